Source: an optimization exercise on an open RTL-to-GDS flow (aim: small area, a short achievable clock period and few clock cycles per item). Production flows keep margins and buffers that such runs may drop.
At most, simulation tests tie the RTL to the original design; equivalence was not proved.
The runs stand in the order in which they began. Some may have run side by side, so a run need not build on the results above it, and the first need not be the original design.
Not every run is shown, and edits may drop behaviour that the tests do not exercise.
No functional check of the RTL was part of runs 5, 6, 9, 11, 12, 24, 27, 30 and 31.

==> design.v <==
`timescale 1ns/1ps
module fft_input_buffer (
   input  logic                clk,
   input  logic                rst_n,
   input  logic [15:0]         in_x,
   input  logic                in_nd,
   input  logic                frame_release,
   input  logic [3:0]          rd_addr0,
   input  logic [3:0]          rd_addr1,
   output logic [15:0]         in_rd0,
   output logic [15:0]         in_rd1,
   output logic                frame_ready,
   output logic                overflow
);
   localparam int FFT_N    = 16;
   localparam int FFT_LOG2 = 4;
   logic [15:0]         mem [2][FFT_N];
   logic [3:0]          wr_addr;
   logic                wr_bank;
   logic                rd_bank;
   logic [1:0]          full;
   always_ff @(posedge clk) begin
      if (in_nd)
      begin
         mem[wr_bank][wr_addr] <= in_x;
      end
   end
   always_ff @(posedge clk or negedge rst_n) begin
      if (!rst_n)
      begin
         wr_addr  <= '0;
         wr_bank  <= 1'b0;
         rd_bank  <= 1'b0;
         full     <= '0;
         overflow <= 1'b0;
      end
      else
      begin
         if (in_nd)
         begin
            if (full[wr_bank])
            begin
               overflow <= 1'b1;
            end
            wr_addr <= wr_addr + FFT_LOG2'(1);
            if (&wr_addr)
            begin
               full[wr_bank] <= 1'b1;
               wr_bank       <= ~wr_bank;
            end
         end
         if (frame_release)
         begin
            full[rd_bank] <= 1'b0;
            rd_bank       <= ~rd_bank;
         end
      end
   end
   assign frame_ready = full[rd_bank];
   assign in_rd0      = mem[rd_bank][rd_addr0];
   assign in_rd1      = mem[rd_bank][rd_addr1];
endmodule
`timescale 1ns/1ps
module fft_stage_control (
   input  logic                clk,
   input  logic                rst_n,
   input  logic                frame_ready,
   input  logic                operands_ready,
   output logic [2:0]          tf_addr,
   output logic                tf_addr_nd,
   output logic                x_nd,
   output logic                stage_advance,
   output logic                frame_release,
   output logic                first_stage,
   output logic                last_stage,
   output logic                last_pair,
   output logic                rd_bank,
   output logic [3:0]          rd_addr0,
   output logic [3:0]          rd_addr1,
   output logic [3:0]          out0_addr,
   output logic [3:0]          out1_addr
);
   localparam int FFT_LOG2 = 4;
   localparam logic [1:0] ST_INIT = 2'd0;
   localparam logic [1:0] ST_IDLE = 2'd1;
   localparam logic [1:0] ST_CALC = 2'd2;
   localparam logic [1:0] ST_SEND = 2'd3;
   logic [1:0]          state;
   logic [3:0]          s_cnt;
   logic [3:0]          series_mask;
   logic [3:0]          k_part;
   logic                last_pos;
   assign out1_addr   = {1'b1, out0_addr[FFT_LOG2-2:0]};
   assign k_part      = out0_addr & ~series_mask;
   assign rd_addr0    = (out0_addr & series_mask) | (k_part << 1);
   assign rd_addr1    = rd_addr0 + s_cnt;
   assign tf_addr     = k_part[2:0];
   assign first_stage = s_cnt[FFT_LOG2-1];
   assign last_stage  = s_cnt[0];
   assign last_pos    = &out1_addr;
   assign last_pair   = last_stage & last_pos;
   always_ff @(posedge clk or negedge rst_n) begin
      if (!rst_n)
      begin
         state         <= ST_INIT;
         s_cnt         <= '0;
         series_mask   <= '0;
         out0_addr     <= '0;
         rd_bank       <= 1'b0;
         x_nd          <= 1'b0;
         tf_addr_nd    <= 1'b0;
         stage_advance <= 1'b0;
         frame_release <= 1'b0;
      end
      else
      begin
         x_nd          <= 1'b0;
         tf_addr_nd    <= 1'b0;
         stage_advance <= 1'b0;
         frame_release <= 1'b0;
         case (state)
            ST_INIT:
            begin
               out0_addr   <= '0;
               series_mask <= {1'b0, {(FFT_LOG2-1){1'b1}}};
               s_cnt       <= {1'b1, {(FFT_LOG2-1){1'b0}}};
               tf_addr_nd  <= 1'b1;
               state       <= ST_IDLE;
            end
            ST_IDLE:
            begin
               if (frame_ready)
               begin
                  x_nd  <= 1'b1;
                  state <= ST_CALC;
               end
            end
            ST_CALC:
            begin
               tf_addr_nd <= 1'b1;
               state      <= ST_SEND;
               if (last_pos)
               begin
                  series_mask   <= series_mask >> 1;
                  s_cnt         <= s_cnt >> 1;
                  out0_addr     <= '0;
                  rd_bank       <= ~rd_bank;
                  stage_advance <= 1'b1;
                  frame_release <= first_stage;
               end
               else
               begin
                  out0_addr <= out0_addr + FFT_LOG2'(1);
               end
            end
            ST_SEND:
            begin
               if (operands_ready)
               begin
                  x_nd  <= 1'b1;
                  state <= last_pair ? ST_INIT : ST_CALC;
               end
            end
         endcase
      end
   end
endmodule
`timescale 1ns/1ps
module twiddle_rom (
   input  logic       clk,
   input  logic       rst_n,
   input  logic [2:0] tf_addr,
   input  logic       tf_addr_nd,
   output logic [15:0]         tf
);
   localparam int X_WDTH = 8;
   localparam logic [8*X_WDTH-1:0] TW_RE = {
      -8'sd59, -8'sd45, -8'sd24, 8'sd0, 8'sd24, 8'sd45, 8'sd59, 8'sd64};
   localparam logic [8*X_WDTH-1:0] TW_IM = {
      -8'sd24, -8'sd45, -8'sd59, -8'sd64, -8'sd59, -8'sd45, -8'sd24, 8'sd0};
   always_ff @(posedge clk or negedge rst_n) begin
      if (!rst_n)
      begin
         tf <= '0;
      end
      else if (tf_addr_nd)
      begin
         tf <= {TW_IM[tf_addr*X_WDTH +: X_WDTH], TW_RE[tf_addr*X_WDTH +: X_WDTH]};
      end
   end
endmodule
`timescale 1ns/1ps
module butterfly (
   input  logic                clk,
   input  logic                rst_n,
   input  logic                x_nd,
   input  logic                last_stage,
   input  logic                last_pair,
   input  logic                rd_bank,
   input  logic [15:0]         xa,
   input  logic [15:0]         xb,
   input  logic [15:0]         w,
   input  logic [3:0]          out0_addr,
   input  logic [3:0]          out1_addr,
   output logic [15:0]         y,
   output logic [3:0]          y_addr,
   output logic                y_nd,
   output logic                y_last_stage,
   output logic                y_last_pair,
   output logic                y_rd_bank
);
   localparam int X_WDTH  = 8;
   localparam int TF_FRAC = 6;
   logic signed [2*X_WDTH:0]         prod_re;
   logic signed [2*X_WDTH:0]         prod_im;
   logic signed [2*X_WDTH-TF_FRAC:0] p_re;
   logic signed [2*X_WDTH-TF_FRAC:0] p_im;
   logic signed [2*X_WDTH-TF_FRAC+1:0] sum_re;
   logic signed [2*X_WDTH-TF_FRAC+1:0] sum_im;
   logic signed [2*X_WDTH-TF_FRAC+1:0] dif_re;
   logic signed [2*X_WDTH-TF_FRAC+1:0] dif_im;
   logic [15:0]         a_q;
   logic [15:0]         za;
   logic [15:0]         zb;
   logic [15:0]         zb_hold;
   logic [3:0]          addr0_q;
   logic [3:0]          addr1_q;
   logic [3:0]          addr1_hold;
   logic                last_stage_q;
   logic                last_pair_q;
   logic                rd_bank_q;
   logic                v1;
   logic                v2;
   logic signed [X_WDTH-1:0] w_re;
   logic signed [X_WDTH-1:0] w_im;
   logic signed [X_WDTH-1:0] xb_re;
   logic signed [X_WDTH-1:0] xb_im;
   logic signed [X_WDTH-1:0] a_re;
   logic signed [X_WDTH-1:0] a_im;
   assign w_re  = w[X_WDTH-1:0];
   assign w_im  = w[2*X_WDTH-1:X_WDTH];
   assign xb_re = xb[X_WDTH-1:0];
   assign xb_im = xb[2*X_WDTH-1:X_WDTH];
   assign a_re  = a_q[X_WDTH-1:0];
   assign a_im  = a_q[2*X_WDTH-1:X_WDTH];
   assign prod_re = w_re * xb_re - w_im * xb_im;
   assign prod_im = w_re * xb_im + w_im * xb_re;
   always_ff @(posedge clk) begin
      if (x_nd)
      begin
         p_re         <= prod_re[2*X_WDTH:TF_FRAC];
         p_im         <= prod_im[2*X_WDTH:TF_FRAC];
         a_q          <= xa;
         addr0_q      <= out0_addr;
         addr1_q      <= out1_addr;
         last_stage_q <= last_stage;
         last_pair_q  <= last_pair;
         rd_bank_q    <= rd_bank;
      end
   end
   assign sum_re = a_re + p_re;
   assign sum_im = a_im + p_im;
   assign dif_re = a_re - p_re;
   assign dif_im = a_im - p_im;
   always_comb begin
      za = {sum_im[X_WDTH:1], sum_re[X_WDTH:1]};
      zb = {dif_im[X_WDTH:1], dif_re[X_WDTH:1]};
   end
   always_ff @(posedge clk or negedge rst_n) begin
      if (!rst_n)
      begin
         v1   <= 1'b0;
         v2   <= 1'b0;
         y_nd <= 1'b0;
      end
      else
      begin
         v1   <= x_nd;
         v2   <= v1;
         y_nd <= v1 | v2;
      end
   end
   always_ff @(posedge clk) begin
      if (v1)
      begin
         y            <= za;
         y_addr       <= addr0_q;
         zb_hold      <= zb;
         addr1_hold   <= addr1_q;
         y_last_stage <= last_stage_q;
         y_last_pair  <= last_pair_q;
         y_rd_bank    <= rd_bank_q;
      end
      else if (v2)
      begin
         y      <= zb_hold;
         y_addr <= addr1_hold;
      end
   end
endmodule
`timescale 1ns/1ps
module fft_work_memory (
   input  logic                clk,
   input  logic                rst_n,
   input  logic                first_stage,
   input  logic                rd_bank,
   input  logic                stage_advance,
   input  logic [3:0]          rd_addr0,
   input  logic [3:0]          rd_addr1,
   input  logic [15:0]         in_rd0,
   input  logic [15:0]         in_rd1,
   input  logic [15:0]         y,
   input  logic [3:0]          y_addr,
   input  logic                y_nd,
   input  logic                y_last_stage,
   input  logic                y_last_pair,
   input  logic                y_rd_bank,
   output logic [15:0]         xa,
   output logic [15:0]         xb,
   output logic                operands_ready,
   output logic                out_we,
   output logic                frame_done,
   output logic [3:0]          out_addr,
   output logic [15:0]         out_data
);
   localparam int FFT_N = 16;
   logic [15:0]         mem [2][FFT_N];
   logic [FFT_N-1:0] updated [2];
   logic             bank_we;
   logic             wr_sel;
   logic             zb_phase;
   assign xa = first_stage ? in_rd0 : mem[rd_bank][rd_addr0];
   assign xb = first_stage ? in_rd1 : mem[rd_bank][rd_addr1];
   assign operands_ready = first_stage |
                           (updated[rd_bank][rd_addr0] & updated[rd_bank][rd_addr1]);
   assign bank_we  = y_nd & ~y_last_stage;
   assign wr_sel   = ~y_rd_bank;
   assign out_we   = y_nd & y_last_stage;
   assign out_addr = y_addr;
   assign out_data = y;
   always_ff @(posedge clk) begin
      if (bank_we)
      begin
         mem[wr_sel][y_addr] <= y;
      end
   end
   always_ff @(posedge clk or negedge rst_n) begin
      if (!rst_n)
      begin
         updated[0] <= '0;
         updated[1] <= '0;
         zb_phase   <= 1'b0;
         frame_done <= 1'b0;
      end
      else
      begin
         zb_phase   <= zb_phase ^ y_nd;
         frame_done <= y_nd & zb_phase & y_last_pair;
         if (stage_advance)
         begin
            updated[~rd_bank] <= '0;
         end
         if (bank_we)
         begin
            updated[wr_sel][y_addr] <= 1'b1;
         end
      end
   end
endmodule
`timescale 1ns/1ps
module fft_output_buffer (
   input  logic                clk,
   input  logic                rst_n,
   input  logic                out_we,
   input  logic                frame_done,
   input  logic [3:0]          out_addr,
   input  logic [15:0]         out_data,
   output logic [15:0]         out_x,
   output logic                out_nd
);
   localparam int FFT_N    = 16;
   localparam int FFT_LOG2 = 4;
   logic [15:0]         mem [FFT_N];
   logic                emitting;
   logic [3:0]          rd_cnt;
   always_ff @(posedge clk) begin
      if (out_we)
      begin
         mem[out_addr] <= out_data;
      end
      if (emitting)
      begin
         out_x <= mem[rd_cnt];
      end
   end
   always_ff @(posedge clk or negedge rst_n) begin
      if (!rst_n)
      begin
         emitting <= 1'b0;
         rd_cnt   <= '0;
         out_nd   <= 1'b0;
      end
      else
      begin
         out_nd <= emitting;
         if (frame_done)
         begin
            emitting <= 1'b1;
         end
         if (emitting)
         begin
            rd_cnt <= rd_cnt + FFT_LOG2'(1);
            if (&rd_cnt)
            begin
               emitting <= 1'b0;
            end
         end
      end
   end
endmodule
`timescale 1ns/1ps
module fft_dit_top (
   input  logic        clk,
   input  logic        rst_n,
   input  logic [15:0] in_x,
   input  logic        in_nd,
   output logic [15:0] out_x,
   output logic        out_nd,
   output logic        overflow
);
   logic                frame_ready;
   logic                frame_release;
   logic [3:0]          rd_addr0;
   logic [3:0]          rd_addr1;
   logic [15:0]         in_rd0;
   logic [15:0]         in_rd1;
   logic                operands_ready;
   logic [2:0]          tf_addr;
   logic                tf_addr_nd;
   logic [15:0]         tf;
   logic                x_nd;
   logic                stage_advance;
   logic                first_stage;
   logic                last_stage;
   logic                last_pair;
   logic                rd_bank;
   logic [3:0]          out0_addr;
   logic [3:0]          out1_addr;
   logic [15:0]         xa;
   logic [15:0]         xb;
   logic [15:0]         y;
   logic [3:0]          y_addr;
   logic                y_nd;
   logic                y_last_stage;
   logic                y_last_pair;
   logic                y_rd_bank;
   logic                out_we;
   logic                frame_done;
   logic [3:0]          out_addr;
   logic [15:0]         out_data;
   fft_input_buffer u_input (
      .clk(clk), .rst_n(rst_n), .in_x(in_x), .in_nd(in_nd),
      .frame_release(frame_release), .rd_addr0(rd_addr0), .rd_addr1(rd_addr1),
      .in_rd0(in_rd0), .in_rd1(in_rd1), .frame_ready(frame_ready), .overflow(overflow)
   );
   fft_stage_control u_ctrl (
      .clk(clk), .rst_n(rst_n), .frame_ready(frame_ready),
      .operands_ready(operands_ready), .tf_addr(tf_addr), .tf_addr_nd(tf_addr_nd),
      .x_nd(x_nd), .stage_advance(stage_advance), .frame_release(frame_release),
      .first_stage(first_stage), .last_stage(last_stage), .last_pair(last_pair),
      .rd_bank(rd_bank), .rd_addr0(rd_addr0), .rd_addr1(rd_addr1),
      .out0_addr(out0_addr), .out1_addr(out1_addr)
   );
   twiddle_rom u_twiddle (
      .clk(clk), .rst_n(rst_n), .tf_addr(tf_addr), .tf_addr_nd(tf_addr_nd), .tf(tf)
   );
   butterfly u_bf (
      .clk(clk), .rst_n(rst_n), .x_nd(x_nd), .last_stage(last_stage),
      .last_pair(last_pair), .rd_bank(rd_bank), .xa(xa), .xb(xb), .w(tf),
      .out0_addr(out0_addr), .out1_addr(out1_addr), .y(y), .y_addr(y_addr),
      .y_nd(y_nd), .y_last_stage(y_last_stage), .y_last_pair(y_last_pair),
      .y_rd_bank(y_rd_bank)
   );
   fft_work_memory u_work (
      .clk(clk), .rst_n(rst_n), .first_stage(first_stage), .rd_bank(rd_bank),
      .stage_advance(stage_advance), .rd_addr0(rd_addr0), .rd_addr1(rd_addr1),
      .in_rd0(in_rd0), .in_rd1(in_rd1), .y(y), .y_addr(y_addr), .y_nd(y_nd),
      .y_last_stage(y_last_stage), .y_last_pair(y_last_pair), .y_rd_bank(y_rd_bank),
      .xa(xa), .xb(xb), .operands_ready(operands_ready), .out_we(out_we),
      .frame_done(frame_done), .out_addr(out_addr), .out_data(out_data)
   );
   fft_output_buffer u_output (
      .clk(clk), .rst_n(rst_n), .out_we(out_we), .frame_done(frame_done),
      .out_addr(out_addr), .out_data(out_data), .out_x(out_x), .out_nd(out_nd)
   );
endmodule
==> run.sh <==
#!/bin/bash
# synth_recipe.tcl (not shown) runs the flow's synth.tcl, then flattens the netlist and writes it again
# the make line also repeats each setting of config.mk as NAME=value (left out here)
make -C /OpenROAD-flow-scripts/flow DESIGN_CONFIG=/design/flow/config.mk WORK_HOME=/design/flow/orfs CLKGATE_MAP_FILE= SYNTH_SCRIPT=/design/flow/synth_recipe.tcl finish
==> config.mk <==
export PLATFORM = sky130hd
export DESIGN_NAME = fft_dit_top
export DESIGN_NICKNAME = fft_dit_top
export VERILOG_FILES = /design/flow/design.v
export SDC_FILE = /design/flow/constraint.sdc
export NUM_CORES = 4
export LEC_CHECK = 0
export CAP_MARGIN = 20
export CORE_MARGIN = 2
export CORE_UTILIZATION = 40
export SLEW_MARGIN = 20
==> constraint.sdc <==
create_clock -name core_clock -period 9.0 [get_ports {clk}]
set_input_delay 1.8000 -clock core_clock [delete_from_list [all_inputs] [get_ports {clk}]]
set_output_delay 1.8000 -clock core_clock [all_outputs]
set_load 0.01 [all_outputs]
==> flow_metrics.py, run 1 <==
metrics = {
    "critical_path": {
        "max_stage_delay_ns": 0.81,
        "worst_ep_required_time_ns": 9.57,
        "crit_fanout": 7,
        "critPathMostFrequentCell": "fa_1",
        "arrival_ns": 9.46,
        "ff2ff_setup_slack_ns": 0.11,
        "r2r_cells": 32,
        "setup.worst_path.start_class": "register",
        "critPathCaptureType": "register",
        "crit_type": "reg -> reg",
        "crit_slowest_cell": "fa_4",
        "r2r-start": "u_ctrl.series_mask[0]$_DFFE_PN0P_",
        "r2r_end": "u_bf.p_re[7]$_DFFE_PP_",
    },
    "grt": {
        "antenna_found_initial": 9,
        "first_global_vias": 45423,
        "grt_overflow": 0,
        "grt_max_degree": 166,
        "grt_usage_pct": 21.7,
        "grt_pass1_wl_um": 299000,
    },
    "layout": {
        "areaGrowthSynthToFinish_pct": 15.0,
        "fill_cells": 16027,
        "drive_gt1_share_pct": 21.0,
        "multiInputGateArea_sq_um": 28400,
        "nNetsFinal": 5757,
        "layout.cells.non_filler": 7938,
        "ff_latch_area_sq_um": 43500,
    },
    "routing": {
        "dr.pass1.iters": 5,
        "drc": 0,
        "wirelength_um": 206000,
        "vias_per_cell": 5.71,
        "first_iter_violations": 5412,
        "wl_per_cell_um": 25.9,
        "postRouteAntennaNets": 0,
        "via_count": 45362,
    },
    "sta": {
        "drv_slew": 0,
        "post-route-period-util_pct": 98.8,
        "finClkSkew_ns": 0.0387,
        "rsz0062_at_grt": "true",
        "fin_ws_ns": 0.110,
        "timing.fmax_mhz": 112,
        "finalHoldViolations": 0,
        "tns_ns": 0,
        "relSlewSlack_pct": 20.3,
        "fin_crit_ns": 8.89,
        "setup_violations": 0,
        "worst_pin_slew_ns": 1.19,
    },
    "synthesis": {
        "ys_ff_latch": 1461,
        "synth_warnings": 7,
        "async_flop_share_pct": 5.61,
        "ys.flop_type": "edfxtp_1",
        "ys_top_cells_by_area": "edfxtp_1 56%, mux4_2 12%, fa_1 6.7%",
        "yosys-top-cells-count": "1379 x edfxtp_1, 938 x nand2_1, 409 x mux4_2, 366 x inv_1, 246 x fa_1",
        "seq_area_frac_synth_pct": 58.9,
        "synth_area_sq_um": 73700,
        "synth_top_area_share_pct": 56.1,
        "synth_most_common_cell": "edfxtp_1",
        "synth_cells": 5148,
        "yosys.area.top_type": "edfxtp_1",
        "synth_cell_types": 57,
        "synth_area_per_cell_sq_um": 14.3,
        "synth_edf_count": 1379,
    },
    "placement": {
        "place.detailed.hpwl_um": 124000,
        "gp_congestion": 0.869,
        "pre_cts_ws_ns": 0.0192,
        "portBuffers": 36,
        "dpl.cell_count": 7612,
    },
    "clocking": {
        "clockRootBuffer": "clkbuf_16",
        "numCtsBuffers": 155,
        "cts_hold_buf": 0,
        "cts_tree": "done",
        "clock_sinks": 1461,
        "clock_path_buffers": 3,
        "path_clk_slew_ns": 0.06,
        "clk_latency_ns": 0.81,
        "h-tree-depth": 4,
    },
    "floorplanning": {
        "core_sq_um": 183000,
        "num_io_pins": 37,
        "row_count": 157,
        "initial_core_util_pct": 40.3,
        "fp.dieW_um": 433,
        "die_y_um": 433,
        "die-area_sq_um": 188000,
    },
    "hold_path": {
        "hold_path.class": "reg -> reg",
        "hold_depth": 0,
        "hp-start": "u_bf.rd_bank_q$_DFFE_PP_",
        "holdPathEnd": "u_bf.y_rd_bank$_DFFE_PP_",
    },
    "run_status": {
        "outcome": "timing/DRC/antenna clean",
    },
    "job": {
        "drv_cap": 0,
    },
}
==> sequential cells by signal (all words and copies together), names as in the netlist, 9 cells and up <==
| name | count |
|---|---|
| u_twiddle.tf | 13 |
| u_work.mem | 512 |
| u_input.mem | 512 |
| u_output.out_x | 16 |
| u_bf.p_re | 9 |
| u_work.updated | 32 |
| u_bf.y | 16 |
| u_bf.p_im | 9 |
| u_output.mem | 256 |
| u_bf.a_q | 16 |
| u_bf.zb_hold | 16 |
==> worst max-delay path by stage <==
stage                                      start                      to  cells after the start
2_1_floorplan    u_ctrl.out0_addr[0]$_DFFE_PN0P_  u_bf.p_im[8]$_DFFE_PP_                     39
4_1_cts          u_ctrl.out0_addr[0]$_DFFE_PN0P_  u_bf.p_re[7]$_DFFE_PP_                     31
3_3_place_gp     u_ctrl.out0_addr[0]$_DFFE_PN0P_  u_bf.p_re[8]$_DFFE_PP_                     33
5_1_grt        u_ctrl.series_mask[0]$_DFFE_PN0P_  u_bf.p_re[7]$_DFFE_PP_                     32
6_report       u_ctrl.series_mask[0]$_DFFE_PN0P_  u_bf.p_re[7]$_DFFE_PP_                     32
3_5_place_dp     u_ctrl.out0_addr[0]$_DFFE_PN0P_  u_bf.p_im[8]$_DFFE_PP_                     31
==> per-stage QoR <==
step	hold WS [ns]	area [sq um]	utilization (%)
detailed placement	0.420	78900	43.1
CTS	0.412	83900	45.8
floorplan	0.400	74000	-
finish	0.414	84800	46.3
global route	0.428	84800	46.3
global placement	0.403	78900	43.1
==> critical path, delay by kind of cell, from the launching register on <==
family | cells | cell delay, ns
AOI/OAI and AO/OA | 7 | 1.23
DFF | 1 | 0.47
and+or+nand+nor | 4 | 0.47
adders and majority gates | 8 | 4.10
muxes | 2 | 1.01
buffers and inverters | 11 | 1.32
==> cells in the final DEF, fill, tap and decap left out, drive strengths merged, types with 19 or more instances in the layout <==
cell type,count
inv,377
buf,325
ha,146
mux4,415
edfxtp,1379
mux2i,26
clkinv,69
nor2b,19
a311oi,144
nand2b,24
and2,117
clkbuf,207
nand3,210
dfrtp,82
fa,246
a211oi,30
and3,105
o21bai,20
a21oi,102
clkdlybuf4s50,26
nand2,939
xnor2,78
a31oi,64
o21ai,47
nor2,155
==> kinds of logic after synthesis <==
kind of cell    Yosys count  synth area share [%]
xor+xnor                 92                  1.10
fa+ha+maj               392                  9.15
flops                  1461                  58.9
mux                     451                  13.2
simple gates           1601                  9.51
compound gates          458                  4.41
buf+inv                 693                  3.68
==> layout make-up <==
class	instances	area share, %
inverter	369	1.65
sequential	1461	51.3
clock inverter	88	1.02
timing repair buffer	365	4.15
antenna	2	0.00590
clock buffer	195	4.82
tap	2464	3.63
multi-input combinational	2994	33.4
==> layer usage <==
metal	GRT usage [%]	routed length, um	up-vias
met1	29.2	82100	23448
met2	34.7	98000	2056
met4	8.13	8130	6
met3	4.42	17700	397
met5	0	34	-
li1	-	-	19455
==> repair_timing <==
item                       in CTS  in global routing
setup endpoints to repair       1                 16
setup buffers                   0                 27
resized for setup               2                 87
cloned                          0                 12
hold endpoints to repair        0                  0
pin swaps                       0                 40
Testbench counts, summed over its fixed seeds: cycles 24,864, frames 384.
Power of run 1 is not shown: default switching activity piles up to over one toggle a cycle in this logic, so the estimate is an artifact.
==> run 2, diff against run 1 <==
==> design.v (replaced) <==
`timescale 1ns/1ps
module twiddle_mul (
   input  logic [2:0]  n,
   input  logic [15:0] b,
   output logic [8:0]  p_re,
   output logic [8:0]  p_im
);
   logic signed [8:0]  u, v;
   logic signed [9:0]  su, df;
   logic signed [15:0] pr, pi;
   always_comb begin
      if (n[2]) begin
         u = {b[15], b[15:8]};
         v = -({b[7], b[7:0]});
      end else begin
         u = {b[7], b[7:0]};
         v = {b[15], b[15:8]};
      end
      su = u + v;
      df = v - u;
      case (n[1:0])
         2'd0: begin
            pr = u <<< 6;
            pi = v <<< 6;
         end
         2'd1: begin
            pr = (u <<< 6) - (u <<< 2) - u + (v <<< 4) + (v <<< 3);
            pi = (v <<< 6) - (v <<< 2) - v - (u <<< 4) - (u <<< 3);
         end
         2'd2: begin
            pr = (su <<< 5) + (su <<< 3) + (su <<< 2) + su;
            pi = (df <<< 5) + (df <<< 3) + (df <<< 2) + df;
         end
         default: begin
            pr = (v <<< 6) - (v <<< 2) - v + (u <<< 4) + (u <<< 3);
            pi = (v <<< 4) + (v <<< 3) - (u <<< 6) + (u <<< 2) + u;
         end
      endcase
   end
   assign p_re = pr[14:6];
   assign p_im = pi[14:6];
endmodule
`timescale 1ns/1ps
module bf_w0 (
   input  logic [15:0] a,
   input  logic [15:0] b,
   output logic [15:0] s,
   output logic [15:0] d
);
   logic [8:0] sr, si, dr, di;
   assign sr = {a[7],  a[7:0]}  + {b[7],  b[7:0]};
   assign si = {a[15], a[15:8]} + {b[15], b[15:8]};
   assign dr = {a[7],  a[7:0]}  - {b[7],  b[7:0]};
   assign di = {a[15], a[15:8]} - {b[15], b[15:8]};
   assign s  = {si[8:1], sr[8:1]};
   assign d  = {di[8:1], dr[8:1]};
endmodule
module bf_w4 (
   input  logic [15:0] a,
   input  logic [15:0] b,
   output logic [15:0] s,
   output logic [15:0] d
);
   logic [8:0] sr, si, dr, di;
   assign sr = {a[7],  a[7:0]}  + {b[15], b[15:8]};
   assign si = {a[15], a[15:8]} - {b[7],  b[7:0]};
   assign dr = {a[7],  a[7:0]}  - {b[15], b[15:8]};
   assign di = {a[15], a[15:8]} + {b[7],  b[7:0]};
   assign s  = {si[8:1], sr[8:1]};
   assign d  = {di[8:1], dr[8:1]};
endmodule
module bf_w2 #(parameter bit ROT = 1'b0) (
   input  logic [15:0] a,
   input  logic [15:0] b,
   output logic [15:0] s,
   output logic [15:0] d
);
   logic signed [8:0]  u, v;
   logic signed [9:0]  su, df;
   logic signed [15:0] pr, pi;
   logic [8:0] sr, si, dr, di;
   always_comb begin
      if (ROT) begin
         u = {b[15], b[15:8]};
         v = -({b[7], b[7:0]});
      end else begin
         u = {b[7], b[7:0]};
         v = {b[15], b[15:8]};
      end
   end
   assign su = u + v;
   assign df = v - u;
   assign pr = (su <<< 5) + (su <<< 3) + (su <<< 2) + su;
   assign pi = (df <<< 5) + (df <<< 3) + (df <<< 2) + df;
   assign sr = {a[7],  a[7:0]}  + pr[14:6];
   assign si = {a[15], a[15:8]} + pi[14:6];
   assign dr = {a[7],  a[7:0]}  - pr[14:6];
   assign di = {a[15], a[15:8]} - pi[14:6];
   assign s  = {si[8:1], sr[8:1]};
   assign d  = {di[8:1], dr[8:1]};
endmodule
`timescale 1ns/1ps
module fft_dit_top (
   input  logic        clk,
   input  logic        rst_n,
   input  logic [15:0] in_x,
   input  logic        in_nd,
   output logic [15:0] out_x,
   output logic        out_nd,
   output logic        overflow
);
   logic [15:0] x_q;
   logic        v;           
   logic [3:0]  cnt;         
   always_ff @(posedge clk) x_q <= in_x;
   always_ff @(posedge clk or negedge rst_n) begin
      if (!rst_n) begin
         v   <= 1'b0;
         cnt <= '0;
      end else begin
         v <= in_nd;
         if (v) cnt <= cnt + 4'd1;
      end
   end
   logic [15:0] d8 [8];
   logic [15:0] d4 [4];
   logic [15:0] c1s, c1d;
   bf_w0 u_bf0 (.a(d8[7]), .b(x_q), .s(c1s), .d(c1d));
   always_ff @(posedge clk) begin
      if (v) begin
         d8[0] <= cnt[3] ? c1d : x_q;
         for (int n = 1; n < 8; n++) d8[n] <= d8[n-1];
         d4[0] <= c1s;
         for (int n = 1; n < 4; n++) d4[n] <= d4[n-1];
      end
   end
   logic [15:0] g_in [4];
   bf_w0 u_bf1a (.a(d4[3]), .b(c1s), .s(g_in[0]), .d(g_in[2]));
   bf_w4 u_bf1b (.a(d8[3]), .b(c1d), .s(g_in[1]), .d(g_in[3]));
   logic [15:0] y_q [4];
   logic        yv;
   logic [1:0]  yj;
   always_ff @(posedge clk) begin
      for (int k = 0; k < 4; k++) y_q[k] <= g_in[k];
      yj <= cnt[1:0];
   end
   always_ff @(posedge clk or negedge rst_n) begin
      if (!rst_n) yv <= 1'b0;
      else        yv <= v & cnt[3] & cnt[2];
   end
   logic [15:0] q0 [4];
   logic [15:0] q1 [4];
   logic [15:0] e0 [4];
   logic [15:0] e1 [4];
   logic [15:0] s2s [4];
   logic [15:0] s2d [4];
   bf_w0          u_bf2g0 (.a(q1[0]), .b(y_q[0]), .s(s2s[0]), .d(s2d[0]));
   bf_w2 #(1'b0)  u_bf2g1 (.a(q1[1]), .b(y_q[1]), .s(s2s[1]), .d(s2d[1]));
   bf_w4          u_bf2g2 (.a(q1[2]), .b(y_q[2]), .s(s2s[2]), .d(s2d[2]));
   bf_w2 #(1'b1)  u_bf2g3 (.a(q1[3]), .b(y_q[3]), .s(s2s[3]), .d(s2d[3]));
   always_ff @(posedge clk) begin
      for (int k = 0; k < 4; k++) begin
         if (yv) begin
            q0[k] <= yj[1] ? s2s[k] : y_q[k];
            q1[k] <= q0[k];
         end
         if (yv & yj[1]) begin
            e0[k] <= s2d[k];
            e1[k] <= e0[k];
         end
      end
   end
   logic        st;          
   logic        pc_act;
   logic [3:0]  pc_m;
   logic [3:0]  m_cur;
   logic        pv;
   logic [15:0] sa, sb;
   logic [8:0]  tp_re, tp_im;
   logic [15:0] a_q;
   logic [8:0]  p_re_q, p_im_q;
   logic        neg_q;
   logic        last_q;
   logic        ov;
   logic        ol;
   assign st    = yv & (yj == 2'd3);
   assign pv    = st | pc_act;
   assign m_cur = st ? 4'd0 : pc_m;
   always_comb begin
      if (m_cur[2]) begin
         sa = e1[m_cur[1:0]];
         sb = e0[m_cur[1:0]];
      end else begin
         sa = q1[m_cur[1:0]];
         sb = q0[m_cur[1:0]];
      end
   end
   twiddle_mul u_tw (.n(m_cur[2:0]), .b(sb), .p_re(tp_re), .p_im(tp_im));
   always_ff @(posedge clk) begin
      if (st) begin
         a_q    <= q0[0];
         p_re_q <= {s2s[0][7], s2s[0][7:0]};
         p_im_q <= {s2s[0][15], s2s[0][15:8]};
      end else begin
         a_q    <= sa;
         p_re_q <= tp_re;
         p_im_q <= tp_im;
      end
      neg_q  <= m_cur[3];
      last_q <= &m_cur;
   end
   always_ff @(posedge clk or negedge rst_n) begin
      if (!rst_n) begin
         pc_act <= 1'b0;
         pc_m   <= '0;
         ov     <= 1'b0;
      end else begin
         ov <= pv;
         if (st) begin
            pc_act <= 1'b1;
            pc_m   <= 4'd1;
         end else if (pc_act) begin
            pc_m <= pc_m + 4'd1;
            if (&pc_m) pc_act <= 1'b0;
         end
      end
   end
   logic [8:0] o_re, o_im;
   assign o_re = neg_q ? ({a_q[7],  a_q[7:0]}  - p_re_q) : ({a_q[7],  a_q[7:0]}  + p_re_q);
   assign o_im = neg_q ? ({a_q[15], a_q[15:8]} - p_im_q) : ({a_q[15], a_q[15:8]} + p_im_q);
   always_ff @(posedge clk) begin
      out_x <= {o_im[8:1], o_re[8:1]};
      ol    <= last_q;
   end
   always_ff @(posedge clk or negedge rst_n) begin
      if (!rst_n) out_nd <= 1'b0;
      else        out_nd <= ov;
   end
   logic [1:0] ost;
   logic       f_in, f_out;
   assign f_in  = v & (cnt == 4'd0);
   assign f_out = out_nd & ol;
   always_ff @(posedge clk or negedge rst_n) begin
      if (!rst_n) begin
         ost      <= '0;
         overflow <= 1'b0;
      end else begin
         ost <= ost + {1'b0, f_in} - {1'b0, f_out};
         if (f_in && ost == 2'd2 && !f_out) overflow <= 1'b1;
      end
   end
endmodule
==> flow_metrics.py, run 2 <==
metrics = {
    "run_status": {
        "outcome": "timing/DRC/antenna clean",
    },
    "routing": {
        "via_count": 26693,
        "vias_per_cell": 5.22,
        "wl_per_cell_um": 20.4,
        "drc": 0,
        "dr.pass1.iters": 5,
        "postRouteAntennaNets": 0,
        "first_iter_violations": 2130,
        "wirelength_um": 104000,
    },
    "critical_path": {
        "crit_start": "yv$_DFF_PN0_",
        "r2r_cells": 28,
        "crit_slowest_cell": "a2111oi_0",
        "timing.critical_path.buf_inv": 4,
        "max_stage_delay_ns": 0.73,
        "ff2ff_setup_slack_ns": 0.89,
        "setup.worst_path.start_class": "register",
        "cp.depth": 28,
        "cp-endpoint": "p_re_q[8]$_DFF_P_",
        "r2r_end": "p_re_q[8]$_DFF_P_",
        "r2r-start": "yv$_DFF_PN0_",
        "crit_fanout": 31,
        "arrival_ns": 8.62,
        "worst_ep_required_time_ns": 9.51,
        "critPathCaptureType": "register",
        "cp_top_family": "compound AO/OA/AOI/OAI gates",
        "crit_type": "reg -> reg",
    },
    "synthesis": {
        "yosys-top-cells-count": "479 x inv_1, 450 x ha_1, 448 x edfxtp_1, 305 x nor2_1, 286 x a21oi_1",
        "synth_area_per_cell_sq_um": 10.9,
        "synth_cells": 3703,
        "synth_warnings": 21,
        "synth_cell_types": 94,
        "synth_area_sq_um": 40300,
        "synth_top_area_share_pct": 33.4,
        "seq_area_frac_synth_pct": 41.1,
        "ys_ff_latch": 599,
        "yosys.area.top_type": "edfxtp_1",
        "ys_top_cells_by_area": "edfxtp_1 33%, ha_1 14%, fa_1 8.5%",
        "synth_edf_count": 448,
        "async_flop_share_pct": 2.67,
        "ys.flop_type": "edfxtp_1",
        "synth_most_common_cell": "inv_1",
    },
    "placement": {
        "dpl.cell_count": 4989,
        "place.detailed.hpwl_um": 82600,
        "gp_congestion": 0.917,
        "post_dp_cell_area_sq_um": 42300,
        "pre_cts_ws_ns": 1.01,
        "portBuffers": 36,
    },
    "floorplanning": {
        "initial_core_util_pct": 40.3,
        "die_y_um": 321,
        "core_sq_um": 100000,
        "die-area_sq_um": 103000,
        "fp.dieW_um": 321,
        "num_io_pins": 37,
        "row_count": 116,
    },
    "layout": {
        "final_common_cell": "inv_1",
        "largest_reg_flops": 128,
        "ff_latch_area_sq_um": 16600,
        "areaGrowthSynthToFinish_pct": 10.8,
        "fill_cells": 9304,
        "nNetsFinal": 4402,
        "multiInputGateArea_sq_um": 21500,
        "top_register": "d8",
        "drive_gt1_share_pct": 6.76,
        "fin_area_sq_um": 44600,
        "final_cell_mix": "479 x inv_1, 450 x ha_1, 448 x edfxtp_1, 305 x nor2_1, 286 x a21oi_1",
        "layout.cells.non_filler": 5114,
        "antennaDiodeCount": 0,
    },
    "sta": {
        "tns_ns": 0,
        "fin_crit_ns": 8.11,
        "worst_pin_slew_ns": 0.945,
        "timing.fmax_mhz": 123,
        "fin_ws_ns": 0.888,
        "finalHoldViolations": 0,
        "rsz0062_at_grt": "false",
        "setup_violations": 0,
        "drv_slew": 0,
        "relSlewSlack_pct": 35.4,
        "post-route-period-util_pct": 90.1,
        "finClkSkew_ns": 0.0247,
    },
    "grt": {
        "first_global_vias": 26860,
        "grt_pass1_wl_um": 159000,
        "grt_usage_pct": 20.3,
        "antenna_found_initial": 6,
        "grt_overflow": 0,
        "grt_max_degree": 78,
    },
    "clocking": {
        "clock_sinks": 599,
        "h-tree-depth": 3,
        "cts_tree": "done",
        "clockRootBuffer": "clkbuf_16",
        "cts_resized": 0,
        "clk_latency_ns": 0.63,
        "cts_hold_buf": 0,
        "numCtsBuffers": 68,
        "post_cts_buffers": 0,
        "path_clk_slew_ns": 0.06,
        "clock_path_buffers": 3,
    },
    "job": {
        "drv_cap": 0,
    },
    "hold_path": {
        "hold_path.class": "reg -> reg",
    },
}
[run 2: worst reg2reg max path: cells and delay by family (launching register included)]
kind | cells | cell delay (ns)
buffers and inverters | 4 | 0.55
flip-flops | 1 | 0.71
XOR/XNOR | 1 | 0.20
adder cells (fa/ha/maj) | 5 | 2.07
multiplexers | 1 | 0.10
AO/OA/AOI/OAI | 11 | 2.83
AND/OR/NAND/NOR | 6 | 1.54
[run 2: per-stage QoR]
step,utilization [%],hold WS [ns]
after CTS,44.6,0.328
after detailed placement,42.3,0.313
after global routing,44.6,0.337
after global placement,42.3,0.315
final,44.6,0.328
after floorplan,-,0.310
[run 2: kinds of logic (layout without fill, tap and decap cells)]
group / Yosys count / in the layout / synth area share (%)
XOR/XNOR: 345 / 345 / 7.55
AO/OA/AOI/OAI: 773 / 773 / 12.3
flip-flops: 599 / 599 / 41.1
buffers and inverters: 584 / 697 / 5.58
adder cells (fa/ha/maj): 622 / 622 / 22.5
AND/OR/NAND/NOR: 678 / 678 / 7.73
multiplexers: 102 / 102 / 3.21
[run 2: worst min-delay path by stage]
stage,startpoint,end,slack (ns),depth (start not counted)
2_1_floorplan,last_q$_DFF_P_,ol$_DFF_P_,0.31,0
3_3_place_gp,last_q$_DFF_P_,ol$_DFF_P_,0.32,0
3_5_place_dp,last_q$_DFF_P_,ol$_DFF_P_,0.31,0
4_1_cts,last_q$_DFF_P_,ol$_DFF_P_,0.33,0
5_1_grt,last_q$_DFF_P_,ol$_DFF_P_,0.34,0
6_report,last_q$_DFF_P_,ol$_DFF_P_,0.33,0
[run 2: area by class of cell]
class                      instances  area share, %
inverter                         481           4.05
sequential                       599           37.2
clock buffer                      91           4.30
clock inverter                    34          0.948
tap                             1298           3.64
multi-input combinational       2520           48.2
timing repair buffer              91           1.73
[run 2: per-layer routing]
metal / part of all wire (%) / global-route usage [%]
met5: 0.012 / 0
met2: 47 / 33.8
met4: 4.3 / 8.01
met1: 44 / 26.6
met3: 5.0 / 3.15
Testbench counts for the RTL of run 2, summed over its fixed seeds: cycles 6,656, frames 384.
Power of run 2 is left out for the same reason.
==> run 3, diff against run 2 <==
--- a/config.mk
+++ b/config.mk
@@ -7,2 +7,3 @@
 export LEC_CHECK = 0
+export ABC_CLOCK_PERIOD_IN_PS = 6000
 export CAP_MARGIN = 20
@@ -10,2 +11,3 @@
 export CORE_UTILIZATION = 40
+export SETUP_SLACK_MARGIN = 3
 export SLEW_MARGIN = 20
==> flow_metrics.py, run 3 <==
metrics = {
    "critical_path": {
        "timing.critical_path.buf_inv": 10,
        "critPathCaptureType": "register",
        "crit_slowest_cell": "or4_1",
        "max_stage_delay_ns": 0.55,
        "arrival_ns": 7.22,
        "setup.worst_path.start_class": "register",
        "cp_top_family": "compound AO/OA/AOI/OAI gates",
        "r2r_cells": 35,
        "crit_fanout": 5,
        "worst_ep_required_time_ns": 9.46,
        "crit_type": "reg -> reg",
        "cp.depth": 35,
    },
    "sta": {
        "finClkSkew_ns": 0.0465,
        "tns_ns": 0,
        "setup_violations": 0,
        "fin_ws_ns": 2.25,
        "worst_pin_slew_ns": 1.20,
        "drv_slew": 0,
        "rsz0062_at_grt": "true",
        "relSlewSlack_pct": 19.5,
        "finalHoldViolations": 0,
        "fin_crit_ns": 6.75,
        "timing.fmax_mhz": 148,
        "post-route-period-util_pct": 75.1,
    },
    "layout": {
        "areaGrowthSynthToFinish_pct": 19.6,
        "nNetsFinal": 4544,
        "final_common_cell": "edfxtp_1",
        "top_register": "d8",
        "largest_reg_flops": 128,
        "final_cell_mix": "448 x edfxtp_1, 443 x inv_1, 400 x ha_1, 279 x nor2_1, 248 x a21oi_1",
        "antennaDiodeCount": 0,
        "fin_area_sq_um": 48200,
        "drive_gt1_share_pct": 18.2,
    },
    "synthesis": {
        "ys_top_cells_by_area": "edfxtp_1 33%, ha_1 14%, fa_1 8.5%",
        "synth_edf_count": 448,
        "synth_cell_types": 94,
        "ys.flop_type": "edfxtp_1",
        "seq_area_frac_synth_pct": 41.1,
        "async_flop_share_pct": 2.67,
        "synth_area_sq_um": 40300,
        "yosys-top-cells-count": "479 x inv_1, 450 x ha_1, 448 x edfxtp_1, 305 x nor2_1, 286 x a21oi_1",
        "synth_cells": 3703,
        "ys_ff_latch": 599,
        "synth_top_area_share_pct": 33.4,
        "synth_area_per_cell_sq_um": 10.9,
        "synth_warnings": 21,
        "yosys.area.top_type": "edfxtp_1",
        "synth_most_common_cell": "inv_1",
    },
    "grt": {
        "grt_usage_pct": 20.9,
        "first_global_vias": 27019,
        "grt_pass1_wl_um": 164000,
        "grt_overflow": 0,
        "grt_max_degree": 88,
        "antenna_found_initial": 1,
    },
    "routing": {
        "postRouteAntennaNets": 0,
        "vias_per_cell": 5.24,
        "via_count": 27538,
        "first_iter_violations": 1946,
        "drc": 0,
        "wl_per_cell_um": 20.8,
        "dr.pass1.iters": 5,
        "wirelength_um": 110000,
    },
    "floorplanning": {
        "core_sq_um": 100000,
        "die_y_um": 321,
        "initial_core_util_pct": 40.3,
        "die-area_sq_um": 103000,
        "row_count": 116,
        "fp.dieW_um": 321,
        "num_io_pins": 37,
    },
    "placement": {
        "portBuffers": 36,
        "place.detailed.hpwl_um": 81800,
        "pre_cts_ws_ns": 1.08,
        "post_dp_cell_area_sq_um": 42700,
        "gp_congestion": 0.919,
    },
    "clocking": {
        "clock_path_buffers": 3,
        "h-tree-depth": 3,
        "cts_tree": "done",
        "path_clk_slew_ns": 0.06,
        "numCtsBuffers": 70,
        "clock_sinks": 599,
        "clockRootBuffer": "clkbuf_16",
        "clk_latency_ns": 0.64,
        "cts_hold_buf": 0,
    },
    "job": {
        "drv_cap": 0,
    },
    "run_status": {
        "outcome": "timing/DRC/antenna clean",
    },
    "hold_path": {
        "hold_depth": 0,
        "hold_path.class": "reg -> reg",
    },
}
==> run 3: worst paths after layout <==
kind / start / endpoint / slack [ns]
worst min register to register: ov$_DFF_PN0_ / out_nd$_DFF_PN0_ / 0.34
worst max register to register: pc_m[1]$_DFFE_PN0P_ / p_im_q[5]$_DFF_P_ / 2.25
min in group asynchronous: rst_n / pc_m[0]$_DFFE_PN0P_ / 1.56
worst max-delay path: pc_m[1]$_DFFE_PN0P_ / p_im_q[5]$_DFF_P_ / 2.25
max in group asynchronous: rst_n / v$_DFF_PN0_ / 7.05
worst min-delay path: ov$_DFF_PN0_ / out_nd$_DFF_PN0_ / 0.34
==> run 3: worst reg2reg max path: cells and delay by family, from the launching register on <==
kind / cells / cell delay, ns
AOI/OAI and AO/OA: 12 / 1.86
and+or+nand+nor: 6 / 1.25
buffers and inverters: 10 / 1.11
adders and majority gates: 4 / 1.24
xor gates and xnor gates: 2 / 0.42
DFF: 1 / 0.52
muxes: 1 / 0.16
==> run 3: metal layers <==
layer	wire length [um]	part of all wire, %	global-route usage (%)
met1	47200	43	27.6
met2	52800	48	35.7
met3	5460	5.0	2.56
met4	3970	3.6	6.81
met5	0	0	0
==> run 3: what timing repair did <==
item                                    in CTS  in global routing
setup buffers                               81                 76
resized for setup                          153                209
endpoints found under the setup margin      36                 40
cloned                                       4                  0
pin swaps                                   57                151
==> run 3: stage by stage <==
step / hold WS [ns] / std cells / utilization (%)
final: 0.343 / 5258 / 48.2
after global routing: 0.357 / 5258 / 48.2
after CTS: 0.339 / 5182 / 46.5
after detailed placement: 0.338 / 4968 / 42.7
after global placement: 0.338 / 4968 / 42.7
after floorplan: 0.310 / 3703 / -
==> run 3: cell type report <==
type                       instances  area [sq um]
inverter                         481          1830
sequential                       599         16600
clock inverter                    29           397
timing repair buffer             228          2060
tap                             1298          1620
fill                            8939         51800
clock buffer                     100          2000
multi-input combinational       2523         23700
==> run 3: logic make-up (layout without fill, tap and decap cells) <==
kind of cell | count (synthesis) | count (layout) | share of synthesized area, %
adders and majority gates | 622 | 622 | 22.5
AOI/OAI and AO/OA | 773 | 773 | 12.3
muxes | 102 | 102 | 3.21
buffers and inverters | 584 | 838 | 5.58
and+or+nand+nor | 678 | 681 | 7.73
xor gates and xnor gates | 345 | 345 | 7.55
DFF | 599 | 599 | 41.1
Power of run 3 is left out for the same reason.
==> run 4, diff against run 3 <==
--- a/config.mk
+++ b/config.mk
@@ -7,3 +7,3 @@
 export LEC_CHECK = 0
-export ABC_CLOCK_PERIOD_IN_PS = 6000
+export ABC_CLOCK_PERIOD_IN_PS = 4000
 export CAP_MARGIN = 20
@@ -11,3 +11,3 @@
 export CORE_UTILIZATION = 40
-export SETUP_SLACK_MARGIN = 3
+export SETUP_SLACK_MARGIN = 5
 export SLEW_MARGIN = 20
==> flow_metrics.py, run 4 <==
metrics = {
    "run_status": {
        "outcome": "timing/DRC/antenna clean",
    },
    "synthesis": {
        "ys_top_cells_by_area": "edfxtp_1 33%, ha_1 14%, fa_1 8.5%",
        "ys.flop_type": "edfxtp_1",
        "ys_ff_latch": 599,
        "async_flop_share_pct": 2.67,
        "synth_warnings": 21,
        "synth_most_common_cell": "inv_1",
        "synth_edf_count": 448,
        "synth_area_per_cell_sq_um": 10.9,
        "synth_cells": 3703,
        "synth_area_sq_um": 40300,
        "synth_cell_types": 94,
        "seq_area_frac_synth_pct": 41.1,
        "synth_top_area_share_pct": 33.4,
        "yosys-top-cells-count": "479 x inv_1, 450 x ha_1, 448 x edfxtp_1, 305 x nor2_1, 286 x a21oi_1",
        "yosys.area.top_type": "edfxtp_1",
    },
    "hold_path": {
        "hold_path.class": "reg -> reg",
    },
    "layout": {
        "ff_latch_area_sq_um": 16600,
        "top_register": "d8",
        "multiInputGateArea_sq_um": 25400,
        "fill_cells": 8604,
        "fin_area_sq_um": 51100,
        "final_common_cell": "edfxtp_1",
        "final_cell_mix": "448 x edfxtp_1, 416 x inv_1, 358 x ha_1, 251 x nor2_1",
        "drive_gt1_share_pct": 26.6,
        "final_util_pct": 51.1,
        "nNetsFinal": 4672,
        "largest_reg_flops": 128,
        "layout.cells.non_filler": 5383,
        "areaGrowthSynthToFinish_pct": 26.8,
    },
    "sta": {
        "finalHoldViolations": 0,
        "setup_violations": 0,
        "post-route-period-util_pct": 73.3,
        "finClkSkew_ns": 0.0334,
        "fin_crit_ns": 6.60,
        "worst_pin_slew_ns": 1.12,
        "tns_ns": 0,
        "drv_slew": 0,
        "relSlewSlack_pct": 23.7,
        "timing.fmax_mhz": 152,
        "rsz0062_at_grt": "true",
    },
    "clocking": {
        "clock_path_buffers": 3,
        "h-tree-depth": 2,
        "cts_hold_buf": 0,
        "clockRootBuffer": "clkbuf_16",
        "cts_tree": "done",
        "clk_latency_ns": 0.64,
        "path_clk_slew_ns": 0.06,
        "clock_sinks": 599,
        "numCtsBuffers": 61,
    },
    "critical_path": {
        "critPathCaptureType": "register",
        "crit_type": "reg -> reg",
        "crit_fanout": 7,
        "max_stage_delay_ns": 0.59,
        "setup.worst_path.start_class": "register",
        "worst_ep_required_time_ns": 9.56,
        "critPathMostFrequentCell": "ha_4",
        "arrival_ns": 7.16,
        "crit_slowest_cell": "dfrtp_4",
    },
    "placement": {
        "post_dp_cell_area_sq_um": 43000,
        "portBuffers": 36,
        "place.detailed.hpwl_um": 82800,
        "dpl.cell_count": 4966,
        "gp_congestion": 0.911,
    },
    "grt": {
        "grt_max_degree": 86,
        "antenna_found_initial": 2,
        "grt_overflow": 0,
        "grt_pass1_wl_um": 168000,
        "first_global_vias": 28488,
        "grt_usage_pct": 21.4,
    },
    "routing": {
        "vias_per_cell": 5.24,
        "drc": 0,
        "dr.pass1.iters": 5,
        "wl_per_cell_um": 21.0,
        "via_count": 28183,
        "postRouteAntennaNets": 0,
        "first_iter_violations": 1894,
        "wirelength_um": 113000,
    },
    "floorplanning": {
        "core_sq_um": 100000,
        "fp.dieW_um": 321,
        "die-area_sq_um": 103000,
        "initial_core_util_pct": 40.3,
        "num_io_pins": 37,
        "die_y_um": 321,
        "row_count": 116,
    },
    "job": {
        "drv_cap": 0,
    },
}
-- run 4: cell counts after synthesis --
No cell type changed its count.
-- run 4: metal layers --
| layer | vias to the layer above | global-route usage, % | part of all wire [%] | wire length [um] |
|---|---|---|---|---|
| met4 | 0 | 9.95 | 5.6 | 6290 |
| li1 | 13427 | - | - | - |
| met5 | - | 0 | 0 | 0 |
| met2 | 743 | 36.9 | 48 | 54800 |
| met3 | 230 | 2.35 | 4.5 | 5100 |
| met1 | 13783 | 26.8 | 41 | 46800 |
-- run 4: through the flow --
stage	hold WS [ns]	setup WS, ns
floorplan	0.310	2.05
global placement	0.315	1.19
detailed placement	0.316	1.07
CTS	0.330	2.43
global route	0.345	2.13
finish	0.328	2.40
-- run 4: repair_timing --
action | in CTS | in global routing
pin swaps | 229 | 226
setup buffers | 206 | 88
resized for setup | 446 | 244
endpoints found under the setup margin | 82 | 82
gates cloned | 5 | 1
-- run 4: cells by family (layout without fill, tap and decap cells) --
kind of cell	count (synthesis)	in the layout	share of synthesized area, %
flops	599	599	41.1
compound gates	773	773	12.3
fa+ha+maj	622	622	22.5
other cells	0	1	0
mux	102	102	3.21
xor+xnor	345	345	7.55
simple gates	678	682	7.73
buf+inv	584	961	5.58
-- run 4: final timing paths --
| check | start | end | slack, ns | cells past startpoint |
|---|---|---|---|---|
| max | pc_m[1]$_DFFE_PN0P_ | p_re_q[8]$_DFF_P_ | 2.40 | 31 |
| min | last_q$_DFF_P_ | ol$_DFF_P_ | 0.33 | 0 |
| max reg2reg | pc_m[1]$_DFFE_PN0P_ | p_re_q[8]$_DFF_P_ | 2.40 | 31 |
| min reg2reg | last_q$_DFF_P_ | ol$_DFF_P_ | 0.33 | 0 |
| max in group asynchronous | rst_n | v$_DFF_PN0_ | 6.65 | 1 |
| min in group asynchronous | rst_n | pc_m[3]$_DFFE_PN0P_ | 1.68 | 1 |
-- run 4: area by class of cell --
class,count,area share (%)
multi-input combinational,2524,49.7
sequential,599,32.5
timing repair buffer,364,6.63
inverter,481,3.64
tap,1298,3.18
clock buffer,72,3.15
clock inverter,44,1.12
antenna,1,0.00490
-- run 4: critical path: cells and delay by family, from the launching register on --
kind | cells | cell delay [ns]
AO/OA/AOI/OAI | 11 | 2.51
flip-flops | 1 | 0.59
multiplexers | 2 | 0.28
XOR/XNOR | 2 | 0.33
adder cells (fa/ha/maj) | 5 | 1.67
buffers and inverters | 6 | 0.54
AND/OR/NAND/NOR | 5 | 0.56
Power of run 4 is left out for the same reason.
==> run 5, diff against run 4 <==
==> design.v (replaced) <==
`timescale 1ns/1ps
module twiddle_hbf (
   input  logic [2:0]  n,
   input  logic        neg,       
   input  logic [15:0] a,
   input  logic [15:0] b,
   input  logic [8:0]  su,
   input  logic [8:0]  df,
   output logic [15:0] y
);
   logic [15:0] br, bi, s9, d9;
   logic [15:0] r1, r2, r3, r4, r5, q1, q2, q3, q4, q5;
   logic [15:0] pc, qc;
   assign br = {{8{b[7]}},  b[7:0]};
   assign bi = {{8{b[15]}}, b[15:8]};
   assign s9 = {{7{su[8]}}, su};
   assign d9 = {{7{df[8]}}, df};
   always_comb begin
      case (n[1:0])
         2'd0: begin
            r1 = br << 6; r2 = '0; r3 = '0; r4 = '0; r5 = '0; pc = '0;
            q1 = bi << 6; q2 = '0; q3 = '0; q4 = '0; q5 = '0; qc = '0;
         end
         2'd1: begin
            r1 = br << 6; r2 = ~br << 2; r3 = ~br; r4 = bi << 4; r5 = bi << 3;
            pc = 16'd5;
            q1 = bi << 6; q2 = ~bi << 2; q3 = ~bi; q4 = ~br << 4; q5 = ~br << 3;
            qc = 16'd29;
         end
         2'd2: begin
            r1 = s9 << 5; r2 = s9 << 3; r3 = s9 << 2; r4 = s9; r5 = '0; pc = '0;
            q1 = d9 << 5; q2 = d9 << 3; q3 = d9 << 2; q4 = d9; q5 = '0; qc = '0;
         end
         default: begin
            r1 = bi << 6; r2 = ~bi << 2; r3 = ~bi; r4 = br << 4; r5 = br << 3;
            pc = 16'd5;
            q1 = ~br << 6; q2 = br << 2; q3 = br; q4 = bi << 4; q5 = bi << 3;
            qc = 16'd64;
         end
      endcase
   end
   logic [15:0] ar, ai, zr, zi;
   logic        nr, ni;           
   assign ar = {{2{a[7]}},  a[7:0],  6'd0};
   assign ai = {{2{a[15]}}, a[15:8], 6'd0};
   assign nr = neg;
   assign ni = n[2] ? ~neg : neg;
   logic [15:0] xr1, xr2, xr3, xr4, xr5, xrc, xi1, xi2, xi3, xi4, xi5, xic;
   always_comb begin
      if (n[2]) begin
         xr1 = q1; xr2 = q2; xr3 = q3; xr4 = q4; xr5 = q5; xrc = qc;
         xi1 = r1; xi2 = r2; xi3 = r3; xi4 = r4; xi5 = r5; xic = pc;
      end else begin
         xr1 = r1; xr2 = r2; xr3 = r3; xr4 = r4; xr5 = r5; xrc = pc;
         xi1 = q1; xi2 = q2; xi3 = q3; xi4 = q4; xi5 = q5; xic = qc;
      end
   end
   logic [15:0] kr, ki;
   assign kr = nr ? (16'd68 - xrc) : xrc;
   assign ki = (ni ? (16'd5 - xic) : xic) + (neg ? 16'd63 : 16'd0);
   assign zr = ar + (xr1 ^ {16{nr}}) + (xr2 ^ {16{nr}}) + (xr3 ^ {16{nr}})
                  + (xr4 ^ {16{nr}}) + (xr5 ^ {16{nr}}) + kr;
   assign zi = ai + (xi1 ^ {16{ni}}) + (xi2 ^ {16{ni}}) + (xi3 ^ {16{ni}})
                  + (xi4 ^ {16{ni}}) + (xi5 ^ {16{ni}}) + ki;
   assign y = {zi[14:7], zr[14:7]};
endmodule
`timescale 1ns/1ps
module bf_w0 (
   input  logic [15:0] a,
   input  logic [15:0] b,
   output logic [15:0] s,
   output logic [15:0] d
);
   logic [8:0] sr, si, dr, di;
   assign sr = {a[7],  a[7:0]}  + {b[7],  b[7:0]};
   assign si = {a[15], a[15:8]} + {b[15], b[15:8]};
   assign dr = {a[7],  a[7:0]}  - {b[7],  b[7:0]};
   assign di = {a[15], a[15:8]} - {b[15], b[15:8]};
   assign s  = {si[8:1], sr[8:1]};
   assign d  = {di[8:1], dr[8:1]};
endmodule
module bf_w4 (
   input  logic [15:0] a,
   input  logic [15:0] b,
   output logic [15:0] s,
   output logic [15:0] d
);
   logic [8:0] sr, si, dr, di;
   assign sr = {a[7],  a[7:0]}  + {b[15], b[15:8]};
   assign si = {a[15], a[15:8]} - {b[7],  b[7:0]};
   assign dr = {a[7],  a[7:0]}  - {b[15], b[15:8]};
   assign di = {a[15], a[15:8]} + {b[7],  b[7:0]};
   assign s  = {si[8:1], sr[8:1]};
   assign d  = {di[8:1], dr[8:1]};
endmodule
module bf_p (
   input  logic [15:0] a,
   input  logic [8:0]  p_re,
   input  logic [8:0]  p_im,
   output logic [15:0] s,
   output logic [15:0] d
);
   logic [8:0] sr, si, dr, di;
   assign sr = {a[7],  a[7:0]}  + p_re;
   assign si = {a[15], a[15:8]} + p_im;
   assign dr = {a[7],  a[7:0]}  - p_re;
   assign di = {a[15], a[15:8]} - p_im;
   assign s  = {si[8:1], sr[8:1]};
   assign d  = {di[8:1], dr[8:1]};
endmodule
module mul_w2 #(parameter bit ROT = 1'b0) (
   input  logic [15:0] b,
   output logic [8:0]  p_re,
   output logic [8:0]  p_im
);
   logic [15:0] br, bi, su, df, ns, x, y, px, py;
   assign br = {{8{b[7]}},  b[7:0]};
   assign bi = {{8{b[15]}}, b[15:8]};
   assign su = br + bi;
   assign df = bi - br;
   assign ns = 16'd0 - br - bi;
   assign x  = ROT ? df : su;
   assign y  = ROT ? ns : df;
   assign px = (x << 5) + (x << 3) + (x << 2) + x;
   assign py = (y << 5) + (y << 3) + (y << 2) + y;
   assign p_re = px[14:6];
   assign p_im = py[14:6];
endmodule
`timescale 1ns/1ps
module fft_dit_top (
   input  logic        clk,
   input  logic        rst_n,
   input  logic [15:0] in_x,
   input  logic        in_nd,
   output logic [15:0] out_x,
   output logic        out_nd,
   output logic        overflow
);
   logic [15:0] x_q;
   logic        v;           
   logic [3:0]  cnt;         
   always_ff @(posedge clk) x_q <= in_x;
   always_ff @(posedge clk or negedge rst_n) begin
      if (!rst_n) begin
         v   <= 1'b0;
         cnt <= '0;
      end else begin
         v <= in_nd;
         if (v) cnt <= cnt + 4'd1;
      end
   end
   logic [15:0] d8 [8];
   logic [15:0] d4 [4];
   logic [15:0] c1s, c1d;
   bf_w0 u_bf0 (.a(d8[7]), .b(x_q), .s(c1s), .d(c1d));
   always_ff @(posedge clk) begin
      if (v) begin
         d8[0] <= cnt[3] ? c1d : x_q;
         for (int n = 1; n < 8; n++) d8[n] <= d8[n-1];
         d4[0] <= c1s;
         for (int n = 1; n < 4; n++) d4[n] <= d4[n-1];
      end
   end
   logic [15:0] g_in [4];
   bf_w0 u_bf1a (.a(d4[3]), .b(c1s), .s(g_in[0]), .d(g_in[2]));
   bf_w4 u_bf1b (.a(d8[3]), .b(c1d), .s(g_in[1]), .d(g_in[3]));
   logic [15:0] y_q [4];
   logic        yv;
   logic [1:0]  yj;
   always_ff @(posedge clk) begin
      for (int k = 0; k < 4; k++) y_q[k] <= g_in[k];
      yj <= cnt[1:0];
   end
   always_ff @(posedge clk or negedge rst_n) begin
      if (!rst_n) yv <= 1'b0;
      else        yv <= v & cnt[3] & cnt[2];
   end
   logic [15:0] ya [4];
   logic [15:0] yb [4];
   logic [15:0] da [4];
   logic [15:0] db [4];
   logic [15:0] s2s [4];
   logic [15:0] s2d [4];
   logic [15:0] a02 [2];
   assign a02[0] = yj[0] ? yb[0] : ya[0];
   assign a02[1] = yj[0] ? yb[2] : ya[2];
   bf_w0 u_bf2g0 (.a(a02[0]), .b(y_q[0]), .s(s2s[0]), .d(s2d[0]));
   bf_w4 u_bf2g2 (.a(a02[1]), .b(y_q[2]), .s(s2s[2]), .d(s2d[2]));
   logic [8:0]  p13_re [2];
   logic [8:0]  p13_im [2];
   logic [8:0]  pq_re [2];
   logic [8:0]  pq_im [2];
   logic        pv;         
   logic        ph;         
   logic [15:0] a13 [2];
   mul_w2 #(1'b0) u_m2g1 (.b(y_q[1]), .p_re(p13_re[0]), .p_im(p13_im[0]));
   mul_w2 #(1'b1) u_m2g3 (.b(y_q[3]), .p_re(p13_re[1]), .p_im(p13_im[1]));
   always_ff @(posedge clk) begin
      for (int i = 0; i < 2; i++) begin
         pq_re[i] <= p13_re[i];
         pq_im[i] <= p13_im[i];
      end
      ph <= yj[0];
   end
   always_ff @(posedge clk or negedge rst_n) begin
      if (!rst_n) pv <= 1'b0;
      else        pv <= yv & yj[1];
   end
   assign a13[0] = ph ? yb[1] : ya[1];
   assign a13[1] = ph ? yb[3] : ya[3];
   bf_p u_bf2g1 (.a(a13[0]), .p_re(pq_re[0]), .p_im(pq_im[0]), .s(s2s[1]), .d(s2d[1]));
   bf_p u_bf2g3 (.a(a13[1]), .p_re(pq_re[1]), .p_im(pq_im[1]), .s(s2s[3]), .d(s2d[3]));
   always_ff @(posedge clk) begin
      for (int k = 0; k < 4; k += 2) begin
         if (yv) begin
            if (!yj[0]) ya[k] <= yj[1] ? s2s[k] : y_q[k];
            else        yb[k] <= yj[1] ? s2s[k] : y_q[k];
            if (yj == 2'd2) da[k] <= s2d[k];
            if (yj == 2'd3) db[k] <= s2d[k];
         end
      end
      for (int k = 1; k < 4; k += 2) begin
         if (yv & ~yj[1]) begin
            if (!yj[0]) ya[k] <= y_q[k];
            else        yb[k] <= y_q[k];
         end
         if (pv) begin
            if (!ph) begin
               ya[k] <= s2s[k];
               da[k] <= s2d[k];
            end else begin
               yb[k] <= s2s[k];
               db[k] <= s2d[k];
            end
         end
      end
   end
   logic        st;          
   logic        r_act;
   logic [3:0]  r_m;         
   logic [3:0]  m_r;
   logic        r_v;
   logic [15:0] sb;
   logic [15:0] b_q;
   logic [8:0]  su_q, df_q;
   logic [3:0]  m_q;         
   logic        m_v;
   logic [15:0] sa;
   logic [15:0] yw;
   assign st  = yv & (yj == 2'd3);
   assign r_v = st | r_act;
   assign m_r = st ? 4'd0 : r_m;
   always_comb begin
      if (m_r == 4'd0)
         sb = s2s[0];           
      else if (m_r == 4'd1)
         sb = s2s[1];           
      else if (m_r[2])
         sb = db[m_r[1:0]];
      else
         sb = yb[m_r[1:0]];
   end
   always_ff @(posedge clk) begin
      b_q  <= sb;
      su_q <= {sb[7], sb[7:0]} + {sb[15], sb[15:8]};
      df_q <= {sb[15], sb[15:8]} - {sb[7], sb[7:0]};
      m_q  <= m_r;
   end
   always_ff @(posedge clk or negedge rst_n) begin
      if (!rst_n) begin
         r_act <= 1'b0;
         r_m   <= '0;
         m_v   <= 1'b0;
      end else begin
         m_v <= r_v;
         if (st) begin
            r_act <= 1'b1;
            r_m   <= 4'd1;
         end else if (r_act) begin
            r_m <= r_m + 4'd1;
            if (&r_m) r_act <= 1'b0;
         end
      end
   end
   assign sa = m_q[2] ? da[m_q[1:0]] : ya[m_q[1:0]];
   twiddle_hbf u_tw (.n(m_q[2:0]), .neg(m_q[3]), .a(sa), .b(b_q),
                     .su(su_q), .df(df_q), .y(yw));
   logic ol;
   always_ff @(posedge clk) begin
      out_x <= yw;
      ol    <= &m_q;
   end
   always_ff @(posedge clk or negedge rst_n) begin
      if (!rst_n) out_nd <= 1'b0;
      else        out_nd <= m_v;
   end
   logic [1:0] ost;
   logic       f_in, f_out;
   assign f_in  = v & (cnt == 4'd0);
   assign f_out = out_nd & ol;
   always_ff @(posedge clk or negedge rst_n) begin
      if (!rst_n) begin
         ost      <= '0;
         overflow <= 1'b0;
      end else begin
         ost <= ost + {1'b0, f_in} - {1'b0, f_out};
         if (f_in && ost == 2'd2 && !f_out) overflow <= 1'b1;
      end
   end
endmodule
--- a/config.mk
+++ b/config.mk
@@ -7,3 +7,2 @@
 export LEC_CHECK = 0
-export ABC_CLOCK_PERIOD_IN_PS = 4000
 export CAP_MARGIN = 20
@@ -11,3 +10,2 @@
 export CORE_UTILIZATION = 40
-export SETUP_SLACK_MARGIN = 5
 export SLEW_MARGIN = 20
==> flow_metrics.py, run 5 <==
metrics = {
    "critical_path": {
        "critPathMostFrequentCell": "fa_1",
        "crit_slowest_cell": "dfxtp_4",
        "r2r_cells": 21,
        "crit_chain": "buf_4 -> nand2b_1 -> and2_4 -> a221o_1 -> nand2_1 -> xnor2_1 -> fa_1 -> fa_1 -> inv_1 -> fa_1 -> fa_1 -> inv_1 -> ha_1 -> or3_4 -> nor3_1 -> a21o_1 -> o31ai_2 -> a41o_1 -> or3_4 -> a31oi_4 -> xnor2_1",
        "critPathCaptureType": "register",
        "arrival_ns": 6.87,
        "max_stage_delay_ns": 0.74,
        "cp_top_family": "adder cells",
        "worst_ep_required_time_ns": 9.56,
        "cp.depth": 21,
        "crit_fanout": 59,
        "setup.worst_path.start_class": "register",
        "crit_type": "reg -> reg",
        "timing.critical_path.buf_inv": 3,
    },
    "clocking": {
        "cts_tree": "done",
        "numCtsBuffers": 73,
        "clock_sinks": 638,
        "clockRootBuffer": "clkbuf_16",
        "cts_resized": 0,
        "clock_path_buffers": 3,
        "cts_hold_buf": 0,
        "post_cts_buffers": 0,
        "path_clk_slew_ns": 0.06,
        "clk_latency_ns": 0.66,
        "h-tree-depth": 3,
    },
    "synthesis": {
        "synth_most_common_cell": "inv_1",
        "seq_area_frac_synth_pct": 40.1,
        "synth_cells": 3984,
        "yosys-top-cells-count": "459 x inv_1, 384 x edfxtp_1, 363 x ha_1, 295 x a21oi_1, 265 x nand2_1",
        "ys_top_cells_by_area": "edfxtp_1 28%, dfxtp_1 11%, ha_1 11%",
        "async_flop_share_pct": 2.66,
        "synth_cell_types": 80,
        "synth_edf_count": 384,
        "synth_warnings": 29,
        "ys.flop_type": "edfxtp_1",
        "yosys.area.top_type": "edfxtp_1",
        "ys_ff_latch": 638,
        "synth_area_sq_um": 41600,
        "synth_area_per_cell_sq_um": 10.5,
        "synth_top_area_share_pct": 27.7,
    },
    "routing": {
        "wl_per_cell_um": 20.3,
        "vias_per_cell": 5.27,
        "first_iter_violations": 2145,
        "postRouteAntennaNets": 0,
        "wirelength_um": 110000,
        "drc": 0,
        "dr.pass1.iters": 6,
        "via_count": 28553,
    },
    "sta": {
        "finalHoldViolations": 0,
        "rsz0062_at_grt": "false",
        "drv_slew": 0,
        "relSlewSlack_pct": 33.5,
        "worst_pin_slew_ns": 0.987,
        "post-route-period-util_pct": 70.1,
        "finClkSkew_ns": 0.0347,
        "fin_crit_ns": 6.31,
        "tns_ns": 0,
        "setup_violations": 0,
        "timing.fmax_mhz": 158,
    },
    "hold_path": {
        "hold_depth": 0,
        "hold_path.class": "reg -> reg",
    },
    "grt": {
        "grt_overflow": 0,
        "grt_usage_pct": 20.6,
        "antenna_found_initial": 1,
        "grt_pass1_wl_um": 168000,
        "grt_max_degree": 173,
        "first_global_vias": 28207,
    },
    "floorplanning": {
        "num_io_pins": 37,
        "die_y_um": 327,
        "die-area_sq_um": 107000,
        "core_sq_um": 103000,
        "row_count": 118,
        "initial_core_util_pct": 40.3,
        "fp.dieW_um": 327,
    },
    "placement": {
        "place.detailed.hpwl_um": 85100,
        "gp_congestion": 0.945,
        "post_dp_cell_area_sq_um": 43400,
        "portBuffers": 36,
    },
    "layout": {
        "antennaDiodeCount": 0,
        "final_cell_mix": "457 x inv_1, 384 x edfxtp_1, 362 x ha_1, 294 x a21oi_1, 265 x nand2_1",
        "largest_reg_flops": 128,
        "fill_cells": 9742,
        "final_common_cell": "inv_1",
        "fin_area_sq_um": 46000,
        "areaGrowthSynthToFinish_pct": 10.5,
        "nNetsFinal": 4542,
        "drive_gt1_share_pct": 7.51,
        "top_register": "d8",
    },
    "job": {
        "drv_cap": 0,
    },
    "run_status": {
        "outcome": "timing/DRC/antenna clean",
    },
}
==> run 5: worst paths after layout <==
path,startpoint,endpoint,slack (ns)
worst min register to register,m_v$_DFF_PN0_,out_nd$_DFF_PN0_,0.35
worst min-delay path,m_v$_DFF_PN0_,out_nd$_DFF_PN0_,0.35
max in group asynchronous,rst_n,v$_DFF_PN0_,6.73
min in group asynchronous,rst_n,v$_DFF_PN0_,1.65
worst max-delay path,m_q[2]$_DFF_P_,out_x[7]$_DFF_P_,2.69
worst max register to register,m_q[2]$_DFF_P_,out_x[7]$_DFF_P_,2.69
==> run 5: logic make-up after synthesis <==
| kind of cell | synth area share [%] |
|---|---|
| compound gates | 12.3 |
| mux | 6.68 |
| buf+inv | 5.71 |
| other cells | 0.0180 |
| xor+xnor | 7.19 |
| fa+ha+maj | 19.8 |
| flops | 40.1 |
| simple gates | 8.16 |
==> run 5: layout make-up <==
cell class / instances / area, sq um / share of cell area, %
Clock inverter: 51 / 633 / 1.38
Clock buffer: 85 / 1930 / 4.20
Inverter: 462 / 1730 / 3.77
Sequential cell: 638 / 16700 / 36.3
Timing Repair Buffer: 73 / 654 / 1.42
Tap cell: 1380 / 1730 / 3.75
Multi-Input combinational cell: 2727 / 22600 / 49.1
==> run 5: per-layer routing <==
metal / wire length (um) / vias up / part of all wire (%) / GRT usage (%)
met5: 0 / - / 0 / 0
met4: 4410 / 0 / 4.0 / 7.95
met3: 6450 / 206 / 5.9 / 3.07
met2: 50900 / 832 / 46 / 33.7
met1: 48100 / 13910 / 44 / 27.6
li1: - / 13605 / - / -
==> run 5: through the flow <==
| stage | utilization [%] | hold slack [ns] | std cells | worst slack, ns |
|---|---|---|---|---|
| 2_1_floorplan | - | 0.326 | 3986 | 2.82 |
| 6_report | 44.5 | 0.350 | 5416 | 2.69 |
| 4_1_cts | 44.5 | 0.355 | 5416 | 2.71 |
| 5_1_grt | 44.5 | 0.366 | 5416 | 2.32 |
| 3_3_place_gp | 42.0 | 0.341 | 5280 | 2.74 |
| 3_5_place_dp | 42.0 | 0.340 | 5280 | 2.69 |
Power of run 5 is left out for the same reason.
==> run 6, diff against run 5 <==
--- a/config.mk
+++ b/config.mk
@@ -7,2 +7,3 @@
 export LEC_CHECK = 0
+export ABC_CLOCK_PERIOD_IN_PS = 4500
 export CAP_MARGIN = 20
@@ -10,2 +11,3 @@
 export CORE_UTILIZATION = 40
+export SETUP_SLACK_MARGIN = 4.5
 export SLEW_MARGIN = 20
==> flow_metrics.py, run 6 <==
metrics = {
    "sta": {
        "fin_crit_ns": 5.42,
        "tns_ns": 0,
        "timing.fmax_mhz": 184,
        "rsz0062_at_grt": "true",
        "setup_violations": 0,
        "drv_slew": 0,
        "post-route-period-util_pct": 60.2,
        "relSlewSlack_pct": 30.8,
        "finClkSkew_ns": 0.0244,
        "finalHoldViolations": 0,
        "worst_pin_slew_ns": 1.04,
    },
    "grt": {
        "first_global_vias": 28489,
        "grt_max_degree": 88,
        "gr-usage-met3_pct": 2.85,
        "grt_usage_pct": 21.5,
        "met1_usage_pct": 29.0,
        "antenna_found_initial": 1,
        "grtUsageMet2_pct": 34.9,
        "top_usage_layer": "met2",
        "grt_pass1_wl_um": 175000,
        "grt_overflow": 0,
    },
    "placement": {
        "place.detailed.hpwl_um": 85900,
        "portBuffers": 36,
        "gp_congestion": 0.946,
    },
    "clocking": {
        "clock_path_buffers": 3,
        "clk_latency_ns": 0.65,
        "cts_tree": "done",
        "path_clk_slew_ns": 0.06,
        "numCtsBuffers": 74,
        "clockRootBuffer": "clkbuf_16",
        "h-tree-depth": 3,
        "cts_hold_buf": 0,
        "clock_sinks": 638,
    },
    "critical_path": {
        "crit_fanout": 7,
        "critPathCaptureType": "register",
        "worst_ep_required_time_ns": 9.57,
        "setup.worst_path.start_class": "register",
        "crit_type": "reg -> reg",
        "r2r_end": "out_x[7]$_DFF_P_",
        "arrival_ns": 5.99,
        "r2r-start": "m_q[1]$_DFF_P_",
        "ff2ff_setup_slack_ns": 3.58,
        "crit_start": "m_q[1]$_DFF_P_",
        "r2r_cells": 21,
    },
    "synthesis": {
        "async_flop_share_pct": 2.66,
        "seq_area_frac_synth_pct": 40.1,
        "yosys.area.top_type": "edfxtp_1",
        "synth_area_per_cell_sq_um": 10.5,
        "synth_warnings": 29,
        "synth_cell_types": 80,
        "yosys-top-cells-count": "459 x inv_1, 384 x edfxtp_1, 363 x ha_1, 295 x a21oi_1, 265 x nand2_1",
        "synth_cells": 3984,
        "synth_area_sq_um": 41600,
        "synth_top_area_share_pct": 27.7,
        "ys.flop_type": "edfxtp_1",
        "synth_edf_count": 384,
        "ys_top_cells_by_area": "edfxtp_1 28%, dfxtp_1 11%, ha_1 11%",
        "ys_ff_latch": 638,
        "synth_most_common_cell": "inv_1",
    },
    "hold_path": {
        "hp-start": "m_v$_DFF_PN0_",
        "hold_depth": 0,
        "holdPathEnd": "out_nd$_DFF_PN0_",
        "hold_path.class": "reg -> reg",
    },
    "job": {
        "drv_cap": 0,
    },
    "routing": {
        "wirelength_um": 116000,
        "vias_per_cell": 5.31,
        "first_iter_violations": 2555,
        "drc": 0,
        "via_count": 29398,
        "dr.pass1.iters": 8,
        "wl_per_cell_um": 21.0,
        "postRouteAntennaNets": 0,
    },
    "floorplanning": {
        "die-area_sq_um": 107000,
        "initial_core_util_pct": 40.3,
        "num_io_pins": 37,
        "row_count": 118,
        "die_y_um": 327,
        "fp.dieW_um": 327,
        "core_sq_um": 103000,
    },
    "layout": {
        "final_common_cell": "inv_1",
        "nNetsFinal": 4666,
        "drive_gt1_share_pct": 15.3,
        "antennaDiodeCount": 0,
        "top_register": "d8",
        "final_cell_mix": "435 x inv_1, 384 x edfxtp_1, 338 x ha_1, 260 x a21oi_1, 254 x nand2_1",
        "multiInputGateArea_sq_um": 23800,
        "ff_latch_area_sq_um": 16800,
        "largest_reg_flops": 128,
        "fill_cells": 9435,
        "areaGrowthSynthToFinish_pct": 16.8,
    },
    "run_status": {
        "outcome": "timing/DRC/antenna clean",
    },
}
[run 6: cell types whose count changed in the layout (fill, tap and decap cells not counted), sizes merged]
cell,before,now
clkdlybuf4s50,36,35
bufinv,11,5
clkinv,24,21
buf,37,151
bufbuf,0,9
clkbuf,85,99
clkinvlp,8,10
inv,470,466
[run 6: what timing repair did]
action | 4_1_cts | 5_1_grt
hold endpoints to repair | 0 | 0
resized for setup | 199 | 129
pin swaps | 42 | 76
gates cloned | 10 | 0
endpoints found under the setup margin | 51 | 35
setup buffers | 73 | 44
[run 6: final cells by class]
class	instances	area share (%)
repair inverters	1	0.0154
well taps	1380	3.55
clock inverters	39	0.869
repair buffers	195	4.27
inverters	462	3.65
flip-flops and latches	638	34.5
clock buffers	99	4.29
multi-input cells	2727	48.9
[run 6: cells by family (layout without fill, tap and decap cells)]
group	count (synthesis)	in the layout	synth area share, %
AO/OA/AOI/OAI	845	845	12.3
AND/OR/NAND/NOR	759	759	8.16
flip-flops	638	638	40.1
buffers and inverters	621	796	5.71
adder cells (fa/ha/maj)	548	548	19.8
XOR/XNOR	342	342	7.19
multiplexers	229	229	6.68
other	2	4	0.0180
[run 6: critical path, cell delays in order, from the launching register on]
cell and delay [ns]:
dfxtp_4 0.44, buf_6 0.14, clkinvlp_4 0.19, buf_12 0.20
or3_1 0.38, o21ai_2 0.08, nand2_1 0.08, o21ai_2 0.11
xnor2_1 0.13, fa_1 0.52, fa_1 0.51, fa_1 0.54
inv_1 0.05, fa_1 0.52, inv_1 0.04, ha_1 0.34
nand3_1 0.09, nand2_1 0.05, a41o_1 0.22, or3_4 0.36
a31oi_4 0.18, xnor2_1 0.13
[run 6: through the flow]
| stage | instances | worst slack [ns] | cell area [sq um] | utilization (%) | hold slack [ns] |
|---|---|---|---|---|---|
| finish | 5541 | 3.58 | 48700 | 47.1 | 0.357 |
| global route | 5541 | 3.31 | 48700 | 47.1 | 0.363 |
| CTS | 5497 | 3.61 | 47700 | 46.2 | 0.360 |
| detailed placement | 5276 | 1.95 | 43500 | 42.0 | 0.347 |
| global placement | 5276 | 2.02 | 43500 | 42.1 | 0.334 |
| floorplan | 3986 | 3.67 | 41900 | - | 0.326 |
[run 6: how the worst max path moves through the flow]
| stage | endpoint | slack (ns) | depth (start not counted) |
|---|---|---|---|
| after global routing | out_x[7]$_DFF_P_ | 3.31 | 22 |
| after global placement | out_x[15]$_DFF_P_ | 2.02 | 23 |
| after floorplan | out_x[15]$_DFF_P_ | 3.67 | 22 |
| after detailed placement | out_x[15]$_DFF_P_ | 1.95 | 23 |
| final | out_x[7]$_DFF_P_ | 3.58 | 21 |
| after CTS | out_x[7]$_DFF_P_ | 3.61 | 22 |
[run 6: routing by layer]
metal  up-vias  wire (um)
li1      13868          -
met1     14334      50400
met2       955      53900
met3       241       6830
met4         0       5370
met5         -          0
Power of run 6 is left out for the same reason.
==> run 7, diff against run 6 <==
--- a/design.v
+++ b/design.v
@@ -1,6 +1,5 @@
 `timescale 1ns/1ps
-module twiddle_hbf (
+module tw_rows (
    input  logic [2:0]  n,
    input  logic        neg,       
-   input  logic [15:0] a,
    input  logic [15:0] b,
@@ -8,3 +7,6 @@
    input  logic [8:0]  df,
-   output logic [15:0] y
+   output logic [8:0]  h_re, l_re,
+   output logic        c_re,
+   output logic [8:0]  h_im, l_im,
+   output logic        c_im
 );
@@ -41,6 +43,3 @@
    end
-   logic [15:0] ar, ai, zr, zi;
-   logic        nr, ni;           
-   assign ar = {{2{a[7]}},  a[7:0],  6'd0};
-   assign ai = {{2{a[15]}}, a[15:8], 6'd0};
+   logic        nr, ni;
    assign nr = neg;
@@ -60,7 +59,21 @@
    assign ki = (ni ? (16'd5 - xic) : xic) + (neg ? 16'd63 : 16'd0);
-   assign zr = ar + (xr1 ^ {16{nr}}) + (xr2 ^ {16{nr}}) + (xr3 ^ {16{nr}})
-                  + (xr4 ^ {16{nr}}) + (xr5 ^ {16{nr}}) + kr;
-   assign zi = ai + (xi1 ^ {16{ni}}) + (xi2 ^ {16{ni}}) + (xi3 ^ {16{ni}})
-                  + (xi4 ^ {16{ni}}) + (xi5 ^ {16{ni}}) + ki;
-   assign y = {zi[14:7], zr[14:7]};
+   tw_tree u_tr (.x1(xr1 ^ {16{nr}}), .x2(xr2 ^ {16{nr}}), .x3(xr3 ^ {16{nr}}),
+                 .x4(xr4 ^ {16{nr}}), .x5(xr5 ^ {16{nr}}), .k(kr),
+                 .h(h_re), .l(l_re), .cy(c_re));
+   tw_tree u_ti (.x1(xi1 ^ {16{ni}}), .x2(xi2 ^ {16{ni}}), .x3(xi3 ^ {16{ni}}),
+                 .x4(xi4 ^ {16{ni}}), .x5(xi5 ^ {16{ni}}), .k(ki),
+                 .h(h_im), .l(l_im), .cy(c_im));
+endmodule
+module tw_tree (
+   input  logic [15:0] x1, x2, x3, x4, x5, k,
+   output logic [8:0]  h,
+   output logic [8:0]  l,
+   output logic        cy
+);
+   logic [15:0] s1, c1, s2, c2, s3, c3, s4, c4;
+   csa16 u1 (.x(x1), .y(x2), .z(x3), .s(s1), .c(c1));
+   csa16 u2 (.x(x4), .y(x5), .z(k),  .s(s2), .c(c2));
+   csa16 u3 (.x(s1), .y(c1), .z(s2), .s(s3), .c(c3));
+   csa16 u4 (.x(s3), .y(c3), .z(c2), .s(s4), .c(c4));
+   cs_scale u_sc (.s(s4), .c(c4), .h(h), .l(l), .cy(cy));
 endmodule
@@ -95,34 +108,66 @@
 endmodule
-module bf_p (
-   input  logic [15:0] a,
-   input  logic [8:0]  p_re,
-   input  logic [8:0]  p_im,
+module csa16 (
+   input  logic [15:0] x,
+   input  logic [15:0] y,
+   input  logic [15:0] z,
    output logic [15:0] s,
-   output logic [15:0] d
+   output logic [15:0] c
 );
-   logic [8:0] sr, si, dr, di;
-   assign sr = {a[7],  a[7:0]}  + p_re;
-   assign si = {a[15], a[15:8]} + p_im;
-   assign dr = {a[7],  a[7:0]}  - p_re;
-   assign di = {a[15], a[15:8]} - p_im;
-   assign s  = {si[8:1], sr[8:1]};
-   assign d  = {di[8:1], dr[8:1]};
+   assign s = x ^ y ^ z;
+   assign c = {((x[14:0] & y[14:0]) | (x[14:0] & z[14:0]) | (y[14:0] & z[14:0])), 1'b0};
+endmodule
+module cs_scale (
+   input  logic [15:0] s,
+   input  logic [15:0] c,
+   output logic [8:0]  h,
+   output logic [8:0]  l,
+   output logic        cy
+);
+   logic [6:0] lo;
+   assign lo = {1'b0, s[5:0]} + {1'b0, c[5:0]};
+   assign h  = s[14:6];
+   assign l  = c[14:6];
+   assign cy = lo[6];
 endmodule
-module mul_w2 #(parameter bit ROT = 1'b0) (
+module mul_w2_cs #(parameter bit ROT = 1'b0) (
    input  logic [15:0] b,
-   output logic [8:0]  p_re,
-   output logic [8:0]  p_im
+   output logic [8:0]  ph_re, pl_re,
+   output logic        pc_re,
+   output logic [8:0]  ph_im, pl_im,
+   output logic        pc_im
 );
-   logic [15:0] br, bi, su, df, ns, x, y, px, py;
-   assign br = {{8{b[7]}},  b[7:0]};
-   assign bi = {{8{b[15]}}, b[15:8]};
-   assign su = br + bi;
-   assign df = bi - br;
-   assign ns = 16'd0 - br - bi;
-   assign x  = ROT ? df : su;
-   assign y  = ROT ? ns : df;
-   assign px = (x << 5) + (x << 3) + (x << 2) + x;
-   assign py = (y << 5) + (y << 3) + (y << 2) + y;
-   assign p_re = px[14:6];
-   assign p_im = py[14:6];
+   logic [15:0] br, bi, nbr, nbi;
+   assign br  = {{8{b[7]}},  b[7:0]};
+   assign bi  = {{8{b[15]}}, b[15:8]};
+   assign nbr = ~br;
+   assign nbi = ~bi;
+   logic [15:0] xp, yp, xq, yq, kp, kq;
+   assign xp = ROT ? nbr : br;
+   assign yp = bi;
+   assign kp = ROT ? 16'd45 : 16'd0;
+   assign xq = ROT ? nbi : bi;
+   assign yq = nbr;
+   assign kq = ROT ? 16'd90 : 16'd45;
+   logic [15:0] sp, cp, sq, cq;
+   mul45x2 u_p (.x(xp), .y(yp), .k(kp), .s(sp), .c(cp));
+   mul45x2 u_q (.x(xq), .y(yq), .k(kq), .s(sq), .c(cq));
+   cs_scale u_sp (.s(sp), .c(cp), .h(ph_re), .l(pl_re), .cy(pc_re));
+   cs_scale u_sq (.s(sq), .c(cq), .h(ph_im), .l(pl_im), .cy(pc_im));
+endmodule
+module mul45x2 (
+   input  logic [15:0] x,
+   input  logic [15:0] y,
+   input  logic [15:0] k,
+   output logic [15:0] s,
+   output logic [15:0] c
+);
+   logic [15:0] s1, c1, s2, c2, s3, c3, s4, c4, s5, c5;
+   csa16 u1 (.x(x << 5), .y(x << 3), .z(x << 2), .s(s1), .c(c1));
+   csa16 u2 (.x(y << 5), .y(y << 3), .z(y << 2), .s(s2), .c(c2));
+   csa16 u3 (.x(x),      .y(y),      .z(k),      .s(s3), .c(c3));
+   csa16 u4 (.x(s1),     .y(c1),     .z(s2),     .s(s4), .c(c4));
+   csa16 u5 (.x(c2),     .y(s3),     .z(c3),     .s(s5), .c(c5));
+   logic [15:0] s6, c6;
+   csa16 u6 (.x(s4),     .y(c4),     .z(s5),     .s(s6), .c(c6));
+   csa16 u7 (.x(s6),     .y(c6),     .z(c5),     .s(s),  .c(c));
 endmodule
@@ -188,6 +233,6 @@
    bf_w4 u_bf2g2 (.a(a02[1]), .b(y_q[2]), .s(s2s[2]), .d(s2d[2]));
-   logic [8:0]  p13_re [2];
-   logic [8:0]  p13_im [2];
-   logic [8:0]  pq_re [2];
-   logic [8:0]  pq_im [2];
+   logic [8:0]  ph_re [2], pl_re [2], ph_im [2], pl_im [2];
+   logic        pc_re [2], pc_im [2];
+   logic [8:0]  qh_re [2], ql_re [2], qh_im [2], ql_im [2];
+   logic        qc_re [2], qc_im [2];
    logic        pv;         
@@ -195,8 +240,12 @@
    logic [15:0] a13 [2];
-   mul_w2 #(1'b0) u_m2g1 (.b(y_q[1]), .p_re(p13_re[0]), .p_im(p13_im[0]));
-   mul_w2 #(1'b1) u_m2g3 (.b(y_q[3]), .p_re(p13_re[1]), .p_im(p13_im[1]));
+   mul_w2_cs #(1'b0) u_m2g1 (.b(y_q[1]),
+      .ph_re(ph_re[0]), .pl_re(pl_re[0]), .pc_re(pc_re[0]),
+      .ph_im(ph_im[0]), .pl_im(pl_im[0]), .pc_im(pc_im[0]));
+   mul_w2_cs #(1'b1) u_m2g3 (.b(y_q[3]),
+      .ph_re(ph_re[1]), .pl_re(pl_re[1]), .pc_re(pc_re[1]),
+      .ph_im(ph_im[1]), .pl_im(pl_im[1]), .pc_im(pc_im[1]));
    always_ff @(posedge clk) begin
       for (int i = 0; i < 2; i++) begin
-         pq_re[i] <= p13_re[i];
-         pq_im[i] <= p13_im[i];
+         qh_re[i] <= ph_re[i]; ql_re[i] <= pl_re[i]; qc_re[i] <= pc_re[i];
+         qh_im[i] <= ph_im[i]; ql_im[i] <= pl_im[i]; qc_im[i] <= pc_im[i];
       end
@@ -210,4 +259,11 @@
    assign a13[1] = ph ? yb[3] : ya[3];
-   bf_p u_bf2g1 (.a(a13[0]), .p_re(pq_re[0]), .p_im(pq_im[0]), .s(s2s[1]), .d(s2d[1]));
-   bf_p u_bf2g3 (.a(a13[1]), .p_re(pq_re[1]), .p_im(pq_im[1]), .s(s2s[3]), .d(s2d[3]));
+   for (genvar i = 0; i < 2; i++) begin : g_s2b
+      logic [8:0] sr, si, dr, di;
+      assign sr = {a13[i][7],  a13[i][7:0]}  + qh_re[i] + ql_re[i] + qc_re[i];
+      assign si = {a13[i][15], a13[i][15:8]} + qh_im[i] + ql_im[i] + qc_im[i];
+      assign dr = {a13[i][7],  a13[i][7:0]}  - qh_re[i] - ql_re[i] - qc_re[i];
+      assign di = {a13[i][15], a13[i][15:8]} - qh_im[i] - ql_im[i] - qc_im[i];
+      assign s2s[2*i+1] = {si[8:1], sr[8:1]};
+      assign s2d[2*i+1] = {di[8:1], dr[8:1]};
+   end
    always_ff @(posedge clk) begin
@@ -242,3 +298,3 @@
    logic        r_v;
-   logic [15:0] sb;
+   logic [15:0] sb, sg;
    logic [15:0] b_q;
@@ -248,3 +304,2 @@
    logic [15:0] sa;
-   logic [15:0] yw;
    assign st  = yv & (yj == 2'd3);
@@ -252,11 +307,7 @@
    assign m_r = st ? 4'd0 : r_m;
+   assign sg = m_r[2] ? db[m_r[1:0]] : yb[m_r[1:0]];
    always_comb begin
-      if (m_r == 4'd0)
-         sb = s2s[0];           
-      else if (m_r == 4'd1)
-         sb = s2s[1];           
-      else if (m_r[2])
-         sb = db[m_r[1:0]];
-      else
-         sb = yb[m_r[1:0]];
+      if (m_r == 4'd0)      sb = s2s[0];
+      else if (m_r == 4'd1) sb = s2s[1];
+      else                  sb = sg;
    end
@@ -264,4 +315,4 @@
       b_q  <= sb;
-      su_q <= {sb[7], sb[7:0]} + {sb[15], sb[15:8]};
-      df_q <= {sb[15], sb[15:8]} - {sb[7], sb[7:0]};
+      su_q <= {sg[7], sg[7:0]} + {sg[15], sg[15:8]};
+      df_q <= {sg[15], sg[15:8]} - {sg[7], sg[7:0]};
       m_q  <= m_r;
@@ -285,12 +336,34 @@
    assign sa = m_q[2] ? da[m_q[1:0]] : ya[m_q[1:0]];
-   twiddle_hbf u_tw (.n(m_q[2:0]), .neg(m_q[3]), .a(sa), .b(b_q),
-                     .su(su_q), .df(df_q), .y(yw));
+   logic [8:0]  th_re, tl_re, th_im, tl_im;
+   logic        tc_re, tc_im;
+   tw_rows u_tw (.n(m_q[2:0]), .neg(m_q[3]), .b(b_q), .su(su_q), .df(df_q),
+                 .h_re(th_re), .l_re(tl_re), .c_re(tc_re),
+                 .h_im(th_im), .l_im(tl_im), .c_im(tc_im));
+   logic [15:0] a_q;
+   logic [8:0]  h_re_q, l_re_q, h_im_q, l_im_q;
+   logic        c_re_q, c_im_q;
+   logic        a_v;
+   logic        al;
+   always_ff @(posedge clk) begin
+      a_q    <= sa;
+      h_re_q <= th_re; l_re_q <= tl_re; c_re_q <= tc_re;
+      h_im_q <= th_im; l_im_q <= tl_im; c_im_q <= tc_im;
+      al     <= &m_q;
+   end
+   logic [8:0] o_re, o_im;
+   assign o_re = {a_q[7],  a_q[7:0]}  + h_re_q + l_re_q + c_re_q;
+   assign o_im = {a_q[15], a_q[15:8]} + h_im_q + l_im_q + c_im_q;
    logic ol;
    always_ff @(posedge clk) begin
-      out_x <= yw;
-      ol    <= &m_q;
+      out_x <= {o_im[8:1], o_re[8:1]};
+      ol    <= al;
    end
    always_ff @(posedge clk or negedge rst_n) begin
-      if (!rst_n) out_nd <= 1'b0;
-      else        out_nd <= m_v;
+      if (!rst_n) begin
+         a_v    <= 1'b0;
+         out_nd <= 1'b0;
+      end else begin
+         a_v    <= m_v;
+         out_nd <= a_v;
+      end
    end
--- a/config.mk
+++ b/config.mk
@@ -7,3 +7,2 @@
 export LEC_CHECK = 0
-export ABC_CLOCK_PERIOD_IN_PS = 4500
 export CAP_MARGIN = 20
==> flow_metrics.py, run 7 <==
metrics = {
    "synthesis": {
        "synth_top_area_share_pct": 23.5,
        "synth_cells": 4537,
        "synth_warnings": 43,
        "synth_cell_types": 90,
        "yosys.area.top_type": "edfxtp_1",
        "ys.flop_type": "edfxtp_1",
        "synth_most_common_cell": "inv_1",
        "synth_edf_count": 384,
        "async_flop_share_pct": 2.45,
        "seq_area_frac_synth_pct": 38.0,
        "ys_ff_latch": 734,
        "ys_top_cells_by_area": "edfxtp_1 24%, fa_1 15%, dfxtp_1 14%",
        "synth_area_sq_um": 49000,
        "synth_area_per_cell_sq_um": 10.8,
        "yosys-top-cells-count": "651 x inv_1, 406 x ha_1, 384 x edfxtp_1, 361 x fa_1, 332 x dfxtp_1",
    },
    "hold_path": {
        "hold_depth": 0,
        "holdPathEnd": "ol$_DFF_P_",
        "hp-start": "al$_DFF_P_",
        "hold_path.class": "reg -> reg",
    },
    "layout": {
        "drive_gt1_share_pct": 8.09,
        "largest_reg_flops": 128,
        "final_cell_mix": "647 x inv_1, 404 x ha_1, 384 x edfxtp_1, 361 x fa_1, 325 x dfxtp_1",
        "final_common_cell": "inv_1",
        "final_util_pct": 44.3,
        "areaGrowthSynthToFinish_pct": 10.1,
        "nNetsFinal": 5316,
        "top_register": "d8",
    },
    "routing": {
        "postRouteAntennaNets": 0,
        "wirelength_um": 135000,
        "dr.pass1.iters": 8,
        "drc": 0,
        "wl_per_cell_um": 21.7,
        "first_iter_violations": 2698,
        "vias_per_cell": 5.21,
        "via_count": 32418,
    },
    "critical_path": {
        "arrival_ns": 4.88,
        "setup.worst_path.start_class": "register",
        "crit_type": "reg -> reg",
        "crit_fanout": 8,
        "critPathCaptureType": "register",
        "r2r-start": "m_q[2]$_DFF_P_",
        "worst_ep_required_time_ns": 9.52,
        "r2r_end": "c_im_q$_DFF_P_",
        "r2r_cells": 16,
        "ff2ff_setup_slack_ns": 4.63,
    },
    "placement": {
        "portBuffers": 36,
        "place.detailed.hpwl_um": 105000,
        "gp_congestion": 0.928,
    },
    "grt": {
        "grt_max_degree": 83,
        "grt_pass1_wl_um": 203000,
        "grt_overflow": 0,
        "antenna_found_initial": 2,
        "first_global_vias": 32277,
        "grt_usage_pct": 21.4,
    },
    "sta": {
        "finClkSkew_ns": 0.0300,
        "relSlewSlack_pct": 27.3,
        "finalHoldViolations": 0,
        "fin_crit_ns": 4.37,
        "post-route-period-util_pct": 48.5,
        "drv_slew": 0,
        "timing.fmax_mhz": 229,
        "tns_ns": 0,
        "setup_violations": 0,
        "rsz0062_at_grt": "true",
        "worst_pin_slew_ns": 1.06,
    },
    "floorplanning": {
        "fp.dieW_um": 354,
        "row_count": 128,
        "die_y_um": 354,
        "core_sq_um": 122000,
        "die-area_sq_um": 125000,
        "initial_core_util_pct": 40.3,
        "num_io_pins": 37,
    },
    "clocking": {
        "clock_sinks": 734,
        "h-tree-depth": 3,
        "cts_tree": "done",
        "clk_latency_ns": 0.67,
        "clock_path_buffers": 3,
        "numCtsBuffers": 81,
        "clockRootBuffer": "clkbuf_16",
        "path_clk_slew_ns": 0.06,
    },
    "job": {
        "drv_cap": 0,
    },
    "run_status": {
        "outcome": "timing/DRC/antenna clean",
    },
}
run 7: how the worst max path moves through the flow:
stage,start,to,slack [ns],cells after the start
2_1_floorplan,m_q[0]$_DFF_P_,c_im_q$_DFF_P_,4.51,19
3_3_place_gp,m_q[2]$_DFF_P_,c_im_q$_DFF_P_,4.05,15
3_5_place_dp,m_q[2]$_DFF_P_,c_im_q$_DFF_P_,4.04,15
4_1_cts,m_q[2]$_DFF_P_,c_im_q$_DFF_P_,4.20,15
5_1_grt,m_q[2]$_DFF_P_,c_im_q$_DFF_P_,4.36,16
6_report,m_q[2]$_DFF_P_,c_im_q$_DFF_P_,4.63,16
run 7: cell families after synthesis:
| kind of cell | count (synthesis) | share of synthesized area [%] |
|---|---|---|
| AOI/OAI and AO/OA | 836 | 11.0 |
| buffers and inverters | 835 | 6.57 |
| and+or+nand+nor | 808 | 7.75 |
| adders and majority gates | 768 | 25.1 |
| DFF | 734 | 38.0 |
| xor gates and xnor gates | 347 | 6.20 |
| muxes | 208 | 5.30 |
| other | 1 | 0.00765 |
run 7: worst max-delay path: stages, from the launching register on:
cell       delay, ns
dfxtp_4         0.42
buf_4           0.21
o21ai_1         0.10
xnor2_1         0.16
ha_2            0.21
fa_1            0.51
inv_1           0.06
fa_1            0.53
inv_1           0.05
fa_1            0.54
inv_1           0.05
fa_1            0.48
inv_1           0.04
ha_1            0.27
nor2b_1         0.14
a2111oi_1       0.37
a21oi_1         0.10
run 7: layout make-up:
cell class / instances / area [sq um]
Multi-Input combinational cell: 2972 / 27200
Timing Repair Buffer: 86 / 848
Fill cell: 11521 / 67700
Tap cell: 1625 / 2030
Clock inverter: 41 / 392
Antenna cell: 4 / 10.0
Sequential cell: 734 / 18700
Inverter: 655 / 2470
Clock buffer: 111 / 2350
run 7: stage by stage:
| step | cell area [sq um] | hold WS [ns] | setup WS [ns] | cells |
|---|---|---|---|---|
| final | 54000 | 0.333 | 4.63 | 6228 |
| after global routing | 54000 | 0.342 | 4.36 | 6224 |
| after CTS | 53800 | 0.339 | 4.20 | 6207 |
| after detailed placement | 50900 | 0.326 | 4.04 | 6052 |
| after global placement | 50900 | 0.320 | 4.05 | 6052 |
| after floorplan | 49100 | 0.310 | 4.51 | 4541 |
run 7: metal layers:
| layer | wire (um) | part of all wire, % | up-vias | GRT usage [%] |
|---|---|---|---|---|
| li1 | - | - | 15246 | - |
| met1 | 59000 | 44 | 16128 | 28.5 |
| met2 | 64800 | 48 | 830 | 36.1 |
| met3 | 6250 | 4.6 | 214 | 2.96 |
| met4 | 4820 | 3.6 | 0 | 6.77 |
| met5 | 0 | 0 | - | 0 |
run 7: timing repair:
action	CTS	global route
gates resized for setup	3	9
pin swaps	1	1
setup endpoints to repair	14	29
hold buffers	0	0
setup buffers	3	17
Testbench counts for the RTL of run 7, summed over its fixed seeds: cycles 6,848, frames 384.
Power of run 7 is left out for the same reason.
==> run 8, diff against run 7 <==
--- a/config.mk
+++ b/config.mk
@@ -7,2 +7,3 @@
 export LEC_CHECK = 0
+export ABC_CLOCK_PERIOD_IN_PS = 3500
 export CAP_MARGIN = 20
@@ -10,3 +11,3 @@
 export CORE_UTILIZATION = 40
-export SETUP_SLACK_MARGIN = 4.5
+export SETUP_SLACK_MARGIN = 5
 export SLEW_MARGIN = 20
==> flow_metrics.py, run 8 <==
metrics = {
    "grt": {
        "grt_pass1_wl_um": 206000,
        "first_global_vias": 32544,
        "grt_overflow": 0,
        "grt_max_degree": 82,
        "grt_usage_pct": 21.9,
        "antenna_found_initial": 4,
    },
    "routing": {
        "via_count": 32721,
        "postRouteAntennaNets": 0,
        "wirelength_um": 137000,
        "first_iter_violations": 2791,
        "drc": 0,
        "wl_per_cell_um": 22.0,
        "dr.pass1.iters": 6,
        "vias_per_cell": 5.24,
    },
    "synthesis": {
        "seq_area_frac_synth_pct": 38.0,
        "ys.flop_type": "edfxtp_1",
        "async_flop_share_pct": 2.45,
        "synth_area_per_cell_sq_um": 10.8,
        "synth_cells": 4537,
        "yosys.area.top_type": "edfxtp_1",
        "synth_edf_count": 384,
        "synth_cell_types": 90,
        "synth_most_common_cell": "inv_1",
        "synth_warnings": 43,
        "synth_area_sq_um": 49000,
        "ys_ff_latch": 734,
        "yosys-top-cells-count": "651 x inv_1, 406 x ha_1, 384 x edfxtp_1, 361 x fa_1, 332 x dfxtp_1",
        "synth_top_area_share_pct": 23.5,
        "ys_top_cells_by_area": "edfxtp_1 24%, fa_1 15%, dfxtp_1 14%",
    },
    "critical_path": {
        "cp-endpoint": "c_im_q$_DFF_P_",
        "crit_fanout": 5,
        "ff2ff_setup_slack_ns": 4.83,
        "worst_ep_required_time_ns": 9.53,
        "r2r_end": "c_im_q$_DFF_P_",
        "arrival_ns": 4.70,
        "r2r_cells": 15,
        "crit_start": "m_q[2]$_DFF_P_",
        "setup.worst_path.start_class": "register",
        "crit_type": "reg -> reg",
        "critPathCaptureType": "register",
        "r2r-start": "m_q[2]$_DFF_P_",
    },
    "clocking": {
        "h-tree-depth": 3,
        "clock_path_buffers": 3,
        "numCtsBuffers": 83,
        "path_clk_slew_ns": 0.07,
        "clock_sinks": 734,
        "clockRootBuffer": "clkbuf_16",
        "clk_latency_ns": 0.68,
        "cts_tree": "done",
        "cts_hold_buf": 0,
    },
    "layout": {
        "final_cell_mix": "644 x inv_1, 404 x ha_1, 384 x edfxtp_1, 361 x fa_1, 323 x dfxtp_1",
        "largest_reg_flops": 128,
        "nNetsFinal": 5333,
        "fin_area_sq_um": 54700,
        "top_register": "d8",
        "final_common_cell": "inv_1",
        "fill_cells": 11405,
        "areaGrowthSynthToFinish_pct": 11.7,
        "drive_gt1_share_pct": 9.12,
    },
    "sta": {
        "setup_violations": 0,
        "worst_pin_slew_ns": 1.05,
        "tns_ns": 0,
        "finalHoldViolations": 0,
        "fin_ws_ns": 4.83,
        "timing.fmax_mhz": 240,
        "drv_slew": 0,
        "post-route-period-util_pct": 46.4,
        "finClkSkew_ns": 0.0367,
        "fin_crit_ns": 4.17,
        "relSlewSlack_pct": 29.2,
        "rsz0062_at_grt": "true",
    },
    "floorplanning": {
        "initial_core_util_pct": 40.3,
        "num_io_pins": 37,
        "die-area_sq_um": 125000,
        "fp.dieW_um": 354,
        "row_count": 128,
        "core_sq_um": 122000,
        "die_y_um": 354,
    },
    "run_status": {
        "outcome": "timing/DRC/antenna clean",
    },
    "placement": {
        "gp_congestion": 0.956,
        "place.detailed.hpwl_um": 107000,
        "portBuffers": 36,
        "pre_cts_ws_ns": 3.50,
        "post_dp_cell_area_sq_um": 51000,
    },
    "job": {
        "drv_cap": 0,
    },
    "hold_path": {
        "hold_path.class": "reg -> reg",
    },
}
## run 8: cell counts after synthesis
Identical to the previous run, type by type.
## run 8: kinds of logic (layout without fill, tap and decap cells)
group                    after synthesis  in the layout  synth area share, %
XOR/XNOR                             347            347                 6.20
flip-flops                           734            734                 38.0
other                                  1              6              0.00765
adder cells (fa/ha/maj)              768            768                 25.1
buffers and inverters                835            912                 6.57
multiplexers                         208            208                 5.30
AO/OA/AOI/OAI                        836            836                 11.0
AND/OR/NAND/NOR                      808            808                 7.75
## run 8: metrics by stage
| step | utilization [%] | hold slack, ns | std cells |
|---|---|---|---|
| after floorplan | - | 0.310 | 4541 |
| after global placement | 41.9 | 0.321 | 6053 |
| after detailed placement | 41.9 | 0.318 | 6053 |
| after CTS | 44.8 | 0.338 | 6233 |
| after global routing | 45.0 | 0.347 | 6243 |
| final | 45.0 | 0.333 | 6244 |
## run 8: how the worst min path moves through the flow
stage,startpoint,endpoint,slack (ns),cells after the start
after CTS,al$_DFF_P_,ol$_DFF_P_,0.34,0
after detailed placement,al$_DFF_P_,ol$_DFF_P_,0.32,0
after floorplan,al$_DFF_P_,ol$_DFF_P_,0.31,0
final,al$_DFF_P_,ol$_DFF_P_,0.33,0
after global routing,al$_DFF_P_,ol$_DFF_P_,0.35,0
after global placement,al$_DFF_P_,ol$_DFF_P_,0.32,0
## run 8: worst max-delay path: stages (launching register included)
cell	delay, ns
dfxtp_4	0.44
ha_4	0.26
xnor2_4	0.16
ha_4	0.17
fa_1	0.49
inv_2	0.04
fa_1	0.49
inv_2	0.04
fa_1	0.55
inv_2	0.05
fa_1	0.50
inv_1	0.04
ha_1	0.27
nor2b_4	0.14
a2111oi_4	0.28
a21oi_1	0.10
## run 8: routing by layer
layer / routed length, um / GRT usage (%)
met3: 6990 / 2.99
met5: 0 / 0
met4: 5840 / 8.20
met2: 65400 / 36.3
met1: 59000 / 29.0
## run 8: final cells by class
class,instances,area [sq um],area share [%]
clock inverters,52,632,1.15
repair buffers,101,1240,2.26
clock buffers,104,2280,4.17
diodes,1,2.50,0.00457
inverters,655,2470,4.51
well taps,1625,2030,3.71
flip-flops and latches,734,18700,34.1
multi-input cells,2972,27400,50.1
## run 8: what timing repair did
item,CTS,global route
gates cloned,5,4
setup buffers,19,5
pin swaps,4,7
resized for setup,44,33
setup endpoints to repair,80,56
Power of run 8 is left out for the same reason.
==> run 9, diff against run 8 <==
--- a/design.v
+++ b/design.v
@@ -131,3 +131,4 @@
 endmodule
-module mul_w2_cs #(parameter bit ROT = 1'b0) (
+module mul_w2_cs (
+   input  logic        rot,
    input  logic [15:0] b,
@@ -138,17 +139,14 @@
 );
-   logic [15:0] br, bi, nbr, nbi;
-   assign br  = {{8{b[7]}},  b[7:0]};
-   assign bi  = {{8{b[15]}}, b[15:8]};
-   assign nbr = ~br;
-   assign nbi = ~bi;
-   logic [15:0] xp, yp, xq, yq, kp, kq;
-   assign xp = ROT ? nbr : br;
-   assign yp = bi;
-   assign kp = ROT ? 16'd45 : 16'd0;
-   assign xq = ROT ? nbi : bi;
-   assign yq = nbr;
-   assign kq = ROT ? 16'd90 : 16'd45;
+   logic [9:0]  br, bi, su, df, ns;
+   logic [15:0] xp, xq;
+   assign br = {{2{b[7]}},  b[7:0]};
+   assign bi = {{2{b[15]}}, b[15:8]};
+   assign su = br + bi;
+   assign df = bi - br;
+   assign ns = 10'd0 - br - bi;
+   assign xp = rot ? {{6{df[9]}}, df} : {{6{su[9]}}, su};
+   assign xq = rot ? {{6{ns[9]}}, ns} : {{6{df[9]}}, df};
    logic [15:0] sp, cp, sq, cq;
-   mul45x2 u_p (.x(xp), .y(yp), .k(kp), .s(sp), .c(cp));
-   mul45x2 u_q (.x(xq), .y(yq), .k(kq), .s(sq), .c(cq));
+   mul45 u_p (.x(xp), .s(sp), .c(cp));
+   mul45 u_q (.x(xq), .s(sq), .c(cq));
    cs_scale u_sp (.s(sp), .c(cp), .h(ph_re), .l(pl_re), .cy(pc_re));
@@ -156,6 +154,4 @@
 endmodule
-module mul45x2 (
+module mul45 (
    input  logic [15:0] x,
-   input  logic [15:0] y,
-   input  logic [15:0] k,
    output logic [15:0] s,
@@ -163,11 +159,24 @@
 );
-   logic [15:0] s1, c1, s2, c2, s3, c3, s4, c4, s5, c5;
+   logic [15:0] s1, c1;
    csa16 u1 (.x(x << 5), .y(x << 3), .z(x << 2), .s(s1), .c(c1));
-   csa16 u2 (.x(y << 5), .y(y << 3), .z(y << 2), .s(s2), .c(c2));
-   csa16 u3 (.x(x),      .y(y),      .z(k),      .s(s3), .c(c3));
-   csa16 u4 (.x(s1),     .y(c1),     .z(s2),     .s(s4), .c(c4));
-   csa16 u5 (.x(c2),     .y(s3),     .z(c3),     .s(s5), .c(c5));
-   logic [15:0] s6, c6;
-   csa16 u6 (.x(s4),     .y(c4),     .z(s5),     .s(s6), .c(c6));
-   csa16 u7 (.x(s6),     .y(c6),     .z(c5),     .s(s),  .c(c));
+   csa16 u2 (.x(s1),     .y(c1),     .z(x),      .s(s),  .c(c));
+endmodule
+module bf_w04 (
+   input  logic        rot,
+   input  logic [15:0] a,
+   input  logic [15:0] b,
+   output logic [15:0] s,
+   output logic [15:0] d
+);
+   logic [8:0] ar, ai, pr, pm, sr, si, dr, di;
+   assign ar = {a[7],  a[7:0]};
+   assign ai = {a[15], a[15:8]};
+   assign pr = rot ? {b[15], b[15:8]} : {b[7], b[7:0]};
+   assign pm = rot ? ~{b[7], b[7:0]} : {b[15], b[15:8]};
+   assign sr = ar + pr;
+   assign si = ai + pm + {8'd0, rot};
+   assign dr = ar - pr;
+   assign di = ai - pm - {8'd0, rot};
+   assign s  = {si[8:1], sr[8:1]};
+   assign d  = {di[8:1], dr[8:1]};
 endmodule
@@ -215,3 +224,5 @@
    always_ff @(posedge clk) begin
-      for (int k = 0; k < 4; k++) y_q[k] <= g_in[k];
+      if (v & cnt[3] & cnt[2]) begin
+         for (int k = 0; k < 4; k++) y_q[k] <= g_in[k];
+      end
       yj <= cnt[1:0];
@@ -226,55 +237,69 @@
    logic [15:0] db [4];
-   logic [15:0] s2s [4];
-   logic [15:0] s2d [4];
-   logic [15:0] a02 [2];
-   assign a02[0] = yj[0] ? yb[0] : ya[0];
-   assign a02[1] = yj[0] ? yb[2] : ya[2];
-   bf_w0 u_bf2g0 (.a(a02[0]), .b(y_q[0]), .s(s2s[0]), .d(s2d[0]));
-   bf_w4 u_bf2g2 (.a(a02[1]), .b(y_q[2]), .s(s2s[2]), .d(s2d[2]));
-   logic [8:0]  ph_re [2], pl_re [2], ph_im [2], pl_im [2];
-   logic        pc_re [2], pc_im [2];
-   logic [8:0]  qh_re [2], ql_re [2], qh_im [2], ql_im [2];
-   logic        qc_re [2], qc_im [2];
-   logic        pv;         
-   logic        ph;         
-   logic [15:0] a13 [2];
-   mul_w2_cs #(1'b0) u_m2g1 (.b(y_q[1]),
-      .ph_re(ph_re[0]), .pl_re(pl_re[0]), .pc_re(pc_re[0]),
-      .ph_im(ph_im[0]), .pl_im(pl_im[0]), .pc_im(pc_im[0]));
-   mul_w2_cs #(1'b1) u_m2g3 (.b(y_q[3]),
-      .ph_re(ph_re[1]), .pl_re(pl_re[1]), .pc_re(pc_re[1]),
-      .ph_im(ph_im[1]), .pl_im(pl_im[1]), .pc_im(pc_im[1]));
-   always_ff @(posedge clk) begin
-      for (int i = 0; i < 2; i++) begin
-         qh_re[i] <= ph_re[i]; ql_re[i] <= pl_re[i]; qc_re[i] <= pc_re[i];
-         qh_im[i] <= ph_im[i]; ql_im[i] <= pl_im[i]; qc_im[i] <= pc_im[i];
+   logic [15:0] y2h [2];     
+   logic [2:0]  u;           
+   logic        st;          
+   assign st = yv & (yj == 2'd3);
+   always_ff @(posedge clk) begin
+      if (yv & (yj == 2'd2)) begin
+         y2h[0] <= y_q[2];
+         y2h[1] <= y_q[3];
       end
-      ph <= yj[0];
    end
    always_ff @(posedge clk or negedge rst_n) begin
-      if (!rst_n) pv <= 1'b0;
-      else        pv <= yv & yj[1];
+      if (!rst_n) u <= 3'd4;
+      else if (st) u <= 3'd1;
+      else if (u != 3'd4) u <= u + 3'd1;
    end
-   assign a13[0] = ph ? yb[1] : ya[1];
-   assign a13[1] = ph ? yb[3] : ya[3];
-   for (genvar i = 0; i < 2; i++) begin : g_s2b
-      logic [8:0] sr, si, dr, di;
-      assign sr = {a13[i][7],  a13[i][7:0]}  + qh_re[i] + ql_re[i] + qc_re[i];
-      assign si = {a13[i][15], a13[i][15:8]} + qh_im[i] + ql_im[i] + qc_im[i];
-      assign dr = {a13[i][7],  a13[i][7:0]}  - qh_re[i] - ql_re[i] - qc_re[i];
-      assign di = {a13[i][15], a13[i][15:8]} - qh_im[i] - ql_im[i] - qc_im[i];
-      assign s2s[2*i+1] = {si[8:1], sr[8:1]};
-      assign s2d[2*i+1] = {di[8:1], dr[8:1]};
-   end
-   always_ff @(posedge clk) begin
-      for (int k = 0; k < 4; k += 2) begin
-         if (yv) begin
-            if (!yj[0]) ya[k] <= yj[1] ? s2s[k] : y_q[k];
-            else        yb[k] <= yj[1] ? s2s[k] : y_q[k];
-            if (yj == 2'd2) da[k] <= s2d[k];
-            if (yj == 2'd3) db[k] <= s2d[k];
-         end
-      end
-      for (int k = 1; k < 4; k += 2) begin
-         if (yv & ~yj[1]) begin
+   logic        e02, h02, g02;    
+   logic [15:0] a02, b02, s02, d02;
+   always_comb begin
+      e02 = 1'b0; h02 = 1'b0; g02 = 1'b0;
+      if (yv & (yj == 2'd2)) begin e02 = 1'b1; end
+      if (st)                begin e02 = 1'b1; h02 = 1'b1; end
+      if (u == 3'd1)         begin e02 = 1'b1; g02 = 1'b1; end
+      if (u == 3'd2)         begin e02 = 1'b1; g02 = 1'b1; h02 = 1'b1; end
+   end
+   assign a02 = g02 ? (h02 ? yb[2] : ya[2]) : (h02 ? yb[0] : ya[0]);
+   assign b02 = g02 ? (h02 ? y_q[2] : y2h[0]) : y_q[0];
+   bf_w04 u_bf02 (.rot(g02), .a(a02), .b(b02), .s(s02), .d(d02));
+   logic        e13p, h13p, g13p;
+   always_comb begin
+      e13p = 1'b0; h13p = 1'b0; g13p = 1'b0;
+      if (yv & (yj == 2'd2)) begin e13p = 1'b1; end
+      if (st)                begin e13p = 1'b1; h13p = 1'b1; end
+      if (u == 3'd1)         begin e13p = 1'b1; g13p = 1'b1; end
+      if (u == 3'd2)         begin e13p = 1'b1; g13p = 1'b1; h13p = 1'b1; end
+   end
+   logic [15:0] b13;
+   assign b13 = g13p ? (h13p ? y_q[3] : y2h[1]) : y_q[1];
+   logic [8:0]  ph_re, pl_re, ph_im, pl_im;
+   logic        pc_re, pc_im;
+   mul_w2_cs u_m13 (.rot(g13p), .b(b13),
+      .ph_re(ph_re), .pl_re(pl_re), .pc_re(pc_re),
+      .ph_im(ph_im), .pl_im(pl_im), .pc_im(pc_im));
+   logic [8:0]  qh_re, ql_re, qh_im, ql_im;
+   logic        qc_re, qc_im;
+   logic        e13, h13, g13;    
+   always_ff @(posedge clk) begin
+      qh_re <= ph_re; ql_re <= pl_re; qc_re <= pc_re;
+      qh_im <= ph_im; ql_im <= pl_im; qc_im <= pc_im;
+      h13   <= h13p;
+      g13   <= g13p;
+   end
+   always_ff @(posedge clk or negedge rst_n) begin
+      if (!rst_n) e13 <= 1'b0;
+      else        e13 <= e13p;
+   end
+   logic [15:0] a13, s13, d13;
+   assign a13 = g13 ? (h13 ? yb[3] : ya[3]) : (h13 ? yb[1] : ya[1]);
+   logic [8:0] sr13, si13, dr13, di13;
+   assign sr13 = {a13[7],  a13[7:0]}  + qh_re + ql_re + qc_re;
+   assign si13 = {a13[15], a13[15:8]} + qh_im + ql_im + qc_im;
+   assign dr13 = {a13[7],  a13[7:0]}  - qh_re - ql_re - qc_re;
+   assign di13 = {a13[15], a13[15:8]} - qh_im - ql_im - qc_im;
+   assign s13 = {si13[8:1], sr13[8:1]};
+   assign d13 = {di13[8:1], dr13[8:1]};
+   always_ff @(posedge clk) begin
+      if (yv & ~yj[1]) begin
+         for (int k = 0; k < 4; k++) begin
             if (!yj[0]) ya[k] <= y_q[k];
@@ -282,10 +307,19 @@
          end
-         if (pv) begin
-            if (!ph) begin
-               ya[k] <= s2s[k];
-               da[k] <= s2d[k];
-            end else begin
-               yb[k] <= s2s[k];
-               db[k] <= s2d[k];
-            end
+      end
+      if (e02) begin
+         if (!h02) begin
+            ya[{g02, 1'b0}] <= s02;
+            da[{g02, 1'b0}] <= d02;
+         end else begin
+            yb[{g02, 1'b0}] <= s02;
+            db[{g02, 1'b0}] <= d02;
+         end
+      end
+      if (e13) begin
+         if (!h13) begin
+            ya[{g13, 1'b1}] <= s13;
+            da[{g13, 1'b1}] <= d13;
+         end else begin
+            yb[{g13, 1'b1}] <= s13;
+            db[{g13, 1'b1}] <= d13;
          end
@@ -293,3 +327,2 @@
    end
-   logic        st;          
    logic        r_act;
@@ -298,3 +331,3 @@
    logic        r_v;
-   logic [15:0] sb, sg;
+   logic [15:0] sb;
    logic [15:0] b_q;
@@ -304,15 +337,11 @@
    logic [15:0] sa;
-   assign st  = yv & (yj == 2'd3);
-   assign r_v = st | r_act;
-   assign m_r = st ? 4'd0 : r_m;
-   assign sg = m_r[2] ? db[m_r[1:0]] : yb[m_r[1:0]];
-   always_comb begin
-      if (m_r == 4'd0)      sb = s2s[0];
-      else if (m_r == 4'd1) sb = s2s[1];
-      else                  sb = sg;
-   end
+   logic        r0;
+   assign r0  = (u == 3'd1);
+   assign r_v = r0 | r_act;
+   assign m_r = r0 ? 4'd0 : r_m;
+   assign sb = m_r[2] ? db[m_r[1:0]] : yb[m_r[1:0]];
    always_ff @(posedge clk) begin
       b_q  <= sb;
-      su_q <= {sg[7], sg[7:0]} + {sg[15], sg[15:8]};
-      df_q <= {sg[15], sg[15:8]} - {sg[7], sg[7:0]};
+      su_q <= {sb[7], sb[7:0]} + {sb[15], sb[15:8]};
+      df_q <= {sb[15], sb[15:8]} - {sb[7], sb[7:0]};
       m_q  <= m_r;
@@ -326,3 +355,3 @@
          m_v <= r_v;
-         if (st) begin
+         if (r0) begin
             r_act <= 1'b1;
==> flow_metrics.py, run 9 <==
metrics = {
    "synthesis": {
        "ys_ff_latch": 727,
        "ys.flop_type": "edfxtp_1",
        "synth_top_area_share_pct": 38.7,
        "yosys-top-cells-count": "544 x edfxtp_1, 505 x nand2_1, 351 x inv_1, 283 x ha_1, 243 x xnor2_1",
        "yosys.area.top_type": "edfxtp_1",
        "synth_cell_types": 88,
        "synth_warnings": 11,
        "synth_cells": 3781,
        "synth_area_per_cell_sq_um": 11.2,
        "synth_area_sq_um": 42200,
        "async_flop_share_pct": 2.89,
        "ys_top_cells_by_area": "edfxtp_1 39%, ha_1 8.4%, fa_1 8.0%",
        "synth_most_common_cell": "edfxtp_1",
        "seq_area_frac_synth_pct": 47.6,
        "synth_edf_count": 544,
    },
    "layout": {
        "fill_cells": 9339,
        "nNetsFinal": 4409,
        "top_register": "d8",
        "final_cell_mix": "544 x edfxtp_1, 503 x nand2_1, 330 x inv_1, 253 x ha_1, 219 x xnor2_1",
        "multiInputGateArea_sq_um": 21600,
        "final_common_cell": "edfxtp_1",
        "largest_reg_flops": 128,
        "ff_latch_area_sq_um": 20100,
        "areaGrowthSynthToFinish_pct": 19.2,
        "layout.cells.non_filler": 5401,
        "drive_gt1_share_pct": 16.9,
        "final_util_pct": 48.0,
    },
    "floorplanning": {
        "num_io_pins": 37,
        "die_y_um": 329,
        "initial_core_util_pct": 40.2,
        "row_count": 119,
        "fp.dieW_um": 329,
        "die-area_sq_um": 108000,
        "core_sq_um": 105000,
    },
    "sta": {
        "drv_slew": 0,
        "relSlewSlack_pct": 26.4,
        "tns_ns": 0,
        "setup_violations": 0,
        "finClkSkew_ns": 0.0626,
        "finalHoldViolations": 0,
        "fin_crit_ns": 4.58,
        "timing.fmax_mhz": 219,
        "post-route-period-util_pct": 50.8,
        "rsz0062_at_grt": "true",
        "worst_pin_slew_ns": 1.10,
    },
    "placement": {
        "gp_congestion": 0.907,
        "dpl.cell_count": 5084,
        "place.detailed.hpwl_um": 82600,
        "portBuffers": 36,
    },
    "grt": {
        "grt_max_degree": 152,
        "grt_pass1_wl_um": 176000,
        "grt_usage_pct": 21.5,
        "antenna_found_initial": 0,
        "grt_overflow": 0,
        "first_global_vias": 28290,
    },
    "critical_path": {
        "crit_fanout": 5,
        "worst_ep_required_time_ns": 9.56,
        "setup.worst_path.start_class": "register",
        "arrival_ns": 5.14,
        "crit_type": "reg -> reg",
        "r2r_cells": 21,
        "critPathCaptureType": "register",
    },
    "routing": {
        "wl_met3_um": 8480,
        "route.met2.wl_um": 54500,
        "top_layer_used": "met4",
        "dr.pass1.iters": 6,
        "postRouteAntennaNets": 0,
        "wl_per_cell_um": 21.7,
        "wirelength_um": 117000,
        "vias_per_cell": 5.35,
        "drc": 0,
        "via_count": 28887,
        "met1Wirelength_um": 48900,
        "first_iter_violations": 2410,
    },
    "clocking": {
        "cts_tree": "done",
        "numCtsBuffers": 83,
        "clockRootBuffer": "clkbuf_16",
        "cts_hold_buf": 0,
        "clock_path_buffers": 3,
        "path_clk_slew_ns": 0.06,
        "clock_sinks": 727,
        "h-tree-depth": 3,
        "clk_latency_ns": 0.69,
    },
    "hold_path": {
        "hold_depth": 0,
        "hold_path.class": "reg -> reg",
    },
    "job": {
        "drv_cap": 0,
    },
    "run_status": {
        "outcome": "timing/DRC/antenna clean",
    },
}
[run 9: cell count changes after synthesis, moves of 48 or more]
cell	delta
nor2_1	-48
mux2_2	-49
dfxtp_1	-170
inv_1	-300
ha_1	-123
edfxtp_1	+160
xnor2_1	-49
fa_1	-192
nand2_1	+237
[run 9: area by class of cell]
cell class,instances,share of cell area [%]
Antenna cell,1,0.00497
Multi-Input combinational cell,2530,42.9
Sequential cell,727,40.0
Timing Repair Buffer,234,5.01
Inverter,358,2.84
Timing Repair inverter,4,0.0994
Clock buffer,120,4.83
Tap cell,1391,3.46
Clock inverter,36,0.823
[run 9: worst paths after layout]
path | start | to | slack [ns]
min in group asynchronous | rst_n | cnt[1]$_DFFE_PN0P_ | 1.51
worst max-delay path | u[0]$_DFFE_PN0P_ | qc_im$_DFF_P_ | 4.42
worst max register to register | u[0]$_DFFE_PN0P_ | qc_im$_DFF_P_ | 4.42
max in group asynchronous | rst_n | u[2]$_DFFE_PN1P_ | 7.17
worst min register to register | a_v$_DFF_PN0_ | out_nd$_DFF_PN0_ | 0.33
worst min-delay path | a_v$_DFF_PN0_ | out_nd$_DFF_PN0_ | 0.33
[run 9: kinds of logic after synthesis]
logic type,share of synthesized area (%)
AOI/OAI and AO/OA,11.1
xor gates and xnor gates,6.14
adders and majority gates,16.5
buffers and inverters,4.77
DFF,47.6
muxes,4.70
other,0.00888
and+or+nand+nor,9.17
[run 9: worst max-delay path: stages (launching register included)]
cell,delay [ns]
dfrtp_2,0.45
inv_2,0.10
ha_4,0.19
inv_1,0.09
nand3_4,0.09
buf_12,0.15
clkinv_16,0.06
a222oi_1,0.29
buf_4,0.20
buf_6,0.10
ha_4,0.20
buf_4,0.13
buf_6,0.11
a221oi_4,0.30
nor2_2,0.09
xor2_2,0.24
buf_4,0.17
a21oi_4,0.07
fa_1,0.56
fa_1,0.42
ha_1,0.28
a21o_1,0.15
[run 9: what timing repair did]
action                                  CTS  global route
gates cloned                             14             5
pin swaps                                91            95
endpoints found under the setup margin  223           129
resized for setup                       202           132
setup buffers                           100            41
[run 9: layer usage]
metal,vias up,GRT usage (%)
met5,-,0
met1,14082,28.9
met3,237,3.33
met4,0,9.13
li1,13423,-
met2,1145,34.8
[run 9: metrics by stage]
stage	hold WS [ns]	setup WS (ns)	cell area, sq um
2_1_floorplan	0.310	4.04	42700
3_5_place_dp	0.330	2.68	44300
5_1_grt	0.341	4.25	50300
4_1_cts	0.333	4.46	49300
6_report	0.333	4.42	50300
3_3_place_gp	0.317	2.80	44300
Power of run 9 is left out for the same reason.
==> run 10, diff against run 9 <==
==> design.v: back to that of run 7 <==
--- a/config.mk
+++ b/config.mk
@@ -10,3 +10,4 @@
 export CORE_MARGIN = 2
-export CORE_UTILIZATION = 40
+export CORE_UTILIZATION = 65
+export PLACE_DENSITY = 0.75
 export SETUP_SLACK_MARGIN = 5
==> flow_metrics.py, run 10 <==
metrics = {
    "run_status": {
        "outcome": "finished with violations",
        "so.violations": "antenna rules",
    },
    "clocking": {
        "path_clk_slew_ns": 0.06,
        "clockRootBuffer": "clkbuf_16",
        "clock_sinks": 734,
        "clock_path_buffers": 3,
        "numCtsBuffers": 78,
        "h-tree-depth": 3,
        "clk_latency_ns": 0.66,
        "cts_tree": "done",
    },
    "critical_path": {
        "critPathCaptureType": "register",
        "setup.worst_path.start_class": "register",
        "crit_fanout": 4,
        "ff2ff_setup_slack_ns": 4.98,
        "arrival_ns": 4.56,
        "worst_ep_required_time_ns": 9.54,
        "crit_type": "reg -> reg",
    },
    "placement": {
        "post_dp_cell_area_sq_um": 50100,
        "place.detailed.hpwl_um": 98400,
        "gp_congestion": 0.991,
        "portBuffers": 36,
        "dpl.cell_count": 5394,
        "pre_cts_ws_ns": 3.67,
    },
    "layout": {
        "layout.cells.non_filler": 5571,
        "final_common_cell": "inv_1",
        "areaGrowthSynthToFinish_pct": 8.89,
        "nNetsFinal": 5316,
        "top_register": "d8",
        "drive_gt1_share_pct": 8.72,
        "largest_reg_flops": 128,
        "ff_latch_area_sq_um": 18700,
        "multiInputGateArea_sq_um": 27400,
        "fill_cells": 5373,
        "fin_area_sq_um": 53400,
        "final_cell_mix": "647 x inv_1, 403 x ha_1, 384 x edfxtp_1, 361 x fa_1, 320 x dfxtp_1",
    },
    "routing": {
        "drc": 0,
        "route.met2.wl_um": 60100,
        "via_count": 33488,
        "first_iter_violations": 3501,
        "wl_per_cell_um": 23.5,
        "met1Wirelength_um": 51300,
        "wl_met3_um": 11000,
        "dr.pass1.iters": 8,
        "wirelength_um": 131000,
        "vias_per_cell": 6.01,
        "top_layer_used": "met5",
        "postRouteAntennaNets": 1,
    },
    "synthesis": {
        "synth_area_sq_um": 49000,
        "ys_top_cells_by_area": "edfxtp_1 24%, fa_1 15%, dfxtp_1 14%",
        "synth_edf_count": 384,
        "synth_cells": 4537,
        "yosys.area.top_type": "edfxtp_1",
        "synth_top_area_share_pct": 23.5,
        "synth_most_common_cell": "inv_1",
        "async_flop_share_pct": 2.45,
        "synth_cell_types": 90,
        "yosys-top-cells-count": "651 x inv_1, 406 x ha_1, 384 x edfxtp_1, 361 x fa_1, 332 x dfxtp_1",
        "seq_area_frac_synth_pct": 38.0,
        "synth_area_per_cell_sq_um": 10.8,
        "synth_warnings": 43,
        "ys_ff_latch": 734,
        "ys.flop_type": "edfxtp_1",
    },
    "sta": {
        "fin_ws_ns": 4.98,
        "fin_crit_ns": 4.02,
        "relSlewSlack_pct": 30.7,
        "finClkSkew_ns": 0.0401,
        "post-route-period-util_pct": 44.7,
        "setup_violations": 0,
        "drv_slew": 0,
        "finalHoldViolations": 0,
        "tns_ns": 0,
        "rsz0062_at_grt": "true",
        "timing.fmax_mhz": 249,
        "worst_pin_slew_ns": 1.04,
    },
    "grt": {
        "grt_usage_pct": 34.3,
        "first_global_vias": 33280,
        "grt_max_degree": 78,
        "grt_pass1_wl_um": 199000,
        "antenna_found_initial": 4,
        "grt_overflow": 0,
    },
    "floorplanning": {
        "fp.dieW_um": 279,
        "die_y_um": 279,
        "core_sq_um": 74600,
        "initial_core_util_pct": 65.7,
        "num_io_pins": 37,
        "die-area_sq_um": 77600,
        "row_count": 100,
    },
    "job": {
        "drv_cap": 0,
    },
    "hold_path": {
        "hold_path.class": "reg -> reg",
    },
}
[run 10: changes by cell type after synthesis, sizes merged, moves of 44 or more]
cell and change:
nand2 -237, dfxtp +170, inv +302, xnor2 +49, nor2b +44, edfxtp -160, mux2 +53, fa +192
ha +123, nor2 +48
[run 10: metrics by stage]
stage	hold WS [ns]	utilization, %
floorplan	0.310	-
global placement	0.316	67.2
detailed placement	0.338	67.2
CTS	0.353	71.3
global route	0.358	71.5
finish	0.349	71.6
[run 10: path summary, 6_finish.rpt]
check                      depth (start not counted)        endpoint           start
setup / recovery                                  14  c_im_q$_DFF_P_  m_q[2]$_DFF_P_
hold / removal                                     0      ol$_DFF_P_      al$_DFF_P_
setup reg to reg                                  14  c_im_q$_DFF_P_  m_q[2]$_DFF_P_
hold reg to reg                                    0      ol$_DFF_P_      al$_DFF_P_
max in group asynchronous                          1     v$_DFF_PN0_           rst_n
min in group asynchronous                          1     v$_DFF_PN0_           rst_n
[run 10: final cells by class]
type | instances | share of cell area [%]
Multi-Input combinational cell | 2973 | 51.4
Sequential cell | 734 | 35.0
Inverter | 655 | 4.65
Clock buffer | 98 | 4.00
Tap cell | 969 | 2.27
Timing Repair Buffer | 88 | 1.79
Clock inverter | 48 | 0.929
Antenna cell | 6 | 0.0281
[run 10: logic make-up (layout without fill, tap and decap cells)]
| family | Yosys count | after routing | synth area share, % |
|---|---|---|---|
| xor gates and xnor gates | 347 | 347 | 6.20 |
| DFF | 734 | 734 | 38.0 |
| muxes | 208 | 208 | 5.30 |
| other | 1 | 11 | 0.00765 |
| adders and majority gates | 768 | 768 | 25.1 |
| AOI/OAI and AO/OA | 836 | 836 | 11.0 |
| and+or+nand+nor | 808 | 809 | 7.75 |
| buffers and inverters | 835 | 889 | 6.57 |
[run 10: metal layers]
metal,vias to the layer above,global-route usage [%]
li1,15246,-
met1,16413,44.7
met2,1468,55.0
met3,359,6.08
met4,2,18.9
met5,-,0
[run 10: critical path: stages, from the launching register on]
cell     delay [ns]
dfxtp_4        0.44
ha_4           0.26
xnor2_4        0.16
ha_4           0.17
fa_1           0.43
a31oi_4        0.18
xnor2_1        0.15
fa_1           0.46
fa_1           0.54
inv_1          0.05
fa_1           0.48
ha_2           0.26
o21a_1         0.18
nor2_1         0.08
a21oi_1        0.04
[run 10: timing repair]
action,in CTS,in global routing
hold buffers,0,0
cloned,1,2
setup buffers,21,1
gates resized for setup,33,41
pin swaps,6,9
setup endpoints to repair,81,48
Testbench counts for the RTL of run 10, summed over its fixed seeds: cycles 6,848, frames 384.
Power of run 10 is left out for the same reason.
==> run 11, diff against run 10 <==
==> design.v: back to that of run 9 <==
==> flow_metrics.py, run 11 <==
metrics = {
    "hold_path": {
        "hold_depth": 0,
        "hold_path.class": "reg -> reg",
    },
    "layout": {
        "final_cell_mix": "544 x edfxtp_1, 497 x nand2_1, 330 x inv_1, 253 x ha_1, 215 x xnor2_1",
        "final_common_cell": "edfxtp_1",
        "fin_area_sq_um": 49500,
        "drive_gt1_share_pct": 17.3,
        "fill_cells": 4078,
        "areaGrowthSynthToFinish_pct": 17.3,
        "top_register": "d8",
        "nNetsFinal": 4400,
        "largest_reg_flops": 128,
    },
    "clocking": {
        "cts_tree": "done",
        "clockRootBuffer": "clkbuf_16",
        "clk_latency_ns": 0.66,
        "numCtsBuffers": 76,
        "clock_path_buffers": 3,
        "path_clk_slew_ns": 0.06,
        "cts_hold_buf": 0,
        "h-tree-depth": 3,
        "clock_sinks": 727,
    },
    "critical_path": {
        "crit_type": "reg -> reg",
        "critPathMostFrequentCell": "xnor2_1",
        "crit_fanout": 5,
        "r2r-start": "u[0]$_DFFE_PN0P_",
        "crit_chain": "inv_2 -> ha_4 -> o21bai_4 -> buf_12 -> buf_6 -> a222oi_1 -> buf_4 -> inv_4 -> ha_4 -> inv_4 -> fa_1 -> nand3_2 -> a22oi_2 -> a311o_1 -> a21o_1 -> a21oi_2 -> xnor2_1 -> a211oi_2 -> inv_2 -> fa_1 -> xnor2_1 -> xnor2_1",
        "crit_start": "u[0]$_DFFE_PN0P_",
        "crit_slowest_cell": "dfrtp_2",
        "critPathCaptureType": "register",
        "r2r_end": "qh_im[6]$_DFF_P_",
        "max_stage_delay_ns": 0.46,
        "setup.worst_path.start_class": "register",
        "ff2ff_setup_slack_ns": 4.20,
        "arrival_ns": 5.38,
        "worst_ep_required_time_ns": 9.58,
        "r2r_cells": 22,
        "cp-endpoint": "qh_im[6]$_DFF_P_",
    },
    "synthesis": {
        "yosys.area.top_type": "edfxtp_1",
        "synth_warnings": 11,
        "synth_compound_area_share_pct": 11.1,
        "synth_area_per_cell_sq_um": 11.2,
        "ys_ff_latch": 727,
        "synth_mux_area_share_pct": 4.70,
        "async_flop_share_pct": 2.89,
        "ys.flop_type": "edfxtp_1",
        "synth_xor_xnor_area_share_pct": 6.14,
        "synth_top_area_share_pct": 38.7,
        "ys_top_cells_by_area": "edfxtp_1 39%, ha_1 8.4%, fa_1 8.0%",
        "synth_area_sq_um": 42200,
        "synth_comb_area_leader": "adder cells",
        "synth_cells": 3781,
        "synth_most_common_cell": "edfxtp_1",
        "synth_edf_count": 544,
        "synth_cell_types": 88,
        "yosys.area_share.simple_pct": 9.17,
        "synth_fa_ha_area_share_pct": 16.5,
        "seq_area_frac_synth_pct": 47.6,
        "yosys-top-cells-count": "544 x edfxtp_1, 505 x nand2_1, 351 x inv_1, 283 x ha_1, 243 x xnor2_1",
    },
    "grt": {
        "antenna_found_initial": 1,
        "grt_max_degree": 81,
        "grt_pass1_wl_um": 183000,
        "grt_usage_pct": 37.0,
        "grt_overflow": 0,
        "first_global_vias": 30067,
    },
    "routing": {
        "wirelength_um": 125000,
        "wl_per_cell_um": 25.9,
        "top_layer_used": "met4",
        "vias_per_cell": 6.28,
        "via_count": 30427,
        "route.met2.wl_um": 58600,
        "dr.pass1.iters": 8,
        "postRouteAntennaNets": 0,
        "first_iter_violations": 3762,
        "drc": 0,
        "met1Wirelength_um": 45600,
        "wl_met3_um": 12100,
    },
    "sta": {
        "relSlewSlack_pct": 26.9,
        "timing.fmax_mhz": 208,
        "setup_violations": 0,
        "hold_ws_ns": 0.327,
        "worst_pin_slew_ns": 1.10,
        "rsz0062_at_grt": "true",
        "post-route-period-util_pct": 53.4,
        "tns_ns": 0,
        "drv_slew": 0,
        "fin_crit_ns": 4.80,
        "finalHoldViolations": 0,
        "finClkSkew_ns": 0.0410,
    },
    "floorplanning": {
        "fp.dieW_um": 259,
        "initial_core_util_pct": 65.6,
        "die_y_um": 259,
        "die-area_sq_um": 67000,
        "core_sq_um": 64300,
        "num_io_pins": 37,
        "row_count": 93,
    },
    "placement": {
        "place.detailed.hpwl_um": 87300,
        "post_dp_cell_area_sq_um": 43600,
        "portBuffers": 36,
        "gp_congestion": 0.974,
    },
    "run_status": {
        "outcome": "timing/DRC/antenna clean",
    },
    "job": {
        "drv_cap": 0,
    },
}
-- run 11: cell types whose count changed after synthesis, moves of 38 or more --
cell	previous run	this run
inv_1	651	351
nand2_1	268	505
fa_1	361	169
dfxtp_1	332	162
edfxtp_1	384	544
ha_1	406	283
mux2_2	70	21
xnor2_1	292	243
nor2_1	223	175
buf_2	46	2
nor2b_1	69	25
mux2i_1	101	63
-- run 11: cell families (layout without fill, tap and decap cells) --
group | after synthesis | count (layout)
adders and majority gates | 457 | 457
other | 1 | 6
muxes | 134 | 134
DFF | 727 | 727
buffers and inverters | 528 | 734
AOI/OAI and AO/OA | 737 | 737
and+or+nand+nor | 901 | 902
xor gates and xnor gates | 296 | 296
-- run 11: critical path, delay by kind of cell (launching register included) --
| family | cells | cell delay [ns] |
|---|---|---|
| xor+xnor | 3 | 0.54 |
| fa+ha+maj | 4 | 1.19 |
| flops | 1 | 0.46 |
| simple gates | 1 | 0.12 |
| compound gates | 7 | 1.64 |
| buf+inv | 7 | 0.77 |
-- run 11: worst min-delay path by stage --
| stage | to | slack, ns | start |
|---|---|---|---|
| after floorplan | ol$_DFF_P_ | 0.31 | al$_DFF_P_ |
| after global placement | ol$_DFF_P_ | 0.32 | al$_DFF_P_ |
| after detailed placement | ol$_DFF_P_ | 0.31 | al$_DFF_P_ |
| after CTS | ol$_DFF_P_ | 0.33 | al$_DFF_P_ |
| after global routing | ol$_DFF_P_ | 0.34 | al$_DFF_P_ |
| final | ol$_DFF_P_ | 0.33 | al$_DFF_P_ |
-- run 11: repair_timing --
item / in CTS / in global routing
setup endpoints to repair: 255 / 149
pin swaps: 71 / 89
resized for setup: 207 / 162
setup buffers: 92 / 56
cloned: 12 / 5
-- run 11: cell type report --
cell class | count | area, sq um | area share [%]
Antenna cell | 1 | 2.50 | 0.00505
Clock buffer | 104 | 2150 | 4.34
Clock inverter | 37 | 395 | 0.798
Inverter | 358 | 1410 | 2.85
Multi-Input combinational cell | 2531 | 21800 | 44.0
Sequential cell | 727 | 20100 | 40.7
Tap cell | 855 | 1070 | 2.16
Timing Repair Buffer | 231 | 2520 | 5.08
Timing Repair inverter | 4 | 35.0 | 0.0707
-- run 11: routing by layer --
| layer | vias to the layer above | global-route usage, % |
|---|---|---|
| met1 | 14864 | 47.0 |
| met4 | 0 | 23.3 |
| met5 | - | 0 |
| li1 | 13393 | - |
| met2 | 1718 | 59.3 |
| met3 | 452 | 6.68 |
-- run 11: per-stage QoR --
step	util, %	worst slack [ns]	cells
after floorplan	-	4.04	3785
after global placement	67.7	2.68	4541
after detailed placement	67.7	2.48	4541
after CTS	74.9	4.38	4786
after global routing	77.0	4.00	4847
final	77.0	4.20	4848
Power of run 11 is left out for the same reason.
==> run 12, diff against run 11 <==
--- a/design.v
+++ b/design.v
@@ -238,7 +238,9 @@
    logic [15:0] y2h [2];     
-   logic [2:0]  u;           
    logic        st;          
-   assign st = yv & (yj == 2'd3);
+   logic        c2;          
+   logic        y01;         
+   logic        u1, u2;      
+   logic        se, sh, sg;
    always_ff @(posedge clk) begin
-      if (yv & (yj == 2'd2)) begin
+      if (c2) begin
          y2h[0] <= y_q[2];
@@ -248,5 +250,21 @@
    always_ff @(posedge clk or negedge rst_n) begin
-      if (!rst_n) u <= 3'd4;
-      else if (st) u <= 3'd1;
-      else if (u != 3'd4) u <= u + 3'd1;
+      if (!rst_n) begin
+         st  <= 1'b0;
+         c2  <= 1'b0;
+         y01 <= 1'b0;
+         u1  <= 1'b0;
+         u2  <= 1'b0;
+         se  <= 1'b0;
+         sh  <= 1'b0;
+         sg  <= 1'b0;
+      end else begin
+         st  <= v & (cnt == 4'd15);
+         c2  <= v & (cnt == 4'd14);
+         y01 <= v & (cnt[3:1] == 3'b110);
+         u1  <= st;
+         u2  <= u1;
+         se  <= (v & (cnt[3:1] == 3'b111)) | st | u1;
+         sh  <= (v & (cnt == 4'd15)) | u1;
+         sg  <= st | u1;
+      end
    end
@@ -254,9 +272,5 @@
    logic [15:0] a02, b02, s02, d02;
-   always_comb begin
-      e02 = 1'b0; h02 = 1'b0; g02 = 1'b0;
-      if (yv & (yj == 2'd2)) begin e02 = 1'b1; end
-      if (st)                begin e02 = 1'b1; h02 = 1'b1; end
-      if (u == 3'd1)         begin e02 = 1'b1; g02 = 1'b1; end
-      if (u == 3'd2)         begin e02 = 1'b1; g02 = 1'b1; h02 = 1'b1; end
-   end
+   assign e02 = se;
+   assign h02 = sh;
+   assign g02 = sg;
    assign a02 = g02 ? (h02 ? yb[2] : ya[2]) : (h02 ? yb[0] : ya[0]);
@@ -265,9 +279,5 @@
    logic        e13p, h13p, g13p;
-   always_comb begin
-      e13p = 1'b0; h13p = 1'b0; g13p = 1'b0;
-      if (yv & (yj == 2'd2)) begin e13p = 1'b1; end
-      if (st)                begin e13p = 1'b1; h13p = 1'b1; end
-      if (u == 3'd1)         begin e13p = 1'b1; g13p = 1'b1; end
-      if (u == 3'd2)         begin e13p = 1'b1; g13p = 1'b1; h13p = 1'b1; end
-   end
+   assign e13p = se;
+   assign h13p = sh;
+   assign g13p = sg;
    logic [15:0] b13;
@@ -302,3 +312,3 @@
    always_ff @(posedge clk) begin
-      if (yv & ~yj[1]) begin
+      if (y01) begin
          for (int k = 0; k < 4; k++) begin
@@ -337,6 +347,4 @@
    logic [15:0] sa;
-   logic        r0;
-   assign r0  = (u == 3'd1);
-   assign r_v = r0 | r_act;
-   assign m_r = r0 ? 4'd0 : r_m;
+   assign r_v = u1 | r_act;
+   assign m_r = r_m;
    assign sb = m_r[2] ? db[m_r[1:0]] : yb[m_r[1:0]];
@@ -355,9 +363,5 @@
          m_v <= r_v;
-         if (r0) begin
-            r_act <= 1'b1;
-            r_m   <= 4'd1;
-         end else if (r_act) begin
-            r_m <= r_m + 4'd1;
-            if (&r_m) r_act <= 1'b0;
-         end
+         if (r_v) r_m <= r_m + 4'd1;
+         if (u1) r_act <= 1'b1;
+         else if (&r_m) r_act <= 1'b0;
       end
--- a/config.mk
+++ b/config.mk
@@ -10,4 +10,3 @@
 export CORE_MARGIN = 2
-export CORE_UTILIZATION = 65
-export PLACE_DENSITY = 0.75
+export CORE_UTILIZATION = 40
 export SETUP_SLACK_MARGIN = 5
==> flow_metrics.py, run 12 <==
metrics = {
    "synthesis": {
        "synth_area_sq_um": 42200,
        "synth_warnings": 11,
        "synth_top_area_share_pct": 38.8,
        "synth_cells": 3544,
        "synth_area_per_cell_sq_um": 11.9,
        "synth_cell_types": 66,
        "seq_area_frac_synth_pct": 47.8,
        "ys_top_cells_by_area": "edfxtp_1 39%, fa_1 8.5%, ha_1 8.4%",
        "yosys.area.top_type": "edfxtp_1",
        "ys.flop_type": "edfxtp_1",
        "async_flop_share_pct": 3.29,
        "synth_edf_count": 544,
        "synth_most_common_cell": "edfxtp_1",
        "ys_ff_latch": 729,
        "yosys-top-cells-count": "544 x edfxtp_1, 382 x inv_1, 307 x nand2_1, 284 x ha_1, 249 x xnor2_1",
    },
    "floorplanning": {
        "initial_core_util_pct": 40.2,
        "core_sq_um": 105000,
        "row_count": 119,
        "die_y_um": 329,
        "die-area_sq_um": 108000,
        "fp.dieW_um": 329,
        "num_io_pins": 37,
    },
    "sta": {
        "post-route-period-util_pct": 46.6,
        "setup_violations": 0,
        "finClkSkew_ns": 0.0500,
        "worst_pin_slew_ns": 1.09,
        "fin_crit_ns": 4.20,
        "tns_ns": 0,
        "finalHoldViolations": 0,
        "relSlewSlack_pct": 27.3,
        "timing.fmax_mhz": 238,
        "rsz0062_at_grt": "true",
        "drv_slew": 0,
    },
    "job": {
        "drv_cap": 0,
    },
    "grt": {
        "grt_pass1_wl_um": 162000,
        "first_global_vias": 26592,
        "grt_usage_pct": 19.9,
        "grt_overflow": 0,
        "grt_max_degree": 107,
        "antenna_found_initial": 2,
    },
    "placement": {
        "portBuffers": 36,
        "place.detailed.hpwl_um": 76900,
        "gp_congestion": 0.919,
    },
    "critical_path": {
        "crit_fanout": 4,
        "r2r_cells": 15,
        "critPathCaptureType": "register",
        "crit_chain": "ha_4 -> buf_12 -> xnor2_2 -> ha_2 -> fa_1 -> a31oi_4 -> xnor2_1 -> fa_1 -> fa_1 -> inv_1 -> fa_1 -> ha_1 -> nand2_1 -> a31oi_1 -> a211o_1",
        "max_stage_delay_ns": 0.54,
        "cp_top_family": "adder cells",
        "crit_slowest_cell": "fa_1",
        "crit_type": "reg -> reg",
        "cp.depth": 15,
        "worst_ep_required_time_ns": 9.52,
        "arrival_ns": 4.72,
        "setup.worst_path.start_class": "register",
        "critPathMostFrequentCell": "fa_1",
        "timing.critical_path.buf_inv": 2,
    },
    "routing": {
        "wirelength_um": 107000,
        "via_count": 26567,
        "wl_per_cell_um": 21.0,
        "postRouteAntennaNets": 0,
        "drc": 0,
        "vias_per_cell": 5.22,
        "dr.pass1.iters": 6,
        "first_iter_violations": 2187,
    },
    "clocking": {
        "clock_path_buffers": 3,
        "clock_sinks": 729,
        "h-tree-depth": 3,
        "clk_latency_ns": 0.67,
        "numCtsBuffers": 79,
        "clockRootBuffer": "clkbuf_16",
        "path_clk_slew_ns": 0.06,
        "cts_tree": "done",
    },
    "layout": {
        "drive_gt1_share_pct": 14.5,
        "areaGrowthSynthToFinish_pct": 15.2,
        "fill_cells": 9392,
        "multiInputGateArea_sq_um": 20700,
        "antennaDiodeCount": 0,
        "nNetsFinal": 4115,
        "final_cell_mix": "544 x edfxtp_1, 369 x inv_1, 306 x nand2_1, 267 x ha_1, 232 x xnor2_1",
        "top_register": "d8",
        "ff_latch_area_sq_um": 20200,
        "final_common_cell": "edfxtp_1",
        "largest_reg_flops": 128,
    },
    "hold_path": {
        "hold_path.class": "reg -> reg",
        "hold_depth": 0,
    },
    "run_status": {
        "outcome": "timing/DRC/antenna clean",
    },
}
[run 12: final timing paths]
kind / start / endpoint / slack, ns
hold reg to reg: al$_DFF_P_ / ol$_DFF_P_ / 0.34
setup / recovery: m_q[2]$_DFF_P_ / c_im_q$_DFF_P_ / 4.80
max in group asynchronous: rst_n / sg$_DFF_PN0_ / 7.46
hold / removal: al$_DFF_P_ / ol$_DFF_P_ / 0.34
setup reg to reg: m_q[2]$_DFF_P_ / c_im_q$_DFF_P_ / 4.80
min in group asynchronous: rst_n / v$_DFF_PN0_ / 1.11
[run 12: kinds of logic (layout without fill, tap and decap cells)]
group,count (synthesis),after routing,synth area share (%)
other cells,1,5,0.00890
simple gates,646,646,6.81
mux,230,230,8.45
fa+ha+maj,465,465,17.0
buf+inv,529,682,4.76
compound gates,658,658,9.24
flops,729,729,47.8
xor+xnor,286,286,5.94
[run 12: per-stage QoR]
step	utilization (%)	setup slack (ns)	hold WS [ns]	instance area [sq um]	cells
6_report	46.3	4.80	0.336	48600	5092
5_1_grt	46.3	4.67	0.349	48600	5092
4_1_cts	45.5	4.77	0.347	47800	5052
3_5_place_dp	42.0	3.57	0.328	44100	4862
3_3_place_gp	42.0	3.67	0.321	44100	4862
2_1_floorplan	-	4.57	0.310	42400	3548
[run 12: metal layers]
metal  track usage (%)  up-vias  share of wire [%]
met5                 0        -              0.010
met4              9.68        2                5.5
met3              3.19      218                5.5
met2              33.1      796                 48
met1              25.2    13048                 41
li1                  -    12503                  -
[run 12: final cells by class]
| class | count | area share [%] |
|---|---|---|
| tap | 1391 | 3.58 |
| timing repair buffer | 149 | 3.53 |
| timing repair inverter | 1 | 0.0103 |
| sequential | 729 | 41.6 |
| clock inverter | 41 | 1.04 |
| inverter | 384 | 2.99 |
| clock buffer | 107 | 4.72 |
| multi-input combinational | 2290 | 42.6 |
[run 12: worst register-to-register path: cells and delay by family (launching register included)]
family	cells	cell delay, ns
AO/OA/AOI/OAI	3	0.48
buffers and inverters	2	0.18
adder cells (fa/ha/maj)	7	2.68
AND/OR/NAND/NOR	1	0.07
flip-flops	1	0.41
XOR/XNOR	2	0.27
[run 12: timing repair]
item | 4_1_cts | 5_1_grt
setup buffers | 35 | 37
gates resized for setup | 73 | 85
cloned | 7 | 3
hold buffers | 0 | 0
pin swaps | 21 | 51
endpoints found under the setup margin | 163 | 77
Power of run 12 is left out for the same reason.
==> run 13, diff against run 12 <==
--- a/design.v
+++ b/design.v
@@ -2,4 +2,3 @@
 module tw_rows (
-   input  logic [2:0]  n,
-   input  logic        neg,       
+   input  logic [1:0]  n,
    input  logic [15:0] b,
@@ -7,6 +6,7 @@
    input  logic [8:0]  df,
-   output logic [8:0]  h_re, l_re,
-   output logic        c_re,
-   output logic [8:0]  h_im, l_im,
-   output logic        c_im
+   output logic [8:0]  hp, lp,
+   output logic        cfp,       
+   output logic [1:0]  ccp,       
+   output logic [8:0]  hq, lq,
+   output logic        cfq
 );
@@ -20,3 +20,3 @@
    always_comb begin
-      case (n[1:0])
+      case (n)
          2'd0: begin
@@ -43,24 +43,17 @@
    end
-   logic        nr, ni;
-   assign nr = neg;
-   assign ni = n[2] ? ~neg : neg;
-   logic [15:0] xr1, xr2, xr3, xr4, xr5, xrc, xi1, xi2, xi3, xi4, xi5, xic;
-   always_comb begin
-      if (n[2]) begin
-         xr1 = q1; xr2 = q2; xr3 = q3; xr4 = q4; xr5 = q5; xrc = qc;
-         xi1 = r1; xi2 = r2; xi3 = r3; xi4 = r4; xi5 = r5; xic = pc;
-      end else begin
-         xr1 = r1; xr2 = r2; xr3 = r3; xr4 = r4; xr5 = r5; xrc = pc;
-         xi1 = q1; xi2 = q2; xi3 = q3; xi4 = q4; xi5 = q5; xic = qc;
-      end
-   end
-   logic [15:0] kr, ki;
-   assign kr = nr ? (16'd68 - xrc) : xrc;
-   assign ki = (ni ? (16'd5 - xic) : xic) + (neg ? 16'd63 : 16'd0);
-   tw_tree u_tr (.x1(xr1 ^ {16{nr}}), .x2(xr2 ^ {16{nr}}), .x3(xr3 ^ {16{nr}}),
-                 .x4(xr4 ^ {16{nr}}), .x5(xr5 ^ {16{nr}}), .k(kr),
-                 .h(h_re), .l(l_re), .cy(c_re));
-   tw_tree u_ti (.x1(xi1 ^ {16{ni}}), .x2(xi2 ^ {16{ni}}), .x3(xi3 ^ {16{ni}}),
-                 .x4(xi4 ^ {16{ni}}), .x5(xi5 ^ {16{ni}}), .k(ki),
-                 .h(h_im), .l(l_im), .cy(c_im));
+   logic [15:0] sp, cp, sq, cq;
+   tw_tree u_tp (.x1(r1), .x2(r2), .x3(r3), .x4(r4), .x5(r5), .k(pc), .s(sp), .c(cp));
+   tw_tree u_tq (.x1(q1), .x2(q2), .x3(q3), .x4(q4), .x5(q5), .k(qc), .s(sq), .c(cq));
+   logic [6:0] lop, loq;
+   logic [7:0] lcp;
+   assign lop = {1'b0, sp[5:0]} + {1'b0, cp[5:0]};
+   assign lcp = {2'b0, sp[5:0]} + {2'b0, cp[5:0]} + 8'd63;
+   assign loq = {1'b0, sq[5:0]} + {1'b0, cq[5:0]};
+   assign hp  = sp[14:6];
+   assign lp  = cp[14:6];
+   assign cfp = lop[6];
+   assign ccp = lcp[7:6];
+   assign hq  = sq[14:6];
+   assign lq  = cq[14:6];
+   assign cfq = loq[6];
 endmodule
@@ -68,7 +61,6 @@
    input  logic [15:0] x1, x2, x3, x4, x5, k,
-   output logic [8:0]  h,
-   output logic [8:0]  l,
-   output logic        cy
+   output logic [15:0] s,
+   output logic [15:0] c
 );
-   logic [15:0] s1, c1, s2, c2, s3, c3, s4, c4;
+   logic [15:0] s1, c1, s2, c2, s3, c3;
    csa16 u1 (.x(x1), .y(x2), .z(x3), .s(s1), .c(c1));
@@ -76,4 +68,17 @@
    csa16 u3 (.x(s1), .y(c1), .z(s2), .s(s3), .c(c3));
-   csa16 u4 (.x(s3), .y(c3), .z(c2), .s(s4), .c(c4));
-   cs_scale u_sc (.s(s4), .c(c4), .h(h), .l(l), .cy(cy));
+   csa16 u4 (.x(s3), .y(c3), .z(c2), .s(s),  .c(c));
+endmodule
+module add_hlc (
+   input  logic [7:0] a,
+   input  logic       neg,
+   input  logic [8:0] h,
+   input  logic [8:0] l,
+   input  logic [1:0] c,
+   output logic [7:0] y
+);
+   logic [8:0] z;
+   logic [1:0] k;
+   assign k = neg ? (2'd2 - c) : c;
+   assign z = {a[7], a} + (h ^ {9{neg}}) + (l ^ {9{neg}}) + {7'd0, k};
+   assign y = z[8:1];
 endmodule
@@ -369,10 +374,13 @@
    assign sa = m_q[2] ? da[m_q[1:0]] : ya[m_q[1:0]];
-   logic [8:0]  th_re, tl_re, th_im, tl_im;
-   logic        tc_re, tc_im;
-   tw_rows u_tw (.n(m_q[2:0]), .neg(m_q[3]), .b(b_q), .su(su_q), .df(df_q),
-                 .h_re(th_re), .l_re(tl_re), .c_re(tc_re),
-                 .h_im(th_im), .l_im(tl_im), .c_im(tc_im));
+   logic [8:0]  thp, tlp, thq, tlq;
+   logic        tcfp, tcfq;
+   logic [1:0]  tccp;
+   tw_rows u_tw (.n(m_q[1:0]), .b(b_q), .su(su_q), .df(df_q),
+                 .hp(thp), .lp(tlp), .cfp(tcfp), .ccp(tccp),
+                 .hq(thq), .lq(tlq), .cfq(tcfq));
    logic [15:0] a_q;
-   logic [8:0]  h_re_q, l_re_q, h_im_q, l_im_q;
-   logic        c_re_q, c_im_q;
+   logic [8:0]  hp_q, lp_q, hq_q, lq_q;
+   logic        cfp_q, cfq_q;
+   logic [1:0]  ccp_q;
+   logic [1:0]  n_q;           
    logic        a_v;
@@ -380,13 +388,18 @@
    always_ff @(posedge clk) begin
-      a_q    <= sa;
-      h_re_q <= th_re; l_re_q <= tl_re; c_re_q <= tc_re;
-      h_im_q <= th_im; l_im_q <= tl_im; c_im_q <= tc_im;
-      al     <= &m_q;
-   end
-   logic [8:0] o_re, o_im;
-   assign o_re = {a_q[7],  a_q[7:0]}  + h_re_q + l_re_q + c_re_q;
-   assign o_im = {a_q[15], a_q[15:8]} + h_im_q + l_im_q + c_im_q;
+      a_q   <= sa;
+      hp_q  <= thp; lp_q <= tlp; cfp_q <= tcfp; ccp_q <= tccp;
+      hq_q  <= thq; lq_q <= tlq; cfq_q <= tcfq;
+      n_q   <= m_q[3:2];
+      al    <= &m_q;
+   end
+   logic [7:0] o_re, o_im;
+   add_hlc u_ore (.a(a_q[7:0]), .neg(n_q[1]),
+                  .h(n_q[0] ? hq_q : hp_q), .l(n_q[0] ? lq_q : lp_q),
+                  .c(n_q[0] ? {1'b0, cfq_q} : {1'b0, cfp_q}), .y(o_re));
+   add_hlc u_oim (.a(a_q[15:8]), .neg(n_q[1] ^ n_q[0]),
+                  .h(n_q[0] ? hp_q : hq_q), .l(n_q[0] ? lp_q : lq_q),
+                  .c(n_q[0] ? ccp_q : {1'b0, cfq_q}), .y(o_im));
    logic ol;
    always_ff @(posedge clk) begin
-      out_x <= {o_im[8:1], o_re[8:1]};
+      out_x <= {o_im, o_re};
       ol    <= al;
--- a/config.mk
+++ b/config.mk
@@ -10,3 +10,6 @@
 export CORE_MARGIN = 2
-export CORE_UTILIZATION = 40
+export CORE_UTILIZATION = 60
+export CTS_BUF_LIST = sky130_fd_sc_hd__clkbuf_4 sky130_fd_sc_hd__clkbuf_8
+export CTS_CLUSTER_SIZE = 30
+export PLACE_DENSITY = 0.72
 export SETUP_SLACK_MARGIN = 5
==> flow_metrics.py, run 13 <==
metrics = {
    "run_status": {
        "outcome": "timing/DRC/antenna clean",
    },
    "floorplanning": {
        "initial_core_util_pct": 60.4,
        "fp.dieW_um": 264,
        "row_count": 95,
        "die_y_um": 264,
        "core_sq_um": 67000,
        "num_io_pins": 37,
        "die-area_sq_um": 69600,
    },
    "synthesis": {
        "synth_area_per_cell_sq_um": 12.5,
        "ys.flop_type": "edfxtp_1",
        "ys_top_cells_by_area": "edfxtp_1 40%, ha_1 9.8%, dfxtp_1 8.2%",
        "synth_warnings": 11,
        "ys_ff_latch": 733,
        "synth_edf_count": 544,
        "yosys-top-cells-count": "544 x edfxtp_1, 333 x inv_1, 318 x ha_1, 220 x o21ai_0, 215 x nand2_1",
        "async_flop_share_pct": 3.27,
        "synth_area_sq_um": 40500,
        "synth_top_area_share_pct": 40.3,
        "synth_cell_types": 60,
        "yosys.area.top_type": "edfxtp_1",
        "synth_most_common_cell": "edfxtp_1",
        "synth_cells": 3238,
        "seq_area_frac_synth_pct": 50.0,
    },
    "critical_path": {
        "arrival_ns": 4.60,
        "r2r-start": "sh$_DFF_PN0_",
        "worst_ep_required_time_ns": 9.62,
        "crit_start": "sh$_DFF_PN0_",
        "critPathCaptureType": "register",
        "crit_type": "reg -> reg",
        "crit_fanout": 6,
        "setup.worst_path.start_class": "register",
    },
    "job": {
        "drv_cap": 0,
    },
    "layout": {
        "final_common_cell": "edfxtp_1",
        "multiInputGateArea_sq_um": 18900,
        "top_register": "d8",
        "drive_gt1_share_pct": 15.6,
        "ff_latch_area_sq_um": 20300,
        "fill_cells": 4864,
        "areaGrowthSynthToFinish_pct": 12.3,
        "largest_reg_flops": 128,
        "final_cell_mix": "544 x edfxtp_1, 325 x inv_1, 309 x ha_1, 212 x nand2_1, 211 x o21ai_0",
        "layout.cells.non_filler": 4337,
        "nNetsFinal": 3852,
    },
    "grt": {
        "grt_usage_pct": 29.8,
        "grt_max_degree": 90,
        "grt_overflow": 0,
        "antenna_found_initial": 3,
        "grt_pass1_wl_um": 155000,
        "first_global_vias": 25532,
    },
    "routing": {
        "wirelength_um": 103000,
        "wl_per_cell_um": 23.7,
        "first_iter_violations": 2273,
        "route.met2.wl_um": 49200,
        "postRouteAntennaNets": 0,
        "dr.pass1.iters": 5,
        "met1Wirelength_um": 41100,
        "wl_met3_um": 7690,
        "vias_per_cell": 5.85,
        "drc": 0,
        "top_layer_used": "met5",
        "via_count": 25350,
    },
    "sta": {
        "worst_pin_slew_ns": 1.15,
        "setup_violations": 0,
        "timing.fmax_mhz": 251,
        "drv_slew": 0,
        "post-route-period-util_pct": 44.2,
        "fin_crit_ns": 3.98,
        "relSlewSlack_pct": 23.3,
        "finalHoldViolations": 0,
        "tns_ns": 0,
        "rsz0062_at_grt": "true",
        "finClkSkew_ns": 0.0593,
    },
    "clocking": {
        "clk_latency_ns": 0.78,
        "numCtsBuffers": 118,
        "path_clk_slew_ns": 0.06,
        "clockRootBuffer": "clkbuf_8",
        "cts_tree": "done",
        "clock_sinks": 733,
        "clock_path_buffers": 3,
        "h-tree-depth": 3,
        "cts_hold_buf": 0,
    },
    "placement": {
        "place.detailed.hpwl_um": 74700,
        "gp_congestion": 0.951,
        "portBuffers": 36,
        "dpl.cell_count": 4054,
    },
    "hold_path": {
        "hold_path.class": "reg -> reg",
        "hp-start": "al$_DFF_P_",
    },
}
run 13: cell families (layout without fill, tap and decap cells):
group                      after synthesis  in the layout  synth area share [%]
DFF                                    733            733                  50.0
AOI/OAI and AO/OA                      618            618                  9.02
and+or+nand+nor                        504            504                  5.54
adders and majority gates              480            480                  17.8
buffers and inverters                  456            679                  4.26
xor gates and xnor gates               240            240                  5.19
muxes                                  207            207                  8.24
other                                    0              3                     0
run 13: final timing paths:
path | endpoint | slack [ns] | cells after the start
max | qh_im[4]$_DFF_P_ | 5.02 | 16
min | ol$_DFF_P_ | 0.33 | 0
max reg2reg | qh_im[4]$_DFF_P_ | 5.02 | 16
min reg2reg | ol$_DFF_P_ | 0.33 | 0
max in group asynchronous | r_m[0]$_DFFE_PN0P_ | 7.22 | 2
min in group asynchronous | ost[1]$_DFF_PN0_ | 1.43 | 2
run 13: timing repair:
| action | CTS | global route |
|---|---|---|
| setup buffers | 24 | 25 |
| setup endpoints to repair | 126 | 86 |
| pin swaps | 7 | 31 |
| gates resized for setup | 35 | 65 |
| cloned | 3 | 3 |
run 13: critical path: stages (launching register included):
cell     delay (ns)
dfrtp_4        0.53
mux2i_4        0.21
a21o_1         0.21
buf_4          0.15
ha_4           0.23
ha_4           0.17
fa_2           0.40
a21o_1         0.18
a21oi_2        0.18
o21ai_2        0.09
nand2_2        0.08
xor2_2         0.18
mux2i_4        0.12
fa_1           0.55
inv_1          0.05
fa_1           0.48
inv_1          0.04
run 13: final cells by class:
cell class / count / area share (%)
diodes: 3 / 0.0165
clock buffers: 168 / 4.63
clock inverters: 57 / 1.16
inverters: 334 / 2.78
multi-input cells: 2049 / 41.6
flip-flops and latches: 733 / 44.6
well taps: 873 / 2.40
repair buffers: 118 / 2.80
repair inverters: 2 / 0.0220
run 13: through the flow:
step	util [%]	setup slack, ns	cell area (sq um)	hold slack [ns]
floorplan	-	4.86	40700	0.310
global placement	62.4	4.07	41800	0.316
detailed placement	62.4	3.94	41800	0.321
CTS	67.1	4.96	45000	0.335
global route	67.8	4.88	45500	0.349
finish	67.8	5.02	45500	0.335
run 13: per-layer routing:
layer | global-route usage [%] | vias up
met5 | 0 | -
met4 | 12.9 | 4
met3 | 5.33 | 196
met2 | 48.8 | 979
met1 | 39.3 | 12573
li1 | - | 11598
Testbench counts for the RTL of run 13, summed over its fixed seeds: cycles 7,040, frames 384.
Power of run 13 is left out for the same reason.
==> run 14, diff against run 13 <==
--- a/config.mk
+++ b/config.mk
@@ -10,6 +10,3 @@
 export CORE_MARGIN = 2
-export CORE_UTILIZATION = 60
-export CTS_BUF_LIST = sky130_fd_sc_hd__clkbuf_4 sky130_fd_sc_hd__clkbuf_8
-export CTS_CLUSTER_SIZE = 30
-export PLACE_DENSITY = 0.72
+export CORE_UTILIZATION = 40
 export SETUP_SLACK_MARGIN = 5
==> flow_metrics.py, run 14 <==
metrics = {
    "synthesis": {
        "synth_area_sq_um": 40500,
        "synth_top_area_share_pct": 40.3,
        "synth_comb_area_leader": "adder cells",
        "ys_ff_latch": 733,
        "synth_area_per_cell_sq_um": 12.5,
        "synth_cells": 3238,
        "synth_compound_area_share_pct": 9.02,
        "yosys.area_share.simple_pct": 5.54,
        "synth_warnings": 11,
        "async_flop_share_pct": 3.27,
        "yosys-top-cells-count": "544 x edfxtp_1, 333 x inv_1, 318 x ha_1, 220 x o21ai_0, 215 x nand2_1",
        "synth_edf_count": 544,
        "ys.flop_type": "edfxtp_1",
        "synth_xor_xnor_area_share_pct": 5.19,
        "synth_most_common_cell": "edfxtp_1",
        "synth_fa_ha_area_share_pct": 17.8,
        "ys_top_cells_by_area": "edfxtp_1 40%, ha_1 9.8%, dfxtp_1 8.2%",
        "synth_cell_types": 60,
        "synth_mux_area_share_pct": 8.24,
        "yosys.area.top_type": "edfxtp_1",
        "seq_area_frac_synth_pct": 50.0,
    },
    "sta": {
        "post-route-period-util_pct": 44.3,
        "relSlewSlack_pct": 26.9,
        "worst_pin_slew_ns": 1.09,
        "rsz0062_at_grt": "true",
        "finalHoldViolations": 0,
        "tns_ns": 0,
        "finClkSkew_ns": 0.0453,
        "setup_violations": 0,
        "timing.fmax_mhz": 251,
        "fin_crit_ns": 3.98,
        "drv_slew": 0,
    },
    "critical_path": {
        "worst_ep_required_time_ns": 9.57,
        "max_stage_delay_ns": 0.55,
        "crit_chain": "buf_12 -> mux2i_1 -> a21o_1 -> inv_2 -> ha_4 -> ha_4 -> fa_2 -> a21o_1 -> a21oi_2 -> o21ai_1 -> nand2_1 -> xor2_2 -> mux2i_4 -> fa_1 -> inv_1 -> fa_1 -> inv_1",
        "arrival_ns": 4.55,
        "crit_type": "reg -> reg",
        "crit_slowest_cell": "fa_1",
        "critPathCaptureType": "register",
        "setup.worst_path.start_class": "register",
        "crit_fanout": 5,
    },
    "clocking": {
        "clockRootBuffer": "clkbuf_16",
        "numCtsBuffers": 81,
        "clock_path_buffers": 3,
        "h-tree-depth": 3,
        "clk_latency_ns": 0.67,
        "clock_sinks": 733,
        "path_clk_slew_ns": 0.06,
        "cts_tree": "done",
    },
    "grt": {
        "grt_max_degree": 88,
        "first_global_vias": 24533,
        "grt_usage_pct": 19.0,
        "grt_pass1_wl_um": 148000,
        "antenna_found_initial": 0,
        "grt_overflow": 0,
    },
    "routing": {
        "wl_met3_um": 4830,
        "first_iter_violations": 1821,
        "via_count": 24172,
        "met1Wirelength_um": 40500,
        "postRouteAntennaNets": 0,
        "wl_per_cell_um": 20.8,
        "dr.pass1.iters": 8,
        "route.met2.wl_um": 48700,
        "vias_per_cell": 5.18,
        "drc": 0,
        "wirelength_um": 97200,
        "top_layer_used": "met4",
    },
    "floorplanning": {
        "die_y_um": 322,
        "num_io_pins": 37,
        "initial_core_util_pct": 40.4,
        "row_count": 116,
        "fp.dieW_um": 322,
        "die-area_sq_um": 104000,
        "core_sq_um": 100000,
    },
    "hold_path": {
        "hold_path.class": "reg -> reg",
    },
    "layout": {
        "largest_reg_flops": 128,
        "fill_cells": 9027,
        "final_cell_mix": "544 x edfxtp_1, 325 x inv_1, 311 x ha_1, 213 x o21ai_0, 213 x nand2_1",
        "areaGrowthSynthToFinish_pct": 13.2,
        "top_register": "d8",
        "antennaDiodeCount": 0,
        "drive_gt1_share_pct": 12.8,
        "nNetsFinal": 3802,
        "final_common_cell": "edfxtp_1",
    },
    "placement": {
        "portBuffers": 36,
        "place.detailed.hpwl_um": 72300,
        "gp_congestion": 0.893,
    },
    "job": {
        "drv_cap": 0,
    },
    "run_status": {
        "outcome": "timing/DRC/antenna clean",
    },
}
-- run 14: cell count changes in the layout (fill, tap and decap cells not counted), moves of 4 or more --
cell / change
clkbuf_4: -29
clkbuf_16: +80
clkinv_1: -16
clkinv_2: -6
clkbuf_1: +19
clkbuf_8: -124
a21oi_2: -4
buf_4: -6
-- run 14: routing by layer --
metal  up-vias  global-route usage [%]
li1      11477                       -
met1     11883                    23.9
met2       650                    33.5
met3       162                    2.83
met4         0                    6.30
met5         -                       0
-- run 14: per-stage QoR --
stage | instance area, sq um | cells | utilization (%) | hold WS [ns] | setup WS, ns
final | 45800 | 4669 | 45.8 | 0.308 | 5.02
after global routing | 45800 | 4669 | 45.8 | 0.326 | 4.84
after CTS | 45400 | 4645 | 45.3 | 0.302 | 4.93
after detailed placement | 42300 | 4479 | 42.3 | 0.321 | 4.16
after global placement | 42300 | 4479 | 42.3 | 0.314 | 4.20
after floorplan | 40700 | 3238 | - | 0.310 | 4.86
-- run 14: final cells by class --
cell class | instances | area (sq um) | area share (%)
Inverter | 334 | 1270 | 2.76
Clock buffer | 116 | 2300 | 5.03
Tap cell | 1298 | 1620 | 3.54
Multi-Input combinational cell | 2049 | 18900 | 41.2
Clock inverter | 32 | 409 | 0.893
Sequential cell | 733 | 20300 | 44.2
Timing Repair Buffer | 107 | 1070 | 2.34
-- run 14: cells by family (layout without fill, tap and decap cells) --
family | count (synthesis) | in the layout
AOI/OAI and AO/OA | 618 | 618
xor gates and xnor gates | 240 | 240
adders and majority gates | 480 | 480
buffers and inverters | 456 | 589
DFF | 733 | 733
muxes | 207 | 207
and+or+nand+nor | 504 | 504
-- run 14: worst max-delay path, delay by kind of cell, from the launching register on --
kind                       cells  cell delay (ns)
AOI/OAI and AO/OA              4             0.68
xor gates and xnor gates       1             0.18
adders and majority gates      5             1.84
buffers and inverters          4             0.32
DFF                            1             0.49
muxes                          2             0.27
and+or+nand+nor                1             0.11
-- run 14: timing repair --
action | CTS | global route
gates cloned | 1 | 0
setup buffers | 17 | 24
setup endpoints to repair | 123 | 73
pin swaps | 1 | 19
resized for setup | 22 | 58
hold buffers | 0 | 0
-- run 14: worst paths after layout --
check,start,to,slack (ns),cells after the start
worst max-delay path,sh$_DFF_PN0_,qh_im[4]$_DFF_P_,5.02,17
worst max register to register,sh$_DFF_PN0_,qh_im[4]$_DFF_P_,5.02,17
min in group asynchronous,rst_n,cnt[2]$_DFFE_PN0P_,1.55,2
worst min-delay path,al$_DFF_P_,ol$_DFF_P_,0.31,0
max in group asynchronous,rst_n,r_m[0]$_DFFE_PN0P_,7.08,2
worst min register to register,al$_DFF_P_,ol$_DFF_P_,0.31,0
Power of run 14 is left out for the same reason.
==> run 15, diff against run 14 <==
--- a/config.mk
+++ b/config.mk
@@ -7,2 +7,3 @@
 export LEC_CHECK = 0
+export ABC_AREA = 1
 export ABC_CLOCK_PERIOD_IN_PS = 3500
==> flow_metrics.py, run 15 <==
metrics = {
    "run_status": {
        "outcome": "timing/DRC/antenna clean",
    },
    "grt": {
        "grt_overflow": 0,
        "antenna_found_initial": 3,
        "grt_max_degree": 90,
        "grt_pass1_wl_um": 176000,
        "grt_usage_pct": 21.6,
        "first_global_vias": 29308,
    },
    "layout": {
        "nNetsFinal": 4761,
        "drive_gt1_share_pct": 8.47,
        "fin_area_sq_um": 47700,
        "top_register": "d8",
        "largest_reg_flops": 128,
        "final_cell_mix": "763 x nand2_1, 544 x inv_1, 544 x edfxtp_1, 325 x o21ai_0, 301 x ha_1",
        "antennaDiodeCount": 0,
        "areaGrowthSynthToFinish_pct": 14.8,
        "final_common_cell": "nand2_1",
        "final_util_pct": 46.2,
    },
    "floorplanning": {
        "fp.dieW_um": 326,
        "die-area_sq_um": 107000,
        "core_sq_um": 103000,
        "num_io_pins": 37,
        "die_y_um": 326,
        "initial_core_util_pct": 40.2,
        "row_count": 118,
    },
    "job": {
        "drv_cap": 0,
    },
    "synthesis": {
        "async_flop_share_pct": 3.27,
        "synth_top_area_share_pct": 39.3,
        "synth_cell_types": 56,
        "synth_area_per_cell_sq_um": 9.89,
        "ys.flop_type": "edfxtp_1",
        "synth_cells": 4205,
        "ys_ff_latch": 733,
        "synth_edf_count": 544,
        "seq_area_frac_synth_pct": 48.7,
        "yosys-top-cells-count": "781 x nand2_1, 559 x inv_1, 544 x edfxtp_1, 354 x o21ai_0, 318 x ha_1",
        "synth_most_common_cell": "nand2_1",
        "synth_warnings": 11,
        "synth_area_sq_um": 41600,
        "yosys.area.top_type": "edfxtp_1",
        "ys_top_cells_by_area": "edfxtp_1 39%, ha_1 9.6%, dfxtp_1 7.9%",
    },
    "placement": {
        "post_dp_cell_area_sq_um": 43300,
        "portBuffers": 36,
        "gp_congestion": 0.969,
        "place.detailed.hpwl_um": 84800,
    },
    "clocking": {
        "clk_latency_ns": 0.67,
        "clock_path_buffers": 3,
        "numCtsBuffers": 82,
        "clockRootBuffer": "clkbuf_16",
        "clock_sinks": 733,
        "h-tree-depth": 3,
        "path_clk_slew_ns": 0.06,
        "cts_tree": "done",
    },
    "sta": {
        "drv_slew": 0,
        "tns_ns": 0,
        "rsz0062_at_grt": "true",
        "timing.fmax_mhz": 256,
        "worst_pin_slew_ns": 1.01,
        "finalHoldViolations": 0,
        "relSlewSlack_pct": 32.4,
        "post-route-period-util_pct": 43.4,
        "setup_violations": 0,
        "finClkSkew_ns": 0.0404,
        "fin_crit_ns": 3.91,
    },
    "critical_path": {
        "setup.worst_path.start_class": "register",
        "arrival_ns": 4.46,
        "max_stage_delay_ns": 0.56,
        "crit_type": "reg -> reg",
        "crit_slowest_cell": "fa_1",
        "crit_fanout": 8,
        "worst_ep_required_time_ns": 9.55,
        "crit_chain": "buf_12 -> buf_16 -> o211ai_1 -> o21ai_4 -> inv_2 -> ha_4 -> ha_4 -> fa_2 -> nand2_2 -> inv_1 -> o21ai_2 -> o21ai_2 -> inv_2 -> fa_1 -> fa_1 -> ha_4 -> a21oi_2 -> nand2_1",
        "critPathMostFrequentCell": "ha_4",
        "timing.critical_path.buf_inv": 5,
        "cp_top_family": "adder cells",
        "critPathCaptureType": "register",
    },
    "routing": {
        "via_count": 29772,
        "vias_per_cell": 5.21,
        "first_iter_violations": 2757,
        "dr.pass1.iters": 8,
        "postRouteAntennaNets": 0,
        "wl_per_cell_um": 20.3,
        "drc": 0,
        "wirelength_um": 116000,
    },
    "hold_path": {
        "hold_path.class": "reg -> reg",
    },
}
[run 15: cell types whose count changed after synthesis, sizes merged, moves of 70 or more]
cell and change:
nand3 +135, mux2i -70, o21ai +164, inv +240, mux4 -97, nor2 +147
xnor2 -146, nand2 +571, xor2 +97
[run 15: what timing repair did]
action,4_1_cts,5_1_grt
pin swaps,5,23
setup buffers,14,25
resized for setup,91,102
gates cloned,10,4
setup endpoints to repair,150,101
hold buffers,0,0
[run 15: worst paths after layout]
kind                              start            end  slack, ns  cells past startpoint
hold / removal               al$_DFF_P_     ol$_DFF_P_       0.34                      0
hold reg to reg              al$_DFF_P_     ol$_DFF_P_       0.34                      0
min in group asynchronous         rst_n  m_v$_DFF_PN0_       1.53                      2
max in group asynchronous         rst_n   sg$_DFF_PN0_       7.14                      2
setup reg to reg           sg$_DFF_PN0_  qc_im$_DFF_P_       5.09                     18
setup / recovery           sg$_DFF_PN0_  qc_im$_DFF_P_       5.09                     18
[run 15: area by class of cell]
cell class                 count  area, sq um
fill                        9679        55600
inverter                     578         2240
tap                         1380         1730
timing repair inverter         2         17.5
clock inverter                51          764
timing repair buffer         122         1430
sequential                   733        20300
clock buffer                 102         2230
multi-input combinational   2746        19100
[run 15: kinds of logic (layout without fill, tap and decap cells)]
kind of cell	count (synthesis)	after routing	synth area share (%)
AO/OA/AOI/OAI	787	787	10.6
XOR/XNOR	191	191	4.06
adder cells (fa/ha/maj)	478	478	17.3
buffers and inverters	727	855	6.78
flip-flops	733	733	48.7
AND/OR/NAND/NOR	1289	1290	12.6
[run 15: routing by layer]
layer  vias to the layer above  share of wire (%)  wire [um]  GRT usage, %
li1                      14167                  -          -             -
met1                     14201                 40      46900          27.7
met2                      1101                 47      54800          36.2
met3                       301                6.9       8010          2.85
met4                         2                5.5       6400          10.5
met5                         -              0.011         13             0
[run 15: stage by stage]
| stage | hold WS [ns] | setup WS, ns | instances |
|---|---|---|---|
| final | 0.340 | 5.09 | 5714 |
| after global placement | 0.321 | 3.59 | 5507 |
| after floorplan | 0.310 | 4.99 | 4205 |
| after CTS | 0.348 | 4.94 | 5684 |
| after detailed placement | 0.319 | 3.51 | 5507 |
| after global routing | 0.354 | 4.93 | 5714 |
[run 15: worst reg2reg max path, cell delays in order, from the launching register on]
cell	delay [ns]
dfrtp_4	0.54
buf_12	0.17
buf_16	0.14
o211ai_1	0.17
o21ai_4	0.13
inv_2	0.10
ha_4	0.21
ha_4	0.17
fa_2	0.36
nand2_2	0.09
inv_1	0.06
o21ai_2	0.12
o21ai_2	0.10
inv_2	0.08
fa_1	0.44
fa_1	0.56
ha_4	0.21
a21oi_2	0.11
nand2_1	0.06
Power of run 15 is left out for the same reason.
==> run 16, diff against run 15 <==
--- a/design.v
+++ b/design.v
@@ -137,4 +137,4 @@
 module mul_w2_cs (
-   input  logic        rot,
-   input  logic [15:0] b,
+   input  logic [9:0]  xp,
+   input  logic [9:0]  xq,
    output logic [8:0]  ph_re, pl_re,
@@ -144,14 +144,5 @@
 );
-   logic [9:0]  br, bi, su, df, ns;
-   logic [15:0] xp, xq;
-   assign br = {{2{b[7]}},  b[7:0]};
-   assign bi = {{2{b[15]}}, b[15:8]};
-   assign su = br + bi;
-   assign df = bi - br;
-   assign ns = 10'd0 - br - bi;
-   assign xp = rot ? {{6{df[9]}}, df} : {{6{su[9]}}, su};
-   assign xq = rot ? {{6{ns[9]}}, ns} : {{6{df[9]}}, df};
    logic [15:0] sp, cp, sq, cq;
-   mul45 u_p (.x(xp), .s(sp), .c(cp));
-   mul45 u_q (.x(xq), .s(sq), .c(cq));
+   mul45 u_p (.x({{6{xp[9]}}, xp}), .s(sp), .c(cp));
+   mul45 u_q (.x({{6{xq[9]}}, xq}), .s(sq), .c(cq));
    cs_scale u_sp (.s(sp), .c(cp), .h(ph_re), .l(pl_re), .cy(pc_re));
@@ -197,25 +188,30 @@
 );
-   logic [15:0] x_q;
-   logic        v;           
-   logic [3:0]  cnt;         
-   always_ff @(posedge clk) x_q <= in_x;
-   always_ff @(posedge clk or negedge rst_n) begin
-      if (!rst_n) begin
-         v   <= 1'b0;
-         cnt <= '0;
-      end else begin
-         v <= in_nd;
-         if (v) cnt <= cnt + 4'd1;
-      end
-   end
+   logic [3:0]  wcnt;        
    logic [15:0] d8 [8];
-   logic [15:0] d4 [4];
+   logic [15:0] d4 [5];
    logic [15:0] c1s, c1d;
-   bf_w0 u_bf0 (.a(d8[7]), .b(x_q), .s(c1s), .d(c1d));
+   bf_w0 u_bf0 (.a(d8[7]), .b(in_x), .s(c1s), .d(c1d));
    always_ff @(posedge clk) begin
-      if (v) begin
-         d8[0] <= cnt[3] ? c1d : x_q;
+      if (in_nd) begin
+         d8[0] <= wcnt[3] ? c1d : in_x;
          for (int n = 1; n < 8; n++) d8[n] <= d8[n-1];
          d4[0] <= c1s;
-         for (int n = 1; n < 4; n++) d4[n] <= d4[n-1];
+         for (int n = 1; n < 5; n++) d4[n] <= d4[n-1];
+      end
+   end
+   logic [15:0] c1s_q, c1d_q;
+   logic        v;
+   logic [3:0]  cnt;
+   always_ff @(posedge clk) begin
+      c1s_q <= c1s;
+      c1d_q <= c1d;
+      cnt   <= wcnt;
+   end
+   always_ff @(posedge clk or negedge rst_n) begin
+      if (!rst_n) begin
+         v    <= 1'b0;
+         wcnt <= '0;
+      end else begin
+         v <= in_nd;
+         if (in_nd) wcnt <= wcnt + 4'd1;
       end
@@ -223,5 +219,13 @@
    logic [15:0] g_in [4];
-   bf_w0 u_bf1a (.a(d4[3]), .b(c1s), .s(g_in[0]), .d(g_in[2]));
-   bf_w4 u_bf1b (.a(d8[3]), .b(c1d), .s(g_in[1]), .d(g_in[3]));
+   bf_w0 u_bf1a (.a(d4[4]), .b(c1s_q), .s(g_in[0]), .d(g_in[2]));
+   bf_w4 u_bf1b (.a(d8[4]), .b(c1d_q), .s(g_in[1]), .d(g_in[3]));
+   logic [9:0]  xp_in [2], xq_in [2];
+   always_comb begin
+      xp_in[0] = {{2{g_in[1][7]}},  g_in[1][7:0]}  + {{2{g_in[1][15]}}, g_in[1][15:8]};
+      xq_in[0] = {{2{g_in[1][15]}}, g_in[1][15:8]} - {{2{g_in[1][7]}},  g_in[1][7:0]};
+      xp_in[1] = {{2{g_in[3][15]}}, g_in[3][15:8]} - {{2{g_in[3][7]}},  g_in[3][7:0]};
+      xq_in[1] = 10'd0 - {{2{g_in[3][7]}}, g_in[3][7:0]} - {{2{g_in[3][15]}}, g_in[3][15:8]};
+   end
    logic [15:0] y_q [4];
+   logic [9:0]  xp_q [2], xq_q [2];
    logic        yv;
@@ -229,4 +233,10 @@
    always_ff @(posedge clk) begin
+      y_q[0]  <= g_in[0];
+      y_q[3]  <= g_in[3];
+      xp_q[0] <= xp_in[0];
+      xq_q[0] <= xq_in[0];
       if (v & cnt[3] & cnt[2]) begin
-         for (int k = 0; k < 4; k++) y_q[k] <= g_in[k];
+         y_q[2]  <= g_in[2];
+         xp_q[1] <= xp_in[1];
+         xq_q[1] <= xq_in[1];
       end
@@ -242,3 +252,4 @@
    logic [15:0] db [4];
-   logic [15:0] y2h [2];     
+   logic [15:0] y2h;         
+   logic [9:0]  xp2h, xq2h;  
    logic        st;          
@@ -250,4 +261,5 @@
       if (c2) begin
-         y2h[0] <= y_q[2];
-         y2h[1] <= y_q[3];
+         y2h  <= y_q[2];
+         xp2h <= xp_q[1];
+         xq2h <= xq_q[1];
       end
@@ -281,3 +293,3 @@
    assign a02 = g02 ? (h02 ? yb[2] : ya[2]) : (h02 ? yb[0] : ya[0]);
-   assign b02 = g02 ? (h02 ? y_q[2] : y2h[0]) : y_q[0];
+   assign b02 = g02 ? (h02 ? y_q[2] : y2h) : y_q[0];
    bf_w04 u_bf02 (.rot(g02), .a(a02), .b(b02), .s(s02), .d(d02));
@@ -287,7 +299,8 @@
    assign g13p = sg;
-   logic [15:0] b13;
-   assign b13 = g13p ? (h13p ? y_q[3] : y2h[1]) : y_q[1];
+   logic [9:0]  xp13, xq13;
+   assign xp13 = g13p ? (h13p ? xp_q[1] : xp2h) : xp_q[0];
+   assign xq13 = g13p ? (h13p ? xq_q[1] : xq2h) : xq_q[0];
    logic [8:0]  ph_re, pl_re, ph_im, pl_im;
    logic        pc_re, pc_im;
-   mul_w2_cs u_m13 (.rot(g13p), .b(b13),
+   mul_w2_cs u_m13 (.xp(xp13), .xq(xq13),
       .ph_re(ph_re), .pl_re(pl_re), .pc_re(pc_re),
@@ -318,3 +331,3 @@
       if (y01) begin
-         for (int k = 0; k < 4; k++) begin
+         for (int k = 0; k < 4; k += 2) begin
             if (!yj[0]) ya[k] <= y_q[k];
@@ -322,3 +335,7 @@
          end
+         if (!yj[0]) ya[3] <= y_q[3];
+         else        yb[3] <= y_q[3];
       end
+      if (v & (cnt == 4'd12)) ya[1] <= g_in[1];
+      if (v & (cnt == 4'd13)) yb[1] <= g_in[1];
       if (e02) begin
--- a/config.mk
+++ b/config.mk
@@ -7,3 +7,2 @@
 export LEC_CHECK = 0
-export ABC_AREA = 1
 export ABC_CLOCK_PERIOD_IN_PS = 3500
==> flow_metrics.py, run 16 <==
metrics = {
    "sta": {
        "worst_pin_slew_ns": 1.07,
        "finClkSkew_ns": 0.0472,
        "hold_ws_ns": 0.324,
        "relSlewSlack_pct": 28.7,
        "rsz0062_at_grt": "true",
        "finalHoldViolations": 0,
        "post-route-period-util_pct": 42.7,
        "tns_ns": 0,
        "setup_violations": 0,
        "fin_crit_ns": 3.85,
        "timing.fmax_mhz": 260,
        "drv_slew": 0,
    },
    "synthesis": {
        "ys_top_cells_by_area": "edfxtp_1 37%, dfxtp_1 11%, ha_1 9.4%",
        "synth_warnings": 17,
        "yosys.area.top_type": "edfxtp_1",
        "seq_area_frac_synth_pct": 49.7,
        "synth_top_area_share_pct": 37.3,
        "synth_area_sq_um": 42800,
        "async_flop_share_pct": 3.04,
        "synth_area_per_cell_sq_um": 12.2,
        "synth_cells": 3516,
        "synth_cell_types": 73,
        "synth_edf_count": 532,
        "ys_ff_latch": 790,
        "synth_most_common_cell": "edfxtp_1",
        "ys.flop_type": "edfxtp_1",
        "yosys-top-cells-count": "532 x edfxtp_1, 354 x inv_1, 323 x ha_1, 234 x dfxtp_1, 234 x o21ai_0",
    },
    "clocking": {
        "clock_path_buffers": 3,
        "cts_tree": "done",
        "clock_sinks": 790,
        "clk_latency_ns": 0.67,
        "h-tree-depth": 3,
        "path_clk_slew_ns": 0.06,
        "clockRootBuffer": "clkbuf_16",
        "numCtsBuffers": 85,
    },
    "critical_path": {
        "max_stage_delay_ns": 0.53,
        "crit_chain": "buf_16 -> nor2_4 -> nand2_1 -> inv_1 -> or2_2 -> ha_1 -> fa_1 -> fa_1 -> inv_1 -> fa_1 -> nor2b_1 -> a22o_1 -> a21oi_2 -> nor2_1 -> xnor2_1",
        "critPathCaptureType": "register",
        "setup.worst_path.start_class": "register",
        "crit_fanout": 27,
        "crit_slowest_cell": "fa_1",
        "critPathMostFrequentCell": "fa_1",
        "r2r-start": "m_q[0]$_DFF_P_",
        "crit_start": "m_q[0]$_DFF_P_",
        "arrival_ns": 4.36,
        "worst_ep_required_time_ns": 9.52,
        "crit_type": "reg -> reg",
    },
    "layout": {
        "nNetsFinal": 4053,
        "multiInputGateArea_sq_um": 19800,
        "ff_latch_area_sq_um": 21300,
        "top_register": "d8",
        "antennaDiodeCount": 0,
        "final_cell_mix": "532 x edfxtp_1, 354 x inv_1, 323 x ha_1, 231 x dfxtp_1, 229 x o21ai_0",
        "reg_top3": "d8 x128, d4 x80",
        "areaGrowthSynthToFinish_pct": 12.0,
        "drive_gt1_share_pct": 10.3,
        "largest_reg_flops": 128,
        "fill_cells": 9604,
        "final_common_cell": "edfxtp_1",
    },
    "routing": {
        "postRouteAntennaNets": 0,
        "drc": 0,
        "wl_per_cell_um": 20.0,
        "vias_per_cell": 5.20,
        "wirelength_um": 100000,
        "first_iter_violations": 1834,
        "via_count": 26057,
        "dr.pass1.iters": 5,
    },
    "hold_path": {
        "hp-start": "al$_DFF_P_",
        "hold_path.class": "reg -> reg",
    },
    "floorplanning": {
        "num_io_pins": 37,
        "fp.dieW_um": 331,
        "die-area_sq_um": 110000,
        "initial_core_util_pct": 40.5,
        "core_sq_um": 106000,
        "row_count": 119,
        "die_y_um": 331,
    },
    "job": {
        "drv_cap": 0,
    },
    "grt": {
        "grt_usage_pct": 18.4,
        "first_global_vias": 25648,
        "grt_pass1_wl_um": 153000,
        "antenna_found_initial": 1,
        "grt_overflow": 0,
        "grt_max_degree": 152,
    },
    "placement": {
        "gp_congestion": 0.881,
        "portBuffers": 36,
        "place.detailed.hpwl_um": 76100,
    },
    "run_status": {
        "outcome": "timing/DRC/antenna clean",
    },
}
-- run 16: changes by cell type after synthesis, sizes merged, moves of 55 or more --
cell	delta
nand2	-570
nor2	-87
a21o	+55
inv	-218
xnor2	+122
nand3	-127
o21ai	-157
dfxtp	+69
mux4	+95
xor2	-108
mux2i	+84
-- run 16: kinds of logic (layout without fill, tap and decap cells) --
group	count (synthesis)	in the layout	share of synthesized area (%)
compound gates	669	669	9.63
flops	790	790	49.7
buf+inv	485	593	4.34
fa+ha+maj	484	484	16.9
mux	216	216	7.94
xor+xnor	205	205	4.20
simple gates	667	667	7.28
-- run 16: what timing repair did --
action                                  4_1_cts  5_1_grt
endpoints found under the hold margin         0        0
endpoints found under the setup margin       60       62
gates resized for setup                      17       47
setup buffers                                 3        6
gates cloned                                  0        1
pin swaps                                     0        3
hold buffers                                  0        0
-- run 16: stage by stage --
step / worst slack [ns] / instance area, sq um / std cells / utilization [%]
global placement: 4.07 / 44600 / 4846 / 42.2
floorplan: 5.00 / 42800 / 3516 / -
finish: 5.15 / 47900 / 5015 / 45.3
CTS: 4.91 / 47700 / 5008 / 45.1
detailed placement: 4.06 / 44600 / 4846 / 42.2
global route: 4.97 / 47900 / 5015 / 45.3
-- run 16: final cells by class --
class / count / area share, %
clock buffer: 119 / 5.14
inverter: 359 / 2.84
tap: 1391 / 3.63
clock inverter: 40 / 0.943
sequential: 790 / 44.4
multi-input combinational: 2241 / 41.4
timing repair buffer: 75 / 1.64
-- run 16: critical path, delay by kind of cell, from the launching register on --
kind | cells | cell delay [ns]
compound gates | 2 | 0.39
xor+xnor | 1 | 0.12
fa+ha+maj | 4 | 1.67
buf+inv | 3 | 0.38
flops | 1 | 0.42
simple gates | 5 | 0.73
-- run 16: worst paths after layout --
check	end	slack, ns	depth (start not counted)
min in group asynchronous	wcnt[3]$_DFFE_PN0P_	1.50	2
worst min register to register	ol$_DFF_P_	0.32	0
worst max register to register	ccp_q[0]$_DFF_P_	5.15	15
worst min-delay path	ol$_DFF_P_	0.32	0
worst max-delay path	ccp_q[0]$_DFF_P_	5.15	15
max in group asynchronous	sg$_DFF_PN0_	7.19	2
-- run 16: routing by layer --
layer	track usage, %	routed length, um	vias up
li1	-	-	12470
met1	23.8	43200	12769
met2	31.8	49300	667
met3	2.47	4710	151
met4	5.86	3130	0
met5	0	0	-
Testbench counts for the RTL of run 16, summed over its fixed seeds: cycles 7,040, frames 384.
Power of run 16 is left out for the same reason.
==> run 17, diff against run 16 <==
==> design.v: back to that of run 13 <==
==> flow/run.sh (new file) <==
#!/bin/bash
set -euo pipefail
bash standard.sh SETUP_SLACK_MARGIN=5.5 finish > standard_flow.log 2>&1
==> standard.sh (new file) <==
#!/bin/bash
# synth_recipe.tcl (not shown) runs the flow's synth.tcl, then flattens the netlist and writes it again
# the make line also repeats each setting of config.mk as NAME=value (left out here)
make -C /OpenROAD-flow-scripts/flow DESIGN_CONFIG=/design/flow/config.mk WORK_HOME=/design/flow/orfs CLKGATE_MAP_FILE= SYNTH_SCRIPT=/design/flow/synth_recipe.tcl "${@:-finish}"
removed: run.sh
==> flow_metrics.py, run 17 <==
metrics = {
    "run_status": {
        "outcome": "timing/DRC/antenna clean",
    },
    "critical_path": {
        "r2r_cells": 15,
        "r2r-start": "sh$_DFF_PN0_",
        "crit_slowest_cell": "fa_2",
        "critPathCaptureType": "register",
        "crit_chain": "buf_12 -> clkbuf_16 -> mux2i_1 -> a21o_2 -> ha_4 -> clkinvlp_4 -> o31ai_4 -> a31o_2 -> nor2_2 -> a21oi_2 -> xor2_2 -> inv_2 -> fa_1 -> fa_2 -> inv_1",
        "worst_ep_required_time_ns": 9.58,
        "crit_fanout": 7,
        "arrival_ns": 4.44,
        "max_stage_delay_ns": 0.54,
        "crit_type": "reg -> reg",
        "setup.worst_path.start_class": "register",
        "crit_start": "sh$_DFF_PN0_",
    },
    "placement": {
        "place.detailed.hpwl_um": 72600,
        "gp_congestion": 0.894,
        "portBuffers": 36,
        "dpl.cell_count": 4479,
        "post_dp_cell_area_sq_um": 42500,
    },
    "synthesis": {
        "synth_edf_count": 544,
        "synth_top_area_share_pct": 40.3,
        "ys_top_cells_by_area": "edfxtp_1 40%, ha_1 9.8%, dfxtp_1 8.2%",
        "seq_area_frac_synth_pct": 50.0,
        "yosys-top-cells-count": "544 x edfxtp_1, 333 x inv_1, 318 x ha_1, 220 x o21ai_0, 215 x nand2_1",
        "ys_ff_latch": 733,
        "async_flop_share_pct": 3.27,
        "synth_cells": 3238,
        "yosys.area.top_type": "edfxtp_1",
        "synth_warnings": 11,
        "synth_area_per_cell_sq_um": 12.5,
        "synth_cell_types": 60,
        "ys.flop_type": "edfxtp_1",
        "synth_area_sq_um": 40500,
        "synth_most_common_cell": "edfxtp_1",
    },
    "clocking": {
        "numCtsBuffers": 80,
        "clock_sinks": 733,
        "clock_path_buffers": 3,
        "cts_hold_buf": 0,
        "path_clk_slew_ns": 0.06,
        "clk_latency_ns": 0.68,
        "cts_tree": "done",
        "h-tree-depth": 3,
        "clockRootBuffer": "clkbuf_16",
    },
    "sta": {
        "finClkSkew_ns": 0.0674,
        "tns_ns": 0,
        "finalHoldViolations": 0,
        "worst_pin_slew_ns": 1.10,
        "relSlewSlack_pct": 26.6,
        "timing.fmax_mhz": 259,
        "post-route-period-util_pct": 42.9,
        "fin_crit_ns": 3.86,
        "setup_violations": 0,
        "drv_slew": 0,
        "rsz0062_at_grt": "true",
    },
    "routing": {
        "vias_per_cell": 5.23,
        "first_iter_violations": 1951,
        "via_count": 25152,
        "dr.pass1.iters": 6,
        "wl_per_cell_um": 21.6,
        "wirelength_um": 104000,
        "drc": 0,
        "postRouteAntennaNets": 0,
    },
    "layout": {
        "final_cell_mix": "544 x edfxtp_1, 301 x inv_1, 287 x ha_1, 207 x nand2_1, 175 x o21ai_0",
        "largest_reg_flops": 128,
        "areaGrowthSynthToFinish_pct": 20.5,
        "fin_area_sq_um": 48800,
        "final_util_pct": 48.7,
        "nNetsFinal": 3939,
        "final_common_cell": "edfxtp_1",
        "antennaDiodeCount": 0,
        "layout.cells.non_filler": 4807,
        "drive_gt1_share_pct": 22.0,
        "top_register": "d8",
    },
    "hold_path": {
        "hp-start": "al$_DFF_P_",
        "hold_depth": 0,
        "hold_path.class": "reg -> reg",
    },
    "grt": {
        "antenna_found_initial": 2,
        "grt_usage_pct": 19.8,
        "grt_max_degree": 72,
        "grt_pass1_wl_um": 153000,
        "first_global_vias": 24946,
        "grt_overflow": 0,
    },
    "floorplanning": {
        "die-area_sq_um": 104000,
        "initial_core_util_pct": 40.4,
        "die_y_um": 322,
        "row_count": 116,
        "fp.dieW_um": 322,
        "num_io_pins": 37,
        "core_sq_um": 100000,
    },
    "job": {
        "drv_cap": 0,
    },
}
==> run 17: cell count changes in the layout (fill, tap and decap cells not counted), moves of 27 or more <==
cell and change:
a21oi_1 -27, dfxtp_1 -72, inv_1 -53, buf_4 +118
o21ai_1 +31, nor2_1 -69, ha_1 -36, a21oi_2 +35
o21ai_0 -54
==> run 17: through the flow <==
step           hold slack (ns)  setup slack [ns]
6_report                 0.328              5.14
3_5_place_dp             0.337              4.45
5_1_grt                  0.346              5.03
3_3_place_gp             0.335              4.44
2_1_floorplan            0.310              4.88
4_1_cts                  0.334              5.09
==> run 17: area by class of cell <==
class | instances | area, sq um
Clock buffer | 115 | 2350
Clock inverter | 33 | 487
Fill cell | 8751 | 51400
Inverter | 334 | 1280
Multi-Input combinational cell | 2049 | 20000
Sequential cell | 733 | 20300
Tap cell | 1298 | 1620
Timing Repair Buffer | 244 | 2730
Timing Repair inverter | 1 | 5.00
==> run 17: critical path, delay by kind of cell (launching register included) <==
kind / cells / cell delay, ns
xor+xnor: 1 / 0.26
simple gates: 1 / 0.04
mux: 1 / 0.12
fa+ha+maj: 3 / 1.42
flops: 1 / 0.44
buf+inv: 5 / 0.58
compound gates: 4 / 0.92
==> run 17: path summary, 6_finish.rpt <==
check	to	slack (ns)
min reg2reg	ol$_DFF_P_	0.33
max reg2reg	qh_re[1]$_DFF_P_	5.14
min	ol$_DFF_P_	0.33
max	qh_re[1]$_DFF_P_	5.14
max in group asynchronous	r_m[0]$_DFFE_PN0P_	7.14
min in group asynchronous	sg$_DFF_PN0_	1.52
==> run 17: cell families after synthesis <==
logic type | share of synthesized area [%]
buf+inv | 4.26
simple gates | 5.54
compound gates | 9.02
flops | 50.0
xor+xnor | 5.19
mux | 8.24
fa+ha+maj | 17.8
==> run 17: metal layers <==
metal	wire (um)	vias to the layer above	part of all wire (%)	GRT usage [%]
met5	13	-	0.013	0
met4	5390	2	5.2	9.20
met3	5560	222	5.4	2.65
met2	51000	796	49	34.0
met1	41800	12391	40	24.8
li1	-	11741	-	-
==> run 17: timing repair <==
item | in CTS | in global routing
gates cloned | 13 | 3
gates resized for setup | 144 | 232
pin swaps | 41 | 136
setup buffers | 78 | 86
endpoints found under the setup margin | 443 | 165
Testbench counts for the RTL of run 17, summed over its fixed seeds: cycles 7,040, frames 384.
Power of run 17 is left out for the same reason.
==> run 18, diff against run 17 <==
==> design.v: back to that of run 16 <==
==> flow/run.sh (replaced) <==
#!/bin/bash
set -euo pipefail
bash standard.sh SETUP_SLACK_MARGIN=5.8 finish > standard_flow.log 2>&1
==> flow_metrics.py, run 18 <==
metrics = {
    "sta": {
        "tns_ns": 0,
        "setup_violations": 0,
        "relSlewSlack_pct": 29.0,
        "rsz0062_at_grt": "true",
        "post-route-period-util_pct": 38.7,
        "finClkSkew_ns": 0.0430,
        "finalHoldViolations": 0,
        "worst_pin_slew_ns": 1.06,
        "fin_ws_ns": 5.52,
        "timing.fmax_mhz": 287,
        "drv_slew": 0,
        "fin_crit_ns": 3.48,
    },
    "floorplanning": {
        "row_count": 119,
        "die_y_um": 331,
        "initial_core_util_pct": 40.5,
        "core_sq_um": 106000,
        "num_io_pins": 37,
        "die-area_sq_um": 110000,
        "fp.dieW_um": 331,
    },
    "synthesis": {
        "synth_warnings": 17,
        "synth_area_per_cell_sq_um": 12.2,
        "yosys-top-cells-count": "532 x edfxtp_1, 354 x inv_1, 323 x ha_1, 234 x dfxtp_1, 234 x o21ai_0",
        "synth_most_common_cell": "edfxtp_1",
        "synth_cells": 3516,
        "seq_area_frac_synth_pct": 49.7,
        "synth_top_area_share_pct": 37.3,
        "ys_ff_latch": 790,
        "ys.flop_type": "edfxtp_1",
        "synth_area_sq_um": 42800,
        "async_flop_share_pct": 3.04,
        "yosys.area.top_type": "edfxtp_1",
        "synth_edf_count": 532,
        "synth_cell_types": 73,
        "ys_top_cells_by_area": "edfxtp_1 37%, dfxtp_1 11%, ha_1 9.4%",
    },
    "routing": {
        "wl_per_cell_um": 20.7,
        "drc": 0,
        "first_iter_violations": 1840,
        "postRouteAntennaNets": 0,
        "vias_per_cell": 5.21,
        "wirelength_um": 108000,
        "dr.pass1.iters": 6,
        "via_count": 27069,
    },
    "run_status": {
        "outcome": "timing/DRC/antenna clean",
    },
    "critical_path": {
        "arrival_ns": 4.02,
        "setup.worst_path.start_class": "register",
        "worst_ep_required_time_ns": 9.53,
        "crit_type": "reg -> reg",
        "critPathCaptureType": "register",
        "ff2ff_setup_slack_ns": 5.52,
        "crit_fanout": 6,
    },
    "grt": {
        "grt_max_degree": 123,
        "grt_overflow": 0,
        "grt_usage_pct": 19.7,
        "grt_pass1_wl_um": 163000,
        "first_global_vias": 27066,
        "antenna_found_initial": 1,
    },
    "layout": {
        "multiInputGateArea_sq_um": 22000,
        "antennaDiodeCount": 0,
        "nNetsFinal": 4236,
        "fin_area_sq_um": 52100,
        "drive_gt1_share_pct": 23.5,
        "final_cell_mix": "532 x edfxtp_1, 322 x inv_1, 259 x ha_1, 224 x dfxtp_1, 211 x nand2_1",
        "top_register": "d8",
        "fill_cells": 9176,
        "largest_reg_flops": 128,
        "final_util_pct": 49.2,
        "ff_latch_area_sq_um": 21300,
        "final_common_cell": "edfxtp_1",
        "reg_top3": "d8 x128, d4 x80",
        "areaGrowthSynthToFinish_pct": 21.7,
    },
    "clocking": {
        "clock_sinks": 790,
        "numCtsBuffers": 85,
        "clock_path_buffers": 3,
        "cts_tree": "done",
        "clk_latency_ns": 0.68,
        "cts_hold_buf": 0,
        "path_clk_slew_ns": 0.06,
        "clockRootBuffer": "clkbuf_16",
        "h-tree-depth": 3,
    },
    "job": {
        "drv_cap": 0,
    },
    "placement": {
        "portBuffers": 36,
        "place.detailed.hpwl_um": 75600,
        "gp_congestion": 0.876,
        "post_dp_cell_area_sq_um": 44800,
        "pre_cts_ws_ns": 4.52,
    },
    "hold_path": {
        "hold_path.class": "reg -> reg",
    },
}
run 18: cell types whose count changed in the layout (fill, tap and decap cells not counted), moves of 15 or more:
cell / before / now
clkdlybuf4s50_1: 36 / 12
ha_1: 287 / 259
a21oi_1: 142 / 114
nor2_1: 129 / 186
inv_1: 301 / 322
xnor2_1: 151 / 126
o21ai_0: 175 / 160
dlygate4sd2_1: 0 / 20
dfxtp_1: 159 / 224
ha_4: 24 / 51
run 18: cell type report:
type                            count  area share, %
Clock inverter                     55           1.32
Timing Repair Buffer              255           5.10
Clock buffer                      103           4.31
Multi-Input combinational cell   2241           42.2
Sequential cell                   790           40.9
Tap cell                         1391           3.34
Timing Repair inverter              3         0.0577
Inverter                          359           2.73
run 18: timing repair:
item / 4_1_cts / 5_1_grt
pin swaps: 124 / 164
setup buffers: 123 / 61
endpoints found under the setup margin: 367 / 201
gates cloned: 11 / 2
gates resized for setup: 350 / 245
run 18: final timing paths:
kind | cells after the start | end | from
setup / recovery | 15 | ccp_q[0]$_DFF_P_ | m_q[0]$_DFF_P_
hold / removal | 0 | ol$_DFF_P_ | al$_DFF_P_
setup reg to reg | 15 | ccp_q[0]$_DFF_P_ | m_q[0]$_DFF_P_
hold reg to reg | 0 | ol$_DFF_P_ | al$_DFF_P_
max in group asynchronous | 1 | sg$_DFF_PN0_ | rst_n
min in group asynchronous | 1 | v$_DFF_PN0_ | rst_n
run 18: logic make-up (layout without fill, tap and decap cells):
group	Yosys count	count (layout)	share of synthesized area, %
buffers and inverters	485	775	4.34
adders and majority gates	484	484	16.9
xor gates and xnor gates	205	205	4.20
AOI/OAI and AO/OA	669	669	9.63
and+or+nand+nor	667	667	7.28
muxes	216	216	7.94
DFF	790	790	49.7
run 18: per-layer routing:
| layer | wire, um | global-route usage [%] | vias up |
|---|---|---|---|
| li1 | - | - | 12814 |
| met1 | 45000 | 24.7 | 13340 |
| met2 | 53700 | 34.7 | 711 |
| met3 | 4930 | 2.70 | 204 |
| met4 | 4000 | 6.65 | 0 |
| met5 | 0 | 0 | - |
run 18: stage by stage:
step	hold slack, ns	instances
6_report	0.334	5197
4_1_cts	0.346	5133
2_1_floorplan	0.310	3516
3_5_place_dp	0.338	4841
3_3_place_gp	0.337	4841
5_1_grt	0.359	5197
run 18: critical path, stage by stage, from the launching register on:
cell and delay [ns]:
dfxtp_4 0.41, buf_6 0.12, nor2_4 0.04, nand2_4 0.07, inv_2 0.07, or2_4 0.26, ha_4 0.26, fa_1 0.42
fa_1 0.56, inv_2 0.05, fa_2 0.38, nor2b_4 0.15, a22o_1 0.23, a21oi_2 0.17, nor2_2 0.06, xnor2_1 0.11
Testbench counts for the RTL of run 18, summed over its fixed seeds: cycles 7,040, frames 384.
Power of run 18 is left out for the same reason.
==> run 19, diff against run 18 <==
==> flow/run.sh (replaced) <==
#!/bin/bash
set -euo pipefail
bash standard.sh SETUP_SLACK_MARGIN=5.5 finish > standard_flow.log 2>&1
==> flow_metrics.py, run 19 <==
metrics = {
    "grt": {
        "grt_overflow": 0,
        "antenna_found_initial": 0,
        "grt_max_degree": 183,
        "grt_pass1_wl_um": 159000,
        "first_global_vias": 26670,
        "grt_usage_pct": 19.2,
    },
    "sta": {
        "drv_slew": 0,
        "post-route-period-util_pct": 38.8,
        "worst_pin_slew_ns": 1.07,
        "finalHoldViolations": 0,
        "rsz0062_at_grt": "true",
        "tns_ns": 0,
        "timing.fmax_mhz": 286,
        "fin_crit_ns": 3.49,
        "finClkSkew_ns": 0.0519,
        "setup_violations": 0,
        "relSlewSlack_pct": 28.1,
    },
    "critical_path": {
        "critPathCaptureType": "register",
        "arrival_ns": 4.02,
        "worst_ep_required_time_ns": 9.53,
        "crit_fanout": 6,
        "setup.worst_path.start_class": "register",
        "crit_type": "reg -> reg",
    },
    "run_status": {
        "outcome": "timing/DRC/antenna clean",
    },
    "synthesis": {
        "synth_area_sq_um": 42800,
        "synth_most_common_cell": "edfxtp_1",
        "synth_cells": 3516,
        "ys_ff_latch": 790,
        "async_flop_share_pct": 3.04,
        "yosys-top-cells-count": "532 x edfxtp_1, 354 x inv_1, 323 x ha_1, 234 x dfxtp_1, 234 x o21ai_0",
        "synth_cell_types": 73,
        "synth_area_per_cell_sq_um": 12.2,
        "synth_top_area_share_pct": 37.3,
        "ys.flop_type": "edfxtp_1",
        "synth_edf_count": 532,
        "ys_top_cells_by_area": "edfxtp_1 37%, dfxtp_1 11%, ha_1 9.4%",
        "seq_area_frac_synth_pct": 49.7,
        "synth_warnings": 17,
        "yosys.area.top_type": "edfxtp_1",
    },
    "clocking": {
        "cts_hold_buf": 0,
        "cts_tree": "done",
        "clockRootBuffer": "clkbuf_16",
        "clock_path_buffers": 3,
        "path_clk_slew_ns": 0.06,
        "clock_sinks": 790,
        "h-tree-depth": 3,
        "numCtsBuffers": 86,
        "clk_latency_ns": 0.68,
    },
    "layout": {
        "nNetsFinal": 4140,
        "antennaDiodeCount": 0,
        "largest_reg_flops": 128,
        "final_cell_mix": "532 x edfxtp_1, 345 x inv_1, 302 x ha_1, 223 x dfxtp_1, 212 x nand2_1",
        "drive_gt1_share_pct": 16.6,
        "areaGrowthSynthToFinish_pct": 17.0,
        "final_common_cell": "edfxtp_1",
        "top_register": "d8",
        "reg_top3": "d8 x128, d4 x80",
    },
    "floorplanning": {
        "fp.dieW_um": 331,
        "core_sq_um": 106000,
        "die_y_um": 331,
        "num_io_pins": 37,
        "initial_core_util_pct": 40.5,
        "die-area_sq_um": 110000,
        "row_count": 119,
    },
    "routing": {
        "first_iter_violations": 1935,
        "wirelength_um": 106000,
        "wl_per_cell_um": 20.7,
        "dr.pass1.iters": 5,
        "vias_per_cell": 5.23,
        "via_count": 26700,
        "drc": 0,
        "postRouteAntennaNets": 0,
    },
    "placement": {
        "place.detailed.hpwl_um": 75900,
        "gp_congestion": 0.906,
        "portBuffers": 36,
    },
    "hold_path": {
        "hold_path.class": "reg -> reg",
    },
    "job": {
        "drv_cap": 0,
    },
}
[run 19: cell counts after synthesis]
Identical to the previous run, type by type.
[run 19: timing repair]
action                                  CTS  global route
pin swaps                                29            73
endpoints found under the setup margin  207           124
setup buffers                            39            50
cloned                                    6             5
resized for setup                       128           179
hold endpoints to repair                  0             0
[run 19: through the flow]
stage	instance area, sq um	hold WS [ns]	utilization, %	cells	worst slack (ns)
4_1_cts	48800	0.339	46.1	5049	5.39
3_5_place_dp	44700	0.320	42.2	4842	4.27
5_1_grt	50100	0.346	47.4	5104	5.37
3_3_place_gp	44700	0.318	42.2	4842	4.34
2_1_floorplan	42900	0.310	-	3516	5.46
6_report	50100	0.337	47.4	5104	5.51
[run 19: layout make-up]
type / count / area [sq um]
fill: 9326 / 55700
sequential: 790 / 21300
multi-input combinational: 2241 / 20800
clock buffer: 124 / 2460
timing repair buffer: 159 / 1760
tap: 1391 / 1740
inverter: 359 / 1420
clock inverter: 38 / 588
timing repair inverter: 2 / 22.5
[run 19: logic make-up (layout without fill, tap and decap cells)]
family                   after synthesis  after routing  share of synthesized area (%)
XOR/XNOR                             205            205                           4.20
AO/OA/AOI/OAI                        669            669                           9.63
adder cells (fa/ha/maj)              484            484                           16.9
flip-flops                           790            790                           49.7
multiplexers                         216            216                           7.94
buffers and inverters                485            682                           4.34
AND/OR/NAND/NOR                      667            667                           7.28
[run 19: worst paths after layout]
check	cells past startpoint	start	slack (ns)	endpoint
setup reg to reg	15	m_q[0]$_DFF_P_	5.51	cfq_q$_DFF_P_
hold reg to reg	0	al$_DFF_P_	0.34	ol$_DFF_P_
max in group asynchronous	2	rst_n	7.19	sg$_DFF_PN0_
hold / removal	0	al$_DFF_P_	0.34	ol$_DFF_P_
setup / recovery	15	m_q[0]$_DFF_P_	5.51	cfq_q$_DFF_P_
min in group asynchronous	2	rst_n	1.49	wcnt[1]$_DFFE_PN0P_
[run 19: worst max-delay path, stage by stage, from the launching register on]
cell,delay (ns)
dfxtp_4,0.41
buf_12,0.14
nor2_4,0.07
nand2_4,0.09
inv_4,0.03
buf_4,0.13
or2_2,0.29
ha_1,0.30
fa_1,0.54
inv_1,0.06
fa_1,0.49
inv_1,0.04
ha_1,0.26
a31o_2,0.23
a21o_1,0.15
a21o_1,0.14
[run 19: routing by layer]
layer | GRT usage (%) | vias up | share of wire, %
met1 | 24.2 | 13121 | 41
met4 | 6.31 | 0 | 3.5
met5 | 0 | - | 0
met3 | 2.80 | 188 | 5.0
met2 | 33.7 | 762 | 50
li1 | - | 12629 | -
Power of run 19 is left out for the same reason.
==> run 20, diff against run 19 <==
--- a/config.mk
+++ b/config.mk
@@ -11,2 +11,4 @@
 export CORE_UTILIZATION = 40
+export CTS_CLUSTER_DIAMETER = 50
+export CTS_CLUSTER_SIZE = 30
 export SETUP_SLACK_MARGIN = 5
==> flow_metrics.py, run 20 <==
metrics = {
    "floorplanning": {
        "core_sq_um": 106000,
        "fp.dieW_um": 331,
        "row_count": 119,
        "num_io_pins": 37,
        "die-area_sq_um": 110000,
        "initial_core_util_pct": 40.5,
        "die_y_um": 331,
    },
    "placement": {
        "gp_congestion": 0.906,
        "pre_cts_ws_ns": 4.27,
        "portBuffers": 36,
        "place.detailed.hpwl_um": 75900,
        "post_dp_cell_area_sq_um": 44700,
        "dpl.cell_count": 4842,
    },
    "sta": {
        "worst_pin_slew_ns": 1.08,
        "post-route-period-util_pct": 38.6,
        "setup_violations": 0,
        "tns_ns": 0,
        "fin_crit_ns": 3.47,
        "drv_slew": 0,
        "fin_ws_ns": 5.53,
        "finalHoldViolations": 0,
        "rsz0062_at_grt": "true",
        "timing.fmax_mhz": 288,
        "relSlewSlack_pct": 27.3,
        "finClkSkew_ns": 0.0673,
    },
    "synthesis": {
        "seq_area_frac_synth_pct": 49.7,
        "synth_most_common_cell": "edfxtp_1",
        "ys_ff_latch": 790,
        "yosys-top-cells-count": "532 x edfxtp_1, 354 x inv_1, 323 x ha_1, 234 x dfxtp_1, 234 x o21ai_0",
        "synth_edf_count": 532,
        "synth_top_area_share_pct": 37.3,
        "synth_area_sq_um": 42800,
        "ys.flop_type": "edfxtp_1",
        "synth_cells": 3516,
        "async_flop_share_pct": 3.04,
        "yosys.area.top_type": "edfxtp_1",
        "synth_area_per_cell_sq_um": 12.2,
        "synth_cell_types": 73,
        "synth_warnings": 17,
        "ys_top_cells_by_area": "edfxtp_1 37%, dfxtp_1 11%, ha_1 9.4%",
    },
    "routing": {
        "dr.pass1.iters": 5,
        "drc": 0,
        "wl_per_cell_um": 20.6,
        "vias_per_cell": 5.23,
        "first_iter_violations": 1674,
        "via_count": 26702,
        "wirelength_um": 105000,
        "postRouteAntennaNets": 0,
    },
    "layout": {
        "reg_top3": "d8 x128, d4 x80",
        "final_cell_mix": "532 x edfxtp_1, 343 x inv_1, 305 x ha_1, 224 x dfxtp_1, 213 x nand2_1",
        "fin_area_sq_um": 50000,
        "ff_latch_area_sq_um": 21300,
        "fill_cells": 9329,
        "largest_reg_flops": 128,
        "final_common_cell": "edfxtp_1",
        "nNetsFinal": 4134,
        "layout.cells.non_filler": 5103,
        "areaGrowthSynthToFinish_pct": 17.0,
        "multiInputGateArea_sq_um": 20600,
        "top_register": "d8",
        "antennaDiodeCount": 0,
        "drive_gt1_share_pct": 16.9,
    },
    "critical_path": {
        "cp_top_family": "adder cells",
        "arrival_ns": 3.99,
        "crit_type": "reg -> reg",
        "critPathCaptureType": "register",
        "crit_fanout": 8,
        "worst_ep_required_time_ns": 9.51,
        "timing.critical_path.buf_inv": 3,
        "crit_chain": "buf_12 -> nor2_4 -> nand2_2 -> inv_4 -> or2_4 -> ha_4 -> fa_1 -> fa_1 -> inv_1 -> fa_2 -> nor2b_4 -> a22o_1 -> a21oi_2 -> nor2_2 -> xnor2_1",
        "crit_slowest_cell": "fa_1",
        "setup.worst_path.start_class": "register",
        "critPathMostFrequentCell": "fa_1",
        "max_stage_delay_ns": 0.53,
    },
    "clocking": {
        "h-tree-depth": 3,
        "clock_sinks": 790,
        "path_clk_slew_ns": 0.06,
        "clk_latency_ns": 0.69,
        "cts_tree": "done",
        "numCtsBuffers": 91,
        "clock_path_buffers": 3,
        "clockRootBuffer": "clkbuf_16",
    },
    "grt": {
        "grt_pass1_wl_um": 158000,
        "antenna_found_initial": 0,
        "grt_overflow": 0,
        "grt_usage_pct": 19.1,
        "first_global_vias": 26701,
        "grt_max_degree": 183,
    },
    "job": {
        "drv_cap": 0,
    },
    "hold_path": {
        "hold_path.class": "reg -> reg",
    },
    "run_status": {
        "outcome": "timing/DRC/antenna clean",
    },
}
run 20: cell counts after synthesis:
Identical to the previous run, type by type.
run 20: what timing repair did:
item	4_1_cts	5_1_grt
endpoints found under the setup margin	210	116
setup buffers	42	36
cloned	6	5
pin swaps	24	65
resized for setup	123	160
hold buffers	0	0
run 20: cell type report:
class	instances	share of cell area, %
timing repair inverter	2	0.0450
tap	1391	3.48
inverter	359	2.84
clock buffer	102	4.86
timing repair buffer	148	3.29
clock inverter	70	1.69
sequential	790	42.5
multi-input combinational	2241	41.3
run 20: worst paths after layout:
path / slack, ns / end / cells after the start / startpoint
max: 5.53 / ccp_q[0]$_DFF_P_ / 15 / m_q[0]$_DFF_P_
min: 0.33 / ol$_DFF_P_ / 0 / al$_DFF_P_
max reg2reg: 5.53 / ccp_q[0]$_DFF_P_ / 15 / m_q[0]$_DFF_P_
min reg2reg: 0.33 / ol$_DFF_P_ / 0 / al$_DFF_P_
max in group asynchronous: 7.20 / r_m[0]$_DFFE_PN0P_ / 2 / rst_n
min in group asynchronous: 1.48 / wcnt[1]$_DFFE_PN0P_ / 2 / rst_n
run 20: per-stage QoR:
| stage | hold WS, ns | utilization (%) |
|---|---|---|
| finish | 0.333 | 47.3 |
| floorplan | 0.310 | - |
| global placement | 0.318 | 42.2 |
| global route | 0.348 | 47.3 |
| CTS | 0.340 | 46.4 |
| detailed placement | 0.320 | 42.2 |
run 20: logic make-up after synthesis:
family	synth area share [%]
XOR/XNOR	4.20
AO/OA/AOI/OAI	9.63
flip-flops	49.7
multiplexers	7.94
adder cells (fa/ha/maj)	16.9
AND/OR/NAND/NOR	7.28
buffers and inverters	4.34
run 20: per-layer routing:
layer / part of all wire (%) / routed length [um] / track usage, %
met4: 3.7 / 3830 / 6.15
met1: 41 / 43500 / 23.9
met5: 0 / 0 / 0
met3: 4.8 / 5070 / 2.58
met2: 50 / 52600 / 34.0
Power of run 20 is left out for the same reason.
==> run 21, diff against run 20 <==
--- a/design.v
+++ b/design.v
@@ -190,3 +190,4 @@
    logic [15:0] d8 [8];
-   logic [15:0] d4 [5];
+   logic [15:0] d4 [4];
+   logic [15:0] d4x;         
    logic [15:0] c1s, c1d;
@@ -198,3 +199,3 @@
          d4[0] <= c1s;
-         for (int n = 1; n < 5; n++) d4[n] <= d4[n-1];
+         for (int n = 1; n < 4; n++) d4[n] <= d4[n-1];
       end
@@ -207,2 +208,3 @@
       c1d_q <= c1d;
+      d4x   <= d4[3];
       cnt   <= wcnt;
@@ -219,3 +221,3 @@
    logic [15:0] g_in [4];
-   bf_w0 u_bf1a (.a(d4[4]), .b(c1s_q), .s(g_in[0]), .d(g_in[2]));
+   bf_w0 u_bf1a (.a(d4x), .b(c1s_q), .s(g_in[0]), .d(g_in[2]));
    bf_w4 u_bf1b (.a(d8[4]), .b(c1d_q), .s(g_in[1]), .d(g_in[3]));
@@ -252,3 +254,2 @@
    logic [15:0] db [4];
-   logic [15:0] y2h;         
    logic [9:0]  xp2h, xq2h;  
@@ -261,3 +262,2 @@
       if (c2) begin
-         y2h  <= y_q[2];
          xp2h <= xp_q[1];
@@ -293,3 +293,3 @@
    assign a02 = g02 ? (h02 ? yb[2] : ya[2]) : (h02 ? yb[0] : ya[0]);
-   assign b02 = g02 ? (h02 ? y_q[2] : y2h) : y_q[0];
+   assign b02 = g02 ? (h02 ? y_q[2] : db[2]) : y_q[0];
    bf_w04 u_bf02 (.rot(g02), .a(a02), .b(b02), .s(s02), .d(d02));
@@ -340,2 +340,3 @@
       if (v & (cnt == 4'd13)) yb[1] <= g_in[1];
+      if (c2) db[2] <= y_q[2];
       if (e02) begin
--- a/config.mk
+++ b/config.mk
@@ -11,4 +11,2 @@
 export CORE_UTILIZATION = 40
-export CTS_CLUSTER_DIAMETER = 50
-export CTS_CLUSTER_SIZE = 30
 export SETUP_SLACK_MARGIN = 5
==> flow_metrics.py, run 21 <==
metrics = {
    "sta": {
        "drv_slew": 0,
        "post-route-period-util_pct": 39.4,
        "setup_violations": 0,
        "relSlewSlack_pct": 31.0,
        "rsz0062_at_grt": "true",
        "timing.fmax_mhz": 282,
        "finalHoldViolations": 0,
        "finClkSkew_ns": 0.0473,
        "worst_pin_slew_ns": 1.03,
        "fin_crit_ns": 3.55,
        "tns_ns": 0,
    },
    "grt": {
        "grt_usage_pct": 19.4,
        "grt_max_degree": 154,
        "grt_overflow": 0,
        "first_global_vias": 26122,
        "antenna_found_initial": 5,
        "grt_pass1_wl_um": 157000,
    },
    "routing": {
        "vias_per_cell": 5.19,
        "drc": 0,
        "dr.pass1.iters": 6,
        "via_count": 25964,
        "wl_per_cell_um": 20.7,
        "wirelength_um": 104000,
        "postRouteAntennaNets": 0,
        "first_iter_violations": 1813,
    },
    "floorplanning": {
        "row_count": 118,
        "initial_core_util_pct": 40.4,
        "fp.dieW_um": 328,
        "die_y_um": 328,
        "die-area_sq_um": 107000,
        "core_sq_um": 104000,
        "num_io_pins": 37,
    },
    "synthesis": {
        "yosys.area.top_type": "edfxtp_1",
        "synth_edf_count": 500,
        "synth_warnings": 17,
        "synth_cells": 3445,
        "async_flop_share_pct": 3.10,
        "ys_ff_latch": 774,
        "seq_area_frac_synth_pct": 49.2,
        "ys_top_cells_by_area": "edfxtp_1 36%, dfxtp_1 12%, ha_1 9.6%",
        "synth_top_area_share_pct": 35.8,
        "ys.flop_type": "edfxtp_1",
        "synth_cell_types": 81,
        "yosys-top-cells-count": "500 x edfxtp_1, 353 x inv_1, 323 x ha_1, 250 x dfxtp_1, 237 x nand2_1",
        "synth_most_common_cell": "edfxtp_1",
        "synth_area_sq_um": 41900,
        "synth_area_per_cell_sq_um": 12.2,
    },
    "layout": {
        "antennaDiodeCount": 0,
        "nNetsFinal": 4057,
        "drive_gt1_share_pct": 16.7,
        "ff_latch_area_sq_um": 20700,
        "top_register": "d8",
        "final_common_cell": "edfxtp_1",
        "fill_cells": 9279,
        "final_cell_mix": "500 x edfxtp_1, 343 x inv_1, 298 x ha_1, 243 x dfxtp_1, 234 x nand2_1",
        "largest_reg_flops": 128,
        "areaGrowthSynthToFinish_pct": 16.0,
        "multiInputGateArea_sq_um": 20400,
    },
    "placement": {
        "portBuffers": 36,
        "place.detailed.hpwl_um": 75700,
        "gp_congestion": 0.900,
    },
    "clocking": {
        "numCtsBuffers": 83,
        "cts_tree": "done",
        "clock_path_buffers": 3,
        "h-tree-depth": 3,
        "clock_sinks": 774,
        "path_clk_slew_ns": 0.06,
        "clk_latency_ns": 0.66,
        "clockRootBuffer": "clkbuf_16",
        "cts_hold_buf": 0,
    },
    "critical_path": {
        "setup.worst_path.start_class": "register",
        "crit_fanout": 6,
        "worst_ep_required_time_ns": 9.36,
        "arrival_ns": 3.90,
        "critPathCaptureType": "register",
        "crit_type": "reg -> reg",
        "ff2ff_setup_slack_ns": 5.45,
        "r2r_cells": 11,
    },
    "job": {
        "drv_cap": 0,
    },
    "run_status": {
        "outcome": "timing/DRC/antenna clean",
    },
    "hold_path": {
        "hold_path.class": "reg -> reg",
        "hold_depth": 0,
    },
}
run 21: changes by cell type in the layout (fill, tap and decap cells not counted), sizes merged, moves of 9 or more:
cell / previous run / this run
a21boi: 23 / 8
a21oi: 173 / 161
buf: 103 / 116
dfxtp: 234 / 250
edfxtp: 532 / 500
inv: 391 / 358
mux2: 37 / 50
nand2: 216 / 237
nor2: 199 / 164
nor2b: 52 / 40
o21bai: 33 / 42
o22ai: 12 / 3
or3: 19 / 5
run 21: cell type report:
type,instances,share of cell area (%)
sequential,774,42.5
multi-input combinational,2181,42.0
clock buffer,112,4.70
tap,1380,3.55
timing repair buffer,158,3.40
inverter,357,2.79
clock inverter,43,1.07
timing repair inverter,1,0.0154
run 21: cell families (layout without fill, tap and decap cells):
group / count (synthesis) / count (layout) / synth area share [%]
fa+ha+maj: 485 / 485 / 17.3
compound gates: 632 / 632 / 9.15
xor+xnor: 221 / 221 / 4.64
simple gates: 614 / 614 / 6.76
buf+inv: 490 / 671 / 4.45
flops: 774 / 774 / 49.2
mux: 229 / 229 / 8.49
run 21: layer usage:
layer | track usage (%) | vias to the layer above | part of all wire (%)
met4 | 7.01 | 0 | 3.7
met5 | 0 | - | 0
met1 | 24.6 | 12785 | 42
li1 | - | 12310 | -
met3 | 2.98 | 170 | 5.1
met2 | 33.4 | 699 | 49
run 21: timing repair:
action                                  in CTS  in global routing
cloned                                       6                  1
endpoints found under the hold margin        0                  0
endpoints found under the setup margin     245                104
setup buffers                               43                 46
pin swaps                                   12                 62
gates resized for setup                    104                140
run 21: metrics by stage:
step | cell area, sq um | worst slack, ns | util [%] | hold slack, ns | instances
after global placement | 43700 | 4.48 | 42.2 | 0.325 | 4755
after global routing | 48600 | 5.32 | 46.9 | 0.341 | 5006
final | 48600 | 5.45 | 46.9 | 0.334 | 5006
after detailed placement | 43700 | 4.46 | 42.2 | 0.318 | 4755
after CTS | 47600 | 5.43 | 45.9 | 0.337 | 4959
after floorplan | 42100 | 5.43 | - | 0.310 | 3445
run 21: worst paths after layout:
path	startpoint	to
max	g13$_DFF_P_	da[3][7]$_DFFE_PP_
min	d4[3][11]$_DFFE_PP_	d4x[11]$_DFF_P_
max reg2reg	g13$_DFF_P_	da[3][7]$_DFFE_PP_
min reg2reg	d4[3][11]$_DFFE_PP_	d4x[11]$_DFF_P_
max in group asynchronous	rst_n	sh$_DFF_PN0_
min in group asynchronous	rst_n	y01$_DFF_PN0_
run 21: critical path, cell delays in order, from the launching register on:
cell      delay [ns]
dfxtp_4         0.41
mux4_2          0.56
fa_1            0.45
ha_1            0.31
a21oi_2         0.18
fa_2            0.22
nor2b_1         0.04
o21ai_1         0.16
a21boi_1        0.11
o21a_1          0.19
o41a_1          0.40
xnor2_4         0.20
Testbench counts for the RTL of run 21, summed over its fixed seeds: cycles 7,040, frames 384.
Power of run 21 is left out for the same reason.
==> run 22, diff against run 21 <==
--- a/config.mk
+++ b/config.mk
@@ -10,3 +10,4 @@
 export CORE_MARGIN = 2
-export CORE_UTILIZATION = 40
+export CORE_UTILIZATION = 70
+export PLACE_DENSITY = 0.8
 export SETUP_SLACK_MARGIN = 5
==> flow_metrics.py, run 22 <==
metrics = {
    "grt": {
        "antenna_found_initial": 6,
        "grt_pass1_wl_um": 175000,
        "first_global_vias": 29224,
        "grt_usage_pct": 38.0,
        "grt_max_degree": 137,
        "grt_overflow": 0,
    },
    "sta": {
        "tns_ns": 0,
        "worst_pin_slew_ns": 1.21,
        "relSlewSlack_pct": 19.4,
        "finClkSkew_ns": 0.0222,
        "post-route-period-util_pct": 41.2,
        "rsz0062_at_grt": "true",
        "drv_slew": 0,
        "finalHoldViolations": 0,
        "fin_crit_ns": 3.70,
        "setup_violations": 0,
        "timing.fmax_mhz": 270,
    },
    "placement": {
        "gp_congestion": 0.986,
        "portBuffers": 36,
        "place.detailed.hpwl_um": 81300,
    },
    "clocking": {
        "clk_latency_ns": 0.64,
        "clockRootBuffer": "clkbuf_16",
        "numCtsBuffers": 79,
        "path_clk_slew_ns": 0.06,
        "clock_path_buffers": 3,
        "clock_sinks": 774,
        "h-tree-depth": 3,
        "cts_hold_buf": 0,
        "cts_tree": "done",
    },
    "routing": {
        "wirelength_um": 122000,
        "drc": 0,
        "wl_per_cell_um": 27.6,
        "postRouteAntennaNets": 0,
        "vias_per_cell": 6.56,
        "dr.pass1.iters": 22,
        "via_count": 28879,
        "first_iter_violations": 3242,
    },
    "synthesis": {
        "ys.flop_type": "edfxtp_1",
        "ys_top_cells_by_area": "edfxtp_1 36%, dfxtp_1 12%, ha_1 9.6%",
        "ys_ff_latch": 774,
        "async_flop_share_pct": 3.10,
        "synth_top_area_share_pct": 35.8,
        "yosys.area.top_type": "edfxtp_1",
        "synth_area_per_cell_sq_um": 12.2,
        "synth_most_common_cell": "edfxtp_1",
        "yosys-top-cells-count": "500 x edfxtp_1, 353 x inv_1, 323 x ha_1, 250 x dfxtp_1, 237 x nand2_1",
        "synth_cells": 3445,
        "synth_warnings": 17,
        "seq_area_frac_synth_pct": 49.2,
        "synth_cell_types": 81,
        "synth_area_sq_um": 41900,
        "synth_edf_count": 500,
    },
    "layout": {
        "nNetsFinal": 4065,
        "top_register": "d8",
        "largest_reg_flops": 128,
        "final_cell_mix": "500 x edfxtp_1, 338 x inv_1, 289 x ha_1, 241 x dfxtp_1, 230 x nand2_1",
        "antennaDiodeCount": 0,
        "areaGrowthSynthToFinish_pct": 15.0,
        "drive_gt1_share_pct": 18.0,
        "final_common_cell": "edfxtp_1",
        "fill_cells": 3073,
    },
    "floorplanning": {
        "num_io_pins": 37,
        "die-area_sq_um": 61800,
        "core_sq_um": 59100,
        "die_y_um": 249,
        "row_count": 89,
        "fp.dieW_um": 249,
        "initial_core_util_pct": 70.9,
    },
    "critical_path": {
        "max_stage_delay_ns": 0.58,
        "arrival_ns": 4.08,
        "setup.worst_path.start_class": "register",
        "crit_type": "reg -> reg",
        "timing.critical_path.buf_inv": 2,
        "cp_top_family": "multiplexers",
        "ff2ff_setup_slack_ns": 5.30,
        "critPathCaptureType": "register",
        "worst_ep_required_time_ns": 9.38,
        "crit_chain": "buf_4 -> buf_6 -> mux4_2 -> fa_1 -> ha_4 -> nor2b_2 -> o2111ai_1 -> nand3_2 -> o41ai_4 -> xor2_1 -> mux2_2",
        "crit_slowest_cell": "fa_1",
        "crit_fanout": 6,
    },
    "run_status": {
        "outcome": "timing/DRC/antenna clean",
    },
    "hold_path": {
        "hold_path.class": "reg -> reg",
    },
    "job": {
        "drv_cap": 0,
    },
}
-- run 22: per-stage QoR --
step / setup slack [ns] / instance area, sq um / hold WS, ns / cells / util, %
floorplan: 5.43 / 42100 / 0.310 / 3445 / -
global placement: 4.05 / 43000 / 0.320 / 4149 / 72.7
detailed placement: 4.04 / 43000 / 0.320 / 4149 / 72.7
CTS: 5.43 / 47000 / 0.338 / 4355 / 79.5
global route: 5.20 / 48200 / 0.339 / 4402 / 81.5
finish: 5.30 / 48200 / 0.339 / 4402 / 81.5
-- run 22: cell type report --
class / count / area (sq um) / share of cell area [%]
Multi-Input combinational cell: 2181 / 20800 / 43.1
Clock inverter: 34 / 415 / 0.862
Inverter: 357 / 1360 / 2.82
Tap cell: 773 / 967 / 2.01
Timing Repair Buffer: 170 / 1810 / 3.75
Clock buffer: 112 / 2210 / 4.59
Sequential cell: 774 / 20600 / 42.8
Timing Repair inverter: 1 / 7.51 / 0.0156
-- run 22: logic make-up (layout without fill, tap and decap cells) --
logic type / after synthesis / in the layout / share of synthesized area [%]
AO/OA/AOI/OAI: 632 / 632 / 9.15
XOR/XNOR: 221 / 221 / 4.64
adder cells (fa/ha/maj): 485 / 485 / 17.3
buffers and inverters: 490 / 674 / 4.45
flip-flops: 774 / 774 / 49.2
multiplexers: 229 / 229 / 8.49
AND/OR/NAND/NOR: 614 / 614 / 6.76
-- run 22: what timing repair did --
action | in CTS | in global routing
endpoints found under the setup margin | 275 | 125
setup buffers | 52 | 44
hold endpoints to repair | 0 | 0
pin swaps | 45 | 67
gates resized for setup | 169 | 166
gates cloned | 8 | 3
-- run 22: worst paths after layout --
check / cells after the start / endpoint / startpoint
max: 11 / yb[1][7]$_DFFE_PP_ / g13$_DFF_P_
min: 0 / ol$_DFF_P_ / al$_DFF_P_
max reg2reg: 11 / yb[1][7]$_DFFE_PP_ / g13$_DFF_P_
min reg2reg: 0 / ol$_DFF_P_ / al$_DFF_P_
max in group asynchronous: 2 / sg$_DFF_PN0_ / rst_n
min in group asynchronous: 2 / a_v$_DFF_PN0_ / rst_n
-- run 22: metal layers --
metal / GRT usage (%) / vias up / part of all wire (%)
li1: - / 12329 / -
met1: 45.9 / 14136 / 34
met2: 62.3 / 1848 / 48
met3: 6.83 / 564 / 9.3
met4: 27.0 / 2 / 8.6
met5: 0 / - / 0.011
Power of run 22 is left out for the same reason.
==> run 23, diff against run 22 <==
--- a/config.mk
+++ b/config.mk
@@ -10,4 +10,4 @@
 export CORE_MARGIN = 2
-export CORE_UTILIZATION = 70
-export PLACE_DENSITY = 0.8
+export CORE_UTILIZATION = 60
+export PLACE_DENSITY = 0.7
 export SETUP_SLACK_MARGIN = 5
==> flow_metrics.py, run 23 <==
metrics = {
    "floorplanning": {
        "core_sq_um": 68800,
        "num_io_pins": 37,
        "fp.dieW_um": 268,
        "row_count": 96,
        "initial_core_util_pct": 60.9,
        "die_y_um": 268,
        "die-area_sq_um": 72000,
    },
    "sta": {
        "fin_crit_ns": 3.67,
        "worst_pin_slew_ns": 1.06,
        "finalHoldViolations": 0,
        "finClkSkew_ns": 0.0298,
        "tns_ns": 0,
        "rsz0062_at_grt": "true",
        "setup_violations": 0,
        "drv_slew": 0,
        "timing.fmax_mhz": 273,
        "relSlewSlack_pct": 29.2,
        "post-route-period-util_pct": 40.7,
    },
    "clocking": {
        "cts_tree": "done",
        "numCtsBuffers": 82,
        "clock_path_buffers": 3,
        "clk_latency_ns": 0.64,
        "clock_sinks": 774,
        "clockRootBuffer": "clkbuf_16",
        "h-tree-depth": 3,
        "path_clk_slew_ns": 0.06,
    },
    "synthesis": {
        "synth_area_sq_um": 41900,
        "synth_warnings": 17,
        "synth_edf_count": 500,
        "synth_most_common_cell": "edfxtp_1",
        "ys_ff_latch": 774,
        "synth_area_per_cell_sq_um": 12.2,
        "synth_top_area_share_pct": 35.8,
        "synth_cell_types": 81,
        "ys.flop_type": "edfxtp_1",
        "seq_area_frac_synth_pct": 49.2,
        "yosys-top-cells-count": "500 x edfxtp_1, 353 x inv_1, 323 x ha_1, 250 x dfxtp_1, 237 x nand2_1",
        "synth_cells": 3445,
        "yosys.area.top_type": "edfxtp_1",
        "async_flop_share_pct": 3.10,
        "ys_top_cells_by_area": "edfxtp_1 36%, dfxtp_1 12%, ha_1 9.6%",
    },
    "layout": {
        "drive_gt1_share_pct": 18.8,
        "final_common_cell": "edfxtp_1",
        "ff_latch_area_sq_um": 20700,
        "fill_cells": 4651,
        "top_register": "d8",
        "nNetsFinal": 4086,
        "multiInputGateArea_sq_um": 20800,
        "largest_reg_flops": 128,
        "final_cell_mix": "500 x edfxtp_1, 334 x inv_1, 283 x ha_1, 242 x dfxtp_1, 231 x nand2_1",
        "areaGrowthSynthToFinish_pct": 16.5,
    },
    "critical_path": {
        "crit_fanout": 7,
        "worst_ep_required_time_ns": 9.41,
        "setup.worst_path.start_class": "register",
        "crit_type": "reg -> reg",
        "critPathCaptureType": "register",
        "arrival_ns": 4.07,
    },
    "grt": {
        "antenna_found_initial": 0,
        "grt_usage_pct": 32.3,
        "grt_max_degree": 115,
        "grt_overflow": 0,
        "first_global_vias": 28041,
        "grt_pass1_wl_um": 170000,
    },
    "run_status": {
        "outcome": "timing/DRC/antenna clean",
    },
    "routing": {
        "vias_per_cell": 6.00,
        "dr.pass1.iters": 7,
        "via_count": 27501,
        "wl_per_cell_um": 25.3,
        "postRouteAntennaNets": 0,
        "drc": 0,
        "wirelength_um": 116000,
        "first_iter_violations": 2375,
    },
    "hold_path": {
        "hold_path.class": "reg -> reg",
    },
    "placement": {
        "gp_congestion": 0.915,
        "place.detailed.hpwl_um": 83500,
        "portBuffers": 36,
    },
    "job": {
        "drv_cap": 0,
    },
}
## run 23: through the flow
stage | cell area, sq um | util (%) | setup WS (ns) | std cells | hold WS (ns)
final | 48800 | 70.9 | 5.33 | 4586 | 0.331
after global routing | 48800 | 70.9 | 5.27 | 4585 | 0.339
after CTS | 47600 | 69.1 | 5.36 | 4539 | 0.337
after detailed placement | 43200 | 62.8 | 4.02 | 4314 | 0.316
after global placement | 43200 | 62.8 | 4.09 | 4313 | 0.316
after floorplan | 42100 | - | 5.43 | 3445 | 0.310
## run 23: layer usage
metal  track usage, %  up-vias  routed length (um)
met2             55.0     1061               57000
met4             17.4        0                6850
met5                0        -                   0
met3             3.88      281                6830
met1             40.6    13783               45500
li1                 -    12376                   -
## run 23: worst max-delay path: stages (launching register included)
cell and delay (ns):
dfxtp_4 0.45, mux4_2 0.58, fa_1 0.47, ha_1 0.33, a21oi_2 0.19, fa_2 0.24
nor2b_2 0.05, o21ai_2 0.16, a21boi_2 0.08, o21a_1 0.19, o41a_1 0.37, xnor2_2 0.32
## run 23: cell families (layout without fill, tap and decap cells)
family                   after synthesis  after routing  synth area share [%]
AO/OA/AOI/OAI                        632            632                  9.15
flip-flops                           774            774                  49.2
AND/OR/NAND/NOR                      614            614                  6.76
other                                  0              1                     0
adder cells (fa/ha/maj)              485            485                  17.3
multiplexers                         229            229                  8.49
buffers and inverters                490            699                  4.45
XOR/XNOR                             221            221                  4.64
## run 23: what timing repair did
action                                  CTS  global route
setup buffers                            62            44
gates resized for setup                 159           177
endpoints found under the setup margin  254           135
hold endpoints to repair                  0             0
pin swaps                                34            97
hold buffers                              0             0
cloned                                   10             2
## run 23: area by class of cell
cell class | instances | area share (%)
clock buffer | 121 | 4.89
sequential | 774 | 42.3
antenna | 1 | 0.00513
clock inverter | 32 | 0.912
inverter | 357 | 2.77
timing repair inverter | 1 | 0.0154
timing repair buffer | 188 | 4.11
tap | 931 | 2.39
multi-input combinational | 2181 | 42.6
## run 23: final timing paths
kind	cells past startpoint	slack [ns]	from	end
max	11	5.33	g13$_DFF_P_	da[3][7]$_DFFE_PP_
min	0	0.33	al$_DFF_P_	ol$_DFF_P_
max reg2reg	11	5.33	g13$_DFF_P_	da[3][7]$_DFFE_PP_
min reg2reg	0	0.33	al$_DFF_P_	ol$_DFF_P_
max in group asynchronous	2	7.15	rst_n	r_m[0]$_DFFE_PN0P_
min in group asynchronous	2	1.54	rst_n	e13$_DFF_PN0_
Power of run 23 is left out for the same reason.
==> run 24, diff against run 23 <==
--- a/design.v
+++ b/design.v
@@ -47,6 +47,9 @@
    logic [6:0] lop, loq;
-   logic [7:0] lcp;
+   logic [5:0] zx, zo;
+   logic       nz;
    assign lop = {1'b0, sp[5:0]} + {1'b0, cp[5:0]};
-   assign lcp = {2'b0, sp[5:0]} + {2'b0, cp[5:0]} + 8'd63;
    assign loq = {1'b0, sq[5:0]} + {1'b0, cq[5:0]};
+   assign zx  = sp[5:0] ^ cp[5:0];
+   assign zo  = {sp[4:0] | cp[4:0], 1'b0};
+   assign nz  = (zx != zo);
    assign hp  = sp[14:6];
@@ -54,3 +57,3 @@
    assign cfp = lop[6];
-   assign ccp = lcp[7:6];
+   assign ccp = {lop[6] & nz, lop[6] ^ nz};
    assign hq  = sq[14:6];
--- a/config.mk
+++ b/config.mk
@@ -10,4 +10,3 @@
 export CORE_MARGIN = 2
-export CORE_UTILIZATION = 60
-export PLACE_DENSITY = 0.7
+export CORE_UTILIZATION = 40
 export SETUP_SLACK_MARGIN = 5
==> flow_metrics.py, run 24 <==
metrics = {
    "placement": {
        "gp_congestion": 0.930,
        "post_dp_cell_area_sq_um": 44000,
        "portBuffers": 36,
        "place.detailed.hpwl_um": 76400,
    },
    "critical_path": {
        "arrival_ns": 3.98,
        "cp_top_family": "compound AO/OA/AOI/OAI gates",
        "critPathCaptureType": "register",
        "max_stage_delay_ns": 0.56,
        "crit_chain": "buf_12 -> mux4_2 -> fa_1 -> a22o_1 -> fa_2 -> a21o_1 -> a21oi_2 -> nor2b_1 -> o21a_1 -> o41a_1 -> xnor2_2 -> buf_6",
        "crit_fanout": 5,
        "worst_ep_required_time_ns": 9.40,
        "timing.critical_path.buf_inv": 2,
        "crit_slowest_cell": "mux4_2",
        "crit_type": "reg -> reg",
        "setup.worst_path.start_class": "register",
    },
    "sta": {
        "rsz0062_at_grt": "true",
        "post-route-period-util_pct": 39.8,
        "tns_ns": 0,
        "drv_slew": 0,
        "timing.fmax_mhz": 279,
        "worst_pin_slew_ns": 1.07,
        "finalHoldViolations": 0,
        "relSlewSlack_pct": 28.3,
        "fin_crit_ns": 3.58,
        "setup_violations": 0,
        "finClkSkew_ns": 0.0368,
    },
    "clocking": {
        "clockRootBuffer": "clkbuf_16",
        "numCtsBuffers": 83,
        "cts_hold_buf": 0,
        "clock_path_buffers": 3,
        "cts_tree": "done",
        "clk_latency_ns": 0.65,
        "path_clk_slew_ns": 0.06,
        "clock_sinks": 774,
        "h-tree-depth": 3,
    },
    "synthesis": {
        "synth_area_sq_um": 42100,
        "synth_most_common_cell": "edfxtp_1",
        "yosys.area.top_type": "edfxtp_1",
        "synth_edf_count": 500,
        "ys_ff_latch": 774,
        "yosys-top-cells-count": "500 x edfxtp_1, 355 x inv_1, 325 x ha_1, 250 x dfxtp_1, 248 x nand2_1",
        "seq_area_frac_synth_pct": 48.9,
        "synth_cell_types": 69,
        "synth_top_area_share_pct": 35.6,
        "async_flop_share_pct": 3.10,
        "synth_warnings": 17,
        "ys_top_cells_by_area": "edfxtp_1 36%, dfxtp_1 12%, ha_1 9.7%",
        "synth_area_per_cell_sq_um": 12.0,
        "ys.flop_type": "edfxtp_1",
        "synth_cells": 3503,
    },
    "hold_path": {
        "hold_path.class": "reg -> reg",
    },
    "layout": {
        "final_cell_mix": "500 x edfxtp_1, 343 x inv_1, 304 x ha_1, 241 x nand2_1, 241 x dfxtp_1",
        "final_common_cell": "edfxtp_1",
        "antennaDiodeCount": 0,
        "fill_cells": 9472,
        "drive_gt1_share_pct": 15.8,
        "largest_reg_flops": 128,
        "nNetsFinal": 4146,
        "areaGrowthSynthToFinish_pct": 16.2,
        "multiInputGateArea_sq_um": 20600,
        "top_register": "d8",
        "fin_area_sq_um": 48900,
        "ff_latch_area_sq_um": 20700,
    },
    "grt": {
        "antenna_found_initial": 3,
        "grt_overflow": 0,
        "grt_pass1_wl_um": 157000,
        "grt_max_degree": 110,
        "first_global_vias": 26674,
        "grt_usage_pct": 19.2,
    },
    "routing": {
        "wl_per_cell_um": 20.5,
        "top_layer_used": "met4",
        "dr.pass1.iters": 6,
        "wl_met3_um": 4830,
        "drc": 0,
        "postRouteAntennaNets": 0,
        "first_iter_violations": 1760,
        "via_count": 26534,
        "wirelength_um": 105000,
        "vias_per_cell": 5.20,
        "met1Wirelength_um": 43600,
        "route.met2.wl_um": 52500,
    },
    "floorplanning": {
        "die-area_sq_um": 108000,
        "fp.dieW_um": 329,
        "core_sq_um": 105000,
        "die_y_um": 329,
        "row_count": 119,
        "num_io_pins": 37,
        "initial_core_util_pct": 40.2,
    },
    "run_status": {
        "outcome": "timing/DRC/antenna clean",
    },
    "job": {
        "drv_cap": 0,
    },
}
run 24: cell types whose count changed after synthesis, moves of 8 or more:
cell,delta
o21ai_1,-27
clkbuf_1,-11
mux2_2,-9
o211ai_1,+8
nand2_1,+11
o21a_1,+9
o31ai_1,-8
o21ai_0,+20
nor2_1,+42
o21bai_1,-8
a21o_1,+9
or3_1,+10
run 24: worst register-to-register path, stage by stage, from the launching register on:
cell	delay (ns)
dfxtp_2	0.35
buf_12	0.13
mux4_2	0.56
fa_1	0.44
a22o_1	0.25
fa_2	0.35
a21o_1	0.17
a21oi_2	0.17
nor2b_1	0.06
o21a_1	0.19
o41a_1	0.37
xnor2_2	0.16
buf_6	0.14
run 24: cell type report:
cell class,count,share of cell area (%)
inverters,361,2.81
flip-flops and latches,774,42.2
clock inverters,41,0.928
well taps,1391,3.56
repair buffers,175,3.65
clock buffers,115,4.85
multi-input cells,2249,42.0
run 24: cells by family after synthesis:
logic type | Yosys count | synth area share [%]
AOI/OAI and AO/OA | 656 | 9.56
xor gates and xnor gates | 227 | 4.72
adders and majority gates | 485 | 17.2
buffers and inverters | 480 | 4.34
DFF | 774 | 48.9
muxes | 220 | 8.23
and+or+nand+nor | 661 | 7.02
run 24: timing repair:
item | 4_1_cts | 5_1_grt
pin swaps | 44 | 73
setup buffers | 54 | 46
gates resized for setup | 118 | 115
gates cloned | 3 | 5
endpoints found under the setup margin | 248 | 117
run 24: final timing paths:
check / from / end / slack (ns) / cells past startpoint
worst min register to register: al$_DFF_P_ / ol$_DFF_P_ / 0.33 / 0
worst min-delay path: al$_DFF_P_ / ol$_DFF_P_ / 0.33 / 0
max in group asynchronous: rst_n / sh$_DFF_PN0_ / 7.37 / 1
worst max register to register: h13$_DFF_P_ / db[3][7]$_DFFE_PP_ / 5.42 / 12
worst max-delay path: h13$_DFF_P_ / db[3][7]$_DFFE_PP_ / 5.42 / 12
min in group asynchronous: rst_n / wcnt[3]$_DFFE_PN0P_ / 1.15 / 1
run 24: stage by stage:
stage | instances | hold slack [ns] | util, % | setup slack (ns)
2_1_floorplan | 3503 | 0.310 | - | 5.49
3_3_place_gp | 4841 | 0.322 | 42.0 | 4.27
3_5_place_dp | 4841 | 0.325 | 42.0 | 4.25
4_1_cts | 5054 | 0.337 | 45.8 | 5.31
5_1_grt | 5106 | 0.340 | 46.7 | 5.29
6_report | 5106 | 0.331 | 46.7 | 5.42
run 24: layer usage:
metal  GRT usage, %  up-vias
met2           34.0      674
li1               -    12561
met1           24.1    13129
met4           6.98        0
met3           2.44      170
met5              0        -
Power of run 24 is left out for the same reason.
==> run 25, diff against run 24 <==
--- a/design.v
+++ b/design.v
@@ -47,9 +47,6 @@
    logic [6:0] lop, loq;
-   logic [5:0] zx, zo;
-   logic       nz;
+   logic [7:0] lcp;
    assign lop = {1'b0, sp[5:0]} + {1'b0, cp[5:0]};
+   assign lcp = {2'b0, sp[5:0]} + {2'b0, cp[5:0]} + 8'd63;
    assign loq = {1'b0, sq[5:0]} + {1'b0, cq[5:0]};
-   assign zx  = sp[5:0] ^ cp[5:0];
-   assign zo  = {sp[4:0] | cp[4:0], 1'b0};
-   assign nz  = (zx != zo);
    assign hp  = sp[14:6];
@@ -57,3 +54,3 @@
    assign cfp = lop[6];
-   assign ccp = {lop[6] & nz, lop[6] ^ nz};
+   assign ccp = lcp[7:6];
    assign hq  = sq[14:6];
--- a/config.mk
+++ b/config.mk
@@ -13 +13,2 @@
 export SLEW_MARGIN = 20
+export TNS_END_PERCENT = 20
==> flow_metrics.py, run 25 <==
metrics = {
    "run_status": {
        "outcome": "timing/DRC/antenna clean",
    },
    "layout": {
        "drive_gt1_share_pct": 15.2,
        "top_register": "d8",
        "final_common_cell": "edfxtp_1",
        "antennaDiodeCount": 0,
        "largest_reg_flops": 128,
        "areaGrowthSynthToFinish_pct": 14.9,
        "nNetsFinal": 4034,
        "fill_cells": 9369,
        "final_cell_mix": "500 x edfxtp_1, 340 x inv_1, 311 x ha_1, 244 x dfxtp_1, 234 x nand2_1",
    },
    "floorplanning": {
        "die_y_um": 328,
        "row_count": 118,
        "core_sq_um": 104000,
        "fp.dieW_um": 328,
        "initial_core_util_pct": 40.4,
        "die-area_sq_um": 107000,
        "num_io_pins": 37,
    },
    "hold_path": {
        "hold_depth": 0,
        "holdPathEnd": "ol$_DFF_P_",
        "hold_path.class": "reg -> reg",
        "hp-start": "al$_DFF_P_",
    },
    "sta": {
        "timing.fmax_mhz": 281,
        "worst_pin_slew_ns": 1.12,
        "fin_crit_ns": 3.55,
        "drv_slew": 0,
        "tns_ns": 0,
        "finalHoldViolations": 0,
        "rsz0062_at_grt": "true",
        "post-route-period-util_pct": 39.5,
        "setup_violations": 0,
        "finClkSkew_ns": 0.0418,
        "relSlewSlack_pct": 25.1,
    },
    "synthesis": {
        "seq_area_frac_synth_pct": 49.2,
        "ys.flop_type": "edfxtp_1",
        "yosys.area.top_type": "edfxtp_1",
        "synth_cells": 3445,
        "synth_area_per_cell_sq_um": 12.2,
        "yosys-top-cells-count": "500 x edfxtp_1, 353 x inv_1, 323 x ha_1, 250 x dfxtp_1, 237 x nand2_1",
        "ys_ff_latch": 774,
        "synth_area_sq_um": 41900,
        "ys_top_cells_by_area": "edfxtp_1 36%, dfxtp_1 12%, ha_1 9.6%",
        "synth_edf_count": 500,
        "synth_top_area_share_pct": 35.8,
        "synth_most_common_cell": "edfxtp_1",
        "async_flop_share_pct": 3.10,
        "synth_cell_types": 81,
        "synth_warnings": 17,
    },
    "routing": {
        "via_count": 25890,
        "drc": 0,
        "vias_per_cell": 5.20,
        "dr.pass1.iters": 5,
        "postRouteAntennaNets": 0,
        "wl_per_cell_um": 21.0,
        "first_iter_violations": 1737,
        "wirelength_um": 105000,
    },
    "clocking": {
        "clockRootBuffer": "clkbuf_16",
        "clock_path_buffers": 3,
        "clock_sinks": 774,
        "cts_hold_buf": 0,
        "h-tree-depth": 3,
        "clk_latency_ns": 0.65,
        "cts_tree": "done",
        "path_clk_slew_ns": 0.06,
        "numCtsBuffers": 82,
    },
    "critical_path": {
        "crit_slowest_cell": "clkdlybuf4s50_1",
        "crit_chain": "clkdlybuf4s50_1 -> inv_1 -> ha_1 -> nor2b_1 -> o21ai_1 -> a21oi_1 -> o31a_1 -> or4_1 -> a31oi_1",
        "r2r_end": "da[1][7]$_DFFE_PP_",
        "worst_ep_required_time_ns": 9.49,
        "setup.worst_path.start_class": "input pin",
        "r2r-start": "yb[3][1]$_DFFE_PP_",
        "crit_fanout": 7,
        "ff2ff_setup_slack_ns": 5.45,
        "r2r_cells": 11,
        "arrival_ns": 4.05,
        "crit_type": "in -> reg",
        "critPathCaptureType": "register",
        "max_stage_delay_ns": 0.48,
    },
    "placement": {
        "portBuffers": 36,
        "gp_congestion": 0.904,
        "place.detailed.hpwl_um": 76400,
    },
    "grt": {
        "first_global_vias": 26199,
        "grt_overflow": 0,
        "grt_pass1_wl_um": 159000,
        "antenna_found_initial": 2,
        "grt_max_degree": 113,
        "grt_usage_pct": 19.6,
    },
    "job": {
        "drv_cap": 0,
    },
}
## run 25: cell types whose count changed after synthesis, sizes merged, moves of 10 or more
cell,previous run,this run
clkbuf,88,99
nand2,248,237
nor2,206,164
or3,15,5
## run 25: worst max path at each step
stage / from / end / slack [ns]
6_report: in_x[2] / d8[0][7]$_DFFE_PP_ / 5.45
5_1_grt: c1d_q[4]$_DFF_P_ / xq_q[1][7]$_DFFE_PP_ / 5.29
2_1_floorplan: in_x[2] / d8[0][7]$_DFFE_PP_ / 5.43
4_1_cts: d8[4][0]$_DFFE_PP_ / xq_q[1][7]$_DFFE_PP_ / 5.38
3_5_place_dp: sh$_DFF_PN0_ / ya[0][13]$_DFFE_PP_ / 4.49
3_3_place_gp: m_q[1]$_DFF_P_ / ccp_q[0]$_DFF_P_ / 4.50
## run 25: layout make-up
cell class / count / area [sq um] / area share, %
sequential: 774 / 20600 / 42.9
multi-input combinational: 2181 / 20100 / 41.8
clock buffer: 107 / 2250 / 4.67
tap: 1380 / 1730 / 3.59
timing repair buffer: 136 / 1440 / 2.98
inverter: 357 / 1360 / 2.82
clock inverter: 45 / 579 / 1.20
timing repair inverter: 1 / 5.00 / 0.0104
## run 25: metal layers
metal	wire length, um	vias to the layer above	part of all wire [%]	global-route usage [%]
met5	0	-	0	0
met4	4110	0	3.9	7.10
met3	4860	176	4.6	2.46
met2	51100	677	49	33.7
met1	44700	12787	43	25.3
li1	-	12250	-	-
## run 25: critical path: cells and delay by family
family	cells	cell delay, ns
AO/OA/AOI/OAI	4	0.72
adder cells (fa/ha/maj)	1	0.39
AND/OR/NAND/NOR	2	0.60
buffers and inverters	2	0.54
## run 25: through the flow
step | worst slack [ns] | hold slack, ns | instances | utilization [%] | area (sq um)
detailed placement | 4.49 | 0.324 | 4753 | 42.2 | 43700
floorplan | 5.43 | 0.310 | 3445 | - | 42100
global route | 5.29 | 0.342 | 4981 | 46.4 | 48100
global placement | 4.50 | 0.317 | 4753 | 42.2 | 43700
finish | 5.45 | 0.326 | 4981 | 46.4 | 48100
CTS | 5.38 | 0.331 | 4960 | 45.9 | 47500
## run 25: kinds of logic after synthesis
logic type,after synthesis,synth area share (%)
compound gates,632,9.15
xor+xnor,221,4.64
fa+ha+maj,485,17.3
buf+inv,490,4.45
flops,774,49.2
mux,229,8.49
simple gates,614,6.76
## run 25: repair_timing
action	4_1_cts	5_1_grt
setup buffers	49	21
endpoints found under the hold margin	0	0
gates resized for setup	86	99
pin swaps	12	41
gates cloned	6	0
endpoints found under the setup margin	291	107
Testbench counts for the RTL of run 25, summed over its fixed seeds: cycles 7,040, frames 384.
Power of run 25 is left out for the same reason.
==> run 26, diff against run 25 <==
--- a/config.mk
+++ b/config.mk
@@ -11,2 +11,4 @@
 export CORE_UTILIZATION = 40
+export CTS_BUF_LIST = sky130_fd_sc_hd__clkbuf_4
+export CTS_CLUSTER_SIZE = 20
 export SETUP_SLACK_MARGIN = 5
==> flow_metrics.py, run 26 <==
metrics = {
    "sta": {
        "worst_pin_slew_ns": 1.12,
        "tns_ns": 0,
        "fin_crit_ns": 3.55,
        "finalHoldViolations": 0,
        "setup_violations": 0,
        "post-route-period-util_pct": 39.5,
        "finClkSkew_ns": 0.0893,
        "rsz0062_at_grt": "true",
        "relSlewSlack_pct": 25.4,
        "timing.fmax_mhz": 281,
        "drv_slew": 0,
    },
    "layout": {
        "largest_reg_flops": 128,
        "areaGrowthSynthToFinish_pct": 14.4,
        "nNetsFinal": 4149,
        "final_util_pct": 46.2,
        "drive_gt1_share_pct": 18.9,
        "final_cell_mix": "500 x edfxtp_1, 342 x inv_1, 307 x ha_1, 285 x clkbuf_4, 244 x dfxtp_1",
        "final_common_cell": "edfxtp_1",
        "top_register": "d8",
    },
    "critical_path": {
        "crit_slowest_cell": "mux4_2",
        "arrival_ns": 4.36,
        "critPathCaptureType": "register",
        "crit_type": "reg -> reg",
        "crit_chain": "mux4_2 -> fa_1 -> ha_1 -> a21oi_2 -> fa_2 -> nor2b_1 -> o21ai_2 -> a21boi_1 -> o21a_1 -> o41a_1 -> xnor2_4",
        "crit_fanout": 6,
        "max_stage_delay_ns": 0.56,
        "worst_ep_required_time_ns": 9.81,
        "setup.worst_path.start_class": "register",
    },
    "floorplanning": {
        "core_sq_um": 104000,
        "fp.dieW_um": 328,
        "die_y_um": 328,
        "num_io_pins": 37,
        "initial_core_util_pct": 40.4,
        "row_count": 118,
        "die-area_sq_um": 107000,
    },
    "clocking": {
        "numCtsBuffers": 195,
        "path_clk_slew_ns": 0.07,
        "h-tree-depth": 4,
        "cts_tree": "done",
        "cts_hold_buf": 0,
        "clk_latency_ns": 1.10,
        "clock_sinks": 774,
        "clock_path_buffers": 3,
        "clockRootBuffer": "clkbuf_4",
    },
    "run_status": {
        "outcome": "timing/DRC/antenna clean",
    },
    "synthesis": {
        "synth_cell_types": 81,
        "synth_edf_count": 500,
        "synth_area_sq_um": 41900,
        "synth_most_common_cell": "edfxtp_1",
        "synth_warnings": 17,
        "synth_cells": 3445,
        "yosys.area.top_type": "edfxtp_1",
        "ys_top_cells_by_area": "edfxtp_1 36%, dfxtp_1 12%, ha_1 9.6%",
        "synth_area_per_cell_sq_um": 12.2,
        "async_flop_share_pct": 3.10,
        "synth_top_area_share_pct": 35.8,
        "yosys-top-cells-count": "500 x edfxtp_1, 353 x inv_1, 323 x ha_1, 250 x dfxtp_1, 237 x nand2_1",
        "seq_area_frac_synth_pct": 49.2,
        "ys.flop_type": "edfxtp_1",
        "ys_ff_latch": 774,
    },
    "routing": {
        "via_count": 26686,
        "wirelength_um": 105000,
        "drc": 0,
        "wl_per_cell_um": 20.3,
        "vias_per_cell": 5.13,
        "first_iter_violations": 1773,
        "dr.pass1.iters": 5,
        "postRouteAntennaNets": 0,
    },
    "grt": {
        "grt_max_degree": 113,
        "first_global_vias": 27176,
        "grt_usage_pct": 19.8,
        "grt_overflow": 0,
        "grt_pass1_wl_um": 160000,
        "antenna_found_initial": 6,
    },
    "hold_path": {
        "hold_path.class": "reg -> reg",
    },
    "placement": {
        "gp_congestion": 0.904,
        "place.detailed.hpwl_um": 76400,
        "portBuffers": 36,
    },
    "job": {
        "drv_cap": 0,
    },
}
## run 26: cell counts after synthesis
Identical to the previous run, type by type.
## run 26: layout make-up
type | instances | area, sq um
Fill cell | 9526 | 55700
Sequential cell | 774 | 20600
Multi-Input combinational cell | 2181 | 20100
Clock buffer | 285 | 2140
Tap cell | 1380 | 1730
Timing Repair Buffer | 138 | 1430
Inverter | 357 | 1360
Clock inverter | 85 | 482
Antenna cell | 5 | 12.5
Timing Repair inverter | 1 | 7.51
## run 26: per-stage QoR
stage / setup WS, ns / cell area, sq um / hold WS [ns] / cells
after detailed placement: 4.49 / 43700 / 0.324 / 4753
final: 5.45 / 47900 / 0.333 / 5206
after floorplan: 5.43 / 42100 / 0.310 / 3445
after CTS: 5.39 / 47200 / 0.327 / 5168
after global placement: 4.50 / 43700 / 0.317 / 4753
after global routing: 5.31 / 47900 / 0.343 / 5205
## run 26: kinds of logic after synthesis
group	after synthesis	share of synthesized area, %
flops	774	49.2
compound gates	632	9.15
simple gates	614	6.76
buf+inv	490	4.45
fa+ha+maj	485	17.3
mux	229	8.49
xor+xnor	221	4.64
## run 26: worst max-delay path, delay by kind of cell, from the launching register on
family,cells,cell delay (ns)
compound gates,5,1.07
xor+xnor,1,0.20
fa+ha+maj,3,1.00
flops,1,0.41
mux,1,0.56
simple gates,1,0.05
## run 26: per-layer routing
layer / wire [um] / vias up / GRT usage [%] / part of all wire [%]
met5: 13 / - / 0 / 0.012
li1: - / 12652 / - / -
met1: 43900 / 13008 / 24.7 / 42
met4: 3800 / 2 / 8.87 / 3.6
met3: 5960 / 176 / 3.56 / 5.7
met2: 51800 / 848 / 33.6 / 49
## run 26: worst paths after layout
check | to | slack (ns) | cells past startpoint | start
min in group asynchronous | y01$_DFF_PN0_ | 0.76 | 1 | rst_n
hold reg to reg | d4x[1]$_DFF_P_ | 0.33 | 0 | d4[3][1]$_DFFE_PP_
setup / recovery | da[1][7]$_DFFE_PP_ | 5.45 | 11 | g13$_DFF_P_
setup reg to reg | da[1][7]$_DFFE_PP_ | 5.45 | 11 | g13$_DFF_P_
max in group asynchronous | sg$_DFF_PN0_ | 7.74 | 1 | rst_n
hold / removal | d4x[1]$_DFF_P_ | 0.33 | 0 | d4[3][1]$_DFFE_PP_
## run 26: repair_timing
action	CTS	global route
setup buffers	40	32
pin swaps	7	35
gates cloned	5	1
setup endpoints to repair	316	117
resized for setup	101	107
Power of run 26 is left out for the same reason.
==> run 27, diff against run 26 <==
--- a/design.v
+++ b/design.v
@@ -235,3 +235,2 @@
    always_ff @(posedge clk) begin
-      y_q[0]  <= g_in[0];
       y_q[3]  <= g_in[3];
@@ -292,4 +291,11 @@
    assign g02 = sg;
-   assign a02 = g02 ? (h02 ? yb[2] : ya[2]) : (h02 ? yb[0] : ya[0]);
-   assign b02 = g02 ? (h02 ? y_q[2] : db[2]) : y_q[0];
+   always_ff @(posedge clk) begin
+      if (v & (cnt == 4'd14))      a02 <= ya[0];
+      else if (v & (cnt == 4'd15)) a02 <= yb[0];
+      else if (st)                 a02 <= ya[2];
+      else                         a02 <= yb[2];
+      if (st)      b02 <= db[2];
+      else if (u1) b02 <= y_q[2];
+      else         b02 <= g_in[0];
+   end
    bf_w04 u_bf02 (.rot(g02), .a(a02), .b(b02), .s(s02), .d(d02));
@@ -321,3 +327,3 @@
    logic [15:0] a13, s13, d13;
-   assign a13 = g13 ? (h13 ? yb[3] : ya[3]) : (h13 ? yb[1] : ya[1]);
+   always_ff @(posedge clk) a13 <= g13p ? (h13p ? yb[3] : ya[3]) : (h13p ? yb[1] : ya[1]);
    logic [8:0] sr13, si13, dr13, di13;
@@ -331,6 +337,6 @@
       if (y01) begin
-         for (int k = 0; k < 4; k += 2) begin
-            if (!yj[0]) ya[k] <= y_q[k];
-            else        yb[k] <= y_q[k];
-         end
+         if (!yj[0]) ya[0] <= b02;
+         else        yb[0] <= b02;
+         if (!yj[0]) ya[2] <= y_q[2];
+         else        yb[2] <= y_q[2];
          if (!yj[0]) ya[3] <= y_q[3];
--- a/config.mk
+++ b/config.mk
@@ -11,4 +11,2 @@
 export CORE_UTILIZATION = 40
-export CTS_BUF_LIST = sky130_fd_sc_hd__clkbuf_4
-export CTS_CLUSTER_SIZE = 20
 export SETUP_SLACK_MARGIN = 5
==> flow_metrics.py, run 27 <==
metrics = {
    "clocking": {
        "h-tree-depth": 3,
        "clockRootBuffer": "clkbuf_16",
        "cts_tree": "done",
        "clk_latency_ns": 0.68,
        "clock_sinks": 806,
        "clock_path_buffers": 3,
        "numCtsBuffers": 87,
        "path_clk_slew_ns": 0.06,
    },
    "sta": {
        "relSlewSlack_pct": 23.5,
        "rsz0062_at_grt": "true",
        "worst_pin_slew_ns": 1.15,
        "fin_crit_ns": 3.58,
        "finClkSkew_ns": 0.0346,
        "timing.fmax_mhz": 279,
        "finalHoldViolations": 0,
        "tns_ns": 0,
        "drv_slew": 0,
        "post-route-period-util_pct": 39.8,
        "hold_ws_ns": 0.322,
        "setup_violations": 0,
    },
    "layout": {
        "final_cell_mix": "500 x edfxtp_1, 356 x inv_1, 310 x ha_1, 276 x dfxtp_1, 267 x nand2_1",
        "final_common_cell": "edfxtp_1",
        "largest_reg_flops": 128,
        "nNetsFinal": 4220,
        "fill_cells": 9698,
        "antennaDiodeCount": 0,
        "areaGrowthSynthToFinish_pct": 14.2,
        "drive_gt1_share_pct": 12.7,
        "top_register": "d8",
    },
    "routing": {
        "wl_per_cell_um": 20.7,
        "first_iter_violations": 1992,
        "vias_per_cell": 5.22,
        "via_count": 27139,
        "dr.pass1.iters": 6,
        "drc": 0,
        "wirelength_um": 108000,
        "postRouteAntennaNets": 0,
    },
    "grt": {
        "grt_overflow": 0,
        "grt_max_degree": 80,
        "antenna_found_initial": 0,
        "grt_pass1_wl_um": 163000,
        "first_global_vias": 26917,
        "grt_usage_pct": 19.3,
    },
    "floorplanning": {
        "initial_core_util_pct": 40.3,
        "die-area_sq_um": 110000,
        "core_sq_um": 107000,
        "num_io_pins": 37,
        "row_count": 120,
        "fp.dieW_um": 332,
        "die_y_um": 332,
    },
    "critical_path": {
        "arrival_ns": 4.13,
        "worst_ep_required_time_ns": 9.55,
        "crit_fanout": 10,
        "crit_type": "reg -> reg",
        "critPathCaptureType": "register",
        "setup.worst_path.start_class": "register",
    },
    "hold_path": {
        "hold_path.class": "reg -> reg",
    },
    "run_status": {
        "outcome": "timing/DRC/antenna clean",
    },
    "synthesis": {
        "synth_edf_count": 500,
        "ys_top_cells_by_area": "edfxtp_1 35%, dfxtp_1 13%, ha_1 9.4%",
        "synth_warnings": 17,
        "async_flop_share_pct": 2.98,
        "yosys-top-cells-count": "500 x edfxtp_1, 365 x inv_1, 323 x ha_1, 282 x dfxtp_1, 269 x nand2_1",
        "synth_cell_types": 86,
        "ys.flop_type": "edfxtp_1",
        "synth_most_common_cell": "edfxtp_1",
        "synth_cells": 3648,
        "synth_area_sq_um": 43100,
        "yosys.area.top_type": "edfxtp_1",
        "synth_area_per_cell_sq_um": 11.8,
        "seq_area_frac_synth_pct": 49.3,
        "ys_ff_latch": 806,
        "synth_top_area_share_pct": 34.8,
    },
    "placement": {
        "gp_congestion": 0.901,
        "place.detailed.hpwl_um": 79000,
        "portBuffers": 36,
    },
    "job": {
        "drv_cap": 0,
    },
}
[run 27: changes by cell type in the layout (fill, tap and decap cells not counted), sizes merged, moves of 18 or more]
cell           change
a21o              -20
a21oi             +35
clkbuf           -172
clkdlybuf4s50     +19
clkinv            -45
dfxtp             +32
nand2             +32
nor2              +45
nor3              +18
xor2              -19
[run 27: stage by stage]
stage	util [%]	instances	setup WS, ns	instance area [sq um]
after global routing	46.0	5197	5.29	49200
after floorplan	-	3648	5.44	43100
after global placement	42.0	4974	4.47	44900
final	46.0	5197	5.42	49200
after CTS	45.4	5163	5.35	48600
after detailed placement	42.0	4974	4.46	44900
[run 27: cell families after synthesis]
group,Yosys count,share of synthesized area [%]
buffers and inverters,510,4.55
and+or+nand+nor,741,7.93
muxes,213,7.39
adders and majority gates,484,16.8
xor gates and xnor gates,211,4.29
DFF,806,49.3
AOI/OAI and AO/OA,683,9.67
[run 27: timing repair]
item	CTS	global route
setup buffers	21	33
gates resized for setup	52	82
gates cloned	4	1
pin swaps	9	27
endpoints found under the setup margin	79	82
hold buffers	0	0
[run 27: path summary, 6_finish.rpt]
path	from	to	slack, ns	cells past startpoint
max	m_q[1]$_DFF_P_	ccp_q[0]$_DFF_P_	5.42	15
min	d4[3][7]$_DFFE_PP_	d4x[7]$_DFF_P_	0.32	0
min reg2reg	d4[3][7]$_DFFE_PP_	d4x[7]$_DFF_P_	0.32	0
max in group asynchronous	rst_n	r_m[0]$_DFFE_PN0P_	7.18	2
max reg2reg	m_q[1]$_DFF_P_	ccp_q[0]$_DFF_P_	5.42	15
min in group asynchronous	rst_n	wcnt[0]$_DFFE_PN0P_	1.49	2
[run 27: worst max-delay path, cell delays in order, from the launching register on]
cell and delay (ns):
dfxtp_4 0.37, buf_6 0.13, buf_16 0.13, o21ai_4 0.16, a21oi_2 0.06, or2_4 0.24
ha_4 0.27, fa_1 0.42, fa_1 0.54, inv_2 0.05, fa_2 0.39, nor2b_4 0.15
a22o_1 0.23, a21oi_2 0.13, nor2_2 0.06, xnor2_1 0.12
[run 27: metal layers]
| metal | global-route usage (%) | share of wire, % |
|---|---|---|
| met3 | 2.81 | 5.1 |
| met5 | 0 | 0 |
| met4 | 6.63 | 3.7 |
| met2 | 33.2 | 49 |
| met1 | 24.9 | 43 |
[run 27: area by class of cell]
| class | instances | area, sq um | share of cell area [%] |
|---|---|---|---|
| clock inverter | 51 | 713 | 1.45 |
| tap | 1403 | 1760 | 3.57 |
| inverter | 368 | 1400 | 2.85 |
| multi-input combinational | 2332 | 20300 | 41.3 |
| timing repair buffer | 124 | 1290 | 2.63 |
| clock buffer | 113 | 2410 | 4.90 |
| sequential | 806 | 21300 | 43.3 |
Power of run 27 is left out for the same reason.
==> run 28, diff against run 27 <==
--- a/design.v
+++ b/design.v
@@ -235,2 +235,3 @@
    always_ff @(posedge clk) begin
+      y_q[0]  <= g_in[0];
       y_q[3]  <= g_in[3];
@@ -291,11 +292,4 @@
    assign g02 = sg;
-   always_ff @(posedge clk) begin
-      if (v & (cnt == 4'd14))      a02 <= ya[0];
-      else if (v & (cnt == 4'd15)) a02 <= yb[0];
-      else if (st)                 a02 <= ya[2];
-      else                         a02 <= yb[2];
-      if (st)      b02 <= db[2];
-      else if (u1) b02 <= y_q[2];
-      else         b02 <= g_in[0];
-   end
+   assign a02 = g02 ? (h02 ? yb[2] : ya[2]) : (h02 ? yb[0] : ya[0]);
+   assign b02 = g02 ? (h02 ? y_q[2] : db[2]) : y_q[0];
    bf_w04 u_bf02 (.rot(g02), .a(a02), .b(b02), .s(s02), .d(d02));
@@ -327,3 +321,3 @@
    logic [15:0] a13, s13, d13;
-   always_ff @(posedge clk) a13 <= g13p ? (h13p ? yb[3] : ya[3]) : (h13p ? yb[1] : ya[1]);
+   assign a13 = g13 ? (h13 ? yb[3] : ya[3]) : (h13 ? yb[1] : ya[1]);
    logic [8:0] sr13, si13, dr13, di13;
@@ -337,6 +331,6 @@
       if (y01) begin
-         if (!yj[0]) ya[0] <= b02;
-         else        yb[0] <= b02;
-         if (!yj[0]) ya[2] <= y_q[2];
-         else        yb[2] <= y_q[2];
+         for (int k = 0; k < 4; k += 2) begin
+            if (!yj[0]) ya[k] <= y_q[k];
+            else        yb[k] <= y_q[k];
+         end
          if (!yj[0]) ya[3] <= y_q[3];
==> flow/run.sh (replaced) <==
#!/bin/bash
set -euo pipefail
bash standard.sh SETUP_SLACK_MARGIN=5.4 finish > standard_flow.log 2>&1
--- a/config.mk
+++ b/config.mk
@@ -11,2 +11,4 @@
 export CORE_UTILIZATION = 40
+export CTS_BUF_LIST = sky130_fd_sc_hd__clkbuf_4
+export CTS_CLUSTER_SIZE = 12
 export SETUP_SLACK_MARGIN = 5
==> flow_metrics.py, run 28 <==
metrics = {
    "run_status": {
        "outcome": "timing/DRC/antenna clean",
    },
    "placement": {
        "gp_congestion": 0.892,
        "place.detailed.hpwl_um": 75600,
        "portBuffers": 36,
    },
    "synthesis": {
        "synth_fa_ha_area_share_pct": 17.3,
        "synth_cell_types": 81,
        "synth_mux_area_share_pct": 8.49,
        "synth_comb_area_leader": "adder cells",
        "synth_xor_xnor_area_share_pct": 4.64,
        "yosys-top-cells-count": "500 x edfxtp_1, 353 x inv_1, 323 x ha_1, 250 x dfxtp_1, 237 x nand2_1",
        "synth_compound_area_share_pct": 9.15,
        "synth_cells": 3445,
        "yosys.area.top_type": "edfxtp_1",
        "seq_area_frac_synth_pct": 49.2,
        "synth_top_area_share_pct": 35.8,
        "yosys.area_share.simple_pct": 6.76,
        "ys_ff_latch": 774,
        "synth_most_common_cell": "edfxtp_1",
        "synth_area_per_cell_sq_um": 12.2,
        "ys.flop_type": "edfxtp_1",
        "synth_edf_count": 500,
        "synth_area_sq_um": 41900,
        "async_flop_share_pct": 3.10,
        "synth_warnings": 17,
        "ys_top_cells_by_area": "edfxtp_1 36%, dfxtp_1 12%, ha_1 9.6%",
    },
    "sta": {
        "fin_crit_ns": 3.69,
        "timing.fmax_mhz": 271,
        "finalHoldViolations": 0,
        "relSlewSlack_pct": 26.4,
        "setup_violations": 0,
        "drv_slew": 0,
        "tns_ns": 0,
        "rsz0062_at_grt": "true",
        "worst_pin_slew_ns": 1.10,
        "finClkSkew_ns": 0.0970,
        "post-route-period-util_pct": 41.0,
    },
    "grt": {
        "first_global_vias": 27126,
        "grt_overflow": 0,
        "grt_pass1_wl_um": 158000,
        "grt_usage_pct": 19.5,
        "grt_max_degree": 124,
        "antenna_found_initial": 4,
    },
    "critical_path": {
        "timing.critical_path.buf_inv": 1,
        "r2r-start": "g13$_DFF_P_",
        "setup.worst_path.start_class": "register",
        "crit_fanout": 1,
        "max_stage_delay_ns": 0.53,
        "critPathCaptureType": "primary output",
        "r2r_end": "db[3][7]$_DFFE_PP_",
        "crit_type": "reg -> out",
        "arrival_ns": 1.89,
        "crit_chain": "clkdlybuf4s50_1",
        "r2r_cells": 13,
        "ff2ff_setup_slack_ns": 5.32,
        "cp_top_family": "buffers and inverters",
        "crit_slowest_cell": "clkdlybuf4s50_1",
        "worst_ep_required_time_ns": 7.20,
    },
    "hold_path": {
        "hold_depth": 0,
        "holdPathEnd": "d4x[8]$_DFF_P_",
        "hp-start": "d4[3][8]$_DFFE_PP_",
        "hold_path.class": "reg -> reg",
    },
    "clocking": {
        "path_clk_slew_ns": 0.07,
        "h-tree-depth": 4,
        "cts_tree": "done",
        "clockRootBuffer": "clkbuf_4",
        "clock_path_buffers": 3,
        "cts_hold_buf": 0,
        "clk_latency_ns": 1.14,
        "clock_sinks": 774,
        "numCtsBuffers": 198,
    },
    "floorplanning": {
        "die_y_um": 328,
        "num_io_pins": 37,
        "fp.dieW_um": 328,
        "die-area_sq_um": 107000,
        "initial_core_util_pct": 40.4,
        "row_count": 118,
        "core_sq_um": 104000,
    },
    "layout": {
        "final_cell_mix": "500 x edfxtp_1, 344 x inv_1, 313 x ha_1, 293 x clkbuf_4, 244 x dfxtp_1",
        "areaGrowthSynthToFinish_pct": 13.6,
        "largest_reg_flops": 128,
        "nNetsFinal": 4129,
        "final_common_cell": "edfxtp_1",
        "drive_gt1_share_pct": 18.0,
        "top_register": "d8",
    },
    "routing": {
        "wirelength_um": 103000,
        "via_count": 26519,
        "dr.pass1.iters": 5,
        "first_iter_violations": 1584,
        "vias_per_cell": 5.12,
        "postRouteAntennaNets": 0,
        "drc": 0,
        "wl_per_cell_um": 19.9,
    },
    "job": {
        "drv_cap": 0,
    },
}
-- run 28: cell count changes after synthesis, sizes merged, moves of 13 or more --
cell,previous run,this run
nand2,269,237
xor2,35,54
a21o,41,61
mux4,80,96
o21ai,249,236
a21oi,196,161
nor3,48,30
a211oi,25,8
buf,50,34
nor2b,54,40
and2,25,9
dfxtp,282,250
nor2,209,164
-- run 28: worst max path at each step --
stage	startpoint	endpoint	slack (ns)	cells past startpoint
final	out_x[9]$_DFF_P_	out_x[9]	5.31	1
after global routing	out_x[15]$_DFF_P_	out_x[15]	5.15	1
after CTS	out_x[10]$_DFF_P_	out_x[10]	5.15	1
after detailed placement	sh$_DFF_PN0_	yb[2][13]$_DFFE_PP_	4.68	11
after global placement	m_q[0]$_DFF_P_	ccp_q[0]$_DFF_P_	4.69	14
after floorplan	m_q[1]$_DFF_P_	ccp_q[0]$_DFF_P_	5.30	17
-- run 28: layout make-up --
| type | instances | area, sq um |
|---|---|---|
| fillers | 9556 | 56000 |
| flip-flops and latches | 774 | 20600 |
| multi-input cells | 2181 | 20000 |
| clock buffers | 293 | 2200 |
| well taps | 1380 | 1730 |
| inverters | 357 | 1350 |
| repair buffers | 115 | 1230 |
| clock inverters | 69 | 388 |
| diodes | 11 | 27.5 |
| repair inverters | 1 | 5.00 |
-- run 28: kinds of logic after synthesis --
kind of cell / count (synthesis)
AO/OA/AOI/OAI: 632
XOR/XNOR: 221
adder cells (fa/ha/maj): 485
buffers and inverters: 490
flip-flops: 774
multiplexers: 229
AND/OR/NAND/NOR: 614
-- run 28: routing by layer --
layer | wire length, um | track usage [%]
met1 | 43000 | 24.0
met2 | 50100 | 33.1
met3 | 5740 | 3.79
met4 | 4320 | 8.97
met5 | 0 | 0
-- run 28: through the flow --
| stage | cell area (sq um) | utilization [%] | std cells | hold slack (ns) | setup WS [ns] |
|---|---|---|---|---|---|
| 2_1_floorplan | 42000 | - | 3445 | 0.310 | 5.30 |
| 3_3_place_gp | 43700 | 42.2 | 4755 | 0.324 | 4.69 |
| 3_5_place_dp | 43700 | 42.2 | 4755 | 0.323 | 4.68 |
| 4_1_cts | 47000 | 45.3 | 5150 | 0.329 | 5.15 |
| 5_1_grt | 47600 | 45.9 | 5179 | 0.328 | 5.15 |
| 6_report | 47600 | 45.9 | 5181 | 0.328 | 5.31 |
-- run 28: what timing repair did --
item,CTS,global route
pin swaps,19,25
setup buffers,26,20
gates cloned,7,0
endpoints found under the setup margin,196,105
gates resized for setup,86,78
Testbench counts for the RTL of run 28, summed over its fixed seeds: cycles 7,040, frames 384.
Power of run 28 is left out for the same reason.
==> run 29, diff against run 28 <==
==> flow/run.sh (replaced) <==
#!/bin/bash
set -euo pipefail
bash standard.sh SETUP_SLACK_MARGIN=5.65 finish > standard_flow.log 2>&1
==> flow_metrics.py, run 29 <==
metrics = {
    "clocking": {
        "clock_sinks": 774,
        "path_clk_slew_ns": 0.07,
        "cts_hold_buf": 0,
        "cts_tree": "done",
        "clock_path_buffers": 3,
        "clockRootBuffer": "clkbuf_4",
        "clk_latency_ns": 1.06,
        "h-tree-depth": 4,
        "numCtsBuffers": 199,
    },
    "sta": {
        "relSlewSlack_pct": 23.0,
        "tns_ns": 0,
        "finalHoldViolations": 0,
        "finClkSkew_ns": 0.100,
        "fin_crit_ns": 3.57,
        "timing.fmax_mhz": 280,
        "drv_slew": 0,
        "rsz0062_at_grt": "true",
        "post-route-period-util_pct": 39.7,
        "worst_pin_slew_ns": 1.15,
        "setup_violations": 0,
    },
    "hold_path": {
        "hold_path.class": "reg -> reg",
        "hp-start": "m_q[3]$_DFF_P_",
    },
    "grt": {
        "grt_overflow": 0,
        "grt_usage_pct": 19.7,
        "grt_pass1_wl_um": 160000,
        "first_global_vias": 27308,
        "grt_max_degree": 159,
        "antenna_found_initial": 5,
    },
    "synthesis": {
        "synth_most_common_cell": "edfxtp_1",
        "ys_top_cells_by_area": "edfxtp_1 36%, dfxtp_1 12%, ha_1 9.6%",
        "yosys.area.top_type": "edfxtp_1",
        "async_flop_share_pct": 3.10,
        "synth_warnings": 17,
        "synth_edf_count": 500,
        "synth_cell_types": 81,
        "ys.flop_type": "edfxtp_1",
        "ys_ff_latch": 774,
        "synth_cells": 3445,
        "seq_area_frac_synth_pct": 49.2,
        "synth_area_per_cell_sq_um": 12.2,
        "yosys-top-cells-count": "500 x edfxtp_1, 353 x inv_1, 323 x ha_1, 250 x dfxtp_1, 237 x nand2_1",
        "synth_top_area_share_pct": 35.8,
        "synth_area_sq_um": 41900,
    },
    "placement": {
        "place.detailed.hpwl_um": 75900,
        "portBuffers": 36,
        "dpl.cell_count": 4757,
        "gp_congestion": 0.903,
        "post_dp_cell_area_sq_um": 43800,
    },
    "routing": {
        "dr.pass1.iters": 6,
        "wirelength_um": 105000,
        "vias_per_cell": 5.14,
        "postRouteAntennaNets": 0,
        "wl_per_cell_um": 20.1,
        "drc": 0,
        "via_count": 26902,
        "first_iter_violations": 1756,
    },
    "layout": {
        "areaGrowthSynthToFinish_pct": 16.4,
        "ff_latch_area_sq_um": 20600,
        "drive_gt1_share_pct": 21.6,
        "fill_cells": 9451,
        "nNetsFinal": 4183,
        "top_register": "d8",
        "final_cell_mix": "500 x edfxtp_1, 342 x inv_1, 317 x clkbuf_4, 294 x ha_1, 244 x dfxtp_1",
        "final_util_pct": 47.1,
        "layout.cells.non_filler": 5232,
        "multiInputGateArea_sq_um": 20600,
        "largest_reg_flops": 128,
        "final_common_cell": "edfxtp_1",
        "fin_area_sq_um": 48800,
    },
    "run_status": {
        "outcome": "timing/DRC/antenna clean",
    },
    "floorplanning": {
        "die_y_um": 328,
        "initial_core_util_pct": 40.4,
        "num_io_pins": 37,
        "core_sq_um": 104000,
        "row_count": 118,
        "die-area_sq_um": 107000,
        "fp.dieW_um": 328,
    },
    "critical_path": {
        "r2r-start": "yb[3][1]$_DFFE_PP_",
        "setup.worst_path.start_class": "register",
        "arrival_ns": 4.32,
        "crit_fanout": 4,
        "critPathCaptureType": "register",
        "crit_start": "yb[3][1]$_DFFE_PP_",
        "crit_type": "reg -> reg",
        "worst_ep_required_time_ns": 9.75,
    },
    "job": {
        "drv_cap": 0,
    },
}
[run 29: cell counts after synthesis]
Identical to the previous run, type by type.
[run 29: routing by layer]
| metal | part of all wire [%] | GRT usage, % | vias to the layer above |
|---|---|---|---|
| li1 | - | - | 12718 |
| met1 | 42 | 24.7 | 13179 |
| met2 | 50 | 34.2 | 831 |
| met3 | 5.5 | 3.22 | 172 |
| met4 | 2.9 | 7.76 | 2 |
| met5 | 0.012 | 0 | - |
[run 29: worst paths after layout]
check | to | slack (ns) | cells after the start
setup / recovery | da[3][7]$_DFFE_PP_ | 5.43 | 11
hold / removal | n_q[1]$_DFF_P_ | 0.31 | 0
setup reg to reg | da[3][7]$_DFFE_PP_ | 5.43 | 11
hold reg to reg | n_q[1]$_DFF_P_ | 0.31 | 0
max in group asynchronous | ost[1]$_DFF_PN0_ | 7.49 | 2
min in group asynchronous | e13$_DFF_PN0_ | 1.15 | 2
[run 29: metrics by stage]
step           hold WS, ns  setup slack [ns]
2_1_floorplan        0.310              5.43
3_3_place_gp         0.324              4.80
5_1_grt              0.319              5.33
4_1_cts              0.325              5.40
6_report             0.314              5.43
3_5_place_dp         0.320              4.72
[run 29: final cells by class]
class | count | area share [%]
Clock inverter | 50 | 0.741
Inverter | 357 | 2.79
Clock buffer | 317 | 4.88
Antenna cell | 4 | 0.0205
Tap cell | 1380 | 3.54
Sequential cell | 774 | 42.3
Timing Repair Buffer | 168 | 3.54
Timing Repair inverter | 1 | 0.0103
Multi-Input combinational cell | 2181 | 42.1
[run 29: what timing repair did]
item                                    4_1_cts  5_1_grt
pin swaps                                    24       51
setup buffers                                55       41
resized for setup                           148      123
endpoints found under the setup margin      300      158
gates cloned                                  8        0
[run 29: worst max-delay path, stage by stage (launching register included)]
cell	delay, ns
edfxtp_1	0.41
mux4_2	0.54
fa_1	0.58
ha_4	0.22
a21oi_4	0.15
fa_2	0.24
nor2b_2	0.05
o21ai_2	0.14
a21boi_2	0.07
o21a_1	0.21
o41a_1	0.45
xnor2_4	0.21
[run 29: cells by family after synthesis]
logic type | count (synthesis) | synth area share [%]
flip-flops | 774 | 49.2
multiplexers | 229 | 8.49
AO/OA/AOI/OAI | 632 | 9.15
XOR/XNOR | 221 | 4.64
buffers and inverters | 490 | 4.45
adder cells (fa/ha/maj) | 485 | 17.3
AND/OR/NAND/NOR | 614 | 6.76
Power of run 29 is left out for the same reason.
==> run 30, diff against run 29 <==
--- a/design.v
+++ b/design.v
@@ -239,4 +239,4 @@
       xq_q[0] <= xq_in[0];
+      y_q[2]  <= g_in[2];
       if (v & cnt[3] & cnt[2]) begin
-         y_q[2]  <= g_in[2];
          xp_q[1] <= xp_in[1];
@@ -258,3 +258,3 @@
    logic        y01;         
-   logic        u1, u2;      
+   logic        u1;          
    logic        se, sh, sg;
@@ -272,3 +272,2 @@
          u1  <= 1'b0;
-         u2  <= 1'b0;
          se  <= 1'b0;
@@ -281,3 +280,2 @@
          u1  <= st;
-         u2  <= u1;
          se  <= (v & (cnt[3:1] == 3'b111)) | st | u1;
@@ -287,17 +285,10 @@
    end
-   logic        e02, h02, g02;    
-   logic [15:0] a02, b02, s02, d02;
-   assign e02 = se;
-   assign h02 = sh;
-   assign g02 = sg;
-   assign a02 = g02 ? (h02 ? yb[2] : ya[2]) : (h02 ? yb[0] : ya[0]);
-   assign b02 = g02 ? (h02 ? y_q[2] : db[2]) : y_q[0];
-   bf_w04 u_bf02 (.rot(g02), .a(a02), .b(b02), .s(s02), .d(d02));
-   logic        e13p, h13p, g13p;
-   assign e13p = se;
-   assign h13p = sh;
-   assign g13p = sg;
+   logic [15:0] a0, a2, s0u, d0u, s2u, d2u;
+   assign a0 = st ? yb[0] : ya[0];
+   assign a2 = st ? yb[2] : ya[2];
+   bf_w0 u_bf2g0 (.a(a0), .b(y_q[0]), .s(s0u), .d(d0u));
+   bf_w4 u_bf2g2 (.a(a2), .b(y_q[2]), .s(s2u), .d(d2u));
    logic [9:0]  xp13, xq13;
-   assign xp13 = g13p ? (h13p ? xp_q[1] : xp2h) : xp_q[0];
-   assign xq13 = g13p ? (h13p ? xq_q[1] : xq2h) : xq_q[0];
+   assign xp13 = sg ? (sh ? xp_q[1] : xp2h) : xp_q[0];
+   assign xq13 = sg ? (sh ? xq_q[1] : xq2h) : xq_q[0];
    logic [8:0]  ph_re, pl_re, ph_im, pl_im;
@@ -307,22 +298,9 @@
       .ph_im(ph_im), .pl_im(pl_im), .pc_im(pc_im));
-   logic [8:0]  qh_re, ql_re, qh_im, ql_im;
-   logic        qc_re, qc_im;
-   logic        e13, h13, g13;    
-   always_ff @(posedge clk) begin
-      qh_re <= ph_re; ql_re <= pl_re; qc_re <= pc_re;
-      qh_im <= ph_im; ql_im <= pl_im; qc_im <= pc_im;
-      h13   <= h13p;
-      g13   <= g13p;
-   end
-   always_ff @(posedge clk or negedge rst_n) begin
-      if (!rst_n) e13 <= 1'b0;
-      else        e13 <= e13p;
-   end
    logic [15:0] a13, s13, d13;
-   assign a13 = g13 ? (h13 ? yb[3] : ya[3]) : (h13 ? yb[1] : ya[1]);
+   assign a13 = sg ? (sh ? yb[3] : ya[3]) : (sh ? yb[1] : ya[1]);
    logic [8:0] sr13, si13, dr13, di13;
-   assign sr13 = {a13[7],  a13[7:0]}  + qh_re + ql_re + qc_re;
-   assign si13 = {a13[15], a13[15:8]} + qh_im + ql_im + qc_im;
-   assign dr13 = {a13[7],  a13[7:0]}  - qh_re - ql_re - qc_re;
-   assign di13 = {a13[15], a13[15:8]} - qh_im - ql_im - qc_im;
+   assign sr13 = {a13[7],  a13[7:0]}  + ph_re + pl_re + pc_re;
+   assign si13 = {a13[15], a13[15:8]} + ph_im + pl_im + pc_im;
+   assign dr13 = {a13[7],  a13[7:0]}  - ph_re - pl_re - pc_re;
+   assign di13 = {a13[15], a13[15:8]} - ph_im - pl_im - pc_im;
    assign s13 = {si13[8:1], sr13[8:1]};
@@ -331,8 +309,7 @@
       if (y01) begin
-         for (int k = 0; k < 4; k += 2) begin
-            if (!yj[0]) ya[k] <= y_q[k];
-            else        yb[k] <= y_q[k];
+         if (!yj[0]) begin
+            ya[0] <= y_q[0]; ya[2] <= y_q[2]; ya[3] <= y_q[3];
+         end else begin
+            yb[0] <= y_q[0]; yb[2] <= y_q[2]; yb[3] <= y_q[3];
          end
-         if (!yj[0]) ya[3] <= y_q[3];
-         else        yb[3] <= y_q[3];
       end
@@ -340,19 +317,17 @@
       if (v & (cnt == 4'd13)) yb[1] <= g_in[1];
-      if (c2) db[2] <= y_q[2];
-      if (e02) begin
-         if (!h02) begin
-            ya[{g02, 1'b0}] <= s02;
-            da[{g02, 1'b0}] <= d02;
-         end else begin
-            yb[{g02, 1'b0}] <= s02;
-            db[{g02, 1'b0}] <= d02;
-         end
+      if (c2) begin
+         ya[0] <= s0u; da[0] <= d0u;
+         ya[2] <= s2u; da[2] <= d2u;
       end
-      if (e13) begin
-         if (!h13) begin
-            ya[{g13, 1'b1}] <= s13;
-            da[{g13, 1'b1}] <= d13;
+      if (st) begin
+         yb[0] <= s0u; db[0] <= d0u;
+         yb[2] <= s2u; db[2] <= d2u;
+      end
+      if (se) begin
+         if (!sh) begin
+            ya[{sg, 1'b1}] <= s13;
+            da[{sg, 1'b1}] <= d13;
          end else begin
-            yb[{g13, 1'b1}] <= s13;
-            db[{g13, 1'b1}] <= d13;
+            yb[{sg, 1'b1}] <= s13;
+            db[{sg, 1'b1}] <= d13;
          end
@@ -370,9 +345,11 @@
    logic [15:0] sa;
-   assign r_v = u1 | r_act;
+   assign r_v = st | r_act;
    assign m_r = r_m;
-   assign sb = m_r[2] ? db[m_r[1:0]] : yb[m_r[1:0]];
+   logic [15:0] sg3;
+   assign sg3 = m_r[2] ? db[m_r[1:0]] : yb[m_r[1:0]];
+   assign sb  = st ? s0u : sg3;
    always_ff @(posedge clk) begin
       b_q  <= sb;
-      su_q <= {sb[7], sb[7:0]} + {sb[15], sb[15:8]};
-      df_q <= {sb[15], sb[15:8]} - {sb[7], sb[7:0]};
+      su_q <= {sg3[7], sg3[7:0]} + {sg3[15], sg3[15:8]};
+      df_q <= {sg3[15], sg3[15:8]} - {sg3[7], sg3[7:0]};
       m_q  <= m_r;
@@ -387,3 +364,3 @@
          if (r_v) r_m <= r_m + 4'd1;
-         if (u1) r_act <= 1'b1;
+         if (st) r_act <= 1'b1;
          else if (&r_m) r_act <= 1'b0;
==> flow/run.sh (replaced) <==
#!/bin/bash
set -euo pipefail
bash standard.sh SETUP_SLACK_MARGIN=5.5 finish > standard_flow.log 2>&1
==> flow_metrics.py, run 30 <==
metrics = {
    "routing": {
        "wirelength_um": 107000,
        "via_count": 28051,
        "wl_per_cell_um": 19.7,
        "postRouteAntennaNets": 0,
        "drc": 0,
        "vias_per_cell": 5.17,
        "first_iter_violations": 1791,
        "dr.pass1.iters": 8,
    },
    "job": {
        "drv_cap": 0,
    },
    "sta": {
        "rsz0062_at_grt": "true",
        "drv_slew": 0,
        "relSlewSlack_pct": 21.9,
        "fin_ws_ns": 4.06,
        "timing.fmax_mhz": 203,
        "finClkSkew_ns": 0.0869,
        "setup_violations": 0,
        "fin_crit_ns": 4.94,
        "post-route-period-util_pct": 54.8,
        "tns_ns": 0,
        "worst_pin_slew_ns": 1.16,
        "finalHoldViolations": 0,
    },
    "floorplanning": {
        "die_y_um": 329,
        "die-area_sq_um": 108000,
        "fp.dieW_um": 329,
        "core_sq_um": 105000,
        "num_io_pins": 37,
        "row_count": 119,
        "initial_core_util_pct": 40.2,
    },
    "synthesis": {
        "yosys-top-cells-count": "484 x edfxtp_1, 440 x inv_1, 329 x ha_1, 251 x nor2_1, 231 x dfxtp_1",
        "yosys.area.top_type": "edfxtp_1",
        "synth_top_area_share_pct": 34.4,
        "seq_area_frac_synth_pct": 46.7,
        "yosys.area_share.simple_pct": 8.16,
        "ys_top_cells_by_area": "edfxtp_1 34%, dfxtp_1 11%, ha_1 9.7%",
        "synth_cell_types": 85,
        "ys.flop_type": "edfxtp_1",
        "synth_cells": 3662,
        "synth_warnings": 17,
        "synth_fa_ha_area_share_pct": 17.6,
        "synth_mux_area_share_pct": 7.49,
        "synth_comb_area_leader": "adder cells",
        "synth_xor_xnor_area_share_pct": 4.57,
        "synth_compound_area_share_pct": 10.3,
        "synth_most_common_cell": "edfxtp_1",
        "synth_edf_count": 484,
        "ys_ff_latch": 738,
        "synth_area_per_cell_sq_um": 11.5,
        "synth_area_sq_um": 42200,
        "async_flop_share_pct": 3.12,
    },
    "clocking": {
        "clock_sinks": 738,
        "path_clk_slew_ns": 0.07,
        "cts_tree": "done",
        "clk_latency_ns": 1.10,
        "cts_hold_buf": 0,
        "numCtsBuffers": 192,
        "clock_path_buffers": 3,
        "h-tree-depth": 4,
        "clockRootBuffer": "clkbuf_4",
    },
    "critical_path": {
        "cp_top_family": "adder cells",
        "crit_fanout": 7,
        "crit_chain": "buf_8 -> mux2i_4 -> a21oi_4 -> fa_1 -> fa_1 -> ha_1 -> a21o_4 -> fa_1 -> inv_2 -> ha_4 -> a21oi_2 -> fa_2 -> nor2b_1 -> o21ai_1 -> a21boi_2 -> o21ai_2 -> nor2b_4 -> xnor2_2",
        "crit_type": "reg -> reg",
        "arrival_ns": 5.71,
        "setup.worst_path.start_class": "register",
        "worst_ep_required_time_ns": 9.78,
        "critPathCaptureType": "register",
        "crit_slowest_cell": "dfrtp_4",
        "timing.critical_path.buf_inv": 2,
        "critPathMostFrequentCell": "fa_1",
        "max_stage_delay_ns": 0.55,
    },
    "layout": {
        "drive_gt1_share_pct": 18.9,
        "largest_reg_flops": 128,
        "final_cell_mix": "484 x edfxtp_1, 425 x inv_1, 313 x ha_1, 293 x clkbuf_4, 240 x nor2_1",
        "final_util_pct": 46.0,
        "top_register": "d8",
        "final_common_cell": "edfxtp_1",
        "fin_area_sq_um": 48300,
        "areaGrowthSynthToFinish_pct": 14.5,
        "nNetsFinal": 4386,
        "fill_cells": 9617,
    },
    "grt": {
        "grt_pass1_wl_um": 162000,
        "grt_usage_pct": 19.7,
        "grt_max_degree": 124,
        "grt_overflow": 0,
        "antenna_found_initial": 2,
        "first_global_vias": 28169,
    },
    "placement": {
        "place.detailed.hpwl_um": 77700,
        "gp_congestion": 0.879,
        "portBuffers": 36,
        "pre_cts_ws_ns": 3.19,
        "post_dp_cell_area_sq_um": 44200,
    },
    "run_status": {
        "outcome": "timing/DRC/antenna clean",
    },
    "hold_path": {
        "hold_path.class": "reg -> reg",
    },
}
-- run 30: cell types whose count changed in the layout (fill, tap and decap cells not counted), moves of 18 or more --
| cell | delta |
|---|---|
| nand2_1 | -35 |
| o21ai_0 | -24 |
| inv_1 | +83 |
| nor2_1 | +85 |
| clkdlybuf4s50_1 | +18 |
| ha_1 | +19 |
| o21ai_1 | -22 |
| a21oi_1 | +69 |
| buf_4 | -20 |
| clkbuf_4 | -24 |
| nor3_1 | +19 |
| mux2i_1 | -22 |
-- run 30: cell families after synthesis --
group                      count (synthesis)
muxes                                    208
DFF                                      738
other                                      1
adders and majority gates                496
and+or+nand+nor                          732
buffers and inverters                    569
AOI/OAI and AO/OA                        700
xor gates and xnor gates                 218
-- run 30: path summary, 6_finish.rpt --
check / cells after the start / startpoint / slack (ns) / end
setup / recovery: 18 / sh$_DFF_PN0_ / 4.06 / da[3][5]$_DFFE_PP_
min in group asynchronous: 2 / rst_n / 1.11 / wcnt[1]$_DFFE_PN0P_
max in group asynchronous: 2 / rst_n / 7.46 / r_m[0]$_DFFE_PN0P_
hold / removal: 0 / d4[3][13]$_DFFE_PP_ / 0.32 / d4x[13]$_DFF_P_
setup reg to reg: 18 / sh$_DFF_PN0_ / 4.06 / da[3][5]$_DFFE_PP_
hold reg to reg: 0 / d4[3][13]$_DFFE_PP_ / 0.32 / d4x[13]$_DFF_P_
-- run 30: final cells by class --
class	instances	area, sq um	share of cell area, %
well taps	1391	1740	3.60
diodes	4	10.0	0.0207
clock inverters	61	338	0.699
multi-input cells	2356	21200	43.9
repair inverters	3	22.5	0.0466
flip-flops and latches	738	19800	40.9
clock buffers	293	2200	4.55
inverters	441	1670	3.46
repair buffers	142	1350	2.80
-- run 30: repair_timing --
| action | in CTS | in global routing |
|---|---|---|
| gates resized for setup | 94 | 92 |
| setup endpoints to repair | 319 | 322 |
| pin swaps | 57 | 43 |
| setup buffers | 39 | 42 |
| gates cloned | 0 | 6 |
-- run 30: per-stage QoR --
| stage | std cells | hold WS [ns] |
|---|---|---|
| floorplan | 3662 | 0.310 |
| global placement | 4984 | 0.314 |
| detailed placement | 4984 | 0.315 |
| CTS | 5377 | 0.319 |
| global route | 5429 | 0.312 |
| finish | 5429 | 0.318 |
-- run 30: per-layer routing --
layer	global-route usage, %	part of all wire [%]	vias to the layer above
met5	0	0	-
met4	7.72	3.6	0
met2	33.4	49	866
met1	24.9	42	13610
li1	-	-	13357
met3	3.60	5.6	218
Power of run 30 is left out for the same reason.
==> run 31, diff against run 30 <==
--- a/design.v
+++ b/design.v
@@ -298,9 +298,22 @@
       .ph_im(ph_im), .pl_im(pl_im), .pc_im(pc_im));
+   logic [8:0]  qh_re, ql_re, qh_im, ql_im;
+   logic        qc_re, qc_im;
+   logic        e13, h13, g13;    
+   always_ff @(posedge clk) begin
+      qh_re <= ph_re; ql_re <= pl_re; qc_re <= pc_re;
+      qh_im <= ph_im; ql_im <= pl_im; qc_im <= pc_im;
+      h13   <= sh;
+      g13   <= sg;
+   end
+   always_ff @(posedge clk or negedge rst_n) begin
+      if (!rst_n) e13 <= 1'b0;
+      else        e13 <= se;
+   end
    logic [15:0] a13, s13, d13;
-   assign a13 = sg ? (sh ? yb[3] : ya[3]) : (sh ? yb[1] : ya[1]);
+   assign a13 = g13 ? (h13 ? yb[3] : ya[3]) : (h13 ? yb[1] : ya[1]);
    logic [8:0] sr13, si13, dr13, di13;
-   assign sr13 = {a13[7],  a13[7:0]}  + ph_re + pl_re + pc_re;
-   assign si13 = {a13[15], a13[15:8]} + ph_im + pl_im + pc_im;
-   assign dr13 = {a13[7],  a13[7:0]}  - ph_re - pl_re - pc_re;
-   assign di13 = {a13[15], a13[15:8]} - ph_im - pl_im - pc_im;
+   assign sr13 = {a13[7],  a13[7:0]}  + qh_re + ql_re + qc_re;
+   assign si13 = {a13[15], a13[15:8]} + qh_im + ql_im + qc_im;
+   assign dr13 = {a13[7],  a13[7:0]}  - qh_re - ql_re - qc_re;
+   assign di13 = {a13[15], a13[15:8]} - qh_im - ql_im - qc_im;
    assign s13 = {si13[8:1], sr13[8:1]};
@@ -325,9 +338,9 @@
       end
-      if (se) begin
-         if (!sh) begin
-            ya[{sg, 1'b1}] <= s13;
-            da[{sg, 1'b1}] <= d13;
+      if (e13) begin
+         if (!h13) begin
+            ya[{g13, 1'b1}] <= s13;
+            da[{g13, 1'b1}] <= d13;
          end else begin
-            yb[{sg, 1'b1}] <= s13;
-            db[{sg, 1'b1}] <= d13;
+            yb[{g13, 1'b1}] <= s13;
+            db[{g13, 1'b1}] <= d13;
          end
@@ -349,3 +362,3 @@
    assign sg3 = m_r[2] ? db[m_r[1:0]] : yb[m_r[1:0]];
-   assign sb  = st ? s0u : sg3;
+   assign sb  = st ? s0u : ((m_r[3:2] == 2'd0) & m_r[0]) ? s13 : sg3;
    always_ff @(posedge clk) begin
==> flow_metrics.py, run 31 <==
metrics = {
    "run_status": {
        "outcome": "timing/DRC/antenna clean",
    },
    "synthesis": {
        "ys_top_cells_by_area": "edfxtp_1 34%, dfxtp_1 13%, ha_1 10%",
        "synth_comb_area_leader": "adder cells",
        "ys_ff_latch": 774,
        "synth_edf_count": 484,
        "seq_area_frac_synth_pct": 48.1,
        "synth_compound_area_share_pct": 9.47,
        "synth_top_area_share_pct": 34.2,
        "synth_xor_xnor_area_share_pct": 5.04,
        "yosys.area_share.simple_pct": 6.97,
        "synth_mux_area_share_pct": 7.86,
        "synth_fa_ha_area_share_pct": 17.9,
        "yosys-top-cells-count": "484 x edfxtp_1, 375 x inv_1, 345 x ha_1, 266 x dfxtp_1, 235 x nor2_1",
        "synth_warnings": 17,
        "synth_cell_types": 78,
        "async_flop_share_pct": 3.10,
        "synth_most_common_cell": "edfxtp_1",
        "synth_cells": 3567,
        "yosys.area.top_type": "edfxtp_1",
        "synth_area_per_cell_sq_um": 11.9,
        "ys.flop_type": "edfxtp_1",
        "synth_area_sq_um": 42600,
    },
    "sta": {
        "finClkSkew_ns": 0.0990,
        "post-route-period-util_pct": 40.3,
        "drv_slew": 0,
        "fin_crit_ns": 3.62,
        "worst_pin_slew_ns": 1.06,
        "timing.fmax_mhz": 276,
        "setup_violations": 0,
        "rsz0062_at_grt": "true",
        "relSlewSlack_pct": 29.0,
        "tns_ns": 0,
        "finalHoldViolations": 0,
    },
    "critical_path": {
        "crit_slowest_cell": "mux4_2",
        "cp.depth": 11,
        "critPathCaptureType": "register",
        "timing.critical_path.buf_inv": 0,
        "setup.worst_path.start_class": "register",
        "crit_fanout": 4,
        "worst_ep_required_time_ns": 9.80,
        "max_stage_delay_ns": 0.57,
        "arrival_ns": 4.43,
        "crit_chain": "mux4_2 -> fa_1 -> ha_1 -> a21oi_2 -> fa_2 -> nor2b_1 -> o21ai_1 -> a21boi_1 -> o21a_1 -> o41a_1 -> xnor2_2",
        "cp_top_family": "adder cells",
        "crit_type": "reg -> reg",
        "r2r_cells": 11,
    },
    "grt": {
        "first_global_vias": 27846,
        "grt_overflow": 0,
        "grt_usage_pct": 20.0,
        "grt_max_degree": 70,
        "grt_pass1_wl_um": 163000,
        "antenna_found_initial": 4,
    },
    "layout": {
        "nNetsFinal": 4307,
        "drive_gt1_share_pct": 19.2,
        "final_cell_mix": "484 x edfxtp_1, 368 x inv_1, 328 x ha_1, 304 x clkbuf_4, 259 x dfxtp_1",
        "fin_area_sq_um": 48800,
        "top_register": "d8",
        "largest_reg_flops": 128,
        "areaGrowthSynthToFinish_pct": 14.7,
        "final_common_cell": "edfxtp_1",
    },
    "routing": {
        "vias_per_cell": 5.16,
        "wl_per_cell_um": 20.3,
        "wirelength_um": 109000,
        "first_iter_violations": 2107,
        "via_count": 27637,
        "dr.pass1.iters": 18,
        "postRouteAntennaNets": 0,
        "drc": 0,
    },
    "floorplanning": {
        "core_sq_um": 105000,
        "row_count": 119,
        "num_io_pins": 37,
        "initial_core_util_pct": 40.4,
        "die_y_um": 330,
        "die-area_sq_um": 109000,
        "fp.dieW_um": 330,
    },
    "placement": {
        "gp_congestion": 0.920,
        "place.detailed.hpwl_um": 79300,
        "post_dp_cell_area_sq_um": 44300,
        "portBuffers": 36,
    },
    "clocking": {
        "cts_tree": "done",
        "clock_sinks": 774,
        "h-tree-depth": 4,
        "clock_path_buffers": 3,
        "cts_hold_buf": 0,
        "clockRootBuffer": "clkbuf_4",
        "path_clk_slew_ns": 0.08,
        "numCtsBuffers": 200,
        "clk_latency_ns": 1.12,
    },
    "job": {
        "drv_cap": 0,
    },
    "hold_path": {
        "hold_path.class": "reg -> reg",
        "hold_depth": 0,
    },
}
==> run 31: cell types whose count changed in the layout (fill, tap and decap cells not counted), moves of 12 or more <==
cell,before,now
dfxtp_1,227,259
nor2_1,240,228
or3_1,19,4
a21boi_0,17,4
dlygate4sd2_1,0,14
xnor2_1,154,171
inv_1,425,368
clkdlybuf4s50_1,35,17
nand2_1,198,161
ha_1,313,328
==> run 31: stage by stage <==
| step | utilization (%) | hold WS, ns | instances | worst slack, ns |
|---|---|---|---|---|
| after floorplan | - | 0.310 | 3567 | 5.43 |
| after global placement | 42.1 | 0.314 | 4880 | 4.13 |
| after detailed placement | 42.1 | 0.321 | 4880 | 4.11 |
| after CTS | 45.4 | 0.334 | 5292 | 5.38 |
| after global routing | 46.3 | 0.348 | 5350 | 5.29 |
| final | 46.3 | 0.332 | 5352 | 5.38 |
==> run 31: path summary, 6_finish.rpt <==
check	start	slack [ns]	endpoint
max	yb[3][1]$_DFFE_PP_	5.38	da[3][7]$_DFFE_PP_
min	al$_DFF_P_	0.33	ol$_DFF_P_
max reg2reg	yb[3][1]$_DFFE_PP_	5.38	da[3][7]$_DFFE_PP_
min reg2reg	al$_DFF_P_	0.33	ol$_DFF_P_
max in group asynchronous	rst_n	7.56	r_m[1]$_DFFE_PN0P_
min in group asynchronous	rst_n	1.10	overflow$_DFFE_PN0P_
==> run 31: area by class of cell <==
| cell class | count | area (sq um) |
|---|---|---|
| fill | 9720 | 56600 |
| multi-input combinational | 2276 | 20800 |
| sequential | 774 | 20500 |
| clock buffer | 304 | 2280 |
| tap | 1391 | 1740 |
| timing repair buffer | 149 | 1600 |
| inverter | 377 | 1450 |
| clock inverter | 69 | 432 |
| antenna | 10 | 25.0 |
| timing repair inverter | 2 | 16.3 |
==> run 31: cell families after synthesis <==
kind of cell,after synthesis
AO/OA/AOI/OAI,664
XOR/XNOR,245
adder cells (fa/ha/maj),511
buffers and inverters,517
flip-flops,774
multiplexers,224
AND/OR/NAND/NOR,632
==> run 31: repair_timing <==
item / CTS / global route
pin swaps: 26 / 56
gates resized for setup: 103 / 116
setup buffers: 33 / 44
cloned: 6 / 6
setup endpoints to repair: 196 / 132
endpoints found under the hold margin: 0 / 0
==> run 31: routing by layer <==
metal	up-vias	routed length, um	global-route usage, %
met5	-	0	0
met4	0	3750	8.24
met3	212	6640	3.74
met2	917	52600	33.4
met1	13472	45900	25.4
li1	13036	-	-
Power of run 31 is left out for the same reason.
==> run 32, diff against run 31 <==
==> design.v: back to that of run 21 <==
==> flow_metrics.py, run 32 <==
metrics = {
    "routing": {
        "wirelength_um": 105000,
        "top_layer_used": "met5",
        "met1Wirelength_um": 43900,
        "first_iter_violations": 1773,
        "vias_per_cell": 5.13,
        "postRouteAntennaNets": 0,
        "wl_per_cell_um": 20.3,
        "drc": 0,
        "via_count": 26686,
        "dr.pass1.iters": 5,
        "route.met2.wl_um": 51800,
        "wl_met3_um": 5960,
    },
    "synthesis": {
        "yosys.area_share.simple_pct": 6.76,
        "ys_top_cells_by_area": "edfxtp_1 36%, dfxtp_1 12%, ha_1 9.6%",
        "synth_area_sq_um": 41900,
        "synth_cells": 3445,
        "synth_top_area_share_pct": 35.8,
        "synth_compound_area_share_pct": 9.15,
        "synth_most_common_cell": "edfxtp_1",
        "synth_edf_count": 500,
        "synth_fa_ha_area_share_pct": 17.3,
        "yosys-top-cells-count": "500 x edfxtp_1, 353 x inv_1, 323 x ha_1, 250 x dfxtp_1, 237 x nand2_1",
        "synth_mux_area_share_pct": 8.49,
        "ys.flop_type": "edfxtp_1",
        "seq_area_frac_synth_pct": 49.2,
        "synth_area_per_cell_sq_um": 12.2,
        "synth_comb_area_leader": "adder cells",
        "async_flop_share_pct": 3.10,
        "synth_xor_xnor_area_share_pct": 4.64,
        "synth_warnings": 17,
        "synth_cell_types": 81,
        "ys_ff_latch": 774,
        "yosys.area.top_type": "edfxtp_1",
    },
    "layout": {
        "ff_latch_area_sq_um": 20600,
        "layout.cells.non_filler": 5206,
        "final_cell_mix": "500 x edfxtp_1, 342 x inv_1, 307 x ha_1, 285 x clkbuf_4, 244 x dfxtp_1",
        "areaGrowthSynthToFinish_pct": 14.4,
        "nNetsFinal": 4149,
        "final_util_pct": 46.2,
        "largest_reg_flops": 128,
        "drive_gt1_share_pct": 18.9,
        "multiInputGateArea_sq_um": 20100,
        "top_register": "d8",
        "final_common_cell": "edfxtp_1",
        "fill_cells": 9526,
    },
    "clocking": {
        "path_clk_slew_ns": 0.07,
        "clock_path_buffers": 3,
        "numCtsBuffers": 195,
        "clockRootBuffer": "clkbuf_4",
        "clock_sinks": 774,
        "clk_latency_ns": 1.10,
        "h-tree-depth": 4,
        "cts_tree": "done",
        "cts_hold_buf": 0,
    },
    "critical_path": {
        "crit_chain": "mux4_2 -> fa_1 -> ha_1 -> a21oi_2 -> fa_2 -> nor2b_1 -> o21ai_2 -> a21boi_1 -> o21a_1 -> o41a_1 -> xnor2_4",
        "setup.worst_path.start_class": "register",
        "crit_type": "reg -> reg",
        "crit_slowest_cell": "mux4_2",
        "critPathCaptureType": "register",
        "crit_fanout": 6,
        "arrival_ns": 4.36,
        "max_stage_delay_ns": 0.56,
        "worst_ep_required_time_ns": 9.81,
    },
    "floorplanning": {
        "initial_core_util_pct": 40.4,
        "fp.dieW_um": 328,
        "num_io_pins": 37,
        "core_sq_um": 104000,
        "die-area_sq_um": 107000,
        "row_count": 118,
        "die_y_um": 328,
    },
    "grt": {
        "grt_pass1_wl_um": 160000,
        "grt_usage_pct": 19.8,
        "grt_max_degree": 113,
        "antenna_found_initial": 6,
        "grt_overflow": 0,
        "first_global_vias": 27176,
    },
    "sta": {
        "finClkSkew_ns": 0.0893,
        "setup_violations": 0,
        "timing.fmax_mhz": 281,
        "post-route-period-util_pct": 39.5,
        "drv_slew": 0,
        "tns_ns": 0,
        "rsz0062_at_grt": "true",
        "relSlewSlack_pct": 25.4,
        "hold_ws_ns": 0.333,
        "fin_crit_ns": 3.55,
        "finalHoldViolations": 0,
        "worst_pin_slew_ns": 1.12,
    },
    "placement": {
        "place.detailed.hpwl_um": 76400,
        "dpl.cell_count": 4753,
        "portBuffers": 36,
        "gp_congestion": 0.904,
    },
    "run_status": {
        "outcome": "timing/DRC/antenna clean",
    },
    "job": {
        "drv_cap": 0,
    },
    "hold_path": {
        "hold_path.class": "reg -> reg",
    },
}
==> run 32: changes by cell type after synthesis, sizes merged, moves of 11 or more <==
cell | previous run | this run
mux2 | 77 | 50
edfxtp | 484 | 500
o21ai | 205 | 236
a21o | 50 | 61
mux2i | 67 | 83
mux4 | 80 | 96
nand3 | 16 | 27
a21oi | 217 | 161
xnor2 | 189 | 167
dfxtp | 266 | 250
inv | 377 | 356
nor2 | 235 | 164
nand2 | 164 | 237
ha | 345 | 323
==> run 32: path summary, 6_finish.rpt <==
kind                               startpoint            endpoint  slack [ns]  depth (start not counted)
max in group asynchronous               rst_n        sg$_DFF_PN0_        7.74                          1
hold / removal             d4[3][1]$_DFFE_PP_      d4x[1]$_DFF_P_        0.33                          0
min in group asynchronous               rst_n       y01$_DFF_PN0_        0.76                          1
setup reg to reg                  g13$_DFF_P_  da[1][7]$_DFFE_PP_        5.45                         11
hold reg to reg            d4[3][1]$_DFFE_PP_      d4x[1]$_DFF_P_        0.33                          0
setup / recovery                  g13$_DFF_P_  da[1][7]$_DFFE_PP_        5.45                         11
==> run 32: metal layers <==
metal,vias to the layer above,global-route usage (%)
met2,848,33.6
met5,-,0
li1,12652,-
met3,176,3.56
met4,2,8.87
met1,13008,24.7
==> run 32: logic make-up (layout without fill, tap and decap cells) <==
| family | Yosys count | count (layout) |
|---|---|---|
| AOI/OAI and AO/OA | 632 | 632 |
| xor gates and xnor gates | 221 | 221 |
| adders and majority gates | 485 | 485 |
| buffers and inverters | 490 | 866 |
| DFF | 774 | 774 |
| muxes | 229 | 229 |
| other | 0 | 5 |
| and+or+nand+nor | 614 | 614 |
==> run 32: per-stage QoR <==
step / cell area, sq um / setup slack, ns
after global placement: 43700 / 4.50
after detailed placement: 43700 / 4.49
final: 47900 / 5.45
after global routing: 47900 / 5.31
after CTS: 47200 / 5.39
after floorplan: 42100 / 5.43
==> run 32: timing repair <==
item,4_1_cts,5_1_grt
setup endpoints to repair,316,117
pin swaps,7,35
resized for setup,101,107
setup buffers,40,32
gates cloned,5,1
==> run 32: final cells by class <==
type / count / area share [%]
multi-input combinational: 2181 / 42.0
clock inverter: 85 / 1.01
timing repair inverter: 1 / 0.0157
sequential: 774 / 43.1
tap: 1380 / 3.60
inverter: 357 / 2.83
clock buffer: 285 / 4.46
antenna: 5 / 0.0261
timing repair buffer: 138 / 2.98
==> run 32: critical path, delay by kind of cell (launching register included) <==
family | cells | cell delay (ns)
DFF | 1 | 0.41
adders and majority gates | 3 | 1.00
AOI/OAI and AO/OA | 5 | 1.07
muxes | 1 | 0.56
xor gates and xnor gates | 1 | 0.20
and+or+nand+nor | 1 | 0.05
Testbench counts for the RTL of run 32, summed over its fixed seeds: cycles 7,040, frames 384.
Power of run 32 is left out for the same reason.
==> run 33, diff against run 32 <==
--- a/design.v
+++ b/design.v
@@ -47,6 +47,9 @@
    logic [6:0] lop, loq;
-   logic [7:0] lcp;
+   logic [5:0] zx, zo;
+   logic       nz;
    assign lop = {1'b0, sp[5:0]} + {1'b0, cp[5:0]};
-   assign lcp = {2'b0, sp[5:0]} + {2'b0, cp[5:0]} + 8'd63;
    assign loq = {1'b0, sq[5:0]} + {1'b0, cq[5:0]};
+   assign zx  = sp[5:0] ^ cp[5:0];
+   assign zo  = {sp[4:0] | cp[4:0], 1'b0};
+   assign nz  = (zx != zo);
    assign hp  = sp[14:6];
@@ -54,3 +57,3 @@
    assign cfp = lop[6];
-   assign ccp = lcp[7:6];
+   assign ccp = {lop[6] & nz, lop[6] ^ nz};
    assign hq  = sq[14:6];
@@ -239,4 +242,4 @@
       xq_q[0] <= xq_in[0];
+      y_q[2]  <= g_in[2];
       if (v & cnt[3] & cnt[2]) begin
-         y_q[2]  <= g_in[2];
          xp_q[1] <= xp_in[1];
@@ -258,3 +261,3 @@
    logic        y01;         
-   logic        u1, u2;      
+   logic        u1;          
    logic        se, sh, sg;
@@ -272,3 +275,2 @@
          u1  <= 1'b0;
-         u2  <= 1'b0;
          se  <= 1'b0;
@@ -281,3 +283,2 @@
          u1  <= st;
-         u2  <= u1;
          se  <= (v & (cnt[3:1] == 3'b111)) | st | u1;
@@ -287,17 +288,10 @@
    end
-   logic        e02, h02, g02;    
-   logic [15:0] a02, b02, s02, d02;
-   assign e02 = se;
-   assign h02 = sh;
-   assign g02 = sg;
-   assign a02 = g02 ? (h02 ? yb[2] : ya[2]) : (h02 ? yb[0] : ya[0]);
-   assign b02 = g02 ? (h02 ? y_q[2] : db[2]) : y_q[0];
-   bf_w04 u_bf02 (.rot(g02), .a(a02), .b(b02), .s(s02), .d(d02));
-   logic        e13p, h13p, g13p;
-   assign e13p = se;
-   assign h13p = sh;
-   assign g13p = sg;
+   logic [15:0] a0, a2, s0u, d0u, s2u, d2u;
+   assign a0 = st ? yb[0] : ya[0];
+   assign a2 = st ? yb[2] : ya[2];
+   bf_w0 u_bf2g0 (.a(a0), .b(y_q[0]), .s(s0u), .d(d0u));
+   bf_w4 u_bf2g2 (.a(a2), .b(y_q[2]), .s(s2u), .d(d2u));
    logic [9:0]  xp13, xq13;
-   assign xp13 = g13p ? (h13p ? xp_q[1] : xp2h) : xp_q[0];
-   assign xq13 = g13p ? (h13p ? xq_q[1] : xq2h) : xq_q[0];
+   assign xp13 = sg ? (sh ? xp_q[1] : xp2h) : xp_q[0];
+   assign xq13 = sg ? (sh ? xq_q[1] : xq2h) : xq_q[0];
    logic [8:0]  ph_re, pl_re, ph_im, pl_im;
@@ -313,4 +307,4 @@
       qh_im <= ph_im; ql_im <= pl_im; qc_im <= pc_im;
-      h13   <= h13p;
-      g13   <= g13p;
+      h13   <= sh;
+      g13   <= sg;
    end
@@ -318,6 +312,6 @@
       if (!rst_n) e13 <= 1'b0;
-      else        e13 <= e13p;
+      else        e13 <= se;
    end
    logic [15:0] a13, s13, d13;
-   assign a13 = g13 ? (h13 ? yb[3] : ya[3]) : (h13 ? yb[1] : ya[1]);
+   always_ff @(posedge clk) a13 <= sg ? (sh ? yb[3] : ya[3]) : (sh ? yb[1] : ya[1]);
    logic [8:0] sr13, si13, dr13, di13;
@@ -331,8 +325,7 @@
       if (y01) begin
-         for (int k = 0; k < 4; k += 2) begin
-            if (!yj[0]) ya[k] <= y_q[k];
-            else        yb[k] <= y_q[k];
+         if (!yj[0]) begin
+            ya[0] <= y_q[0]; ya[2] <= y_q[2]; ya[3] <= y_q[3];
+         end else begin
+            yb[0] <= y_q[0]; yb[2] <= y_q[2]; yb[3] <= y_q[3];
          end
-         if (!yj[0]) ya[3] <= y_q[3];
-         else        yb[3] <= y_q[3];
       end
@@ -340,11 +333,9 @@
       if (v & (cnt == 4'd13)) yb[1] <= g_in[1];
-      if (c2) db[2] <= y_q[2];
-      if (e02) begin
-         if (!h02) begin
-            ya[{g02, 1'b0}] <= s02;
-            da[{g02, 1'b0}] <= d02;
-         end else begin
-            yb[{g02, 1'b0}] <= s02;
-            db[{g02, 1'b0}] <= d02;
-         end
+      if (c2) begin
+         ya[0] <= s0u; da[0] <= d0u;
+         ya[2] <= s2u; da[2] <= d2u;
+      end
+      if (st) begin
+         yb[0] <= s0u; db[0] <= d0u;
+         yb[2] <= s2u; db[2] <= d2u;
       end
@@ -370,9 +361,11 @@
    logic [15:0] sa;
-   assign r_v = u1 | r_act;
+   assign r_v = st | r_act;
    assign m_r = r_m;
-   assign sb = m_r[2] ? db[m_r[1:0]] : yb[m_r[1:0]];
+   logic [15:0] sg3;
+   assign sg3 = m_r[2] ? db[m_r[1:0]] : yb[m_r[1:0]];
+   assign sb  = st ? s0u : ((m_r[3:2] == 2'd0) & m_r[0]) ? s13 : sg3;
    always_ff @(posedge clk) begin
       b_q  <= sb;
-      su_q <= {sb[7], sb[7:0]} + {sb[15], sb[15:8]};
-      df_q <= {sb[15], sb[15:8]} - {sb[7], sb[7:0]};
+      su_q <= {sg3[7], sg3[7:0]} + {sg3[15], sg3[15:8]};
+      df_q <= {sg3[15], sg3[15:8]} - {sg3[7], sg3[7:0]};
       m_q  <= m_r;
@@ -387,3 +380,3 @@
          if (r_v) r_m <= r_m + 4'd1;
-         if (u1) r_act <= 1'b1;
+         if (st) r_act <= 1'b1;
          else if (&r_m) r_act <= 1'b0;
==> flow_metrics.py, run 33 <==
metrics = {
    "hold_path": {
        "holdPathEnd": "e13$_DFF_PN0_",
        "hp-start": "se$_DFF_PN0_",
        "hold_depth": 0,
        "hold_path.class": "reg -> reg",
    },
    "layout": {
        "fill_cells": 9664,
        "final_common_cell": "edfxtp_1",
        "multiInputGateArea_sq_um": 20300,
        "nNetsFinal": 4232,
        "areaGrowthSynthToFinish_pct": 13.3,
        "drive_gt1_share_pct": 17.8,
        "top_register": "d8",
        "ff_latch_area_sq_um": 20800,
        "largest_reg_flops": 128,
        "final_cell_mix": "484 x edfxtp_1, 362 x inv_1, 335 x ha_1, 311 x clkbuf_4, 278 x dfxtp_1",
    },
    "placement": {
        "portBuffers": 36,
        "gp_congestion": 0.899,
        "place.detailed.hpwl_um": 79600,
    },
    "sta": {
        "worst_pin_slew_ns": 1.18,
        "setup_violations": 0,
        "rsz0062_at_grt": "true",
        "finClkSkew_ns": 0.102,
        "post-route-period-util_pct": 41.3,
        "timing.fmax_mhz": 269,
        "relSlewSlack_pct": 20.8,
        "fin_crit_ns": 3.71,
        "tns_ns": 0,
        "drv_slew": 0,
        "finalHoldViolations": 0,
    },
    "routing": {
        "wl_per_cell_um": 20.5,
        "first_iter_violations": 2245,
        "via_count": 26843,
        "wirelength_um": 108000,
        "vias_per_cell": 5.09,
        "postRouteAntennaNets": 0,
        "dr.pass1.iters": 6,
        "drc": 0,
    },
    "clocking": {
        "numCtsBuffers": 206,
        "clk_latency_ns": 1.13,
        "path_clk_slew_ns": 0.07,
        "cts_tree": "done",
        "clockRootBuffer": "clkbuf_4",
        "h-tree-depth": 4,
        "clock_sinks": 790,
        "cts_hold_buf": 0,
        "clock_path_buffers": 3,
    },
    "critical_path": {
        "critPathCaptureType": "primary output",
        "crit_fanout": 1,
        "cp.depth": 1,
        "crit_slowest_cell": "clkdlybuf4s50_1",
        "r2r_cells": 13,
        "r2r-start": "m_q[1]$_DFF_P_",
        "ff2ff_setup_slack_ns": 5.37,
        "crit_start": "out_x[10]$_DFF_P_",
        "crit_type": "reg -> out",
        "crit_chain": "clkdlybuf4s50_1",
        "arrival_ns": 1.91,
        "setup.worst_path.start_class": "register",
        "r2r_end": "ccp_q[0]$_DFF_P_",
        "max_stage_delay_ns": 0.52,
        "worst_ep_required_time_ns": 7.20,
        "cp_top_family": "buffers and inverters",
        "timing.critical_path.buf_inv": 1,
    },
    "job": {
        "drv_cap": 0,
    },
    "floorplanning": {
        "die_y_um": 330,
        "initial_core_util_pct": 40.3,
        "die-area_sq_um": 109000,
        "row_count": 119,
        "num_io_pins": 37,
        "core_sq_um": 105000,
        "fp.dieW_um": 330,
    },
    "grt": {
        "grt_overflow": 0,
        "grtUsageMet2_pct": 32.4,
        "first_global_vias": 26922,
        "grt_max_degree": 103,
        "grt_usage_pct": 20.1,
        "met1_usage_pct": 26.4,
        "grt_pass1_wl_um": 162000,
        "antenna_found_initial": 8,
        "gr-usage-met3_pct": 4.13,
        "top_usage_layer": "met2",
    },
    "synthesis": {
        "yosys.area.top_type": "edfxtp_1",
        "synth_edf_count": 484,
        "synth_top_area_share_pct": 34.3,
        "synth_warnings": 17,
        "synth_most_common_cell": "edfxtp_1",
        "ys.flop_type": "edfxtp_1",
        "async_flop_share_pct": 3.04,
        "yosys-top-cells-count": "484 x edfxtp_1, 366 x inv_1, 349 x ha_1, 282 x dfxtp_1, 228 x nor2_1",
        "seq_area_frac_synth_pct": 49.0,
        "synth_cells": 3503,
        "synth_area_sq_um": 42400,
        "synth_cell_types": 77,
        "ys_top_cells_by_area": "edfxtp_1 34%, dfxtp_1 13%, ha_1 10%",
        "ys_ff_latch": 790,
        "synth_area_per_cell_sq_um": 12.1,
    },
    "run_status": {
        "outcome": "timing/DRC/antenna clean",
    },
}
## run 33: worst max-delay path by stage
stage | slack, ns | endpoint
after global routing | 5.13 | out_x[10]
after CTS | 5.14 | out_x[0]
final | 5.29 | out_x[10]
after detailed placement | 3.97 | ccp_q[0]$_DFF_P_
after floorplan | 5.43 | out_x[14]$_DFF_P_
after global placement | 4.05 | ccp_q[0]$_DFF_P_
## run 33: area by class of cell
class | instances | share of cell area (%)
antenna | 7 | 0.0365
clock buffer | 311 | 4.86
clock inverter | 72 | 0.758
inverter | 368 | 2.89
multi-input combinational | 2220 | 42.2
sequential | 790 | 43.3
tap | 1391 | 3.62
timing repair buffer | 115 | 2.32
timing repair inverter | 1 | 0.0104
## run 33: repair_timing
item / 4_1_cts / 5_1_grt
setup endpoints to repair: 140 / 116
resized for setup: 36 / 83
setup buffers: 24 / 29
pin swaps: 5 / 20
gates cloned: 2 / 1
## run 33: kinds of logic after synthesis
kind of cell               Yosys count  synth area share [%]
AOI/OAI and AO/OA                  608                  8.89
xor gates and xnor gates           247                  5.10
adders and majority gates          513                  18.0
buffers and inverters              494                  4.48
DFF                                790                  49.0
muxes                              225                  7.85
and+or+nand+nor                    626                  6.68
## run 33: routing by layer
metal | up-vias | part of all wire, %
li1 | 12725 | -
met1 | 12958 | 43
met2 | 915 | 46
met3 | 243 | 7.1
met4 | 2 | 4.3
met5 | - | 0.012
## run 33: worst reg2reg max path, stage by stage (launching register included)
cell and delay [ns]:
dfxtp_4 0.38, clkinvlp_4 0.13, nor2_4 0.21, and2_4 0.18, a21oi_1 0.05, fa_1 0.51, fa_1 0.49, inv_1 0.05
fa_1 0.52, ha_4 0.21, xnor2_1 0.12, nor4b_1 0.25, nand3_1 0.14, ha_1 0.29
## run 33: metrics by stage
step                hold WS (ns)  area, sq um  setup WS, ns  utilization (%)  std cells
floorplan                  0.310        42500          5.43                -       3503
global route               0.336        48000          5.13             45.6       5273
global placement           0.317        44200          4.05             42.0       4829
finish                     0.332        48000          5.29             45.6       5275
CTS                        0.337        47300          5.14             44.9       5238
detailed placement         0.322        44200          3.97             42.0       4829
Testbench counts for the RTL of run 33, summed over its fixed seeds: cycles 6,848, frames 384.
Power of run 33 is left out for the same reason.
==> run 34, diff against run 33 <==
==> flow/run.sh (replaced) <==
#!/bin/bash
set -euo pipefail
bash standard.sh SETUP_SLACK_MARGIN=5.7 finish > standard_flow.log 2>&1
--- a/config.mk
+++ b/config.mk
@@ -15,2 +15 @@
 export SLEW_MARGIN = 20
-export TNS_END_PERCENT = 20
==> flow_metrics.py, run 34 <==
metrics = {
    "clocking": {
        "clock_path_buffers": 3,
        "numCtsBuffers": 202,
        "clock_sinks": 790,
        "cts_tree": "done",
        "clk_latency_ns": 1.08,
        "cts_hold_buf": 0,
        "path_clk_slew_ns": 0.07,
        "h-tree-depth": 4,
        "clockRootBuffer": "clkbuf_4",
    },
    "routing": {
        "wl_per_cell_um": 20.5,
        "dr.pass1.iters": 5,
        "vias_per_cell": 5.08,
        "wl_met3_um": 6070,
        "drc": 0,
        "first_iter_violations": 2065,
        "top_layer_used": "met4",
        "route.met2.wl_um": 53700,
        "via_count": 26971,
        "wirelength_um": 109000,
        "postRouteAntennaNets": 0,
        "met1Wirelength_um": 45400,
    },
    "synthesis": {
        "yosys.area.top_type": "edfxtp_1",
        "synth_comb_area_leader": "adder cells",
        "synth_warnings": 17,
        "async_flop_share_pct": 3.04,
        "synth_compound_area_share_pct": 8.89,
        "ys_ff_latch": 790,
        "synth_cell_types": 77,
        "yosys.area_share.simple_pct": 6.67,
        "ys.flop_type": "edfxtp_1",
        "synth_xor_xnor_area_share_pct": 5.10,
        "seq_area_frac_synth_pct": 49.0,
        "synth_mux_area_share_pct": 7.85,
        "synth_area_per_cell_sq_um": 12.1,
        "ys_top_cells_by_area": "edfxtp_1 34%, dfxtp_1 13%, ha_1 10%",
        "synth_edf_count": 484,
        "synth_fa_ha_area_share_pct": 18.0,
        "synth_most_common_cell": "edfxtp_1",
        "yosys-top-cells-count": "484 x edfxtp_1, 366 x inv_1, 349 x ha_1, 282 x dfxtp_1, 228 x nor2_1",
        "synth_area_sq_um": 42400,
        "synth_cells": 3503,
        "synth_top_area_share_pct": 34.3,
    },
    "sta": {
        "finClkSkew_ns": 0.0831,
        "worst_pin_slew_ns": 1.00,
        "relSlewSlack_pct": 33.0,
        "drv_slew": 0,
        "timing.fmax_mhz": 272,
        "setup_violations": 0,
        "post-route-period-util_pct": 40.8,
        "finalHoldViolations": 0,
        "rsz0062_at_grt": "true",
        "tns_ns": 0,
        "fin_crit_ns": 3.67,
    },
    "grt": {
        "grt_usage_pct": 20.2,
        "antenna_found_initial": 3,
        "first_global_vias": 27208,
        "grt_pass1_wl_um": 164000,
        "grt_overflow": 0,
        "grt_max_degree": 108,
    },
    "critical_path": {
        "worst_ep_required_time_ns": 9.98,
        "arrival_ns": 4.65,
        "timing.critical_path.buf_inv": 4,
        "critPathCaptureType": "register",
        "max_stage_delay_ns": 0.52,
        "crit_slowest_cell": "fa_1",
        "critPathMostFrequentCell": "fa_1",
        "crit_fanout": 6,
        "setup.worst_path.start_class": "register",
        "cp_top_family": "adder cells",
        "crit_chain": "buf_12 -> clkinvlp_4 -> nor2_4 -> buf_8 -> and2_4 -> a21oi_4 -> fa_1 -> fa_1 -> inv_1 -> fa_1 -> ha_4 -> xnor2_2 -> nor4b_2 -> nand3_1 -> ha_2",
        "crit_type": "reg -> reg",
    },
    "floorplanning": {
        "num_io_pins": 37,
        "fp.dieW_um": 330,
        "die_y_um": 330,
        "row_count": 119,
        "core_sq_um": 105000,
        "die-area_sq_um": 109000,
        "initial_core_util_pct": 40.3,
    },
    "job": {
        "drv_cap": 0,
    },
    "layout": {
        "largest_reg_flops": 128,
        "top_register": "d8",
        "ff_latch_area_sq_um": 20800,
        "fill_cells": 9528,
        "areaGrowthSynthToFinish_pct": 16.0,
        "multiInputGateArea_sq_um": 20900,
        "drive_gt1_share_pct": 22.2,
        "final_cell_mix": "484 x edfxtp_1, 354 x inv_1, 318 x ha_1, 303 x clkbuf_4, 268 x dfxtp_1",
        "final_common_cell": "edfxtp_1",
        "nNetsFinal": 4272,
    },
    "hold_path": {
        "hold_path.class": "reg -> reg",
    },
    "run_status": {
        "outcome": "timing/DRC/antenna clean",
    },
    "placement": {
        "place.detailed.hpwl_um": 78200,
        "portBuffers": 36,
        "gp_congestion": 0.892,
    },
}
run 34: cell types whose count changed in the layout (fill, tap and decap cells not counted), moves of 10 or more:
cell / before / now
buf_4: 63 / 88
a21oi_1: 209 / 187
a21oi_2: 8 / 28
ha_1: 335 / 318
clkdlybuf4s50_1: 32 / 17
o21ai_0: 147 / 133
ha_4: 12 / 25
buf_12: 3 / 14
buf_6: 7 / 18
dfxtp_1: 278 / 268
dfxtp_2: 0 / 10
run 34: worst reg2reg max path: stages, from the launching register on:
cell,delay [ns]
dfxtp_4,0.36
buf_12,0.11
clkinvlp_4,0.12
nor2_4,0.14
buf_8,0.14
and2_4,0.16
a21oi_4,0.03
fa_1,0.49
fa_1,0.49
inv_1,0.05
fa_1,0.52
ha_4,0.22
xnor2_2,0.14
nor4b_2,0.23
nand3_1,0.11
ha_2,0.32
run 34: metrics by stage:
step	cell area (sq um)	utilization, %	std cells	worst slack [ns]	hold slack (ns)
6_report	49200	46.7	5306	5.33	0.287
5_1_grt	49200	46.7	5306	5.16	0.283
4_1_cts	48200	45.8	5276	5.38	0.277
3_5_place_dp	44400	42.2	4830	4.32	0.319
3_3_place_gp	44400	42.2	4830	4.37	0.321
2_1_floorplan	42700	-	3503	5.46	0.310
run 34: layout make-up:
type	count	share of cell area [%]
antenna	3	0.0153
clock buffer	303	4.62
clock inverter	71	0.722
inverter	368	2.86
multi-input combinational	2219	42.6
sequential	790	42.3
tap	1391	3.54
timing repair buffer	160	3.33
timing repair inverter	1	0.0102
run 34: kinds of logic (layout without fill, tap and decap cells):
family | after synthesis | after routing
simple gates | 626 | 626
other cells | 0 | 3
fa+ha+maj | 513 | 513
xor+xnor | 247 | 247
mux | 225 | 225
flops | 790 | 790
compound gates | 608 | 608
buf+inv | 494 | 903
run 34: worst paths after layout:
| path | start | end | slack [ns] | cells after the start |
|---|---|---|---|---|
| worst min register to register | d4[3][7]$_DFFE_PP_ | d4x[7]$_DFF_P_ | 0.29 | 0 |
| min in group asynchronous | rst_n | y01$_DFF_PN0_ | 1.13 | 2 |
| worst min-delay path | d4[3][7]$_DFFE_PP_ | d4x[7]$_DFF_P_ | 0.29 | 0 |
| worst max-delay path | m_q[1]$_DFF_P_ | ccp_q[0]$_DFF_P_ | 5.33 | 15 |
| worst max register to register | m_q[1]$_DFF_P_ | ccp_q[0]$_DFF_P_ | 5.33 | 15 |
| max in group asynchronous | rst_n | r_m[1]$_DFFE_PN0P_ | 7.51 | 2 |
run 34: routing by layer:
| metal | vias up | GRT usage (%) |
|---|---|---|
| li1 | 12779 | - |
| met1 | 13152 | 25.0 |
| met2 | 845 | 34.6 |
| met3 | 195 | 3.89 |
| met4 | 0 | 8.05 |
| met5 | - | 0 |
run 34: timing repair:
item / in CTS / in global routing
setup buffers: 71 / 24
gates resized for setup: 203 / 153
endpoints found under the setup margin: 187 / 117
pin swaps: 35 / 47
cloned: 1 / 2
Power of run 34 is left out for the same reason.
==> run 35, diff against run 34 <==
==> flow/run.sh (replaced) <==
#!/bin/bash
set -euo pipefail
bash standard.sh SETUP_SLACK_MARGIN=5.5 finish > standard_flow.log 2>&1
==> flow_metrics.py, run 35 <==
metrics = {
    "run_status": {
        "outcome": "timing/DRC/antenna clean",
    },
    "synthesis": {
        "synth_area_sq_um": 42400,
        "synth_most_common_cell": "edfxtp_1",
        "synth_warnings": 17,
        "synth_area_per_cell_sq_um": 12.1,
        "synth_top_area_share_pct": 34.3,
        "synth_edf_count": 484,
        "async_flop_share_pct": 3.04,
        "synth_cells": 3503,
        "ys_ff_latch": 790,
        "yosys.area.top_type": "edfxtp_1",
        "ys_top_cells_by_area": "edfxtp_1 34%, dfxtp_1 13%, ha_1 10%",
        "ys.flop_type": "edfxtp_1",
        "synth_cell_types": 77,
        "yosys-top-cells-count": "484 x edfxtp_1, 366 x inv_1, 349 x ha_1, 282 x dfxtp_1, 228 x nor2_1",
        "seq_area_frac_synth_pct": 49.0,
    },
    "routing": {
        "via_count": 26783,
        "wl_per_cell_um": 20.4,
        "wirelength_um": 108000,
        "postRouteAntennaNets": 0,
        "first_iter_violations": 2125,
        "drc": 0,
        "vias_per_cell": 5.08,
        "dr.pass1.iters": 6,
    },
    "sta": {
        "relSlewSlack_pct": 30.2,
        "finClkSkew_ns": 0.0946,
        "finalHoldViolations": 0,
        "tns_ns": 0,
        "worst_pin_slew_ns": 1.04,
        "fin_crit_ns": 3.59,
        "rsz0062_at_grt": "true",
        "post-route-period-util_pct": 39.9,
        "drv_slew": 0,
        "hold_ws_ns": 0.268,
        "setup_violations": 0,
        "timing.fmax_mhz": 278,
    },
    "floorplanning": {
        "die-area_sq_um": 109000,
        "core_sq_um": 105000,
        "row_count": 119,
        "fp.dieW_um": 330,
        "initial_core_util_pct": 40.3,
        "die_y_um": 330,
        "num_io_pins": 37,
    },
    "hold_path": {
        "hold_path.class": "reg -> reg",
    },
    "clocking": {
        "numCtsBuffers": 204,
        "h-tree-depth": 4,
        "clock_path_buffers": 3,
        "cts_hold_buf": 0,
        "clockRootBuffer": "clkbuf_4",
        "clock_sinks": 790,
        "cts_tree": "done",
        "path_clk_slew_ns": 0.07,
        "clk_latency_ns": 1.16,
    },
    "placement": {
        "portBuffers": 36,
        "gp_congestion": 0.915,
        "place.detailed.hpwl_um": 79300,
        "post_dp_cell_area_sq_um": 44200,
        "dpl.cell_count": 4831,
    },
    "layout": {
        "final_common_cell": "edfxtp_1",
        "largest_reg_flops": 128,
        "nNetsFinal": 4229,
        "drive_gt1_share_pct": 19.0,
        "final_cell_mix": "484 x edfxtp_1, 364 x inv_1, 334 x ha_1, 315 x clkbuf_4, 274 x dfxtp_1",
        "fin_area_sq_um": 48200,
        "top_register": "d8",
        "layout.cells.non_filler": 5277,
        "areaGrowthSynthToFinish_pct": 13.6,
    },
    "critical_path": {
        "crit_chain": "clkinvlp_4 -> nor2_4 -> buf_12 -> and2_4 -> a21oi_2 -> fa_1 -> fa_1 -> inv_1 -> fa_1 -> ha_4 -> xnor2_1 -> nor4b_2 -> nand3_1 -> ha_2",
        "timing.critical_path.buf_inv": 3,
        "cp_top_family": "adder cells",
        "crit_fanout": 6,
        "critPathCaptureType": "register",
        "arrival_ns": 4.62,
        "crit_slowest_cell": "fa_1",
        "critPathMostFrequentCell": "fa_1",
        "setup.worst_path.start_class": "register",
        "worst_ep_required_time_ns": 10.03,
        "crit_type": "reg -> reg",
        "max_stage_delay_ns": 0.53,
    },
    "job": {
        "drv_cap": 0,
    },
    "grt": {
        "grt_pass1_wl_um": 163000,
        "grt_max_degree": 69,
        "antenna_found_initial": 4,
        "first_global_vias": 27281,
        "grt_usage_pct": 20.2,
        "grt_overflow": 0,
    },
}
==> run 35: metrics by stage <==
step,utilization [%],worst slack (ns)
after floorplan,-,5.44
after global placement,42.0,4.56
after detailed placement,42.0,4.39
after CTS,45.2,5.40
after global routing,45.7,5.25
final,45.7,5.41
==> run 35: cell type report <==
type / instances / area, sq um
Clock buffer: 315 / 2360
Timing Repair Buffer: 115 / 1080
Multi-Input combinational cell: 2219 / 20400
Timing Repair inverter: 1 / 7.51
Clock inverter: 70 / 358
Inverter: 368 / 1390
Tap cell: 1391 / 1740
Antenna cell: 8 / 20.0
Fill cell: 9577 / 57100
Sequential cell: 790 / 20800
==> run 35: cell families after synthesis <==
family                     after synthesis  synth area share (%)
DFF                                    790                  49.0
and+or+nand+nor                        626                  6.68
AOI/OAI and AO/OA                      608                  8.89
adders and majority gates              513                  18.0
buffers and inverters                  494                  4.48
xor gates and xnor gates               247                  5.10
muxes                                  225                  7.85
==> run 35: repair_timing <==
item,CTS,global route
gates resized for setup,144,85
pin swaps,4,21
cloned,2,1
setup buffers,29,21
endpoints found under the setup margin,174,72
==> run 35: metal layers <==
| layer | share of wire, % | global-route usage (%) |
|---|---|---|
| met5 | 0 | 0 |
| met3 | 5.8 | 3.74 |
| met1 | 44 | 26.4 |
| met2 | 47 | 32.8 |
| met4 | 3.6 | 8.54 |
==> run 35: path summary, 6_finish.rpt <==
check                              startpoint                  end  slack, ns  cells past startpoint
max                            m_q[1]$_DFF_P_     ccp_q[0]$_DFF_P_       5.41                     14
min                        d4[3][1]$_DFFE_PP_       d4x[1]$_DFF_P_       0.27                      0
max reg2reg                    m_q[1]$_DFF_P_     ccp_q[0]$_DFF_P_       5.41                     14
min reg2reg                d4[3][1]$_DFFE_PP_       d4x[1]$_DFF_P_       0.27                      0
max in group asynchronous               rst_n  wcnt[2]$_DFFE_PN0P_       7.62                      2
min in group asynchronous               rst_n        y01$_DFF_PN0_       1.04                      2
==> run 35: worst reg2reg max path, stage by stage, from the launching register on <==
cell	delay, ns
dfxtp_4	0.38
clkinvlp_4	0.12
nor2_4	0.15
buf_12	0.12
and2_4	0.16
a21oi_2	0.04
fa_1	0.49
fa_1	0.49
inv_1	0.05
fa_1	0.53
ha_4	0.22
xnor2_1	0.13
nor4b_2	0.22
nand3_1	0.11
ha_2	0.32
Power of run 35 is left out for the same reason.
==> run 36, diff against run 35 <==
--- a/config.mk
+++ b/config.mk
@@ -7,3 +7,3 @@
 export LEC_CHECK = 0
-export ABC_CLOCK_PERIOD_IN_PS = 3500
+export ABC_CLOCK_PERIOD_IN_PS = 2800
 export CAP_MARGIN = 20
==> flow_metrics.py, run 36 <==
metrics = {
    "run_status": {
        "outcome": "timing/DRC/antenna clean",
    },
    "floorplanning": {
        "initial_core_util_pct": 40.3,
        "fp.dieW_um": 330,
        "row_count": 119,
        "core_sq_um": 105000,
        "die-area_sq_um": 109000,
        "die_y_um": 330,
        "num_io_pins": 37,
    },
    "synthesis": {
        "seq_area_frac_synth_pct": 49.0,
        "yosys.area.top_type": "edfxtp_1",
        "synth_edf_count": 484,
        "ys_ff_latch": 790,
        "synth_area_per_cell_sq_um": 12.1,
        "synth_cells": 3503,
        "synth_warnings": 17,
        "ys_top_cells_by_area": "edfxtp_1 34%, dfxtp_1 13%, ha_1 10%",
        "async_flop_share_pct": 3.04,
        "yosys-top-cells-count": "484 x edfxtp_1, 366 x inv_1, 349 x ha_1, 282 x dfxtp_1, 228 x nor2_1",
        "synth_area_sq_um": 42400,
        "ys.flop_type": "edfxtp_1",
        "synth_most_common_cell": "edfxtp_1",
        "synth_cell_types": 77,
        "synth_top_area_share_pct": 34.3,
    },
    "job": {
        "drv_cap": 0,
    },
    "layout": {
        "drive_gt1_share_pct": 19.0,
        "areaGrowthSynthToFinish_pct": 13.6,
        "final_common_cell": "edfxtp_1",
        "largest_reg_flops": 128,
        "nNetsFinal": 4229,
        "final_cell_mix": "484 x edfxtp_1, 364 x inv_1, 334 x ha_1, 315 x clkbuf_4, 274 x dfxtp_1",
        "top_register": "d8",
        "fill_cells": 9577,
    },
    "sta": {
        "finalHoldViolations": 0,
        "post-route-period-util_pct": 39.9,
        "tns_ns": 0,
        "drv_slew": 0,
        "timing.fmax_mhz": 278,
        "fin_crit_ns": 3.59,
        "hold_ws_ns": 0.268,
        "rsz0062_at_grt": "true",
        "finClkSkew_ns": 0.0946,
        "setup_violations": 0,
        "worst_pin_slew_ns": 1.04,
        "relSlewSlack_pct": 30.2,
    },
    "placement": {
        "place.detailed.hpwl_um": 79300,
        "portBuffers": 36,
        "gp_congestion": 0.915,
    },
    "clocking": {
        "cts_tree": "done",
        "h-tree-depth": 4,
        "clock_path_buffers": 3,
        "clockRootBuffer": "clkbuf_4",
        "path_clk_slew_ns": 0.07,
        "clk_latency_ns": 1.16,
        "numCtsBuffers": 204,
        "clock_sinks": 790,
    },
    "critical_path": {
        "setup.worst_path.start_class": "register",
        "critPathMostFrequentCell": "fa_1",
        "ff2ff_setup_slack_ns": 5.41,
        "crit_slowest_cell": "fa_1",
        "critPathCaptureType": "register",
        "r2r-start": "m_q[1]$_DFF_P_",
        "crit_fanout": 6,
        "arrival_ns": 4.62,
        "max_stage_delay_ns": 0.53,
        "crit_type": "reg -> reg",
        "crit_chain": "clkinvlp_4 -> nor2_4 -> buf_12 -> and2_4 -> a21oi_2 -> fa_1 -> fa_1 -> inv_1 -> fa_1 -> ha_4 -> xnor2_1 -> nor4b_2 -> nand3_1 -> ha_2",
        "r2r_cells": 14,
        "worst_ep_required_time_ns": 10.03,
        "r2r_end": "ccp_q[0]$_DFF_P_",
    },
    "grt": {
        "grt_max_degree": 69,
        "grt_pass1_wl_um": 163000,
        "antenna_found_initial": 4,
        "grt_overflow": 0,
        "first_global_vias": 27281,
        "grt_usage_pct": 20.2,
    },
    "routing": {
        "postRouteAntennaNets": 0,
        "dr.pass1.iters": 6,
        "via_count": 26783,
        "wirelength_um": 108000,
        "wl_per_cell_um": 20.4,
        "drc": 0,
        "first_iter_violations": 2125,
        "vias_per_cell": 5.08,
    },
    "hold_path": {
        "hold_depth": 0,
        "hold_path.class": "reg -> reg",
        "holdPathEnd": "d4x[1]$_DFF_P_",
        "hp-start": "d4[3][1]$_DFFE_PP_",
    },
}
run 36: cell counts after synthesis:
Identical to the previous run, type by type.
run 36: through the flow:
stage                     std cells  worst slack (ns)  area, sq um  util, %
after floorplan                3503              5.44        42500        -
after global placement         4831              4.56        44200     42.0
after detailed placement       4831              4.39        44200     42.0
after CTS                      5247              5.40        47600     45.2
after global routing           5277              5.25        48200     45.7
final                          5277              5.41        48200     45.7
run 36: worst max path at each step:
stage	start	end
2_1_floorplan	m_q[1]$_DFF_P_	ccp_q[0]$_DFF_P_
3_3_place_gp	m_q[1]$_DFF_P_	ccp_q[0]$_DFF_P_
3_5_place_dp	m_q[1]$_DFF_P_	ccp_q[0]$_DFF_P_
4_1_cts	m_q[1]$_DFF_P_	ccp_q[0]$_DFF_P_
5_1_grt	m_q[1]$_DFF_P_	ccp_q[0]$_DFF_P_
6_report	m_q[1]$_DFF_P_	ccp_q[0]$_DFF_P_
run 36: logic make-up (layout without fill, tap and decap cells):
kind of cell / after synthesis / after routing / synth area share [%]
xor+xnor: 247 / 247 / 5.10
fa+ha+maj: 513 / 513 / 18.0
other cells: 0 / 8 / 0
mux: 225 / 225 / 7.85
buf+inv: 494 / 869 / 4.48
flops: 790 / 790 / 49.0
simple gates: 626 / 626 / 6.68
compound gates: 608 / 608 / 8.89
run 36: what timing repair did:
item / CTS / global route
pin swaps: 4 / 21
endpoints found under the setup margin: 174 / 72
setup buffers: 29 / 21
hold buffers: 0 / 0
resized for setup: 144 / 85
cloned: 2 / 1
run 36: metal layers:
metal	part of all wire (%)	track usage, %
met1	44	26.4
met2	47	32.8
met3	5.8	3.74
met4	3.6	8.54
met5	0	0
run 36: critical path: cells and delay by family, from the launching register on:
kind | cells | cell delay (ns)
AO/OA/AOI/OAI | 1 | 0.04
XOR/XNOR | 1 | 0.13
adder cells (fa/ha/maj) | 5 | 2.05
buffers and inverters | 3 | 0.29
flip-flops | 1 | 0.38
AND/OR/NAND/NOR | 4 | 0.62
run 36: final cells by class:
type                            instances  area, sq um  area share [%]
Clock buffer                          315         2360            4.91
Sequential cell                       790        20800            43.2
Multi-Input combinational cell       2219        20400            42.3
Antenna cell                            8         20.0          0.0416
Tap cell                             1391         1740            3.61
Clock inverter                         70          358           0.743
Timing Repair inverter                  1         7.51          0.0156
Timing Repair Buffer                  115         1080            2.25
Inverter                              368         1390            2.88
Power of run 36 is left out for the same reason.
==> run 37, diff against run 36 <==
--- a/config.mk
+++ b/config.mk
@@ -7,6 +7,6 @@
 export LEC_CHECK = 0
-export ABC_CLOCK_PERIOD_IN_PS = 2800
+export ABC_CLOCK_PERIOD_IN_PS = 3500
 export CAP_MARGIN = 20
 export CORE_MARGIN = 2
-export CORE_UTILIZATION = 40
+export CORE_UTILIZATION = 50
 export CTS_BUF_LIST = sky130_fd_sc_hd__clkbuf_4
==> flow_metrics.py, run 37 <==
metrics = {
    "run_status": {
        "outcome": "timing/DRC/antenna clean",
    },
    "floorplanning": {
        "die_y_um": 295,
        "fp.dieW_um": 295,
        "core_sq_um": 83800,
        "initial_core_util_pct": 50.6,
        "row_count": 106,
        "die-area_sq_um": 87100,
        "num_io_pins": 37,
    },
    "critical_path": {
        "cp_top_family": "adder cells",
        "cp.depth": 14,
        "crit_type": "reg -> reg",
        "crit_slowest_cell": "fa_1",
        "max_stage_delay_ns": 0.52,
        "r2r_cells": 14,
        "timing.critical_path.buf_inv": 3,
        "setup.worst_path.start_class": "register",
        "critPathCaptureType": "register",
        "critPathMostFrequentCell": "fa_1",
        "worst_ep_required_time_ns": 10.01,
        "arrival_ns": 4.70,
        "crit_fanout": 5,
        "crit_chain": "clkinvlp_4 -> nor2_4 -> buf_12 -> and2_4 -> a21oi_2 -> fa_1 -> fa_1 -> inv_1 -> fa_1 -> ha_4 -> xnor2_2 -> nor4b_2 -> nand3_1 -> ha_2",
    },
    "sta": {
        "tns_ns": 0,
        "timing.fmax_mhz": 271,
        "finClkSkew_ns": 0.0894,
        "relSlewSlack_pct": 20.7,
        "post-route-period-util_pct": 40.9,
        "rsz0062_at_grt": "true",
        "worst_pin_slew_ns": 1.18,
        "setup_violations": 0,
        "drv_slew": 0,
        "fin_crit_ns": 3.69,
        "finalHoldViolations": 0,
    },
    "synthesis": {
        "synth_top_area_share_pct": 34.3,
        "synth_edf_count": 484,
        "async_flop_share_pct": 3.04,
        "ys_ff_latch": 790,
        "yosys-top-cells-count": "484 x edfxtp_1, 366 x inv_1, 349 x ha_1, 282 x dfxtp_1, 228 x nor2_1",
        "ys.flop_type": "edfxtp_1",
        "synth_cell_types": 77,
        "synth_area_sq_um": 42400,
        "synth_warnings": 17,
        "synth_most_common_cell": "edfxtp_1",
        "yosys.area.top_type": "edfxtp_1",
        "seq_area_frac_synth_pct": 49.0,
        "synth_cells": 3503,
        "synth_area_per_cell_sq_um": 12.1,
        "ys_top_cells_by_area": "edfxtp_1 34%, dfxtp_1 13%, ha_1 10%",
    },
    "routing": {
        "drc": 0,
        "wl_per_cell_um": 22.7,
        "first_iter_violations": 2331,
        "vias_per_cell": 5.48,
        "postRouteAntennaNets": 0,
        "wirelength_um": 114000,
        "via_count": 27632,
        "dr.pass1.iters": 6,
    },
    "layout": {
        "largest_reg_flops": 128,
        "nNetsFinal": 4242,
        "top_register": "d8",
        "areaGrowthSynthToFinish_pct": 14.1,
        "drive_gt1_share_pct": 19.7,
        "final_cell_mix": "484 x edfxtp_1, 359 x inv_1, 332 x ha_1, 313 x clkbuf_4, 277 x dfxtp_1",
        "fill_cells": 6969,
        "final_common_cell": "edfxtp_1",
    },
    "grt": {
        "antenna_found_initial": 4,
        "grt_max_degree": 131,
        "grt_usage_pct": 26.5,
        "grt_overflow": 0,
        "first_global_vias": 28011,
        "grt_pass1_wl_um": 169000,
    },
    "clocking": {
        "h-tree-depth": 4,
        "clock_path_buffers": 3,
        "path_clk_slew_ns": 0.07,
        "numCtsBuffers": 205,
        "clock_sinks": 790,
        "clk_latency_ns": 1.14,
        "cts_tree": "done",
        "clockRootBuffer": "clkbuf_4",
    },
    "hold_path": {
        "hold_path.class": "reg -> reg",
        "hold_depth": 0,
    },
    "placement": {
        "place.detailed.hpwl_um": 82600,
        "portBuffers": 36,
        "gp_congestion": 0.917,
    },
    "job": {
        "drv_cap": 0,
    },
}
-- run 37: through the flow --
step	worst slack, ns	utilization, %	instance area [sq um]	instances	hold WS [ns]
after floorplan	5.44	-	42500	3503	0.310
after global routing	5.17	57.7	48400	5038	0.332
after global placement	4.28	52.4	43900	4574	0.325
after detailed placement	4.13	52.4	43900	4574	0.327
final	5.31	57.7	48400	5039	0.331
after CTS	5.28	56.9	47700	5007	0.342
-- run 37: cell families (layout without fill, tap and decap cells) --
family	Yosys count	count (layout)	synth area share, %
other cells	0	8	0
simple gates	626	626	6.68
flops	790	790	49.0
fa+ha+maj	513	513	18.0
xor+xnor	247	247	5.10
compound gates	608	608	8.89
buf+inv	494	888	4.48
mux	225	225	7.85
-- run 37: repair_timing --
| action | CTS | global route |
|---|---|---|
| hold buffers | 0 | 0 |
| cloned | 3 | 3 |
| pin swaps | 10 | 25 |
| endpoints found under the setup margin | 223 | 38 |
| gates resized for setup | 163 | 98 |
| setup buffers | 38 | 21 |
-- run 37: final cells by class --
class	instances	area, sq um	area share [%]
Multi-Input combinational cell	2219	20600	42.5
Clock buffer	313	2350	4.86
Inverter	368	1390	2.87
Sequential cell	790	20800	43.0
Timing Repair inverter	1	7.51	0.0155
Tap cell	1134	1420	2.93
Clock inverter	79	510	1.05
Timing Repair Buffer	127	1330	2.74
Antenna cell	8	20.0	0.0414
-- run 37: path summary, 6_finish.rpt --
kind	from	endpoint	slack, ns
hold reg to reg	d4[3][10]$_DFFE_PP_	d4x[10]$_DFF_P_	0.33
setup / recovery	m_q[1]$_DFF_P_	ccp_q[0]$_DFF_P_	5.31
min in group asynchronous	rst_n	wcnt[2]$_DFFE_PN0P_	0.65
hold / removal	d4[3][10]$_DFFE_PP_	d4x[10]$_DFF_P_	0.33
max in group asynchronous	rst_n	st$_DFF_PN0_	7.91
setup reg to reg	m_q[1]$_DFF_P_	ccp_q[0]$_DFF_P_	5.31
-- run 37: layer usage --
metal / vias up / part of all wire, % / track usage [%]
li1: 12740 / - / -
met3: 244 / 6.1 / 4.27
met4: 0 / 4.6 / 11.8
met2: 1014 / 49 / 45.4
met5: - / 0 / 0
met1: 13634 / 40 / 33.0
-- run 37: worst reg2reg max path, cell delays in order (launching register included) --
cell,delay [ns]
dfxtp_4,0.42
clkinvlp_4,0.14
nor2_4,0.15
buf_12,0.12
and2_4,0.15
a21oi_2,0.04
fa_1,0.49
fa_1,0.49
inv_1,0.05
fa_1,0.52
ha_4,0.22
xnor2_2,0.14
nor4b_2,0.23
nand3_1,0.12
ha_2,0.33
Power of run 37 is left out for the same reason.
==> run 38, diff against run 37 <==
--- a/design.v
+++ b/design.v
@@ -238,3 +238,2 @@
    always_ff @(posedge clk) begin
-      y_q[0]  <= g_in[0];
       y_q[3]  <= g_in[3];
@@ -289,5 +288,5 @@
    logic [15:0] a0, a2, s0u, d0u, s2u, d2u;
-   assign a0 = st ? yb[0] : ya[0];
+   assign a0 = cnt[0] ? yb[0] : ya[0];
    assign a2 = st ? yb[2] : ya[2];
-   bf_w0 u_bf2g0 (.a(a0), .b(y_q[0]), .s(s0u), .d(d0u));
+   bf_w0 u_bf2g0 (.a(a0), .b(g_in[0]), .s(s0u), .d(d0u));
    bf_w4 u_bf2g2 (.a(a2), .b(y_q[2]), .s(s2u), .d(d2u));
@@ -326,11 +325,12 @@
          if (!yj[0]) begin
-            ya[0] <= y_q[0]; ya[2] <= y_q[2]; ya[3] <= y_q[3];
+            ya[2] <= y_q[2]; ya[3] <= y_q[3];
          end else begin
-            yb[0] <= y_q[0]; yb[2] <= y_q[2]; yb[3] <= y_q[3];
+            yb[2] <= y_q[2]; yb[3] <= y_q[3];
          end
       end
-      if (v & (cnt == 4'd12)) ya[1] <= g_in[1];
-      if (v & (cnt == 4'd13)) yb[1] <= g_in[1];
+      if (v & (cnt == 4'd12)) begin ya[0] <= g_in[0]; ya[1] <= g_in[1]; end
+      if (v & (cnt == 4'd13)) begin yb[0] <= g_in[0]; yb[1] <= g_in[1]; end
+      if (v & (cnt == 4'd14)) begin ya[0] <= s0u; da[0] <= d0u; end
+      if (v & (cnt == 4'd15)) begin yb[0] <= s0u; db[0] <= d0u; end
       if (c2) begin
-         ya[0] <= s0u; da[0] <= d0u;
          ya[2] <= s2u; da[2] <= d2u;
@@ -338,3 +338,2 @@
       if (st) begin
-         yb[0] <= s0u; db[0] <= d0u;
          yb[2] <= s2u; db[2] <= d2u;
@@ -365,3 +364,3 @@
    assign sg3 = m_r[2] ? db[m_r[1:0]] : yb[m_r[1:0]];
-   assign sb  = st ? s0u : ((m_r[3:2] == 2'd0) & m_r[0]) ? s13 : sg3;
+   assign sb  = ((m_r[3:2] == 2'd0) & m_r[0]) ? s13 : sg3;
    always_ff @(posedge clk) begin
--- a/config.mk
+++ b/config.mk
@@ -10,3 +10,3 @@
 export CORE_MARGIN = 2
-export CORE_UTILIZATION = 50
+export CORE_UTILIZATION = 40
 export CTS_BUF_LIST = sky130_fd_sc_hd__clkbuf_4
==> flow_metrics.py, run 38 <==
metrics = {
    "job": {
        "drv_cap": 0,
    },
    "clocking": {
        "clk_latency_ns": 1.13,
        "clock_sinks": 774,
        "h-tree-depth": 4,
        "numCtsBuffers": 196,
        "clockRootBuffer": "clkbuf_4",
        "cts_hold_buf": 0,
        "clock_path_buffers": 3,
        "path_clk_slew_ns": 0.06,
        "cts_tree": "done",
    },
    "critical_path": {
        "crit_type": "reg -> reg",
        "crit_fanout": 5,
        "arrival_ns": 4.55,
        "critPathCaptureType": "register",
        "r2r_cells": 13,
        "setup.worst_path.start_class": "register",
        "worst_ep_required_time_ns": 9.99,
    },
    "grt": {
        "grt_pass1_wl_um": 158000,
        "grt_overflow": 0,
        "antenna_found_initial": 4,
        "grt_usage_pct": 19.5,
        "first_global_vias": 26597,
        "grt_max_degree": 123,
    },
    "synthesis": {
        "synth_area_per_cell_sq_um": 12.0,
        "yosys.area_share.simple_pct": 7.01,
        "ys.flop_type": "edfxtp_1",
        "synth_cell_types": 80,
        "synth_most_common_cell": "edfxtp_1",
        "ys_top_cells_by_area": "edfxtp_1 34%, dfxtp_1 13%, ha_1 10%",
        "ys_ff_latch": 774,
        "synth_edf_count": 484,
        "synth_compound_area_share_pct": 8.61,
        "synth_fa_ha_area_share_pct": 18.2,
        "synth_cells": 3516,
        "synth_xor_xnor_area_share_pct": 5.12,
        "synth_comb_area_leader": "adder cells",
        "synth_top_area_share_pct": 34.4,
        "yosys.area.top_type": "edfxtp_1",
        "async_flop_share_pct": 3.10,
        "seq_area_frac_synth_pct": 48.4,
        "synth_area_sq_um": 42300,
        "synth_mux_area_share_pct": 8.23,
        "yosys-top-cells-count": "484 x edfxtp_1, 364 x inv_1, 353 x ha_1, 266 x dfxtp_1, 219 x nand2_1",
        "synth_warnings": 17,
    },
    "layout": {
        "areaGrowthSynthToFinish_pct": 14.6,
        "final_common_cell": "edfxtp_1",
        "fill_cells": 9766,
        "drive_gt1_share_pct": 20.2,
        "multiInputGateArea_sq_um": 20900,
        "ff_latch_area_sq_um": 20500,
        "nNetsFinal": 4252,
        "largest_reg_flops": 128,
        "top_register": "d8",
        "final_cell_mix": "484 x edfxtp_1, 353 x inv_1, 324 x ha_1, 296 x clkbuf_4, 255 x dfxtp_1",
    },
    "routing": {
        "vias_per_cell": 5.07,
        "dr.pass1.iters": 5,
        "wl_per_cell_um": 20.1,
        "drc": 0,
        "wirelength_um": 106000,
        "via_count": 26791,
        "postRouteAntennaNets": 0,
        "first_iter_violations": 1915,
    },
    "sta": {
        "rsz0062_at_grt": "true",
        "timing.fmax_mhz": 281,
        "setup_violations": 0,
        "tns_ns": 0,
        "post-route-period-util_pct": 39.5,
        "finalHoldViolations": 0,
        "drv_slew": 0,
        "worst_pin_slew_ns": 1.04,
        "relSlewSlack_pct": 31.0,
        "fin_crit_ns": 3.55,
        "finClkSkew_ns": 0.0875,
    },
    "floorplanning": {
        "initial_core_util_pct": 40.2,
        "row_count": 119,
        "core_sq_um": 105000,
        "num_io_pins": 37,
        "die_y_um": 329,
        "fp.dieW_um": 329,
        "die-area_sq_um": 108000,
    },
    "placement": {
        "place.detailed.hpwl_um": 78700,
        "portBuffers": 36,
        "gp_congestion": 0.895,
    },
    "hold_path": {
        "hold_path.class": "reg -> reg",
        "hold_depth": 0,
    },
    "run_status": {
        "outcome": "timing/DRC/antenna clean",
    },
}
run 38: cell types whose count changed after synthesis, moves of 11 or more:
cell,delta
nor2_1,-25
nor3_1,+17
dfxtp_1,-16
nand3_1,+16
nor2b_1,-14
a31oi_1,+13
mux2_2,+11
o21a_1,-11
o21ai_0,+11
run 38: kinds of logic after synthesis:
| group | Yosys count |
|---|---|
| adders and majority gates | 517 |
| buffers and inverters | 496 |
| and+or+nand+nor | 646 |
| muxes | 237 |
| AOI/OAI and AO/OA | 599 |
| DFF | 774 |
| xor gates and xnor gates | 247 |
run 38: area by class of cell:
type | instances | share of cell area [%]
Multi-Input combinational cell | 2246 | 43.1
Sequential cell | 774 | 42.3
Clock buffer | 296 | 4.59
Tap cell | 1391 | 3.59
Inverter | 366 | 2.93
Timing Repair Buffer | 133 | 2.50
Clock inverter | 70 | 0.948
Antenna cell | 8 | 0.0413
Timing Repair inverter | 1 | 0.0129
run 38: repair_timing:
item,4_1_cts,5_1_grt
setup endpoints to repair,97,92
pin swaps,15,45
endpoints found under the hold margin,0,0
cloned,4,2
setup buffers,23,42
resized for setup,144,133
run 38: path summary, 6_finish.rpt:
check,startpoint,endpoint,slack [ns]
setup / recovery,m_q[1]$_DFF_P_,ccp_q[0]$_DFF_P_,5.45
hold / removal,al$_DFF_P_,ol$_DFF_P_,0.30
setup reg to reg,m_q[1]$_DFF_P_,ccp_q[0]$_DFF_P_,5.45
hold reg to reg,al$_DFF_P_,ol$_DFF_P_,0.30
max in group asynchronous,rst_n,sg$_DFF_PN0_,7.50
min in group asynchronous,rst_n,ost[1]$_DFF_PN0_,1.11
run 38: metal layers:
metal  global-route usage, %  wire, um
met1                    25.0     45000
met3                    3.28      5710
met2                    32.9     52100
met5                       0         0
met4                    8.05      3720
run 38: worst max-delay path, cell delays in order (launching register included):
cell and delay (ns):
dfxtp_4 0.42, buf_12 0.13, buf_16 0.10, and3_4 0.20, a21oi_4 0.04, fa_1 0.49, fa_1 0.50, inv_1 0.05
fa_1 0.43, ha_1 0.31, xnor2_1 0.15, nor4b_2 0.21, nand3_1 0.12, ha_2 0.32
run 38: per-stage QoR:
stage	hold slack [ns]	instance area [sq um]	setup slack [ns]	util (%)	instances
final	0.298	48500	5.45	46.1	5285
after global routing	0.288	48500	5.33	46.1	5282
after CTS	0.297	47400	5.36	45.1	5233
after detailed placement	0.327	44200	4.67	42.0	4840
after global placement	0.311	44200	4.70	42.0	4840
after floorplan	0.310	42400	5.32	-	3516
Testbench counts for the RTL of run 38, summed over its fixed seeds: cycles 6,848, frames 384.
Power of run 38 is left out for the same reason.
==> run 39, diff against run 38 <==
==> flow/run.sh (replaced) <==
#!/bin/bash
set -euo pipefail
bash standard.sh SETUP_SLACK_MARGIN=5.6 finish > standard_flow.log 2>&1
==> flow_metrics.py, run 39 <==
metrics = {
    "sta": {
        "tns_ns": 0,
        "rsz0062_at_grt": "true",
        "post-route-period-util_pct": 39.4,
        "relSlewSlack_pct": 25.5,
        "worst_pin_slew_ns": 1.11,
        "fin_ws_ns": 5.45,
        "hold_ws_ns": 0.303,
        "finClkSkew_ns": 0.0827,
        "drv_slew": 0,
        "finalHoldViolations": 0,
        "timing.fmax_mhz": 282,
        "fin_crit_ns": 3.55,
        "setup_violations": 0,
    },
    "layout": {
        "final_common_cell": "edfxtp_1",
        "fin_area_sq_um": 48900,
        "drive_gt1_share_pct": 21.7,
        "top_register": "d8",
        "largest_reg_flops": 128,
        "fill_cells": 9646,
        "nNetsFinal": 4268,
        "final_cell_mix": "484 x edfxtp_1, 349 x inv_1, 310 x ha_1, 291 x clkbuf_4, 249 x dfxtp_1",
        "areaGrowthSynthToFinish_pct": 15.7,
    },
    "routing": {
        "postRouteAntennaNets": 0,
        "dr.pass1.iters": 6,
        "drc": 0,
        "wirelength_um": 108000,
        "via_count": 26983,
        "vias_per_cell": 5.09,
        "wl_per_cell_um": 20.3,
        "met1Wirelength_um": 45400,
        "wl_met3_um": 5630,
        "first_iter_violations": 1727,
        "top_layer_used": "met4",
        "route.met2.wl_um": 52500,
    },
    "clocking": {
        "numCtsBuffers": 197,
        "clock_sinks": 774,
        "cts_tree": "done",
        "path_clk_slew_ns": 0.08,
        "clockRootBuffer": "clkbuf_4",
        "clock_path_buffers": 3,
        "clk_latency_ns": 1.12,
        "h-tree-depth": 4,
    },
    "synthesis": {
        "synth_mux_area_share_pct": 8.23,
        "synth_compound_area_share_pct": 8.61,
        "yosys.area.top_type": "edfxtp_1",
        "synth_xor_xnor_area_share_pct": 5.12,
        "synth_area_per_cell_sq_um": 12.0,
        "seq_area_frac_synth_pct": 48.4,
        "synth_warnings": 17,
        "synth_cells": 3516,
        "ys_top_cells_by_area": "edfxtp_1 34%, dfxtp_1 13%, ha_1 10%",
        "yosys.area_share.simple_pct": 7.01,
        "synth_most_common_cell": "edfxtp_1",
        "ys_ff_latch": 774,
        "synth_edf_count": 484,
        "async_flop_share_pct": 3.10,
        "yosys-top-cells-count": "484 x edfxtp_1, 364 x inv_1, 353 x ha_1, 266 x dfxtp_1, 219 x nand2_1",
        "synth_fa_ha_area_share_pct": 18.2,
        "synth_cell_types": 80,
        "ys.flop_type": "edfxtp_1",
        "synth_area_sq_um": 42300,
        "synth_top_area_share_pct": 34.4,
        "synth_comb_area_leader": "adder cells",
    },
    "grt": {
        "grt_overflow": 0,
        "grt_max_degree": 108,
        "grt_pass1_wl_um": 159000,
        "first_global_vias": 26624,
        "antenna_found_initial": 5,
        "grt_usage_pct": 19.7,
    },
    "floorplanning": {
        "die_y_um": 329,
        "num_io_pins": 37,
        "die-area_sq_um": 108000,
        "initial_core_util_pct": 40.2,
        "fp.dieW_um": 329,
        "row_count": 119,
        "core_sq_um": 105000,
    },
    "placement": {
        "place.detailed.hpwl_um": 79400,
        "post_dp_cell_area_sq_um": 44200,
        "portBuffers": 36,
        "pre_cts_ws_ns": 4.65,
        "gp_congestion": 0.917,
    },
    "critical_path": {
        "crit_start": "m_q[1]$_DFF_P_",
        "max_stage_delay_ns": 0.54,
        "critPathMostFrequentCell": "fa_1",
        "critPathCaptureType": "register",
        "setup.worst_path.start_class": "register",
        "r2r_cells": 13,
        "crit_slowest_cell": "fa_1",
        "crit_fanout": 13,
        "worst_ep_required_time_ns": 10.01,
        "crit_type": "reg -> reg",
        "r2r-start": "m_q[1]$_DFF_P_",
        "arrival_ns": 4.56,
        "crit_chain": "inv_8 -> nor2_2 -> buf_6 -> nand2_2 -> fa_1 -> fa_1 -> inv_1 -> fa_1 -> ha_4 -> xnor2_2 -> nor4b_2 -> nand3_1 -> ha_2",
    },
    "hold_path": {
        "hold_depth": 0,
        "hp-start": "d4[3][4]$_DFFE_PP_",
        "hold_path.class": "reg -> reg",
    },
    "run_status": {
        "outcome": "timing/DRC/antenna clean",
    },
    "job": {
        "drv_cap": 0,
    },
}
[run 39: logic make-up (layout without fill, tap and decap cells)]
| kind of cell | Yosys count | count (layout) |
|---|---|---|
| DFF | 774 | 774 |
| and+or+nand+nor | 646 | 646 |
| AOI/OAI and AO/OA | 599 | 599 |
| adders and majority gates | 517 | 517 |
| buffers and inverters | 496 | 881 |
| xor gates and xnor gates | 247 | 247 |
| muxes | 237 | 237 |
| other | 0 | 8 |
[run 39: cell type report]
type	instances	area, sq um	share of cell area [%]
diodes	8	20.0	0.0409
clock buffers	291	2180	4.46
clock inverters	75	470	0.961
inverters	366	1420	2.90
multi-input cells	2246	21200	43.3
flip-flops and latches	774	20500	41.9
well taps	1391	1740	3.56
repair buffers	148	1390	2.85
repair inverters	1	6.26	0.0128
[run 39: worst paths after layout]
path,endpoint,slack (ns)
min reg2reg,d4x[4]$_DFF_P_,0.30
min in group asynchronous,overflow$_DFFE_PN0P_,1.10
max in group asynchronous,st$_DFF_PN0_,7.50
max reg2reg,ccp_q[0]$_DFF_P_,5.45
min,d4x[4]$_DFF_P_,0.30
max,ccp_q[0]$_DFF_P_,5.45
[run 39: routing by layer]
metal,global-route usage (%),up-vias
met1,25.2,13200
li1,-,12829
met3,3.38,192
met5,0,-
met4,8.54,0
met2,33.0,762
[run 39: through the flow]
stage / cells / utilization, %
2_1_floorplan: 3516 / -
5_1_grt: 5298 / 46.6
3_5_place_dp: 4838 / 42.0
6_report: 5300 / 46.6
3_3_place_gp: 4838 / 42.0
4_1_cts: 5242 / 45.5
[run 39: critical path, delay by kind of cell (launching register included)]
family	cells	cell delay (ns)
buffers and inverters	3	0.27
adder cells (fa/ha/maj)	5	2.10
AND/OR/NAND/NOR	4	0.57
flip-flops	1	0.41
XOR/XNOR	1	0.14
[run 39: what timing repair did]
action                     4_1_cts  5_1_grt
setup buffers                   33       49
gates resized for setup        196      153
setup endpoints to repair      142      105
pin swaps                       21       63
cloned                           5        1
hold buffers                     0        0
Power of run 39 is left out for the same reason.
==> run 40, diff against run 39 <==
==> flow/run.sh (replaced) <==
#!/bin/bash
set -euo pipefail
bash standard.sh SETUP_SLACK_MARGIN=5.5 finish > standard_flow.log 2>&1
--- a/config.mk
+++ b/config.mk
@@ -11,4 +11,2 @@
 export CORE_UTILIZATION = 40
-export CTS_BUF_LIST = sky130_fd_sc_hd__clkbuf_4
-export CTS_CLUSTER_SIZE = 12
 export SETUP_SLACK_MARGIN = 5
==> flow_metrics.py, run 40 <==
metrics = {
    "critical_path": {
        "arrival_ns": 4.09,
        "crit_type": "reg -> reg",
        "critPathCaptureType": "register",
        "worst_ep_required_time_ns": 9.58,
        "crit_fanout": 5,
        "setup.worst_path.start_class": "register",
    },
    "grt": {
        "grt_pass1_wl_um": 157000,
        "antenna_found_initial": 1,
        "grt_overflow": 0,
        "grt_max_degree": 123,
        "first_global_vias": 25750,
        "grt_usage_pct": 19.3,
    },
    "clocking": {
        "clock_path_buffers": 3,
        "h-tree-depth": 3,
        "numCtsBuffers": 83,
        "path_clk_slew_ns": 0.06,
        "clockRootBuffer": "clkbuf_16",
        "clock_sinks": 774,
        "cts_tree": "done",
        "cts_hold_buf": 0,
        "clk_latency_ns": 0.66,
    },
    "layout": {
        "ff_latch_area_sq_um": 20500,
        "drive_gt1_share_pct": 15.8,
        "final_common_cell": "edfxtp_1",
        "fill_cells": 9549,
        "multiInputGateArea_sq_um": 20900,
        "areaGrowthSynthToFinish_pct": 15.2,
        "top_register": "d8",
        "largest_reg_flops": 128,
        "nNetsFinal": 4132,
        "final_cell_mix": "484 x edfxtp_1, 352 x inv_1, 323 x ha_1, 253 x dfxtp_1, 218 x nand2_1",
    },
    "synthesis": {
        "synth_cell_types": 80,
        "synth_area_per_cell_sq_um": 12.0,
        "yosys-top-cells-count": "484 x edfxtp_1, 364 x inv_1, 353 x ha_1, 266 x dfxtp_1, 219 x nand2_1",
        "synth_warnings": 17,
        "synth_edf_count": 484,
        "synth_most_common_cell": "edfxtp_1",
        "ys.flop_type": "edfxtp_1",
        "synth_cells": 3516,
        "synth_area_sq_um": 42300,
        "yosys.area.top_type": "edfxtp_1",
        "async_flop_share_pct": 3.10,
        "seq_area_frac_synth_pct": 48.4,
        "ys_top_cells_by_area": "edfxtp_1 34%, dfxtp_1 13%, ha_1 10%",
        "synth_top_area_share_pct": 34.4,
        "ys_ff_latch": 774,
    },
    "floorplanning": {
        "num_io_pins": 37,
        "row_count": 119,
        "initial_core_util_pct": 40.2,
        "die-area_sq_um": 108000,
        "fp.dieW_um": 329,
        "core_sq_um": 105000,
        "die_y_um": 329,
    },
    "placement": {
        "gp_congestion": 0.895,
        "place.detailed.hpwl_um": 78700,
        "pre_cts_ws_ns": 4.67,
        "portBuffers": 36,
    },
    "routing": {
        "via_count": 26285,
        "wl_per_cell_um": 20.9,
        "drc": 0,
        "dr.pass1.iters": 5,
        "first_iter_violations": 1962,
        "wirelength_um": 106000,
        "vias_per_cell": 5.19,
        "postRouteAntennaNets": 0,
    },
    "sta": {
        "drv_slew": 0,
        "fin_ws_ns": 5.49,
        "relSlewSlack_pct": 29.7,
        "tns_ns": 0,
        "finClkSkew_ns": 0.0340,
        "worst_pin_slew_ns": 1.05,
        "timing.fmax_mhz": 285,
        "setup_violations": 0,
        "post-route-period-util_pct": 39.0,
        "finalHoldViolations": 0,
        "rsz0062_at_grt": "true",
        "fin_crit_ns": 3.51,
    },
    "hold_path": {
        "hold_path.class": "reg -> reg",
    },
    "job": {
        "drv_cap": 0,
    },
    "run_status": {
        "outcome": "timing/DRC/antenna clean",
    },
}
==> run 40: cell counts after synthesis <==
No cell type changed its count.
==> run 40: area by class of cell <==
cell class	instances	area share [%]
well taps	1391	3.57
repair inverters	1	0.0128
repair buffers	126	2.64
flip-flops and latches	774	42.1
inverters	366	2.89
diodes	2	0.0103
multi-input cells	2246	42.9
clock buffers	106	4.63
clock inverters	50	1.34
==> run 40: metrics by stage <==
step           std cells  instance area (sq um)  hold slack [ns]  utilization, %
6_report            5062                  48700            0.335            46.4
5_1_grt             5060                  48700            0.340            46.4
4_1_cts             5020                  47700            0.337            45.4
3_5_place_dp        4840                  44200            0.327            42.0
3_3_place_gp        4840                  44200            0.311            42.0
2_1_floorplan       3516                  42400            0.310               -
==> run 40: worst max-delay path, cell delays in order (launching register included) <==
cell and delay [ns]:
dfxtp_4 0.41, buf_12 0.12, buf_16 0.11, and3_4 0.20, a21oi_4 0.04, fa_1 0.49, fa_1 0.50, inv_1 0.05
fa_1 0.43, ha_1 0.31, xnor2_1 0.15, nor4b_2 0.21, nand3_1 0.12, ha_2 0.32
==> run 40: cells by family after synthesis <==
family                   after synthesis  synth area share, %
buffers and inverters                496                 4.49
adder cells (fa/ha/maj)              517                 18.2
XOR/XNOR                             247                 5.12
flip-flops                           774                 48.4
AO/OA/AOI/OAI                        599                 8.61
AND/OR/NAND/NOR                      646                 7.01
multiplexers                         237                 8.23
==> run 40: final timing paths <==
check                                   start                to  slack, ns  depth (start not counted)
setup reg to reg               m_q[1]$_DFF_P_  ccp_q[0]$_DFF_P_       5.49                         13
min in group asynchronous               rst_n  ost[1]$_DFF_PN0_       1.55                          2
hold reg to reg            d4[3][9]$_DFFE_PP_    d4x[9]$_DFF_P_       0.34                          0
hold / removal             d4[3][9]$_DFFE_PP_    d4x[9]$_DFF_P_       0.34                          0
max in group asynchronous               rst_n      sg$_DFF_PN0_       7.11                          2
setup / recovery               m_q[1]$_DFF_P_  ccp_q[0]$_DFF_P_       5.49                         13
==> run 40: metal layers <==
layer	share of wire [%]	GRT usage, %	wire length, um
met4	3.7	6.90	3930
met1	42	25.4	44700
met2	49	32.9	51800
met5	0	0	0
met3	5.1	2.29	5370
==> run 40: timing repair <==
| item | in CTS | in global routing |
|---|---|---|
| resized for setup | 76 | 143 |
| pin swaps | 12 | 51 |
| setup buffers | 20 | 37 |
| setup endpoints to repair | 80 | 99 |
| gates cloned | 4 | 3 |
Power of run 40 is left out for the same reason.

-- port drivers added, routing unchanged --
In the flow no input, the clock included, has a driving cell. The finished layouts below were timed again as built, in two steps. Step 1, drivers: a clkbuf_16 drives clk and a buf_2 each remaining input, both assumed. Step 2 times the ports against the registers' clock, not the clock port: input delays grow and output delays shrink by t, the midpoint of the rising clock arrivals with the driver on. a / b / c = no drivers / after step 1 / after step 2; a / b = the first two.
run	t (ns)	setup WS [ns]	clock arrival spread, ns	cell pins on the clock port's net
run 1	0.875	0.110 / 0.110 / 0.110	0.042 / 0.043	1
run 2	0.688	0.888 / 0.888 / 0.888	0.028 / 0.027	1
run 3	0.685	2.245 / 2.245 / 2.245	0.048 / 0.048	1
run 4	0.692	2.404 / 2.404 / 2.404	0.034 / 0.033	1
run 5	0.708	2.688 / 2.688 / 2.688	0.035 / 0.035	1
run 6	0.708	3.578 / 3.578 / 3.578	0.025 / 0.024	1
run 7	0.720	4.632 / 4.632 / 4.632	0.031 / 0.031	1
run 8	0.730	4.828 / 4.828 / 4.828	0.037 / 0.037	1
run 9	0.720	4.425 / 4.425 / 4.425	0.062 / 0.063	1
run 10	0.707	4.981 / 4.981 / 4.981	0.041 / 0.041	1
run 11	0.709	4.197 / 4.197 / 4.197	0.054 / 0.054	1
run 12	0.712	4.804 / 4.804 / 4.804	0.050 / 0.050	1
run 13	0.814	5.019 / 5.019 / 5.019	0.062 / 0.062	1
run 14	0.716	5.016 / 5.016 / 5.016	0.049 / 0.049	1
run 15	0.714	5.091 / 5.091 / 5.091	0.041 / 0.041	1
run 16	0.718	5.154 / 5.154 / 4.734	0.047 / 0.048	1
run 17	0.720	5.142 / 5.142 / 5.142	0.070 / 0.069	1
run 18	0.727	5.516 / 5.516 / 5.183	0.045 / 0.044	1
run 19	0.714	5.507 / 5.507 / 4.913	0.053 / 0.054	1
run 20	0.723	5.528 / 5.528 / 4.929	0.068 / 0.068	1
run 21	0.705	5.454 / 5.454 / 4.944	0.047 / 0.048	1
run 22	0.696	5.296 / 5.296 / 4.867	0.024 / 0.023	1
run 23	0.692	5.333 / 5.333 / 4.902	0.030 / 0.030	1
run 24	0.706	5.421 / 5.421 / 4.910	0.039 / 0.039	1
run 25	0.699	5.445 / 5.449 / 4.789	0.043 / 0.043	1
run 26	1.125	5.447 / 5.447 / 4.754	0.090 / 0.089	1
run 27	0.728	5.421 / 5.421 / 4.796	0.035 / 0.035	1
run 28	1.158	5.311 / 5.243 / 4.734	0.104 / 0.104	1
run 29	1.079	5.429 / 5.429 / 4.777	0.100 / 0.100	1
run 30	1.119	4.064 / 4.064 / 4.064	0.106 / 0.105	1
run 31	1.140	5.376 / 5.376 / 4.690	0.099 / 0.099	1
run 32	1.125	5.447 / 5.447 / 4.754	0.090 / 0.089	1
run 33	1.139	5.286 / 5.220 / 4.655	0.107 / 0.107	1
run 34	1.103	5.326 / 5.326 / 4.658	0.092 / 0.092	1
run 35	1.174	5.406 / 5.406 / 4.619	0.101 / 0.100	1
run 36	1.174	5.406 / 5.406 / 4.619	0.101 / 0.100	1
run 37	1.166	5.315 / 5.315 / 4.680	0.095 / 0.095	1
run 38	1.147	5.446 / 5.446 / 4.665	0.088 / 0.088	1
run 39	1.139	5.450 / 5.450 / 4.664	0.086 / 0.087	1
run 40	0.716	5.492 / 5.492 / 4.957	0.036 / 0.035	1
